From an optimization exercise on the open Yosys and OpenROAD flow, aimed at small area, a short achievable clock period and few clock cycles per item; shortcuts taken in it are not production practice. RTL that was checked went through simulation tests only; none was proved equivalent to the original. The runs stand in the order in which they began. Some may have run side by side, so a run need not build on the results above it, and the first need not be the original design. The series may have gaps, and a smaller design here may also do less where the tests do not look. Only the layout flow was run in run 3; the RTL was not checked for function there. Power figures rest on the tool's default switching activity, not on a simulated workload.

<file path="design/flow/design.v">
module alu_pipe #(
    parameter int WIDTH    = 32,
    parameter int MUL_BITS = 4
) (
    input  logic             clk,
    input  logic             reset,
    input  logic             valid_i,
    output logic             ready_o,
    input  logic [3:0]       op_i,
    input  logic [WIDTH-1:0] a_i,
    input  logic [WIDTH-1:0] b_i,
    output logic             valid_o,
    input  logic             ready_i,
    output logic [WIDTH-1:0] result_o,
    output logic             zero_o
);
    localparam int SW    = $clog2(WIDTH);
    localparam int STEPS = WIDTH / MUL_BITS;
    localparam int CW    = $clog2(STEPS + 1);
    localparam logic [3:0] OP_ROL   = 4'hB;
    localparam logic [3:0] OP_MULLO = 4'hD;
    typedef enum logic [1:0] {
        IDLE = 2'd0,
        BUSY = 2'd1,
        FULL = 2'd2
    } state_t;
    state_t           state_q, state_d;
    logic [WIDTH-1:0] mcand_q, mplier_q, acc_q;
    logic [CW-1:0]    cnt_q;
    logic             accept, drain, is_mul;
    logic [SW-1:0]    shamt, rot_amt;
    logic [SW:0]      rot_inv;
    logic [WIDTH-1:0] rot, alu_res;
    logic [WIDTH-1:0] part_in, part, acc_nxt;
    assign shamt  = b_i[SW-1:0];
    assign is_mul = (op_i == OP_MULLO);
    assign accept = valid_i & ready_o;
    assign drain  = valid_o & ready_i;
    assign rot_amt = (op_i == OP_ROL) ? (SW'(0) - shamt) : shamt;
    assign rot_inv = (SW+1)'(WIDTH) - {1'b0, rot_amt};
    assign rot     = (a_i >> rot_amt) | (a_i << rot_inv);
    always_comb begin
        alu_res = '0;
        case (op_i)
            4'h0: alu_res = a_i + b_i;
            4'h1: alu_res = a_i - b_i;
            4'h2: alu_res = a_i << shamt;
            4'h3: alu_res = $signed(a_i) >>> shamt;
            4'h4: alu_res = a_i >> shamt;
            4'h5: alu_res = a_i & b_i;
            4'h6: alu_res = a_i | b_i;
            4'h7: alu_res = ~(a_i | b_i);
            4'h8: alu_res = a_i ^ b_i;
            4'h9: alu_res = WIDTH'($signed(a_i) < $signed(b_i));
            4'hA: alu_res = WIDTH'(a_i < b_i);
            4'hB: alu_res = rot;
            4'hC: alu_res = rot;
            4'hE: alu_res = b_i;
            4'hF: alu_res = a_i;
            default: alu_res = '0;
        endcase
    end
    assign part_in = a_i * WIDTH'(b_i[MUL_BITS-1:0]);
    assign part    = mcand_q * WIDTH'(mplier_q[MUL_BITS-1:0]);
    assign acc_nxt = acc_q + part;
    always_comb begin
        state_d = state_q;
        ready_o = 1'b0;
        valid_o = 1'b0;
        unique case (state_q)
            IDLE: begin
                ready_o = 1'b1;
                if (accept)
                    state_d = (is_mul && STEPS > 1) ? BUSY : FULL;
            end
            BUSY: begin
                if (cnt_q == CW'(1))
                    state_d = FULL;
            end
            FULL: begin
                valid_o = 1'b1;
                ready_o = ready_i;
                if (accept)
                    state_d = (is_mul && STEPS > 1) ? BUSY : FULL;
                else if (drain)
                    state_d = IDLE;
            end
            default: state_d = IDLE;
        endcase
    end
    always_ff @(posedge clk) begin
        if (reset) begin
            state_q  <= IDLE;
            result_o <= '0;
            zero_o   <= 1'b0;
            mcand_q  <= '0;
            mplier_q <= '0;
            acc_q    <= '0;
            cnt_q    <= '0;
        end else begin
            state_q <= state_d;
            if (accept) begin
                if (is_mul) begin
                    acc_q    <= part_in;
                    mcand_q  <= a_i << MUL_BITS;
                    mplier_q <= b_i >> MUL_BITS;
                    cnt_q    <= CW'(STEPS - 1);
                    if (STEPS == 1) begin
                        result_o <= part_in;
                        zero_o   <= (part_in == '0);
                    end
                end else begin
                    result_o <= alu_res;
                    zero_o   <= (alu_res == '0);
                end
            end else if (state_q == BUSY) begin
                acc_q    <= acc_nxt;
                mcand_q  <= mcand_q << MUL_BITS;
                mplier_q <= mplier_q >> MUL_BITS;
                cnt_q    <= cnt_q - CW'(1);
                if (cnt_q == CW'(1)) begin
                    result_o <= acc_nxt;
                    zero_o   <= (acc_nxt == '0);
                end
            end
        end
    end
endmodule
</file>
<file path="design/flow/run.sh">
#!/bin/bash
# synth_recipe.tcl (not shown) runs the flow's synth.tcl, then flattens the netlist and writes it again
# the make line also repeats each setting of config.mk as NAME=value (left out here)
make -C /OpenROAD-flow-scripts/flow DESIGN_CONFIG=/design/flow/config.mk WORK_HOME=/design/flow/orfs CLKGATE_MAP_FILE= SYNTH_SCRIPT=/design/flow/synth_recipe.tcl finish
</file>
<file path="design/flow/config.mk">
export PLATFORM = sky130hd
export DESIGN_NAME = alu_pipe
export DESIGN_NICKNAME = alu_pipe
export VERILOG_FILES = /design/flow/design.v
export SDC_FILE = /design/flow/constraint.sdc
export NUM_CORES = 4
export LEC_CHECK = 0
export CAP_MARGIN = 20
export CORE_MARGIN = 2
export CORE_UTILIZATION = 40
export SLEW_MARGIN = 20
</file>
<file path="design/flow/constraint.sdc">
create_clock -name core_clock -period 6.5 [get_ports {clk}]
set_input_delay 1.3000 -clock core_clock [delete_from_list [all_inputs] [get_ports {clk}]]
set_output_delay 1.3000 -clock core_clock [all_outputs]
set_load 0.01 [all_outputs]
</file>
==> impl_metrics.csv, run 1 <==
group,metric,value,unit
outcome,outcome,"finished clean",
grt,grt_max_degree,79,
clock_tree,cts_buffers,17,
worst_setup_path,cp-start-kind,"primary input",
grt,grt_usage,43.68,%
synthesis,ys_ff_latch,127,
hold_path,hold_path.startpoint,"mplier_q[27]",
pwr,power_density,149.3,mW/mm²
timing,fin_worst_skew,0.01455,ns
timing,slew_violations,0,
pwr,netSwitchingPower,2.223,mW
place,gp_congestion,1.085,
grt,first_global_vias,29500,
route,wl,154600,µm
place,numPortBuffers,106,
clock_tree,cts_tree,"done",
pwr,p_comb_share,60.0,%
route,routedWlPerCell,32.62,µm
synthesis,synthCells,3589,
synthesis,synth_area,0.02679,mm²
timing,relSlewSlack,20.18,%
die,rows,94,
finish,layout-drive-gt1-share,17.41,%
worst_setup_path,r2r_cells,20,
worst_setup_path,end_kind,"flip-flop",
finish,fin_nets,4228,
worst_setup_path,reg2reg_slack,0.44,ns
pwr,switching_share,46.54,%
die,core,0.06598,mm²
timing,finalCritPeriodShare,96.16,%
clock_tree,clk_latency,0.48,ns
flow_run,drv_cap,0,
grt,grt_pass1_wl,219300,µm
finish,syn2layout_area_growth,19.39,%
die,die_area,0.06906,mm²
worst_setup_path,reg2reg_to,"acc_q[31]",
timing,hold_slack,0.4676,ns
die,die_y,262.8,µm
clock_tree,htree_num_levels,4,
timing,worstMarginPinSlew,1.188,ns
hold_path,min_to,"mplier_q[27]",
pwr,total_power,4.777,mW
synthesis,synth-main-ff-cell,"dfxtp_1",
pwr,seqPwrFrac,17.8,%
worst_setup_path,worst_ep_arrival_time,6.66,ns
worst_setup_path,required,6.91,ns
grt,grt_overflow_total,0,
worst_setup_path,rr_startpoint,"mplier_q[0]",
timing,rsz0062_at_grt,"no",
clock_tree,clock-sinks,127,
place,hpwl,123800,µm
synthesis,syn-num-nets,3958,
clock_tree,clock-root-buffer,"clkbuf_16",
timing,finalCriticalPeriod,6.250,ns
die,die_x,262.8,µm
synthesis,seq_area_frac_synth,9.490,%
grt,antenna_found_initial,8,
die,boundaryPins,107,
synthesis,async_flop_share,0,%
pwr,ir_drop,0.1397,mV
clock_tree,cts_buffer_depth,2,
route,viasPerCell,6.594,
worst_setup_path,critPathMaxFanout,7,
pwr,power.internal,2.554,mW
worst_setup_path,critical_path_class,"in -> reg",
route,route.detailed.drc,0,
route,postRouteAntennaNets,0,
synthesis,synth_area_per_cell,7.465,µm²
timing,setup_violations,0,
timing,hold_violations,0,
clock_tree,path_clk_slew,0.06,ns
synthesis,yosys_warnings,1,
timing,clock.fmax,160.0,MHz
synthesis,post_synth_num_cell_types,94,
pwr,p_clk_share,22.2,%
die,start_util,40.60,%
pwr,p_leak,13.60,nW
synthesis,synth-edff-count,0,
hold_path,hold_class,"reg -> reg",
finish,n_fill_cell,6764,
route,drtPass1Iterations,7,
route,drtIter0Drc,4540,
hold_path,worst_hold_path.num_cells,2,
route,vias,31250,
## area by class of cell
class	instances	area [µm²]	share of cell area (%)
Multi-Input combinational cell	2866	21960	68.65
Inverter	294	1106	3.458
Timing Repair Buffer	553	4672	14.61
Tap cell	864	1081	3.380
Clock inverter	12	158.9	0.4968
Antenna cell	4	10.01	0.03129
Sequential cell	127	2542	7.949
Clock buffer	20	456.7	1.428
## synthesized netlist by cell type (all sizes together) (28+ instances only)
library cell | number | area (µm²)
nand2 | 397 | 1493
nor2 | 367 | 1383
inv | 290 | 1089
a21oi | 227 | 1136
clkbuf | 210 | 788.3
ha | 164 | 2052
o21ai | 153 | 777.0
fa | 133 | 2663
and2 | 127 | 794.5
dfxtp | 127 | 2542
nor3 | 96 | 480.5
mux2i | 95 | 950.9
mux4 | 93 | 2095
buf | 92 | 501.7
a211oi | 81 | 613.1
a311oi | 71 | 621.9
xnor2 | 62 | 543.0
nand3 | 53 | 270.3
a21o | 46 | 345.3
mux2 | 44 | 499.2
o211ai | 39 | 292.8
a22oi | 36 | 270.3
nand2b | 34 | 212.7
a31oi | 33 | 212.7
a221oi | 28 | 245.2
## cell families (layout without fill, tap and decap cells)
group           after synthesis  after routing  share of synthesized area [%]
simple gates               1255           1255                          21.92
compound gates              999            999                          26.11
buf+inv                     596            879                          8.934
fa+ha+maj                   297            297                          17.60
mux                         232            232                          13.23
flops                       127            127                          9.490
xor+xnor                     83             83                          2.713
other cells                   0              4                              0
## critical path: stages
cell and delay (ns):
clkdlybuf4s50_1 0.45, buf_4 0.15, buf_4 0.24, ha_1 0.23, fa_1 0.42, a21oi_1 0.15
o22ai_1 0.12, a2111oi_0 0.51, buf_4 0.21, o311ai_0 0.32, a2111oi_0 0.59, buf_4 0.25
nand4b_1 0.16, or3_1 0.36, nor4_1 0.29, buf_4 0.18, nand4_1 0.12, buf_4 0.17
nor4_1 0.26, nand2_1 0.09, nand3_1 0.07
## layout by cell type (no fill, tap or decap), types with 31 or more instances in the layout
cell / n
a21o_1: 46
nand2_1: 394
mux2i_1: 95
nand2b_1: 34
xnor2_1: 62
a22oi_1: 36
mux2_2: 43
a211oi_1: 80
buf_4: 428
mux4_2: 93
nand3_1: 52
clkdlybuf4s50_1: 98
ha_1: 163
nor3_1: 94
a31oi_1: 31
a311oi_1: 71
fa_1: 133
and2_1: 124
dfxtp_1: 127
o21ai_0: 147
a21oi_1: 227
nor2_1: 364
o211ai_1: 39
inv_1: 290
## how the worst max path moves through the flow
stage | from | to | slack (ns) | cells after the start
finish | a_i[0] | zero_o | 0.25 | 21
global route | a_i[1] | acc_q[28] | 0.01 | 23
CTS | a_i[2] | acc_q[28] | 0.33 | 20
detailed placement | a_i[2] | acc_q[28] | -0.13 | 20
global placement | a_i[2] | acc_q[28] | -0.15 | 20
floorplan | b_i[0] | zero_o | -0.01 | 26
## metal layers
metal  vias to the layer above  GRT usage, %  routed length (µm)
met1                     15210         57.30               61950
met2                      2127         66.15               65920
met4                         6         22.46                9669
li1                      13490             -                   -
met5                         -             0                  40
met3                       420         11.13               17030
## sequential cells by signal (all words and copies together) (netlist names)
| signal | cells |
|---|---|
| result_o | 32 |
| cnt_q | 4 |
| acc_q | 32 |
| state_q | 2 |
| zero_o | 1 |
| mplier_q | 28 |
| mcand_q | 28 |
## repair_timing
item,in CTS,in global routing
hold buffers,0,0
setup buffers,0,0
setup endpoints to repair,0,2
gates resized for setup,0,1
## power by group through the flow
stage               Combinational (mW)  Clock [mW]  Sequential, mW
floorplan                         1.53           0           0.864
finish                            2.87        1.06           0.850
CTS                               2.76        1.07           0.849
global route                      3.00        1.10           0.855
global placement                  2.76           0           0.866
detailed placement                2.75           0           0.866
## per-stage QoR
step	TNS (ns)	area, µm²	cells	worst slack [ns]	utilization [%]
floorplan	-0.01327	26860	3589	-0.01327	-
global placement	-0.4105	31360	4704	-0.1530	47.53
detailed placement	-0.3478	31360	4704	-0.1318	47.53
CTS	0	31970	4736	0.3337	48.46
global route	0	31980	4736	0.01003	48.46
finish	0	31990	4740	0.2497	48.48
Testbench counts, summed over its fixed seeds: cycles 26,597, items 9,600.
==> inputs of run 2 (changes only) <==
==> design/flow/design.v (replaced) <==
module alu_pipe (
    input  logic        clk,
    input  logic        reset,
    input  logic        valid_i,
    output logic        ready_o,
    input  logic [3:0]  op_i,
    input  logic [31:0] a_i,
    input  logic [31:0] b_i,
    output logic        valid_o,
    input  logic        ready_i,
    output logic [31:0] result_o,
    output logic        zero_o
);
    logic is_mul, is_arith, sub, is_slt, is_sltu;
    assign is_mul   = (op_i == 4'hD);
    assign is_arith = (op_i == 4'h0) || (op_i == 4'h1) || (op_i == 4'h9) || (op_i == 4'hA);
    assign sub      = (op_i == 4'h1) || (op_i == 4'h9) || (op_i == 4'hA);
    assign is_slt   = (op_i == 4'h9);
    assign is_sltu  = (op_i == 4'hA);
    logic [4:0]  s, r;
    logic        left;
    logic [31:0] rot, mask_l, mask_r, sh;
    assign s    = b_i[4:0];
    assign left = (op_i == 4'h2) || (op_i == 4'hB);
    assign r    = left ? (5'd0 - s) : s;
    assign rot  = 32'({a_i, a_i} >> r);
    always_comb begin
        for (int i = 0; i < 32; i++) begin
            mask_l[i]      = (5'(i) >= s);
            mask_r[31 - i] = (5'(i) >= s);
        end
    end
    logic [31:0] x_alu, y_alu;
    always_comb begin
        case (op_i)
            4'h2: x_alu = rot & mask_l;
            4'h3: x_alu = (rot & mask_r) | ({32{a_i[31]}} & ~mask_r);
            4'h4: x_alu = rot & mask_r;
            4'h5: x_alu = a_i & b_i;
            4'h6: x_alu = a_i | b_i;
            4'h7: x_alu = ~(a_i | b_i);
            4'h8: x_alu = a_i ^ b_i;
            4'hB, 4'hC: x_alu = rot;
            4'hE: x_alu = b_i;
            default: x_alu = a_i;
        endcase
    end
    assign y_alu = is_arith ? (b_i ^ {32{sub}}) : 32'd0;
    logic [15:0] bo, bt, bn;
    logic pp0_0, pp0_1, pp0_2, pp0_3, pp0_4, pp0_5, pp0_6, pp0_7, pp0_8, pp0_9, pp0_10, pp0_11, pp0_12, pp0_13, pp0_14, pp0_15, pp0_16, pp0_17, pp0_18, pp0_19, pp0_20, pp0_21, pp0_22, pp0_23, pp0_24, pp0_25, pp0_26, pp0_27, pp0_28, pp0_29, pp0_30, pp0_31, pp1_0, pp1_1, pp1_2, pp1_3, pp1_4, pp1_5, pp1_6, pp1_7, pp1_8, pp1_9, pp1_10, pp1_11, pp1_12, pp1_13, pp1_14, pp1_15, pp1_16, pp1_17, pp1_18, pp1_19, pp1_20, pp1_21, pp1_22, pp1_23, pp1_24, pp1_25, pp1_26, pp1_27, pp1_28, pp1_29, pp2_0, pp2_1, pp2_2, pp2_3, pp2_4, pp2_5, pp2_6, pp2_7, pp2_8, pp2_9, pp2_10, pp2_11, pp2_12, pp2_13, pp2_14, pp2_15, pp2_16, pp2_17, pp2_18, pp2_19, pp2_20, pp2_21, pp2_22, pp2_23, pp2_24, pp2_25, pp2_26, pp2_27, pp3_0, pp3_1, pp3_2, pp3_3, pp3_4, pp3_5, pp3_6, pp3_7, pp3_8, pp3_9, pp3_10, pp3_11, pp3_12, pp3_13, pp3_14, pp3_15, pp3_16, pp3_17, pp3_18, pp3_19, pp3_20, pp3_21, pp3_22, pp3_23, pp3_24, pp3_25, pp4_0, pp4_1, pp4_2, pp4_3, pp4_4, pp4_5, pp4_6, pp4_7, pp4_8, pp4_9, pp4_10, pp4_11, pp4_12, pp4_13, pp4_14, pp4_15, pp4_16, pp4_17, pp4_18, pp4_19, pp4_20, pp4_21, pp4_22, pp4_23, pp5_0, pp5_1, pp5_2, pp5_3, pp5_4, pp5_5, pp5_6, pp5_7, pp5_8, pp5_9, pp5_10, pp5_11, pp5_12, pp5_13, pp5_14, pp5_15, pp5_16, pp5_17, pp5_18, pp5_19, pp5_20, pp5_21, pp6_0, pp6_1, pp6_2, pp6_3, pp6_4, pp6_5, pp6_6, pp6_7, pp6_8, pp6_9, pp6_10, pp6_11, pp6_12, pp6_13, pp6_14, pp6_15, pp6_16, pp6_17, pp6_18, pp6_19, pp7_0, pp7_1, pp7_2, pp7_3, pp7_4, pp7_5, pp7_6, pp7_7, pp7_8, pp7_9, pp7_10, pp7_11, pp7_12, pp7_13, pp7_14, pp7_15, pp7_16, pp7_17, pp8_0, pp8_1, pp8_2, pp8_3, pp8_4, pp8_5, pp8_6, pp8_7, pp8_8, pp8_9, pp8_10, pp8_11, pp8_12, pp8_13, pp8_14, pp8_15, pp9_0, pp9_1, pp9_2, pp9_3, pp9_4, pp9_5, pp9_6, pp9_7, pp9_8, pp9_9, pp9_10, pp9_11, pp9_12, pp9_13, pp10_0, pp10_1, pp10_2, pp10_3, pp10_4, pp10_5, pp10_6, pp10_7, pp10_8, pp10_9, pp10_10, pp10_11, pp11_0, pp11_1, pp11_2, pp11_3, pp11_4, pp11_5, pp11_6, pp11_7, pp11_8, pp11_9, pp12_0, pp12_1, pp12_2, pp12_3, pp12_4, pp12_5, pp12_6, pp12_7, pp13_0, pp13_1, pp13_2, pp13_3, pp13_4, pp13_5, pp14_0, pp14_1, pp14_2, pp14_3, pp15_0, pp15_1, ts1, tc2, ts3, tc4, ts5, tc6, ts7, tc8, ts9, tc10, ts11, tc12, ts13, tc14, ts15, tc16, ts17, tc18, ts19, tc20, ts21, tc22, ts23, tc24, ts25, tc26, ts27, tc28, ts29, tc30, ts31, tc32, ts33, ts34, ts35, ts36, ts37, tc38, ts39, tc40, ts41, tc42, ts43, tc44, ts45, tc46, ts47, tc48, ts49, tc50, ts51, tc52, ts53, tc54, ts55, tc56, ts57, tc58, ts59, tc60, ts61, tc62, ts63, tc64, ts65, tc66, ts67, tc68, ts69, tc70, ts71, tc72, ts73, tc74, ts75, tc76, ts77, tc78, ts79, tc80, ts81, tc82, ts83, tc84, ts85, tc86, ts87, tc88, ts89, tc90, ts91, tc92, ts93, tc94, ts95, tc96, ts97, tc98, ts99, tc100, ts101, tc102, ts103, tc104, ts105, tc106, ts107, tc108, ts109, tc110, ts111, tc112, ts113, tc114, ts115, tc116, ts117, tc118, ts119, tc120, ts121, tc122, ts123, tc124, ts125, tc126, ts127, tc128, ts129, tc130, ts131, tc132, ts133, ts134, ts135, ts136, ts137, tc138, ts139, tc140, ts141, tc142, ts143, tc144, ts145, tc146, ts147, tc148, ts149, tc150, ts151, tc152, ts153, tc154, ts155, tc156, ts157, tc158, ts159, tc160, ts161, tc162, ts163, tc164, ts165, tc166, ts167, tc168, ts169, tc170, ts171, tc172, ts173, tc174, ts175, tc176, ts177, tc178, ts179, tc180, ts181, tc182, ts183, tc184, ts185, tc186, ts187, tc188, ts189, tc190, ts191, tc192, ts193, tc194, ts195, tc196, ts197, tc198, ts199, tc200, ts201, tc202, ts203, tc204, ts205, tc206, ts207, tc208, ts209, tc210, ts211, tc212, ts213, tc214, ts215, tc216, ts217, tc218, ts219, tc220, ts221, tc222, ts223, tc224, ts225, tc226, ts227, tc228, ts229, tc230, ts231, tc232, ts233, tc234, ts235, tc236, ts237, tc238, ts239, tc240, ts241, tc242, ts243, tc244, ts245, tc246, ts247, tc248, ts249, tc250, ts251, ts252, ts253, ts254, tc255, ts256, tc257, ts258, tc259, ts260, tc261, ts262, tc263, ts264, tc265, ts266, tc267, ts268, tc269, ts270, tc271, ts272, tc273, ts274, tc275, ts276, tc277, ts278, tc279, ts280, tc281, ts282, tc283, ts284, tc285, ts286, tc287, ts288, tc289, ts290, tc291, ts292, tc293, ts294, tc295, ts296, tc297, ts298, tc299, ts300, tc301, ts302, tc303, ts304, tc305, ts306, tc307, ts308, tc309, ts310, tc311, ts312, tc313, ts314, tc315, ts316, tc317, ts318, tc319, ts320, tc321, ts322, tc323, ts324, tc325, ts326, tc327, ts328, tc329, ts330, tc331, ts332, tc333, ts334, tc335, ts336, tc337, ts338, tc339, ts340, tc341, ts342, tc343, ts344, tc345, ts346, tc347, ts348, tc349, ts350, ts351, ts352, tc353, ts354, tc355, ts356, tc357, ts358, tc359, ts360, tc361, ts362, tc363, ts364, tc365, ts366, tc367, ts368, tc369, ts370, tc371, ts372, tc373, ts374, tc375, ts376, tc377, ts378, tc379, ts380, tc381, ts382, tc383, ts384, tc385, ts386, tc387, ts388, tc389, ts390, tc391, ts392, tc393, ts394, tc395, ts396, tc397, ts398, tc399, ts400, tc401, ts402, tc403, ts404, tc405, ts406;
    assign bo[0] = b_i[0] ^ 1'b0;
    assign bt[0] = (b_i[1] & ~b_i[0] & ~1'b0) | (~b_i[1] & b_i[0] & 1'b0);
    assign bn[0] = b_i[1];
    assign pp0_0 = ((bo[0] & a_i[0]) | (bt[0] & 1'b0)) ^ bn[0];
    assign pp0_1 = ((bo[0] & a_i[1]) | (bt[0] & a_i[0])) ^ bn[0];
    assign pp0_2 = ((bo[0] & a_i[2]) | (bt[0] & a_i[1])) ^ bn[0];
    assign pp0_3 = ((bo[0] & a_i[3]) | (bt[0] & a_i[2])) ^ bn[0];
    assign pp0_4 = ((bo[0] & a_i[4]) | (bt[0] & a_i[3])) ^ bn[0];
    assign pp0_5 = ((bo[0] & a_i[5]) | (bt[0] & a_i[4])) ^ bn[0];
    assign pp0_6 = ((bo[0] & a_i[6]) | (bt[0] & a_i[5])) ^ bn[0];
    assign pp0_7 = ((bo[0] & a_i[7]) | (bt[0] & a_i[6])) ^ bn[0];
    assign pp0_8 = ((bo[0] & a_i[8]) | (bt[0] & a_i[7])) ^ bn[0];
    assign pp0_9 = ((bo[0] & a_i[9]) | (bt[0] & a_i[8])) ^ bn[0];
    assign pp0_10 = ((bo[0] & a_i[10]) | (bt[0] & a_i[9])) ^ bn[0];
    assign pp0_11 = ((bo[0] & a_i[11]) | (bt[0] & a_i[10])) ^ bn[0];
    assign pp0_12 = ((bo[0] & a_i[12]) | (bt[0] & a_i[11])) ^ bn[0];
    assign pp0_13 = ((bo[0] & a_i[13]) | (bt[0] & a_i[12])) ^ bn[0];
    assign pp0_14 = ((bo[0] & a_i[14]) | (bt[0] & a_i[13])) ^ bn[0];
    assign pp0_15 = ((bo[0] & a_i[15]) | (bt[0] & a_i[14])) ^ bn[0];
    assign pp0_16 = ((bo[0] & a_i[16]) | (bt[0] & a_i[15])) ^ bn[0];
    assign pp0_17 = ((bo[0] & a_i[17]) | (bt[0] & a_i[16])) ^ bn[0];
    assign pp0_18 = ((bo[0] & a_i[18]) | (bt[0] & a_i[17])) ^ bn[0];
    assign pp0_19 = ((bo[0] & a_i[19]) | (bt[0] & a_i[18])) ^ bn[0];
    assign pp0_20 = ((bo[0] & a_i[20]) | (bt[0] & a_i[19])) ^ bn[0];
    assign pp0_21 = ((bo[0] & a_i[21]) | (bt[0] & a_i[20])) ^ bn[0];
    assign pp0_22 = ((bo[0] & a_i[22]) | (bt[0] & a_i[21])) ^ bn[0];
    assign pp0_23 = ((bo[0] & a_i[23]) | (bt[0] & a_i[22])) ^ bn[0];
    assign pp0_24 = ((bo[0] & a_i[24]) | (bt[0] & a_i[23])) ^ bn[0];
    assign pp0_25 = ((bo[0] & a_i[25]) | (bt[0] & a_i[24])) ^ bn[0];
    assign pp0_26 = ((bo[0] & a_i[26]) | (bt[0] & a_i[25])) ^ bn[0];
    assign pp0_27 = ((bo[0] & a_i[27]) | (bt[0] & a_i[26])) ^ bn[0];
    assign pp0_28 = ((bo[0] & a_i[28]) | (bt[0] & a_i[27])) ^ bn[0];
    assign pp0_29 = ((bo[0] & a_i[29]) | (bt[0] & a_i[28])) ^ bn[0];
    assign pp0_30 = ((bo[0] & a_i[30]) | (bt[0] & a_i[29])) ^ bn[0];
    assign pp0_31 = ((bo[0] & a_i[31]) | (bt[0] & a_i[30])) ^ bn[0];
    assign bo[1] = b_i[2] ^ b_i[1];
    assign bt[1] = (b_i[3] & ~b_i[2] & ~b_i[1]) | (~b_i[3] & b_i[2] & b_i[1]);
    assign bn[1] = b_i[3];
    assign pp1_0 = ((bo[1] & a_i[0]) | (bt[1] & 1'b0)) ^ bn[1];
    assign pp1_1 = ((bo[1] & a_i[1]) | (bt[1] & a_i[0])) ^ bn[1];
    assign pp1_2 = ((bo[1] & a_i[2]) | (bt[1] & a_i[1])) ^ bn[1];
    assign pp1_3 = ((bo[1] & a_i[3]) | (bt[1] & a_i[2])) ^ bn[1];
    assign pp1_4 = ((bo[1] & a_i[4]) | (bt[1] & a_i[3])) ^ bn[1];
    assign pp1_5 = ((bo[1] & a_i[5]) | (bt[1] & a_i[4])) ^ bn[1];
    assign pp1_6 = ((bo[1] & a_i[6]) | (bt[1] & a_i[5])) ^ bn[1];
    assign pp1_7 = ((bo[1] & a_i[7]) | (bt[1] & a_i[6])) ^ bn[1];
    assign pp1_8 = ((bo[1] & a_i[8]) | (bt[1] & a_i[7])) ^ bn[1];
    assign pp1_9 = ((bo[1] & a_i[9]) | (bt[1] & a_i[8])) ^ bn[1];
    assign pp1_10 = ((bo[1] & a_i[10]) | (bt[1] & a_i[9])) ^ bn[1];
    assign pp1_11 = ((bo[1] & a_i[11]) | (bt[1] & a_i[10])) ^ bn[1];
    assign pp1_12 = ((bo[1] & a_i[12]) | (bt[1] & a_i[11])) ^ bn[1];
    assign pp1_13 = ((bo[1] & a_i[13]) | (bt[1] & a_i[12])) ^ bn[1];
    assign pp1_14 = ((bo[1] & a_i[14]) | (bt[1] & a_i[13])) ^ bn[1];
    assign pp1_15 = ((bo[1] & a_i[15]) | (bt[1] & a_i[14])) ^ bn[1];
    assign pp1_16 = ((bo[1] & a_i[16]) | (bt[1] & a_i[15])) ^ bn[1];
    assign pp1_17 = ((bo[1] & a_i[17]) | (bt[1] & a_i[16])) ^ bn[1];
    assign pp1_18 = ((bo[1] & a_i[18]) | (bt[1] & a_i[17])) ^ bn[1];
    assign pp1_19 = ((bo[1] & a_i[19]) | (bt[1] & a_i[18])) ^ bn[1];
    assign pp1_20 = ((bo[1] & a_i[20]) | (bt[1] & a_i[19])) ^ bn[1];
    assign pp1_21 = ((bo[1] & a_i[21]) | (bt[1] & a_i[20])) ^ bn[1];
    assign pp1_22 = ((bo[1] & a_i[22]) | (bt[1] & a_i[21])) ^ bn[1];
    assign pp1_23 = ((bo[1] & a_i[23]) | (bt[1] & a_i[22])) ^ bn[1];
    assign pp1_24 = ((bo[1] & a_i[24]) | (bt[1] & a_i[23])) ^ bn[1];
    assign pp1_25 = ((bo[1] & a_i[25]) | (bt[1] & a_i[24])) ^ bn[1];
    assign pp1_26 = ((bo[1] & a_i[26]) | (bt[1] & a_i[25])) ^ bn[1];
    assign pp1_27 = ((bo[1] & a_i[27]) | (bt[1] & a_i[26])) ^ bn[1];
    assign pp1_28 = ((bo[1] & a_i[28]) | (bt[1] & a_i[27])) ^ bn[1];
    assign pp1_29 = ((bo[1] & a_i[29]) | (bt[1] & a_i[28])) ^ bn[1];
    assign bo[2] = b_i[4] ^ b_i[3];
    assign bt[2] = (b_i[5] & ~b_i[4] & ~b_i[3]) | (~b_i[5] & b_i[4] & b_i[3]);
    assign bn[2] = b_i[5];
    assign pp2_0 = ((bo[2] & a_i[0]) | (bt[2] & 1'b0)) ^ bn[2];
    assign pp2_1 = ((bo[2] & a_i[1]) | (bt[2] & a_i[0])) ^ bn[2];
    assign pp2_2 = ((bo[2] & a_i[2]) | (bt[2] & a_i[1])) ^ bn[2];
    assign pp2_3 = ((bo[2] & a_i[3]) | (bt[2] & a_i[2])) ^ bn[2];
    assign pp2_4 = ((bo[2] & a_i[4]) | (bt[2] & a_i[3])) ^ bn[2];
    assign pp2_5 = ((bo[2] & a_i[5]) | (bt[2] & a_i[4])) ^ bn[2];
    assign pp2_6 = ((bo[2] & a_i[6]) | (bt[2] & a_i[5])) ^ bn[2];
    assign pp2_7 = ((bo[2] & a_i[7]) | (bt[2] & a_i[6])) ^ bn[2];
    assign pp2_8 = ((bo[2] & a_i[8]) | (bt[2] & a_i[7])) ^ bn[2];
    assign pp2_9 = ((bo[2] & a_i[9]) | (bt[2] & a_i[8])) ^ bn[2];
    assign pp2_10 = ((bo[2] & a_i[10]) | (bt[2] & a_i[9])) ^ bn[2];
    assign pp2_11 = ((bo[2] & a_i[11]) | (bt[2] & a_i[10])) ^ bn[2];
    assign pp2_12 = ((bo[2] & a_i[12]) | (bt[2] & a_i[11])) ^ bn[2];
    assign pp2_13 = ((bo[2] & a_i[13]) | (bt[2] & a_i[12])) ^ bn[2];
    assign pp2_14 = ((bo[2] & a_i[14]) | (bt[2] & a_i[13])) ^ bn[2];
    assign pp2_15 = ((bo[2] & a_i[15]) | (bt[2] & a_i[14])) ^ bn[2];
    assign pp2_16 = ((bo[2] & a_i[16]) | (bt[2] & a_i[15])) ^ bn[2];
    assign pp2_17 = ((bo[2] & a_i[17]) | (bt[2] & a_i[16])) ^ bn[2];
    assign pp2_18 = ((bo[2] & a_i[18]) | (bt[2] & a_i[17])) ^ bn[2];
    assign pp2_19 = ((bo[2] & a_i[19]) | (bt[2] & a_i[18])) ^ bn[2];
    assign pp2_20 = ((bo[2] & a_i[20]) | (bt[2] & a_i[19])) ^ bn[2];
    assign pp2_21 = ((bo[2] & a_i[21]) | (bt[2] & a_i[20])) ^ bn[2];
    assign pp2_22 = ((bo[2] & a_i[22]) | (bt[2] & a_i[21])) ^ bn[2];
    assign pp2_23 = ((bo[2] & a_i[23]) | (bt[2] & a_i[22])) ^ bn[2];
    assign pp2_24 = ((bo[2] & a_i[24]) | (bt[2] & a_i[23])) ^ bn[2];
    assign pp2_25 = ((bo[2] & a_i[25]) | (bt[2] & a_i[24])) ^ bn[2];
    assign pp2_26 = ((bo[2] & a_i[26]) | (bt[2] & a_i[25])) ^ bn[2];
    assign pp2_27 = ((bo[2] & a_i[27]) | (bt[2] & a_i[26])) ^ bn[2];
    assign bo[3] = b_i[6] ^ b_i[5];
    assign bt[3] = (b_i[7] & ~b_i[6] & ~b_i[5]) | (~b_i[7] & b_i[6] & b_i[5]);
    assign bn[3] = b_i[7];
    assign pp3_0 = ((bo[3] & a_i[0]) | (bt[3] & 1'b0)) ^ bn[3];
    assign pp3_1 = ((bo[3] & a_i[1]) | (bt[3] & a_i[0])) ^ bn[3];
    assign pp3_2 = ((bo[3] & a_i[2]) | (bt[3] & a_i[1])) ^ bn[3];
    assign pp3_3 = ((bo[3] & a_i[3]) | (bt[3] & a_i[2])) ^ bn[3];
    assign pp3_4 = ((bo[3] & a_i[4]) | (bt[3] & a_i[3])) ^ bn[3];
    assign pp3_5 = ((bo[3] & a_i[5]) | (bt[3] & a_i[4])) ^ bn[3];
    assign pp3_6 = ((bo[3] & a_i[6]) | (bt[3] & a_i[5])) ^ bn[3];
    assign pp3_7 = ((bo[3] & a_i[7]) | (bt[3] & a_i[6])) ^ bn[3];
    assign pp3_8 = ((bo[3] & a_i[8]) | (bt[3] & a_i[7])) ^ bn[3];
    assign pp3_9 = ((bo[3] & a_i[9]) | (bt[3] & a_i[8])) ^ bn[3];
    assign pp3_10 = ((bo[3] & a_i[10]) | (bt[3] & a_i[9])) ^ bn[3];
    assign pp3_11 = ((bo[3] & a_i[11]) | (bt[3] & a_i[10])) ^ bn[3];
    assign pp3_12 = ((bo[3] & a_i[12]) | (bt[3] & a_i[11])) ^ bn[3];
    assign pp3_13 = ((bo[3] & a_i[13]) | (bt[3] & a_i[12])) ^ bn[3];
    assign pp3_14 = ((bo[3] & a_i[14]) | (bt[3] & a_i[13])) ^ bn[3];
    assign pp3_15 = ((bo[3] & a_i[15]) | (bt[3] & a_i[14])) ^ bn[3];
    assign pp3_16 = ((bo[3] & a_i[16]) | (bt[3] & a_i[15])) ^ bn[3];
    assign pp3_17 = ((bo[3] & a_i[17]) | (bt[3] & a_i[16])) ^ bn[3];
    assign pp3_18 = ((bo[3] & a_i[18]) | (bt[3] & a_i[17])) ^ bn[3];
    assign pp3_19 = ((bo[3] & a_i[19]) | (bt[3] & a_i[18])) ^ bn[3];
    assign pp3_20 = ((bo[3] & a_i[20]) | (bt[3] & a_i[19])) ^ bn[3];
    assign pp3_21 = ((bo[3] & a_i[21]) | (bt[3] & a_i[20])) ^ bn[3];
    assign pp3_22 = ((bo[3] & a_i[22]) | (bt[3] & a_i[21])) ^ bn[3];
    assign pp3_23 = ((bo[3] & a_i[23]) | (bt[3] & a_i[22])) ^ bn[3];
    assign pp3_24 = ((bo[3] & a_i[24]) | (bt[3] & a_i[23])) ^ bn[3];
    assign pp3_25 = ((bo[3] & a_i[25]) | (bt[3] & a_i[24])) ^ bn[3];
    assign bo[4] = b_i[8] ^ b_i[7];
    assign bt[4] = (b_i[9] & ~b_i[8] & ~b_i[7]) | (~b_i[9] & b_i[8] & b_i[7]);
    assign bn[4] = b_i[9];
    assign pp4_0 = ((bo[4] & a_i[0]) | (bt[4] & 1'b0)) ^ bn[4];
    assign pp4_1 = ((bo[4] & a_i[1]) | (bt[4] & a_i[0])) ^ bn[4];
    assign pp4_2 = ((bo[4] & a_i[2]) | (bt[4] & a_i[1])) ^ bn[4];
    assign pp4_3 = ((bo[4] & a_i[3]) | (bt[4] & a_i[2])) ^ bn[4];
    assign pp4_4 = ((bo[4] & a_i[4]) | (bt[4] & a_i[3])) ^ bn[4];
    assign pp4_5 = ((bo[4] & a_i[5]) | (bt[4] & a_i[4])) ^ bn[4];
    assign pp4_6 = ((bo[4] & a_i[6]) | (bt[4] & a_i[5])) ^ bn[4];
    assign pp4_7 = ((bo[4] & a_i[7]) | (bt[4] & a_i[6])) ^ bn[4];
    assign pp4_8 = ((bo[4] & a_i[8]) | (bt[4] & a_i[7])) ^ bn[4];
    assign pp4_9 = ((bo[4] & a_i[9]) | (bt[4] & a_i[8])) ^ bn[4];
    assign pp4_10 = ((bo[4] & a_i[10]) | (bt[4] & a_i[9])) ^ bn[4];
    assign pp4_11 = ((bo[4] & a_i[11]) | (bt[4] & a_i[10])) ^ bn[4];
    assign pp4_12 = ((bo[4] & a_i[12]) | (bt[4] & a_i[11])) ^ bn[4];
    assign pp4_13 = ((bo[4] & a_i[13]) | (bt[4] & a_i[12])) ^ bn[4];
    assign pp4_14 = ((bo[4] & a_i[14]) | (bt[4] & a_i[13])) ^ bn[4];
    assign pp4_15 = ((bo[4] & a_i[15]) | (bt[4] & a_i[14])) ^ bn[4];
    assign pp4_16 = ((bo[4] & a_i[16]) | (bt[4] & a_i[15])) ^ bn[4];
    assign pp4_17 = ((bo[4] & a_i[17]) | (bt[4] & a_i[16])) ^ bn[4];
    assign pp4_18 = ((bo[4] & a_i[18]) | (bt[4] & a_i[17])) ^ bn[4];
    assign pp4_19 = ((bo[4] & a_i[19]) | (bt[4] & a_i[18])) ^ bn[4];
    assign pp4_20 = ((bo[4] & a_i[20]) | (bt[4] & a_i[19])) ^ bn[4];
    assign pp4_21 = ((bo[4] & a_i[21]) | (bt[4] & a_i[20])) ^ bn[4];
    assign pp4_22 = ((bo[4] & a_i[22]) | (bt[4] & a_i[21])) ^ bn[4];
    assign pp4_23 = ((bo[4] & a_i[23]) | (bt[4] & a_i[22])) ^ bn[4];
    assign bo[5] = b_i[10] ^ b_i[9];
    assign bt[5] = (b_i[11] & ~b_i[10] & ~b_i[9]) | (~b_i[11] & b_i[10] & b_i[9]);
    assign bn[5] = b_i[11];
    assign pp5_0 = ((bo[5] & a_i[0]) | (bt[5] & 1'b0)) ^ bn[5];
    assign pp5_1 = ((bo[5] & a_i[1]) | (bt[5] & a_i[0])) ^ bn[5];
    assign pp5_2 = ((bo[5] & a_i[2]) | (bt[5] & a_i[1])) ^ bn[5];
    assign pp5_3 = ((bo[5] & a_i[3]) | (bt[5] & a_i[2])) ^ bn[5];
    assign pp5_4 = ((bo[5] & a_i[4]) | (bt[5] & a_i[3])) ^ bn[5];
    assign pp5_5 = ((bo[5] & a_i[5]) | (bt[5] & a_i[4])) ^ bn[5];
    assign pp5_6 = ((bo[5] & a_i[6]) | (bt[5] & a_i[5])) ^ bn[5];
    assign pp5_7 = ((bo[5] & a_i[7]) | (bt[5] & a_i[6])) ^ bn[5];
    assign pp5_8 = ((bo[5] & a_i[8]) | (bt[5] & a_i[7])) ^ bn[5];
    assign pp5_9 = ((bo[5] & a_i[9]) | (bt[5] & a_i[8])) ^ bn[5];
    assign pp5_10 = ((bo[5] & a_i[10]) | (bt[5] & a_i[9])) ^ bn[5];
    assign pp5_11 = ((bo[5] & a_i[11]) | (bt[5] & a_i[10])) ^ bn[5];
    assign pp5_12 = ((bo[5] & a_i[12]) | (bt[5] & a_i[11])) ^ bn[5];
    assign pp5_13 = ((bo[5] & a_i[13]) | (bt[5] & a_i[12])) ^ bn[5];
    assign pp5_14 = ((bo[5] & a_i[14]) | (bt[5] & a_i[13])) ^ bn[5];
    assign pp5_15 = ((bo[5] & a_i[15]) | (bt[5] & a_i[14])) ^ bn[5];
    assign pp5_16 = ((bo[5] & a_i[16]) | (bt[5] & a_i[15])) ^ bn[5];
    assign pp5_17 = ((bo[5] & a_i[17]) | (bt[5] & a_i[16])) ^ bn[5];
    assign pp5_18 = ((bo[5] & a_i[18]) | (bt[5] & a_i[17])) ^ bn[5];
    assign pp5_19 = ((bo[5] & a_i[19]) | (bt[5] & a_i[18])) ^ bn[5];
    assign pp5_20 = ((bo[5] & a_i[20]) | (bt[5] & a_i[19])) ^ bn[5];
    assign pp5_21 = ((bo[5] & a_i[21]) | (bt[5] & a_i[20])) ^ bn[5];
    assign bo[6] = b_i[12] ^ b_i[11];
    assign bt[6] = (b_i[13] & ~b_i[12] & ~b_i[11]) | (~b_i[13] & b_i[12] & b_i[11]);
    assign bn[6] = b_i[13];
    assign pp6_0 = ((bo[6] & a_i[0]) | (bt[6] & 1'b0)) ^ bn[6];
    assign pp6_1 = ((bo[6] & a_i[1]) | (bt[6] & a_i[0])) ^ bn[6];
    assign pp6_2 = ((bo[6] & a_i[2]) | (bt[6] & a_i[1])) ^ bn[6];
    assign pp6_3 = ((bo[6] & a_i[3]) | (bt[6] & a_i[2])) ^ bn[6];
    assign pp6_4 = ((bo[6] & a_i[4]) | (bt[6] & a_i[3])) ^ bn[6];
    assign pp6_5 = ((bo[6] & a_i[5]) | (bt[6] & a_i[4])) ^ bn[6];
    assign pp6_6 = ((bo[6] & a_i[6]) | (bt[6] & a_i[5])) ^ bn[6];
    assign pp6_7 = ((bo[6] & a_i[7]) | (bt[6] & a_i[6])) ^ bn[6];
    assign pp6_8 = ((bo[6] & a_i[8]) | (bt[6] & a_i[7])) ^ bn[6];
    assign pp6_9 = ((bo[6] & a_i[9]) | (bt[6] & a_i[8])) ^ bn[6];
    assign pp6_10 = ((bo[6] & a_i[10]) | (bt[6] & a_i[9])) ^ bn[6];
    assign pp6_11 = ((bo[6] & a_i[11]) | (bt[6] & a_i[10])) ^ bn[6];
    assign pp6_12 = ((bo[6] & a_i[12]) | (bt[6] & a_i[11])) ^ bn[6];
    assign pp6_13 = ((bo[6] & a_i[13]) | (bt[6] & a_i[12])) ^ bn[6];
    assign pp6_14 = ((bo[6] & a_i[14]) | (bt[6] & a_i[13])) ^ bn[6];
    assign pp6_15 = ((bo[6] & a_i[15]) | (bt[6] & a_i[14])) ^ bn[6];
    assign pp6_16 = ((bo[6] & a_i[16]) | (bt[6] & a_i[15])) ^ bn[6];
    assign pp6_17 = ((bo[6] & a_i[17]) | (bt[6] & a_i[16])) ^ bn[6];
    assign pp6_18 = ((bo[6] & a_i[18]) | (bt[6] & a_i[17])) ^ bn[6];
    assign pp6_19 = ((bo[6] & a_i[19]) | (bt[6] & a_i[18])) ^ bn[6];
    assign bo[7] = b_i[14] ^ b_i[13];
    assign bt[7] = (b_i[15] & ~b_i[14] & ~b_i[13]) | (~b_i[15] & b_i[14] & b_i[13]);
    assign bn[7] = b_i[15];
    assign pp7_0 = ((bo[7] & a_i[0]) | (bt[7] & 1'b0)) ^ bn[7];
    assign pp7_1 = ((bo[7] & a_i[1]) | (bt[7] & a_i[0])) ^ bn[7];
    assign pp7_2 = ((bo[7] & a_i[2]) | (bt[7] & a_i[1])) ^ bn[7];
    assign pp7_3 = ((bo[7] & a_i[3]) | (bt[7] & a_i[2])) ^ bn[7];
    assign pp7_4 = ((bo[7] & a_i[4]) | (bt[7] & a_i[3])) ^ bn[7];
    assign pp7_5 = ((bo[7] & a_i[5]) | (bt[7] & a_i[4])) ^ bn[7];
    assign pp7_6 = ((bo[7] & a_i[6]) | (bt[7] & a_i[5])) ^ bn[7];
    assign pp7_7 = ((bo[7] & a_i[7]) | (bt[7] & a_i[6])) ^ bn[7];
    assign pp7_8 = ((bo[7] & a_i[8]) | (bt[7] & a_i[7])) ^ bn[7];
    assign pp7_9 = ((bo[7] & a_i[9]) | (bt[7] & a_i[8])) ^ bn[7];
    assign pp7_10 = ((bo[7] & a_i[10]) | (bt[7] & a_i[9])) ^ bn[7];
    assign pp7_11 = ((bo[7] & a_i[11]) | (bt[7] & a_i[10])) ^ bn[7];
    assign pp7_12 = ((bo[7] & a_i[12]) | (bt[7] & a_i[11])) ^ bn[7];
    assign pp7_13 = ((bo[7] & a_i[13]) | (bt[7] & a_i[12])) ^ bn[7];
    assign pp7_14 = ((bo[7] & a_i[14]) | (bt[7] & a_i[13])) ^ bn[7];
    assign pp7_15 = ((bo[7] & a_i[15]) | (bt[7] & a_i[14])) ^ bn[7];
    assign pp7_16 = ((bo[7] & a_i[16]) | (bt[7] & a_i[15])) ^ bn[7];
    assign pp7_17 = ((bo[7] & a_i[17]) | (bt[7] & a_i[16])) ^ bn[7];
    assign bo[8] = b_i[16] ^ b_i[15];
    assign bt[8] = (b_i[17] & ~b_i[16] & ~b_i[15]) | (~b_i[17] & b_i[16] & b_i[15]);
    assign bn[8] = b_i[17];
    assign pp8_0 = ((bo[8] & a_i[0]) | (bt[8] & 1'b0)) ^ bn[8];
    assign pp8_1 = ((bo[8] & a_i[1]) | (bt[8] & a_i[0])) ^ bn[8];
    assign pp8_2 = ((bo[8] & a_i[2]) | (bt[8] & a_i[1])) ^ bn[8];
    assign pp8_3 = ((bo[8] & a_i[3]) | (bt[8] & a_i[2])) ^ bn[8];
    assign pp8_4 = ((bo[8] & a_i[4]) | (bt[8] & a_i[3])) ^ bn[8];
    assign pp8_5 = ((bo[8] & a_i[5]) | (bt[8] & a_i[4])) ^ bn[8];
    assign pp8_6 = ((bo[8] & a_i[6]) | (bt[8] & a_i[5])) ^ bn[8];
    assign pp8_7 = ((bo[8] & a_i[7]) | (bt[8] & a_i[6])) ^ bn[8];
    assign pp8_8 = ((bo[8] & a_i[8]) | (bt[8] & a_i[7])) ^ bn[8];
    assign pp8_9 = ((bo[8] & a_i[9]) | (bt[8] & a_i[8])) ^ bn[8];
    assign pp8_10 = ((bo[8] & a_i[10]) | (bt[8] & a_i[9])) ^ bn[8];
    assign pp8_11 = ((bo[8] & a_i[11]) | (bt[8] & a_i[10])) ^ bn[8];
    assign pp8_12 = ((bo[8] & a_i[12]) | (bt[8] & a_i[11])) ^ bn[8];
    assign pp8_13 = ((bo[8] & a_i[13]) | (bt[8] & a_i[12])) ^ bn[8];
    assign pp8_14 = ((bo[8] & a_i[14]) | (bt[8] & a_i[13])) ^ bn[8];
    assign pp8_15 = ((bo[8] & a_i[15]) | (bt[8] & a_i[14])) ^ bn[8];
    assign bo[9] = b_i[18] ^ b_i[17];
    assign bt[9] = (b_i[19] & ~b_i[18] & ~b_i[17]) | (~b_i[19] & b_i[18] & b_i[17]);
    assign bn[9] = b_i[19];
    assign pp9_0 = ((bo[9] & a_i[0]) | (bt[9] & 1'b0)) ^ bn[9];
    assign pp9_1 = ((bo[9] & a_i[1]) | (bt[9] & a_i[0])) ^ bn[9];
    assign pp9_2 = ((bo[9] & a_i[2]) | (bt[9] & a_i[1])) ^ bn[9];
    assign pp9_3 = ((bo[9] & a_i[3]) | (bt[9] & a_i[2])) ^ bn[9];
    assign pp9_4 = ((bo[9] & a_i[4]) | (bt[9] & a_i[3])) ^ bn[9];
    assign pp9_5 = ((bo[9] & a_i[5]) | (bt[9] & a_i[4])) ^ bn[9];
    assign pp9_6 = ((bo[9] & a_i[6]) | (bt[9] & a_i[5])) ^ bn[9];
    assign pp9_7 = ((bo[9] & a_i[7]) | (bt[9] & a_i[6])) ^ bn[9];
    assign pp9_8 = ((bo[9] & a_i[8]) | (bt[9] & a_i[7])) ^ bn[9];
    assign pp9_9 = ((bo[9] & a_i[9]) | (bt[9] & a_i[8])) ^ bn[9];
    assign pp9_10 = ((bo[9] & a_i[10]) | (bt[9] & a_i[9])) ^ bn[9];
    assign pp9_11 = ((bo[9] & a_i[11]) | (bt[9] & a_i[10])) ^ bn[9];
    assign pp9_12 = ((bo[9] & a_i[12]) | (bt[9] & a_i[11])) ^ bn[9];
    assign pp9_13 = ((bo[9] & a_i[13]) | (bt[9] & a_i[12])) ^ bn[9];
    assign bo[10] = b_i[20] ^ b_i[19];
    assign bt[10] = (b_i[21] & ~b_i[20] & ~b_i[19]) | (~b_i[21] & b_i[20] & b_i[19]);
    assign bn[10] = b_i[21];
    assign pp10_0 = ((bo[10] & a_i[0]) | (bt[10] & 1'b0)) ^ bn[10];
    assign pp10_1 = ((bo[10] & a_i[1]) | (bt[10] & a_i[0])) ^ bn[10];
    assign pp10_2 = ((bo[10] & a_i[2]) | (bt[10] & a_i[1])) ^ bn[10];
    assign pp10_3 = ((bo[10] & a_i[3]) | (bt[10] & a_i[2])) ^ bn[10];
    assign pp10_4 = ((bo[10] & a_i[4]) | (bt[10] & a_i[3])) ^ bn[10];
    assign pp10_5 = ((bo[10] & a_i[5]) | (bt[10] & a_i[4])) ^ bn[10];
    assign pp10_6 = ((bo[10] & a_i[6]) | (bt[10] & a_i[5])) ^ bn[10];
    assign pp10_7 = ((bo[10] & a_i[7]) | (bt[10] & a_i[6])) ^ bn[10];
    assign pp10_8 = ((bo[10] & a_i[8]) | (bt[10] & a_i[7])) ^ bn[10];
    assign pp10_9 = ((bo[10] & a_i[9]) | (bt[10] & a_i[8])) ^ bn[10];
    assign pp10_10 = ((bo[10] & a_i[10]) | (bt[10] & a_i[9])) ^ bn[10];
    assign pp10_11 = ((bo[10] & a_i[11]) | (bt[10] & a_i[10])) ^ bn[10];
    assign bo[11] = b_i[22] ^ b_i[21];
    assign bt[11] = (b_i[23] & ~b_i[22] & ~b_i[21]) | (~b_i[23] & b_i[22] & b_i[21]);
    assign bn[11] = b_i[23];
    assign pp11_0 = ((bo[11] & a_i[0]) | (bt[11] & 1'b0)) ^ bn[11];
    assign pp11_1 = ((bo[11] & a_i[1]) | (bt[11] & a_i[0])) ^ bn[11];
    assign pp11_2 = ((bo[11] & a_i[2]) | (bt[11] & a_i[1])) ^ bn[11];
    assign pp11_3 = ((bo[11] & a_i[3]) | (bt[11] & a_i[2])) ^ bn[11];
    assign pp11_4 = ((bo[11] & a_i[4]) | (bt[11] & a_i[3])) ^ bn[11];
    assign pp11_5 = ((bo[11] & a_i[5]) | (bt[11] & a_i[4])) ^ bn[11];
    assign pp11_6 = ((bo[11] & a_i[6]) | (bt[11] & a_i[5])) ^ bn[11];
    assign pp11_7 = ((bo[11] & a_i[7]) | (bt[11] & a_i[6])) ^ bn[11];
    assign pp11_8 = ((bo[11] & a_i[8]) | (bt[11] & a_i[7])) ^ bn[11];
    assign pp11_9 = ((bo[11] & a_i[9]) | (bt[11] & a_i[8])) ^ bn[11];
    assign bo[12] = b_i[24] ^ b_i[23];
    assign bt[12] = (b_i[25] & ~b_i[24] & ~b_i[23]) | (~b_i[25] & b_i[24] & b_i[23]);
    assign bn[12] = b_i[25];
    assign pp12_0 = ((bo[12] & a_i[0]) | (bt[12] & 1'b0)) ^ bn[12];
    assign pp12_1 = ((bo[12] & a_i[1]) | (bt[12] & a_i[0])) ^ bn[12];
    assign pp12_2 = ((bo[12] & a_i[2]) | (bt[12] & a_i[1])) ^ bn[12];
    assign pp12_3 = ((bo[12] & a_i[3]) | (bt[12] & a_i[2])) ^ bn[12];
    assign pp12_4 = ((bo[12] & a_i[4]) | (bt[12] & a_i[3])) ^ bn[12];
    assign pp12_5 = ((bo[12] & a_i[5]) | (bt[12] & a_i[4])) ^ bn[12];
    assign pp12_6 = ((bo[12] & a_i[6]) | (bt[12] & a_i[5])) ^ bn[12];
    assign pp12_7 = ((bo[12] & a_i[7]) | (bt[12] & a_i[6])) ^ bn[12];
    assign bo[13] = b_i[26] ^ b_i[25];
    assign bt[13] = (b_i[27] & ~b_i[26] & ~b_i[25]) | (~b_i[27] & b_i[26] & b_i[25]);
    assign bn[13] = b_i[27];
    assign pp13_0 = ((bo[13] & a_i[0]) | (bt[13] & 1'b0)) ^ bn[13];
    assign pp13_1 = ((bo[13] & a_i[1]) | (bt[13] & a_i[0])) ^ bn[13];
    assign pp13_2 = ((bo[13] & a_i[2]) | (bt[13] & a_i[1])) ^ bn[13];
    assign pp13_3 = ((bo[13] & a_i[3]) | (bt[13] & a_i[2])) ^ bn[13];
    assign pp13_4 = ((bo[13] & a_i[4]) | (bt[13] & a_i[3])) ^ bn[13];
    assign pp13_5 = ((bo[13] & a_i[5]) | (bt[13] & a_i[4])) ^ bn[13];
    assign bo[14] = b_i[28] ^ b_i[27];
    assign bt[14] = (b_i[29] & ~b_i[28] & ~b_i[27]) | (~b_i[29] & b_i[28] & b_i[27]);
    assign bn[14] = b_i[29];
    assign pp14_0 = ((bo[14] & a_i[0]) | (bt[14] & 1'b0)) ^ bn[14];
    assign pp14_1 = ((bo[14] & a_i[1]) | (bt[14] & a_i[0])) ^ bn[14];
    assign pp14_2 = ((bo[14] & a_i[2]) | (bt[14] & a_i[1])) ^ bn[14];
    assign pp14_3 = ((bo[14] & a_i[3]) | (bt[14] & a_i[2])) ^ bn[14];
    assign bo[15] = b_i[30] ^ b_i[29];
    assign bt[15] = (b_i[31] & ~b_i[30] & ~b_i[29]) | (~b_i[31] & b_i[30] & b_i[29]);
    assign bn[15] = b_i[31];
    assign pp15_0 = ((bo[15] & a_i[0]) | (bt[15] & 1'b0)) ^ bn[15];
    assign pp15_1 = ((bo[15] & a_i[1]) | (bt[15] & a_i[0])) ^ bn[15];
    assign ts1 = pp0_24 ^ pp1_22;
    assign tc2 = pp0_24 & pp1_22;
    assign ts3 = pp0_25 ^ pp1_23;
    assign tc4 = pp0_25 & pp1_23;
    assign ts5 = pp0_26 ^ pp1_24 ^ pp2_22;
    assign tc6 = (pp0_26 & pp1_24) | (pp0_26 & pp2_22) | (pp1_24 & pp2_22);
    assign ts7 = pp3_20 ^ pp4_18;
    assign tc8 = pp3_20 & pp4_18;
    assign ts9 = pp0_27 ^ pp1_25 ^ pp2_23;
    assign tc10 = (pp0_27 & pp1_25) | (pp0_27 & pp2_23) | (pp1_25 & pp2_23);
    assign ts11 = pp3_21 ^ pp4_19;
    assign tc12 = pp3_21 & pp4_19;
    assign ts13 = pp0_28 ^ pp1_26 ^ pp2_24;
    assign tc14 = (pp0_28 & pp1_26) | (pp0_28 & pp2_24) | (pp1_26 & pp2_24);
    assign ts15 = pp3_22 ^ pp4_20 ^ pp5_18;
    assign tc16 = (pp3_22 & pp4_20) | (pp3_22 & pp5_18) | (pp4_20 & pp5_18);
    assign ts17 = pp6_16 ^ pp7_14;
    assign tc18 = pp6_16 & pp7_14;
    assign ts19 = pp0_29 ^ pp1_27 ^ pp2_25;
    assign tc20 = (pp0_29 & pp1_27) | (pp0_29 & pp2_25) | (pp1_27 & pp2_25);
    assign ts21 = pp3_23 ^ pp4_21 ^ pp5_19;
    assign tc22 = (pp3_23 & pp4_21) | (pp3_23 & pp5_19) | (pp4_21 & pp5_19);
    assign ts23 = pp6_17 ^ pp7_15;
    assign tc24 = pp6_17 & pp7_15;
    assign ts25 = pp0_30 ^ pp1_28 ^ pp2_26;
    assign tc26 = (pp0_30 & pp1_28) | (pp0_30 & pp2_26) | (pp1_28 & pp2_26);
    assign ts27 = pp3_24 ^ pp4_22 ^ pp5_20;
    assign tc28 = (pp3_24 & pp4_22) | (pp3_24 & pp5_20) | (pp4_22 & pp5_20);
    assign ts29 = pp6_18 ^ pp7_16 ^ pp8_14;
    assign tc30 = (pp6_18 & pp7_16) | (pp6_18 & pp8_14) | (pp7_16 & pp8_14);
    assign ts31 = pp9_12 ^ pp10_10;
    assign tc32 = pp9_12 & pp10_10;
    assign ts33 = pp0_31 ^ pp1_29 ^ pp2_27;
    assign ts34 = pp3_25 ^ pp4_23 ^ pp5_21;
    assign ts35 = pp6_19 ^ pp7_17 ^ pp8_15;
    assign ts36 = pp9_13 ^ pp10_11;
    assign ts37 = pp0_16 ^ pp1_14;
    assign tc38 = pp0_16 & pp1_14;
    assign ts39 = pp0_17 ^ pp1_15;
    assign tc40 = pp0_17 & pp1_15;
    assign ts41 = pp0_18 ^ pp1_16 ^ pp2_14;
    assign tc42 = (pp0_18 & pp1_16) | (pp0_18 & pp2_14) | (pp1_16 & pp2_14);
    assign ts43 = pp3_12 ^ pp4_10;
    assign tc44 = pp3_12 & pp4_10;
    assign ts45 = pp0_19 ^ pp1_17 ^ pp2_15;
    assign tc46 = (pp0_19 & pp1_17) | (pp0_19 & pp2_15) | (pp1_17 & pp2_15);
    assign ts47 = pp3_13 ^ pp4_11;
    assign tc48 = pp3_13 & pp4_11;
    assign ts49 = pp0_20 ^ pp1_18 ^ pp2_16;
    assign tc50 = (pp0_20 & pp1_18) | (pp0_20 & pp2_16) | (pp1_18 & pp2_16);
    assign ts51 = pp3_14 ^ pp4_12 ^ pp5_10;
    assign tc52 = (pp3_14 & pp4_12) | (pp3_14 & pp5_10) | (pp4_12 & pp5_10);
    assign ts53 = pp6_8 ^ pp7_6;
    assign tc54 = pp6_8 & pp7_6;
    assign ts55 = pp0_21 ^ pp1_19 ^ pp2_17;
    assign tc56 = (pp0_21 & pp1_19) | (pp0_21 & pp2_17) | (pp1_19 & pp2_17);
    assign ts57 = pp3_15 ^ pp4_13 ^ pp5_11;
    assign tc58 = (pp3_15 & pp4_13) | (pp3_15 & pp5_11) | (pp4_13 & pp5_11);
    assign ts59 = pp6_9 ^ pp7_7;
    assign tc60 = pp6_9 & pp7_7;
    assign ts61 = pp0_22 ^ pp1_20 ^ pp2_18;
    assign tc62 = (pp0_22 & pp1_20) | (pp0_22 & pp2_18) | (pp1_20 & pp2_18);
    assign ts63 = pp3_16 ^ pp4_14 ^ pp5_12;
    assign tc64 = (pp3_16 & pp4_14) | (pp3_16 & pp5_12) | (pp4_14 & pp5_12);
    assign ts65 = pp6_10 ^ pp7_8 ^ pp8_6;
    assign tc66 = (pp6_10 & pp7_8) | (pp6_10 & pp8_6) | (pp7_8 & pp8_6);
    assign ts67 = pp9_4 ^ pp10_2;
    assign tc68 = pp9_4 & pp10_2;
    assign ts69 = pp0_23 ^ pp1_21 ^ pp2_19;
    assign tc70 = (pp0_23 & pp1_21) | (pp0_23 & pp2_19) | (pp1_21 & pp2_19);
    assign ts71 = pp3_17 ^ pp4_15 ^ pp5_13;
    assign tc72 = (pp3_17 & pp4_15) | (pp3_17 & pp5_13) | (pp4_15 & pp5_13);
    assign ts73 = pp6_11 ^ pp7_9 ^ pp8_7;
    assign tc74 = (pp6_11 & pp7_9) | (pp6_11 & pp8_7) | (pp7_9 & pp8_7);
    assign ts75 = pp9_5 ^ pp10_3;
    assign tc76 = pp9_5 & pp10_3;
    assign ts77 = ts1 ^ pp2_20 ^ pp3_18;
    assign tc78 = (ts1 & pp2_20) | (ts1 & pp3_18) | (pp2_20 & pp3_18);
    assign ts79 = pp4_16 ^ pp5_14 ^ pp6_12;
    assign tc80 = (pp4_16 & pp5_14) | (pp4_16 & pp6_12) | (pp5_14 & pp6_12);
    assign ts81 = pp7_10 ^ pp8_8 ^ pp9_6;
    assign tc82 = (pp7_10 & pp8_8) | (pp7_10 & pp9_6) | (pp8_8 & pp9_6);
    assign ts83 = pp10_4 ^ pp11_2 ^ pp12_0;
    assign tc84 = (pp10_4 & pp11_2) | (pp10_4 & pp12_0) | (pp11_2 & pp12_0);
    assign ts85 = tc2 ^ ts3 ^ pp2_21;
    assign tc86 = (tc2 & ts3) | (tc2 & pp2_21) | (ts3 & pp2_21);
    assign ts87 = pp3_19 ^ pp4_17 ^ pp5_15;
    assign tc88 = (pp3_19 & pp4_17) | (pp3_19 & pp5_15) | (pp4_17 & pp5_15);
    assign ts89 = pp6_13 ^ pp7_11 ^ pp8_9;
    assign tc90 = (pp6_13 & pp7_11) | (pp6_13 & pp8_9) | (pp7_11 & pp8_9);
    assign ts91 = pp9_7 ^ pp10_5 ^ pp11_3;
    assign tc92 = (pp9_7 & pp10_5) | (pp9_7 & pp11_3) | (pp10_5 & pp11_3);
    assign ts93 = tc4 ^ ts5 ^ ts7;
    assign tc94 = (tc4 & ts5) | (tc4 & ts7) | (ts5 & ts7);
    assign ts95 = pp5_16 ^ pp6_14 ^ pp7_12;
    assign tc96 = (pp5_16 & pp6_14) | (pp5_16 & pp7_12) | (pp6_14 & pp7_12);
    assign ts97 = pp8_10 ^ pp9_8 ^ pp10_6;
    assign tc98 = (pp8_10 & pp9_8) | (pp8_10 & pp10_6) | (pp9_8 & pp10_6);
    assign ts99 = pp11_4 ^ pp12_2 ^ pp13_0;
    assign tc100 = (pp11_4 & pp12_2) | (pp11_4 & pp13_0) | (pp12_2 & pp13_0);
    assign ts101 = tc6 ^ tc8 ^ ts9;
    assign tc102 = (tc6 & tc8) | (tc6 & ts9) | (tc8 & ts9);
    assign ts103 = ts11 ^ pp5_17 ^ pp6_15;
    assign tc104 = (ts11 & pp5_17) | (ts11 & pp6_15) | (pp5_17 & pp6_15);
    assign ts105 = pp7_13 ^ pp8_11 ^ pp9_9;
    assign tc106 = (pp7_13 & pp8_11) | (pp7_13 & pp9_9) | (pp8_11 & pp9_9);
    assign ts107 = pp10_7 ^ pp11_5 ^ pp12_3;
    assign tc108 = (pp10_7 & pp11_5) | (pp10_7 & pp12_3) | (pp11_5 & pp12_3);
    assign ts109 = tc10 ^ tc12 ^ ts13;
    assign tc110 = (tc10 & tc12) | (tc10 & ts13) | (tc12 & ts13);
    assign ts111 = ts15 ^ ts17 ^ pp8_12;
    assign tc112 = (ts15 & ts17) | (ts15 & pp8_12) | (ts17 & pp8_12);
    assign ts113 = pp9_10 ^ pp10_8 ^ pp11_6;
    assign tc114 = (pp9_10 & pp10_8) | (pp9_10 & pp11_6) | (pp10_8 & pp11_6);
    assign ts115 = pp12_4 ^ pp13_2 ^ pp14_0;
    assign tc116 = (pp12_4 & pp13_2) | (pp12_4 & pp14_0) | (pp13_2 & pp14_0);
    assign ts117 = tc14 ^ tc16 ^ tc18;
    assign tc118 = (tc14 & tc16) | (tc14 & tc18) | (tc16 & tc18);
    assign ts119 = ts19 ^ ts21 ^ ts23;
    assign tc120 = (ts19 & ts21) | (ts19 & ts23) | (ts21 & ts23);
    assign ts121 = pp8_13 ^ pp9_11 ^ pp10_9;
    assign tc122 = (pp8_13 & pp9_11) | (pp8_13 & pp10_9) | (pp9_11 & pp10_9);
    assign ts123 = pp11_7 ^ pp12_5 ^ pp13_3;
    assign tc124 = (pp11_7 & pp12_5) | (pp11_7 & pp13_3) | (pp12_5 & pp13_3);
    assign ts125 = tc20 ^ tc22 ^ tc24;
    assign tc126 = (tc20 & tc22) | (tc20 & tc24) | (tc22 & tc24);
    assign ts127 = ts25 ^ ts27 ^ ts29;
    assign tc128 = (ts25 & ts27) | (ts25 & ts29) | (ts27 & ts29);
    assign ts129 = ts31 ^ pp11_8 ^ pp12_6;
    assign tc130 = (ts31 & pp11_8) | (ts31 & pp12_6) | (pp11_8 & pp12_6);
    assign ts131 = pp13_4 ^ pp14_2 ^ pp15_0;
    assign tc132 = (pp13_4 & pp14_2) | (pp13_4 & pp15_0) | (pp14_2 & pp15_0);
    assign ts133 = tc26 ^ tc28 ^ tc30;
    assign ts134 = tc32 ^ ts33 ^ ts34;
    assign ts135 = ts35 ^ ts36 ^ pp11_9;
    assign ts136 = pp12_7 ^ pp13_5 ^ pp14_3;
    assign ts137 = pp0_10 ^ pp1_8;
    assign tc138 = pp0_10 & pp1_8;
    assign ts139 = pp0_11 ^ pp1_9;
    assign tc140 = pp0_11 & pp1_9;
    assign ts141 = pp0_12 ^ pp1_10 ^ pp2_8;
    assign tc142 = (pp0_12 & pp1_10) | (pp0_12 & pp2_8) | (pp1_10 & pp2_8);
    assign ts143 = pp3_6 ^ pp4_4;
    assign tc144 = pp3_6 & pp4_4;
    assign ts145 = pp0_13 ^ pp1_11 ^ pp2_9;
    assign tc146 = (pp0_13 & pp1_11) | (pp0_13 & pp2_9) | (pp1_11 & pp2_9);
    assign ts147 = pp3_7 ^ pp4_5;
    assign tc148 = pp3_7 & pp4_5;
    assign ts149 = pp0_14 ^ pp1_12 ^ pp2_10;
    assign tc150 = (pp0_14 & pp1_12) | (pp0_14 & pp2_10) | (pp1_12 & pp2_10);
    assign ts151 = pp3_8 ^ pp4_6 ^ pp5_4;
    assign tc152 = (pp3_8 & pp4_6) | (pp3_8 & pp5_4) | (pp4_6 & pp5_4);
    assign ts153 = pp6_2 ^ pp7_0;
    assign tc154 = pp6_2 & pp7_0;
    assign ts155 = pp0_15 ^ pp1_13 ^ pp2_11;
    assign tc156 = (pp0_15 & pp1_13) | (pp0_15 & pp2_11) | (pp1_13 & pp2_11);
    assign ts157 = pp3_9 ^ pp4_7 ^ pp5_5;
    assign tc158 = (pp3_9 & pp4_7) | (pp3_9 & pp5_5) | (pp4_7 & pp5_5);
    assign ts159 = pp6_3 ^ pp7_1;
    assign tc160 = pp6_3 & pp7_1;
    assign ts161 = ts37 ^ pp2_12 ^ pp3_10;
    assign tc162 = (ts37 & pp2_12) | (ts37 & pp3_10) | (pp2_12 & pp3_10);
    assign ts163 = pp4_8 ^ pp5_6 ^ pp6_4;
    assign tc164 = (pp4_8 & pp5_6) | (pp4_8 & pp6_4) | (pp5_6 & pp6_4);
    assign ts165 = pp7_2 ^ pp8_0 ^ bn[8];
    assign tc166 = (pp7_2 & pp8_0) | (pp7_2 & bn[8]) | (pp8_0 & bn[8]);
    assign ts167 = tc38 ^ ts39 ^ pp2_13;
    assign tc168 = (tc38 & ts39) | (tc38 & pp2_13) | (ts39 & pp2_13);
    assign ts169 = pp3_11 ^ pp4_9 ^ pp5_7;
    assign tc170 = (pp3_11 & pp4_9) | (pp3_11 & pp5_7) | (pp4_9 & pp5_7);
    assign ts171 = pp6_5 ^ pp7_3 ^ pp8_1;
    assign tc172 = (pp6_5 & pp7_3) | (pp6_5 & pp8_1) | (pp7_3 & pp8_1);
    assign ts173 = tc40 ^ ts41 ^ ts43;
    assign tc174 = (tc40 & ts41) | (tc40 & ts43) | (ts41 & ts43);
    assign ts175 = pp5_8 ^ pp6_6 ^ pp7_4;
    assign tc176 = (pp5_8 & pp6_6) | (pp5_8 & pp7_4) | (pp6_6 & pp7_4);
    assign ts177 = pp8_2 ^ pp9_0 ^ bn[9];
    assign tc178 = (pp8_2 & pp9_0) | (pp8_2 & bn[9]) | (pp9_0 & bn[9]);
    assign ts179 = tc42 ^ tc44 ^ ts45;
    assign tc180 = (tc42 & tc44) | (tc42 & ts45) | (tc44 & ts45);
    assign ts181 = ts47 ^ pp5_9 ^ pp6_7;
    assign tc182 = (ts47 & pp5_9) | (ts47 & pp6_7) | (pp5_9 & pp6_7);
    assign ts183 = pp7_5 ^ pp8_3 ^ pp9_1;
    assign tc184 = (pp7_5 & pp8_3) | (pp7_5 & pp9_1) | (pp8_3 & pp9_1);
    assign ts185 = tc46 ^ tc48 ^ ts49;
    assign tc186 = (tc46 & tc48) | (tc46 & ts49) | (tc48 & ts49);
    assign ts187 = ts51 ^ ts53 ^ pp8_4;
    assign tc188 = (ts51 & ts53) | (ts51 & pp8_4) | (ts53 & pp8_4);
    assign ts189 = pp9_2 ^ pp10_0 ^ bn[10];
    assign tc190 = (pp9_2 & pp10_0) | (pp9_2 & bn[10]) | (pp10_0 & bn[10]);
    assign ts191 = tc50 ^ tc52 ^ tc54;
    assign tc192 = (tc50 & tc52) | (tc50 & tc54) | (tc52 & tc54);
    assign ts193 = ts55 ^ ts57 ^ ts59;
    assign tc194 = (ts55 & ts57) | (ts55 & ts59) | (ts57 & ts59);
    assign ts195 = pp8_5 ^ pp9_3 ^ pp10_1;
    assign tc196 = (pp8_5 & pp9_3) | (pp8_5 & pp10_1) | (pp9_3 & pp10_1);
    assign ts197 = tc56 ^ tc58 ^ tc60;
    assign tc198 = (tc56 & tc58) | (tc56 & tc60) | (tc58 & tc60);
    assign ts199 = ts61 ^ ts63 ^ ts65;
    assign tc200 = (ts61 & ts63) | (ts61 & ts65) | (ts63 & ts65);
    assign ts201 = ts67 ^ pp11_0 ^ bn[11];
    assign tc202 = (ts67 & pp11_0) | (ts67 & bn[11]) | (pp11_0 & bn[11]);
    assign ts203 = tc62 ^ tc64 ^ tc66;
    assign tc204 = (tc62 & tc64) | (tc62 & tc66) | (tc64 & tc66);
    assign ts205 = tc68 ^ ts69 ^ ts71;
    assign tc206 = (tc68 & ts69) | (tc68 & ts71) | (ts69 & ts71);
    assign ts207 = ts73 ^ ts75 ^ pp11_1;
    assign tc208 = (ts73 & ts75) | (ts73 & pp11_1) | (ts75 & pp11_1);
    assign ts209 = tc70 ^ tc72 ^ tc74;
    assign tc210 = (tc70 & tc72) | (tc70 & tc74) | (tc72 & tc74);
    assign ts211 = tc76 ^ ts77 ^ ts79;
    assign tc212 = (tc76 & ts77) | (tc76 & ts79) | (ts77 & ts79);
    assign ts213 = ts81 ^ ts83 ^ bn[12];
    assign tc214 = (ts81 & ts83) | (ts81 & bn[12]) | (ts83 & bn[12]);
    assign ts215 = tc78 ^ tc80 ^ tc82;
    assign tc216 = (tc78 & tc80) | (tc78 & tc82) | (tc80 & tc82);
    assign ts217 = tc84 ^ ts85 ^ ts87;
    assign tc218 = (tc84 & ts85) | (tc84 & ts87) | (ts85 & ts87);
    assign ts219 = ts89 ^ ts91 ^ pp12_1;
    assign tc220 = (ts89 & ts91) | (ts89 & pp12_1) | (ts91 & pp12_1);
    assign ts221 = tc86 ^ tc88 ^ tc90;
    assign tc222 = (tc86 & tc88) | (tc86 & tc90) | (tc88 & tc90);
    assign ts223 = tc92 ^ ts93 ^ ts95;
    assign tc224 = (tc92 & ts93) | (tc92 & ts95) | (ts93 & ts95);
    assign ts225 = ts97 ^ ts99 ^ bn[13];
    assign tc226 = (ts97 & ts99) | (ts97 & bn[13]) | (ts99 & bn[13]);
    assign ts227 = tc94 ^ tc96 ^ tc98;
    assign tc228 = (tc94 & tc96) | (tc94 & tc98) | (tc96 & tc98);
    assign ts229 = tc100 ^ ts101 ^ ts103;
    assign tc230 = (tc100 & ts101) | (tc100 & ts103) | (ts101 & ts103);
    assign ts231 = ts105 ^ ts107 ^ pp13_1;
    assign tc232 = (ts105 & ts107) | (ts105 & pp13_1) | (ts107 & pp13_1);
    assign ts233 = tc102 ^ tc104 ^ tc106;
    assign tc234 = (tc102 & tc104) | (tc102 & tc106) | (tc104 & tc106);
    assign ts235 = tc108 ^ ts109 ^ ts111;
    assign tc236 = (tc108 & ts109) | (tc108 & ts111) | (ts109 & ts111);
    assign ts237 = ts113 ^ ts115 ^ bn[14];
    assign tc238 = (ts113 & ts115) | (ts113 & bn[14]) | (ts115 & bn[14]);
    assign ts239 = tc110 ^ tc112 ^ tc114;
    assign tc240 = (tc110 & tc112) | (tc110 & tc114) | (tc112 & tc114);
    assign ts241 = tc116 ^ ts117 ^ ts119;
    assign tc242 = (tc116 & ts117) | (tc116 & ts119) | (ts117 & ts119);
    assign ts243 = ts121 ^ ts123 ^ pp14_1;
    assign tc244 = (ts121 & ts123) | (ts121 & pp14_1) | (ts123 & pp14_1);
    assign ts245 = tc118 ^ tc120 ^ tc122;
    assign tc246 = (tc118 & tc120) | (tc118 & tc122) | (tc120 & tc122);
    assign ts247 = tc124 ^ ts125 ^ ts127;
    assign tc248 = (tc124 & ts125) | (tc124 & ts127) | (ts125 & ts127);
    assign ts249 = ts129 ^ ts131 ^ bn[15];
    assign tc250 = (ts129 & ts131) | (ts129 & bn[15]) | (ts131 & bn[15]);
    assign ts251 = tc126 ^ tc128 ^ tc130;
    assign ts252 = tc132 ^ ts133 ^ ts134;
    assign ts253 = ts135 ^ ts136 ^ pp15_1;
    assign ts254 = pp0_6 ^ pp1_4;
    assign tc255 = pp0_6 & pp1_4;
    assign ts256 = pp0_7 ^ pp1_5;
    assign tc257 = pp0_7 & pp1_5;
    assign ts258 = pp0_8 ^ pp1_6 ^ pp2_4;
    assign tc259 = (pp0_8 & pp1_6) | (pp0_8 & pp2_4) | (pp1_6 & pp2_4);
    assign ts260 = pp3_2 ^ pp4_0;
    assign tc261 = pp3_2 & pp4_0;
    assign ts262 = pp0_9 ^ pp1_7 ^ pp2_5;
    assign tc263 = (pp0_9 & pp1_7) | (pp0_9 & pp2_5) | (pp1_7 & pp2_5);
    assign ts264 = pp3_3 ^ pp4_1;
    assign tc265 = pp3_3 & pp4_1;
    assign ts266 = ts137 ^ pp2_6 ^ pp3_4;
    assign tc267 = (ts137 & pp2_6) | (ts137 & pp3_4) | (pp2_6 & pp3_4);
    assign ts268 = pp4_2 ^ pp5_0 ^ bn[5];
    assign tc269 = (pp4_2 & pp5_0) | (pp4_2 & bn[5]) | (pp5_0 & bn[5]);
    assign ts270 = tc138 ^ ts139 ^ pp2_7;
    assign tc271 = (tc138 & ts139) | (tc138 & pp2_7) | (ts139 & pp2_7);
    assign ts272 = pp3_5 ^ pp4_3 ^ pp5_1;
    assign tc273 = (pp3_5 & pp4_3) | (pp3_5 & pp5_1) | (pp4_3 & pp5_1);
    assign ts274 = tc140 ^ ts141 ^ ts143;
    assign tc275 = (tc140 & ts141) | (tc140 & ts143) | (ts141 & ts143);
    assign ts276 = pp5_2 ^ pp6_0 ^ bn[6];
    assign tc277 = (pp5_2 & pp6_0) | (pp5_2 & bn[6]) | (pp6_0 & bn[6]);
    assign ts278 = tc142 ^ tc144 ^ ts145;
    assign tc279 = (tc142 & tc144) | (tc142 & ts145) | (tc144 & ts145);
    assign ts280 = ts147 ^ pp5_3 ^ pp6_1;
    assign tc281 = (ts147 & pp5_3) | (ts147 & pp6_1) | (pp5_3 & pp6_1);
    assign ts282 = tc146 ^ tc148 ^ ts149;
    assign tc283 = (tc146 & tc148) | (tc146 & ts149) | (tc148 & ts149);
    assign ts284 = ts151 ^ ts153 ^ bn[7];
    assign tc285 = (ts151 & ts153) | (ts151 & bn[7]) | (ts153 & bn[7]);
    assign ts286 = tc150 ^ tc152 ^ tc154;
    assign tc287 = (tc150 & tc152) | (tc150 & tc154) | (tc152 & tc154);
    assign ts288 = ts155 ^ ts157 ^ ts159;
    assign tc289 = (ts155 & ts157) | (ts155 & ts159) | (ts157 & ts159);
    assign ts290 = tc156 ^ tc158 ^ tc160;
    assign tc291 = (tc156 & tc158) | (tc156 & tc160) | (tc158 & tc160);
    assign ts292 = ts161 ^ ts163 ^ ts165;
    assign tc293 = (ts161 & ts163) | (ts161 & ts165) | (ts163 & ts165);
    assign ts294 = tc162 ^ tc164 ^ tc166;
    assign tc295 = (tc162 & tc164) | (tc162 & tc166) | (tc164 & tc166);
    assign ts296 = ts167 ^ ts169 ^ ts171;
    assign tc297 = (ts167 & ts169) | (ts167 & ts171) | (ts169 & ts171);
    assign ts298 = tc168 ^ tc170 ^ tc172;
    assign tc299 = (tc168 & tc170) | (tc168 & tc172) | (tc170 & tc172);
    assign ts300 = ts173 ^ ts175 ^ ts177;
    assign tc301 = (ts173 & ts175) | (ts173 & ts177) | (ts175 & ts177);
    assign ts302 = tc174 ^ tc176 ^ tc178;
    assign tc303 = (tc174 & tc176) | (tc174 & tc178) | (tc176 & tc178);
    assign ts304 = ts179 ^ ts181 ^ ts183;
    assign tc305 = (ts179 & ts181) | (ts179 & ts183) | (ts181 & ts183);
    assign ts306 = tc180 ^ tc182 ^ tc184;
    assign tc307 = (tc180 & tc182) | (tc180 & tc184) | (tc182 & tc184);
    assign ts308 = ts185 ^ ts187 ^ ts189;
    assign tc309 = (ts185 & ts187) | (ts185 & ts189) | (ts187 & ts189);
    assign ts310 = tc186 ^ tc188 ^ tc190;
    assign tc311 = (tc186 & tc188) | (tc186 & tc190) | (tc188 & tc190);
    assign ts312 = ts191 ^ ts193 ^ ts195;
    assign tc313 = (ts191 & ts193) | (ts191 & ts195) | (ts193 & ts195);
    assign ts314 = tc192 ^ tc194 ^ tc196;
    assign tc315 = (tc192 & tc194) | (tc192 & tc196) | (tc194 & tc196);
    assign ts316 = ts197 ^ ts199 ^ ts201;
    assign tc317 = (ts197 & ts199) | (ts197 & ts201) | (ts199 & ts201);
    assign ts318 = tc198 ^ tc200 ^ tc202;
    assign tc319 = (tc198 & tc200) | (tc198 & tc202) | (tc200 & tc202);
    assign ts320 = ts203 ^ ts205 ^ ts207;
    assign tc321 = (ts203 & ts205) | (ts203 & ts207) | (ts205 & ts207);
    assign ts322 = tc204 ^ tc206 ^ tc208;
    assign tc323 = (tc204 & tc206) | (tc204 & tc208) | (tc206 & tc208);
    assign ts324 = ts209 ^ ts211 ^ ts213;
    assign tc325 = (ts209 & ts211) | (ts209 & ts213) | (ts211 & ts213);
    assign ts326 = tc210 ^ tc212 ^ tc214;
    assign tc327 = (tc210 & tc212) | (tc210 & tc214) | (tc212 & tc214);
    assign ts328 = ts215 ^ ts217 ^ ts219;
    assign tc329 = (ts215 & ts217) | (ts215 & ts219) | (ts217 & ts219);
    assign ts330 = tc216 ^ tc218 ^ tc220;
    assign tc331 = (tc216 & tc218) | (tc216 & tc220) | (tc218 & tc220);
    assign ts332 = ts221 ^ ts223 ^ ts225;
    assign tc333 = (ts221 & ts223) | (ts221 & ts225) | (ts223 & ts225);
    assign ts334 = tc222 ^ tc224 ^ tc226;
    assign tc335 = (tc222 & tc224) | (tc222 & tc226) | (tc224 & tc226);
    assign ts336 = ts227 ^ ts229 ^ ts231;
    assign tc337 = (ts227 & ts229) | (ts227 & ts231) | (ts229 & ts231);
    assign ts338 = tc228 ^ tc230 ^ tc232;
    assign tc339 = (tc228 & tc230) | (tc228 & tc232) | (tc230 & tc232);
    assign ts340 = ts233 ^ ts235 ^ ts237;
    assign tc341 = (ts233 & ts235) | (ts233 & ts237) | (ts235 & ts237);
    assign ts342 = tc234 ^ tc236 ^ tc238;
    assign tc343 = (tc234 & tc236) | (tc234 & tc238) | (tc236 & tc238);
    assign ts344 = ts239 ^ ts241 ^ ts243;
    assign tc345 = (ts239 & ts241) | (ts239 & ts243) | (ts241 & ts243);
    assign ts346 = tc240 ^ tc242 ^ tc244;
    assign tc347 = (tc240 & tc242) | (tc240 & tc244) | (tc242 & tc244);
    assign ts348 = ts245 ^ ts247 ^ ts249;
    assign tc349 = (ts245 & ts247) | (ts245 & ts249) | (ts247 & ts249);
    assign ts350 = tc246 ^ tc248 ^ tc250;
    assign ts351 = ts251 ^ ts252 ^ ts253;
    assign ts352 = pp0_4 ^ pp1_2;
    assign tc353 = pp0_4 & pp1_2;
    assign ts354 = pp0_5 ^ pp1_3;
    assign tc355 = pp0_5 & pp1_3;
    assign ts356 = ts254 ^ pp2_2 ^ pp3_0;
    assign tc357 = (ts254 & pp2_2) | (ts254 & pp3_0) | (pp2_2 & pp3_0);
    assign ts358 = tc255 ^ ts256 ^ pp2_3;
    assign tc359 = (tc255 & ts256) | (tc255 & pp2_3) | (ts256 & pp2_3);
    assign ts360 = tc257 ^ ts258 ^ ts260;
    assign tc361 = (tc257 & ts258) | (tc257 & ts260) | (ts258 & ts260);
    assign ts362 = tc259 ^ tc261 ^ ts262;
    assign tc363 = (tc259 & tc261) | (tc259 & ts262) | (tc261 & ts262);
    assign ts364 = tc263 ^ tc265 ^ ts266;
    assign tc365 = (tc263 & tc265) | (tc263 & ts266) | (tc265 & ts266);
    assign ts366 = tc267 ^ tc269 ^ ts270;
    assign tc367 = (tc267 & tc269) | (tc267 & ts270) | (tc269 & ts270);
    assign ts368 = tc271 ^ tc273 ^ ts274;
    assign tc369 = (tc271 & tc273) | (tc271 & ts274) | (tc273 & ts274);
    assign ts370 = tc275 ^ tc277 ^ ts278;
    assign tc371 = (tc275 & tc277) | (tc275 & ts278) | (tc277 & ts278);
    assign ts372 = tc279 ^ tc281 ^ ts282;
    assign tc373 = (tc279 & tc281) | (tc279 & ts282) | (tc281 & ts282);
    assign ts374 = tc283 ^ tc285 ^ ts286;
    assign tc375 = (tc283 & tc285) | (tc283 & ts286) | (tc285 & ts286);
    assign ts376 = tc287 ^ tc289 ^ ts290;
    assign tc377 = (tc287 & tc289) | (tc287 & ts290) | (tc289 & ts290);
    assign ts378 = tc291 ^ tc293 ^ ts294;
    assign tc379 = (tc291 & tc293) | (tc291 & ts294) | (tc293 & ts294);
    assign ts380 = tc295 ^ tc297 ^ ts298;
    assign tc381 = (tc295 & tc297) | (tc295 & ts298) | (tc297 & ts298);
    assign ts382 = tc299 ^ tc301 ^ ts302;
    assign tc383 = (tc299 & tc301) | (tc299 & ts302) | (tc301 & ts302);
    assign ts384 = tc303 ^ tc305 ^ ts306;
    assign tc385 = (tc303 & tc305) | (tc303 & ts306) | (tc305 & ts306);
    assign ts386 = tc307 ^ tc309 ^ ts310;
    assign tc387 = (tc307 & tc309) | (tc307 & ts310) | (tc309 & ts310);
    assign ts388 = tc311 ^ tc313 ^ ts314;
    assign tc389 = (tc311 & tc313) | (tc311 & ts314) | (tc313 & ts314);
    assign ts390 = tc315 ^ tc317 ^ ts318;
    assign tc391 = (tc315 & tc317) | (tc315 & ts318) | (tc317 & ts318);
    assign ts392 = tc319 ^ tc321 ^ ts322;
    assign tc393 = (tc319 & tc321) | (tc319 & ts322) | (tc321 & ts322);
    assign ts394 = tc323 ^ tc325 ^ ts326;
    assign tc395 = (tc323 & tc325) | (tc323 & ts326) | (tc325 & ts326);
    assign ts396 = tc327 ^ tc329 ^ ts330;
    assign tc397 = (tc327 & tc329) | (tc327 & ts330) | (tc329 & ts330);
    assign ts398 = tc331 ^ tc333 ^ ts334;
    assign tc399 = (tc331 & tc333) | (tc331 & ts334) | (tc333 & ts334);
    assign ts400 = tc335 ^ tc337 ^ ts338;
    assign tc401 = (tc335 & tc337) | (tc335 & ts338) | (tc337 & ts338);
    assign ts402 = tc339 ^ tc341 ^ ts342;
    assign tc403 = (tc339 & tc341) | (tc339 & ts342) | (tc341 & ts342);
    assign ts404 = tc343 ^ tc345 ^ ts346;
    assign tc405 = (tc343 & tc345) | (tc343 & ts346) | (tc345 & ts346);
    assign ts406 = tc347 ^ tc349 ^ ts350;
    logic v_q, slt_q, sltu_q;
    logic q0_0, q1_0, q2_0, q0_1, q1_1, q0_2, q1_2, q2_2, q0_3, q1_3, q0_4, q1_4, q2_4, q0_5, q1_5, q2_5, q0_6, q1_6, q2_6, q0_7, q1_7, q2_7, q0_8, q1_8, q2_8, q0_9, q1_9, q2_9, q0_10, q1_10, q2_10, q0_11, q1_11, q2_11, q0_12, q1_12, q2_12, q0_13, q1_13, q2_13, q0_14, q1_14, q2_14, q0_15, q1_15, q2_15, q0_16, q1_16, q2_16, q0_17, q1_17, q2_17, q0_18, q1_18, q2_18, q0_19, q1_19, q2_19, q0_20, q1_20, q2_20, q0_21, q1_21, q2_21, q0_22, q1_22, q2_22, q0_23, q1_23, q2_23, q0_24, q1_24, q2_24, q0_25, q1_25, q2_25, q0_26, q1_26, q2_26, q0_27, q1_27, q2_27, q0_28, q1_28, q2_28, q0_29, q1_29, q2_29, q0_30, q1_30, q2_30, q0_31, q1_31, q2_31;
    assign valid_o = v_q;
    assign ready_o = ready_i | ~v_q;
    always_ff @(posedge clk) begin
        if (reset) v_q <= 1'b0;
        else if (ready_o) v_q <= valid_i;
    end
    always_ff @(posedge clk) begin
        if (ready_o && valid_i) begin
            slt_q  <= is_slt;
            sltu_q <= is_sltu;
            q0_0 <= is_mul ? pp0_0 : x_alu[0];
            q1_0 <= is_mul ? bn[0] : y_alu[0];
            q2_0 <= is_mul ? 1'b0 : sub;
            q0_1 <= is_mul ? pp0_1 : x_alu[1];
            q1_1 <= is_mul ? 1'b0 : y_alu[1];
            q0_2 <= is_mul ? pp0_2 : x_alu[2];
            q1_2 <= is_mul ? pp1_0 : y_alu[2];
            q2_2 <= is_mul & bn[1];
            q0_3 <= is_mul ? pp0_3 : x_alu[3];
            q1_3 <= is_mul ? pp1_1 : y_alu[3];
            q0_4 <= is_mul ? ts352 : x_alu[4];
            q1_4 <= is_mul ? pp2_0 : y_alu[4];
            q2_4 <= is_mul & bn[2];
            q0_5 <= is_mul ? tc353 : x_alu[5];
            q1_5 <= is_mul ? ts354 : y_alu[5];
            q2_5 <= is_mul & pp2_1;
            q0_6 <= is_mul ? tc355 : x_alu[6];
            q1_6 <= is_mul ? ts356 : y_alu[6];
            q2_6 <= is_mul & bn[3];
            q0_7 <= is_mul ? tc357 : x_alu[7];
            q1_7 <= is_mul ? ts358 : y_alu[7];
            q2_7 <= is_mul & pp3_1;
            q0_8 <= is_mul ? tc359 : x_alu[8];
            q1_8 <= is_mul ? ts360 : y_alu[8];
            q2_8 <= is_mul & bn[4];
            q0_9 <= is_mul ? tc361 : x_alu[9];
            q1_9 <= is_mul ? ts362 : y_alu[9];
            q2_9 <= is_mul & ts264;
            q0_10 <= is_mul ? tc363 : x_alu[10];
            q1_10 <= is_mul ? ts364 : y_alu[10];
            q2_10 <= is_mul & ts268;
            q0_11 <= is_mul ? tc365 : x_alu[11];
            q1_11 <= is_mul ? ts366 : y_alu[11];
            q2_11 <= is_mul & ts272;
            q0_12 <= is_mul ? tc367 : x_alu[12];
            q1_12 <= is_mul ? ts368 : y_alu[12];
            q2_12 <= is_mul & ts276;
            q0_13 <= is_mul ? tc369 : x_alu[13];
            q1_13 <= is_mul ? ts370 : y_alu[13];
            q2_13 <= is_mul & ts280;
            q0_14 <= is_mul ? tc371 : x_alu[14];
            q1_14 <= is_mul ? ts372 : y_alu[14];
            q2_14 <= is_mul & ts284;
            q0_15 <= is_mul ? tc373 : x_alu[15];
            q1_15 <= is_mul ? ts374 : y_alu[15];
            q2_15 <= is_mul & ts288;
            q0_16 <= is_mul ? tc375 : x_alu[16];
            q1_16 <= is_mul ? ts376 : y_alu[16];
            q2_16 <= is_mul & ts292;
            q0_17 <= is_mul ? tc377 : x_alu[17];
            q1_17 <= is_mul ? ts378 : y_alu[17];
            q2_17 <= is_mul & ts296;
            q0_18 <= is_mul ? tc379 : x_alu[18];
            q1_18 <= is_mul ? ts380 : y_alu[18];
            q2_18 <= is_mul & ts300;
            q0_19 <= is_mul ? tc381 : x_alu[19];
            q1_19 <= is_mul ? ts382 : y_alu[19];
            q2_19 <= is_mul & ts304;
            q0_20 <= is_mul ? tc383 : x_alu[20];
            q1_20 <= is_mul ? ts384 : y_alu[20];
            q2_20 <= is_mul & ts308;
            q0_21 <= is_mul ? tc385 : x_alu[21];
            q1_21 <= is_mul ? ts386 : y_alu[21];
            q2_21 <= is_mul & ts312;
            q0_22 <= is_mul ? tc387 : x_alu[22];
            q1_22 <= is_mul ? ts388 : y_alu[22];
            q2_22 <= is_mul & ts316;
            q0_23 <= is_mul ? tc389 : x_alu[23];
            q1_23 <= is_mul ? ts390 : y_alu[23];
            q2_23 <= is_mul & ts320;
            q0_24 <= is_mul ? tc391 : x_alu[24];
            q1_24 <= is_mul ? ts392 : y_alu[24];
            q2_24 <= is_mul & ts324;
            q0_25 <= is_mul ? tc393 : x_alu[25];
            q1_25 <= is_mul ? ts394 : y_alu[25];
            q2_25 <= is_mul & ts328;
            q0_26 <= is_mul ? tc395 : x_alu[26];
            q1_26 <= is_mul ? ts396 : y_alu[26];
            q2_26 <= is_mul & ts332;
            q0_27 <= is_mul ? tc397 : x_alu[27];
            q1_27 <= is_mul ? ts398 : y_alu[27];
            q2_27 <= is_mul & ts336;
            q0_28 <= is_mul ? tc399 : x_alu[28];
            q1_28 <= is_mul ? ts400 : y_alu[28];
            q2_28 <= is_mul & ts340;
            q0_29 <= is_mul ? tc401 : x_alu[29];
            q1_29 <= is_mul ? ts402 : y_alu[29];
            q2_29 <= is_mul & ts344;
            q0_30 <= is_mul ? tc403 : x_alu[30];
            q1_30 <= is_mul ? ts404 : y_alu[30];
            q2_30 <= is_mul & ts348;
            q0_31 <= is_mul ? tc405 : x_alu[31];
            q1_31 <= is_mul ? ts406 : y_alu[31];
            q2_31 <= is_mul & ts351;
        end
    end
    logic us407, uc408, us409, uc410, us411, uc412, us413, uc414, us415, uc416, us417, uc418, us419, uc420, us421, uc422, us423, uc424, us425, uc426, us427, uc428, us429, uc430, us431, uc432, us433, uc434, us435, uc436, us437, uc438, us439, uc440, us441, uc442, us443, uc444, us445, uc446, us447, uc448, us449, uc450, us451, uc452, us453, uc454, us455, uc456, us457, uc458, us459, uc460, us461, uc462, us463, uc464, us465, uc466, us467, uc468, us469;
    assign us407 = q0_0 ^ q1_0;
    assign uc408 = q0_0 & q1_0;
    assign us409 = q0_1 ^ q1_1;
    assign uc410 = q0_1 & q1_1;
    assign us411 = q0_2 ^ q1_2 ^ q2_2;
    assign uc412 = (q0_2 & q1_2) | (q0_2 & q2_2) | (q1_2 & q2_2);
    assign us413 = q0_3 ^ q1_3;
    assign uc414 = q0_3 & q1_3;
    assign us415 = q0_4 ^ q1_4 ^ q2_4;
    assign uc416 = (q0_4 & q1_4) | (q0_4 & q2_4) | (q1_4 & q2_4);
    assign us417 = q0_5 ^ q1_5 ^ q2_5;
    assign uc418 = (q0_5 & q1_5) | (q0_5 & q2_5) | (q1_5 & q2_5);
    assign us419 = q0_6 ^ q1_6 ^ q2_6;
    assign uc420 = (q0_6 & q1_6) | (q0_6 & q2_6) | (q1_6 & q2_6);
    assign us421 = q0_7 ^ q1_7 ^ q2_7;
    assign uc422 = (q0_7 & q1_7) | (q0_7 & q2_7) | (q1_7 & q2_7);
    assign us423 = q0_8 ^ q1_8 ^ q2_8;
    assign uc424 = (q0_8 & q1_8) | (q0_8 & q2_8) | (q1_8 & q2_8);
    assign us425 = q0_9 ^ q1_9 ^ q2_9;
    assign uc426 = (q0_9 & q1_9) | (q0_9 & q2_9) | (q1_9 & q2_9);
    assign us427 = q0_10 ^ q1_10 ^ q2_10;
    assign uc428 = (q0_10 & q1_10) | (q0_10 & q2_10) | (q1_10 & q2_10);
    assign us429 = q0_11 ^ q1_11 ^ q2_11;
    assign uc430 = (q0_11 & q1_11) | (q0_11 & q2_11) | (q1_11 & q2_11);
    assign us431 = q0_12 ^ q1_12 ^ q2_12;
    assign uc432 = (q0_12 & q1_12) | (q0_12 & q2_12) | (q1_12 & q2_12);
    assign us433 = q0_13 ^ q1_13 ^ q2_13;
    assign uc434 = (q0_13 & q1_13) | (q0_13 & q2_13) | (q1_13 & q2_13);
    assign us435 = q0_14 ^ q1_14 ^ q2_14;
    assign uc436 = (q0_14 & q1_14) | (q0_14 & q2_14) | (q1_14 & q2_14);
    assign us437 = q0_15 ^ q1_15 ^ q2_15;
    assign uc438 = (q0_15 & q1_15) | (q0_15 & q2_15) | (q1_15 & q2_15);
    assign us439 = q0_16 ^ q1_16 ^ q2_16;
    assign uc440 = (q0_16 & q1_16) | (q0_16 & q2_16) | (q1_16 & q2_16);
    assign us441 = q0_17 ^ q1_17 ^ q2_17;
    assign uc442 = (q0_17 & q1_17) | (q0_17 & q2_17) | (q1_17 & q2_17);
    assign us443 = q0_18 ^ q1_18 ^ q2_18;
    assign uc444 = (q0_18 & q1_18) | (q0_18 & q2_18) | (q1_18 & q2_18);
    assign us445 = q0_19 ^ q1_19 ^ q2_19;
    assign uc446 = (q0_19 & q1_19) | (q0_19 & q2_19) | (q1_19 & q2_19);
    assign us447 = q0_20 ^ q1_20 ^ q2_20;
    assign uc448 = (q0_20 & q1_20) | (q0_20 & q2_20) | (q1_20 & q2_20);
    assign us449 = q0_21 ^ q1_21 ^ q2_21;
    assign uc450 = (q0_21 & q1_21) | (q0_21 & q2_21) | (q1_21 & q2_21);
    assign us451 = q0_22 ^ q1_22 ^ q2_22;
    assign uc452 = (q0_22 & q1_22) | (q0_22 & q2_22) | (q1_22 & q2_22);
    assign us453 = q0_23 ^ q1_23 ^ q2_23;
    assign uc454 = (q0_23 & q1_23) | (q0_23 & q2_23) | (q1_23 & q2_23);
    assign us455 = q0_24 ^ q1_24 ^ q2_24;
    assign uc456 = (q0_24 & q1_24) | (q0_24 & q2_24) | (q1_24 & q2_24);
    assign us457 = q0_25 ^ q1_25 ^ q2_25;
    assign uc458 = (q0_25 & q1_25) | (q0_25 & q2_25) | (q1_25 & q2_25);
    assign us459 = q0_26 ^ q1_26 ^ q2_26;
    assign uc460 = (q0_26 & q1_26) | (q0_26 & q2_26) | (q1_26 & q2_26);
    assign us461 = q0_27 ^ q1_27 ^ q2_27;
    assign uc462 = (q0_27 & q1_27) | (q0_27 & q2_27) | (q1_27 & q2_27);
    assign us463 = q0_28 ^ q1_28 ^ q2_28;
    assign uc464 = (q0_28 & q1_28) | (q0_28 & q2_28) | (q1_28 & q2_28);
    assign us465 = q0_29 ^ q1_29 ^ q2_29;
    assign uc466 = (q0_29 & q1_29) | (q0_29 & q2_29) | (q1_29 & q2_29);
    assign us467 = q0_30 ^ q1_30 ^ q2_30;
    assign uc468 = (q0_30 & q1_30) | (q0_30 & q2_30) | (q1_30 & q2_30);
    assign us469 = q0_31 ^ q1_31 ^ q2_31;
    logic [31:0] xs, ys, sum;
    assign xs = {uc468, uc466, uc464, uc462, uc460, uc458, uc456, uc454, uc452, uc450, uc448, uc446, uc444, uc442, uc440, uc438, uc436, uc434, uc432, uc430, uc428, uc426, uc424, uc422, uc420, uc418, uc416, uc414, uc412, uc410, uc408, us407};
    assign ys = {us469, us467, us465, us463, us461, us459, us457, us455, us453, us451, us449, us447, us445, us443, us441, us439, us437, us435, us433, us431, us429, us427, us425, us423, us421, us419, us417, us415, us413, us411, us409, q2_0};
    assign sum = xs + ys;
    logic lt;
    assign lt = (q0_31 == q1_31) ? (slt_q ? q0_31 : ~q0_31) : sum[31];
    assign result_o = (slt_q | sltu_q) ? {31'd0, lt} : sum;
    assign zero_o   = (result_o == 32'd0);
endmodule
==> impl_metrics.csv, run 2 <==
group,metric,value,unit
outcome,outcome,"finished clean",
clock_tree,clock-sinks,97,
worst_setup_path,critical_path_class,"reg -> out",
place,hpwl,96770,µm
place,gp_congestion,0.9983,
clock_tree,cts_buffers,9,
route,postRouteAntennaNets,0,
timing,finalCritPeriodShare,96.36,%
route,drtPass1Iterations,6,
clock_tree,path_clk_slew,0.08,ns
synthesis,yosysTopAreaCell,"fa_1",
die,boundaryPins,107,
pwr,p_leak,10.60,nW
clock_tree,cts_tree,"done",
worst_setup_path,slowest_stage,"a2111oi_0",
hold_path,hold_class,"reg -> reg",
timing,rsz0062_at_grt,"no",
grt,grt_pass1_wl,180400,µm
synthesis,synth_top_area_share,15.54,%
finish,final_cell_mix,"a21oi_1, nor2_1, nand2_1, o21ai_0, inv_1",
finish,syn2layout_area_growth,9.579,%
die,start_util,40.29,%
place,numPortBuffers,106,
grt,grt_overflow_total,0,
synthesis,synth_area,0.02473,mm²
route,viasPerCell,6.764,
synthesis,synth-main-ff-cell,"edfxtp_1",
synthesis,post_synth_num_cell_types,76,
pwr,ir_drop,0.1780,mV
clock_tree,cts_hold_buf,0,
worst_setup_path,end_kind,"output pin",
synthesis,synth-edff-count,96,
clock_tree,cts-resized-gates,0,
clock_tree,cts_buffer_depth,2,
finish,layout-drive-gt1-share,9.618,%
worst_setup_path,r2r_cells,3,
timing,setup_violations,0,
grt,grt_max_degree,77,
place,place_worst_setup_slack,0.5662,ns
worst_setup_path,critPathMaxFanout,6,
timing,worstMarginPinSlew,1.220,ns
synthesis,synth_area_leaders,"fa_1, edfxtp_1, ha_1, xnor2_1, a21oi_1",
grt,antenna_found_initial,3,
worst_setup_path,worst_ep_arrival_time,4.96,ns
synthesis,ys_ff_latch,97,
worst_setup_path,required,5.20,ns
clock_tree,clock-root-buffer,"clkbuf_16",
timing,setup_ws,0.2363,ns
clock_tree,cts_setup_buffers,0,
synthesis,async_flop_share,0,%
route,routedWlPerCell,32.21,µm
timing,fin_worst_skew,0.008065,ns
synthesis,synthTopCellsByCount,"a21oi_1, clkbuf_1, nor2_1, nand2_1, o21ai_0",
clock_tree,clk_latency,0.38,ns
timing,hold_violations,0,
grt,first_global_vias,24710,
route,wl,126600,µm
timing,relSlewSlack,18.60,%
flow_run,drv_cap,0,
route,route.detailed.drc,0,
clock_tree,htree_num_levels,3,
route,drtIter0Drc,4065,
worst_setup_path,cpMostUsedCell,"ha_1",
die,core,0.06137,mm²
finish,fin_nets,3538,
timing,setup_tns,0,ns
synthesis,synthCells,3205,
timing,finalCriticalPeriod,6.264,ns
grt,grt_usage,39.00,%
synthesis,seq_area_frac_synth,11.74,%
pwr,power_density,247.6,mW/mm²
timing,clock.fmax,159.6,MHz
synthesis,syn-num-nets,3608,
worst_setup_path,crit_path_max_incr_delay,0.66,ns
die,die_area,0.06382,mm²
timing,hold_slack,0.5500,ns
synthesis,synthMostInstantiatedCell,"a21oi_1",
hold_path,worst_hold_path.num_cells,2,
die,rows,91,
synthesis,yosys_warnings,1,
die,die_y,252.6,µm
die,die_x,252.6,µm
synthesis,synth_area_per_cell,7.715,µm²
finish,layout_commonest_cell,"a21oi_1",
worst_setup_path,cp-start-kind,"flip-flop",
route,vias,26590,
timing,slew_violations,0,
worst_setup_path,crit_chain,"ha_1 > ha_1 > fa_1 > a21o_1 > a221o_1 > a221o_2 > a2111oi_0 > o31ai_1 > nor2_1 > nor3b_1 > a211oi_1 > nand4b_1 > nor3_2 > clkdlybuf4s50_1",
[run 2: through the flow]
step / power [mW] / instances / util, % / instance area, µm²
finish: 6.710 / 3931 / 44.15 / 27100
global route: 7.124 / 3930 / 44.15 / 27090
CTS: 6.562 / 3929 / 44.12 / 27080
detailed placement: 5.978 / 3913 / 43.62 / 26770
global placement: 5.934 / 3913 / 43.62 / 26770
floorplan: 4.003 / 3205 / - / 24730
[run 2: layer usage]
metal | up-vias | track usage (%) | share of wire [%]
met3 | 370 | 9.073 | 12
met5 | - | 0 | 0.010
met4 | 2 | 19.26 | 6.1
li1 | 11370 | - | -
met1 | 12950 | 52.34 | 40
met2 | 1906 | 58.79 | 42
[run 2: critical path: cells and delay by family (launching register included)]
kind                       cells  cell delay [ns]
AOI/OAI and AO/OA              6             2.20
adders and majority gates      3             0.98
buffers and inverters          1             0.55
DFF                            1             0.37
and+or+nand+nor                4             0.49
[run 2: final cells by class]
class	count	area, µm²
Sequential cell	97	2903
Multi-Input combinational cell	2510	19650
Fill cell	6108	34270
Clock inverter	7	81.33
Tap cell	790	988.4
Clock buffer	9	225.2
Timing Repair Buffer	286	2380
Inverter	231	867.1
Antenna cell	1	2.502
[run 2: final timing paths]
kind	endpoint	startpoint	slack, ns
min reg2reg	v_q	v_q	0.55
max reg2reg	q1_30	v_q	4.41
max	zero_o	q0_0	0.24
min	v_q	v_q	0.55
[run 2: power breakdown]
part,total (mW),internal (mW),switching (mW)
combinational,5.30,2.07,3.23
sequential,0.833,0.784,0.0487
clock,0.574,0.275,0.299
total,6.71,3.13,3.58
[run 2: logic make-up after synthesis]
logic type,Yosys count,share of synthesized area (%)
AO/OA/AOI/OAI,1152,30.21
XOR/XNOR,211,7.474
adder cells (fa/ha/maj),335,22.74
buffers and inverters,598,9.138
flip-flops,97,11.74
multiplexers,140,7.367
AND/OR/NAND/NOR,672,11.33
Testbench counts for the RTL of run 2, summed over its fixed seeds: cycles 9,608, items 9,600.
==> inputs of run 3 (changes only) <==
--- a/design/flow/design.v
+++ b/design/flow/design.v
@@ -26,8 +26,4 @@
     assign rot  = 32'({a_i, a_i} >> r);
-    always_comb begin
-        for (int i = 0; i < 32; i++) begin
-            mask_l[i]      = (5'(i) >= s);
-            mask_r[31 - i] = (5'(i) >= s);
-        end
-    end
+    assign mask_l = 32'hFFFF_FFFF << s;
+    always_comb for (int i = 0; i < 32; i++) mask_r[i] = mask_l[31 - i];
     logic [31:0] x_alu, y_alu;
@@ -49,3 +45,3 @@
     logic [15:0] bo, bt, bn;
-    logic pp0_0, pp0_1, pp0_2, pp0_3, pp0_4, pp0_5, pp0_6, pp0_7, pp0_8, pp0_9, pp0_10, pp0_11, pp0_12, pp0_13, pp0_14, pp0_15, pp0_16, pp0_17, pp0_18, pp0_19, pp0_20, pp0_21, pp0_22, pp0_23, pp0_24, pp0_25, pp0_26, pp0_27, pp0_28, pp0_29, pp0_30, pp0_31, pp1_0, pp1_1, pp1_2, pp1_3, pp1_4, pp1_5, pp1_6, pp1_7, pp1_8, pp1_9, pp1_10, pp1_11, pp1_12, pp1_13, pp1_14, pp1_15, pp1_16, pp1_17, pp1_18, pp1_19, pp1_20, pp1_21, pp1_22, pp1_23, pp1_24, pp1_25, pp1_26, pp1_27, pp1_28, pp1_29, pp2_0, pp2_1, pp2_2, pp2_3, pp2_4, pp2_5, pp2_6, pp2_7, pp2_8, pp2_9, pp2_10, pp2_11, pp2_12, pp2_13, pp2_14, pp2_15, pp2_16, pp2_17, pp2_18, pp2_19, pp2_20, pp2_21, pp2_22, pp2_23, pp2_24, pp2_25, pp2_26, pp2_27, pp3_0, pp3_1, pp3_2, pp3_3, pp3_4, pp3_5, pp3_6, pp3_7, pp3_8, pp3_9, pp3_10, pp3_11, pp3_12, pp3_13, pp3_14, pp3_15, pp3_16, pp3_17, pp3_18, pp3_19, pp3_20, pp3_21, pp3_22, pp3_23, pp3_24, pp3_25, pp4_0, pp4_1, pp4_2, pp4_3, pp4_4, pp4_5, pp4_6, pp4_7, pp4_8, pp4_9, pp4_10, pp4_11, pp4_12, pp4_13, pp4_14, pp4_15, pp4_16, pp4_17, pp4_18, pp4_19, pp4_20, pp4_21, pp4_22, pp4_23, pp5_0, pp5_1, pp5_2, pp5_3, pp5_4, pp5_5, pp5_6, pp5_7, pp5_8, pp5_9, pp5_10, pp5_11, pp5_12, pp5_13, pp5_14, pp5_15, pp5_16, pp5_17, pp5_18, pp5_19, pp5_20, pp5_21, pp6_0, pp6_1, pp6_2, pp6_3, pp6_4, pp6_5, pp6_6, pp6_7, pp6_8, pp6_9, pp6_10, pp6_11, pp6_12, pp6_13, pp6_14, pp6_15, pp6_16, pp6_17, pp6_18, pp6_19, pp7_0, pp7_1, pp7_2, pp7_3, pp7_4, pp7_5, pp7_6, pp7_7, pp7_8, pp7_9, pp7_10, pp7_11, pp7_12, pp7_13, pp7_14, pp7_15, pp7_16, pp7_17, pp8_0, pp8_1, pp8_2, pp8_3, pp8_4, pp8_5, pp8_6, pp8_7, pp8_8, pp8_9, pp8_10, pp8_11, pp8_12, pp8_13, pp8_14, pp8_15, pp9_0, pp9_1, pp9_2, pp9_3, pp9_4, pp9_5, pp9_6, pp9_7, pp9_8, pp9_9, pp9_10, pp9_11, pp9_12, pp9_13, pp10_0, pp10_1, pp10_2, pp10_3, pp10_4, pp10_5, pp10_6, pp10_7, pp10_8, pp10_9, pp10_10, pp10_11, pp11_0, pp11_1, pp11_2, pp11_3, pp11_4, pp11_5, pp11_6, pp11_7, pp11_8, pp11_9, pp12_0, pp12_1, pp12_2, pp12_3, pp12_4, pp12_5, pp12_6, pp12_7, pp13_0, pp13_1, pp13_2, pp13_3, pp13_4, pp13_5, pp14_0, pp14_1, pp14_2, pp14_3, pp15_0, pp15_1, ts1, tc2, ts3, tc4, ts5, tc6, ts7, tc8, ts9, tc10, ts11, tc12, ts13, tc14, ts15, tc16, ts17, tc18, ts19, tc20, ts21, tc22, ts23, tc24, ts25, tc26, ts27, tc28, ts29, tc30, ts31, tc32, ts33, ts34, ts35, ts36, ts37, tc38, ts39, tc40, ts41, tc42, ts43, tc44, ts45, tc46, ts47, tc48, ts49, tc50, ts51, tc52, ts53, tc54, ts55, tc56, ts57, tc58, ts59, tc60, ts61, tc62, ts63, tc64, ts65, tc66, ts67, tc68, ts69, tc70, ts71, tc72, ts73, tc74, ts75, tc76, ts77, tc78, ts79, tc80, ts81, tc82, ts83, tc84, ts85, tc86, ts87, tc88, ts89, tc90, ts91, tc92, ts93, tc94, ts95, tc96, ts97, tc98, ts99, tc100, ts101, tc102, ts103, tc104, ts105, tc106, ts107, tc108, ts109, tc110, ts111, tc112, ts113, tc114, ts115, tc116, ts117, tc118, ts119, tc120, ts121, tc122, ts123, tc124, ts125, tc126, ts127, tc128, ts129, tc130, ts131, tc132, ts133, ts134, ts135, ts136, ts137, tc138, ts139, tc140, ts141, tc142, ts143, tc144, ts145, tc146, ts147, tc148, ts149, tc150, ts151, tc152, ts153, tc154, ts155, tc156, ts157, tc158, ts159, tc160, ts161, tc162, ts163, tc164, ts165, tc166, ts167, tc168, ts169, tc170, ts171, tc172, ts173, tc174, ts175, tc176, ts177, tc178, ts179, tc180, ts181, tc182, ts183, tc184, ts185, tc186, ts187, tc188, ts189, tc190, ts191, tc192, ts193, tc194, ts195, tc196, ts197, tc198, ts199, tc200, ts201, tc202, ts203, tc204, ts205, tc206, ts207, tc208, ts209, tc210, ts211, tc212, ts213, tc214, ts215, tc216, ts217, tc218, ts219, tc220, ts221, tc222, ts223, tc224, ts225, tc226, ts227, tc228, ts229, tc230, ts231, tc232, ts233, tc234, ts235, tc236, ts237, tc238, ts239, tc240, ts241, tc242, ts243, tc244, ts245, tc246, ts247, tc248, ts249, tc250, ts251, ts252, ts253, ts254, tc255, ts256, tc257, ts258, tc259, ts260, tc261, ts262, tc263, ts264, tc265, ts266, tc267, ts268, tc269, ts270, tc271, ts272, tc273, ts274, tc275, ts276, tc277, ts278, tc279, ts280, tc281, ts282, tc283, ts284, tc285, ts286, tc287, ts288, tc289, ts290, tc291, ts292, tc293, ts294, tc295, ts296, tc297, ts298, tc299, ts300, tc301, ts302, tc303, ts304, tc305, ts306, tc307, ts308, tc309, ts310, tc311, ts312, tc313, ts314, tc315, ts316, tc317, ts318, tc319, ts320, tc321, ts322, tc323, ts324, tc325, ts326, tc327, ts328, tc329, ts330, tc331, ts332, tc333, ts334, tc335, ts336, tc337, ts338, tc339, ts340, tc341, ts342, tc343, ts344, tc345, ts346, tc347, ts348, tc349, ts350, ts351, ts352, tc353, ts354, tc355, ts356, tc357, ts358, tc359, ts360, tc361, ts362, tc363, ts364, tc365, ts366, tc367, ts368, tc369, ts370, tc371, ts372, tc373, ts374, tc375, ts376, tc377, ts378, tc379, ts380, tc381, ts382, tc383, ts384, tc385, ts386, tc387, ts388, tc389, ts390, tc391, ts392, tc393, ts394, tc395, ts396, tc397, ts398, tc399, ts400, tc401, ts402, tc403, ts404, tc405, ts406;
+    logic pp0_0, pp0_1, pp0_2, pp0_3, pp0_4, pp0_5, pp0_6, pp0_7, pp0_8, pp0_9, pp0_10, pp0_11, pp0_12, pp0_13, pp0_14, pp0_15, pp0_16, pp0_17, pp0_18, pp0_19, pp0_20, pp0_21, pp0_22, pp0_23, pp0_24, pp0_25, pp0_26, pp0_27, pp0_28, pp0_29, pp0_30, pp0_31, pp1_0, pp1_1, pp1_2, pp1_3, pp1_4, pp1_5, pp1_6, pp1_7, pp1_8, pp1_9, pp1_10, pp1_11, pp1_12, pp1_13, pp1_14, pp1_15, pp1_16, pp1_17, pp1_18, pp1_19, pp1_20, pp1_21, pp1_22, pp1_23, pp1_24, pp1_25, pp1_26, pp1_27, pp1_28, pp1_29, pp2_0, pp2_1, pp2_2, pp2_3, pp2_4, pp2_5, pp2_6, pp2_7, pp2_8, pp2_9, pp2_10, pp2_11, pp2_12, pp2_13, pp2_14, pp2_15, pp2_16, pp2_17, pp2_18, pp2_19, pp2_20, pp2_21, pp2_22, pp2_23, pp2_24, pp2_25, pp2_26, pp2_27, pp3_0, pp3_1, pp3_2, pp3_3, pp3_4, pp3_5, pp3_6, pp3_7, pp3_8, pp3_9, pp3_10, pp3_11, pp3_12, pp3_13, pp3_14, pp3_15, pp3_16, pp3_17, pp3_18, pp3_19, pp3_20, pp3_21, pp3_22, pp3_23, pp3_24, pp3_25, pp4_0, pp4_1, pp4_2, pp4_3, pp4_4, pp4_5, pp4_6, pp4_7, pp4_8, pp4_9, pp4_10, pp4_11, pp4_12, pp4_13, pp4_14, pp4_15, pp4_16, pp4_17, pp4_18, pp4_19, pp4_20, pp4_21, pp4_22, pp4_23, pp5_0, pp5_1, pp5_2, pp5_3, pp5_4, pp5_5, pp5_6, pp5_7, pp5_8, pp5_9, pp5_10, pp5_11, pp5_12, pp5_13, pp5_14, pp5_15, pp5_16, pp5_17, pp5_18, pp5_19, pp5_20, pp5_21, pp6_0, pp6_1, pp6_2, pp6_3, pp6_4, pp6_5, pp6_6, pp6_7, pp6_8, pp6_9, pp6_10, pp6_11, pp6_12, pp6_13, pp6_14, pp6_15, pp6_16, pp6_17, pp6_18, pp6_19, pp7_0, pp7_1, pp7_2, pp7_3, pp7_4, pp7_5, pp7_6, pp7_7, pp7_8, pp7_9, pp7_10, pp7_11, pp7_12, pp7_13, pp7_14, pp7_15, pp7_16, pp7_17, pp8_0, pp8_1, pp8_2, pp8_3, pp8_4, pp8_5, pp8_6, pp8_7, pp8_8, pp8_9, pp8_10, pp8_11, pp8_12, pp8_13, pp8_14, pp8_15, pp9_0, pp9_1, pp9_2, pp9_3, pp9_4, pp9_5, pp9_6, pp9_7, pp9_8, pp9_9, pp9_10, pp9_11, pp9_12, pp9_13, pp10_0, pp10_1, pp10_2, pp10_3, pp10_4, pp10_5, pp10_6, pp10_7, pp10_8, pp10_9, pp10_10, pp10_11, pp11_0, pp11_1, pp11_2, pp11_3, pp11_4, pp11_5, pp11_6, pp11_7, pp11_8, pp11_9, pp12_0, pp12_1, pp12_2, pp12_3, pp12_4, pp12_5, pp12_6, pp12_7, pp13_0, pp13_1, pp13_2, pp13_3, pp13_4, pp13_5, pp14_0, pp14_1, pp14_2, pp14_3, pp15_0, pp15_1, ts1, tc2, ts3, tc4, ts5, tc6, ts7, tc8, ts9, tc10, ts11, tc12, ts13, tc14, ts15, tc16, ts17, tc18, ts19, tc20, ts21, tc22, ts23, tc24, ts25, tc26, ts27, tc28, ts29, tc30, ts31, tc32, ts33, ts34, ts35, ts36, ts37, tc38, ts39, tc40, ts41, tc42, ts43, tc44, ts45, tc46, ts47, tc48, ts49, tc50, ts51, tc52, ts53, tc54, ts55, tc56, ts57, tc58, ts59, tc60, ts61, tc62, ts63, tc64, ts65, tc66, ts67, tc68, ts69, tc70, ts71, tc72, ts73, tc74, ts75, tc76, ts77, tc78, ts79, tc80, ts81, tc82, ts83, tc84, ts85, tc86, ts87, tc88, ts89, tc90, ts91, tc92, ts93, tc94, ts95, tc96, ts97, tc98, ts99, tc100, ts101, tc102, ts103, tc104, ts105, tc106, ts107, tc108, ts109, tc110, ts111, tc112, ts113, tc114, ts115, tc116, ts117, tc118, ts119, tc120, ts121, tc122, ts123, tc124, ts125, tc126, ts127, tc128, ts129, tc130, ts131, tc132, ts133, ts134, ts135, ts136, ts137, tc138, ts139, tc140, ts141, tc142, ts143, tc144, ts145, tc146, ts147, tc148, ts149, tc150, ts151, tc152, ts153, tc154, ts155, tc156, ts157, tc158, ts159, tc160, ts161, tc162, ts163, tc164, ts165, tc166, ts167, tc168, ts169, tc170, ts171, tc172, ts173, tc174, ts175, tc176, ts177, tc178, ts179, tc180, ts181, tc182, ts183, tc184, ts185, tc186, ts187, tc188, ts189, tc190, ts191, tc192, ts193, tc194, ts195, tc196, ts197, tc198, ts199, tc200, ts201, tc202, ts203, tc204, ts205, tc206, ts207, tc208, ts209, tc210, ts211, tc212, ts213, tc214, ts215, tc216, ts217, tc218, ts219, tc220, ts221, tc222, ts223, tc224, ts225, tc226, ts227, tc228, ts229, tc230, ts231, tc232, ts233, tc234, ts235, tc236, ts237, tc238, ts239, tc240, ts241, tc242, ts243, tc244, ts245, tc246, ts247, tc248, ts249, tc250, ts251, ts252, ts253, ts254, tc255, ts256, tc257, ts258, tc259, ts260, tc261, ts262, tc263, ts264, tc265, ts266, tc267, ts268, tc269, ts270, tc271, ts272, tc273, ts274, tc275, ts276, tc277, ts278, tc279, ts280, tc281, ts282, tc283, ts284, tc285, ts286, tc287, ts288, tc289, ts290, tc291, ts292, tc293, ts294, tc295, ts296, tc297, ts298, tc299, ts300, tc301, ts302, tc303, ts304, tc305, ts306, tc307, ts308, tc309, ts310, tc311, ts312, tc313, ts314, tc315, ts316, tc317, ts318, tc319, ts320, tc321, ts322, tc323, ts324, tc325, ts326, tc327, ts328, tc329, ts330, tc331, ts332, tc333, ts334, tc335, ts336, tc337, ts338, tc339, ts340, tc341, ts342, tc343, ts344, tc345, ts346, tc347, ts348, tc349, ts350, ts351;
     assign bo[0] = b_i[0] ^ 1'b0;
@@ -721,59 +717,4 @@
     assign ts351 = ts251 ^ ts252 ^ ts253;
-    assign ts352 = pp0_4 ^ pp1_2;
-    assign tc353 = pp0_4 & pp1_2;
-    assign ts354 = pp0_5 ^ pp1_3;
-    assign tc355 = pp0_5 & pp1_3;
-    assign ts356 = ts254 ^ pp2_2 ^ pp3_0;
-    assign tc357 = (ts254 & pp2_2) | (ts254 & pp3_0) | (pp2_2 & pp3_0);
-    assign ts358 = tc255 ^ ts256 ^ pp2_3;
-    assign tc359 = (tc255 & ts256) | (tc255 & pp2_3) | (ts256 & pp2_3);
-    assign ts360 = tc257 ^ ts258 ^ ts260;
-    assign tc361 = (tc257 & ts258) | (tc257 & ts260) | (ts258 & ts260);
-    assign ts362 = tc259 ^ tc261 ^ ts262;
-    assign tc363 = (tc259 & tc261) | (tc259 & ts262) | (tc261 & ts262);
-    assign ts364 = tc263 ^ tc265 ^ ts266;
-    assign tc365 = (tc263 & tc265) | (tc263 & ts266) | (tc265 & ts266);
-    assign ts366 = tc267 ^ tc269 ^ ts270;
-    assign tc367 = (tc267 & tc269) | (tc267 & ts270) | (tc269 & ts270);
-    assign ts368 = tc271 ^ tc273 ^ ts274;
-    assign tc369 = (tc271 & tc273) | (tc271 & ts274) | (tc273 & ts274);
-    assign ts370 = tc275 ^ tc277 ^ ts278;
-    assign tc371 = (tc275 & tc277) | (tc275 & ts278) | (tc277 & ts278);
-    assign ts372 = tc279 ^ tc281 ^ ts282;
-    assign tc373 = (tc279 & tc281) | (tc279 & ts282) | (tc281 & ts282);
-    assign ts374 = tc283 ^ tc285 ^ ts286;
-    assign tc375 = (tc283 & tc285) | (tc283 & ts286) | (tc285 & ts286);
-    assign ts376 = tc287 ^ tc289 ^ ts290;
-    assign tc377 = (tc287 & tc289) | (tc287 & ts290) | (tc289 & ts290);
-    assign ts378 = tc291 ^ tc293 ^ ts294;
-    assign tc379 = (tc291 & tc293) | (tc291 & ts294) | (tc293 & ts294);
-    assign ts380 = tc295 ^ tc297 ^ ts298;
-    assign tc381 = (tc295 & tc297) | (tc295 & ts298) | (tc297 & ts298);
-    assign ts382 = tc299 ^ tc301 ^ ts302;
-    assign tc383 = (tc299 & tc301) | (tc299 & ts302) | (tc301 & ts302);
-    assign ts384 = tc303 ^ tc305 ^ ts306;
-    assign tc385 = (tc303 & tc305) | (tc303 & ts306) | (tc305 & ts306);
-    assign ts386 = tc307 ^ tc309 ^ ts310;
-    assign tc387 = (tc307 & tc309) | (tc307 & ts310) | (tc309 & ts310);
-    assign ts388 = tc311 ^ tc313 ^ ts314;
-    assign tc389 = (tc311 & tc313) | (tc311 & ts314) | (tc313 & ts314);
-    assign ts390 = tc315 ^ tc317 ^ ts318;
-    assign tc391 = (tc315 & tc317) | (tc315 & ts318) | (tc317 & ts318);
-    assign ts392 = tc319 ^ tc321 ^ ts322;
-    assign tc393 = (tc319 & tc321) | (tc319 & ts322) | (tc321 & ts322);
-    assign ts394 = tc323 ^ tc325 ^ ts326;
-    assign tc395 = (tc323 & tc325) | (tc323 & ts326) | (tc325 & ts326);
-    assign ts396 = tc327 ^ tc329 ^ ts330;
-    assign tc397 = (tc327 & tc329) | (tc327 & ts330) | (tc329 & ts330);
-    assign ts398 = tc331 ^ tc333 ^ ts334;
-    assign tc399 = (tc331 & tc333) | (tc331 & ts334) | (tc333 & ts334);
-    assign ts400 = tc335 ^ tc337 ^ ts338;
-    assign tc401 = (tc335 & tc337) | (tc335 & ts338) | (tc337 & ts338);
-    assign ts402 = tc339 ^ tc341 ^ ts342;
-    assign tc403 = (tc339 & tc341) | (tc339 & ts342) | (tc341 & ts342);
-    assign ts404 = tc343 ^ tc345 ^ ts346;
-    assign tc405 = (tc343 & tc345) | (tc343 & ts346) | (tc345 & ts346);
-    assign ts406 = tc347 ^ tc349 ^ ts350;
     logic v_q, slt_q, sltu_q;
-    logic q0_0, q1_0, q2_0, q0_1, q1_1, q0_2, q1_2, q2_2, q0_3, q1_3, q0_4, q1_4, q2_4, q0_5, q1_5, q2_5, q0_6, q1_6, q2_6, q0_7, q1_7, q2_7, q0_8, q1_8, q2_8, q0_9, q1_9, q2_9, q0_10, q1_10, q2_10, q0_11, q1_11, q2_11, q0_12, q1_12, q2_12, q0_13, q1_13, q2_13, q0_14, q1_14, q2_14, q0_15, q1_15, q2_15, q0_16, q1_16, q2_16, q0_17, q1_17, q2_17, q0_18, q1_18, q2_18, q0_19, q1_19, q2_19, q0_20, q1_20, q2_20, q0_21, q1_21, q2_21, q0_22, q1_22, q2_22, q0_23, q1_23, q2_23, q0_24, q1_24, q2_24, q0_25, q1_25, q2_25, q0_26, q1_26, q2_26, q0_27, q1_27, q2_27, q0_28, q1_28, q2_28, q0_29, q1_29, q2_29, q0_30, q1_30, q2_30, q0_31, q1_31, q2_31;
+    logic q0_0, q1_0, q2_0, q0_1, q1_1, q0_2, q1_2, q2_2, q0_3, q1_3, q0_4, q1_4, q2_4, q3_4, q0_5, q1_5, q2_5, q0_6, q1_6, q2_6, q3_6, q0_7, q1_7, q2_7, q3_7, q0_8, q1_8, q2_8, q3_8, q0_9, q1_9, q2_9, q3_9, q0_10, q1_10, q2_10, q3_10, q0_11, q1_11, q2_11, q3_11, q0_12, q1_12, q2_12, q3_12, q0_13, q1_13, q2_13, q3_13, q0_14, q1_14, q2_14, q3_14, q0_15, q1_15, q2_15, q3_15, q0_16, q1_16, q2_16, q3_16, q0_17, q1_17, q2_17, q3_17, q0_18, q1_18, q2_18, q3_18, q0_19, q1_19, q2_19, q3_19, q0_20, q1_20, q2_20, q3_20, q0_21, q1_21, q2_21, q3_21, q0_22, q1_22, q2_22, q3_22, q0_23, q1_23, q2_23, q3_23, q0_24, q1_24, q2_24, q3_24, q0_25, q1_25, q2_25, q3_25, q0_26, q1_26, q2_26, q3_26, q0_27, q1_27, q2_27, q3_27, q0_28, q1_28, q2_28, q3_28, q0_29, q1_29, q2_29, q3_29, q0_30, q1_30, q2_30, q3_30, q0_31, q1_31, q2_31, q3_31;
     assign valid_o = v_q;
@@ -798,89 +739,171 @@
             q1_3 <= is_mul ? pp1_1 : y_alu[3];
-            q0_4 <= is_mul ? ts352 : x_alu[4];
-            q1_4 <= is_mul ? pp2_0 : y_alu[4];
-            q2_4 <= is_mul & bn[2];
-            q0_5 <= is_mul ? tc353 : x_alu[5];
-            q1_5 <= is_mul ? ts354 : y_alu[5];
+            q0_4 <= is_mul ? pp0_4 : x_alu[4];
+            q1_4 <= is_mul ? pp1_2 : y_alu[4];
+            q2_4 <= is_mul & pp2_0;
+            q3_4 <= is_mul & bn[2];
+            q0_5 <= is_mul ? pp0_5 : x_alu[5];
+            q1_5 <= is_mul ? pp1_3 : y_alu[5];
             q2_5 <= is_mul & pp2_1;
-            q0_6 <= is_mul ? tc355 : x_alu[6];
-            q1_6 <= is_mul ? ts356 : y_alu[6];
-            q2_6 <= is_mul & bn[3];
-            q0_7 <= is_mul ? tc357 : x_alu[7];
-            q1_7 <= is_mul ? ts358 : y_alu[7];
-            q2_7 <= is_mul & pp3_1;
-            q0_8 <= is_mul ? tc359 : x_alu[8];
-            q1_8 <= is_mul ? ts360 : y_alu[8];
-            q2_8 <= is_mul & bn[4];
-            q0_9 <= is_mul ? tc361 : x_alu[9];
-            q1_9 <= is_mul ? ts362 : y_alu[9];
-            q2_9 <= is_mul & ts264;
-            q0_10 <= is_mul ? tc363 : x_alu[10];
-            q1_10 <= is_mul ? ts364 : y_alu[10];
-            q2_10 <= is_mul & ts268;
-            q0_11 <= is_mul ? tc365 : x_alu[11];
-            q1_11 <= is_mul ? ts366 : y_alu[11];
-            q2_11 <= is_mul & ts272;
-            q0_12 <= is_mul ? tc367 : x_alu[12];
-            q1_12 <= is_mul ? ts368 : y_alu[12];
-            q2_12 <= is_mul & ts276;
-            q0_13 <= is_mul ? tc369 : x_alu[13];
-            q1_13 <= is_mul ? ts370 : y_alu[13];
-            q2_13 <= is_mul & ts280;
-            q0_14 <= is_mul ? tc371 : x_alu[14];
-            q1_14 <= is_mul ? ts372 : y_alu[14];
-            q2_14 <= is_mul & ts284;
-            q0_15 <= is_mul ? tc373 : x_alu[15];
-            q1_15 <= is_mul ? ts374 : y_alu[15];
-            q2_15 <= is_mul & ts288;
-            q0_16 <= is_mul ? tc375 : x_alu[16];
-            q1_16 <= is_mul ? ts376 : y_alu[16];
-            q2_16 <= is_mul & ts292;
-            q0_17 <= is_mul ? tc377 : x_alu[17];
-            q1_17 <= is_mul ? ts378 : y_alu[17];
-            q2_17 <= is_mul & ts296;
-            q0_18 <= is_mul ? tc379 : x_alu[18];
-            q1_18 <= is_mul ? ts380 : y_alu[18];
-            q2_18 <= is_mul & ts300;
-            q0_19 <= is_mul ? tc381 : x_alu[19];
-            q1_19 <= is_mul ? ts382 : y_alu[19];
-            q2_19 <= is_mul & ts304;
-            q0_20 <= is_mul ? tc383 : x_alu[20];
-            q1_20 <= is_mul ? ts384 : y_alu[20];
-            q2_20 <= is_mul & ts308;
-            q0_21 <= is_mul ? tc385 : x_alu[21];
-            q1_21 <= is_mul ? ts386 : y_alu[21];
-            q2_21 <= is_mul & ts312;
-            q0_22 <= is_mul ? tc387 : x_alu[22];
-            q1_22 <= is_mul ? ts388 : y_alu[22];
-            q2_22 <= is_mul & ts316;
-            q0_23 <= is_mul ? tc389 : x_alu[23];
-            q1_23 <= is_mul ? ts390 : y_alu[23];
-            q2_23 <= is_mul & ts320;
-            q0_24 <= is_mul ? tc391 : x_alu[24];
-            q1_24 <= is_mul ? ts392 : y_alu[24];
-            q2_24 <= is_mul & ts324;
-            q0_25 <= is_mul ? tc393 : x_alu[25];
-            q1_25 <= is_mul ? ts394 : y_alu[25];
-            q2_25 <= is_mul & ts328;
-            q0_26 <= is_mul ? tc395 : x_alu[26];
-            q1_26 <= is_mul ? ts396 : y_alu[26];
-            q2_26 <= is_mul & ts332;
-            q0_27 <= is_mul ? tc397 : x_alu[27];
-            q1_27 <= is_mul ? ts398 : y_alu[27];
-            q2_27 <= is_mul & ts336;
-            q0_28 <= is_mul ? tc399 : x_alu[28];
-            q1_28 <= is_mul ? ts400 : y_alu[28];
-            q2_28 <= is_mul & ts340;
-            q0_29 <= is_mul ? tc401 : x_alu[29];
-            q1_29 <= is_mul ? ts402 : y_alu[29];
-            q2_29 <= is_mul & ts344;
-            q0_30 <= is_mul ? tc403 : x_alu[30];
-            q1_30 <= is_mul ? ts404 : y_alu[30];
-            q2_30 <= is_mul & ts348;
-            q0_31 <= is_mul ? tc405 : x_alu[31];
-            q1_31 <= is_mul ? ts406 : y_alu[31];
-            q2_31 <= is_mul & ts351;
+            q0_6 <= is_mul ? ts254 : x_alu[6];
+            q1_6 <= is_mul ? pp2_2 : y_alu[6];
+            q2_6 <= is_mul & pp3_0;
+            q3_6 <= is_mul & bn[3];
+            q0_7 <= is_mul ? tc255 : x_alu[7];
+            q1_7 <= is_mul ? ts256 : y_alu[7];
+            q2_7 <= is_mul & pp2_3;
+            q3_7 <= is_mul & pp3_1;
+            q0_8 <= is_mul ? tc257 : x_alu[8];
+            q1_8 <= is_mul ? ts258 : y_alu[8];
+            q2_8 <= is_mul & ts260;
+            q3_8 <= is_mul & bn[4];
+            q0_9 <= is_mul ? tc259 : x_alu[9];
+            q1_9 <= is_mul ? tc261 : y_alu[9];
+            q2_9 <= is_mul & ts262;
+            q3_9 <= is_mul & ts264;
+            q0_10 <= is_mul ? tc263 : x_alu[10];
+            q1_10 <= is_mul ? tc265 : y_alu[10];
+            q2_10 <= is_mul & ts266;
+            q3_10 <= is_mul & ts268;
+            q0_11 <= is_mul ? tc267 : x_alu[11];
+            q1_11 <= is_mul ? tc269 : y_alu[11];
+            q2_11 <= is_mul & ts270;
+            q3_11 <= is_mul & ts272;
+            q0_12 <= is_mul ? tc271 : x_alu[12];
+            q1_12 <= is_mul ? tc273 : y_alu[12];
+            q2_12 <= is_mul & ts274;
+            q3_12 <= is_mul & ts276;
+            q0_13 <= is_mul ? tc275 : x_alu[13];
+            q1_13 <= is_mul ? tc277 : y_alu[13];
+            q2_13 <= is_mul & ts278;
+            q3_13 <= is_mul & ts280;
+            q0_14 <= is_mul ? tc279 : x_alu[14];
+            q1_14 <= is_mul ? tc281 : y_alu[14];
+            q2_14 <= is_mul & ts282;
+            q3_14 <= is_mul & ts284;
+            q0_15 <= is_mul ? tc283 : x_alu[15];
+            q1_15 <= is_mul ? tc285 : y_alu[15];
+            q2_15 <= is_mul & ts286;
+            q3_15 <= is_mul & ts288;
+            q0_16 <= is_mul ? tc287 : x_alu[16];
+            q1_16 <= is_mul ? tc289 : y_alu[16];
+            q2_16 <= is_mul & ts290;
+            q3_16 <= is_mul & ts292;
+            q0_17 <= is_mul ? tc291 : x_alu[17];
+            q1_17 <= is_mul ? tc293 : y_alu[17];
+            q2_17 <= is_mul & ts294;
+            q3_17 <= is_mul & ts296;
+            q0_18 <= is_mul ? tc295 : x_alu[18];
+            q1_18 <= is_mul ? tc297 : y_alu[18];
+            q2_18 <= is_mul & ts298;
+            q3_18 <= is_mul & ts300;
+            q0_19 <= is_mul ? tc299 : x_alu[19];
+            q1_19 <= is_mul ? tc301 : y_alu[19];
+            q2_19 <= is_mul & ts302;
+            q3_19 <= is_mul & ts304;
+            q0_20 <= is_mul ? tc303 : x_alu[20];
+            q1_20 <= is_mul ? tc305 : y_alu[20];
+            q2_20 <= is_mul & ts306;
+            q3_20 <= is_mul & ts308;
+            q0_21 <= is_mul ? tc307 : x_alu[21];
+            q1_21 <= is_mul ? tc309 : y_alu[21];
+            q2_21 <= is_mul & ts310;
+            q3_21 <= is_mul & ts312;
+            q0_22 <= is_mul ? tc311 : x_alu[22];
+            q1_22 <= is_mul ? tc313 : y_alu[22];
+            q2_22 <= is_mul & ts314;
+            q3_22 <= is_mul & ts316;
+            q0_23 <= is_mul ? tc315 : x_alu[23];
+            q1_23 <= is_mul ? tc317 : y_alu[23];
+            q2_23 <= is_mul & ts318;
+            q3_23 <= is_mul & ts320;
+            q0_24 <= is_mul ? tc319 : x_alu[24];
+            q1_24 <= is_mul ? tc321 : y_alu[24];
+            q2_24 <= is_mul & ts322;
+            q3_24 <= is_mul & ts324;
+            q0_25 <= is_mul ? tc323 : x_alu[25];
+            q1_25 <= is_mul ? tc325 : y_alu[25];
+            q2_25 <= is_mul & ts326;
+            q3_25 <= is_mul & ts328;
+            q0_26 <= is_mul ? tc327 : x_alu[26];
+            q1_26 <= is_mul ? tc329 : y_alu[26];
+            q2_26 <= is_mul & ts330;
+            q3_26 <= is_mul & ts332;
+            q0_27 <= is_mul ? tc331 : x_alu[27];
+            q1_27 <= is_mul ? tc333 : y_alu[27];
+            q2_27 <= is_mul & ts334;
+            q3_27 <= is_mul & ts336;
+            q0_28 <= is_mul ? tc335 : x_alu[28];
+            q1_28 <= is_mul ? tc337 : y_alu[28];
+            q2_28 <= is_mul & ts338;
+            q3_28 <= is_mul & ts340;
+            q0_29 <= is_mul ? tc339 : x_alu[29];
+            q1_29 <= is_mul ? tc341 : y_alu[29];
+            q2_29 <= is_mul & ts342;
+            q3_29 <= is_mul & ts344;
+            q0_30 <= is_mul ? tc343 : x_alu[30];
+            q1_30 <= is_mul ? tc345 : y_alu[30];
+            q2_30 <= is_mul & ts346;
+            q3_30 <= is_mul & ts348;
+            q0_31 <= is_mul ? tc347 : x_alu[31];
+            q1_31 <= is_mul ? tc349 : y_alu[31];
+            q2_31 <= is_mul & ts350;
+            q3_31 <= is_mul & ts351;
         end
     end
-    logic us407, uc408, us409, uc410, us411, uc412, us413, uc414, us415, uc416, us417, uc418, us419, uc420, us421, uc422, us423, uc424, us425, uc426, us427, uc428, us429, uc430, us431, uc432, us433, uc434, us435, uc436, us437, uc438, us439, uc440, us441, uc442, us443, uc444, us445, uc446, us447, uc448, us449, uc450, us451, uc452, us453, uc454, us455, uc456, us457, uc458, us459, uc460, us461, uc462, us463, uc464, us465, uc466, us467, uc468, us469;
+    logic us352, uc353, us354, uc355, us356, uc357, us358, uc359, us360, uc361, us362, uc363, us364, uc365, us366, uc367, us368, uc369, us370, uc371, us372, uc373, us374, uc375, us376, uc377, us378, uc379, us380, uc381, us382, uc383, us384, uc385, us386, uc387, us388, uc389, us390, uc391, us392, uc393, us394, uc395, us396, uc397, us398, uc399, us400, uc401, us402, uc403, us404, uc405, us406, us407, uc408, us409, uc410, us411, uc412, us413, uc414, us415, uc416, us417, uc418, us419, uc420, us421, uc422, us423, uc424, us425, uc426, us427, uc428, us429, uc430, us431, uc432, us433, uc434, us435, uc436, us437, uc438, us439, uc440, us441, uc442, us443, uc444, us445, uc446, us447, uc448, us449, uc450, us451, uc452, us453, uc454, us455, uc456, us457, uc458, us459, uc460, us461, uc462, us463, uc464, us465, uc466, us467, uc468, us469;
+    assign us352 = q0_4 ^ q1_4;
+    assign uc353 = q0_4 & q1_4;
+    assign us354 = q0_5 ^ q1_5;
+    assign uc355 = q0_5 & q1_5;
+    assign us356 = q0_6 ^ q1_6 ^ q2_6;
+    assign uc357 = (q0_6 & q1_6) | (q0_6 & q2_6) | (q1_6 & q2_6);
+    assign us358 = q0_7 ^ q1_7 ^ q2_7;
+    assign uc359 = (q0_7 & q1_7) | (q0_7 & q2_7) | (q1_7 & q2_7);
+    assign us360 = q0_8 ^ q1_8 ^ q2_8;
+    assign uc361 = (q0_8 & q1_8) | (q0_8 & q2_8) | (q1_8 & q2_8);
+    assign us362 = q0_9 ^ q1_9 ^ q2_9;
+    assign uc363 = (q0_9 & q1_9) | (q0_9 & q2_9) | (q1_9 & q2_9);
+    assign us364 = q0_10 ^ q1_10 ^ q2_10;
+    assign uc365 = (q0_10 & q1_10) | (q0_10 & q2_10) | (q1_10 & q2_10);
+    assign us366 = q0_11 ^ q1_11 ^ q2_11;
+    assign uc367 = (q0_11 & q1_11) | (q0_11 & q2_11) | (q1_11 & q2_11);
+    assign us368 = q0_12 ^ q1_12 ^ q2_12;
+    assign uc369 = (q0_12 & q1_12) | (q0_12 & q2_12) | (q1_12 & q2_12);
+    assign us370 = q0_13 ^ q1_13 ^ q2_13;
+    assign uc371 = (q0_13 & q1_13) | (q0_13 & q2_13) | (q1_13 & q2_13);
+    assign us372 = q0_14 ^ q1_14 ^ q2_14;
+    assign uc373 = (q0_14 & q1_14) | (q0_14 & q2_14) | (q1_14 & q2_14);
+    assign us374 = q0_15 ^ q1_15 ^ q2_15;
+    assign uc375 = (q0_15 & q1_15) | (q0_15 & q2_15) | (q1_15 & q2_15);
+    assign us376 = q0_16 ^ q1_16 ^ q2_16;
+    assign uc377 = (q0_16 & q1_16) | (q0_16 & q2_16) | (q1_16 & q2_16);
+    assign us378 = q0_17 ^ q1_17 ^ q2_17;
+    assign uc379 = (q0_17 & q1_17) | (q0_17 & q2_17) | (q1_17 & q2_17);
+    assign us380 = q0_18 ^ q1_18 ^ q2_18;
+    assign uc381 = (q0_18 & q1_18) | (q0_18 & q2_18) | (q1_18 & q2_18);
+    assign us382 = q0_19 ^ q1_19 ^ q2_19;
+    assign uc383 = (q0_19 & q1_19) | (q0_19 & q2_19) | (q1_19 & q2_19);
+    assign us384 = q0_20 ^ q1_20 ^ q2_20;
+    assign uc385 = (q0_20 & q1_20) | (q0_20 & q2_20) | (q1_20 & q2_20);
+    assign us386 = q0_21 ^ q1_21 ^ q2_21;
+    assign uc387 = (q0_21 & q1_21) | (q0_21 & q2_21) | (q1_21 & q2_21);
+    assign us388 = q0_22 ^ q1_22 ^ q2_22;
+    assign uc389 = (q0_22 & q1_22) | (q0_22 & q2_22) | (q1_22 & q2_22);
+    assign us390 = q0_23 ^ q1_23 ^ q2_23;
+    assign uc391 = (q0_23 & q1_23) | (q0_23 & q2_23) | (q1_23 & q2_23);
+    assign us392 = q0_24 ^ q1_24 ^ q2_24;
+    assign uc393 = (q0_24 & q1_24) | (q0_24 & q2_24) | (q1_24 & q2_24);
+    assign us394 = q0_25 ^ q1_25 ^ q2_25;
+    assign uc395 = (q0_25 & q1_25) | (q0_25 & q2_25) | (q1_25 & q2_25);
+    assign us396 = q0_26 ^ q1_26 ^ q2_26;
+    assign uc397 = (q0_26 & q1_26) | (q0_26 & q2_26) | (q1_26 & q2_26);
+    assign us398 = q0_27 ^ q1_27 ^ q2_27;
+    assign uc399 = (q0_27 & q1_27) | (q0_27 & q2_27) | (q1_27 & q2_27);
+    assign us400 = q0_28 ^ q1_28 ^ q2_28;
+    assign uc401 = (q0_28 & q1_28) | (q0_28 & q2_28) | (q1_28 & q2_28);
+    assign us402 = q0_29 ^ q1_29 ^ q2_29;
+    assign uc403 = (q0_29 & q1_29) | (q0_29 & q2_29) | (q1_29 & q2_29);
+    assign us404 = q0_30 ^ q1_30 ^ q2_30;
+    assign uc405 = (q0_30 & q1_30) | (q0_30 & q2_30) | (q1_30 & q2_30);
+    assign us406 = q0_31 ^ q1_31 ^ q2_31;
     assign us407 = q0_0 ^ q1_0;
@@ -893,57 +916,57 @@
     assign uc414 = q0_3 & q1_3;
-    assign us415 = q0_4 ^ q1_4 ^ q2_4;
-    assign uc416 = (q0_4 & q1_4) | (q0_4 & q2_4) | (q1_4 & q2_4);
-    assign us417 = q0_5 ^ q1_5 ^ q2_5;
-    assign uc418 = (q0_5 & q1_5) | (q0_5 & q2_5) | (q1_5 & q2_5);
-    assign us419 = q0_6 ^ q1_6 ^ q2_6;
-    assign uc420 = (q0_6 & q1_6) | (q0_6 & q2_6) | (q1_6 & q2_6);
-    assign us421 = q0_7 ^ q1_7 ^ q2_7;
-    assign uc422 = (q0_7 & q1_7) | (q0_7 & q2_7) | (q1_7 & q2_7);
-    assign us423 = q0_8 ^ q1_8 ^ q2_8;
-    assign uc424 = (q0_8 & q1_8) | (q0_8 & q2_8) | (q1_8 & q2_8);
-    assign us425 = q0_9 ^ q1_9 ^ q2_9;
-    assign uc426 = (q0_9 & q1_9) | (q0_9 & q2_9) | (q1_9 & q2_9);
-    assign us427 = q0_10 ^ q1_10 ^ q2_10;
-    assign uc428 = (q0_10 & q1_10) | (q0_10 & q2_10) | (q1_10 & q2_10);
-    assign us429 = q0_11 ^ q1_11 ^ q2_11;
-    assign uc430 = (q0_11 & q1_11) | (q0_11 & q2_11) | (q1_11 & q2_11);
-    assign us431 = q0_12 ^ q1_12 ^ q2_12;
-    assign uc432 = (q0_12 & q1_12) | (q0_12 & q2_12) | (q1_12 & q2_12);
-    assign us433 = q0_13 ^ q1_13 ^ q2_13;
-    assign uc434 = (q0_13 & q1_13) | (q0_13 & q2_13) | (q1_13 & q2_13);
-    assign us435 = q0_14 ^ q1_14 ^ q2_14;
-    assign uc436 = (q0_14 & q1_14) | (q0_14 & q2_14) | (q1_14 & q2_14);
-    assign us437 = q0_15 ^ q1_15 ^ q2_15;
-    assign uc438 = (q0_15 & q1_15) | (q0_15 & q2_15) | (q1_15 & q2_15);
-    assign us439 = q0_16 ^ q1_16 ^ q2_16;
-    assign uc440 = (q0_16 & q1_16) | (q0_16 & q2_16) | (q1_16 & q2_16);
-    assign us441 = q0_17 ^ q1_17 ^ q2_17;
-    assign uc442 = (q0_17 & q1_17) | (q0_17 & q2_17) | (q1_17 & q2_17);
-    assign us443 = q0_18 ^ q1_18 ^ q2_18;
-    assign uc444 = (q0_18 & q1_18) | (q0_18 & q2_18) | (q1_18 & q2_18);
-    assign us445 = q0_19 ^ q1_19 ^ q2_19;
-    assign uc446 = (q0_19 & q1_19) | (q0_19 & q2_19) | (q1_19 & q2_19);
-    assign us447 = q0_20 ^ q1_20 ^ q2_20;
-    assign uc448 = (q0_20 & q1_20) | (q0_20 & q2_20) | (q1_20 & q2_20);
-    assign us449 = q0_21 ^ q1_21 ^ q2_21;
-    assign uc450 = (q0_21 & q1_21) | (q0_21 & q2_21) | (q1_21 & q2_21);
-    assign us451 = q0_22 ^ q1_22 ^ q2_22;
-    assign uc452 = (q0_22 & q1_22) | (q0_22 & q2_22) | (q1_22 & q2_22);
-    assign us453 = q0_23 ^ q1_23 ^ q2_23;
-    assign uc454 = (q0_23 & q1_23) | (q0_23 & q2_23) | (q1_23 & q2_23);
-    assign us455 = q0_24 ^ q1_24 ^ q2_24;
-    assign uc456 = (q0_24 & q1_24) | (q0_24 & q2_24) | (q1_24 & q2_24);
-    assign us457 = q0_25 ^ q1_25 ^ q2_25;
-    assign uc458 = (q0_25 & q1_25) | (q0_25 & q2_25) | (q1_25 & q2_25);
-    assign us459 = q0_26 ^ q1_26 ^ q2_26;
-    assign uc460 = (q0_26 & q1_26) | (q0_26 & q2_26) | (q1_26 & q2_26);
-    assign us461 = q0_27 ^ q1_27 ^ q2_27;
-    assign uc462 = (q0_27 & q1_27) | (q0_27 & q2_27) | (q1_27 & q2_27);
-    assign us463 = q0_28 ^ q1_28 ^ q2_28;
-    assign uc464 = (q0_28 & q1_28) | (q0_28 & q2_28) | (q1_28 & q2_28);
-    assign us465 = q0_29 ^ q1_29 ^ q2_29;
-    assign uc466 = (q0_29 & q1_29) | (q0_29 & q2_29) | (q1_29 & q2_29);
-    assign us467 = q0_30 ^ q1_30 ^ q2_30;
-    assign uc468 = (q0_30 & q1_30) | (q0_30 & q2_30) | (q1_30 & q2_30);
-    assign us469 = q0_31 ^ q1_31 ^ q2_31;
+    assign us415 = us352 ^ q2_4 ^ q3_4;
+    assign uc416 = (us352 & q2_4) | (us352 & q3_4) | (q2_4 & q3_4);
+    assign us417 = uc353 ^ us354 ^ q2_5;
+    assign uc418 = (uc353 & us354) | (uc353 & q2_5) | (us354 & q2_5);
+    assign us419 = uc355 ^ us356 ^ q3_6;
+    assign uc420 = (uc355 & us356) | (uc355 & q3_6) | (us356 & q3_6);
+    assign us421 = uc357 ^ us358 ^ q3_7;
+    assign uc422 = (uc357 & us358) | (uc357 & q3_7) | (us358 & q3_7);
+    assign us423 = uc359 ^ us360 ^ q3_8;
+    assign uc424 = (uc359 & us360) | (uc359 & q3_8) | (us360 & q3_8);
+    assign us425 = uc361 ^ us362 ^ q3_9;
+    assign uc426 = (uc361 & us362) | (uc361 & q3_9) | (us362 & q3_9);
+    assign us427 = uc363 ^ us364 ^ q3_10;
+    assign uc428 = (uc363 & us364) | (uc363 & q3_10) | (us364 & q3_10);
+    assign us429 = uc365 ^ us366 ^ q3_11;
+    assign uc430 = (uc365 & us366) | (uc365 & q3_11) | (us366 & q3_11);
+    assign us431 = uc367 ^ us368 ^ q3_12;
+    assign uc432 = (uc367 & us368) | (uc367 & q3_12) | (us368 & q3_12);
+    assign us433 = uc369 ^ us370 ^ q3_13;
+    assign uc434 = (uc369 & us370) | (uc369 & q3_13) | (us370 & q3_13);
+    assign us435 = uc371 ^ us372 ^ q3_14;
+    assign uc436 = (uc371 & us372) | (uc371 & q3_14) | (us372 & q3_14);
+    assign us437 = uc373 ^ us374 ^ q3_15;
+    assign uc438 = (uc373 & us374) | (uc373 & q3_15) | (us374 & q3_15);
+    assign us439 = uc375 ^ us376 ^ q3_16;
+    assign uc440 = (uc375 & us376) | (uc375 & q3_16) | (us376 & q3_16);
+    assign us441 = uc377 ^ us378 ^ q3_17;
+    assign uc442 = (uc377 & us378) | (uc377 & q3_17) | (us378 & q3_17);
+    assign us443 = uc379 ^ us380 ^ q3_18;
+    assign uc444 = (uc379 & us380) | (uc379 & q3_18) | (us380 & q3_18);
+    assign us445 = uc381 ^ us382 ^ q3_19;
+    assign uc446 = (uc381 & us382) | (uc381 & q3_19) | (us382 & q3_19);
+    assign us447 = uc383 ^ us384 ^ q3_20;
+    assign uc448 = (uc383 & us384) | (uc383 & q3_20) | (us384 & q3_20);
+    assign us449 = uc385 ^ us386 ^ q3_21;
+    assign uc450 = (uc385 & us386) | (uc385 & q3_21) | (us386 & q3_21);
+    assign us451 = uc387 ^ us388 ^ q3_22;
+    assign uc452 = (uc387 & us388) | (uc387 & q3_22) | (us388 & q3_22);
+    assign us453 = uc389 ^ us390 ^ q3_23;
+    assign uc454 = (uc389 & us390) | (uc389 & q3_23) | (us390 & q3_23);
+    assign us455 = uc391 ^ us392 ^ q3_24;
+    assign uc456 = (uc391 & us392) | (uc391 & q3_24) | (us392 & q3_24);
+    assign us457 = uc393 ^ us394 ^ q3_25;
+    assign uc458 = (uc393 & us394) | (uc393 & q3_25) | (us394 & q3_25);
+    assign us459 = uc395 ^ us396 ^ q3_26;
+    assign uc460 = (uc395 & us396) | (uc395 & q3_26) | (us396 & q3_26);
+    assign us461 = uc397 ^ us398 ^ q3_27;
+    assign uc462 = (uc397 & us398) | (uc397 & q3_27) | (us398 & q3_27);
+    assign us463 = uc399 ^ us400 ^ q3_28;
+    assign uc464 = (uc399 & us400) | (uc399 & q3_28) | (us400 & q3_28);
+    assign us465 = uc401 ^ us402 ^ q3_29;
+    assign uc466 = (uc401 & us402) | (uc401 & q3_29) | (us402 & q3_29);
+    assign us467 = uc403 ^ us404 ^ q3_30;
+    assign uc468 = (uc403 & us404) | (uc403 & q3_30) | (us404 & q3_30);
+    assign us469 = uc405 ^ us406 ^ q3_31;
     logic [31:0] xs, ys, sum;
@@ -951,3 +974,203 @@
     assign ys = {us469, us467, us465, us463, us461, us459, us457, us455, us453, us451, us449, us447, us445, us443, us441, us439, us437, us435, us433, us431, us429, us427, us425, us423, us421, us419, us417, us415, us413, us411, us409, q2_0};
-    assign sum = xs + ys;
+    logic [31:0] p, g;
+    assign p = xs ^ ys;
+    assign g = xs & ys;
+    logic cg1;
+    assign cg1 = g[1] | (p[1] & g[0]);
+    logic cg2;
+    assign cg2 = g[3] | (p[3] & g[2]);
+    logic cp2;
+    assign cp2 = p[3] & p[2];
+    logic cg3;
+    assign cg3 = g[5] | (p[5] & g[4]);
+    logic cp3;
+    assign cp3 = p[5] & p[4];
+    logic cg4;
+    assign cg4 = g[7] | (p[7] & g[6]);
+    logic cp4;
+    assign cp4 = p[7] & p[6];
+    logic cg5;
+    assign cg5 = g[9] | (p[9] & g[8]);
+    logic cp5;
+    assign cp5 = p[9] & p[8];
+    logic cg6;
+    assign cg6 = g[11] | (p[11] & g[10]);
+    logic cp6;
+    assign cp6 = p[11] & p[10];
+    logic cg7;
+    assign cg7 = g[13] | (p[13] & g[12]);
+    logic cp7;
+    assign cp7 = p[13] & p[12];
+    logic cg8;
+    assign cg8 = g[15] | (p[15] & g[14]);
+    logic cp8;
+    assign cp8 = p[15] & p[14];
+    logic cg9;
+    assign cg9 = g[17] | (p[17] & g[16]);
+    logic cp9;
+    assign cp9 = p[17] & p[16];
+    logic cg10;
+    assign cg10 = g[19] | (p[19] & g[18]);
+    logic cp10;
+    assign cp10 = p[19] & p[18];
+    logic cg11;
+    assign cg11 = g[21] | (p[21] & g[20]);
+    logic cp11;
+    assign cp11 = p[21] & p[20];
+    logic cg12;
+    assign cg12 = g[23] | (p[23] & g[22]);
+    logic cp12;
+    assign cp12 = p[23] & p[22];
+    logic cg13;
+    assign cg13 = g[25] | (p[25] & g[24]);
+    logic cp13;
+    assign cp13 = p[25] & p[24];
+    logic cg14;
+    assign cg14 = g[27] | (p[27] & g[26]);
+    logic cp14;
+    assign cp14 = p[27] & p[26];
+    logic cg15;
+    assign cg15 = g[29] | (p[29] & g[28]);
+    logic cp15;
+    assign cp15 = p[29] & p[28];
+    logic cg16;
+    assign cg16 = g[31] | (p[31] & g[30]);
+    logic cp16;
+    assign cp16 = p[31] & p[30];
+    logic cg17;
+    assign cg17 = cg2 | (cp2 & cg1);
+    logic cg18;
+    assign cg18 = cg4 | (cp4 & cg3);
+    logic cp18;
+    assign cp18 = cp4 & cp3;
+    logic cg19;
+    assign cg19 = cg6 | (cp6 & cg5);
+    logic cp19;
+    assign cp19 = cp6 & cp5;
+    logic cg20;
+    assign cg20 = cg8 | (cp8 & cg7);
+    logic cp20;
+    assign cp20 = cp8 & cp7;
+    logic cg21;
+    assign cg21 = cg10 | (cp10 & cg9);
+    logic cp21;
+    assign cp21 = cp10 & cp9;
+    logic cg22;
+    assign cg22 = cg12 | (cp12 & cg11);
+    logic cp22;
+    assign cp22 = cp12 & cp11;
+    logic cg23;
+    assign cg23 = cg14 | (cp14 & cg13);
+    logic cp23;
+    assign cp23 = cp14 & cp13;
+    logic cg24;
+    assign cg24 = cg16 | (cp16 & cg15);
+    logic cp24;
+    assign cp24 = cp16 & cp15;
+    logic cg25;
+    assign cg25 = cg18 | (cp18 & cg17);
+    logic cg26;
+    assign cg26 = cg20 | (cp20 & cg19);
+    logic cp26;
+    assign cp26 = cp20 & cp19;
+    logic cg27;
+    assign cg27 = cg22 | (cp22 & cg21);
+    logic cp27;
+    assign cp27 = cp22 & cp21;
+    logic cg28;
+    assign cg28 = cg24 | (cp24 & cg23);
+    logic cp28;
+    assign cp28 = cp24 & cp23;
+    logic cg29;
+    assign cg29 = cg26 | (cp26 & cg25);
+    logic cg30;
+    assign cg30 = cg28 | (cp28 & cg27);
+    logic cp30;
+    assign cp30 = cp28 & cp27;
+    logic cg31;
+    assign cg31 = cg30 | (cp30 & cg29);
+    logic cg32;
+    assign cg32 = cg27 | (cp27 & cg29);
+    logic cg33;
+    assign cg33 = cg19 | (cp19 & cg25);
+    logic cg34;
+    assign cg34 = cg21 | (cp21 & cg29);
+    logic cg35;
+    assign cg35 = cg23 | (cp23 & cg32);
+    logic cg36;
+    assign cg36 = cg3 | (cp3 & cg17);
+    logic cg37;
+    assign cg37 = cg5 | (cp5 & cg25);
+    logic cg38;
+    assign cg38 = cg7 | (cp7 & cg33);
+    logic cg39;
+    assign cg39 = cg9 | (cp9 & cg29);
+    logic cg40;
+    assign cg40 = cg11 | (cp11 & cg34);
+    logic cg41;
+    assign cg41 = cg13 | (cp13 & cg32);
+    logic cg42;
+    assign cg42 = cg15 | (cp15 & cg35);
+    logic cg43;
+    assign cg43 = g[2] | (p[2] & cg1);
+    logic cg44;
+    assign cg44 = g[4] | (p[4] & cg17);
+    logic cg45;
+    assign cg45 = g[6] | (p[6] & cg36);
+    logic cg46;
+    assign cg46 = g[8] | (p[8] & cg25);
+    logic cg47;
+    assign cg47 = g[10] | (p[10] & cg37);
+    logic cg48;
+    assign cg48 = g[12] | (p[12] & cg33);
+    logic cg49;
+    assign cg49 = g[14] | (p[14] & cg38);
+    logic cg50;
+    assign cg50 = g[16] | (p[16] & cg29);
+    logic cg51;
+    assign cg51 = g[18] | (p[18] & cg39);
+    logic cg52;
+    assign cg52 = g[20] | (p[20] & cg34);
+    logic cg53;
+    assign cg53 = g[22] | (p[22] & cg40);
+    logic cg54;
+    assign cg54 = g[24] | (p[24] & cg32);
+    logic cg55;
+    assign cg55 = g[26] | (p[26] & cg41);
+    logic cg56;
+    assign cg56 = g[28] | (p[28] & cg35);
+    logic cg57;
+    assign cg57 = g[30] | (p[30] & cg42);
+    assign sum[0] = p[0];
+    assign sum[1] = p[1] ^ g[0];
+    assign sum[2] = p[2] ^ cg1;
+    assign sum[3] = p[3] ^ cg43;
+    assign sum[4] = p[4] ^ cg17;
+    assign sum[5] = p[5] ^ cg44;
+    assign sum[6] = p[6] ^ cg36;
+    assign sum[7] = p[7] ^ cg45;
+    assign sum[8] = p[8] ^ cg25;
+    assign sum[9] = p[9] ^ cg46;
+    assign sum[10] = p[10] ^ cg37;
+    assign sum[11] = p[11] ^ cg47;
+    assign sum[12] = p[12] ^ cg33;
+    assign sum[13] = p[13] ^ cg48;
+    assign sum[14] = p[14] ^ cg38;
+    assign sum[15] = p[15] ^ cg49;
+    assign sum[16] = p[16] ^ cg29;
+    assign sum[17] = p[17] ^ cg50;
+    assign sum[18] = p[18] ^ cg39;
+    assign sum[19] = p[19] ^ cg51;
+    assign sum[20] = p[20] ^ cg34;
+    assign sum[21] = p[21] ^ cg52;
+    assign sum[22] = p[22] ^ cg40;
+    assign sum[23] = p[23] ^ cg53;
+    assign sum[24] = p[24] ^ cg32;
+    assign sum[25] = p[25] ^ cg54;
+    assign sum[26] = p[26] ^ cg41;
+    assign sum[27] = p[27] ^ cg55;
+    assign sum[28] = p[28] ^ cg35;
+    assign sum[29] = p[29] ^ cg56;
+    assign sum[30] = p[30] ^ cg42;
+    assign sum[31] = p[31] ^ cg57;
     logic lt;
@@ -955,3 +1178,7 @@
     assign result_o = (slt_q | sltu_q) ? {31'd0, lt} : sum;
-    assign zero_o   = (result_o == 32'd0);
+    logic [31:0] zk;
+    logic        zsum;
+    assign zk   = 32'd0;
+    assign zsum = ((xs ^ ys ^ zk) == 32'(((xs & ys) | ((xs | ys) & ~zk)) << 1));
+    assign zero_o   = (slt_q | sltu_q) ? ~lt : zsum;
 endmodule
--- a/design/flow/config.mk
+++ b/design/flow/config.mk
@@ -7,2 +7,3 @@
 export LEC_CHECK = 0
+export ABC_AREA = 1
 export CAP_MARGIN = 20
==> impl_metrics.csv, run 3 <==
group,metric,value,unit
hold_path,hold_class,"reg -> reg",
finish,final_cell_mix,"nand2_1, inv_1, nand3_1, xor2_1, o22ai_1",
synthesis,synth_area_leaders,"fa_1, edfxtp_1, xor2_1, ha_1, nand2_1",
grt,grt_max_degree,124,
timing,slew_violations,0,
pwr,ir_drop,0.1862,mV
die,die_x,244.3,µm
flow_run,drv_cap,0,
finish,finish.instance_area,0.02564,mm²
pwr,p_leak,11.85,nW
place,hpwl,79100,µm
timing,setup_tns,0,ns
die,rows,88,
synthesis,ys_ff_latch,124,
finish,layout-drive-gt1-share,6.276,%
grt,grt_pass1_wl,147400,µm
synthesis,yosysTopAreaCell,"fa_1",
clock_tree,clk_latency,0.47,ns
timing,clock.fmax,161.7,MHz
synthesis,async_flop_share,0,%
place,numPortBuffers,106,
place,gp_congestion,1.011,
synthesis,synth-edff-count,123,
finish,layout_commonest_cell,"nand2_1",
die,start_util,40.25,%
clock_tree,cts_setup_buffers,0,
clock_tree,clock-root-buffer,"clkbuf_16",
route,vias,23090,
clock_tree,path_clk_slew,0.06,ns
clock_tree,cts_buffers,17,
die,die_y,244.3,µm
route,viasPerCell,5.963,
route,drtIter0Drc,2674,
synthesis,synthMostInstantiatedCell,"nand2_1",
die,core,0.05737,mm²
synthesis,synth_top_area_share,17.95,%
timing,fin_worst_skew,0.01419,ns
route,drtPass1Iterations,5,
grt,antenna_found_initial,4,
worst_setup_path,reg2reg_to,"q0_3",
pwr,power_density,269.4,mW/mm²
clock_tree,cts_buffer_depth,2,
place,placed_area,0.02505,mm²
finish,syn2layout_area_growth,11.03,%
finish,utilization,44.69,%
timing,setup_violations,0,
timing,hold_slack,0.5476,ns
route,wl,100600,µm
grt,grt_usage,33.52,%
hold_path,hold_path.startpoint,"v_q",
route,route.detailed.drc,0,
clock_tree,cts_hold_buf,0,
clock_tree,clock-sinks,124,
worst_setup_path,critical_path_class,"reg -> out",
timing,hold_violations,0,
worst_setup_path,rr_startpoint,"v_q",
route,postRouteAntennaNets,0,
clock_tree,htree_num_levels,4,
synthesis,post_synth_num_cell_types,47,
finish,fin_nets,3538,
synthesis,syn-num-nets,3513,
timing,worstMarginPinSlew,1.172,ns
hold_path,worst_hold_path.num_cells,2,
worst_setup_path,cp-start-kind,"flip-flop",
die,boundaryPins,107,
timing,rsz0062_at_grt,"no",
outcome,outcome,"finished clean",
hold_path,min_to,"v_q",
timing,finalCriticalPeriod,6.183,ns
timing,finalCritPeriodShare,95.13,%
synthesis,synth_area_per_cell,7.524,µm²
synthesis,synthTopCellsByCount,"nand2_1, inv_1, nand3_1, xor2_1, o22ai_1",
synthesis,seq_area_frac_synth,16.08,%
synthesis,synthCells,3069,
finish,n_fill_cell,5713,
grt,first_global_vias,22650,
worst_setup_path,critPathMaxFanout,4,
clock_tree,cts_tree,"done",
die,die_area,0.05967,mm²
synthesis,yosys_warnings,1,
route,routedWlPerCell,25.98,µm
worst_setup_path,end_kind,"output pin",
synthesis,synth-main-ff-cell,"edfxtp_1",
worst_setup_path,worst_ep_arrival_time,4.88,ns
timing,relSlewSlack,21.03,%
grt,grt_overflow_total,0,
worst_setup_path,reg2reg_slack,5.00,ns
worst_setup_path,required,5.20,ns
synthesis,synth_area,0.02309,mm²
worst_setup_path,r2r_cells,2,
run 3: cell count changes in the layout (fill, tap and decap cells not counted), moves of 151 or more:
cell / before / now
inv_1: 211 / 427
a22oi_1: 176 / 0
nand3_1: 44 / 279
nand2_1: 268 / 479
xor2_1: 32 / 263
o22ai_1: 72 / 223
a21oi_1: 312 / 46
run 3: stage by stage:
stage          power, mW  worst slack [ns]  cells
6_report           6.908            0.3166   3873
5_1_grt            7.555           0.01649   3872
4_1_cts            6.903           0.04506   3872
3_5_place_dp       5.973            0.2858   3840
3_3_place_gp       5.894            0.2520   3840
2_1_floorplan      4.239             1.119   3069
run 3: layout make-up:
cell class / count / area, µm² / area share [%]
antenna: 1 / 2.502 / 0.009760
clock buffer: 20 / 436.7 / 1.703
clock inverter: 12 / 100.1 / 0.3904
inverter: 454 / 1707 / 6.657
multi-input combinational: 2285 / 16860 / 65.76
sequential: 124 / 3714 / 14.48
tap: 765 / 957.2 / 3.733
timing repair buffer: 212 / 1862 / 7.262
run 3: logic make-up (layout without fill, tap and decap cells):
group | Yosys count | in the layout | synth area share, %
AOI/OAI and AO/OA | 567 | 567 | 14.90
xor gates and xnor gates | 298 | 298 | 11.37
adders and majority gates | 372 | 372 | 26.89
buffers and inverters | 660 | 698 | 11.24
DFF | 124 | 124 | 16.08
muxes | 1 | 1 | 0.04335
other | 0 | 1 | 0
and+or+nand+nor | 1047 | 1047 | 19.48
run 3: critical path: stages (launching register included):
cell and delay (ns):
edfxtp_1 0.32, inv_1 0.06, fa_1 0.54, inv_1 0.06, fa_1 0.57, ha_4 0.24, a21oi_1 0.12, a21boi_1 0.16
nand2_1 0.12, nand2_1 0.08, o2111ai_1 0.09, buf_4 0.19, nand2_1 0.08, nand2_2 0.11, nand2_1 0.11, nand2_2 0.08
nand2_1 0.08, nand2_1 0.07, fa_1 0.46, xnor2_2 0.16, a21oi_2 0.19, buf_6 0.16, o21a_1 0.11, dlygate4sd2_1 0.26
run 3: timing repair:
action                                 4_1_cts  5_1_grt
resized for setup                            4        7
setup endpoints to repair                    3        3
endpoints found under the hold margin        0        0
pin swaps                                    4        4
run 3: how the worst max path moves through the flow:
stage,slack [ns],to,from
2_1_floorplan,1.12,q0_0,ready_i
3_3_place_gp,0.25,result_o[0],q0_7
3_5_place_dp,0.29,result_o[0],q0_7
4_1_cts,0.05,zero_o,q0_7
5_1_grt,0.02,result_o[0],q0_7
6_report,0.32,result_o[0],q0_7
run 3: power by group:
group	total [mW]	switching, mW	internal (mW)
Clock	0.877	0.359	0.518
Sequential	1.02	0.0330	0.985
Combinational	5.01	3.05	1.96
run 3: routing by layer:
metal / wire, µm / GRT usage, %
met2: 43560 / 51.38
met4: 6405 / 18.96
met5: 41 / 0
met3: 9599 / 6.069
met1: 41030 / 44.51
==> inputs of run 4 (changes only) <==
--- a/design/flow/design.v
+++ b/design/flow/design.v
@@ -45,3 +45,3 @@
     logic [15:0] bo, bt, bn;
-    logic pp0_0, pp0_1, pp0_2, pp0_3, pp0_4, pp0_5, pp0_6, pp0_7, pp0_8, pp0_9, pp0_10, pp0_11, pp0_12, pp0_13, pp0_14, pp0_15, pp0_16, pp0_17, pp0_18, pp0_19, pp0_20, pp0_21, pp0_22, pp0_23, pp0_24, pp0_25, pp0_26, pp0_27, pp0_28, pp0_29, pp0_30, pp0_31, pp1_0, pp1_1, pp1_2, pp1_3, pp1_4, pp1_5, pp1_6, pp1_7, pp1_8, pp1_9, pp1_10, pp1_11, pp1_12, pp1_13, pp1_14, pp1_15, pp1_16, pp1_17, pp1_18, pp1_19, pp1_20, pp1_21, pp1_22, pp1_23, pp1_24, pp1_25, pp1_26, pp1_27, pp1_28, pp1_29, pp2_0, pp2_1, pp2_2, pp2_3, pp2_4, pp2_5, pp2_6, pp2_7, pp2_8, pp2_9, pp2_10, pp2_11, pp2_12, pp2_13, pp2_14, pp2_15, pp2_16, pp2_17, pp2_18, pp2_19, pp2_20, pp2_21, pp2_22, pp2_23, pp2_24, pp2_25, pp2_26, pp2_27, pp3_0, pp3_1, pp3_2, pp3_3, pp3_4, pp3_5, pp3_6, pp3_7, pp3_8, pp3_9, pp3_10, pp3_11, pp3_12, pp3_13, pp3_14, pp3_15, pp3_16, pp3_17, pp3_18, pp3_19, pp3_20, pp3_21, pp3_22, pp3_23, pp3_24, pp3_25, pp4_0, pp4_1, pp4_2, pp4_3, pp4_4, pp4_5, pp4_6, pp4_7, pp4_8, pp4_9, pp4_10, pp4_11, pp4_12, pp4_13, pp4_14, pp4_15, pp4_16, pp4_17, pp4_18, pp4_19, pp4_20, pp4_21, pp4_22, pp4_23, pp5_0, pp5_1, pp5_2, pp5_3, pp5_4, pp5_5, pp5_6, pp5_7, pp5_8, pp5_9, pp5_10, pp5_11, pp5_12, pp5_13, pp5_14, pp5_15, pp5_16, pp5_17, pp5_18, pp5_19, pp5_20, pp5_21, pp6_0, pp6_1, pp6_2, pp6_3, pp6_4, pp6_5, pp6_6, pp6_7, pp6_8, pp6_9, pp6_10, pp6_11, pp6_12, pp6_13, pp6_14, pp6_15, pp6_16, pp6_17, pp6_18, pp6_19, pp7_0, pp7_1, pp7_2, pp7_3, pp7_4, pp7_5, pp7_6, pp7_7, pp7_8, pp7_9, pp7_10, pp7_11, pp7_12, pp7_13, pp7_14, pp7_15, pp7_16, pp7_17, pp8_0, pp8_1, pp8_2, pp8_3, pp8_4, pp8_5, pp8_6, pp8_7, pp8_8, pp8_9, pp8_10, pp8_11, pp8_12, pp8_13, pp8_14, pp8_15, pp9_0, pp9_1, pp9_2, pp9_3, pp9_4, pp9_5, pp9_6, pp9_7, pp9_8, pp9_9, pp9_10, pp9_11, pp9_12, pp9_13, pp10_0, pp10_1, pp10_2, pp10_3, pp10_4, pp10_5, pp10_6, pp10_7, pp10_8, pp10_9, pp10_10, pp10_11, pp11_0, pp11_1, pp11_2, pp11_3, pp11_4, pp11_5, pp11_6, pp11_7, pp11_8, pp11_9, pp12_0, pp12_1, pp12_2, pp12_3, pp12_4, pp12_5, pp12_6, pp12_7, pp13_0, pp13_1, pp13_2, pp13_3, pp13_4, pp13_5, pp14_0, pp14_1, pp14_2, pp14_3, pp15_0, pp15_1, ts1, tc2, ts3, tc4, ts5, tc6, ts7, tc8, ts9, tc10, ts11, tc12, ts13, tc14, ts15, tc16, ts17, tc18, ts19, tc20, ts21, tc22, ts23, tc24, ts25, tc26, ts27, tc28, ts29, tc30, ts31, tc32, ts33, ts34, ts35, ts36, ts37, tc38, ts39, tc40, ts41, tc42, ts43, tc44, ts45, tc46, ts47, tc48, ts49, tc50, ts51, tc52, ts53, tc54, ts55, tc56, ts57, tc58, ts59, tc60, ts61, tc62, ts63, tc64, ts65, tc66, ts67, tc68, ts69, tc70, ts71, tc72, ts73, tc74, ts75, tc76, ts77, tc78, ts79, tc80, ts81, tc82, ts83, tc84, ts85, tc86, ts87, tc88, ts89, tc90, ts91, tc92, ts93, tc94, ts95, tc96, ts97, tc98, ts99, tc100, ts101, tc102, ts103, tc104, ts105, tc106, ts107, tc108, ts109, tc110, ts111, tc112, ts113, tc114, ts115, tc116, ts117, tc118, ts119, tc120, ts121, tc122, ts123, tc124, ts125, tc126, ts127, tc128, ts129, tc130, ts131, tc132, ts133, ts134, ts135, ts136, ts137, tc138, ts139, tc140, ts141, tc142, ts143, tc144, ts145, tc146, ts147, tc148, ts149, tc150, ts151, tc152, ts153, tc154, ts155, tc156, ts157, tc158, ts159, tc160, ts161, tc162, ts163, tc164, ts165, tc166, ts167, tc168, ts169, tc170, ts171, tc172, ts173, tc174, ts175, tc176, ts177, tc178, ts179, tc180, ts181, tc182, ts183, tc184, ts185, tc186, ts187, tc188, ts189, tc190, ts191, tc192, ts193, tc194, ts195, tc196, ts197, tc198, ts199, tc200, ts201, tc202, ts203, tc204, ts205, tc206, ts207, tc208, ts209, tc210, ts211, tc212, ts213, tc214, ts215, tc216, ts217, tc218, ts219, tc220, ts221, tc222, ts223, tc224, ts225, tc226, ts227, tc228, ts229, tc230, ts231, tc232, ts233, tc234, ts235, tc236, ts237, tc238, ts239, tc240, ts241, tc242, ts243, tc244, ts245, tc246, ts247, tc248, ts249, tc250, ts251, ts252, ts253, ts254, tc255, ts256, tc257, ts258, tc259, ts260, tc261, ts262, tc263, ts264, tc265, ts266, tc267, ts268, tc269, ts270, tc271, ts272, tc273, ts274, tc275, ts276, tc277, ts278, tc279, ts280, tc281, ts282, tc283, ts284, tc285, ts286, tc287, ts288, tc289, ts290, tc291, ts292, tc293, ts294, tc295, ts296, tc297, ts298, tc299, ts300, tc301, ts302, tc303, ts304, tc305, ts306, tc307, ts308, tc309, ts310, tc311, ts312, tc313, ts314, tc315, ts316, tc317, ts318, tc319, ts320, tc321, ts322, tc323, ts324, tc325, ts326, tc327, ts328, tc329, ts330, tc331, ts332, tc333, ts334, tc335, ts336, tc337, ts338, tc339, ts340, tc341, ts342, tc343, ts344, tc345, ts346, tc347, ts348, tc349, ts350, ts351;
+    logic pp0_0, pp0_1, pp0_2, pp0_3, pp0_4, pp0_5, pp0_6, pp0_7, pp0_8, pp0_9, pp0_10, pp0_11, pp0_12, pp0_13, pp0_14, pp0_15, pp0_16, pp0_17, pp0_18, pp0_19, pp0_20, pp0_21, pp0_22, pp0_23, pp0_24, pp0_25, pp0_26, pp0_27, pp0_28, pp0_29, pp0_30, pp0_31, pp1_0, pp1_1, pp1_2, pp1_3, pp1_4, pp1_5, pp1_6, pp1_7, pp1_8, pp1_9, pp1_10, pp1_11, pp1_12, pp1_13, pp1_14, pp1_15, pp1_16, pp1_17, pp1_18, pp1_19, pp1_20, pp1_21, pp1_22, pp1_23, pp1_24, pp1_25, pp1_26, pp1_27, pp1_28, pp1_29, pp2_0, pp2_1, pp2_2, pp2_3, pp2_4, pp2_5, pp2_6, pp2_7, pp2_8, pp2_9, pp2_10, pp2_11, pp2_12, pp2_13, pp2_14, pp2_15, pp2_16, pp2_17, pp2_18, pp2_19, pp2_20, pp2_21, pp2_22, pp2_23, pp2_24, pp2_25, pp2_26, pp2_27, pp3_0, pp3_1, pp3_2, pp3_3, pp3_4, pp3_5, pp3_6, pp3_7, pp3_8, pp3_9, pp3_10, pp3_11, pp3_12, pp3_13, pp3_14, pp3_15, pp3_16, pp3_17, pp3_18, pp3_19, pp3_20, pp3_21, pp3_22, pp3_23, pp3_24, pp3_25, pp4_0, pp4_1, pp4_2, pp4_3, pp4_4, pp4_5, pp4_6, pp4_7, pp4_8, pp4_9, pp4_10, pp4_11, pp4_12, pp4_13, pp4_14, pp4_15, pp4_16, pp4_17, pp4_18, pp4_19, pp4_20, pp4_21, pp4_22, pp4_23, pp5_0, pp5_1, pp5_2, pp5_3, pp5_4, pp5_5, pp5_6, pp5_7, pp5_8, pp5_9, pp5_10, pp5_11, pp5_12, pp5_13, pp5_14, pp5_15, pp5_16, pp5_17, pp5_18, pp5_19, pp5_20, pp5_21, pp6_0, pp6_1, pp6_2, pp6_3, pp6_4, pp6_5, pp6_6, pp6_7, pp6_8, pp6_9, pp6_10, pp6_11, pp6_12, pp6_13, pp6_14, pp6_15, pp6_16, pp6_17, pp6_18, pp6_19, pp7_0, pp7_1, pp7_2, pp7_3, pp7_4, pp7_5, pp7_6, pp7_7, pp7_8, pp7_9, pp7_10, pp7_11, pp7_12, pp7_13, pp7_14, pp7_15, pp7_16, pp7_17, pp8_0, pp8_1, pp8_2, pp8_3, pp8_4, pp8_5, pp8_6, pp8_7, pp8_8, pp8_9, pp8_10, pp8_11, pp8_12, pp8_13, pp8_14, pp8_15, pp9_0, pp9_1, pp9_2, pp9_3, pp9_4, pp9_5, pp9_6, pp9_7, pp9_8, pp9_9, pp9_10, pp9_11, pp9_12, pp9_13, pp10_0, pp10_1, pp10_2, pp10_3, pp10_4, pp10_5, pp10_6, pp10_7, pp10_8, pp10_9, pp10_10, pp10_11, pp11_0, pp11_1, pp11_2, pp11_3, pp11_4, pp11_5, pp11_6, pp11_7, pp11_8, pp11_9, pp12_0, pp12_1, pp12_2, pp12_3, pp12_4, pp12_5, pp12_6, pp12_7, pp13_0, pp13_1, pp13_2, pp13_3, pp13_4, pp13_5, pp14_0, pp14_1, pp14_2, pp14_3, pp15_0, pp15_1, ts1, tc2, ts3, tc4, ts5, tc6, ts7, tc8, ts9, tc10, ts11, tc12, ts13, tc14, ts15, tc16, ts17, tc18, ts19, tc20, ts21, tc22, ts23, tc24, ts25, tc26, ts27, tc28, ts29, tc30, ts31, tc32, ts33, ts34, ts35, ts36, ts37, tc38, ts39, tc40, ts41, tc42, ts43, tc44, ts45, tc46, ts47, tc48, ts49, tc50, ts51, tc52, ts53, tc54, ts55, tc56, ts57, tc58, ts59, tc60, ts61, tc62, ts63, tc64, ts65, tc66, ts67, tc68, ts69, tc70, ts71, tc72, ts73, tc74, ts75, tc76, ts77, tc78, ts79, tc80, ts81, tc82, ts83, tc84, ts85, tc86, ts87, tc88, ts89, tc90, ts91, tc92, ts93, tc94, ts95, tc96, ts97, tc98, ts99, tc100, ts101, tc102, ts103, tc104, ts105, tc106, ts107, tc108, ts109, tc110, ts111, tc112, ts113, tc114, ts115, tc116, ts117, tc118, ts119, tc120, ts121, tc122, ts123, tc124, ts125, tc126, ts127, tc128, ts129, tc130, ts131, tc132, ts133, ts134, ts135, ts136, ts137, tc138, ts139, tc140, ts141, tc142, ts143, tc144, ts145, tc146, ts147, tc148, ts149, tc150, ts151, tc152, ts153, tc154, ts155, tc156, ts157, tc158, ts159, tc160, ts161, tc162, ts163, tc164, ts165, tc166, ts167, tc168, ts169, tc170, ts171, tc172, ts173, tc174, ts175, tc176, ts177, tc178, ts179, tc180, ts181, tc182, ts183, tc184, ts185, tc186, ts187, tc188, ts189, tc190, ts191, tc192, ts193, tc194, ts195, tc196, ts197, tc198, ts199, tc200, ts201, tc202, ts203, tc204, ts205, tc206, ts207, tc208, ts209, tc210, ts211, tc212, ts213, tc214, ts215, tc216, ts217, tc218, ts219, tc220, ts221, tc222, ts223, tc224, ts225, tc226, ts227, tc228, ts229, tc230, ts231, tc232, ts233, tc234, ts235, tc236, ts237, tc238, ts239, tc240, ts241, tc242, ts243, tc244, ts245, tc246, ts247, tc248, ts249, tc250, ts251, ts252, ts253, ts254, tc255, ts256, tc257, ts258, tc259, ts260, tc261, ts262, tc263, ts264, tc265, ts266, tc267, ts268, tc269, ts270, tc271, ts272, tc273, ts274, tc275, ts276, tc277, ts278, tc279, ts280, tc281, ts282, tc283, ts284, tc285, ts286, tc287, ts288, tc289, ts290, tc291, ts292, tc293, ts294, tc295, ts296, tc297, ts298, tc299, ts300, tc301, ts302, tc303, ts304, tc305, ts306, tc307, ts308, tc309, ts310, tc311, ts312, tc313, ts314, tc315, ts316, tc317, ts318, tc319, ts320, tc321, ts322, tc323, ts324, tc325, ts326, tc327, ts328, tc329, ts330, tc331, ts332, tc333, ts334, tc335, ts336, tc337, ts338, tc339, ts340, tc341, ts342, tc343, ts344, tc345, ts346, tc347, ts348, tc349, ts350, ts351, ts352, tc353, ts354, tc355, ts356, tc357, ts358, tc359, ts360, tc361, ts362, tc363, ts364, tc365, ts366, tc367, ts368, tc369, ts370, tc371, ts372, tc373, ts374, tc375, ts376, tc377, ts378, tc379, ts380, tc381, ts382, tc383, ts384, tc385, ts386, tc387, ts388, tc389, ts390, tc391, ts392, tc393, ts394, tc395, ts396, tc397, ts398, tc399, ts400, tc401, ts402, tc403, ts404, tc405, ts406;
     assign bo[0] = b_i[0] ^ 1'b0;
@@ -717,4 +717,59 @@
     assign ts351 = ts251 ^ ts252 ^ ts253;
+    assign ts352 = pp0_4 ^ pp1_2;
+    assign tc353 = pp0_4 & pp1_2;
+    assign ts354 = pp0_5 ^ pp1_3;
+    assign tc355 = pp0_5 & pp1_3;
+    assign ts356 = ts254 ^ pp2_2 ^ pp3_0;
+    assign tc357 = (ts254 & pp2_2) | (ts254 & pp3_0) | (pp2_2 & pp3_0);
+    assign ts358 = tc255 ^ ts256 ^ pp2_3;
+    assign tc359 = (tc255 & ts256) | (tc255 & pp2_3) | (ts256 & pp2_3);
+    assign ts360 = tc257 ^ ts258 ^ ts260;
+    assign tc361 = (tc257 & ts258) | (tc257 & ts260) | (ts258 & ts260);
+    assign ts362 = tc259 ^ tc261 ^ ts262;
+    assign tc363 = (tc259 & tc261) | (tc259 & ts262) | (tc261 & ts262);
+    assign ts364 = tc263 ^ tc265 ^ ts266;
+    assign tc365 = (tc263 & tc265) | (tc263 & ts266) | (tc265 & ts266);
+    assign ts366 = tc267 ^ tc269 ^ ts270;
+    assign tc367 = (tc267 & tc269) | (tc267 & ts270) | (tc269 & ts270);
+    assign ts368 = tc271 ^ tc273 ^ ts274;
+    assign tc369 = (tc271 & tc273) | (tc271 & ts274) | (tc273 & ts274);
+    assign ts370 = tc275 ^ tc277 ^ ts278;
+    assign tc371 = (tc275 & tc277) | (tc275 & ts278) | (tc277 & ts278);
+    assign ts372 = tc279 ^ tc281 ^ ts282;
+    assign tc373 = (tc279 & tc281) | (tc279 & ts282) | (tc281 & ts282);
+    assign ts374 = tc283 ^ tc285 ^ ts286;
+    assign tc375 = (tc283 & tc285) | (tc283 & ts286) | (tc285 & ts286);
+    assign ts376 = tc287 ^ tc289 ^ ts290;
+    assign tc377 = (tc287 & tc289) | (tc287 & ts290) | (tc289 & ts290);
+    assign ts378 = tc291 ^ tc293 ^ ts294;
+    assign tc379 = (tc291 & tc293) | (tc291 & ts294) | (tc293 & ts294);
+    assign ts380 = tc295 ^ tc297 ^ ts298;
+    assign tc381 = (tc295 & tc297) | (tc295 & ts298) | (tc297 & ts298);
+    assign ts382 = tc299 ^ tc301 ^ ts302;
+    assign tc383 = (tc299 & tc301) | (tc299 & ts302) | (tc301 & ts302);
+    assign ts384 = tc303 ^ tc305 ^ ts306;
+    assign tc385 = (tc303 & tc305) | (tc303 & ts306) | (tc305 & ts306);
+    assign ts386 = tc307 ^ tc309 ^ ts310;
+    assign tc387 = (tc307 & tc309) | (tc307 & ts310) | (tc309 & ts310);
+    assign ts388 = tc311 ^ tc313 ^ ts314;
+    assign tc389 = (tc311 & tc313) | (tc311 & ts314) | (tc313 & ts314);
+    assign ts390 = tc315 ^ tc317 ^ ts318;
+    assign tc391 = (tc315 & tc317) | (tc315 & ts318) | (tc317 & ts318);
+    assign ts392 = tc319 ^ tc321 ^ ts322;
+    assign tc393 = (tc319 & tc321) | (tc319 & ts322) | (tc321 & ts322);
+    assign ts394 = tc323 ^ tc325 ^ ts326;
+    assign tc395 = (tc323 & tc325) | (tc323 & ts326) | (tc325 & ts326);
+    assign ts396 = tc327 ^ tc329 ^ ts330;
+    assign tc397 = (tc327 & tc329) | (tc327 & ts330) | (tc329 & ts330);
+    assign ts398 = tc331 ^ tc333 ^ ts334;
+    assign tc399 = (tc331 & tc333) | (tc331 & ts334) | (tc333 & ts334);
+    assign ts400 = tc335 ^ tc337 ^ ts338;
+    assign tc401 = (tc335 & tc337) | (tc335 & ts338) | (tc337 & ts338);
+    assign ts402 = tc339 ^ tc341 ^ ts342;
+    assign tc403 = (tc339 & tc341) | (tc339 & ts342) | (tc341 & ts342);
+    assign ts404 = tc343 ^ tc345 ^ ts346;
+    assign tc405 = (tc343 & tc345) | (tc343 & ts346) | (tc345 & ts346);
+    assign ts406 = tc347 ^ tc349 ^ ts350;
     logic v_q, slt_q, sltu_q;
-    logic q0_0, q1_0, q2_0, q0_1, q1_1, q0_2, q1_2, q2_2, q0_3, q1_3, q0_4, q1_4, q2_4, q3_4, q0_5, q1_5, q2_5, q0_6, q1_6, q2_6, q3_6, q0_7, q1_7, q2_7, q3_7, q0_8, q1_8, q2_8, q3_8, q0_9, q1_9, q2_9, q3_9, q0_10, q1_10, q2_10, q3_10, q0_11, q1_11, q2_11, q3_11, q0_12, q1_12, q2_12, q3_12, q0_13, q1_13, q2_13, q3_13, q0_14, q1_14, q2_14, q3_14, q0_15, q1_15, q2_15, q3_15, q0_16, q1_16, q2_16, q3_16, q0_17, q1_17, q2_17, q3_17, q0_18, q1_18, q2_18, q3_18, q0_19, q1_19, q2_19, q3_19, q0_20, q1_20, q2_20, q3_20, q0_21, q1_21, q2_21, q3_21, q0_22, q1_22, q2_22, q3_22, q0_23, q1_23, q2_23, q3_23, q0_24, q1_24, q2_24, q3_24, q0_25, q1_25, q2_25, q3_25, q0_26, q1_26, q2_26, q3_26, q0_27, q1_27, q2_27, q3_27, q0_28, q1_28, q2_28, q3_28, q0_29, q1_29, q2_29, q3_29, q0_30, q1_30, q2_30, q3_30, q0_31, q1_31, q2_31, q3_31;
+    logic q0_0, q1_0, q2_0, q0_1, q1_1, q0_2, q1_2, q2_2, q0_3, q1_3, q0_4, q1_4, q2_4, q0_5, q1_5, q2_5, q0_6, q1_6, q2_6, q0_7, q1_7, q2_7, q0_8, q1_8, q2_8, q0_9, q1_9, q2_9, q0_10, q1_10, q2_10, q0_11, q1_11, q2_11, q0_12, q1_12, q2_12, q0_13, q1_13, q2_13, q0_14, q1_14, q2_14, q0_15, q1_15, q2_15, q0_16, q1_16, q2_16, q0_17, q1_17, q2_17, q0_18, q1_18, q2_18, q0_19, q1_19, q2_19, q0_20, q1_20, q2_20, q0_21, q1_21, q2_21, q0_22, q1_22, q2_22, q0_23, q1_23, q2_23, q0_24, q1_24, q2_24, q0_25, q1_25, q2_25, q0_26, q1_26, q2_26, q0_27, q1_27, q2_27, q0_28, q1_28, q2_28, q0_29, q1_29, q2_29, q0_30, q1_30, q2_30, q0_31, q1_31, q2_31;
     assign valid_o = v_q;
@@ -739,171 +794,89 @@
             q1_3 <= is_mul ? pp1_1 : y_alu[3];
-            q0_4 <= is_mul ? pp0_4 : x_alu[4];
-            q1_4 <= is_mul ? pp1_2 : y_alu[4];
-            q2_4 <= is_mul & pp2_0;
-            q3_4 <= is_mul & bn[2];
-            q0_5 <= is_mul ? pp0_5 : x_alu[5];
-            q1_5 <= is_mul ? pp1_3 : y_alu[5];
+            q0_4 <= is_mul ? ts352 : x_alu[4];
+            q1_4 <= is_mul ? pp2_0 : y_alu[4];
+            q2_4 <= is_mul & bn[2];
+            q0_5 <= is_mul ? tc353 : x_alu[5];
+            q1_5 <= is_mul ? ts354 : y_alu[5];
             q2_5 <= is_mul & pp2_1;
-            q0_6 <= is_mul ? ts254 : x_alu[6];
-            q1_6 <= is_mul ? pp2_2 : y_alu[6];
-            q2_6 <= is_mul & pp3_0;
-            q3_6 <= is_mul & bn[3];
-            q0_7 <= is_mul ? tc255 : x_alu[7];
-            q1_7 <= is_mul ? ts256 : y_alu[7];
-            q2_7 <= is_mul & pp2_3;
-            q3_7 <= is_mul & pp3_1;
-            q0_8 <= is_mul ? tc257 : x_alu[8];
-            q1_8 <= is_mul ? ts258 : y_alu[8];
-            q2_8 <= is_mul & ts260;
-            q3_8 <= is_mul & bn[4];
-            q0_9 <= is_mul ? tc259 : x_alu[9];
-            q1_9 <= is_mul ? tc261 : y_alu[9];
-            q2_9 <= is_mul & ts262;
-            q3_9 <= is_mul & ts264;
-            q0_10 <= is_mul ? tc263 : x_alu[10];
-            q1_10 <= is_mul ? tc265 : y_alu[10];
-            q2_10 <= is_mul & ts266;
-            q3_10 <= is_mul & ts268;
-            q0_11 <= is_mul ? tc267 : x_alu[11];
-            q1_11 <= is_mul ? tc269 : y_alu[11];
-            q2_11 <= is_mul & ts270;
-            q3_11 <= is_mul & ts272;
-            q0_12 <= is_mul ? tc271 : x_alu[12];
-            q1_12 <= is_mul ? tc273 : y_alu[12];
-            q2_12 <= is_mul & ts274;
-            q3_12 <= is_mul & ts276;
-            q0_13 <= is_mul ? tc275 : x_alu[13];
-            q1_13 <= is_mul ? tc277 : y_alu[13];
-            q2_13 <= is_mul & ts278;
-            q3_13 <= is_mul & ts280;
-            q0_14 <= is_mul ? tc279 : x_alu[14];
-            q1_14 <= is_mul ? tc281 : y_alu[14];
-            q2_14 <= is_mul & ts282;
-            q3_14 <= is_mul & ts284;
-            q0_15 <= is_mul ? tc283 : x_alu[15];
-            q1_15 <= is_mul ? tc285 : y_alu[15];
-            q2_15 <= is_mul & ts286;
-            q3_15 <= is_mul & ts288;
-            q0_16 <= is_mul ? tc287 : x_alu[16];
-            q1_16 <= is_mul ? tc289 : y_alu[16];
-            q2_16 <= is_mul & ts290;
-            q3_16 <= is_mul & ts292;
-            q0_17 <= is_mul ? tc291 : x_alu[17];
-            q1_17 <= is_mul ? tc293 : y_alu[17];
-            q2_17 <= is_mul & ts294;
-            q3_17 <= is_mul & ts296;
-            q0_18 <= is_mul ? tc295 : x_alu[18];
-            q1_18 <= is_mul ? tc297 : y_alu[18];
-            q2_18 <= is_mul & ts298;
-            q3_18 <= is_mul & ts300;
-            q0_19 <= is_mul ? tc299 : x_alu[19];
-            q1_19 <= is_mul ? tc301 : y_alu[19];
-            q2_19 <= is_mul & ts302;
-            q3_19 <= is_mul & ts304;
-            q0_20 <= is_mul ? tc303 : x_alu[20];
-            q1_20 <= is_mul ? tc305 : y_alu[20];
-            q2_20 <= is_mul & ts306;
-            q3_20 <= is_mul & ts308;
-            q0_21 <= is_mul ? tc307 : x_alu[21];
-            q1_21 <= is_mul ? tc309 : y_alu[21];
-            q2_21 <= is_mul & ts310;
-            q3_21 <= is_mul & ts312;
-            q0_22 <= is_mul ? tc311 : x_alu[22];
-            q1_22 <= is_mul ? tc313 : y_alu[22];
-            q2_22 <= is_mul & ts314;
-            q3_22 <= is_mul & ts316;
-            q0_23 <= is_mul ? tc315 : x_alu[23];
-            q1_23 <= is_mul ? tc317 : y_alu[23];
-            q2_23 <= is_mul & ts318;
-            q3_23 <= is_mul & ts320;
-            q0_24 <= is_mul ? tc319 : x_alu[24];
-            q1_24 <= is_mul ? tc321 : y_alu[24];
-            q2_24 <= is_mul & ts322;
-            q3_24 <= is_mul & ts324;
-            q0_25 <= is_mul ? tc323 : x_alu[25];
-            q1_25 <= is_mul ? tc325 : y_alu[25];
-            q2_25 <= is_mul & ts326;
-            q3_25 <= is_mul & ts328;
-            q0_26 <= is_mul ? tc327 : x_alu[26];
-            q1_26 <= is_mul ? tc329 : y_alu[26];
-            q2_26 <= is_mul & ts330;
-            q3_26 <= is_mul & ts332;
-            q0_27 <= is_mul ? tc331 : x_alu[27];
-            q1_27 <= is_mul ? tc333 : y_alu[27];
-            q2_27 <= is_mul & ts334;
-            q3_27 <= is_mul & ts336;
-            q0_28 <= is_mul ? tc335 : x_alu[28];
-            q1_28 <= is_mul ? tc337 : y_alu[28];
-            q2_28 <= is_mul & ts338;
-            q3_28 <= is_mul & ts340;
-            q0_29 <= is_mul ? tc339 : x_alu[29];
-            q1_29 <= is_mul ? tc341 : y_alu[29];
-            q2_29 <= is_mul & ts342;
-            q3_29 <= is_mul & ts344;
-            q0_30 <= is_mul ? tc343 : x_alu[30];
-            q1_30 <= is_mul ? tc345 : y_alu[30];
-            q2_30 <= is_mul & ts346;
-            q3_30 <= is_mul & ts348;
-            q0_31 <= is_mul ? tc347 : x_alu[31];
-            q1_31 <= is_mul ? tc349 : y_alu[31];
-            q2_31 <= is_mul & ts350;
-            q3_31 <= is_mul & ts351;
+            q0_6 <= is_mul ? tc355 : x_alu[6];
+            q1_6 <= is_mul ? ts356 : y_alu[6];
+            q2_6 <= is_mul & bn[3];
+            q0_7 <= is_mul ? tc357 : x_alu[7];
+            q1_7 <= is_mul ? ts358 : y_alu[7];
+            q2_7 <= is_mul & pp3_1;
+            q0_8 <= is_mul ? tc359 : x_alu[8];
+            q1_8 <= is_mul ? ts360 : y_alu[8];
+            q2_8 <= is_mul & bn[4];
+            q0_9 <= is_mul ? tc361 : x_alu[9];
+            q1_9 <= is_mul ? ts362 : y_alu[9];
+            q2_9 <= is_mul & ts264;
+            q0_10 <= is_mul ? tc363 : x_alu[10];
+            q1_10 <= is_mul ? ts364 : y_alu[10];
+            q2_10 <= is_mul & ts268;
+            q0_11 <= is_mul ? tc365 : x_alu[11];
+            q1_11 <= is_mul ? ts366 : y_alu[11];
+            q2_11 <= is_mul & ts272;
+            q0_12 <= is_mul ? tc367 : x_alu[12];
+            q1_12 <= is_mul ? ts368 : y_alu[12];
+            q2_12 <= is_mul & ts276;
+            q0_13 <= is_mul ? tc369 : x_alu[13];
+            q1_13 <= is_mul ? ts370 : y_alu[13];
+            q2_13 <= is_mul & ts280;
+            q0_14 <= is_mul ? tc371 : x_alu[14];
+            q1_14 <= is_mul ? ts372 : y_alu[14];
+            q2_14 <= is_mul & ts284;
+            q0_15 <= is_mul ? tc373 : x_alu[15];
+            q1_15 <= is_mul ? ts374 : y_alu[15];
+            q2_15 <= is_mul & ts288;
+            q0_16 <= is_mul ? tc375 : x_alu[16];
+            q1_16 <= is_mul ? ts376 : y_alu[16];
+            q2_16 <= is_mul & ts292;
+            q0_17 <= is_mul ? tc377 : x_alu[17];
+            q1_17 <= is_mul ? ts378 : y_alu[17];
+            q2_17 <= is_mul & ts296;
+            q0_18 <= is_mul ? tc379 : x_alu[18];
+            q1_18 <= is_mul ? ts380 : y_alu[18];
+            q2_18 <= is_mul & ts300;
+            q0_19 <= is_mul ? tc381 : x_alu[19];
+            q1_19 <= is_mul ? ts382 : y_alu[19];
+            q2_19 <= is_mul & ts304;
+            q0_20 <= is_mul ? tc383 : x_alu[20];
+            q1_20 <= is_mul ? ts384 : y_alu[20];
+            q2_20 <= is_mul & ts308;
+            q0_21 <= is_mul ? tc385 : x_alu[21];
+            q1_21 <= is_mul ? ts386 : y_alu[21];
+            q2_21 <= is_mul & ts312;
+            q0_22 <= is_mul ? tc387 : x_alu[22];
+            q1_22 <= is_mul ? ts388 : y_alu[22];
+            q2_22 <= is_mul & ts316;
+            q0_23 <= is_mul ? tc389 : x_alu[23];
+            q1_23 <= is_mul ? ts390 : y_alu[23];
+            q2_23 <= is_mul & ts320;
+            q0_24 <= is_mul ? tc391 : x_alu[24];
+            q1_24 <= is_mul ? ts392 : y_alu[24];
+            q2_24 <= is_mul & ts324;
+            q0_25 <= is_mul ? tc393 : x_alu[25];
+            q1_25 <= is_mul ? ts394 : y_alu[25];
+            q2_25 <= is_mul & ts328;
+            q0_26 <= is_mul ? tc395 : x_alu[26];
+            q1_26 <= is_mul ? ts396 : y_alu[26];
+            q2_26 <= is_mul & ts332;
+            q0_27 <= is_mul ? tc397 : x_alu[27];
+            q1_27 <= is_mul ? ts398 : y_alu[27];
+            q2_27 <= is_mul & ts336;
+            q0_28 <= is_mul ? tc399 : x_alu[28];
+            q1_28 <= is_mul ? ts400 : y_alu[28];
+            q2_28 <= is_mul & ts340;
+            q0_29 <= is_mul ? tc401 : x_alu[29];
+            q1_29 <= is_mul ? ts402 : y_alu[29];
+            q2_29 <= is_mul & ts344;
+            q0_30 <= is_mul ? tc403 : x_alu[30];
+            q1_30 <= is_mul ? ts404 : y_alu[30];
+            q2_30 <= is_mul & ts348;
+            q0_31 <= is_mul ? tc405 : x_alu[31];
+            q1_31 <= is_mul ? ts406 : y_alu[31];
+            q2_31 <= is_mul & ts351;
         end
     end
-    logic us352, uc353, us354, uc355, us356, uc357, us358, uc359, us360, uc361, us362, uc363, us364, uc365, us366, uc367, us368, uc369, us370, uc371, us372, uc373, us374, uc375, us376, uc377, us378, uc379, us380, uc381, us382, uc383, us384, uc385, us386, uc387, us388, uc389, us390, uc391, us392, uc393, us394, uc395, us396, uc397, us398, uc399, us400, uc401, us402, uc403, us404, uc405, us406, us407, uc408, us409, uc410, us411, uc412, us413, uc414, us415, uc416, us417, uc418, us419, uc420, us421, uc422, us423, uc424, us425, uc426, us427, uc428, us429, uc430, us431, uc432, us433, uc434, us435, uc436, us437, uc438, us439, uc440, us441, uc442, us443, uc444, us445, uc446, us447, uc448, us449, uc450, us451, uc452, us453, uc454, us455, uc456, us457, uc458, us459, uc460, us461, uc462, us463, uc464, us465, uc466, us467, uc468, us469;
-    assign us352 = q0_4 ^ q1_4;
-    assign uc353 = q0_4 & q1_4;
-    assign us354 = q0_5 ^ q1_5;
-    assign uc355 = q0_5 & q1_5;
-    assign us356 = q0_6 ^ q1_6 ^ q2_6;
-    assign uc357 = (q0_6 & q1_6) | (q0_6 & q2_6) | (q1_6 & q2_6);
-    assign us358 = q0_7 ^ q1_7 ^ q2_7;
-    assign uc359 = (q0_7 & q1_7) | (q0_7 & q2_7) | (q1_7 & q2_7);
-    assign us360 = q0_8 ^ q1_8 ^ q2_8;
-    assign uc361 = (q0_8 & q1_8) | (q0_8 & q2_8) | (q1_8 & q2_8);
-    assign us362 = q0_9 ^ q1_9 ^ q2_9;
-    assign uc363 = (q0_9 & q1_9) | (q0_9 & q2_9) | (q1_9 & q2_9);
-    assign us364 = q0_10 ^ q1_10 ^ q2_10;
-    assign uc365 = (q0_10 & q1_10) | (q0_10 & q2_10) | (q1_10 & q2_10);
-    assign us366 = q0_11 ^ q1_11 ^ q2_11;
-    assign uc367 = (q0_11 & q1_11) | (q0_11 & q2_11) | (q1_11 & q2_11);
-    assign us368 = q0_12 ^ q1_12 ^ q2_12;
-    assign uc369 = (q0_12 & q1_12) | (q0_12 & q2_12) | (q1_12 & q2_12);
-    assign us370 = q0_13 ^ q1_13 ^ q2_13;
-    assign uc371 = (q0_13 & q1_13) | (q0_13 & q2_13) | (q1_13 & q2_13);
-    assign us372 = q0_14 ^ q1_14 ^ q2_14;
-    assign uc373 = (q0_14 & q1_14) | (q0_14 & q2_14) | (q1_14 & q2_14);
-    assign us374 = q0_15 ^ q1_15 ^ q2_15;
-    assign uc375 = (q0_15 & q1_15) | (q0_15 & q2_15) | (q1_15 & q2_15);
-    assign us376 = q0_16 ^ q1_16 ^ q2_16;
-    assign uc377 = (q0_16 & q1_16) | (q0_16 & q2_16) | (q1_16 & q2_16);
-    assign us378 = q0_17 ^ q1_17 ^ q2_17;
-    assign uc379 = (q0_17 & q1_17) | (q0_17 & q2_17) | (q1_17 & q2_17);
-    assign us380 = q0_18 ^ q1_18 ^ q2_18;
-    assign uc381 = (q0_18 & q1_18) | (q0_18 & q2_18) | (q1_18 & q2_18);
-    assign us382 = q0_19 ^ q1_19 ^ q2_19;
-    assign uc383 = (q0_19 & q1_19) | (q0_19 & q2_19) | (q1_19 & q2_19);
-    assign us384 = q0_20 ^ q1_20 ^ q2_20;
-    assign uc385 = (q0_20 & q1_20) | (q0_20 & q2_20) | (q1_20 & q2_20);
-    assign us386 = q0_21 ^ q1_21 ^ q2_21;
-    assign uc387 = (q0_21 & q1_21) | (q0_21 & q2_21) | (q1_21 & q2_21);
-    assign us388 = q0_22 ^ q1_22 ^ q2_22;
-    assign uc389 = (q0_22 & q1_22) | (q0_22 & q2_22) | (q1_22 & q2_22);
-    assign us390 = q0_23 ^ q1_23 ^ q2_23;
-    assign uc391 = (q0_23 & q1_23) | (q0_23 & q2_23) | (q1_23 & q2_23);
-    assign us392 = q0_24 ^ q1_24 ^ q2_24;
-    assign uc393 = (q0_24 & q1_24) | (q0_24 & q2_24) | (q1_24 & q2_24);
-    assign us394 = q0_25 ^ q1_25 ^ q2_25;
-    assign uc395 = (q0_25 & q1_25) | (q0_25 & q2_25) | (q1_25 & q2_25);
-    assign us396 = q0_26 ^ q1_26 ^ q2_26;
-    assign uc397 = (q0_26 & q1_26) | (q0_26 & q2_26) | (q1_26 & q2_26);
-    assign us398 = q0_27 ^ q1_27 ^ q2_27;
-    assign uc399 = (q0_27 & q1_27) | (q0_27 & q2_27) | (q1_27 & q2_27);
-    assign us400 = q0_28 ^ q1_28 ^ q2_28;
-    assign uc401 = (q0_28 & q1_28) | (q0_28 & q2_28) | (q1_28 & q2_28);
-    assign us402 = q0_29 ^ q1_29 ^ q2_29;
-    assign uc403 = (q0_29 & q1_29) | (q0_29 & q2_29) | (q1_29 & q2_29);
-    assign us404 = q0_30 ^ q1_30 ^ q2_30;
-    assign uc405 = (q0_30 & q1_30) | (q0_30 & q2_30) | (q1_30 & q2_30);
-    assign us406 = q0_31 ^ q1_31 ^ q2_31;
+    logic us407, uc408, us409, uc410, us411, uc412, us413, uc414, us415, uc416, us417, uc418, us419, uc420, us421, uc422, us423, uc424, us425, uc426, us427, uc428, us429, uc430, us431, uc432, us433, uc434, us435, uc436, us437, uc438, us439, uc440, us441, uc442, us443, uc444, us445, uc446, us447, uc448, us449, uc450, us451, uc452, us453, uc454, us455, uc456, us457, uc458, us459, uc460, us461, uc462, us463, uc464, us465, uc466, us467, uc468, us469;
     assign us407 = q0_0 ^ q1_0;
@@ -916,57 +889,57 @@
     assign uc414 = q0_3 & q1_3;
-    assign us415 = us352 ^ q2_4 ^ q3_4;
-    assign uc416 = (us352 & q2_4) | (us352 & q3_4) | (q2_4 & q3_4);
-    assign us417 = uc353 ^ us354 ^ q2_5;
-    assign uc418 = (uc353 & us354) | (uc353 & q2_5) | (us354 & q2_5);
-    assign us419 = uc355 ^ us356 ^ q3_6;
-    assign uc420 = (uc355 & us356) | (uc355 & q3_6) | (us356 & q3_6);
-    assign us421 = uc357 ^ us358 ^ q3_7;
-    assign uc422 = (uc357 & us358) | (uc357 & q3_7) | (us358 & q3_7);
-    assign us423 = uc359 ^ us360 ^ q3_8;
-    assign uc424 = (uc359 & us360) | (uc359 & q3_8) | (us360 & q3_8);
-    assign us425 = uc361 ^ us362 ^ q3_9;
-    assign uc426 = (uc361 & us362) | (uc361 & q3_9) | (us362 & q3_9);
-    assign us427 = uc363 ^ us364 ^ q3_10;
-    assign uc428 = (uc363 & us364) | (uc363 & q3_10) | (us364 & q3_10);
-    assign us429 = uc365 ^ us366 ^ q3_11;
-    assign uc430 = (uc365 & us366) | (uc365 & q3_11) | (us366 & q3_11);
-    assign us431 = uc367 ^ us368 ^ q3_12;
-    assign uc432 = (uc367 & us368) | (uc367 & q3_12) | (us368 & q3_12);
-    assign us433 = uc369 ^ us370 ^ q3_13;
-    assign uc434 = (uc369 & us370) | (uc369 & q3_13) | (us370 & q3_13);
-    assign us435 = uc371 ^ us372 ^ q3_14;
-    assign uc436 = (uc371 & us372) | (uc371 & q3_14) | (us372 & q3_14);
-    assign us437 = uc373 ^ us374 ^ q3_15;
-    assign uc438 = (uc373 & us374) | (uc373 & q3_15) | (us374 & q3_15);
-    assign us439 = uc375 ^ us376 ^ q3_16;
-    assign uc440 = (uc375 & us376) | (uc375 & q3_16) | (us376 & q3_16);
-    assign us441 = uc377 ^ us378 ^ q3_17;
-    assign uc442 = (uc377 & us378) | (uc377 & q3_17) | (us378 & q3_17);
-    assign us443 = uc379 ^ us380 ^ q3_18;
-    assign uc444 = (uc379 & us380) | (uc379 & q3_18) | (us380 & q3_18);
-    assign us445 = uc381 ^ us382 ^ q3_19;
-    assign uc446 = (uc381 & us382) | (uc381 & q3_19) | (us382 & q3_19);
-    assign us447 = uc383 ^ us384 ^ q3_20;
-    assign uc448 = (uc383 & us384) | (uc383 & q3_20) | (us384 & q3_20);
-    assign us449 = uc385 ^ us386 ^ q3_21;
-    assign uc450 = (uc385 & us386) | (uc385 & q3_21) | (us386 & q3_21);
-    assign us451 = uc387 ^ us388 ^ q3_22;
-    assign uc452 = (uc387 & us388) | (uc387 & q3_22) | (us388 & q3_22);
-    assign us453 = uc389 ^ us390 ^ q3_23;
-    assign uc454 = (uc389 & us390) | (uc389 & q3_23) | (us390 & q3_23);
-    assign us455 = uc391 ^ us392 ^ q3_24;
-    assign uc456 = (uc391 & us392) | (uc391 & q3_24) | (us392 & q3_24);
-    assign us457 = uc393 ^ us394 ^ q3_25;
-    assign uc458 = (uc393 & us394) | (uc393 & q3_25) | (us394 & q3_25);
-    assign us459 = uc395 ^ us396 ^ q3_26;
-    assign uc460 = (uc395 & us396) | (uc395 & q3_26) | (us396 & q3_26);
-    assign us461 = uc397 ^ us398 ^ q3_27;
-    assign uc462 = (uc397 & us398) | (uc397 & q3_27) | (us398 & q3_27);
-    assign us463 = uc399 ^ us400 ^ q3_28;
-    assign uc464 = (uc399 & us400) | (uc399 & q3_28) | (us400 & q3_28);
-    assign us465 = uc401 ^ us402 ^ q3_29;
-    assign uc466 = (uc401 & us402) | (uc401 & q3_29) | (us402 & q3_29);
-    assign us467 = uc403 ^ us404 ^ q3_30;
-    assign uc468 = (uc403 & us404) | (uc403 & q3_30) | (us404 & q3_30);
-    assign us469 = uc405 ^ us406 ^ q3_31;
+    assign us415 = q0_4 ^ q1_4 ^ q2_4;
+    assign uc416 = (q0_4 & q1_4) | (q0_4 & q2_4) | (q1_4 & q2_4);
+    assign us417 = q0_5 ^ q1_5 ^ q2_5;
+    assign uc418 = (q0_5 & q1_5) | (q0_5 & q2_5) | (q1_5 & q2_5);
+    assign us419 = q0_6 ^ q1_6 ^ q2_6;
+    assign uc420 = (q0_6 & q1_6) | (q0_6 & q2_6) | (q1_6 & q2_6);
+    assign us421 = q0_7 ^ q1_7 ^ q2_7;
+    assign uc422 = (q0_7 & q1_7) | (q0_7 & q2_7) | (q1_7 & q2_7);
+    assign us423 = q0_8 ^ q1_8 ^ q2_8;
+    assign uc424 = (q0_8 & q1_8) | (q0_8 & q2_8) | (q1_8 & q2_8);
+    assign us425 = q0_9 ^ q1_9 ^ q2_9;
+    assign uc426 = (q0_9 & q1_9) | (q0_9 & q2_9) | (q1_9 & q2_9);
+    assign us427 = q0_10 ^ q1_10 ^ q2_10;
+    assign uc428 = (q0_10 & q1_10) | (q0_10 & q2_10) | (q1_10 & q2_10);
+    assign us429 = q0_11 ^ q1_11 ^ q2_11;
+    assign uc430 = (q0_11 & q1_11) | (q0_11 & q2_11) | (q1_11 & q2_11);
+    assign us431 = q0_12 ^ q1_12 ^ q2_12;
+    assign uc432 = (q0_12 & q1_12) | (q0_12 & q2_12) | (q1_12 & q2_12);
+    assign us433 = q0_13 ^ q1_13 ^ q2_13;
+    assign uc434 = (q0_13 & q1_13) | (q0_13 & q2_13) | (q1_13 & q2_13);
+    assign us435 = q0_14 ^ q1_14 ^ q2_14;
+    assign uc436 = (q0_14 & q1_14) | (q0_14 & q2_14) | (q1_14 & q2_14);
+    assign us437 = q0_15 ^ q1_15 ^ q2_15;
+    assign uc438 = (q0_15 & q1_15) | (q0_15 & q2_15) | (q1_15 & q2_15);
+    assign us439 = q0_16 ^ q1_16 ^ q2_16;
+    assign uc440 = (q0_16 & q1_16) | (q0_16 & q2_16) | (q1_16 & q2_16);
+    assign us441 = q0_17 ^ q1_17 ^ q2_17;
+    assign uc442 = (q0_17 & q1_17) | (q0_17 & q2_17) | (q1_17 & q2_17);
+    assign us443 = q0_18 ^ q1_18 ^ q2_18;
+    assign uc444 = (q0_18 & q1_18) | (q0_18 & q2_18) | (q1_18 & q2_18);
+    assign us445 = q0_19 ^ q1_19 ^ q2_19;
+    assign uc446 = (q0_19 & q1_19) | (q0_19 & q2_19) | (q1_19 & q2_19);
+    assign us447 = q0_20 ^ q1_20 ^ q2_20;
+    assign uc448 = (q0_20 & q1_20) | (q0_20 & q2_20) | (q1_20 & q2_20);
+    assign us449 = q0_21 ^ q1_21 ^ q2_21;
+    assign uc450 = (q0_21 & q1_21) | (q0_21 & q2_21) | (q1_21 & q2_21);
+    assign us451 = q0_22 ^ q1_22 ^ q2_22;
+    assign uc452 = (q0_22 & q1_22) | (q0_22 & q2_22) | (q1_22 & q2_22);
+    assign us453 = q0_23 ^ q1_23 ^ q2_23;
+    assign uc454 = (q0_23 & q1_23) | (q0_23 & q2_23) | (q1_23 & q2_23);
+    assign us455 = q0_24 ^ q1_24 ^ q2_24;
+    assign uc456 = (q0_24 & q1_24) | (q0_24 & q2_24) | (q1_24 & q2_24);
+    assign us457 = q0_25 ^ q1_25 ^ q2_25;
+    assign uc458 = (q0_25 & q1_25) | (q0_25 & q2_25) | (q1_25 & q2_25);
+    assign us459 = q0_26 ^ q1_26 ^ q2_26;
+    assign uc460 = (q0_26 & q1_26) | (q0_26 & q2_26) | (q1_26 & q2_26);
+    assign us461 = q0_27 ^ q1_27 ^ q2_27;
+    assign uc462 = (q0_27 & q1_27) | (q0_27 & q2_27) | (q1_27 & q2_27);
+    assign us463 = q0_28 ^ q1_28 ^ q2_28;
+    assign uc464 = (q0_28 & q1_28) | (q0_28 & q2_28) | (q1_28 & q2_28);
+    assign us465 = q0_29 ^ q1_29 ^ q2_29;
+    assign uc466 = (q0_29 & q1_29) | (q0_29 & q2_29) | (q1_29 & q2_29);
+    assign us467 = q0_30 ^ q1_30 ^ q2_30;
+    assign uc468 = (q0_30 & q1_30) | (q0_30 & q2_30) | (q1_30 & q2_30);
+    assign us469 = q0_31 ^ q1_31 ^ q2_31;
     logic [31:0] xs, ys, sum;
--- a/design/flow/config.mk
+++ b/design/flow/config.mk
@@ -11,2 +11,3 @@
 export CORE_UTILIZATION = 40
+export SETUP_SLACK_MARGIN = 1.0
 export SLEW_MARGIN = 20
==> impl_metrics.csv, run 4 <==
group,metric,value,unit
finish,n_antenna_cell,0,
die,die_area,0.05640,mm²
worst_setup_path,cpMostUsedCell,"fa_1",
timing,worstMarginPinSlew,1.163,ns
route,postRouteAntennaNets,0,
synthesis,synth_fa_ha_area_share,28.47,%
worst_setup_path,end_kind,"flip-flop",
worst_setup_path,critical_path_class,"in -> reg",
hold_path,hold_path.startpoint,"v_q",
synthesis,synth_top_area_share,19.00,%
synthesis,seq_area_frac_synth,13.31,%
die,die_y,237.5,µm
timing,setup_tns,0,ns
worst_setup_path,rr_startpoint,"v_q",
synthesis,synthSimpleGateAreaFrac,19.67,%
hold_path,hold_class,"reg -> reg",
finish,syn2layout_area_growth,12.98,%
worst_setup_path,slowest_stage,"clkdlybuf4s50_1",
place,gp_congestion,1.031,
finish,multi_input_area,0.01686,mm²
worst_setup_path,worst_ep_arrival_time,5.53,ns
outcome,outcome,"finished clean",
finish,final_cell_mix,"nand2_1, inv_1, nand3_1, xor2_1, o22ai_1",
place,placed_area,0.02392,mm²
synthesis,synth_mux_area_share,0.04590,%
timing,rsz0062_at_grt,"yes",
synthesis,synth-edff-count,96,
timing,hold_violations,0,
synthesis,synth_area,0.02181,mm²
timing,setup_violations,0,
route,routedWlPerCell,27.56,µm
place,place_worst_setup_slack,0.3893,ns
clock_tree,cts_tree,"done",
die,core,0.05381,mm²
synthesis,synthTopCellsByCount,"nand2_1, inv_1, nand3_1, xor2_1, o22ai_1",
route,wl,102500,µm
pwr,p_leak,11.41,nW
clock_tree,cts_hold_buf,0,
grt,grt_usage,36.60,%
clock_tree,path_clk_slew,0.07,ns
synthesis,post_synth_num_cell_types,46,
timing,setup_ws,1.116,ns
hold_path,worst_hold_path.num_cells,2,
timing,fin_worst_skew,0.01106,ns
synthesis,synth_xor_area_share,12.24,%
timing,finalCriticalPeriod,5.384,ns
worst_setup_path,critPathMaxFanout,10,
die,die_x,237.5,µm
worst_setup_path,cp-start-kind,"primary input",
worst_setup_path,reg2reg_to,"q0_9",
synthesis,synthMostInstantiatedCell,"nand2_1",
timing,clock.fmax,185.7,MHz
synthesis,synth_area_per_cell,7.370,µm²
place,hpwl,81720,µm
worst_setup_path,reg2reg_slack,4.50,ns
die,boundaryPins,107,
clock_tree,htree_num_levels,3,
finish,n_fill_cell,5459,
place,numPortBuffers,106,
finish,finish.instance_area,0.02464,mm²
synthesis,synth_compound_area_share,15.83,%
finish,seq_area,0.002903,mm²
timing,slew_violations,0,
flow_run,drv_cap,0,
worst_setup_path,r2r_cells,2,
timing,relSlewSlack,21.67,%
die,start_util,40.52,%
route,drtPass1Iterations,8,
synthesis,yosysTopAreaCell,"fa_1",
clock_tree,cts_buffers,9,
hold_path,min_to,"v_q",
grt,grt_max_degree,93,
synthesis,syn-num-nets,3403,
pwr,power_density,256.6,mW/mm²
pwr,ir_drop,0.1600,mV
synthesis,ys_ff_latch,97,
synthesis,yosys_warnings,1,
grt,first_global_vias,21850,
die,rows,85,
synthesis,async_flop_share,0,%
grt,grt_overflow_total,0,
route,drtIter0Drc,2418,
finish,fin_nets,3463,
finish,layout-drive-gt1-share,7.939,%
timing,finalCritPeriodShare,82.82,%
finish,layout_commonest_cell,"nand2_1",
route,vias,22410,
synthesis,synth_comb_area_leader,"adder cells",
route,viasPerCell,6.026,
synthesis,synth-main-ff-cell,"edfxtp_1",
synthesis,synth_area_leaders,"fa_1, edfxtp_1, xor2_1, ha_1, nand2_1",
clock_tree,cts_buffer_depth,2,
grt,grt_pass1_wl,150100,µm
clock_tree,clk_latency,0.40,ns
clock_tree,clock-sinks,97,
route,route.detailed.drc,0,
worst_setup_path,crit_chain,"clkdlybuf4s50_1 > buf_4 > o21ai_0 > nand2_1 > o22ai_1 > xor2_1 > fa_1 > fa_1 > inv_1 > fa_1 > inv_1 > fa_1 > inv_1 > fa_1 > nand2_1 > o21ai_0",
clock_tree,clock-root-buffer,"clkbuf_16",
grt,antenna_found_initial,2,
worst_setup_path,required,6.65,ns
synthesis,synthCells,2959,
worst_setup_path,crit_path_max_incr_delay,0.55,ns
run 4: changes by cell type after synthesis, sizes merged, moves of 11 or more:
| cell | delta |
|---|---|
| nor2 | -26 |
| nand3 | -11 |
| nor3 | -19 |
| buf | -18 |
| o211ai | -11 |
| edfxtp | -27 |
| nand2 | +58 |
| inv | -57 |
| clkbuf | +13 |
| o21ai | -23 |
| a21oi | +15 |
run 4: power by group:
part / internal [mW] / total, mW / switching [mW]
combinational: 1.93 / 4.94 / 3.01
sequential: 0.788 / 0.836 / 0.0477
clock: 0.297 / 0.549 / 0.252
run 4: logic make-up after synthesis:
logic type	after synthesis
DFF	97
buffers and inverters	595
adders and majority gates	372
xor gates and xnor gates	304
AOI/OAI and AO/OA	562
and+or+nand+nor	1028
muxes	1
run 4: area by class of cell:
class | count | share of cell area, %
Clock buffer | 9 | 0.9141
Multi-Input combinational cell | 2267 | 68.41
Sequential cell | 97 | 11.78
Tap cell | 696 | 3.534
Timing Repair Buffer | 250 | 8.978
Inverter | 394 | 6.099
Clock inverter | 6 | 0.2793
run 4: worst max-delay path by stage:
stage                     startpoint            to
after floorplan               b_i[4]         q1_27
after global placement        b_i[4]         q1_30
after detailed placement      b_i[4]         q1_30
after CTS                       q2_2        zero_o
after global routing            q0_0  result_o[16]
final                        b_i[11]         q1_30
run 4: metal layers:
layer / routed length [µm] / vias to the layer above / track usage [%]
met5: 12 / - / 0
met4: 6149 / 2 / 18.98
met3: 12180 / 241 / 10.85
met2: 42200 / 1392 / 53.25
met1: 41950 / 10860 / 49.04
li1: - / 9919 / -
run 4: metrics by stage:
stage          cells  hold slack (ns)  total power, mW  utilization (%)
2_1_floorplan   2959           0.5899            4.010                -
3_3_place_gp    3680           0.5226            5.609            44.45
3_5_place_dp    3680           0.5410            5.631            44.45
4_1_cts         3701           0.5515            6.252            45.15
5_1_grt         3719           0.5919            6.975            45.78
6_report        3719           0.5413            6.321            45.78
run 4: worst max-delay path, delay by kind of cell:
kind / cells / cell delay [ns]
and+or+nand+nor: 2 / 0.26
xor gates and xnor gates: 1 / 0.17
AOI/OAI and AO/OA: 3 / 0.37
buffers and inverters: 5 / 1.03
adders and majority gates: 5 / 2.39
run 4: what timing repair did:
action                                 CTS  global route
setup buffers                            6            18
gates resized for setup                 20            57
setup endpoints to repair               15            26
endpoints found under the hold margin    0             0
pin swaps                                8            15
Testbench counts for the RTL of run 4, summed over its fixed seeds: cycles 9,608, items 9,600.
--- run 5: outline of the changes from run 4 ---
design/flow/design.v: 1157 -> 1271 lines; modules unchanged: 0
  alu_pipe: edited, 1157 -> 1271 lines, shown in part
==> module alu_pipe, changes in run 5, first 47 of 2197 lines <==
@@ -13,3 +13,18 @@
 );
-    logic is_mul, is_arith, sub, is_slt, is_sltu;
+    logic en, v0_q, v1_q, v2_q;
+    assign en      = ready_i | ~v2_q;
+    assign ready_o = en;
+    assign valid_o = v2_q;
+    always_ff @(posedge clk) begin
+        if (reset) begin
+            v0_q <= 1'b0;
+            v1_q <= 1'b0;
+            v2_q <= 1'b0;
+        end else if (en) begin
+            v0_q <= valid_i;
+            v1_q <= v0_q;
+            v2_q <= v1_q;
+        end
+    end
+    logic is_mul, is_arith, sub, is_shl, left, is_shift, rotate, sra;
     assign is_mul   = (op_i == 4'hD);
@@ -17,9 +32,10 @@
     assign sub      = (op_i == 4'h1) || (op_i == 4'h9) || (op_i == 4'hA);
-    assign is_slt   = (op_i == 4'h9);
-    assign is_sltu  = (op_i == 4'hA);
+    assign is_shl   = (op_i == 4'h2);
+    assign left     = (op_i == 4'h2) || (op_i == 4'hB);
+    assign is_shift = (op_i == 4'h2) || (op_i == 4'h3) || (op_i == 4'h4) || (op_i == 4'hB) || (op_i == 4'hC);
+    assign rotate   = (op_i == 4'hB) || (op_i == 4'hC);
+    assign sra      = (op_i == 4'h3);
     logic [4:0]  s, r;
-    logic        left;
-    logic [31:0] rot, mask_l, mask_r, sh;
+    logic [31:0] rot, mask_l, mask_r, m, sh;
     assign s    = b_i[4:0];
-    assign left = (op_i == 4'h2) || (op_i == 4'hB);
     assign r    = left ? (5'd0 - s) : s;
@@ -28,921 +44,923 @@
     always_comb for (int i = 0; i < 32; i++) mask_r[i] = mask_l[31 - i];
-    logic [31:0] x_alu, y_alu;
+    assign m  = rotate ? 32'hFFFF_FFFF : is_shl ? mask_l : mask_r;
+    assign sh = (rot & m) | ({32{sra & a_i[31]}} & ~m);
+    logic [3:0]  t;
+    logic [31:0] lu;
     always_comb begin
         case (op_i)
-            4'h2: x_alu = rot & mask_l;
-            4'h3: x_alu = (rot & mask_r) | ({32{a_i[31]}} & ~mask_r);
--- a/design/flow/config.mk
+++ b/design/flow/config.mk
@@ -11,3 +11,4 @@
 export CORE_UTILIZATION = 40
-export SETUP_SLACK_MARGIN = 1.0
+export SETUP_SLACK_MARGIN = 3.0
 export SLEW_MARGIN = 20
+export TNS_END_PERCENT = 0
==> impl_metrics.csv, run 5 <==
group,metric,value,unit
outcome,outcome,"finished clean",
pwr,power_density,361.0,mW/mm²
finish,final_cell_mix,"inv_1, nand2_1, nand3_1, edfxtp_1, xor2_1",
timing,hold_violations,0,
die,rows,95,
finish,fin_nets,3731,
flow_run,drv_cap,0,
worst_setup_path,cpMostUsedCell,"fa_1",
timing,fin_worst_skew,0.03979,ns
pwr,total_power,11.64,mW
place,gp_congestion,0.9472,
route,vias,24220,
synthesis,synth_area_per_cell,8.389,µm²
synthesis,synth-main-ff-cell,"edfxtp_1",
timing,slew_violations,0,
pwr,p_clk_share,18.9,%
worst_setup_path,path_buf_inv,4,
pwr,power.internal,6.529,mW
grt,antenna_found_initial,3,
worst_setup_path,critPathMaxFanout,4,
synthesis,yosys_warnings,1,
timing,setup_ws,2.826,ns
worst_setup_path,slowest_stage,"edfxtp_1",
finish,finish.instance_area,0.03224,mm²
timing,clock.fmax,272.2,MHz
grt,grt_overflow_total,0,
route,wl,100200,µm
worst_setup_path,crit_chain,"clkinvlp_4 > buf_6 > buf_6 > o22ai_1 > xor2_1 > fa_1 > fa_1 > inv_1 > fa_1 > ha_1 > o21bai_1",
pwr,switching_share,43.90,%
finish,syn2layout_area_growth,18.83,%
clock_tree,htree_num_levels,2,
place,place_worst_setup_slack,1.879,ns
finish,utilization,48.01,%
synthesis,synth_xor_area_share,10.04,%
timing,rsz0062_at_grt,"yes",
pwr,p_comb_share,59.2,%
die,core,0.06716,mm²
route,route.met2.wl,45860,µm
grt,grt_pass1_wl,146400,µm
route,drtIter0Drc,2628,
synthesis,synth_area_leaders,"edfxtp_1, fa_1, xor2_1, inv_1, o22ai_1",
pwr,ir_drop,0.2500,mV
clock_tree,clock-sinks,275,
route,routedWlPerCell,23.54,µm
synthesis,synth_fa_ha_area_share,19.56,%
route,routed-wl-met3,9035,µm
synthesis,post_synth_num_cell_types,48,
route,route.detailed.drc,0,
place,placedCellCount,4060,
finish,layout-drive-gt1-share,12.74,%
timing,hold_slack,0.4211,ns
die,start_util,40.40,%
clock_tree,clock-root-buffer,"clkbuf_16",
pwr,netSwitchingPower,5.109,mW
clock_tree,cts_buffer_depth,3,
timing,setup_violations,0,
pwr,seqPwrFrac,22.0,%
die,die_y,264.4,µm
synthesis,synth_area,0.02713,mm²
synthesis,synth-edff-count,272,
worst_setup_path,critical_path_class,"reg -> reg",
place,numPortBuffers,106,
synthesis,synth_top_area_share,30.11,%
timing,setup_tns,0,ns
route,drtPass1Iterations,6,
timing,finalCritPeriodShare,56.52,%
place,hpwl,70090,µm
clock_tree,cts_buffers,37,
worst_setup_path,worst_ep_arrival_time,3.97,ns
route,dr.max_layer_used,"met4",
timing,worstMarginPinSlew,1.023,ns
grt,grt_usage,27.70,%
finish,layout_commonest_cell,"inv_1",
worst_setup_path,crit_family,"adder cells",
synthesis,seq_area_frac_synth,30.33,%
synthesis,async_flop_share,0,%
synthesis,synthCells,3234,
die,die_x,264.4,µm
clock_tree,cts_hold_buf,0,
clock_tree,cts_tree,"done",
route,viasPerCell,5.690,
die,boundaryPins,107,
synthesis,synth_compound_area_share,14.30,%
worst_setup_path,required,6.79,ns
timing,relSlewSlack,31.78,%
worst_setup_path,crit_path_max_incr_delay,0.57,ns
route,wl_met1,38740,µm
die,die_area,0.06993,mm²
place,placed_area,0.02890,mm²
timing,finalCriticalPeriod,3.674,ns
synthesis,synthSimpleGateAreaFrac,14.96,%
synthesis,synth_comb_area_leader,"adder cells",
finish,fin_cells,4257,
clock_tree,path_clk_slew,0.07,ns
hold_path,hold_class,"reg -> reg",
pwr,p_leak,14.18,nW
route,postRouteAntennaNets,0,
finish,n_fill_cell,6445,
grt,first_global_vias,23110,
worst_setup_path,cp-start-kind,"flip-flop",
finish,reg_top3,"ax_s: 32 flops, result_o: 32 flops, y_s: 32 flops",
synthesis,synthTopCellsByCount,"inv_1, nand2_1, nand3_1, edfxtp_1, xor2_1",
clock_tree,clk_latency,0.59,ns
grt,grt_max_degree,124,
synthesis,syn-num-nets,3609,
worst_setup_path,end_kind,"flip-flop",
synthesis,ys_ff_latch,275,
synthesis,yosysTopAreaCell,"edfxtp_1",
synthesis,synth_mux_area_share,0,%
synthesis,synthMostInstantiatedCell,"inv_1",
## run 5: area by class of cell
class,count,area (µm²),area share (%)
Tap cell,873,1092,3.388
Clock buffer,42,944.7,2.930
Inverter,560,2360,7.319
Clock inverter,24,335.3,1.040
Timing Repair Buffer,274,2663,8.259
Timing Repair inverter,7,48.80,0.1514
Sequential cell,275,8228,25.52
Multi-Input combinational cell,2201,16570,51.38
Antenna cell,1,2.502,0.007762
## run 5: worst paths after layout
check                 from  endpoint  slack (ns)  cells past startpoint
setup / recovery  ax_s[20]     q0_28        2.83                     11
hold / removal      sltu_s    sltu_q        0.42                      0
setup reg to reg  ax_s[20]     q0_28        2.83                     11
hold reg to reg     sltu_s    sltu_q        0.42                      0
## run 5: power by group through the flow
stage               Combinational [mW]  Sequential [mW]  Clock (mW)
floorplan                         4.61             2.55           0
global placement                  6.31             2.58           0
detailed placement                6.39             2.59           0
CTS                               6.62             2.56        2.24
global route                      7.78             2.58        2.29
finish                            6.88             2.56        2.20
## run 5: cell families after synthesis
| group | Yosys count |
|---|---|
| simple gates | 909 |
| buf+inv | 764 |
| compound gates | 673 |
| xor+xnor | 310 |
| fa+ha+maj | 303 |
| flops | 275 |
## run 5: routing by layer
layer	up-vias	track usage (%)
met4	0	13.04
met1	11490	35.56
met5	-	0
met3	355	4.598
met2	1419	45.68
li1	10960	-
## run 5: timing repair
action                                  CTS  global route
cloned                                    9             8
endpoints found under the setup margin   88            64
pin swaps                                19            50
setup buffers                            61            52
gates resized for setup                 128           109
Testbench counts for the RTL of run 5, summed over its fixed seeds: cycles 9,624, items 9,600.
==> inputs of run 6 (changes only) <==
--- a/design/flow/design.v
+++ b/design/flow/design.v
@@ -367,334 +367,190 @@
     assign tc4 = pp0_7 & pp1_5;
-    assign ts5 = bn_s[4] ^ pp0_8 ^ pp1_6;
-    assign tc6 = (bn_s[4] & pp0_8) | (bn_s[4] & pp1_6) | (pp0_8 & pp1_6);
+    assign {tc6, ts5} = 2'(bn_s[4]) + 2'(pp0_8) + 2'(pp1_6);
     assign ts7 = pp2_4 ^ pp3_2;
     assign tc8 = pp2_4 & pp3_2;
-    assign ts9 = pp0_9 ^ pp1_7 ^ pp2_5;
-    assign tc10 = (pp0_9 & pp1_7) | (pp0_9 & pp2_5) | (pp1_7 & pp2_5);
+    assign {tc10, ts9} = 2'(pp0_9) + 2'(pp1_7) + 2'(pp2_5);
     assign ts11 = pp3_3 ^ pp4_1;
     assign tc12 = pp3_3 & pp4_1;
-    assign ts13 = bn_s[5] ^ pp0_10 ^ pp1_8;
-    assign tc14 = (bn_s[5] & pp0_10) | (bn_s[5] & pp1_8) | (pp0_10 & pp1_8);
-    assign ts15 = pp2_6 ^ pp3_4 ^ pp4_2;
-    assign tc16 = (pp2_6 & pp3_4) | (pp2_6 & pp4_2) | (pp3_4 & pp4_2);
+    assign {tc14, ts13} = 2'(bn_s[5]) + 2'(pp0_10) + 2'(pp1_8);
+    assign {tc16, ts15} = 2'(pp2_6) + 2'(pp3_4) + 2'(pp4_2);
     assign ts17 = pp5_0 ^ tc12;
     assign tc18 = pp5_0 & tc12;
-    assign ts19 = pp0_11 ^ pp1_9 ^ pp2_7;
-    assign tc20 = (pp0_11 & pp1_9) | (pp0_11 & pp2_7) | (pp1_9 & pp2_7);
-    assign ts21 = pp3_5 ^ pp4_3 ^ pp5_1;
-    assign tc22 = (pp3_5 & pp4_3) | (pp3_5 & pp5_1) | (pp4_3 & pp5_1);
+    assign {tc20, ts19} = 2'(pp0_11) + 2'(pp1_9) + 2'(pp2_7);
+    assign {tc22, ts21} = 2'(pp3_5) + 2'(pp4_3) + 2'(pp5_1);
     assign ts23 = tc14 ^ tc16;
     assign tc24 = tc14 & tc16;
-    assign ts25 = bn_s[6] ^ pp0_12 ^ pp1_10;
-    assign tc26 = (bn_s[6] & pp0_12) | (bn_s[6] & pp1_10) | (pp0_12 & pp1_10);
-    assign ts27 = pp2_8 ^ pp3_6 ^ pp4_4;
-    assign tc28 = (pp2_8 & pp3_6) | (pp2_8 & pp4_4) | (pp3_6 & pp4_4);
-    assign ts29 = pp5_2 ^ pp6_0 ^ tc20;
-    assign tc30 = (pp5_2 & pp6_0) | (pp5_2 & tc20) | (pp6_0 & tc20);
+    assign {tc26, ts25} = 2'(bn_s[6]) + 2'(pp0_12) + 2'(pp1_10);
+    assign {tc28, ts27} = 2'(pp2_8) + 2'(pp3_6) + 2'(pp4_4);
+    assign {tc30, ts29} = 2'(pp5_2) + 2'(pp6_0) + 2'(tc20);
     assign ts31 = tc22 ^ ts25;
     assign tc32 = tc22 & ts25;
-    assign ts33 = pp0_13 ^ pp1_11 ^ pp2_9;
-    assign tc34 = (pp0_13 & pp1_11) | (pp0_13 & pp2_9) | (pp1_11 & pp2_9);
-    assign ts35 = pp3_7 ^ pp4_5 ^ pp5_3;
-    assign tc36 = (pp3_7 & pp4_5) | (pp3_7 & pp5_3) | (pp4_5 & pp5_3);
-    assign ts37 = pp6_1 ^ tc26 ^ tc28;
-    assign tc38 = (pp6_1 & tc26) | (pp6_1 & tc28) | (tc26 & tc28);
+    assign {tc34, ts33} = 2'(pp0_13) + 2'(pp1_11) + 2'(pp2_9);
+    assign {tc36, ts35} = 2'(pp3_7) + 2'(pp4_5) + 2'(pp5_3);
+    assign {tc38, ts37} = 2'(pp6_1) + 2'(tc26) + 2'(tc28);
     assign ts39 = ts33 ^ ts35;
     assign tc40 = ts33 & ts35;
-    assign ts41 = bn_s[7] ^ pp0_14 ^ pp1_12;
-    assign tc42 = (bn_s[7] & pp0_14) | (bn_s[7] & pp1_12) | (pp0_14 & pp1_12);
-    assign ts43 = pp2_10 ^ pp3_8 ^ pp4_6;
-    assign tc44 = (pp2_10 & pp3_8) | (pp2_10 & pp4_6) | (pp3_8 & pp4_6);
-    assign ts45 = pp5_4 ^ pp6_2 ^ pp7_0;
-    assign tc46 = (pp5_4 & pp6_2) | (pp5_4 & pp7_0) | (pp6_2 & pp7_0);
-    assign ts47 = tc34 ^ tc36 ^ ts41;
-    assign tc48 = (tc34 & tc36) | (tc34 & ts41) | (tc36 & ts41);
+    assign {tc42, ts41} = 2'(bn_s[7]) + 2'(pp0_14) + 2'(pp1_12);
+    assign {tc44, ts43} = 2'(pp2_10) + 2'(pp3_8) + 2'(pp4_6);
+    assign {tc46, ts45} = 2'(pp5_4) + 2'(pp6_2) + 2'(pp7_0);
+    assign {tc48, ts47} = 2'(tc34) + 2'(tc36) + 2'(ts41);
     assign ts49 = ts43 ^ ts45;
     assign tc50 = ts43 & ts45;
-    assign ts51 = pp0_15 ^ pp1_13 ^ pp2_11;
-    assign tc52 = (pp0_15 & pp1_13) | (pp0_15 & pp2_11) | (pp1_13 & pp2_11);
-    assign ts53 = pp3_9 ^ pp4_7 ^ pp5_5;
-    assign tc54 = (pp3_9 & pp4_7) | (pp3_9 & pp5_5) | (pp4_7 & pp5_5);
-    assign ts55 = pp6_3 ^ pp7_1 ^ tc42;
-    assign tc56 = (pp6_3 & pp7_1) | (pp6_3 & tc42) | (pp7_1 & tc42);
-    assign ts57 = tc44 ^ tc46 ^ ts51;
-    assign tc58 = (tc44 & tc46) | (tc44 & ts51) | (tc46 & ts51);
+    assign {tc52, ts51} = 2'(pp0_15) + 2'(pp1_13) + 2'(pp2_11);
+    assign {tc54, ts53} = 2'(pp3_9) + 2'(pp4_7) + 2'(pp5_5);
+    assign {tc56, ts55} = 2'(pp6_3) + 2'(pp7_1) + 2'(tc42);
+    assign {tc58, ts57} = 2'(tc44) + 2'(tc46) + 2'(ts51);
     assign ts59 = ts53 ^ tc50;
     assign tc60 = ts53 & tc50;
-    assign ts61 = bn_s[8] ^ pp0_16 ^ pp1_14;
-    assign tc62 = (bn_s[8] & pp0_16) | (bn_s[8] & pp1_14) | (pp0_16 & pp1_14);
-    assign ts63 = pp2_12 ^ pp3_10 ^ pp4_8;
-    assign tc64 = (pp2_12 & pp3_10) | (pp2_12 & pp4_8) | (pp3_10 & pp4_8);
-    assign ts65 = pp5_6 ^ pp6_4 ^ pp7_2;
-    assign tc66 = (pp5_6 & pp6_4) | (pp5_6 & pp7_2) | (pp6_4 & pp7_2);
-    assign ts67 = pp8_0 ^ tc52 ^ tc54;
-    assign tc68 = (pp8_0 & tc52) | (pp8_0 & tc54) | (tc52 & tc54);
-    assign ts69 = ts61 ^ ts63 ^ ts65;
-    assign tc70 = (ts61 & ts63) | (ts61 & ts65) | (ts63 & ts65);
+    assign {tc62, ts61} = 2'(bn_s[8]) + 2'(pp0_16) + 2'(pp1_14);
+    assign {tc64, ts63} = 2'(pp2_12) + 2'(pp3_10) + 2'(pp4_8);
+    assign {tc66, ts65} = 2'(pp5_6) + 2'(pp6_4) + 2'(pp7_2);
+    assign {tc68, ts67} = 2'(pp8_0) + 2'(tc52) + 2'(tc54);
+    assign {tc70, ts69} = 2'(ts61) + 2'(ts63) + 2'(ts65);
     assign ts71 = tc56 ^ tc58;
     assign tc72 = tc56 & tc58;
-    assign ts73 = pp0_17 ^ pp1_15 ^ pp2_13;
-    assign tc74 = (pp0_17 & pp1_15) | (pp0_17 & pp2_13) | (pp1_15 & pp2_13);
-    assign ts75 = pp3_11 ^ pp4_9 ^ pp5_7;
-    assign tc76 = (pp3_11 & pp4_9) | (pp3_11 & pp5_7) | (pp4_9 & pp5_7);
-    assign ts77 = pp6_5 ^ pp7_3 ^ pp8_1;
-    assign tc78 = (pp6_5 & pp7_3) | (pp6_5 & pp8_1) | (pp7_3 & pp8_1);
-    assign ts79 = tc62 ^ tc64 ^ tc66;
-    assign tc80 = (tc62 & tc64) | (tc62 & tc66) | (tc64 & tc66);
-    assign ts81 = ts73 ^ ts75 ^ ts77;
-    assign tc82 = (ts73 & ts75) | (ts73 & ts77) | (ts75 & ts77);
+    assign {tc74, ts73} = 2'(pp0_17) + 2'(pp1_15) + 2'(pp2_13);
+    assign {tc76, ts75} = 2'(pp3_11) + 2'(pp4_9) + 2'(pp5_7);
+    assign {tc78, ts77} = 2'(pp6_5) + 2'(pp7_3) + 2'(pp8_1);
+    assign {tc80, ts79} = 2'(tc62) + 2'(tc64) + 2'(tc66);
+    assign {tc82, ts81} = 2'(ts73) + 2'(ts75) + 2'(ts77);
     assign ts83 = tc68 ^ tc70;
     assign tc84 = tc68 & tc70;
-    assign ts85 = bn_s[9] ^ pp0_18 ^ pp1_16;
-    assign tc86 = (bn_s[9] & pp0_18) | (bn_s[9] & pp1_16) | (pp0_18 & pp1_16);
-    assign ts87 = pp2_14 ^ pp3_12 ^ pp4_10;
-    assign tc88 = (pp2_14 & pp3_12) | (pp2_14 & pp4_10) | (pp3_12 & pp4_10);
-    assign ts89 = pp5_8 ^ pp6_6 ^ pp7_4;
-    assign tc90 = (pp5_8 & pp6_6) | (pp5_8 & pp7_4) | (pp6_6 & pp7_4);
-    assign ts91 = pp8_2 ^ pp9_0 ^ tc74;
-    assign tc92 = (pp8_2 & pp9_0) | (pp8_2 & tc74) | (pp9_0 & tc74);
-    assign ts93 = tc76 ^ tc78 ^ ts85;
-    assign tc94 = (tc76 & tc78) | (tc76 & ts85) | (tc78 & ts85);
-    assign ts95 = ts87 ^ ts89 ^ tc80;
-    assign tc96 = (ts87 & ts89) | (ts87 & tc80) | (ts89 & tc80);
+    assign {tc86, ts85} = 2'(bn_s[9]) + 2'(pp0_18) + 2'(pp1_16);
+    assign {tc88, ts87} = 2'(pp2_14) + 2'(pp3_12) + 2'(pp4_10);
+    assign {tc90, ts89} = 2'(pp5_8) + 2'(pp6_6) + 2'(pp7_4);
+    assign {tc92, ts91} = 2'(pp8_2) + 2'(pp9_0) + 2'(tc74);
+    assign {tc94, ts93} = 2'(tc76) + 2'(tc78) + 2'(ts85);
+    assign {tc96, ts95} = 2'(ts87) + 2'(ts89) + 2'(tc80);
     assign ts97 = tc82 ^ ts91;
     assign tc98 = tc82 & ts91;
-    assign ts99 = pp0_19 ^ pp1_17 ^ pp2_15;
-    assign tc100 = (pp0_19 & pp1_17) | (pp0_19 & pp2_15) | (pp1_17 & pp2_15);
-    assign ts101 = pp3_13 ^ pp4_11 ^ pp5_9;
-    assign tc102 = (pp3_13 & pp4_11) | (pp3_13 & pp5_9) | (pp4_11 & pp5_9);
-    assign ts103 = pp6_7 ^ pp7_5 ^ pp8_3;
-    assign tc104 = (pp6_7 & pp7_5) | (pp6_7 & pp8_3) | (pp7_5 & pp8_3);
-    assign ts105 = pp9_1 ^ tc86 ^ tc88;
-    assign tc106 = (pp9_1 & tc86) | (pp9_1 & tc88) | (tc86 & tc88);
-    assign ts107 = tc90 ^ ts99 ^ ts101;
-    assign tc108 = (tc90 & ts99) | (tc90 & ts101) | (ts99 & ts101);
-    assign ts109 = ts103 ^ tc92 ^ tc94;
-    assign tc110 = (ts103 & tc92) | (ts103 & tc94) | (tc92 & tc94);
+    assign {tc100, ts99} = 2'(pp0_19) + 2'(pp1_17) + 2'(pp2_15);
+    assign {tc102, ts101} = 2'(pp3_13) + 2'(pp4_11) + 2'(pp5_9);
+    assign {tc104, ts103} = 2'(pp6_7) + 2'(pp7_5) + 2'(pp8_3);
+    assign {tc106, ts105} = 2'(pp9_1) + 2'(tc86) + 2'(tc88);
+    assign {tc108, ts107} = 2'(tc90) + 2'(ts99) + 2'(ts101);
+    assign {tc110, ts109} = 2'(ts103) + 2'(tc92) + 2'(tc94);
     assign ts111 = ts105 ^ ts107;
     assign tc112 = ts105 & ts107;
-    assign ts113 = bn_s[10] ^ pp0_20 ^ pp1_18;
-    assign tc114 = (bn_s[10] & pp0_20) | (bn_s[10] & pp1_18) | (pp0_20 & pp1_18);
-    assign ts115 = pp2_16 ^ pp3_14 ^ pp4_12;
-    assign tc116 = (pp2_16 & pp3_14) | (pp2_16 & pp4_12) | (pp3_14 & pp4_12);
-    assign ts117 = pp5_10 ^ pp6_8 ^ pp7_6;
-    assign tc118 = (pp5_10 & pp6_8) | (pp5_10 & pp7_6) | (pp6_8 & pp7_6);
-    assign ts119 = pp8_4 ^ pp9_2 ^ pp10_0;
-    assign tc120 = (pp8_4 & pp9_2) | (pp8_4 & pp10_0) | (pp9_2 & pp10_0);
-    assign ts121 = tc100 ^ tc102 ^ tc104;
-    assign tc122 = (tc100 & tc102) | (tc100 & tc104) | (tc102 & tc104);
-    assign ts123 = ts113 ^ ts115 ^ ts117;
-    assign tc124 = (ts113 & ts115) | (ts113 & ts117) | (ts115 & ts117);
-    assign ts125 = ts119 ^ tc106 ^ tc108;
-    assign tc126 = (ts119 & tc106) | (ts119 & tc108) | (tc106 & tc108);
+    assign {tc114, ts113} = 2'(bn_s[10]) + 2'(pp0_20) + 2'(pp1_18);
+    assign {tc116, ts115} = 2'(pp2_16) + 2'(pp3_14) + 2'(pp4_12);
+    assign {tc118, ts117} = 2'(pp5_10) + 2'(pp6_8) + 2'(pp7_6);
+    assign {tc120, ts119} = 2'(pp8_4) + 2'(pp9_2) + 2'(pp10_0);
+    assign {tc122, ts121} = 2'(tc100) + 2'(tc102) + 2'(tc104);
+    assign {tc124, ts123} = 2'(ts113) + 2'(ts115) + 2'(ts117);
+    assign {tc126, ts125} = 2'(ts119) + 2'(tc106) + 2'(tc108);
     assign ts127 = ts121 ^ ts123;
     assign tc128 = ts121 & ts123;
-    assign ts129 = pp0_21 ^ pp1_19 ^ pp2_17;
-    assign tc130 = (pp0_21 & pp1_19) | (pp0_21 & pp2_17) | (pp1_19 & pp2_17);
-    assign ts131 = pp3_15 ^ pp4_13 ^ pp5_11;
-    assign tc132 = (pp3_15 & pp4_13) | (pp3_15 & pp5_11) | (pp4_13 & pp5_11);
-    assign ts133 = pp6_9 ^ pp7_7 ^ pp8_5;
-    assign tc134 = (pp6_9 & pp7_7) | (pp6_9 & pp8_5) | (pp7_7 & pp8_5);
-    assign ts135 = pp9_3 ^ pp10_1 ^ tc114;
-    assign tc136 = (pp9_3 & pp10_1) | (pp9_3 & tc114) | (pp10_1 & tc114);
-    assign ts137 = tc116 ^ tc118 ^ tc120;
-    assign tc138 = (tc116 & tc118) | (tc116 & tc120) | (tc118 & tc120);
-    assign ts139 = ts129 ^ ts131 ^ ts133;
-    assign tc140 = (ts129 & ts131) | (ts129 & ts133) | (ts131 & ts133);
-    assign ts141 = tc122 ^ tc124 ^ ts135;
-    assign tc142 = (tc122 & tc124) | (tc122 & ts135) | (tc124 & ts135);
+    assign {tc130, ts129} = 2'(pp0_21) + 2'(pp1_19) + 2'(pp2_17);
+    assign {tc132, ts131} = 2'(pp3_15) + 2'(pp4_13) + 2'(pp5_11);
+    assign {tc134, ts133} = 2'(pp6_9) + 2'(pp7_7) + 2'(pp8_5);
+    assign {tc136, ts135} = 2'(pp9_3) + 2'(pp10_1) + 2'(tc114);
+    assign {tc138, ts137} = 2'(tc116) + 2'(tc118) + 2'(tc120);
+    assign {tc140, ts139} = 2'(ts129) + 2'(ts131) + 2'(ts133);
+    assign {tc142, ts141} = 2'(tc122) + 2'(tc124) + 2'(ts135);
     assign ts143 = ts137 ^ ts139;
     assign tc144 = ts137 & ts139;
-    assign ts145 = bn_s[11] ^ pp0_22 ^ pp1_20;
-    assign tc146 = (bn_s[11] & pp0_22) | (bn_s[11] & pp1_20) | (pp0_22 & pp1_20);
-    assign ts147 = pp2_18 ^ pp3_16 ^ pp4_14;
-    assign tc148 = (pp2_18 & pp3_16) | (pp2_18 & pp4_14) | (pp3_16 & pp4_14);
-    assign ts149 = pp5_12 ^ pp6_10 ^ pp7_8;
-    assign tc150 = (pp5_12 & pp6_10) | (pp5_12 & pp7_8) | (pp6_10 & pp7_8);
-    assign ts151 = pp8_6 ^ pp9_4 ^ pp10_2;
-    assign tc152 = (pp8_6 & pp9_4) | (pp8_6 & pp10_2) | (pp9_4 & pp10_2);
-    assign ts153 = pp11_0 ^ tc130 ^ tc132;
-    assign tc154 = (pp11_0 & tc130) | (pp11_0 & tc132) | (tc130 & tc132);
-    assign ts155 = tc134 ^ ts145 ^ ts147;
-    assign tc156 = (tc134 & ts145) | (tc134 & ts147) | (ts145 & ts147);
-    assign ts157 = ts149 ^ ts151 ^ tc136;
-    assign tc158 = (ts149 & ts151) | (ts149 & tc136) | (ts151 & tc136);
-    assign ts159 = tc138 ^ tc140 ^ ts153;
-    assign tc160 = (tc138 & tc140) | (tc138 & ts153) | (tc140 & ts153);
+    assign {tc146, ts145} = 2'(bn_s[11]) + 2'(pp0_22) + 2'(pp1_20);
+    assign {tc148, ts147} = 2'(pp2_18) + 2'(pp3_16) + 2'(pp4_14);
+    assign {tc150, ts149} = 2'(pp5_12) + 2'(pp6_10) + 2'(pp7_8);
+    assign {tc152, ts151} = 2'(pp8_6) + 2'(pp9_4) + 2'(pp10_2);
+    assign {tc154, ts153} = 2'(pp11_0) + 2'(tc130) + 2'(tc132);
+    assign {tc156, ts155} = 2'(tc134) + 2'(ts145) + 2'(ts147);
+    assign {tc158, ts157} = 2'(ts149) + 2'(ts151) + 2'(tc136);
+    assign {tc160, ts159} = 2'(tc138) + 2'(tc140) + 2'(ts153);
     assign ts161 = ts155 ^ tc144;
     assign tc162 = ts155 & tc144;
-    assign ts163 = pp0_23 ^ pp1_21 ^ pp2_19;
-    assign tc164 = (pp0_23 & pp1_21) | (pp0_23 & pp2_19) | (pp1_21 & pp2_19);
-    assign ts165 = pp3_17 ^ pp4_15 ^ pp5_13;
-    assign tc166 = (pp3_17 & pp4_15) | (pp3_17 & pp5_13) | (pp4_15 & pp5_13);
-    assign ts167 = pp6_11 ^ pp7_9 ^ pp8_7;
-    assign tc168 = (pp6_11 & pp7_9) | (pp6_11 & pp8_7) | (pp7_9 & pp8_7);
-    assign ts169 = pp9_5 ^ pp10_3 ^ pp11_1;
-    assign tc170 = (pp9_5 & pp10_3) | (pp9_5 & pp11_1) | (pp10_3 & pp11_1);
-    assign ts171 = tc146 ^ tc148 ^ tc150;
-    assign tc172 = (tc146 & tc148) | (tc146 & tc150) | (tc148 & tc150);
-    assign ts173 = tc152 ^ ts163 ^ ts165;
-    assign tc174 = (tc152 & ts163) | (tc152 & ts165) | (ts163 & ts165);
-    assign ts175 = ts167 ^ ts169 ^ tc154;
-    assign tc176 = (ts167 & ts169) | (ts167 & tc154) | (ts169 & tc154);
-    assign ts177 = tc156 ^ ts171 ^ ts173;
-    assign tc178 = (tc156 & ts171) | (tc156 & ts173) | (ts171 & ts173);
+    assign {tc164, ts163} = 2'(pp0_23) + 2'(pp1_21) + 2'(pp2_19);
+    assign {tc166, ts165} = 2'(pp3_17) + 2'(pp4_15) + 2'(pp5_13);
+    assign {tc168, ts167} = 2'(pp6_11) + 2'(pp7_9) + 2'(pp8_7);
+    assign {tc170, ts169} = 2'(pp9_5) + 2'(pp10_3) + 2'(pp11_1);
+    assign {tc172, ts171} = 2'(tc146) + 2'(tc148) + 2'(tc150);
+    assign {tc174, ts173} = 2'(tc152) + 2'(ts163) + 2'(ts165);
+    assign {tc176, ts175} = 2'(ts167) + 2'(ts169) + 2'(tc154);
+    assign {tc178, ts177} = 2'(tc156) + 2'(ts171) + 2'(ts173);
     assign ts179 = tc158 ^ tc160;
     assign tc180 = tc158 & tc160;
-    assign ts181 = bn_s[12] ^ pp0_24 ^ pp1_22;
-    assign tc182 = (bn_s[12] & pp0_24) | (bn_s[12] & pp1_22) | (pp0_24 & pp1_22);
-    assign ts183 = pp2_20 ^ pp3_18 ^ pp4_16;
-    assign tc184 = (pp2_20 & pp3_18) | (pp2_20 & pp4_16) | (pp3_18 & pp4_16);
-    assign ts185 = pp5_14 ^ pp6_12 ^ pp7_10;
-    assign tc186 = (pp5_14 & pp6_12) | (pp5_14 & pp7_10) | (pp6_12 & pp7_10);
-    assign ts187 = pp8_8 ^ pp9_6 ^ pp10_4;
-    assign tc188 = (pp8_8 & pp9_6) | (pp8_8 & pp10_4) | (pp9_6 & pp10_4);
-    assign ts189 = pp11_2 ^ pp12_0 ^ tc164;
-    assign tc190 = (pp11_2 & pp12_0) | (pp11_2 & tc164) | (pp12_0 & tc164);
-    assign ts191 = tc166 ^ tc168 ^ tc170;
-    assign tc192 = (tc166 & tc168) | (tc166 & tc170) | (tc168 & tc170);
-    assign ts193 = ts181 ^ ts183 ^ ts185;
-    assign tc194 = (ts181 & ts183) | (ts181 & ts185) | (ts183 & ts185);
-    assign ts195 = ts187 ^ tc172 ^ tc174;
-    assign tc196 = (ts187 & tc172) | (ts187 & tc174) | (tc172 & tc174);
-    assign ts197 = ts189 ^ ts191 ^ ts193;
-    assign tc198 = (ts189 & ts191) | (ts189 & ts193) | (ts191 & ts193);
+    assign {tc182, ts181} = 2'(bn_s[12]) + 2'(pp0_24) + 2'(pp1_22);
+    assign {tc184, ts183} = 2'(pp2_20) + 2'(pp3_18) + 2'(pp4_16);
+    assign {tc186, ts185} = 2'(pp5_14) + 2'(pp6_12) + 2'(pp7_10);
+    assign {tc188, ts187} = 2'(pp8_8) + 2'(pp9_6) + 2'(pp10_4);
+    assign {tc190, ts189} = 2'(pp11_2) + 2'(pp12_0) + 2'(tc164);
+    assign {tc192, ts191} = 2'(tc166) + 2'(tc168) + 2'(tc170);
+    assign {tc194, ts193} = 2'(ts181) + 2'(ts183) + 2'(ts185);
+    assign {tc196, ts195} = 2'(ts187) + 2'(tc172) + 2'(tc174);
+    assign {tc198, ts197} = 2'(ts189) + 2'(ts191) + 2'(ts193);
     assign ts199 = tc176 ^ tc178;
     assign tc200 = tc176 & tc178;
-    assign ts201 = pp0_25 ^ pp1_23 ^ pp2_21;
-    assign tc202 = (pp0_25 & pp1_23) | (pp0_25 & pp2_21) | (pp1_23 & pp2_21);
-    assign ts203 = pp3_19 ^ pp4_17 ^ pp5_15;
-    assign tc204 = (pp3_19 & pp4_17) | (pp3_19 & pp5_15) | (pp4_17 & pp5_15);
-    assign ts205 = pp6_13 ^ pp7_11 ^ pp8_9;
-    assign tc206 = (pp6_13 & pp7_11) | (pp6_13 & pp8_9) | (pp7_11 & pp8_9);
-    assign ts207 = pp9_7 ^ pp10_5 ^ pp11_3;
-    assign tc208 = (pp9_7 & pp10_5) | (pp9_7 & pp11_3) | (pp10_5 & pp11_3);
-    assign ts209 = pp12_1 ^ tc182 ^ tc184;
-    assign tc210 = (pp12_1 & tc182) | (pp12_1 & tc184) | (tc182 & tc184);
-    assign ts211 = tc186 ^ tc188 ^ ts201;
-    assign tc212 = (tc186 & tc188) | (tc186 & ts201) | (tc188 & ts201);
-    assign ts213 = ts203 ^ ts205 ^ ts207;
-    assign tc214 = (ts203 & ts205) | (ts203 & ts207) | (ts205 & ts207);
-    assign ts215 = tc190 ^ tc192 ^ tc194;
-    assign tc216 = (tc190 & tc192) | (tc190 & tc194) | (tc192 & tc194);
-    assign ts217 = ts209 ^ ts211 ^ ts213;
-    assign tc218 = (ts209 & ts211) | (ts209 & ts213) | (ts211 & ts213);
+    assign {tc202, ts201} = 2'(pp0_25) + 2'(pp1_23) + 2'(pp2_21);
+    assign {tc204, ts203} = 2'(pp3_19) + 2'(pp4_17) + 2'(pp5_15);
+    assign {tc206, ts205} = 2'(pp6_13) + 2'(pp7_11) + 2'(pp8_9);
+    assign {tc208, ts207} = 2'(pp9_7) + 2'(pp10_5) + 2'(pp11_3);
+    assign {tc210, ts209} = 2'(pp12_1) + 2'(tc182) + 2'(tc184);
+    assign {tc212, ts211} = 2'(tc186) + 2'(tc188) + 2'(ts201);
+    assign {tc214, ts213} = 2'(ts203) + 2'(ts205) + 2'(ts207);
+    assign {tc216, ts215} = 2'(tc190) + 2'(tc192) + 2'(tc194);
+    assign {tc218, ts217} = 2'(ts209) + 2'(ts211) + 2'(ts213);
     assign ts219 = tc196 ^ tc198;
     assign tc220 = tc196 & tc198;
-    assign ts221 = bn_s[13] ^ pp0_26 ^ pp1_24;
-    assign tc222 = (bn_s[13] & pp0_26) | (bn_s[13] & pp1_24) | (pp0_26 & pp1_24);
-    assign ts223 = pp2_22 ^ pp3_20 ^ pp4_18;
-    assign tc224 = (pp2_22 & pp3_20) | (pp2_22 & pp4_18) | (pp3_20 & pp4_18);
-    assign ts225 = pp5_16 ^ pp6_14 ^ pp7_12;
-    assign tc226 = (pp5_16 & pp6_14) | (pp5_16 & pp7_12) | (pp6_14 & pp7_12);
-    assign ts227 = pp8_10 ^ pp9_8 ^ pp10_6;
-    assign tc228 = (pp8_10 & pp9_8) | (pp8_10 & pp10_6) | (pp9_8 & pp10_6);
-    assign ts229 = pp11_4 ^ pp12_2 ^ pp13_0;
-    assign tc230 = (pp11_4 & pp12_2) | (pp11_4 & pp13_0) | (pp12_2 & pp13_0);
-    assign ts231 = tc202 ^ tc204 ^ tc206;
-    assign tc232 = (tc202 & tc204) | (tc202 & tc206) | (tc204 & tc206);
-    assign ts233 = tc208 ^ ts221 ^ ts223;
-    assign tc234 = (tc208 & ts221) | (tc208 & ts223) | (ts221 & ts223);
-    assign ts235 = ts225 ^ ts227 ^ ts229;
-    assign tc236 = (ts225 & ts227) | (ts225 & ts229) | (ts227 & ts229);
-    assign ts237 = tc210 ^ tc212 ^ tc214;
-    assign tc238 = (tc210 & tc212) | (tc210 & tc214) | (tc212 & tc214);
-    assign ts239 = ts231 ^ ts233 ^ ts235;
-    assign tc240 = (ts231 & ts233) | (ts231 & ts235) | (ts233 & ts235);
+    assign {tc222, ts221} = 2'(bn_s[13]) + 2'(pp0_26) + 2'(pp1_24);
+    assign {tc224, ts223} = 2'(pp2_22) + 2'(pp3_20) + 2'(pp4_18);
+    assign {tc226, ts225} = 2'(pp5_16) + 2'(pp6_14) + 2'(pp7_12);
+    assign {tc228, ts227} = 2'(pp8_10) + 2'(pp9_8) + 2'(pp10_6);
+    assign {tc230, ts229} = 2'(pp11_4) + 2'(pp12_2) + 2'(pp13_0);
+    assign {tc232, ts231} = 2'(tc202) + 2'(tc204) + 2'(tc206);
+    assign {tc234, ts233} = 2'(tc208) + 2'(ts221) + 2'(ts223);
+    assign {tc236, ts235} = 2'(ts225) + 2'(ts227) + 2'(ts229);
+    assign {tc238, ts237} = 2'(tc210) + 2'(tc212) + 2'(tc214);
+    assign {tc240, ts239} = 2'(ts231) + 2'(ts233) + 2'(ts235);
     assign ts241 = tc216 ^ tc218;
     assign tc242 = tc216 & tc218;
-    assign ts243 = pp0_27 ^ pp1_25 ^ pp2_23;
-    assign tc244 = (pp0_27 & pp1_25) | (pp0_27 & pp2_23) | (pp1_25 & pp2_23);
-    assign ts245 = pp3_21 ^ pp4_19 ^ pp5_17;
-    assign tc246 = (pp3_21 & pp4_19) | (pp3_21 & pp5_17) | (pp4_19 & pp5_17);
-    assign ts247 = pp6_15 ^ pp7_13 ^ pp8_11;
-    assign tc248 = (pp6_15 & pp7_13) | (pp6_15 & pp8_11) | (pp7_13 & pp8_11);
-    assign ts249 = pp9_9 ^ pp10_7 ^ pp11_5;
-    assign tc250 = (pp9_9 & pp10_7) | (pp9_9 & pp11_5) | (pp10_7 & pp11_5);
-    assign ts251 = pp12_3 ^ pp13_1 ^ tc222;
-    assign tc252 = (pp12_3 & pp13_1) | (pp12_3 & tc222) | (pp13_1 & tc222);
-    assign ts253 = tc224 ^ tc226 ^ tc228;
-    assign tc254 = (tc224 & tc226) | (tc224 & tc228) | (tc226 & tc228);
-    assign ts255 = tc230 ^ ts243 ^ ts245;
-    assign tc256 = (tc230 & ts243) | (tc230 & ts245) | (ts243 & ts245);
-    assign ts257 = ts247 ^ ts249 ^ tc232;
-    assign tc258 = (ts247 & ts249) | (ts247 & tc232) | (ts249 & tc232);
-    assign ts259 = tc234 ^ tc236 ^ ts251;
-    assign tc260 = (tc234 & tc236) | (tc234 & ts251) | (tc236 & ts251);
-    assign ts261 = ts253 ^ ts255 ^ tc238;
-    assign tc262 = (ts253 & ts255) | (ts253 & tc238) | (ts255 & tc238);
+    assign {tc244, ts243} = 2'(pp0_27) + 2'(pp1_25) + 2'(pp2_23);
+    assign {tc246, ts245} = 2'(pp3_21) + 2'(pp4_19) + 2'(pp5_17);
+    assign {tc248, ts247} = 2'(pp6_15) + 2'(pp7_13) + 2'(pp8_11);
+    assign {tc250, ts249} = 2'(pp9_9) + 2'(pp10_7) + 2'(pp11_5);
+    assign {tc252, ts251} = 2'(pp12_3) + 2'(pp13_1) + 2'(tc222);
+    assign {tc254, ts253} = 2'(tc224) + 2'(tc226) + 2'(tc228);
+    assign {tc256, ts255} = 2'(tc230) + 2'(ts243) + 2'(ts245);
+    assign {tc258, ts257} = 2'(ts247) + 2'(ts249) + 2'(tc232);
+    assign {tc260, ts259} = 2'(tc234) + 2'(tc236) + 2'(ts251);
+    assign {tc262, ts261} = 2'(ts253) + 2'(ts255) + 2'(tc238);
     assign ts263 = ts257 ^ tc240;
     assign tc264 = ts257 & tc240;
-    assign ts265 = bn_s[14] ^ pp0_28 ^ pp1_26;
-    assign tc266 = (bn_s[14] & pp0_28) | (bn_s[14] & pp1_26) | (pp0_28 & pp1_26);
-    assign ts267 = pp2_24 ^ pp3_22 ^ pp4_20;
-    assign tc268 = (pp2_24 & pp3_22) | (pp2_24 & pp4_20) | (pp3_22 & pp4_20);
-    assign ts269 = pp5_18 ^ pp6_16 ^ pp7_14;
-    assign tc270 = (pp5_18 & pp6_16) | (pp5_18 & pp7_14) | (pp6_16 & pp7_14);
-    assign ts271 = pp8_12 ^ pp9_10 ^ pp10_8;
-    assign tc272 = (pp8_12 & pp9_10) | (pp8_12 & pp10_8) | (pp9_10 & pp10_8);
-    assign ts273 = pp11_6 ^ pp12_4 ^ pp13_2;
-    assign tc274 = (pp11_6 & pp12_4) | (pp11_6 & pp13_2) | (pp12_4 & pp13_2);
-    assign ts275 = pp14_0 ^ tc244 ^ tc246;
-    assign tc276 = (pp14_0 & tc244) | (pp14_0 & tc246) | (tc244 & tc246);
-    assign ts277 = tc248 ^ tc250 ^ ts265;
-    assign tc278 = (tc248 & tc250) | (tc248 & ts265) | (tc250 & ts265);
-    assign ts279 = ts267 ^ ts269 ^ ts271;
-    assign tc280 = (ts267 & ts269) | (ts267 & ts271) | (ts269 & ts271);
-    assign ts281 = ts273 ^ tc252 ^ tc254;
-    assign tc282 = (ts273 & tc252) | (ts273 & tc254) | (tc252 & tc254);
-    assign ts283 = tc256 ^ ts275 ^ ts277;
-    assign tc284 = (tc256 & ts275) | (tc256 & ts277) | (ts275 & ts277);
-    assign ts285 = ts279 ^ tc258 ^ tc260;
-    assign tc286 = (ts279 & tc258) | (ts279 & tc260) | (tc258 & tc260);
+    assign {tc266, ts265} = 2'(bn_s[14]) + 2'(pp0_28) + 2'(pp1_26);
+    assign {tc268, ts267} = 2'(pp2_24) + 2'(pp3_22) + 2'(pp4_20);
+    assign {tc270, ts269} = 2'(pp5_18) + 2'(pp6_16) + 2'(pp7_14);
+    assign {tc272, ts271} = 2'(pp8_12) + 2'(pp9_10) + 2'(pp10_8);
+    assign {tc274, ts273} = 2'(pp11_6) + 2'(pp12_4) + 2'(pp13_2);
+    assign {tc276, ts275} = 2'(pp14_0) + 2'(tc244) + 2'(tc246);
+    assign {tc278, ts277} = 2'(tc248) + 2'(tc250) + 2'(ts265);
+    assign {tc280, ts279} = 2'(ts267) + 2'(ts269) + 2'(ts271);
+    assign {tc282, ts281} = 2'(ts273) + 2'(tc252) + 2'(tc254);
+    assign {tc284, ts283} = 2'(tc256) + 2'(ts275) + 2'(ts277);
+    assign {tc286, ts285} = 2'(ts279) + 2'(tc258) + 2'(tc260);
     assign ts287 = ts281 ^ ts283;
     assign tc288 = ts281 & ts283;
-    assign ts289 = pp0_29 ^ pp1_27 ^ pp2_25;
-    assign tc290 = (pp0_29 & pp1_27) | (pp0_29 & pp2_25) | (pp1_27 & pp2_25);
-    assign ts291 = pp3_23 ^ pp4_21 ^ pp5_19;
-    assign tc292 = (pp3_23 & pp4_21) | (pp3_23 & pp5_19) | (pp4_21 & pp5_19);
-    assign ts293 = pp6_17 ^ pp7_15 ^ pp8_13;
-    assign tc294 = (pp6_17 & pp7_15) | (pp6_17 & pp8_13) | (pp7_15 & pp8_13);
-    assign ts295 = pp9_11 ^ pp10_9 ^ pp11_7;
-    assign tc296 = (pp9_11 & pp10_9) | (pp9_11 & pp11_7) | (pp10_9 & pp11_7);
-    assign ts297 = pp12_5 ^ pp13_3 ^ pp14_1;
-    assign tc298 = (pp12_5 & pp13_3) | (pp12_5 & pp14_1) | (pp13_3 & pp14_1);
-    assign ts299 = tc266 ^ tc268 ^ tc270;
-    assign tc300 = (tc266 & tc268) | (tc266 & tc270) | (tc268 & tc270);
-    assign ts301 = tc272 ^ tc274 ^ ts289;
-    assign tc302 = (tc272 & tc274) | (tc272 & ts289) | (tc274 & ts289);
-    assign ts303 = ts291 ^ ts293 ^ ts295;
-    assign tc304 = (ts291 & ts293) | (ts291 & ts295) | (ts293 & ts295);
-    assign ts305 = ts297 ^ tc276 ^ tc278;
-    assign tc306 = (ts297 & tc276) | (ts297 & tc278) | (tc276 & tc278);
-    assign ts307 = tc280 ^ ts299 ^ ts301;
-    assign tc308 = (tc280 & ts299) | (tc280 & ts301) | (ts299 & ts301);
-    assign ts309 = ts303 ^ tc282 ^ tc284;
-    assign tc310 = (ts303 & tc282) | (ts303 & tc284) | (tc282 & tc284);
+    assign {tc290, ts289} = 2'(pp0_29) + 2'(pp1_27) + 2'(pp2_25);
+    assign {tc292, ts291} = 2'(pp3_23) + 2'(pp4_21) + 2'(pp5_19);
+    assign {tc294, ts293} = 2'(pp6_17) + 2'(pp7_15) + 2'(pp8_13);
+    assign {tc296, ts295} = 2'(pp9_11) + 2'(pp10_9) + 2'(pp11_7);
+    assign {tc298, ts297} = 2'(pp12_5) + 2'(pp13_3) + 2'(pp14_1);
+    assign {tc300, ts299} = 2'(tc266) + 2'(tc268) + 2'(tc270);
+    assign {tc302, ts301} = 2'(tc272) + 2'(tc274) + 2'(ts289);
+    assign {tc304, ts303} = 2'(ts291) + 2'(ts293) + 2'(ts295);
+    assign {tc306, ts305} = 2'(ts297) + 2'(tc276) + 2'(tc278);
+    assign {tc308, ts307} = 2'(tc280) + 2'(ts299) + 2'(ts301);
+    assign {tc310, ts309} = 2'(ts303) + 2'(tc282) + 2'(tc284);
     assign ts311 = ts305 ^ ts307;
     assign tc312 = ts305 & ts307;
-    assign ts313 = bn_s[15] ^ pp0_30 ^ pp1_28;
-    assign tc314 = (bn_s[15] & pp0_30) | (bn_s[15] & pp1_28) | (pp0_30 & pp1_28);
-    assign ts315 = pp2_26 ^ pp3_24 ^ pp4_22;
-    assign tc316 = (pp2_26 & pp3_24) | (pp2_26 & pp4_22) | (pp3_24 & pp4_22);
-    assign ts317 = pp5_20 ^ pp6_18 ^ pp7_16;
-    assign tc318 = (pp5_20 & pp6_18) | (pp5_20 & pp7_16) | (pp6_18 & pp7_16);
-    assign ts319 = pp8_14 ^ pp9_12 ^ pp10_10;
-    assign tc320 = (pp8_14 & pp9_12) | (pp8_14 & pp10_10) | (pp9_12 & pp10_10);
-    assign ts321 = pp11_8 ^ pp12_6 ^ pp13_4;
-    assign tc322 = (pp11_8 & pp12_6) | (pp11_8 & pp13_4) | (pp12_6 & pp13_4);
-    assign ts323 = pp14_2 ^ pp15_0 ^ tc290;
-    assign tc324 = (pp14_2 & pp15_0) | (pp14_2 & tc290) | (pp15_0 & tc290);
-    assign ts325 = tc292 ^ tc294 ^ tc296;
-    assign tc326 = (tc292 & tc294) | (tc292 & tc296) | (tc294 & tc296);
-    assign ts327 = tc298 ^ ts313 ^ ts315;
-    assign tc328 = (tc298 & ts313) | (tc298 & ts315) | (ts313 & ts315);
-    assign ts329 = ts317 ^ ts319 ^ ts321;
-    assign tc330 = (ts317 & ts319) | (ts317 & ts321) | (ts319 & ts321);
-    assign ts331 = tc300 ^ tc302 ^ tc304;
-    assign tc332 = (tc300 & tc302) | (tc300 & tc304) | (tc302 & tc304);
-    assign ts333 = ts323 ^ ts325 ^ ts327;
-    assign tc334 = (ts323 & ts325) | (ts323 & ts327) | (ts325 & ts327);
-    assign ts335 = ts329 ^ tc306 ^ tc308;
-    assign tc336 = (ts329 & tc306) | (ts329 & tc308) | (tc306 & tc308);
+    assign {tc314, ts313} = 2'(bn_s[15]) + 2'(pp0_30) + 2'(pp1_28);
+    assign {tc316, ts315} = 2'(pp2_26) + 2'(pp3_24) + 2'(pp4_22);
+    assign {tc318, ts317} = 2'(pp5_20) + 2'(pp6_18) + 2'(pp7_16);
+    assign {tc320, ts319} = 2'(pp8_14) + 2'(pp9_12) + 2'(pp10_10);
+    assign {tc322, ts321} = 2'(pp11_8) + 2'(pp12_6) + 2'(pp13_4);
+    assign {tc324, ts323} = 2'(pp14_2) + 2'(pp15_0) + 2'(tc290);
+    assign {tc326, ts325} = 2'(tc292) + 2'(tc294) + 2'(tc296);
+    assign {tc328, ts327} = 2'(tc298) + 2'(ts313) + 2'(ts315);
+    assign {tc330, ts329} = 2'(ts317) + 2'(ts319) + 2'(ts321);
+    assign {tc332, ts331} = 2'(tc300) + 2'(tc302) + 2'(tc304);
+    assign {tc334, ts333} = 2'(ts323) + 2'(ts325) + 2'(ts327);
+    assign {tc336, ts335} = 2'(ts329) + 2'(tc306) + 2'(tc308);
     assign ts337 = ts331 ^ ts333;
@@ -848,114 +704,61 @@
     assign uc355 = q0_1 & q1_1;
-    assign us356 = q0_2 ^ q1_2 ^ q2_2;
-    assign uc357 = (q0_2 & q1_2) | (q0_2 & q2_2) | (q1_2 & q2_2);
+    assign {uc357, us356} = 2'(q0_2) + 2'(q1_2) + 2'(q2_2);
     assign us358 = q0_3 ^ q1_3;
     assign uc359 = q0_3 & q1_3;
-    assign us360 = q0_4 ^ q1_4 ^ q2_4;
-    assign uc361 = (q0_4 & q1_4) | (q0_4 & q2_4) | (q1_4 & q2_4);
+    assign {uc361, us360} = 2'(q0_4) + 2'(q1_4) + 2'(q2_4);
     assign us362 = q3_4 ^ uc359;
     assign uc363 = q3_4 & uc359;
-    assign us364 = q0_5 ^ q1_5 ^ q2_5;
-    assign uc365 = (q0_5 & q1_5) | (q0_5 & q2_5) | (q1_5 & q2_5);
+    assign {uc365, us364} = 2'(q0_5) + 2'(q1_5) + 2'(q2_5);
     assign us366 = uc361 ^ uc363;
     assign uc367 = uc361 & uc363;
-    assign us368 = q0_6 ^ q1_6 ^ q2_6;
-    assign uc369 = (q0_6 & q1_6) | (q0_6 & q2_6) | (q1_6 & q2_6);
-    assign us370 = q3_6 ^ uc365 ^ us368;
-    assign uc371 = (q3_6 & uc365) | (q3_6 & us368) | (uc365 & us368);
-    assign us372 = q0_7 ^ q1_7 ^ q2_7;
-    assign uc373 = (q0_7 & q1_7) | (q0_7 & q2_7) | (q1_7 & q2_7);
-    assign us374 = q3_7 ^ uc369 ^ us372;
-    assign uc375 = (q3_7 & uc369) | (q3_7 & us372) | (uc369 & us372);
-    assign us376 = q0_8 ^ q1_8 ^ q2_8;
-    assign uc377 = (q0_8 & q1_8) | (q0_8 & q2_8) | (q1_8 & q2_8);
-    assign us378 = q3_8 ^ uc373 ^ us376;
-    assign uc379 = (q3_8 & uc373) | (q3_8 & us376) | (uc373 & us376);
-    assign us380 = q0_9 ^ q1_9 ^ q2_9;
-    assign uc381 = (q0_9 & q1_9) | (q0_9 & q2_9) | (q1_9 & q2_9);
-    assign us382 = q3_9 ^ uc377 ^ us380;
-    assign uc383 = (q3_9 & uc377) | (q3_9 & us380) | (uc377 & us380);
-    assign us384 = q0_10 ^ q1_10 ^ q2_10;
-    assign uc385 = (q0_10 & q1_10) | (q0_10 & q2_10) | (q1_10 & q2_10);
-    assign us386 = q3_10 ^ uc381 ^ us384;
-    assign uc387 = (q3_10 & uc381) | (q3_10 & us384) | (uc381 & us384);
-    assign us388 = q0_11 ^ q1_11 ^ q2_11;
-    assign uc389 = (q0_11 & q1_11) | (q0_11 & q2_11) | (q1_11 & q2_11);
-    assign us390 = q3_11 ^ uc385 ^ us388;
-    assign uc391 = (q3_11 & uc385) | (q3_11 & us388) | (uc385 & us388);
-    assign us392 = q0_12 ^ q1_12 ^ q2_12;
-    assign uc393 = (q0_12 & q1_12) | (q0_12 & q2_12) | (q1_12 & q2_12);
-    assign us394 = q3_12 ^ uc389 ^ us392;
-    assign uc395 = (q3_12 & uc389) | (q3_12 & us392) | (uc389 & us392);
-    assign us396 = q0_13 ^ q1_13 ^ q2_13;
-    assign uc397 = (q0_13 & q1_13) | (q0_13 & q2_13) | (q1_13 & q2_13);
-    assign us398 = q3_13 ^ uc393 ^ us396;
-    assign uc399 = (q3_13 & uc393) | (q3_13 & us396) | (uc393 & us396);
-    assign us400 = q0_14 ^ q1_14 ^ q2_14;
-    assign uc401 = (q0_14 & q1_14) | (q0_14 & q2_14) | (q1_14 & q2_14);
-    assign us402 = q3_14 ^ uc397 ^ us400;
-    assign uc403 = (q3_14 & uc397) | (q3_14 & us400) | (uc397 & us400);
-    assign us404 = q0_15 ^ q1_15 ^ q2_15;
-    assign uc405 = (q0_15 & q1_15) | (q0_15 & q2_15) | (q1_15 & q2_15);
-    assign us406 = q3_15 ^ uc401 ^ us404;
-    assign uc407 = (q3_15 & uc401) | (q3_15 & us404) | (uc401 & us404);
-    assign us408 = q0_16 ^ q1_16 ^ q2_16;
-    assign uc409 = (q0_16 & q1_16) | (q0_16 & q2_16) | (q1_16 & q2_16);
-    assign us410 = q3_16 ^ uc405 ^ us408;
-    assign uc411 = (q3_16 & uc405) | (q3_16 & us408) | (uc405 & us408);
-    assign us412 = q0_17 ^ q1_17 ^ q2_17;
-    assign uc413 = (q0_17 & q1_17) | (q0_17 & q2_17) | (q1_17 & q2_17);
-    assign us414 = q3_17 ^ uc409 ^ us412;
-    assign uc415 = (q3_17 & uc409) | (q3_17 & us412) | (uc409 & us412);
-    assign us416 = q0_18 ^ q1_18 ^ q2_18;
-    assign uc417 = (q0_18 & q1_18) | (q0_18 & q2_18) | (q1_18 & q2_18);
-    assign us418 = q3_18 ^ uc413 ^ us416;
-    assign uc419 = (q3_18 & uc413) | (q3_18 & us416) | (uc413 & us416);
-    assign us420 = q0_19 ^ q1_19 ^ q2_19;
-    assign uc421 = (q0_19 & q1_19) | (q0_19 & q2_19) | (q1_19 & q2_19);
-    assign us422 = q3_19 ^ uc417 ^ us420;
-    assign uc423 = (q3_19 & uc417) | (q3_19 & us420) | (uc417 & us420);
-    assign us424 = q0_20 ^ q1_20 ^ q2_20;
-    assign uc425 = (q0_20 & q1_20) | (q0_20 & q2_20) | (q1_20 & q2_20);
-    assign us426 = q3_20 ^ uc421 ^ us424;
-    assign uc427 = (q3_20 & uc421) | (q3_20 & us424) | (uc421 & us424);
-    assign us428 = q0_21 ^ q1_21 ^ q2_21;
-    assign uc429 = (q0_21 & q1_21) | (q0_21 & q2_21) | (q1_21 & q2_21);
-    assign us430 = q3_21 ^ uc425 ^ us428;
-    assign uc431 = (q3_21 & uc425) | (q3_21 & us428) | (uc425 & us428);
-    assign us432 = q0_22 ^ q1_22 ^ q2_22;
-    assign uc433 = (q0_22 & q1_22) | (q0_22 & q2_22) | (q1_22 & q2_22);
-    assign us434 = q3_22 ^ uc429 ^ us432;
-    assign uc435 = (q3_22 & uc429) | (q3_22 & us432) | (uc429 & us432);
-    assign us436 = q0_23 ^ q1_23 ^ q2_23;
-    assign uc437 = (q0_23 & q1_23) | (q0_23 & q2_23) | (q1_23 & q2_23);
-    assign us438 = q3_23 ^ uc433 ^ us436;
-    assign uc439 = (q3_23 & uc433) | (q3_23 & us436) | (uc433 & us436);
-    assign us440 = q0_24 ^ q1_24 ^ q2_24;
-    assign uc441 = (q0_24 & q1_24) | (q0_24 & q2_24) | (q1_24 & q2_24);
-    assign us442 = q3_24 ^ uc437 ^ us440;
-    assign uc443 = (q3_24 & uc437) | (q3_24 & us440) | (uc437 & us440);
-    assign us444 = q0_25 ^ q1_25 ^ q2_25;
-    assign uc445 = (q0_25 & q1_25) | (q0_25 & q2_25) | (q1_25 & q2_25);
-    assign us446 = q3_25 ^ uc441 ^ us444;
-    assign uc447 = (q3_25 & uc441) | (q3_25 & us444) | (uc441 & us444);
-    assign us448 = q0_26 ^ q1_26 ^ q2_26;
-    assign uc449 = (q0_26 & q1_26) | (q0_26 & q2_26) | (q1_26 & q2_26);
-    assign us450 = q3_26 ^ uc445 ^ us448;
-    assign uc451 = (q3_26 & uc445) | (q3_26 & us448) | (uc445 & us448);
-    assign us452 = q0_27 ^ q1_27 ^ q2_27;
-    assign uc453 = (q0_27 & q1_27) | (q0_27 & q2_27) | (q1_27 & q2_27);
-    assign us454 = q3_27 ^ uc449 ^ us452;
-    assign uc455 = (q3_27 & uc449) | (q3_27 & us452) | (uc449 & us452);
-    assign us456 = q0_28 ^ q1_28 ^ q2_28;
-    assign uc457 = (q0_28 & q1_28) | (q0_28 & q2_28) | (q1_28 & q2_28);
-    assign us458 = q3_28 ^ uc453 ^ us456;
-    assign uc459 = (q3_28 & uc453) | (q3_28 & us456) | (uc453 & us456);
-    assign us460 = q0_29 ^ q1_29 ^ q2_29;
-    assign uc461 = (q0_29 & q1_29) | (q0_29 & q2_29) | (q1_29 & q2_29);
-    assign us462 = q3_29 ^ uc457 ^ us460;
-    assign uc463 = (q3_29 & uc457) | (q3_29 & us460) | (uc457 & us460);
-    assign us464 = q0_30 ^ q1_30 ^ q2_30;
-    assign uc465 = (q0_30 & q1_30) | (q0_30 & q2_30) | (q1_30 & q2_30);
-    assign us466 = q3_30 ^ uc461 ^ us464;
-    assign uc467 = (q3_30 & uc461) | (q3_30 & us464) | (uc461 & us464);
+    assign {uc369, us368} = 2'(q0_6) + 2'(q1_6) + 2'(q2_6);
+    assign {uc371, us370} = 2'(q3_6) + 2'(uc365) + 2'(us368);
+    assign {uc373, us372} = 2'(q0_7) + 2'(q1_7) + 2'(q2_7);
+    assign {uc375, us374} = 2'(q3_7) + 2'(uc369) + 2'(us372);
+    assign {uc377, us376} = 2'(q0_8) + 2'(q1_8) + 2'(q2_8);
+    assign {uc379, us378} = 2'(q3_8) + 2'(uc373) + 2'(us376);
+    assign {uc381, us380} = 2'(q0_9) + 2'(q1_9) + 2'(q2_9);
+    assign {uc383, us382} = 2'(q3_9) + 2'(uc377) + 2'(us380);
+    assign {uc385, us384} = 2'(q0_10) + 2'(q1_10) + 2'(q2_10);
+    assign {uc387, us386} = 2'(q3_10) + 2'(uc381) + 2'(us384);
+    assign {uc389, us388} = 2'(q0_11) + 2'(q1_11) + 2'(q2_11);
+    assign {uc391, us390} = 2'(q3_11) + 2'(uc385) + 2'(us388);
+    assign {uc393, us392} = 2'(q0_12) + 2'(q1_12) + 2'(q2_12);
+    assign {uc395, us394} = 2'(q3_12) + 2'(uc389) + 2'(us392);
+    assign {uc397, us396} = 2'(q0_13) + 2'(q1_13) + 2'(q2_13);
+    assign {uc399, us398} = 2'(q3_13) + 2'(uc393) + 2'(us396);
+    assign {uc401, us400} = 2'(q0_14) + 2'(q1_14) + 2'(q2_14);
+    assign {uc403, us402} = 2'(q3_14) + 2'(uc397) + 2'(us400);
+    assign {uc405, us404} = 2'(q0_15) + 2'(q1_15) + 2'(q2_15);
+    assign {uc407, us406} = 2'(q3_15) + 2'(uc401) + 2'(us404);
+    assign {uc409, us408} = 2'(q0_16) + 2'(q1_16) + 2'(q2_16);
+    assign {uc411, us410} = 2'(q3_16) + 2'(uc405) + 2'(us408);
+    assign {uc413, us412} = 2'(q0_17) + 2'(q1_17) + 2'(q2_17);
+    assign {uc415, us414} = 2'(q3_17) + 2'(uc409) + 2'(us412);
+    assign {uc417, us416} = 2'(q0_18) + 2'(q1_18) + 2'(q2_18);
+    assign {uc419, us418} = 2'(q3_18) + 2'(uc413) + 2'(us416);
+    assign {uc421, us420} = 2'(q0_19) + 2'(q1_19) + 2'(q2_19);
+    assign {uc423, us422} = 2'(q3_19) + 2'(uc417) + 2'(us420);
+    assign {uc425, us424} = 2'(q0_20) + 2'(q1_20) + 2'(q2_20);
+    assign {uc427, us426} = 2'(q3_20) + 2'(uc421) + 2'(us424);
+    assign {uc429, us428} = 2'(q0_21) + 2'(q1_21) + 2'(q2_21);
+    assign {uc431, us430} = 2'(q3_21) + 2'(uc425) + 2'(us428);
+    assign {uc433, us432} = 2'(q0_22) + 2'(q1_22) + 2'(q2_22);
+    assign {uc435, us434} = 2'(q3_22) + 2'(uc429) + 2'(us432);
+    assign {uc437, us436} = 2'(q0_23) + 2'(q1_23) + 2'(q2_23);
+    assign {uc439, us438} = 2'(q3_23) + 2'(uc433) + 2'(us436);
+    assign {uc441, us440} = 2'(q0_24) + 2'(q1_24) + 2'(q2_24);
+    assign {uc443, us442} = 2'(q3_24) + 2'(uc437) + 2'(us440);
+    assign {uc445, us444} = 2'(q0_25) + 2'(q1_25) + 2'(q2_25);
+    assign {uc447, us446} = 2'(q3_25) + 2'(uc441) + 2'(us444);
+    assign {uc449, us448} = 2'(q0_26) + 2'(q1_26) + 2'(q2_26);
+    assign {uc451, us450} = 2'(q3_26) + 2'(uc445) + 2'(us448);
+    assign {uc453, us452} = 2'(q0_27) + 2'(q1_27) + 2'(q2_27);
+    assign {uc455, us454} = 2'(q3_27) + 2'(uc449) + 2'(us452);
+    assign {uc457, us456} = 2'(q0_28) + 2'(q1_28) + 2'(q2_28);
+    assign {uc459, us458} = 2'(q3_28) + 2'(uc453) + 2'(us456);
+    assign {uc461, us460} = 2'(q0_29) + 2'(q1_29) + 2'(q2_29);
+    assign {uc463, us462} = 2'(q3_29) + 2'(uc457) + 2'(us460);
+    assign {uc465, us464} = 2'(q0_30) + 2'(q1_30) + 2'(q2_30);
+    assign {uc467, us466} = 2'(q3_30) + 2'(uc461) + 2'(us464);
     assign us468 = q0_31 ^ q1_31 ^ q2_31;
--- a/design/flow/config.mk
+++ b/design/flow/config.mk
@@ -11,3 +11,3 @@
 export CORE_UTILIZATION = 40
-export SETUP_SLACK_MARGIN = 3.0
+export SETUP_SLACK_MARGIN = 3.5
 export SLEW_MARGIN = 20
==> impl_metrics.csv, run 6 <==
group,metric,value,unit
outcome,outcome,"finished clean",
place,hpwl,69200,µm
die,core,0.06598,mm²
place,gp_congestion,0.9530,
worst_setup_path,rr_startpoint,"ax_s[7]",
worst_setup_path,critical_path_class,"reg -> reg",
timing,fin_worst_skew,0.01632,ns
timing,hold_violations,0,
route,drtPass1Iterations,6,
place,numPortBuffers,106,
worst_setup_path,cp-start-kind,"flip-flop",
finish,fin_nets,3580,
finish,syn2layout_area_growth,15.32,%
synthesis,synth-main-ff-cell,"edfxtp_1",
grt,grt_pass1_wl,144300,µm
place,placed_area,0.02849,mm²
synthesis,seq_area_frac_synth,30.76,%
synthesis,synthMostInstantiatedCell,"nand2_1",
timing,worstMarginPinSlew,0.9942,ns
timing,finalCritPeriodShare,54.81,%
timing,finalCriticalPeriod,3.562,ns
worst_setup_path,worst_ep_arrival_time,3.88,ns
clock_tree,cts_hold_buf,0,
finish,final_cell_mix,"nand2_1, inv_1, xor2_1, edfxtp_1, nand3_1",
synthesis,synth_area_leaders,"edfxtp_1, fa_1, xor2_1, nand2_1, o22ai_1",
die,rows,94,
timing,slew_violations,0,
finish,seq_area,0.008228,mm²
clock_tree,cts_tree,"done",
timing,hold_slack,0.4425,ns
route,routedWlPerCell,23.41,µm
timing,setup_tns,0,ns
finish,reg_top3,"ax_s: 32 flops, result_o: 32 flops, y_s: 32 flops",
route,drtIter0Drc,2466,
synthesis,yosysTopAreaCell,"edfxtp_1",
synthesis,ys_ff_latch,275,
timing,setup_violations,0,
pwr,power_density,357.9,mW/mm²
die,start_util,40.54,%
synthesis,synth_area_per_cell,8.574,µm²
finish,utilization,46.76,%
route,route.detailed.drc,0,
finish,layout-drive-gt1-share,10.88,%
flow_run,drv_cap,0,
timing,rsz0062_at_grt,"yes",
pwr,netSwitchingPower,4.921,mW
clock_tree,cts_buffer_depth,3,
pwr,p_comb_share,58.5,%
worst_setup_path,crit_start,"ax_s[7]",
hold_path,hold_class,"reg -> reg",
grt,grt_overflow_total,0,
pwr,p_leak,13.13,nW
synthesis,synthTopCellsByCount,"nand2_1, inv_1, xor2_1, edfxtp_1, nand3_1",
timing,clock.fmax,280.7,MHz
pwr,total_power,11.04,mW
synthesis,syn-num-nets,3495,
die,die_x,262.6,µm
die,die_area,0.06896,mm²
clock_tree,cts_buffers,37,
clock_tree,path_clk_slew,0.06,ns
clock_tree,htree_num_levels,2,
finish,n_fill_cell,6393,
route,wl,95920,µm
synthesis,async_flop_share,0,%
finish,layout_commonest_cell,"nand2_1",
die,die_y,262.6,µm
synthesis,synth-edff-count,272,
worst_setup_path,critPathMaxFanout,26,
finish,multi_input_area,0.01626,mm²
timing,relSlewSlack,33.72,%
clock_tree,clk_latency,0.57,ns
synthesis,synth_area,0.02675,mm²
route,viasPerCell,5.706,
synthesis,post_synth_num_cell_types,49,
die,boundaryPins,107,
grt,antenna_found_initial,2,
pwr,ir_drop,0.2605,mV
grt,grt_usage,27.60,%
route,vias,23380,
pwr,p_clk_share,18.1,%
synthesis,synthCells,3120,
worst_setup_path,required,6.82,ns
clock_tree,clock-root-buffer,"clkbuf_16",
route,postRouteAntennaNets,0,
synthesis,yosys_warnings,1,
pwr,seqPwrFrac,23.4,%
grt,grt_max_degree,66,
pwr,power.internal,6.119,mW
clock_tree,clock-sinks,275,
finish,n_antenna_cell,0,
pwr,switching_share,44.57,%
synthesis,synth_top_area_share,30.53,%
finish,finish.instance_area,0.03085,mm²
hold_path,hold_path.startpoint,"slt_s",
grt,first_global_vias,22880,
worst_setup_path,end_kind,"flip-flop",
[run 6: power groups by stage]
stage | Clock (mW) | Combinational, mW | Sequential [mW]
final | 2.00 | 6.46 | 2.59
after global routing | 2.10 | 7.27 | 2.61
after CTS | 2.04 | 6.46 | 2.59
after detailed placement | 0 | 6.26 | 2.62
after global placement | 0 | 6.18 | 2.62
after floorplan | 0 | 4.46 | 2.59
[run 6: routing by layer]
| layer | routed length (µm) | vias up | track usage, % |
|---|---|---|---|
| met4 | 5592 | 0 | 14.82 |
| li1 | - | 10630 | - |
| met1 | 38160 | 11170 | 35.85 |
| met5 | 0 | - | 0 |
| met3 | 8413 | 291 | 4.666 |
| met2 | 43750 | 1287 | 44.13 |
[run 6: timing repair]
item                       CTS  global route
gates cloned                 8             0
pin swaps                   15            10
hold endpoints to repair     0             0
setup endpoints to repair  267           313
setup buffers               72             6
gates resized for setup    127            14
[run 6: worst max-delay path, stage by stage (launching register included)]
cell and delay [ns]:
edfxtp_1 0.45, clkinv_1 0.11, buf_8 0.22, o22ai_1 0.13, xor2_1 0.18, fa_1 0.46, fa_1 0.55, fa_2 0.41
xnor2_2 0.16, xor2_1 0.20, xor2_1 0.24, nand2_1 0.07, inv_1 0.05, nor2_1 0.03
[run 6: cell type report]
type                       instances  share of cell area (%)
multi-input combinational       2216                   52.69
sequential                       275                   26.67
timing repair buffer             238                   7.272
inverter                         431                   5.934
tap                              864                   3.504
clock buffer                      44                   3.224
clock inverter                    24                  0.5719
timing repair inverter             6                  0.1298
[run 6: logic make-up (layout without fill, tap and decap cells)]
group	after synthesis	after routing	synth area share (%)
AOI/OAI and AO/OA	670	671	14.58
xor gates and xnor gates	307	307	10.08
adders and majority gates	303	303	19.84
buffers and inverters	630	743	9.200
DFF	275	275	30.76
and+or+nand+nor	935	935	15.54
[run 6: worst paths after layout]
path / to / slack (ns) / cells past startpoint
min reg2reg: slt_q / 0.44 / 0
min: slt_q / 0.44 / 0
max reg2reg: q3_31 / 2.94 / 13
max: q3_31 / 2.94 / 13
[run 6: stage by stage]
stage	worst slack, ns	cells
2_1_floorplan	2.735	3120
3_3_place_gp	2.100	3944
3_5_place_dp	2.104	3944
4_1_cts	3.005	4092
5_1_grt	2.802	4098
6_report	2.938	4098
Testbench counts for the RTL of run 6, summed over its fixed seeds: cycles 9,624, items 9,600.
==> run 7: too many edits to list; what changed since run 6 <==
design/flow/design.v: 1074 -> 1111 lines; modules unchanged: 0
  alu_pipe: edited, 1074 -> 1111 lines, shown in part
==> module alu_pipe as of run 7, first 48 of 1111 lines <==
module alu_pipe (
    input  logic        clk,
    input  logic        reset,
    input  logic        valid_i,
    output logic        ready_o,
    input  logic [3:0]  op_i,
    input  logic [31:0] a_i,
    input  logic [31:0] b_i,
    output logic        valid_o,
    input  logic        ready_i,
    output logic [31:0] result_o,
    output logic        zero_o
);
    logic en, v0_q, v1_q, v2_q;
    assign en      = ready_i | ~v2_q;
    assign ready_o = en;
    assign valid_o = v2_q;
    always_ff @(posedge clk) begin
        if (reset) begin
            v0_q <= 1'b0;
            v1_q <= 1'b0;
            v2_q <= 1'b0;
        end else if (en) begin
            v0_q <= valid_i;
            v1_q <= v0_q;
            v2_q <= v1_q;
        end
    end
    logic is_mul, is_arith, sub, is_shl, left, is_shift, rotate, sra;
    assign is_mul   = (op_i == 4'hD);
    assign is_arith = (op_i == 4'h0) || (op_i == 4'h1) || (op_i == 4'h9) || (op_i == 4'hA);
    assign sub      = (op_i == 4'h1) || (op_i == 4'h9) || (op_i == 4'hA);
    assign is_shl   = (op_i == 4'h2);
    assign left     = (op_i == 4'h2) || (op_i == 4'hB);
    assign is_shift = (op_i == 4'h2) || (op_i == 4'h3) || (op_i == 4'h4) || (op_i == 4'hB) || (op_i == 4'hC);
    assign rotate   = (op_i == 4'hB) || (op_i == 4'hC);
    assign sra      = (op_i == 4'h3);
    logic [4:0]  s, r;
    logic [31:0] rot, mask_l, mask_r, m, sh;
    assign s    = b_i[4:0];
    assign r    = left ? (5'd0 - s) : s;
    assign rot  = 32'({a_i, a_i} >> r);
    assign mask_l = 32'hFFFF_FFFF << s;
    always_comb for (int i = 0; i < 32; i++) mask_r[i] = mask_l[31 - i];
    assign m  = rotate ? 32'hFFFF_FFFF : is_shl ? mask_l : mask_r;
    assign sh = (rot & m) | ({32{sra & a_i[31]}} & ~m);
    logic [3:0]  t;
    logic [31:0] lu;
==> impl_metrics.csv, run 7 <==
group,metric,value,unit
outcome,outcome,"finished clean",
synthesis,post_synth_num_cell_types,45,
route,drtPass1Iterations,8,
grt,grt_usage,26.44,%
worst_setup_path,crit_path_max_incr_delay,0.57,ns
place,place_worst_setup_slack,1.898,ns
synthesis,synth_top_area_share,30.50,%
worst_setup_path,worst_ep_arrival_time,3.77,ns
timing,worstMarginPinSlew,1.013,ns
synthesis,yosys_warnings,1,
timing,setup_tns,0,ns
grt,grt_max_degree,130,
timing,rsz0062_at_grt,"yes",
timing,slew_violations,0,
timing,hold_violations,0,
worst_setup_path,required,6.79,ns
worst_setup_path,critPathMaxFanout,5,
route,wl,93580,µm
synthesis,yosysTopAreaCell,"edfxtp_1",
die,boundaryPins,107,
finish,final_cell_mix,"inv_1, nand2_1, nand3_1, edfxtp_1, xor2_1",
clock_tree,cts_buffer_depth,3,
timing,relSlewSlack,32.18,%
timing,clock.fmax,287.4,MHz
synthesis,synth_area_per_cell,8.644,µm²
synthesis,seq_area_frac_synth,30.72,%
die,die_area,0.07029,mm²
finish,reg_top3,"ax_s: 32 flops, result_o: 32 flops, y_s: 32 flops",
die,die_x,265.1,µm
worst_setup_path,path_buf_inv,3,
synthesis,async_flop_share,0,%
worst_setup_path,critical_path_class,"reg -> reg",
timing,setup_violations,0,
pwr,power_density,398.2,mW/mm²
timing,finalCriticalPeriod,3.479,ns
synthesis,ys_ff_latch,280,
worst_setup_path,slowest_stage,"edfxtp_1",
route,vias,23260,
die,start_util,40.54,%
finish,layout-drive-gt1-share,11.31,%
clock_tree,clock-root-buffer,"clkbuf_16",
clock_tree,clock-sinks,280,
worst_setup_path,crit_chain,"clkinvlp_4 > buf_6 > o22ai_1 > xor2_1 > fa_1 > inv_1 > fa_2 > fa_2 > fa_1",
route,routedWlPerCell,22.57,µm
flow_run,drv_cap,0,
route,postRouteAntennaNets,0,
clock_tree,path_clk_slew,0.06,ns
hold_path,hold_class,"reg -> reg",
grt,antenna_found_initial,3,
route,drtIter0Drc,2299,
timing,setup_ws,3.021,ns
timing,finalCritPeriodShare,53.53,%
worst_setup_path,end_kind,"flip-flop",
place,hpwl,66860,µm
grt,grt_overflow_total,0,
clock_tree,cts_hold_buf,0,
die,rows,95,
grt,first_global_vias,22650,
pwr,ir_drop,0.3585,mV
pwr,total_power,12.78,mW
finish,fin_nets,3647,
worst_setup_path,crit_family,"adder cells",
synthesis,synth-main-ff-cell,"edfxtp_1",
synthesis,synth_area_leaders,"edfxtp_1, fa_1, xor2_1, inv_1, nand2_1",
grt,grt_pass1_wl,140900,µm
clock_tree,cts_tree,"done",
finish,layout_commonest_cell,"inv_1",
timing,fin_worst_skew,0.02867,ns
place,numPortBuffers,106,
clock_tree,htree_num_levels,2,
synthesis,synth_area,0.02727,mm²
synthesis,synth-edff-count,277,
clock_tree,clk_latency,0.58,ns
pwr,p_leak,13.67,nW
route,viasPerCell,5.610,
clock_tree,cts_buffers,37,
die,die_y,265.1,µm
worst_setup_path,reg2reg_slack,3.02,ns
place,gp_congestion,0.9653,
synthesis,syn-num-nets,3559,
worst_setup_path,cp-start-kind,"flip-flop",
synthesis,synthCells,3155,
synthesis,synthMostInstantiatedCell,"inv_1",
finish,syn2layout_area_growth,17.64,%
synthesis,synthTopCellsByCount,"inv_1, nand2_1, nand3_1, xor2_1, edfxtp_1",
route,route.detailed.drc,0,
die,core,0.06728,mm²
==> run 7: cells by family (layout without fill, tap and decap cells) <==
logic type               after synthesis  after routing  synth area share, %
AO/OA/AOI/OAI                        623            624                13.22
XOR/XNOR                             320            322                10.36
adder cells (fa/ha/maj)              332            332                21.59
buffers and inverters                688            802                9.754
flip-flops                           280            280                30.72
other                                  0              2                    0
AND/OR/NAND/NOR                      912            912                14.36
==> run 7: through the flow <==
stage | cells | hold slack, ns | utilization [%] | area, µm²
after global routing | 4147 | 0.4279 | 47.69 | 32080
after detailed placement | 3984 | 0.4045 | 43.22 | 29080
final | 4147 | 0.4172 | 47.69 | 32080
after global placement | 3984 | 0.4043 | 43.22 | 29080
after floorplan | 3155 | 0.4003 | - | 27290
after CTS | 4127 | 0.4182 | 47.25 | 31790
==> run 7: area by class of cell <==
| cell class | count | area, µm² |
|---|---|---|
| clock inverters | 23 | 269.0 |
| multi-input cells | 2190 | 16890 |
| well taps | 873 | 1092 |
| repair buffers | 245 | 2460 |
| repair inverters | 3 | 17.52 |
| clock buffers | 45 | 1007 |
| flip-flops and latches | 280 | 8378 |
| inverters | 486 | 1964 |
| fillers | 6344 | 35190 |
| diodes | 2 | 5.005 |
==> run 7: routing by layer <==
layer	track usage [%]	share of wire [%]
met3	4.360	7.8
met2	43.17	47
met1	34.45	41
met5	0	0
met4	12.28	5.1
==> run 7: final timing paths <==
check,startpoint,cells after the start,endpoint
hold / removal,sltu_s,0,sltu_q
setup / recovery,ax_s[16],9,q3_26
setup reg to reg,ax_s[16],9,q3_26
hold reg to reg,sltu_s,0,sltu_q
==> run 7: power by group <==
part	switching (mW)	internal (mW)	total [mW]	leakage [nW]
clock	0.895	1.28	2.18	0.618
sequential	0.162	2.58	2.75	2.72
combinational	4.71	3.14	7.85	10.3
total	5.77	7.01	12.8	13.7
==> run 7: repair_timing <==
action | CTS | global route
cloned | 8 | 1
gates resized for setup | 179 | 28
setup buffers | 67 | 17
pin swaps | 49 | 17
setup endpoints to repair | 220 | 210
Testbench counts for the RTL of run 7, summed over its fixed seeds: cycles 9,624, items 9,600.
## Run 8: large edit since run 7, in outline
design/flow/design.v: 1111 -> 1084 lines; modules unchanged: 0
  alu_pipe: edited, 1111 -> 1084 lines, shown in part
==> module alu_pipe as of run 8, first 48 of 1084 lines <==
module alu_pipe (
    input  logic        clk,
    input  logic        reset,
    input  logic        valid_i,
    output logic        ready_o,
    input  logic [3:0]  op_i,
    input  logic [31:0] a_i,
    input  logic [31:0] b_i,
    output logic        valid_o,
    input  logic        ready_i,
    output logic [31:0] result_o,
    output logic        zero_o
);
    logic en, v0_q, v1_q, v2_q;
    assign en      = ready_i | ~v2_q;
    assign ready_o = en;
    assign valid_o = v2_q;
    always_ff @(posedge clk) begin
        if (reset) begin
            v0_q <= 1'b0;
            v1_q <= 1'b0;
            v2_q <= 1'b0;
        end else if (en) begin
            v0_q <= valid_i;
            v1_q <= v0_q;
            v2_q <= v1_q;
        end
    end
    logic is_mul, is_arith, sub, is_shl, left, is_shift, rotate, sra;
    assign is_mul   = (op_i == 4'hD);
    assign is_arith = (op_i == 4'h0) || (op_i == 4'h1) || (op_i == 4'h9) || (op_i == 4'hA);
    assign sub      = (op_i == 4'h1) || (op_i == 4'h9) || (op_i == 4'hA);
    assign is_shl   = (op_i == 4'h2);
    assign left     = (op_i == 4'h2) || (op_i == 4'hB);
    assign is_shift = (op_i == 4'h2) || (op_i == 4'h3) || (op_i == 4'h4) || (op_i == 4'hB) || (op_i == 4'hC);
    assign rotate   = (op_i == 4'hB) || (op_i == 4'hC);
    assign sra      = (op_i == 4'h3);
    logic [4:0]  s, r;
    logic [31:0] rot, mask_l, mask_r, m, sh;
    assign s    = b_i[4:0];
    assign r    = left ? (5'd0 - s) : s;
    assign rot  = 32'({a_i, a_i} >> r);
    assign mask_l = 32'hFFFF_FFFF << s;
    always_comb for (int i = 0; i < 32; i++) mask_r[i] = mask_l[31 - i];
    assign m  = rotate ? 32'hFFFF_FFFF : is_shl ? mask_l : mask_r;
    assign sh = (rot & m) | ({32{sra & a_i[31]}} & ~m);
    logic [3:0]  t;
    logic [31:0] lu;
--- a/design/flow/config.mk
+++ b/design/flow/config.mk
@@ -11,2 +11,5 @@
 export CORE_UTILIZATION = 40
+export CTS_BUF_LIST = sky130_fd_sc_hd__clkbuf_8
+export CTS_CLUSTER_DIAMETER = 60
+export CTS_CLUSTER_SIZE = 12
 export SETUP_SLACK_MARGIN = 3.5
==> impl_metrics.csv, run 8 <==
group,metric,value,unit
synthesis,ys_ff_latch,274,
timing,setup_violations,0,
synthesis,synth_area,0.02575,mm²
flow_run,drv_cap,0,
grt,antenna_found_initial,4,
place,numPortBuffers,106,
worst_setup_path,critical_path_class,"reg -> reg",
finish,finish.instance_area,0.02964,mm²
outcome,outcome,"finished clean",
clock_tree,htree_num_levels,2,
grt,grt_overflow_total,0,
hold_path,min_to,"q1_1",
die,die_y,257.7,µm
synthesis,synthMostInstantiatedCell,"nand2_1",
clock_tree,cts_tree,"done",
finish,fin_nets,3451,
clock_tree,path_clk_slew,0.09,ns
worst_setup_path,r2r_cells,10,
route,drtPass1Iterations,6,
timing,relSlewSlack,27.05,%
die,die_x,257.7,µm
place,hpwl,74350,µm
hold_path,hold_path.startpoint,"y_s[1]",
hold_path,worst_hold_path.num_cells,0,
timing,setup_tns,0,ns
synthesis,yosysTopAreaCell,"edfxtp_1",
synthesis,synth-main-ff-cell,"edfxtp_1",
synthesis,synth-edff-count,271,
grt,grt_max_degree,100,
clock_tree,clk_latency,0.65,ns
worst_setup_path,rr_startpoint,"ax_s[12]",
die,boundaryPins,107,
synthesis,yosys_warnings,1,
timing,rsz0062_at_grt,"yes",
worst_setup_path,crit_path_max_incr_delay,0.51,ns
finish,layout-drive-gt1-share,11.49,%
synthesis,synth_area_leaders,"edfxtp_1, fa_1, xor2_1, nand2_1, nand3_1",
route,drtIter0Drc,2930,
worst_setup_path,path_buf_inv,3,
synthesis,post_synth_num_cell_types,44,
timing,worstMarginPinSlew,1.086,ns
route,wl,102100,µm
route,vias,23660,
finish,syn2layout_area_growth,15.11,%
timing,finalCriticalPeriod,3.614,ns
worst_setup_path,crit_chain,"buf_4 > clkinvlp_2 > o22ai_1 > xor2_1 > fa_1 > fa_1 > inv_1 > ha_1 > ha_1 > or2_2",
clock_tree,cts_buffers,39,
synthesis,synthTopCellsByCount,"nand2_1, nand3_1, inv_1, edfxtp_1, xor2_1",
grt,grt_pass1_wl,150800,µm
worst_setup_path,critPathMaxFanout,10,
clock_tree,cts_buffer_depth,3,
synthesis,synthCells,3012,
finish,final_cell_mix,"nand2_1, nand3_1, inv_1, edfxtp_1, xor2_1",
worst_setup_path,cp-start-kind,"flip-flop",
synthesis,synth_top_area_share,31.61,%
timing,fin_worst_skew,0.04826,ns
worst_setup_path,worst_ep_arrival_time,3.98,ns
die,start_util,40.23,%
clock_tree,clock-sinks,274,
synthesis,seq_area_frac_synth,31.84,%
hold_path,hold_class,"reg -> reg",
route,routedWlPerCell,25.60,µm
pwr,ir_drop,0.2544,mV
finish,reg_top3,"ax_s: 32 flops, result_o: 32 flops, y_s: 32 flops",
worst_setup_path,reg2reg_slack,2.89,ns
place,placed_area,0.02759,mm²
die,die_area,0.06642,mm²
synthesis,syn-num-nets,3355,
die,core,0.06400,mm²
finish,n_fill_cell,6158,
route,postRouteAntennaNets,0,
place,gp_congestion,0.9854,
die,rows,93,
grt,grt_usage,30.36,%
clock_tree,clock-root-buffer,"clkbuf_8",
synthesis,synth_area_per_cell,8.549,µm²
timing,finalCritPeriodShare,55.61,%
worst_setup_path,slowest_stage,"clkinvlp_2",
worst_setup_path,reg2reg_to,"q1_23",
grt,first_global_vias,23050,
worst_setup_path,required,6.87,ns
worst_setup_path,end_kind,"flip-flop",
timing,clock.fmax,276.7,MHz
finish,layout_commonest_cell,"nand2_1",
timing,slew_violations,0,
route,route.detailed.drc,0,
route,viasPerCell,5.932,
worst_setup_path,crit_family,"adder cells",
synthesis,async_flop_share,0,%
pwr,p_leak,12.38,nW
worst_setup_path,crit_start,"ax_s[12]",
pwr,power_density,327.2,mW/mm²
timing,hold_violations,0,
run 8: area by class of cell:
cell class / count / area, µm² / share of cell area, %
diodes: 1 / 2.502 / 0.008443
clock buffers: 40 / 550.5 / 1.857
clock inverters: 25 / 207.7 / 0.7008
inverters: 364 / 1521 / 5.133
multi-input cells: 2176 / 15720 / 53.05
flip-flops and latches: 274 / 8198 / 27.66
well taps: 855 / 1070 / 3.609
repair buffers: 247 / 2332 / 7.869
repair inverters: 6 / 32.53 / 0.1098
run 8: power breakdown:
part / switching (mW) / internal, mW
sequential: 0.175 / 2.43
combinational: 3.44 / 2.22
clock: 0.813 / 0.619
run 8: cell families after synthesis:
logic type                 share of synthesized area (%)
xor gates and xnor gates                           8.941
adders and majority gates                          19.06
buffers and inverters                              8.431
DFF                                                31.84
AOI/OAI and AO/OA                                  14.85
and+or+nand+nor                                    16.88
run 8: layer usage:
layer  track usage [%]  share of wire, %  vias to the layer above
met3             5.251               8.3                      318
met4             16.67               6.2                        2
met1             38.42                39                    11530
li1                  -                 -                    10460
met5                 0             0.011                        -
met2             49.50                47                     1352
run 8: per-stage QoR:
stage	util [%]	worst slack [ns]	total power, mW	hold WS, ns	instances
2_1_floorplan	-	2.735	6.301	0.4003	3012
3_3_place_gp	43.12	1.960	7.783	0.4503	3833
3_5_place_dp	43.12	1.897	7.945	0.4600	3833
4_1_cts	45.48	2.907	9.541	0.4408	3962
5_1_grt	46.31	2.817	10.54	0.4624	3988
6_report	46.31	2.886	9.697	0.4541	3988
run 8: how the worst max path moves through the flow:
stage | endpoint | slack (ns) | depth (start not counted)
after CTS | q1_30 | 2.91 | 9
final | q1_23 | 2.89 | 10
after global routing | q0_31 | 2.82 | 15
after floorplan | q0_0 | 2.73 | 4
after global placement | ax_s[8] | 1.96 | 10
after detailed placement | ax_s[8] | 1.90 | 10
run 8: timing repair:
item,CTS,global route
cloned,6,0
endpoints found under the setup margin,245,266
setup buffers,58,25
gates resized for setup,81,71
hold buffers,0,0
pin swaps,12,19
Testbench counts for the RTL of run 8, summed over its fixed seeds: cycles 9,624, items 9,600.
==> inputs of run 9 (changes only) <==
==> design/flow/flow/run.sh (new file) <==
#!/bin/bash
# The standard layout (standard.sh), with one change: the buffer that ORFS
# puts on every input and output port is a plain sky130_fd_sc_hd__buf_2 instead
# of the cell the resizer picks by default (clkdlybuf4s50_1, a slow delay cell).
# Every port still gets its buffer. The whole ORFS output goes to standard.log
# here and ORFS's own per-step logs stay under orfs/logs/.
set -euo pipefail
export BUFFER_PORTS_ARGS="-buffer_cell sky130_fd_sc_hd__buf_2"
bash standard.sh > standard.log 2>&1
==> design/flow/standard.sh (new file) <==
#!/bin/bash
# synth_recipe.tcl (not shown) runs the flow's synth.tcl, then flattens the netlist and writes it again
# the make line also repeats each setting of config.mk as NAME=value (left out here)
make -C /OpenROAD-flow-scripts/flow DESIGN_CONFIG=/design/flow/config.mk WORK_HOME=/design/flow/orfs CLKGATE_MAP_FILE= SYNTH_SCRIPT=/design/flow/synth_recipe.tcl "${@:-finish}"
removed: design/flow/run.sh
==> impl_metrics.csv, run 9 <==
group,metric,value,unit
outcome,outcome,"finished clean",
timing,slew_violations,0,
synthesis,synth_xor_area_share,8.941,%
pwr,p_leak,12.19,nW
grt,grt_max_degree,124,
pwr,ir_drop,0.2052,mV
place,place_worst_setup_slack,2.162,ns
clock_tree,clock-sinks,274,
synthesis,synth_area,0.02575,mm²
pwr,p_comb_share,59.0,%
clock_tree,cts_buffers,31,
worst_setup_path,critPathMaxFanout,18,
synthesis,seq_area_frac_synth,31.84,%
worst_setup_path,path_buf_inv,2,
finish,fin_nets,3430,
pwr,netSwitchingPower,4.267,mW
pwr,power_density,326.9,mW/mm²
grt,grt_overflow_total,0,
timing,finalCriticalPeriod,3.631,ns
finish,final_cell_mix,"nand2_1, nand3_1, inv_1, edfxtp_1, xor2_1",
clock_tree,cts_hold_buf,0,
timing,worstMarginPinSlew,0.9987,ns
synthesis,synth-edff-count,271,
clock_tree,htree_num_levels,1,
worst_setup_path,critical_path_class,"reg -> reg",
synthesis,syn-num-nets,3355,
finish,syn2layout_area_growth,11.30,%
synthesis,yosysTopAreaCell,"edfxtp_1",
timing,finalCritPeriodShare,55.87,%
synthesis,synthMostInstantiatedCell,"nand2_1",
hold_path,hold_class,"reg -> reg",
die,boundaryPins,107,
synthesis,synthSimpleGateAreaFrac,16.88,%
worst_setup_path,worst_ep_arrival_time,4.05,ns
grt,grt_pass1_wl,146600,µm
pwr,power.internal,5.101,mW
timing,setup_tns,0,ns
route,route.detailed.drc,0,
synthesis,synth-main-ff-cell,"edfxtp_1",
worst_setup_path,crit_path_max_incr_delay,0.54,ns
clock_tree,cts_buffer_depth,3,
timing,relSlewSlack,33.26,%
timing,rsz0062_at_grt,"yes",
die,core,0.06400,mm²
timing,fin_worst_skew,0.01856,ns
finish,layout_commonest_cell,"nand2_1",
synthesis,synth_top_area_share,31.61,%
finish,layout-drive-gt1-share,12.83,%
timing,setup_ws,2.869,ns
worst_setup_path,slowest_stage,"fa_1",
clock_tree,path_clk_slew,0.09,ns
synthesis,synth_area_leaders,"edfxtp_1, fa_1, xor2_1, nand2_1, nand3_1",
worst_setup_path,cp-start-kind,"flip-flop",
route,drtPass1Iterations,8,
grt,grt_usage,29.08,%
synthesis,synth_comb_area_leader,"adder cells",
timing,clock.fmax,275.4,MHz
place,numPortBuffers,106,
place,gp_congestion,0.9612,
worst_setup_path,crit_family,"adder cells",
worst_setup_path,cpMostUsedCell,"fa_1",
synthesis,yosys_warnings,1,
timing,hold_violations,0,
pwr,seqPwrFrac,27.8,%
clock_tree,clock-root-buffer,"clkbuf_8",
synthesis,synthTopCellsByCount,"nand2_1, nand3_1, inv_1, edfxtp_1, xor2_1",
route,routedWlPerCell,24.80,µm
die,rows,93,
place,hpwl,72310,µm
die,die_x,257.7,µm
synthesis,synth_compound_area_share,14.85,%
synthesis,ys_ff_latch,274,
clock_tree,clk_latency,0.68,ns
worst_setup_path,required,6.92,ns
synthesis,synthCells,3012,
pwr,p_clk_share,13.2,%
route,vias,23410,
route,wl,98340,µm
grt,first_global_vias,23080,
die,start_util,40.23,%
synthesis,async_flop_share,0,%
pwr,switching_share,45.55,%
synthesis,post_synth_num_cell_types,44,
synthesis,synth_mux_area_share,0,%
worst_setup_path,end_kind,"flip-flop",
grt,antenna_found_initial,4,
die,die_area,0.06642,mm²
timing,setup_violations,0,
synthesis,synth_fa_ha_area_share,19.06,%
synthesis,synth_area_per_cell,8.549,µm²
worst_setup_path,crit_chain,"clkinv_2 > o22ai_1 > xor2_1 > fa_1 > fa_1 > fa_1 > inv_1 > ha_1 > or2_2",
flow_run,drv_cap,0,
route,viasPerCell,5.905,
finish,reg_top3,"ax_s: 32 flops, result_o: 32 flops, y_s: 32 flops",
die,die_y,257.7,µm
clock_tree,cts_tree,"done",
route,drtIter0Drc,2429,
route,postRouteAntennaNets,0,
[run 9: cell count changes in the layout (fill, tap and decap cells not counted), sizes merged, moves of 2 or more]
| cell | change |
|---|---|
| clkdlybuf4s50 | -101 |
| buf | +94 |
| clkbuf | -9 |
| dlymetal6s2s | -2 |
| bufinv | +2 |
| inv | -5 |
[run 9: stage by stage]
stage,cell area (µm²),power [mW],instances,hold WS (ns),utilization [%]
after floorplan,25770,6.301,3012,0.4003,-
after global placement,26990,7.736,3822,0.4056,42.18
after detailed placement,26990,7.923,3822,0.4153,42.18
after CTS,28360,9.327,3944,0.4365,44.31
after global routing,28660,10.21,3965,0.4507,44.78
final,28660,9.368,3965,0.4208,44.78
[run 9: final timing paths]
kind / to / slack (ns) / cells after the start / start
worst max register to register: q1_30 / 2.87 / 9 / ax_s[14]
worst min-delay path: q1_1 / 0.42 / 0 / y_s[1]
worst min register to register: q1_1 / 0.42 / 0 / y_s[1]
worst max-delay path: q1_30 / 2.87 / 9 / ax_s[14]
[run 9: power by group through the flow]
stage	Combinational [mW]	Sequential [mW]	Clock, mW
after floorplan	3.72	2.58	0
after global placement	5.11	2.63	0
after detailed placement	5.28	2.64	0
after CTS	5.46	2.60	1.27
after global routing	6.25	2.63	1.33
final	5.53	2.60	1.24
[run 9: layout make-up]
class | instances | area (µm²)
clock buffers | 31 | 426.7
clock inverters | 24 | 185.2
inverters | 364 | 1521
repair buffers | 236 | 1690
fillers | 6270 | 35340
flip-flops and latches | 274 | 8198
well taps | 855 | 1070
diodes | 1 | 2.502
multi-input cells | 2176 | 15540
repair inverters | 4 | 22.52
[run 9: cell families (layout without fill, tap and decap cells)]
| logic type | count (synthesis) | count (layout) |
|---|---|---|
| and+or+nand+nor | 988 | 988 |
| AOI/OAI and AO/OA | 655 | 655 |
| buffers and inverters | 562 | 659 |
| DFF | 274 | 274 |
| adders and majority gates | 271 | 271 |
| xor gates and xnor gates | 262 | 262 |
| other | 0 | 1 |
[run 9: worst reg2reg max path, cell delays in order, from the launching register on]
cell and delay (ns):
edfxtp_1 0.46, clkinv_2 0.36, o22ai_1 0.33, xor2_1 0.13, fa_1 0.51, fa_1 0.45
fa_1 0.54, inv_1 0.04, ha_1 0.27, or2_2 0.29
[run 9: timing repair]
item | 4_1_cts | 5_1_grt
endpoints found under the setup margin | 162 | 127
hold endpoints to repair | 0 | 0
gates resized for setup | 65 | 26
pin swaps | 4 | 6
cloned | 4 | 0
setup buffers | 63 | 19
[run 9: metal layers]
layer	global-route usage, %	vias to the layer above	share of wire [%]
met5	0	-	0.027
met4	16.22	4	6.5
met3	5.133	318	8.1
met2	46.57	1326	46
met1	37.35	11350	39
li1	-	10410	-
==> run 10: too many edits to list; what changed since run 9 <==
design/flow/design.v: 1084 -> 1102 lines; modules unchanged: 0
  alu_pipe: edited, 1084 -> 1102 lines, shown in part
==> module alu_pipe, changes in run 10, first 34 of 585 lines <==
@@ -38,10 +38,4 @@
     logic [4:0]  s, r;
-    logic [31:0] rot, mask_l, mask_r, m, sh;
-    assign s    = b_i[4:0];
-    assign r    = left ? (5'd0 - s) : s;
-    assign rot  = 32'({a_i, a_i} >> r);
-    assign mask_l = 32'hFFFF_FFFF << s;
-    always_comb for (int i = 0; i < 32; i++) mask_r[i] = mask_l[31 - i];
-    assign m  = rotate ? 32'hFFFF_FFFF : is_shl ? mask_l : mask_r;
-    assign sh = (rot & m) | ({32{sra & a_i[31]}} & ~m);
+    assign s = b_i[4:0];
+    assign r = left ? (5'd0 - s) : s;
     logic [3:0]  t;
@@ -60,3 +54,3 @@
     logic [31:0] ax, y;
-    assign ax = is_shift ? sh : lu;
+    assign ax = lu;
     assign y  = is_arith ? (b_i ^ {32{sub}}) : 32'd0;
@@ -77,2 +71,4 @@
     logic        mul_s, cin_s, slt_s, sltu_s;
+    logic [4:0]  s_s, r_s;
+    logic        shf_s, shl_s, rot_s, sra_s, xa_s;
     always_ff @(posedge clk) begin
@@ -88,5 +84,19 @@
             sltu_s <= (op_i == 4'hA);
+            s_s    <= s;
+            r_s    <= r;
+            shf_s  <= is_shift;
+            shl_s  <= is_shl;
+            rot_s  <= rotate;
+            sra_s  <= sra;
+            xa_s   <= ~is_mul & ~is_shift;
         end
     end
==> impl_metrics.csv, run 10 <==
group,metric,value,unit
worst_setup_path,slowest_stage,"fa_1",
clock_tree,clock-root-buffer,"clkbuf_8",
timing,finalCritPeriodShare,53.28,%
grt,antenna_found_initial,3,
route,wl,100500,µm
die,die_area,0.06748,mm²
die,core,0.06458,mm²
worst_setup_path,crit_path_max_incr_delay,0.57,ns
finish,syn2layout_area_growth,11.84,%
synthesis,ys_ff_latch,295,
clock_tree,path_clk_slew,0.08,ns
synthesis,synthMostInstantiatedCell,"nand2_1",
timing,setup_violations,0,
synthesis,synth-edff-count,292,
synthesis,synthCells,3012,
timing,hold_violations,0,
timing,rsz0062_at_grt,"yes",
grt,first_global_vias,22200,
die,die_y,259.8,µm
hold_path,hold_path.startpoint,"sltu_s",
clock_tree,cts_buffers,37,
synthesis,yosys_warnings,1,
die,start_util,40.52,%
route,route.detailed.drc,0,
synthesis,yosysTopAreaCell,"edfxtp_1",
worst_setup_path,end_kind,"flip-flop",
pwr,power_density,325.6,mW/mm²
die,boundaryPins,107,
worst_setup_path,worst_ep_arrival_time,3.79,ns
grt,grt_usage,29.19,%
clock_tree,htree_num_levels,2,
worst_setup_path,critPathMaxFanout,7,
synthesis,post_synth_num_cell_types,45,
die,die_x,259.8,µm
synthesis,synth_area_leaders,"edfxtp_1, fa_1, xor2_1, o22ai_1, nand2_1",
worst_setup_path,cpMostUsedCell,"fa_1",
finish,fin_nets,3443,
route,vias,23360,
place,hpwl,72040,µm
synthesis,synth_top_area_share,33.51,%
clock_tree,clock-sinks,295,
outcome,outcome,"finished clean",
worst_setup_path,r2r_cells,11,
grt,grt_max_degree,89,
clock_tree,cts_hold_buf,0,
finish,reg_top3,"ax_s: 32 flops, result_o: 32 flops, y_s: 32 flops",
synthesis,synth_area,0.02617,mm²
hold_path,worst_hold_path.num_cells,0,
route,postRouteAntennaNets,0,
clock_tree,cts_tree,"done",
route,drtPass1Iterations,9,
worst_setup_path,rr_startpoint,"ax_s[11]",
flow_run,drv_cap,0,
worst_setup_path,reg2reg_slack,3.04,ns
route,viasPerCell,5.860,
timing,slew_violations,0,
finish,layout-drive-gt1-share,12.94,%
worst_setup_path,crit_chain,"buf_4 > clkinvlp_4 > buf_12 > o22ai_1 > xor2_1 > fa_1 > inv_1 > fa_1 > fa_1 > a21oi_1 > nand2_1",
timing,worstMarginPinSlew,1.037,ns
pwr,p_leak,12.48,nW
pwr,ir_drop,0.3232,mV
synthesis,seq_area_frac_synth,33.74,%
synthesis,synthTopCellsByCount,"nand2_1, inv_1, nand3_1, edfxtp_1, o22ai_1",
place,numPortBuffers,106,
finish,final_cell_mix,"nand2_1, inv_1, nand3_1, edfxtp_1, o22ai_1",
worst_setup_path,required,6.82,ns
timing,relSlewSlack,30.88,%
worst_setup_path,critical_path_class,"reg -> reg",
clock_tree,cts_buffer_depth,3,
hold_path,min_to,"sltu_q",
synthesis,syn-num-nets,3349,
synthesis,async_flop_share,0,%
hold_path,hold_class,"reg -> reg",
timing,fin_worst_skew,0.04363,ns
grt,grt_pass1_wl,145400,µm
die,rows,93,
synthesis,synth_area_per_cell,8.688,µm²
timing,setup_tns,0,ns
clock_tree,clk_latency,0.63,ns
synthesis,synth-main-ff-cell,"edfxtp_1",
timing,finalCriticalPeriod,3.463,ns
pwr,total_power,9.531,mW
place,gp_congestion,0.9490,
timing,clock.fmax,288.8,MHz
route,drtIter0Drc,3143,
finish,layout_commonest_cell,"nand2_1",
worst_setup_path,cp-start-kind,"flip-flop",
grt,grt_overflow_total,0,
route,routedWlPerCell,25.20,µm
worst_setup_path,reg2reg_to,"q0_24",
[run 10: timing repair]
item / in CTS / in global routing
setup endpoints to repair: 189 / 192
pin swaps: 4 / 12
setup buffers: 22 / 63
resized for setup: 32 / 54
gates cloned: 2 / 3
[run 10: power by group]
group | switching [mW] | leakage [nW] | total [mW] | internal [mW]
combinational | 3.30 | 9.25 | 5.37 | 2.08
clock | 0.793 | 0.388 | 1.47 | 0.675
sequential | 0.171 | 2.85 | 2.69 | 2.52
total | 4.26 | 12.5 | 9.53 | 5.27
[run 10: logic make-up after synthesis]
family / count (synthesis) / synth area share, %
XOR/XNOR: 270 / 9.037
flip-flops: 295 / 33.74
buffers and inverters: 594 / 8.826
AND/OR/NAND/NOR: 963 / 15.84
adder cells (fa/ha/maj): 265 / 18.47
AO/OA/AOI/OAI: 625 / 14.10
[run 10: worst max path at each step]
stage | slack (ns) | cells past startpoint | to | from
final | 3.04 | 11 | q0_24 | ax_s[11]
after global routing | 2.98 | 16 | result_o[0] | q0_24
after CTS | 3.03 | 4 | zero_o | result_o[30]
after detailed placement | 2.73 | 10 | q1_23 | ax_s[5]
after global placement | 2.74 | 10 | q1_23 | ax_s[5]
after floorplan | 2.61 | 4 | q0_0 | ready_i
[run 10: cell type report]
class / instances / area, µm²
diodes: 2 / 5.005
clock buffers: 37 / 509.2
clock inverters: 25 / 235.2
fillers: 6200 / 35310
inverters: 404 / 1628
multi-input cells: 2123 / 15230
flip-flops and latches: 295 / 8828
well taps: 855 / 1070
repair buffers: 240 / 1729
repair inverters: 5 / 37.54
[run 10: metal layers]
metal / part of all wire, % / track usage, %
met5: 0.013 / 0
met4: 4.7 / 11.91
met3: 11 / 8.099
met2: 43 / 43.54
met1: 41 / 39.93
[run 10: metrics by stage]
| stage | area, µm² | setup slack (ns) | std cells | hold WS (ns) | utilization [%] |
|---|---|---|---|---|---|
| after floorplan | 26190 | 2.608 | 3012 | 0.4003 | - |
| after global placement | 27380 | 2.737 | 3829 | 0.4156 | 42.39 |
| after detailed placement | 27380 | 2.733 | 3829 | 0.4063 | 42.39 |
| after CTS | 28450 | 3.031 | 3915 | 0.4249 | 44.06 |
| after global routing | 29270 | 2.978 | 3985 | 0.4419 | 45.32 |
| final | 29270 | 3.037 | 3986 | 0.4245 | 45.32 |
[run 10: critical path: cells and delay by family (launching register included)]
kind                     cells  cell delay (ns)
AO/OA/AOI/OAI                2             0.34
XOR/XNOR                     1             0.21
adder cells (fa/ha/maj)      3             1.24
buffers and inverters        4             0.83
flip-flops                   1             0.34
AND/OR/NAND/NOR              1             0.20
Testbench counts for the RTL of run 10, summed over its fixed seeds: cycles 9,624, items 9,600.
==> inputs of run 11 (changes only) <==
--- a/design/flow/design.v
+++ b/design/flow/design.v
@@ -71,2 +71,3 @@
     logic        mul_s, cin_s, slt_s, sltu_s;
+    logic [31:0] axn_s;   
     logic [4:0]  s_s, r_s;
@@ -76,2 +77,3 @@
             ax_s   <= ax;
+            axn_s  <= ~ax;
             y_s    <= y;
@@ -301,74 +303,74 @@
     assign pp7_17 = ((bo_s[7] & ax_s[17]) | (bt_s[7] & ax_s[16])) ^ bn_s[7];
-    assign pp8_0 = ((bo_s[8] & ax_s[0]) | (bt_s[8] & 1'b0)) ^ bn_s[8];
-    assign pp8_1 = ((bo_s[8] & ax_s[1]) | (bt_s[8] & ax_s[0])) ^ bn_s[8];
-    assign pp8_2 = ((bo_s[8] & ax_s[2]) | (bt_s[8] & ax_s[1])) ^ bn_s[8];
-    assign pp8_3 = ((bo_s[8] & ax_s[3]) | (bt_s[8] & ax_s[2])) ^ bn_s[8];
-    assign pp8_4 = ((bo_s[8] & ax_s[4]) | (bt_s[8] & ax_s[3])) ^ bn_s[8];
-    assign pp8_5 = ((bo_s[8] & ax_s[5]) | (bt_s[8] & ax_s[4])) ^ bn_s[8];
-    assign pp8_6 = ((bo_s[8] & ax_s[6]) | (bt_s[8] & ax_s[5])) ^ bn_s[8];
-    assign pp8_7 = ((bo_s[8] & ax_s[7]) | (bt_s[8] & ax_s[6])) ^ bn_s[8];
-    assign pp8_8 = ((bo_s[8] & ax_s[8]) | (bt_s[8] & ax_s[7])) ^ bn_s[8];
-    assign pp8_9 = ((bo_s[8] & ax_s[9]) | (bt_s[8] & ax_s[8])) ^ bn_s[8];
-    assign pp8_10 = ((bo_s[8] & ax_s[10]) | (bt_s[8] & ax_s[9])) ^ bn_s[8];
-    assign pp8_11 = ((bo_s[8] & ax_s[11]) | (bt_s[8] & ax_s[10])) ^ bn_s[8];
-    assign pp8_12 = ((bo_s[8] & ax_s[12]) | (bt_s[8] & ax_s[11])) ^ bn_s[8];
-    assign pp8_13 = ((bo_s[8] & ax_s[13]) | (bt_s[8] & ax_s[12])) ^ bn_s[8];
-    assign pp8_14 = ((bo_s[8] & ax_s[14]) | (bt_s[8] & ax_s[13])) ^ bn_s[8];
-    assign pp8_15 = ((bo_s[8] & ax_s[15]) | (bt_s[8] & ax_s[14])) ^ bn_s[8];
-    assign pp9_0 = ((bo_s[9] & ax_s[0]) | (bt_s[9] & 1'b0)) ^ bn_s[9];
-    assign pp9_1 = ((bo_s[9] & ax_s[1]) | (bt_s[9] & ax_s[0])) ^ bn_s[9];
-    assign pp9_2 = ((bo_s[9] & ax_s[2]) | (bt_s[9] & ax_s[1])) ^ bn_s[9];
-    assign pp9_3 = ((bo_s[9] & ax_s[3]) | (bt_s[9] & ax_s[2])) ^ bn_s[9];
-    assign pp9_4 = ((bo_s[9] & ax_s[4]) | (bt_s[9] & ax_s[3])) ^ bn_s[9];
-    assign pp9_5 = ((bo_s[9] & ax_s[5]) | (bt_s[9] & ax_s[4])) ^ bn_s[9];
-    assign pp9_6 = ((bo_s[9] & ax_s[6]) | (bt_s[9] & ax_s[5])) ^ bn_s[9];
-    assign pp9_7 = ((bo_s[9] & ax_s[7]) | (bt_s[9] & ax_s[6])) ^ bn_s[9];
-    assign pp9_8 = ((bo_s[9] & ax_s[8]) | (bt_s[9] & ax_s[7])) ^ bn_s[9];
-    assign pp9_9 = ((bo_s[9] & ax_s[9]) | (bt_s[9] & ax_s[8])) ^ bn_s[9];
-    assign pp9_10 = ((bo_s[9] & ax_s[10]) | (bt_s[9] & ax_s[9])) ^ bn_s[9];
-    assign pp9_11 = ((bo_s[9] & ax_s[11]) | (bt_s[9] & ax_s[10])) ^ bn_s[9];
-    assign pp9_12 = ((bo_s[9] & ax_s[12]) | (bt_s[9] & ax_s[11])) ^ bn_s[9];
-    assign pp9_13 = ((bo_s[9] & ax_s[13]) | (bt_s[9] & ax_s[12])) ^ bn_s[9];
-    assign pp10_0 = ((bo_s[10] & ax_s[0]) | (bt_s[10] & 1'b0)) ^ bn_s[10];
-    assign pp10_1 = ((bo_s[10] & ax_s[1]) | (bt_s[10] & ax_s[0])) ^ bn_s[10];
-    assign pp10_2 = ((bo_s[10] & ax_s[2]) | (bt_s[10] & ax_s[1])) ^ bn_s[10];
-    assign pp10_3 = ((bo_s[10] & ax_s[3]) | (bt_s[10] & ax_s[2])) ^ bn_s[10];
-    assign pp10_4 = ((bo_s[10] & ax_s[4]) | (bt_s[10] & ax_s[3])) ^ bn_s[10];
-    assign pp10_5 = ((bo_s[10] & ax_s[5]) | (bt_s[10] & ax_s[4])) ^ bn_s[10];
-    assign pp10_6 = ((bo_s[10] & ax_s[6]) | (bt_s[10] & ax_s[5])) ^ bn_s[10];
-    assign pp10_7 = ((bo_s[10] & ax_s[7]) | (bt_s[10] & ax_s[6])) ^ bn_s[10];
-    assign pp10_8 = ((bo_s[10] & ax_s[8]) | (bt_s[10] & ax_s[7])) ^ bn_s[10];
-    assign pp10_9 = ((bo_s[10] & ax_s[9]) | (bt_s[10] & ax_s[8])) ^ bn_s[10];
-    assign pp10_10 = ((bo_s[10] & ax_s[10]) | (bt_s[10] & ax_s[9])) ^ bn_s[10];
-    assign pp10_11 = ((bo_s[10] & ax_s[11]) | (bt_s[10] & ax_s[10])) ^ bn_s[10];
-    assign pp11_0 = ((bo_s[11] & ax_s[0]) | (bt_s[11] & 1'b0)) ^ bn_s[11];
-    assign pp11_1 = ((bo_s[11] & ax_s[1]) | (bt_s[11] & ax_s[0])) ^ bn_s[11];
-    assign pp11_2 = ((bo_s[11] & ax_s[2]) | (bt_s[11] & ax_s[1])) ^ bn_s[11];
-    assign pp11_3 = ((bo_s[11] & ax_s[3]) | (bt_s[11] & ax_s[2])) ^ bn_s[11];
-    assign pp11_4 = ((bo_s[11] & ax_s[4]) | (bt_s[11] & ax_s[3])) ^ bn_s[11];
-    assign pp11_5 = ((bo_s[11] & ax_s[5]) | (bt_s[11] & ax_s[4])) ^ bn_s[11];
-    assign pp11_6 = ((bo_s[11] & ax_s[6]) | (bt_s[11] & ax_s[5])) ^ bn_s[11];
-    assign pp11_7 = ((bo_s[11] & ax_s[7]) | (bt_s[11] & ax_s[6])) ^ bn_s[11];
-    assign pp11_8 = ((bo_s[11] & ax_s[8]) | (bt_s[11] & ax_s[7])) ^ bn_s[11];
-    assign pp11_9 = ((bo_s[11] & ax_s[9]) | (bt_s[11] & ax_s[8])) ^ bn_s[11];
-    assign pp12_0 = ((bo_s[12] & ax_s[0]) | (bt_s[12] & 1'b0)) ^ bn_s[12];
-    assign pp12_1 = ((bo_s[12] & ax_s[1]) | (bt_s[12] & ax_s[0])) ^ bn_s[12];
-    assign pp12_2 = ((bo_s[12] & ax_s[2]) | (bt_s[12] & ax_s[1])) ^ bn_s[12];
-    assign pp12_3 = ((bo_s[12] & ax_s[3]) | (bt_s[12] & ax_s[2])) ^ bn_s[12];
-    assign pp12_4 = ((bo_s[12] & ax_s[4]) | (bt_s[12] & ax_s[3])) ^ bn_s[12];
-    assign pp12_5 = ((bo_s[12] & ax_s[5]) | (bt_s[12] & ax_s[4])) ^ bn_s[12];
-    assign pp12_6 = ((bo_s[12] & ax_s[6]) | (bt_s[12] & ax_s[5])) ^ bn_s[12];
-    assign pp12_7 = ((bo_s[12] & ax_s[7]) | (bt_s[12] & ax_s[6])) ^ bn_s[12];
-    assign pp13_0 = ((bo_s[13] & ax_s[0]) | (bt_s[13] & 1'b0)) ^ bn_s[13];
-    assign pp13_1 = ((bo_s[13] & ax_s[1]) | (bt_s[13] & ax_s[0])) ^ bn_s[13];
-    assign pp13_2 = ((bo_s[13] & ax_s[2]) | (bt_s[13] & ax_s[1])) ^ bn_s[13];
-    assign pp13_3 = ((bo_s[13] & ax_s[3]) | (bt_s[13] & ax_s[2])) ^ bn_s[13];
-    assign pp13_4 = ((bo_s[13] & ax_s[4]) | (bt_s[13] & ax_s[3])) ^ bn_s[13];
-    assign pp13_5 = ((bo_s[13] & ax_s[5]) | (bt_s[13] & ax_s[4])) ^ bn_s[13];
-    assign pp14_0 = ((bo_s[14] & ax_s[0]) | (bt_s[14] & 1'b0)) ^ bn_s[14];
-    assign pp14_1 = ((bo_s[14] & ax_s[1]) | (bt_s[14] & ax_s[0])) ^ bn_s[14];
-    assign pp14_2 = ((bo_s[14] & ax_s[2]) | (bt_s[14] & ax_s[1])) ^ bn_s[14];
-    assign pp14_3 = ((bo_s[14] & ax_s[3]) | (bt_s[14] & ax_s[2])) ^ bn_s[14];
-    assign pp15_0 = ((bo_s[15] & ax_s[0]) | (bt_s[15] & 1'b0)) ^ bn_s[15];
-    assign pp15_1 = ((bo_s[15] & ax_s[1]) | (bt_s[15] & ax_s[0])) ^ bn_s[15];
+    assign pp8_0 = ((bo_s[8] & ~axn_s[0]) | (bt_s[8] & 1'b0)) ^ bn_s[8];
+    assign pp8_1 = ((bo_s[8] & ~axn_s[1]) | (bt_s[8] & ~axn_s[0])) ^ bn_s[8];
+    assign pp8_2 = ((bo_s[8] & ~axn_s[2]) | (bt_s[8] & ~axn_s[1])) ^ bn_s[8];
+    assign pp8_3 = ((bo_s[8] & ~axn_s[3]) | (bt_s[8] & ~axn_s[2])) ^ bn_s[8];
+    assign pp8_4 = ((bo_s[8] & ~axn_s[4]) | (bt_s[8] & ~axn_s[3])) ^ bn_s[8];
+    assign pp8_5 = ((bo_s[8] & ~axn_s[5]) | (bt_s[8] & ~axn_s[4])) ^ bn_s[8];
+    assign pp8_6 = ((bo_s[8] & ~axn_s[6]) | (bt_s[8] & ~axn_s[5])) ^ bn_s[8];
+    assign pp8_7 = ((bo_s[8] & ~axn_s[7]) | (bt_s[8] & ~axn_s[6])) ^ bn_s[8];
+    assign pp8_8 = ((bo_s[8] & ~axn_s[8]) | (bt_s[8] & ~axn_s[7])) ^ bn_s[8];
+    assign pp8_9 = ((bo_s[8] & ~axn_s[9]) | (bt_s[8] & ~axn_s[8])) ^ bn_s[8];
+    assign pp8_10 = ((bo_s[8] & ~axn_s[10]) | (bt_s[8] & ~axn_s[9])) ^ bn_s[8];
+    assign pp8_11 = ((bo_s[8] & ~axn_s[11]) | (bt_s[8] & ~axn_s[10])) ^ bn_s[8];
+    assign pp8_12 = ((bo_s[8] & ~axn_s[12]) | (bt_s[8] & ~axn_s[11])) ^ bn_s[8];
+    assign pp8_13 = ((bo_s[8] & ~axn_s[13]) | (bt_s[8] & ~axn_s[12])) ^ bn_s[8];
+    assign pp8_14 = ((bo_s[8] & ~axn_s[14]) | (bt_s[8] & ~axn_s[13])) ^ bn_s[8];
+    assign pp8_15 = ((bo_s[8] & ~axn_s[15]) | (bt_s[8] & ~axn_s[14])) ^ bn_s[8];
+    assign pp9_0 = ((bo_s[9] & ~axn_s[0]) | (bt_s[9] & 1'b0)) ^ bn_s[9];
+    assign pp9_1 = ((bo_s[9] & ~axn_s[1]) | (bt_s[9] & ~axn_s[0])) ^ bn_s[9];
+    assign pp9_2 = ((bo_s[9] & ~axn_s[2]) | (bt_s[9] & ~axn_s[1])) ^ bn_s[9];
+    assign pp9_3 = ((bo_s[9] & ~axn_s[3]) | (bt_s[9] & ~axn_s[2])) ^ bn_s[9];
+    assign pp9_4 = ((bo_s[9] & ~axn_s[4]) | (bt_s[9] & ~axn_s[3])) ^ bn_s[9];
+    assign pp9_5 = ((bo_s[9] & ~axn_s[5]) | (bt_s[9] & ~axn_s[4])) ^ bn_s[9];
+    assign pp9_6 = ((bo_s[9] & ~axn_s[6]) | (bt_s[9] & ~axn_s[5])) ^ bn_s[9];
+    assign pp9_7 = ((bo_s[9] & ~axn_s[7]) | (bt_s[9] & ~axn_s[6])) ^ bn_s[9];
+    assign pp9_8 = ((bo_s[9] & ~axn_s[8]) | (bt_s[9] & ~axn_s[7])) ^ bn_s[9];
+    assign pp9_9 = ((bo_s[9] & ~axn_s[9]) | (bt_s[9] & ~axn_s[8])) ^ bn_s[9];
+    assign pp9_10 = ((bo_s[9] & ~axn_s[10]) | (bt_s[9] & ~axn_s[9])) ^ bn_s[9];
+    assign pp9_11 = ((bo_s[9] & ~axn_s[11]) | (bt_s[9] & ~axn_s[10])) ^ bn_s[9];
+    assign pp9_12 = ((bo_s[9] & ~axn_s[12]) | (bt_s[9] & ~axn_s[11])) ^ bn_s[9];
+    assign pp9_13 = ((bo_s[9] & ~axn_s[13]) | (bt_s[9] & ~axn_s[12])) ^ bn_s[9];
+    assign pp10_0 = ((bo_s[10] & ~axn_s[0]) | (bt_s[10] & 1'b0)) ^ bn_s[10];
+    assign pp10_1 = ((bo_s[10] & ~axn_s[1]) | (bt_s[10] & ~axn_s[0])) ^ bn_s[10];
+    assign pp10_2 = ((bo_s[10] & ~axn_s[2]) | (bt_s[10] & ~axn_s[1])) ^ bn_s[10];
+    assign pp10_3 = ((bo_s[10] & ~axn_s[3]) | (bt_s[10] & ~axn_s[2])) ^ bn_s[10];
+    assign pp10_4 = ((bo_s[10] & ~axn_s[4]) | (bt_s[10] & ~axn_s[3])) ^ bn_s[10];
+    assign pp10_5 = ((bo_s[10] & ~axn_s[5]) | (bt_s[10] & ~axn_s[4])) ^ bn_s[10];
+    assign pp10_6 = ((bo_s[10] & ~axn_s[6]) | (bt_s[10] & ~axn_s[5])) ^ bn_s[10];
+    assign pp10_7 = ((bo_s[10] & ~axn_s[7]) | (bt_s[10] & ~axn_s[6])) ^ bn_s[10];
+    assign pp10_8 = ((bo_s[10] & ~axn_s[8]) | (bt_s[10] & ~axn_s[7])) ^ bn_s[10];
+    assign pp10_9 = ((bo_s[10] & ~axn_s[9]) | (bt_s[10] & ~axn_s[8])) ^ bn_s[10];
+    assign pp10_10 = ((bo_s[10] & ~axn_s[10]) | (bt_s[10] & ~axn_s[9])) ^ bn_s[10];
+    assign pp10_11 = ((bo_s[10] & ~axn_s[11]) | (bt_s[10] & ~axn_s[10])) ^ bn_s[10];
+    assign pp11_0 = ((bo_s[11] & ~axn_s[0]) | (bt_s[11] & 1'b0)) ^ bn_s[11];
+    assign pp11_1 = ((bo_s[11] & ~axn_s[1]) | (bt_s[11] & ~axn_s[0])) ^ bn_s[11];
+    assign pp11_2 = ((bo_s[11] & ~axn_s[2]) | (bt_s[11] & ~axn_s[1])) ^ bn_s[11];
+    assign pp11_3 = ((bo_s[11] & ~axn_s[3]) | (bt_s[11] & ~axn_s[2])) ^ bn_s[11];
+    assign pp11_4 = ((bo_s[11] & ~axn_s[4]) | (bt_s[11] & ~axn_s[3])) ^ bn_s[11];
+    assign pp11_5 = ((bo_s[11] & ~axn_s[5]) | (bt_s[11] & ~axn_s[4])) ^ bn_s[11];
+    assign pp11_6 = ((bo_s[11] & ~axn_s[6]) | (bt_s[11] & ~axn_s[5])) ^ bn_s[11];
+    assign pp11_7 = ((bo_s[11] & ~axn_s[7]) | (bt_s[11] & ~axn_s[6])) ^ bn_s[11];
+    assign pp11_8 = ((bo_s[11] & ~axn_s[8]) | (bt_s[11] & ~axn_s[7])) ^ bn_s[11];
+    assign pp11_9 = ((bo_s[11] & ~axn_s[9]) | (bt_s[11] & ~axn_s[8])) ^ bn_s[11];
+    assign pp12_0 = ((bo_s[12] & ~axn_s[0]) | (bt_s[12] & 1'b0)) ^ bn_s[12];
+    assign pp12_1 = ((bo_s[12] & ~axn_s[1]) | (bt_s[12] & ~axn_s[0])) ^ bn_s[12];
+    assign pp12_2 = ((bo_s[12] & ~axn_s[2]) | (bt_s[12] & ~axn_s[1])) ^ bn_s[12];
+    assign pp12_3 = ((bo_s[12] & ~axn_s[3]) | (bt_s[12] & ~axn_s[2])) ^ bn_s[12];
+    assign pp12_4 = ((bo_s[12] & ~axn_s[4]) | (bt_s[12] & ~axn_s[3])) ^ bn_s[12];
+    assign pp12_5 = ((bo_s[12] & ~axn_s[5]) | (bt_s[12] & ~axn_s[4])) ^ bn_s[12];
+    assign pp12_6 = ((bo_s[12] & ~axn_s[6]) | (bt_s[12] & ~axn_s[5])) ^ bn_s[12];
+    assign pp12_7 = ((bo_s[12] & ~axn_s[7]) | (bt_s[12] & ~axn_s[6])) ^ bn_s[12];
+    assign pp13_0 = ((bo_s[13] & ~axn_s[0]) | (bt_s[13] & 1'b0)) ^ bn_s[13];
+    assign pp13_1 = ((bo_s[13] & ~axn_s[1]) | (bt_s[13] & ~axn_s[0])) ^ bn_s[13];
+    assign pp13_2 = ((bo_s[13] & ~axn_s[2]) | (bt_s[13] & ~axn_s[1])) ^ bn_s[13];
+    assign pp13_3 = ((bo_s[13] & ~axn_s[3]) | (bt_s[13] & ~axn_s[2])) ^ bn_s[13];
+    assign pp13_4 = ((bo_s[13] & ~axn_s[4]) | (bt_s[13] & ~axn_s[3])) ^ bn_s[13];
+    assign pp13_5 = ((bo_s[13] & ~axn_s[5]) | (bt_s[13] & ~axn_s[4])) ^ bn_s[13];
+    assign pp14_0 = ((bo_s[14] & ~axn_s[0]) | (bt_s[14] & 1'b0)) ^ bn_s[14];
+    assign pp14_1 = ((bo_s[14] & ~axn_s[1]) | (bt_s[14] & ~axn_s[0])) ^ bn_s[14];
+    assign pp14_2 = ((bo_s[14] & ~axn_s[2]) | (bt_s[14] & ~axn_s[1])) ^ bn_s[14];
+    assign pp14_3 = ((bo_s[14] & ~axn_s[3]) | (bt_s[14] & ~axn_s[2])) ^ bn_s[14];
+    assign pp15_0 = ((bo_s[15] & ~axn_s[0]) | (bt_s[15] & 1'b0)) ^ bn_s[15];
+    assign pp15_1 = ((bo_s[15] & ~axn_s[1]) | (bt_s[15] & ~axn_s[0])) ^ bn_s[15];
     assign ts1 = bn_s[3] ^ pp0_6;
==> impl_metrics.csv, run 11 <==
group,metric,value,unit
timing,setup_tns,0,ns
worst_setup_path,slowest_stage,"o21ai_0",
route,wl,92870,µm
synthesis,yosys_warnings,1,
worst_setup_path,required,6.82,ns
route,drtIter0Drc,2873,
route,vias,22970,
synthesis,synthTopCellsByCount,"nand2_1, inv_1, edfxtp_1, nand3_1, xor2_1",
worst_setup_path,critPathMaxFanout,39,
synthesis,syn-num-nets,3439,
die,start_util,40.34,%
grt,grt_overflow_total,0,
pwr,ir_drop,0.2508,mV
grt,grt_usage,26.05,%
synthesis,seq_area_frac_synth,34.42,%
clock_tree,cts_tree,"done",
synthesis,ys_ff_latch,311,
route,route.detailed.drc,0,
synthesis,synth_area_per_cell,8.718,µm²
synthesis,post_synth_num_cell_types,54,
synthesis,synth-edff-count,308,
die,die_area,0.06970,mm²
clock_tree,path_clk_slew,0.08,ns
die,rows,95,
grt,grt_max_degree,146,
timing,finalCritPeriodShare,53.06,%
grt,grt.busiest_layer,"met2",
worst_setup_path,worst_ep_arrival_time,3.76,ns
timing,hold_violations,0,
hold_path,hold_class,"reg -> reg",
grt,globalRouteMet1Util,36.14,%
route,postRouteAntennaNets,0,
die,die_y,264.0,µm
timing,finalCriticalPeriod,3.449,ns
finish,layout-drive-gt1-share,11.15,%
timing,setup_violations,0,
worst_setup_path,end_kind,"flip-flop",
finish,syn2layout_area_growth,8.763,%
route,drtPass1Iterations,9,
worst_setup_path,cpMostUsedCell,"nand3_1",
timing,setup_ws,3.051,ns
synthesis,synthMostInstantiatedCell,"nand2_1",
clock_tree,clk_latency,0.65,ns
finish,finish.instance_area,0.02941,mm²
worst_setup_path,crit_start,"r_s[0]",
finish,utilization,43.87,%
grt,grt_pass1_wl,136700,µm
clock_tree,clock-sinks,311,
clock_tree,cts_buffers,38,
synthesis,synth_top_area_share,34.20,%
place,hpwl,69560,µm
grt,antenna_found_initial,7,
clock_tree,htree_num_levels,2,
worst_setup_path,rr_startpoint,"r_s[0]",
place,placed_area,0.02813,mm²
place,numPortBuffers,106,
die,die_x,264.0,µm
synthesis,synth_area,0.02704,mm²
finish,final_cell_mix,"nand2_1, inv_1, edfxtp_1, nand3_1, xor2_1",
timing,slew_violations,0,
worst_setup_path,cp_num_cells,10,
worst_setup_path,r2r_cells,10,
worst_setup_path,reg2reg_slack,3.05,ns
worst_setup_path,reg2reg_to,"q0_22",
route,viasPerCell,5.694,
pwr,p_leak,12.58,nW
timing,relSlewSlack,23.88,%
synthesis,synth_area_leaders,"edfxtp_1, fa_1, xor2_1, nand2_1, o22ai_1",
route,routedWlPerCell,23.02,µm
worst_setup_path,crit_path_end,"q0_22",
finish,reg_top3,"ax_s: 32 flops, result_o: 32 flops, y_s: 32 flops",
worst_setup_path,crit_family,"simple AND/OR/NAND/NOR gates",
finish,n_fill_cell,6616,
finish,fin_nets,3476,
finish,layout_commonest_cell,"nand2_1",
grt,first_global_vias,21220,
clock_tree,clock-root-buffer,"clkbuf_8",
timing,rsz0062_at_grt,"yes",
grt,gr-usage-met3,5.397,%
clock_tree,cts_buffer_depth,3,
worst_setup_path,path_buf_inv,2,
synthesis,yosysTopAreaCell,"edfxtp_1",
synthesis,synth-main-ff-cell,"edfxtp_1",
worst_setup_path,crit_path_max_incr_delay,0.68,ns
timing,fin_worst_skew,0.04422,ns
flow_run,drv_cap,0,
worst_setup_path,crit_chain,"buf_4 > clkinvlp_4 > nand2_1 > nand3_1 > nand3_1 > nand3_1 > nand3_1 > o21ai_0 > o21ai_0 > nand2_1",
grt,use_met2,38.72,%
outcome,outcome,"finished clean",
worst_setup_path,critical_path_class,"reg -> reg",
worst_setup_path,cp-start-kind,"flip-flop",
die,boundaryPins,107,
place,place_worst_setup_slack,2.895,ns
timing,worstMarginPinSlew,1.141,ns
synthesis,synthCells,3102,
place,gp_congestion,0.9912,
pwr,power_density,313.9,mW/mm²
timing,clock.fmax,290.0,MHz
die,core,0.06704,mm²
synthesis,async_flop_share,0,%
[run 11: how the worst min path moves through the flow]
stage               startpoint   end  slack, ns  cells after the start
floorplan               y_s[1]  q1_1       0.40                      0
global placement        y_s[1]  q1_1       0.41                      0
detailed placement      y_s[1]  q1_1       0.42                      0
CTS                     y_s[1]  q1_1       0.45                      0
global route            y_s[1]  q1_1       0.47                      0
finish                  y_s[1]  q1_1       0.44                      0
[run 11: what timing repair did]
item,in CTS,in global routing
setup buffers,0,38
pin swaps,1,5
cloned,0,5
gates resized for setup,6,42
hold buffers,0,0
hold endpoints to repair,0,0
endpoints found under the setup margin,93,112
[run 11: cell type report]
| class | instances | area, µm² | share of cell area [%] |
|---|---|---|---|
| clock buffer | 39 | 536.8 | 1.825 |
| clock inverter | 20 | 180.2 | 0.6126 |
| antenna | 4 | 10.01 | 0.03403 |
| sequential | 311 | 9309 | 31.65 |
| timing repair inverter | 5 | 27.53 | 0.09359 |
| tap | 873 | 1092 | 3.714 |
| inverter | 458 | 1836 | 6.240 |
| timing repair buffer | 173 | 1096 | 3.726 |
| multi-input combinational | 2152 | 15330 | 52.11 |
[run 11: cells by family (layout without fill, tap and decap cells)]
| kind of cell | after synthesis | after routing | share of synthesized area [%] |
|---|---|---|---|
| simple gates | 1020 | 1020 | 16.38 |
| buf+inv | 639 | 695 | 9.392 |
| compound gates | 599 | 599 | 13.26 |
| flops | 311 | 311 | 34.42 |
| xor+xnor | 268 | 268 | 8.680 |
| fa+ha+maj | 265 | 265 | 17.87 |
| other cells | 0 | 4 | 0 |
[run 11: routing by layer]
layer	part of all wire [%]	vias up
met5	0	-
met4	5.7	0
met3	11	242
met2	43	1350
met1	41	10900
li1	-	10480
[run 11: where the power goes]
group	internal (mW)	total, mW	switching, mW
combinational	1.88	4.94	3.05
sequential	2.64	2.85	0.212
clock	0.653	1.44	0.790
[run 11: per-stage QoR]
| stage | std cells | hold WS, ns | total power [mW] |
|---|---|---|---|
| after global placement | 3929 | 0.4100 | 7.525 |
| final | 4035 | 0.4399 | 9.234 |
| after CTS | 3988 | 0.4466 | 9.056 |
| after global routing | 4034 | 0.4728 | 10.06 |
| after floorplan | 3102 | 0.4003 | 6.226 |
| after detailed placement | 3929 | 0.4234 | 7.584 |
Testbench counts for the RTL of run 11, summed over its fixed seeds: cycles 9,624, items 9,600.

## re-timing with driven ports
No port has a modelled driver above. Below, the same layouts with a new extraction and two added sets of constraints. Step 1 sets driving cells, clkbuf_16 on the clock port and buf_2 on the other inputs (assumed; they add their load-dependent delay and slew). Step 2 adds t to the input delays and takes it off the output delays; t is the mean of the earliest and latest rising clock arrival at the registers after step 1. Input paths then give back, and output paths get back, about the clock's delay inside the block. a / b / c = ideal ports / drivers / drivers and shift; a / b = the first two.
run | t, ns | slack for setup (ns) | hold WS [ns]
run 1 | 0.536 | 0.250 / 0.292 / -0.244 | 0.468 / 0.468 / 0.468
run 2 | 0.424 | 0.236 / 0.187 / 0.550 | 0.550 / 0.550 / 0.550
run 3 | 0.518 | 0.317 / 0.259 / 0.553 | 0.548 / 0.548 / 0.548
run 4 | 0.440 | 1.116 / 1.091 / 0.707 | 0.541 / 0.541 / 0.541
run 5 | 0.634 | 2.826 / 2.826 / 2.349 | 0.421 / 0.421 / 0.421
run 6 | 0.621 | 2.938 / 2.938 / 2.384 | 0.443 / 0.443 / 0.443
run 7 | 0.630 | 3.021 / 3.021 / 2.430 | 0.417 / 0.417 / 0.417
run 8 | 0.679 | 2.886 / 2.886 / 2.321 | 0.454 / 0.454 / 0.454
run 9 | 0.734 | 2.869 / 2.869 / 2.271 | 0.421 / 0.421 / 0.421
run 10 | 0.665 | 3.037 / 3.037 / 2.729 | 0.425 / 0.425 / 0.425
run 11 | 0.685 | 3.051 / 3.051 / 2.965 | 0.440 / 0.440 / 0.440
Met with ideal ports but missed after step 2: setup timing in run 1. The setup slack of run 9, which loses most, moves by 0.000 ns with the drivers and by -0.598 ns with both steps.
